This is an optimization exercise on Yosys and OpenROAD, whose aim is small area, a short achievable clock period and few clock cycles, not a production implementation.
At most, simulation tests tie the RTL to the original design; equivalence was not proved.
Order is by start time. A run may have started before the one above it ended, and the first run may already hold edits.
Not every run is shown, and edits may drop behaviour that the tests do not exercise.
For runs 2, 3, 5, 6, 8 to 19, 22 to 24 and 27 to 30, only the layout was checked, not whether the RTL still works.

[flow/constraint.sdc]
create_clock -name core_clock -period 12.0 [get_ports {i_clk}]
set_input_delay 2.4000 -clock core_clock [delete_from_list [all_inputs] [get_ports {i_clk}]]
set_output_delay 2.4000 -clock core_clock [all_outputs]
set_load 0.01 [all_outputs]
[flow/design.v]
package b58enc_pkg;
    localparam int MAX_BYTES_DEF   = 32;
    localparam int DIGIT_SLOTS_DEF = 45;
    localparam int OUT_LIMIT       = 45;
    localparam int RADIX   = 58;
    localparam int BYTE_W  = 8;
    localparam int DIGIT_W = 6;
    localparam int CHAR_W  = 7;
    localparam int CARRY_W = 9;
    localparam int SUM_W   = 14;
    localparam int LEFT_W  = $clog2(OUT_LIMIT + 1);
    localparam int RECIP_SHIFT = 20;
    localparam int RECIP_MUL   = (1 << RECIP_SHIFT) / RADIX;
    localparam int RECIP_W     = 15;
    localparam logic [RADIX*8-1:0] ALPHABET =
        "123456789ABCDEFGHJKLMNPQRSTUVWXYZabcdefghijkmnopqrstuvwxyz";
    localparam logic [CHAR_W-1:0] ONE_CHAR = 7'h31;
    function automatic logic [CHAR_W-1:0] b58_char(input logic [DIGIT_W-1:0] d);
        logic [DIGIT_W-1:0] k;
        logic [7:0]         c;
        k = (d >= DIGIT_W'(RADIX)) ? d - DIGIT_W'(RADIX) : d;
        c = ALPHABET[(RADIX - 1 - k) * 8 +: 8];
        b58_char = c[CHAR_W-1:0];
    endfunction
endpackage
module b58enc_divmod (
    input  logic [b58enc_pkg::SUM_W-1:0]   i_x,
    output logic [b58enc_pkg::CARRY_W-1:0] o_quot,
    output logic [b58enc_pkg::DIGIT_W-1:0] o_rem
);
    localparam int PW = b58enc_pkg::SUM_W + b58enc_pkg::RECIP_W;
    logic [PW-1:0]                    prod;
    logic [b58enc_pkg::CARRY_W-1:0]   q_est;
    logic [b58enc_pkg::SUM_W-1:0]     q_ext;
    logic [b58enc_pkg::SUM_W-1:0]     q_times;
    logic [b58enc_pkg::SUM_W-1:0]     rem_est;
    always_comb begin
        prod    = PW'(i_x) * PW'(b58enc_pkg::RECIP_MUL);
        q_est   = prod[b58enc_pkg::RECIP_SHIFT +: b58enc_pkg::CARRY_W];
        q_ext   = b58enc_pkg::SUM_W'(q_est);
        q_times = (q_ext << 6) - (q_ext << 3) + (q_ext << 1);
        rem_est = i_x - q_times;
        if (rem_est >= b58enc_pkg::SUM_W'(b58enc_pkg::RADIX)) begin
            o_quot = q_est + b58enc_pkg::CARRY_W'(1);
            o_rem  = b58enc_pkg::DIGIT_W'(rem_est - b58enc_pkg::SUM_W'(b58enc_pkg::RADIX));
        end else begin
            o_quot = q_est;
            o_rem  = b58enc_pkg::DIGIT_W'(rem_est);
        end
    end
endmodule
module b58enc_ram #(
    parameter int WIDTH = b58enc_pkg::DIGIT_W,
    parameter int DEPTH = b58enc_pkg::DIGIT_SLOTS_DEF
) (
    input  logic                     i_clk,
    input  logic                     i_we,
    input  logic [$clog2(DEPTH)-1:0] i_waddr,
    input  logic [WIDTH-1:0]         i_wdata,
    input  logic                     i_re,
    input  logic [$clog2(DEPTH)-1:0] i_raddr,
    output logic [WIDTH-1:0]         o_rdata
);
    logic [WIDTH-1:0] r_mem [DEPTH];
    logic [WIDTH-1:0] r_rdata;
    always_ff @(posedge i_clk) begin
        if (i_we) begin
            r_mem[i_waddr] <= i_wdata;
        end
        if (i_re) begin
            r_rdata <= r_mem[i_raddr];
        end
    end
    assign o_rdata = r_rdata;
endmodule
module base58_encoder_unit #(
    parameter int MAX_BYTES   = b58enc_pkg::MAX_BYTES_DEF,
    parameter int DIGIT_SLOTS = b58enc_pkg::DIGIT_SLOTS_DEF
) (
    input  logic                          i_clk,
    input  logic                          i_rst_n,
    input  logic                          i_in_valid,
    output logic                          o_in_ready,
    input  logic [b58enc_pkg::BYTE_W-1:0] i_in_data_byte,
    input  logic                          i_in_last_byte,
    output logic                          o_out_valid,
    input  logic                          i_out_ready,
    output logic [b58enc_pkg::CHAR_W-1:0] o_out_char,
    output logic                          o_out_last_char,
    output logic                          o_out_overflow
);
    localparam int AW   = $clog2(DIGIT_SLOTS);
    localparam int CW   = $clog2(DIGIT_SLOTS + 1);
    localparam int BW   = $clog2(MAX_BYTES + 1);
    localparam int TW0  = (BW > CW) ? BW : CW;
    localparam int TW   = ((TW0 > b58enc_pkg::LEFT_W) ? TW0 : b58enc_pkg::LEFT_W) + 1;
    localparam int DW   = b58enc_pkg::DIGIT_W;
    localparam int LW   = b58enc_pkg::LEFT_W;
    typedef enum logic [2:0] {
        S_IDLE, S_FOLD, S_SCAN0, S_SCAN, S_SETUP, S_ONES, S_DRD, S_DOUT
    } t_state;
    t_state                          r_state, n_state;
    logic [CW-1:0]                   r_idx, n_idx;
    logic [CW-1:0]                   r_cnt, n_cnt;
    logic [b58enc_pkg::CARRY_W-1:0]  r_carry, n_carry;
    logic [BW-1:0]                   r_zp, n_zp;
    logic [BW-1:0]                   r_bytes, n_bytes;
    logic [BW-1:0]                   r_ones, n_ones;
    logic [LW-1:0]                   r_left, n_left;
    logic                            r_inzp, n_inzp;
    logic                            r_ovf, n_ovf;
    logic                            r_last, n_last;
    logic                            r_out_valid, n_out_valid;
    logic [b58enc_pkg::CHAR_W-1:0]   r_out_char, n_out_char;
    logic                            r_out_last, n_out_last;
    logic                            r_out_ovf, n_out_ovf;
    logic                            mem_we;
    logic [AW-1:0]                   mem_waddr;
    logic [DW-1:0]                   mem_wdata;
    logic                            mem_re;
    logic [AW-1:0]                   mem_raddr;
    logic [DW-1:0]                   mem_rdata;
    logic [DW-1:0]                   fold_digit;
    logic [b58enc_pkg::SUM_W-1:0]    fold_sum;
    logic [b58enc_pkg::CARRY_W-1:0]  div_quot;
    logic [DW-1:0]                   div_rem;
    logic                            in_acc;
    logic                            out_free;
    logic                            fold_go;
    logic [CW-1:0]                   idx_next;
    logic [CW-1:0]                   idx_prev;
    logic [CW-1:0]                   idx_prev2;
    logic [TW-1:0]                   total;
    b58enc_ram #(
        .WIDTH (DW),
        .DEPTH (DIGIT_SLOTS)
    ) u_digits (
        .i_clk   (i_clk),
        .i_we    (mem_we),
        .i_waddr (mem_waddr),
        .i_wdata (mem_wdata),
        .i_re    (mem_re),
        .i_raddr (mem_raddr),
        .o_rdata (mem_rdata)
    );
    b58enc_divmod u_divmod (
        .i_x    (fold_sum),
        .o_quot (div_quot),
        .o_rem  (div_rem)
    );
    assign o_in_ready      = (r_state == S_IDLE);
    assign o_out_valid     = r_out_valid;
    assign o_out_char      = r_out_char;
    assign o_out_last_char = r_out_last;
    assign o_out_overflow  = r_out_ovf;
    always_comb begin
        in_acc    = i_in_valid && (r_state == S_IDLE);
        out_free  = !r_out_valid || i_out_ready;
        idx_next  = r_idx + CW'(1);
        idx_prev  = r_idx - CW'(1);
        idx_prev2 = r_idx - CW'(2);
        fold_digit = (r_idx < r_cnt) ? mem_rdata : '0;
        fold_sum   = b58enc_pkg::SUM_W'(r_carry) + b58enc_pkg::SUM_W'({fold_digit, 8'h00});
        fold_go    = ((r_carry != '0) || (r_idx < r_cnt)) && (r_idx < CW'(DIGIT_SLOTS));
        total      = TW'(r_zp) + TW'(r_idx);
        n_state     = r_state;
        n_idx       = r_idx;
        n_cnt       = r_cnt;
        n_carry     = r_carry;
        n_zp        = r_zp;
        n_bytes     = r_bytes;
        n_ones      = r_ones;
        n_left      = r_left;
        n_inzp      = r_inzp;
        n_ovf       = r_ovf;
        n_last      = r_last;
        n_out_valid = r_out_valid && !i_out_ready;
        n_out_char  = r_out_char;
        n_out_last  = r_out_last;
        n_out_ovf   = r_out_ovf;
        mem_we    = 1'b0;
        mem_waddr = r_idx[AW-1:0];
        mem_wdata = div_rem;
        mem_re    = 1'b0;
        mem_raddr = '0;
        unique case (r_state)
            S_IDLE: begin
                if (in_acc) begin
                    n_last = i_in_last_byte;
                    if (r_bytes >= BW'(MAX_BYTES)) begin
                        n_ovf = 1'b1;
                        if (i_in_last_byte) begin
                            n_state = S_SCAN0;
                        end
                    end else begin
                        n_bytes = r_bytes + BW'(1);
                        if (r_inzp && (i_in_data_byte == '0)) begin
                            n_zp = r_zp + BW'(1);
                            if (i_in_last_byte) begin
                                n_state = S_SCAN0;
                            end
                        end else begin
                            n_inzp  = 1'b0;
                            n_carry = b58enc_pkg::CARRY_W'(i_in_data_byte);
                            n_idx   = '0;
                            mem_re  = 1'b1;
                            n_state = S_FOLD;
                        end
                    end
                end
            end
            S_FOLD: begin
                if (fold_go) begin
                    mem_we  = 1'b1;
                    n_carry = div_quot;
                    n_idx   = idx_next;
                    if (idx_next < CW'(DIGIT_SLOTS)) begin
                        mem_re    = 1'b1;
                        mem_raddr = idx_next[AW-1:0];
                    end
                end else begin
                    if (r_carry != '0) begin
                        n_ovf = 1'b1;
                    end
                    n_cnt   = r_idx;
                    n_state = r_last ? S_SCAN0 : S_IDLE;
                end
            end
            S_SCAN0: begin
                if (r_cnt == '0) begin
                    n_idx   = '0;
                    n_state = S_SETUP;
                end else begin
                    mem_re    = 1'b1;
                    mem_raddr = AW'(r_cnt - CW'(1));
                    n_idx     = r_cnt;
                    n_state   = S_SCAN;
                end
            end
            S_SCAN: begin
                if (mem_rdata != '0) begin
                    n_state = S_SETUP;
                end else if (r_idx == CW'(1)) begin
                    n_idx   = '0;
                    n_state = S_SETUP;
                end else begin
                    n_idx     = idx_prev;
                    mem_re    = 1'b1;
                    mem_raddr = idx_prev2[AW-1:0];
                end
            end
            S_SETUP: begin
                if (total == '0) begin
                    n_zp    = '0;
                    n_bytes = '0;
                    n_cnt   = '0;
                    n_inzp  = 1'b1;
                    n_ovf   = 1'b0;
                    n_state = S_IDLE;
                end else begin
                    n_left  = (total > TW'(b58enc_pkg::OUT_LIMIT)) ?
                              LW'(b58enc_pkg::OUT_LIMIT) : LW'(total);
                    n_ones  = r_zp;
                    n_state = (r_zp == '0) ? S_DRD : S_ONES;
                end
            end
            S_ONES: begin
                if (out_free) begin
                    n_out_valid = 1'b1;
                    n_out_char  = b58enc_pkg::ONE_CHAR;
                    n_out_last  = (r_left == LW'(1));
                    n_out_ovf   = r_ovf;
                    n_left      = r_left - LW'(1);
                    n_ones      = r_ones - BW'(1);
                    if (r_left == LW'(1)) begin
                        n_zp    = '0;
                        n_bytes = '0;
                        n_cnt   = '0;
                        n_inzp  = 1'b1;
                        n_ovf   = 1'b0;
                        n_state = S_IDLE;
                    end else if (r_ones == BW'(1)) begin
                        n_state = S_DRD;
                    end
                end
            end
            S_DRD: begin
                mem_re    = 1'b1;
                mem_raddr = idx_prev[AW-1:0];
                n_state   = S_DOUT;
            end
            S_DOUT: begin
                if (out_free) begin
                    n_out_valid = 1'b1;
                    n_out_char  = b58enc_pkg::b58_char(mem_rdata);
                    n_out_last  = (r_left == LW'(1));
                    n_out_ovf   = r_ovf;
                    n_left      = r_left - LW'(1);
                    n_idx       = idx_prev;
                    if (r_left == LW'(1)) begin
                        n_zp    = '0;
                        n_bytes = '0;
                        n_cnt   = '0;
                        n_inzp  = 1'b1;
                        n_ovf   = 1'b0;
                        n_state = S_IDLE;
                    end else begin
                        n_state = S_DRD;
                    end
                end
            end
            default: begin
                n_state = S_IDLE;
            end
        endcase
    end
    always_ff @(posedge i_clk) begin
        if (!i_rst_n) begin
            r_state     <= S_IDLE;
            r_idx       <= '0;
            r_cnt       <= '0;
            r_zp        <= '0;
            r_bytes     <= '0;
            r_ones      <= '0;
            r_left      <= '0;
            r_inzp      <= 1'b1;
            r_ovf       <= 1'b0;
            r_last      <= 1'b0;
            r_out_valid <= 1'b0;
        end else begin
            r_state     <= n_state;
            r_idx       <= n_idx;
            r_cnt       <= n_cnt;
            r_zp        <= n_zp;
            r_bytes     <= n_bytes;
            r_ones      <= n_ones;
            r_left      <= n_left;
            r_inzp      <= n_inzp;
            r_ovf       <= n_ovf;
            r_last      <= n_last;
            r_out_valid <= n_out_valid;
            r_carry     <= n_carry;
            r_out_char  <= n_out_char;
            r_out_last  <= n_out_last;
            r_out_ovf   <= n_out_ovf;
        end
    end
endmodule
[flow/run.sh]
#!/bin/bash
# synth_recipe.tcl (not shown) runs the flow's synth.tcl, then flattens the netlist and writes it again
# the make line also repeats each setting of config.mk as NAME=value (left out here)
make -C /OpenROAD-flow-scripts/flow DESIGN_CONFIG=/design/flow/config.mk WORK_HOME=/design/flow/orfs CLKGATE_MAP_FILE= SYNTH_SCRIPT=/design/flow/synth_recipe.tcl finish
[flow/config.mk]
export PLATFORM = sky130hd
export DESIGN_NAME = base58_encoder_unit
export DESIGN_NICKNAME = base58_encoder_unit
export VERILOG_FILES = /design/flow/design.v
export SDC_FILE = /design/flow/constraint.sdc
export NUM_CORES = 4
export LEC_CHECK = 0
export CAP_MARGIN = 20
export CORE_MARGIN = 2
export CORE_UTILIZATION = 40
export SLEW_MARGIN = 20
==> flow_summary_export.csv, run 1 <==
group,metric,value,unit
worst_setup_path,crit_type,"flip-flop to flip-flop",
floorplan,die_area,0.0541,mm2
worst_setup_path,crit_path_max_fanout,45,
logic_synthesis,synth_edf_count,294,
logic_synthesis,yosysSeqAreaShare,46.3,%
logic_synthesis,synth_area_leader_cell,"edfxtp_1",
detailed_routing,drt_iter0_markers,1256,
clock_tree,cts_hold_buf,0,
clock_tree,clk_latency,570,ps
worst_setup_path,rrSetupSlack,760,ps
logic_synthesis,syn_nets,2325,
worst_setup_path,r2r-start,"r_cnt[3]$_SDFFE_PN0P_",
worst_setup_path,critPathMaxStageDelay,550,ps
worst_setup_path,cp.required,12390,ps
floorplan,die_w,233,um
global_route,grt_max_degree,87,
timing,worst_slew_pin_slew,1070,ps
timing,max_freq,88.9,MHz
logic_synthesis,synth-seq-cells,337,
placement,dp_hpwl,36900,um
logic_synthesis,syn_area_per_cell,10.1,um2
worst_setup_path,r2r-end,"u_digits.r_mem[43][5]$_DFFE_PP_",
detailed_routing,first_pass_iters,6,
flow_run,cap_violations,0,
clock_tree,cts_buffers,38,
clock_tree,clk_pin_slew,60,ps
finish,n_antenna_cell,0,
clock_tree,clockRootBuffer,"clkbuf_16",
placement,gp_congestion,0.883,
clock_tree,htree_num_levels,2,
floorplan,fp-row-count,83,
detailed_routing,wl_per_cell,19.2,um
finish,drive_above_1_share,6.14,%
logic_synthesis,ys_top_cells_by_area,"edfxtp_1 (42%), ha_1 (10%), fa_1 (6.7%)",
placement,port_buffers,23,
timing,drv_slew,0,
worst_hold_path,min_from,"r_ovf$_SDFFE_PN0P_",
clock_tree,clock_path_buffers,3,
placement,placed_area,0.0220,mm2
worst_setup_path,crit_arrival,11630,ps
timing,min_period,11240,ps
logic_synthesis,syn_area,0.0209,mm2
logic_synthesis,synth-main-ff-cell,"edfxtp_1",
detailed_routing,ant_nets,0,
timing,setup_violations,0,
worst_hold_path,holdCritPathClass,"flip-flop to flip-flop",
logic_synthesis,ys_top_cells_by_count,"nand2_1 (328), edfxtp_1 (294), inv_1 (182), ha_1 (169), nor2_1 (150)",
floorplan,die_h,233,um
global_route,overflow,0,
timing,max_slew_margin,28.2,%
floorplan,initial_core_util,40.6,%
detailed_routing,routed_via_density,5.54,
logic_synthesis,syn_inst,2073,
logic_synthesis,synth_top_area_share,42.2,%
clock_tree,ctsResizeCount,0,
logic_synthesis,synth_cell_type_count,77,
global_route,track_usage,20.0,%
worst_setup_path,reg2reg_depth,46,
worst_setup_path,cpMostUsedCell,"inv_1",
logic_synthesis,yosysWarnings,3,
worst_setup_path,crit_path_start_kind,"flip-flop",
timing,period_share,93.7,%
logic_synthesis,async_reset_ff_share,0,%
global_route,antenna_found_initial,1,
finish,nNetsFinal,2328,
clock_tree,cts_setup_buffers,0,
worst_setup_path,cp-end-kind,"flip-flop",
clock_tree,cts_sinks,337,
detailed_routing,wirelength,53500,um
detailed_routing,vias,15402,
timing,skew,18.5,ps
logic_synthesis,synth_most_common_cell,"nand2_1",
worst_hold_path,hold_end,"r_out_ovf$_DFFE_PP_",
global_route,grt_pass1_wl,84100,um
outcome,status,"timing/DRC/antenna clean",
timing,layout_setup_ws,756,ps
worst_hold_path,hold_depth,0,
worst_setup_path,cp_slowest_cell,"fa_1",
global_route,grt_pass1_vias,14896,
placement,pre_cts_slack,441,ps
detailed_routing,drc,0,
floorplan,core_area,0.0515,mm2
floorplan,ios,24,
finish,synthToLayoutAreaGrowth,11.3,%
clock_tree,cts_tree,"built",
timing,tns,0,ps
finish,design_area,0.0233,mm2
timing,final_hold_viol_count,0,
-- cells by family (layout without fill, tap and decap cells) --
group / count (synthesis) / in the layout / synth area share [%]
AO/OA/AOI/OAI: 394 / 394 / 12.4
multiplexers: 5 / 5 / 0.359
XOR/XNOR: 61 / 61 / 2.55
AND/OR/NAND/NOR: 753 / 753 / 16.3
adder cells (fa/ha/maj): 239 / 239 / 16.8
buffers and inverters: 284 / 311 / 5.18
flip-flops: 337 / 337 / 46.3
-- routing by layer --
layer,track usage (%),vias up,wire [um]
li1,-,7357,-
met1,27.4,7539,24000
met2,32.7,407,25200
met3,2.56,97,2820
met4,6.73,2,1480
met5,0,-,9
-- final cells by class --
| cell class | count | area [um2] |
|---|---|---|
| tap | 680 | 851 |
| inverter | 183 | 687 |
| clock inverter | 19 | 203 |
| sequential | 337 | 9690 |
| clock buffer | 45 | 977 |
| timing repair buffer | 64 | 582 |
| multi-input combinational | 1452 | 10300 |
| fill | 4850 | 28200 |
-- state kept, by name, summed over array words and instances (netlist names), 6 cells and up --
signal / flops
r_left: 6
r_cnt: 6
u_digits.r_mem: 270
u_digits.r_rdata: 6
r_zp: 6
r_idx: 6
r_bytes: 6
r_ones: 6
r_out_char: 7
r_carry: 9
-- placed cells by master, fill, tap and decap left out, types with 15 or more instances in the layout --
cell             Yosys  layout
a211oi_1            17      17
a21oi_1            106     105
a22o_1              15      15
a31oi_1             37      35
and3_1              31      31
buf_4                0      37
clkbuf_16            0      38
clkdlybuf4s50_1      0      23
dfxtp_1             43      43
edfxtp_1           294     294
fa_1                70      70
ha_1               169     169
inv_1              182     182
nand2_1            328     328
nand2b_1            27      27
nand3_1            110     110
nor2_1             150     150
nor3_1              24      23
o211ai_1            17      17
o21ai_0             60      60
o22ai_1             17      17
xnor2_1             39      36
xor2_1              22      18
-- through the flow --
stage	hold WS, ps	utilization, %	std cells
2_1_floorplan	408	-	2073
3_3_place_gp	412	42.8	2715
3_5_place_dp	422	42.8	2716
4_1_cts	436	45.1	2780
5_1_grt	458	45.2	2780
6_report	435	45.2	2780
-- worst max path at each step --
stage                          start                               to  slack, ps  cells past startpoint
6_report       r_cnt[3]$_SDFFE_PN0P_  u_digits.r_mem[43][5]$_DFFE_PP_        760                     46
5_1_grt        r_cnt[3]$_SDFFE_PN0P_  u_digits.r_mem[37][5]$_DFFE_PP_         -5                     46
4_1_cts        r_cnt[3]$_SDFFE_PN0P_  u_digits.r_mem[37][5]$_DFFE_PP_        330                     44
3_5_place_dp   r_cnt[3]$_SDFFE_PN0P_  u_digits.r_mem[31][5]$_DFFE_PP_        440                     44
3_3_place_gp   r_cnt[3]$_SDFFE_PN0P_  u_digits.r_mem[44][3]$_DFFE_PP_        480                     44
2_1_floorplan  r_cnt[3]$_SDFFE_PN0P_   u_digits.r_mem[0][4]$_DFFE_PP_          8                     45
-- worst max-delay path: cells and delay by family, from the launching register on --
family          cells  cell delay (ps)
fa+ha+maj          12             4650
compound gates     10             2250
simple gates       10             2110
buf+inv            10              980
xor+xnor            4              630
flops               1              400
Testbench counts, summed over its fixed seeds: cycles 95,882.
Power of run 1 is left out: the tool's default activity adds up to more than one toggle a clock period on the data nets, which glitch-free logic cannot reach.
==> run 2, diff against run 1 <==
==> flow/design.v (replaced) <==
package b58enc_pkg;
    localparam int MAX_BYTES_DEF   = 32;
    localparam int DIGIT_SLOTS_DEF = 45;
    localparam int OUT_LIMIT       = 45;
    localparam int RADIX   = 58;
    localparam int BYTE_W  = 8;
    localparam int DIGIT_W = 6;
    localparam int CHAR_W  = 7;
    localparam int CARRY_W = 9;
    localparam int SUM_W   = 14;
    localparam int LEFT_W  = $clog2(OUT_LIMIT + 1);
    localparam int RECIP_SHIFT = 20;
    localparam int RECIP_MUL   = (1 << RECIP_SHIFT) / RADIX;
    localparam int RECIP_W     = 15;
    localparam logic [RADIX*8-1:0] ALPHABET =
        "123456789ABCDEFGHJKLMNPQRSTUVWXYZabcdefghijkmnopqrstuvwxyz";
    localparam logic [CHAR_W-1:0] ONE_CHAR = 7'h31;
    function automatic logic [CHAR_W-1:0] b58_char(input logic [DIGIT_W-1:0] d);
        logic [DIGIT_W-1:0] k;
        logic [7:0]         c;
        k = (d >= DIGIT_W'(RADIX)) ? d - DIGIT_W'(RADIX) : d;
        c = ALPHABET[(RADIX - 1 - k) * 8 +: 8];
        b58_char = c[CHAR_W-1:0];
    endfunction
    function automatic logic [DIGIT_W-1:0] dbl_digit(input logic [DIGIT_W-1:0] d, input logic c);
        logic [DIGIT_W-1:0] t;
        t = d - DIGIT_W'(29);
        dbl_digit = (d >= DIGIT_W'(29)) ? {t[DIGIT_W-2:0], c} : {d[DIGIT_W-2:0], c};
    endfunction
endpackage
module base58_encoder_unit #(
    parameter int MAX_BYTES   = b58enc_pkg::MAX_BYTES_DEF,
    parameter int DIGIT_SLOTS = b58enc_pkg::DIGIT_SLOTS_DEF,
    parameter int STEP_BITS   = 4
) (
    input  logic                          i_clk,
    input  logic                          i_rst_n,
    input  logic                          i_in_valid,
    output logic                          o_in_ready,
    input  logic [b58enc_pkg::BYTE_W-1:0] i_in_data_byte,
    input  logic                          i_in_last_byte,
    output logic                          o_out_valid,
    input  logic                          i_out_ready,
    output logic [b58enc_pkg::CHAR_W-1:0] o_out_char,
    output logic                          o_out_last_char,
    output logic                          o_out_overflow
);
    localparam int ND  = 44;                     
    localparam int DW  = b58enc_pkg::DIGIT_W;
    localparam int CW  = b58enc_pkg::CHAR_W;
    localparam int BYW = b58enc_pkg::BYTE_W;
    localparam int BW  = $clog2(MAX_BYTES + 1);
    localparam int NCH = BYW / STEP_BITS;
    localparam int NW  = $clog2(NCH + 1);
    localparam int FW  = CW + 2;                 
    typedef enum logic [1:0] {
        O_IDLE, O_ONES, O_DIG, O_FLUSH
    } t_ostate;
    logic [DW-1:0]     r_dig [ND];
    logic [DW-1:0]     n_dig [ND];
    logic [DW-1:0]     stp   [STEP_BITS+1][ND];
    logic [ND-1:0]     r_msk, n_msk;             
    logic [ND-1:0]     nz;
    logic [BYW-1:0]    r_nxt, n_nxt;
    logic              r_nxt_v, n_nxt_v;
    logic              r_nxt_last, n_nxt_last;
    logic [BYW-1:0]    r_sh, n_sh;
    logic [NW-1:0]     r_nb, n_nb;
    logic [BW-1:0]     r_zp, n_zp;
    logic [BW-1:0]     r_bytes, n_bytes;
    logic              r_inzp, n_inzp;
    logic              r_ovf, n_ovf;
    logic              r_done, n_done;
    t_ostate           r_os, n_os;
    logic [BW-1:0]     r_ozp, n_ozp;
    logic              r_oovf, n_oovf;
    logic              r_onum, n_onum;
    logic              r_ofound, n_ofound;
    logic              r_v0, n_v0, r_v1, n_v1;
    logic [FW-1:0]     r_f0, n_f0, r_f1, n_f1;
    logic              stall, step, consume, hand, shift, push, pop;
    logic [FW-1:0]     pdata;
    logic [DW-1:0]     top;
    assign o_in_ready      = !r_nxt_v;
    assign o_out_valid     = r_v0;
    assign o_out_char      = r_f0[FW-1 -: CW];
    assign o_out_last_char = r_f0[1];
    assign o_out_overflow  = r_f0[0];
    always_comb begin
        for (int i = 0; i < ND; i++) stp[0][i] = r_dig[i];
        for (int k = 0; k < STEP_BITS; k++) begin
            for (int i = 0; i < ND; i++) begin
                stp[k+1][i] = b58enc_pkg::dbl_digit(stp[k][i],
                    (i == 0) ? r_sh[BYW-1-k] : (stp[k][i-1] >= DW'(29)));
            end
        end
    end
    always_comb begin
        for (int i = 0; i < ND; i++) nz[i] = (r_dig[i] != '0);
        stall = r_msk[1];
        for (int i = 0; i + 2 < ND; i++) stall = stall | (nz[i] & !r_msk[i+1] & r_msk[i+2]);
        step    = (r_nb != '0) && !stall;
        consume = r_nxt_v && !r_done && ((r_nb == '0) || ((r_nb == NW'(1)) && step));
        hand    = r_done && (r_nb == '0) && (r_os == O_IDLE);
        top     = r_dig[ND-1];
        n_nxt      = r_nxt;
        n_nxt_v    = r_nxt_v;
        n_nxt_last = r_nxt_last;
        n_sh       = r_sh;
        n_nb       = r_nb;
        n_zp       = r_zp;
        n_bytes    = r_bytes;
        n_inzp     = r_inzp;
        n_ovf      = r_ovf;
        n_done     = r_done;
        n_os       = r_os;
        n_ozp      = r_ozp;
        n_oovf     = r_oovf;
        n_onum     = r_onum;
        n_ofound   = r_ofound;
        n_msk      = r_msk;
        if (i_in_valid && !r_nxt_v) begin
            n_nxt      = i_in_data_byte;
            n_nxt_last = i_in_last_byte;
            n_nxt_v    = 1'b1;
        end
        if (step) begin
            n_nb = r_nb - NW'(1);
            n_sh = r_sh << STEP_BITS;
        end
        if (consume) begin
            n_nxt_v = 1'b0;
            if (r_bytes >= BW'(MAX_BYTES)) begin
                n_ovf = 1'b1;
            end else begin
                n_bytes = r_bytes + BW'(1);
                if (r_inzp && (r_nxt == '0)) begin
                    n_zp = r_zp + BW'(1);
                end else begin
                    n_inzp = 1'b0;
                    n_sh   = r_nxt;
                    n_nb   = NW'(NCH);
                end
            end
            if (r_nxt_last) n_done = 1'b1;
        end
        if (hand) begin
            n_zp     = '0;
            n_bytes  = '0;
            n_inzp   = 1'b1;
            n_ovf    = 1'b0;
            n_done   = 1'b0;
        end
        shift = 1'b0;
        push  = 1'b0;
        pdata = {b58enc_pkg::ONE_CHAR, 1'b0, r_oovf};
        unique case (r_os)
            O_IDLE: begin
                if (hand) begin
                    n_ozp    = r_zp;
                    n_oovf   = r_ovf;
                    n_onum   = !r_inzp;
                    n_ofound = 1'b0;
                    if (!r_inzp) n_msk = '1;
                    if (r_zp != '0) n_os = O_ONES;
                    else            n_os = O_DIG;
                end
            end
            O_ONES: begin
                if (!r_ofound && (top == '0)) shift = 1'b1;
                if (!r_v1) begin
                    push     = 1'b1;
                    pdata[1] = !r_onum && (r_ozp == BW'(1));
                    n_ozp    = r_ozp - BW'(1);
                    if (r_ozp == BW'(1)) begin
                        if (r_onum) n_os = O_DIG;
                        else        n_os = O_IDLE;
                    end
                end
            end
            O_DIG: begin
                if (!r_ofound && (top == '0)) begin
                    shift = 1'b1;
                end else if (!r_v1) begin
                    shift    = 1'b1;
                    push     = 1'b1;
                    pdata    = {b58enc_pkg::b58_char(top), !r_msk[ND-2], r_oovf};
                    n_ofound = 1'b1;
                    if (!r_msk[ND-2]) n_os = O_IDLE;
                end
            end
            O_FLUSH: begin
                shift = 1'b1;
                if (!r_msk[ND-2]) n_os = O_IDLE;
            end
            default: begin
                n_os = O_IDLE;
            end
        endcase
        if (shift) n_msk = r_msk << 1;
        for (int i = 0; i < ND; i++) begin
            n_dig[i] = r_dig[i];
            if (r_msk[i]) begin
                if (shift) n_dig[i] = (i == 0) ? DW'(0) : r_dig[i-1];
            end else begin
                if (step) n_dig[i] = stp[STEP_BITS][i];
            end
        end
        pop  = r_v0 && i_out_ready;
        n_v0 = r_v0;
        n_v1 = r_v1;
        n_f0 = r_f0;
        n_f1 = r_f1;
        if (pop) begin
            n_f0 = r_f1;
            n_v0 = r_v1;
            n_v1 = 1'b0;
        end
        if (push) begin
            if (!n_v0) begin
                n_f0 = pdata;
                n_v0 = 1'b1;
            end else begin
                n_f1 = pdata;
                n_v1 = 1'b1;
            end
        end
    end
    always_ff @(posedge i_clk) begin
        for (int i = 0; i < ND; i++) r_dig[i] <= n_dig[i];
        if (!i_rst_n) begin
            r_msk    <= '1;
            r_nxt_v  <= 1'b0;
            r_nb     <= '0;
            r_zp     <= '0;
            r_bytes  <= '0;
            r_inzp   <= 1'b1;
            r_ovf    <= 1'b0;
            r_done   <= 1'b0;
            r_os     <= O_FLUSH;
            r_v0     <= 1'b0;
            r_v1     <= 1'b0;
        end else begin
            r_msk    <= n_msk;
            r_nxt_v  <= n_nxt_v;
            r_nb     <= n_nb;
            r_zp     <= n_zp;
            r_bytes  <= n_bytes;
            r_inzp   <= n_inzp;
            r_ovf    <= n_ovf;
            r_done   <= n_done;
            r_os     <= n_os;
            r_v0     <= n_v0;
            r_v1     <= n_v1;
        end
        r_nxt      <= n_nxt;
        r_nxt_last <= n_nxt_last;
        r_sh       <= n_sh;
        r_ozp      <= n_ozp;
        r_oovf     <= n_oovf;
        r_onum     <= n_onum;
        r_ofound   <= n_ofound;
        r_f0       <= n_f0;
        r_f1       <= n_f1;
    end
endmodule
==> run 2 against run 1 <==
Still clean on timing, DRC and antenna. Critical path depth fell by 21. Fmax rose by 76%. Flip-flop and latch count rose by 37. Clock-buffer cell count rose by 15.
==> flow_summary_export.csv, run 2 <==
group,metric,value,unit
detailed_routing,drc,0,
logic_synthesis,synth_cell_type_count,126,
worst_setup_path,cp_slowest_cell,"edfxtp_1",
placement,gp_congestion,0.860,
worst_hold_path,hold_end,"r_sh[0]$_DFF_P_",
worst_setup_path,crit_path_max_fanout,9,
floorplan,core_area,0.120,mm2
logic_synthesis,ys_top_cells_by_area,"edfxtp_1 (18%), ha_1 (9.5%), mux2i_1 (5.4%)",
logic_synthesis,synth_edf_count,291,
clock_tree,clk_latency,640,ps
clock_tree,clockRootBuffer,"clkbuf_16",
timing,skew,33.1,ps
finish,nNetsFinal,6130,
floorplan,fp-row-count,127,
logic_synthesis,syn_area_per_cell,8.18,um2
logic_synthesis,ys_top_cells_by_count,"inv_1 (459), nand2_1 (418), o21ai_0 (386), ha_1 (366), nor2_1 (360)",
clock_tree,clock_path_buffers,3,
detailed_routing,routed_via_density,5.85,
logic_synthesis,synthMuxAreaShare,8.78,%
finish,final_cells,7402,
worst_setup_path,r2r-end,"r_dig[20][4]$_DFFE_PP_",
worst_setup_path,startpoint,"r_dig[20][0]$_DFFE_PP_",
worst_hold_path,holdCritPathClass,"flip-flop to flip-flop",
floorplan,initial_core_util,40.3,%
placement,dpl.cell_count,7314,
detailed_routing,wirelength,123000,um
timing,setup_violations,0,
floorplan,die_w,352,um
clock_tree,cts_setup_buffers,0,
detailed_routing,ant_nets,0,
timing,min_period,6390,ps
detailed_routing,first_pass_iters,6,
logic_synthesis,synth_top_area_share,18.1,%
global_route,grt_max_degree,73,
worst_setup_path,cp.required,12380,ps
clock_tree,htree_num_levels,2,
timing,max_slew_margin,17.7,%
worst_setup_path,critPathMaxStageDelay,500,ps
timing,max_freq,156,MHz
timing,rsz0062_at_grt,"no",
logic_synthesis,synth-seq-cells,374,
global_route,track_usage,19.2,%
logic_synthesis,syn_area,0.0483,mm2
logic_synthesis,yosysWarnings,4,
floorplan,die_area,0.124,mm2
finish,reg_top3,"r_dig: 264 flops, r_msk: 44 flops",
placement,port_buffers,23,
finish,fillers,12075,
finish,top_register,"r_dig",
global_route,grt_pass1_vias,39682,
placement,dp_hpwl,93600,um
finish,drive_above_1_share,8.55,%
worst_setup_path,cp-end-kind,"flip-flop",
timing,period_share,53.3,%
logic_synthesis,syn_inst,5911,
worst_hold_path,hold_depth,2,
clock_tree,ctsResizeCount,0,
logic_synthesis,synth_compound_area_share,29.0,%
clock_tree,cts_sinks,374,
floorplan,die_h,352,um
worst_hold_path,min_from,"r_sh[0]$_DFF_P_",
finish,layout_commonest_cell,"inv_1",
flow_run,cap_violations,0,
worst_setup_path,rrSetupSlack,5610,ps
global_route,overflow,0,
timing,final_hold_viol_count,0,
logic_synthesis,synth-main-ff-cell,"edfxtp_1",
logic_synthesis,synth_comb_area_leader,"compound AO/OA/AOI/OAI gates",
detailed_routing,wl_per_cell,16.6,um
logic_synthesis,yosysSeqAreaShare,21.5,%
logic_synthesis,syn_nets,6290,
finish,multi_input_area,0.0350,mm2
logic_synthesis,synthSimpleGateAreaFrac,20.0,%
outcome,status,"timing/DRC/antenna clean",
logic_synthesis,async_reset_ff_share,0,%
global_route,antenna_found_initial,1,
worst_setup_path,r2r-start,"r_dig[20][0]$_DFFE_PP_",
worst_setup_path,reg2reg_depth,25,
clock_tree,cts_hold_buf,0,
logic_synthesis,synth_most_common_cell,"inv_1",
logic_synthesis,synth_area_leader_cell,"edfxtp_1",
logic_synthesis,synth_xor_area_share,5.24,%
finish,largest_reg_flops,264,
floorplan,ios,24,
finish,n_antenna_cell,0,
detailed_routing,drt_iter0_markers,3029,
detailed_routing,vias,43316,
global_route,grt_pass1_wl,202000,um
logic_synthesis,synth_fa_ha_area_share,9.48,%
clock_tree,clk_pin_slew,60,ps
worst_setup_path,crit_path_start_kind,"flip-flop",
finish,fin_util,42.8,%
finish,synthToLayoutAreaGrowth,6.18,%
worst_setup_path,crit_arrival,6770,ps
finish,final_cell_mix,"inv_1 (459), nand2_1 (418), o21ai_0 (385)",
clock_tree,cts_tree,"built",
worst_setup_path,cpMostUsedCell,"ha_1",
timing,layout_setup_ws,5610,ps
timing,worst_slew_pin_slew,1220,ps
finish,seqCellArea,0.0104,mm2
timing,tns,0,ps
placement,pre_cts_slack,5670,ps
worst_setup_path,crit_type,"flip-flop to flip-flop",
clock_tree,cts_buffers,47,
timing,drv_slew,0,
==> run 2: changes by cell type after synthesis, sizes merged, moves of 72 or more <==
| cell | before | now |
|---|---|---|
| nor2 | 150 | 362 |
| nor2b | 9 | 168 |
| inv | 182 | 497 |
| o21ai | 62 | 428 |
| nand2 | 328 | 419 |
| nor3 | 24 | 126 |
| a211oi | 19 | 91 |
| clkbuf | 83 | 169 |
| ha | 169 | 366 |
| nand2b | 27 | 193 |
| a21oi | 106 | 332 |
| mux2i | 3 | 263 |
| mux2 | 0 | 141 |
| xnor2 | 39 | 257 |
==> run 2: final cells by class <==
type	instances	share of cell area, %
clock buffer	60	2.51
inverter	508	3.73
clock inverter	28	0.658
tap	1612	3.93
timing repair buffer	34	0.610
multi-input combinational	4786	68.3
sequential	374	20.3
==> run 2: kinds of logic after synthesis <==
logic type      count (synthesis)
simple gates                 1823
buf+inv                       751
mux                           404
compound gates               1905
fa+ha+maj                     366
xor+xnor                      288
flops                         374
==> run 2: worst max-delay path, delay by kind of cell (launching register included) <==
family	cells	cell delay [ps]
adders and majority gates	4	1100
and+or+nand+nor	7	1080
AOI/OAI and AO/OA	6	1840
DFF	1	500
xor gates and xnor gates	3	960
buffers and inverters	5	660
==> run 2: worst max-delay path by stage <==
stage,end,slack (ps)
finish,r_dig[20][4]$_DFFE_PP_,5610
global route,r_dig[0][3]$_SDFFCE_PP0P_,4990
CTS,r_dig[20][4]$_DFFE_PP_,5630
detailed placement,r_dig[20][4]$_DFFE_PP_,5670
global placement,r_dig[33][2]$_DFFE_PP_,5800
floorplan,r_dig[2][4]$_DFFE_PP_,6460
==> run 2: through the flow <==
stage,hold WS [ps],cell area [um2]
after global placement,445,49700
final,454,51300
after global routing,487,51300
after floorplan,409,48300
after detailed placement,447,49700
after CTS,457,51300
==> run 2: metal layers <==
metal  GRT usage (%)  up-vias  wire (um)
met5               0        -          0
met4            3.90        0       2070
met1            26.7    20623      59900
li1                -    21785          -
met2            32.2      774      56400
met3            1.73      134       4480
Power of run 2 is left out for the same reason.
==> run 3, diff against run 2 <==
--- a/flow/config.mk
+++ b/flow/config.mk
@@ -6,4 +6,5 @@
 export NUM_CORES = 4
 export LEC_CHECK = 0
+export ABC_AREA = 1
 export CAP_MARGIN = 20
 export CORE_MARGIN = 2
==> run 3 against run 2 <==
Still clean on timing, DRC and antenna. Core utilization up 0.43 points. Non-clock buffer count fell by 5. Wire length shrank 0.52%. Flip-flop and latch count unchanged. Design area up 1.4%. Setup slack improved by 1300 ps. Area after synthesis is 0.64% higher. Cell count rose by 29%. Die area grew 0.64%. Clock-buffer cell count did not move. Clock skew fell by 5.0 ps. First-iteration DRC count fell by 4.0%. Largest cell class unchanged.
==> flow_summary_export.csv, run 3 <==
group,metric,value,unit
finish,layout_commonest_cell,"nand2_1",
clock_tree,clk_latency,630,ps
clock_tree,ctsResizeCount,0,
placement,dp_hpwl,95700,um
finish,reg_top3,"r_dig: 264 flops, r_msk: 44 flops",
floorplan,die_w,353,um
floorplan,initial_core_util,40.4,%
clock_tree,clockRootBuffer,"clkbuf_16",
timing,period_share,42.4,%
finish,largest_reg_flops,264,
outcome,status,"timing/DRC/antenna clean",
worst_setup_path,crit_path_cell_trace,"inv_1 -> ha_1 -> nand3_1 -> o311ai_0 -> nand4_1 -> nor3_1 -> nand3_4 -> o21ai_0",
timing,min_period,5090,ps
placement,dpl.cell_count,9441,
logic_synthesis,synthMuxAreaShare,0.185,%
detailed_routing,drc,0,
timing,drv_slew,0,
worst_setup_path,startpoint,"r_dig[15][0]$_DFFE_PP_",
clock_tree,cts_hold_buf,0,
global_route,grt_pass1_wl,205000,um
flow_run,cap_violations,0,
floorplan,fp-row-count,127,
worst_setup_path,r2r-end,"r_dig[25][1]$_DFFE_PP_",
logic_synthesis,synth_edf_count,291,
clock_tree,cts_buffers,47,
logic_synthesis,synth_compound_area_share,6.66,%
worst_setup_path,rrSetupSlack,6910,ps
worst_setup_path,crit_path_max_fanout,57,
detailed_routing,first_pass_iters,7,
finish,drive_above_1_share,9.06,%
finish,synthToLayoutAreaGrowth,6.98,%
logic_synthesis,synth_comb_area_leader,"simple AND/OR/NAND/NOR gates",
logic_synthesis,async_reset_ff_share,0,%
logic_synthesis,synth_area_leader_cell,"nand2_1",
finish,fillers,12793,
worst_setup_path,crit_buf_inv,1,
worst_setup_path,critPathMaxStageDelay,1100,ps
worst_setup_path,r2r-start,"r_dig[15][0]$_DFFE_PP_",
logic_synthesis,ys_top_cells_by_count,"nand2_1 (2738), inv_1 (1131), nand3_1 (1038), nor2_1 (440), ha_1 (366)",
logic_synthesis,synth_cell_type_count,60,
detailed_routing,vias,47136,
detailed_routing,wirelength,122000,um
worst_hold_path,min_from,"r_ovf$_SDFFE_PP0P_",
finish,final_cells,9530,
worst_hold_path,hold_end,"r_oovf$_DFFE_PP_",
global_route,track_usage,19.1,%
global_route,grt_pass1_vias,43230,
detailed_routing,wl_per_cell,12.8,um
clock_tree,cts_tree,"built",
worst_setup_path,path_delay_family,"compound AO/OA/AOI/OAI gates",
global_route,antenna_found_initial,0,
logic_synthesis,synth_fa_ha_area_share,9.42,%
timing,worst_slew_pin_slew,1160,ps
finish,multi_input_area,0.0332,mm2
logic_synthesis,synth-seq-cells,374,
floorplan,core_area,0.120,mm2
finish,seqCellArea,0.0104,mm2
logic_synthesis,synth-main-ff-cell,"edfxtp_1",
finish,top_register,"r_dig",
clock_tree,htree_num_levels,2,
global_route,grt_max_degree,58,
worst_hold_path,hold_depth,0,
clock_tree,clk_pin_slew,50,ps
finish,design_area,0.0520,mm2
detailed_routing,top_layer,"met4",
placement,placed_area,0.0505,mm2
worst_setup_path,reg2reg_depth,8,
timing,final_hold_viol_count,0,
worst_setup_path,cp.required,12240,ps
worst_setup_path,cp.depth,8,
worst_setup_path,cp_slowest_cell,"o21ai_0",
logic_synthesis,synth_xor_area_share,5.12,%
floorplan,die_area,0.124,mm2
logic_synthesis,syn_area_per_cell,6.17,um2
worst_hold_path,holdCritPathClass,"flip-flop to flip-flop",
detailed_routing,drt_iter0_markers,2908,
finish,final_cell_mix,"nand2_1 (2738), inv_1 (1131), nand3_1 (1037)",
floorplan,die_h,353,um
logic_synthesis,syn_nets,8264,
global_route,overflow,0,
logic_synthesis,synth_top_area_share,21.1,%
floorplan,ios,24,
logic_synthesis,yosysSeqAreaShare,21.4,%
timing,setup_violations,0,
placement,port_buffers,23,
clock_tree,clock_path_buffers,3,
clock_tree,cts_sinks,374,
placement,gp_congestion,0.873,
finish,nNetsFinal,8257,
detailed_routing,wl_met2,55400,um
timing,rsz0062_at_grt,"no",
logic_synthesis,syn_area,0.0486,mm2
timing,tns,0,ps
timing,max_freq,196,MHz
worst_setup_path,crit_arrival,5330,ps
timing,skew,28.2,ps
detailed_routing,routed_via_density,4.95,
logic_synthesis,synth_most_common_cell,"nand2_1",
worst_setup_path,crit_type,"flip-flop to flip-flop",
logic_synthesis,syn_inst,7885,
timing,max_slew_margin,21.6,%
detailed_routing,met3WireLength,3980,um
worst_setup_path,crit_path_start_kind,"flip-flop",
clock_tree,cts_setup_buffers,0,
logic_synthesis,synthSimpleGateAreaFrac,46.8,%
logic_synthesis,ys_top_cells_by_area,"nand2_1 (21%), edfxtp_1 (18%), nand3_1 (11%)",
worst_setup_path,cp-end-kind,"flip-flop",
logic_synthesis,yosysWarnings,4,
detailed_routing,ant_nets,0,
detailed_routing,wl_met1,60600,um
[run 3: metrics by stage]
stage / util, % / setup WS (ps) / hold slack, ps
finish: 43.3 / 6910 / 441
global route: 43.2 / 6650 / 454
CTS: 43.2 / 6980 / 441
detailed placement: 42.0 / 6960 / 428
global placement: 41.9 / 6860 / 422
floorplan: - / 7820 / 409
[run 3: cells by family (layout without fill, tap and decap cells)]
group,Yosys count,after routing
compound gates,551,551
xor+xnor,274,274
fa+ha+maj,366,366
buf+inv,1313,1345
flops,374,374
mux,8,8
other cells,0,1
simple gates,4999,4999
[run 3: cell type report]
class,instances,area share [%]
Tap cell,1612,3.88
Clock buffer,60,2.43
Multi-Input combinational cell,6198,63.7
Inverter,1228,8.86
Clock inverter,28,0.568
Sequential cell,374,20.0
Antenna cell,1,0.00481
Timing Repair Buffer,29,0.524
[run 3: worst max path at each step]
| stage | end | slack (ps) |
|---|---|---|
| after global placement | r_dig[30][1]$_DFFE_PP_ | 6860 |
| after floorplan | r_dig[43][1]$_DFFE_PP_ | 7820 |
| after global routing | r_dig[42][2]$_DFFE_PP_ | 6650 |
| final | r_dig[25][1]$_DFFE_PP_ | 6910 |
| after detailed placement | r_dig[29][3]$_DFFE_PP_ | 6960 |
| after CTS | r_dig[25][0]$_DFFE_PP_ | 6980 |
[run 3: per-layer routing]
layer	up-vias	global-route usage, %
li1	25138	-
met1	21207	26.2
met2	681	32.4
met3	110	1.64
met4	0	4.14
met5	-	0
Power of run 3 is left out for the same reason.
==> run 4, diff against run 3 <==
--- a/flow/design.v
+++ b/flow/design.v
@@ -23,8 +23,17 @@
         b58_char = c[CHAR_W-1:0];
     endfunction
-    function automatic logic [DIGIT_W-1:0] dbl_digit(input logic [DIGIT_W-1:0] d, input logic c);
-        logic [DIGIT_W-1:0] t;
-        t = d - DIGIT_W'(29);
-        dbl_digit = (d >= DIGIT_W'(29)) ? {t[DIGIT_W-2:0], c} : {d[DIGIT_W-2:0], c};
+    function automatic logic dbl_carry(input logic [DIGIT_W-1:0] d);
+        dbl_carry = d[5] | (d[4] & d[3] & d[2] & (d[1] | d[0]));
+    endfunction
+    function automatic logic [DIGIT_W-1:0] dbl_digit(input logic [DIGIT_W-1:0] d, input logic g,
+                                                     input logic c);
+        logic t;
+        t = d[1] | d[0];
+        dbl_digit = {d[4] ^ (g & d[3] & d[2] & t),
+                     d[3] ^ (g & d[2] & t),
+                     d[2] ^ (g & t),
+                     d[1] ^ (g & !d[0]),
+                     d[0] ^ g,
+                     c};
     endfunction
 endpackage
@@ -60,4 +69,5 @@
     logic [DW-1:0]     n_dig [ND];
     logic [DW-1:0]     stp   [STEP_BITS+1][ND];
+    logic              gc    [STEP_BITS][ND];
     logic [ND-1:0]     r_msk, n_msk;             
     logic [ND-1:0]     nz;
@@ -90,7 +100,8 @@
         for (int i = 0; i < ND; i++) stp[0][i] = r_dig[i];
         for (int k = 0; k < STEP_BITS; k++) begin
+            for (int i = 0; i < ND; i++) gc[k][i] = b58enc_pkg::dbl_carry(stp[k][i]);
             for (int i = 0; i < ND; i++) begin
-                stp[k+1][i] = b58enc_pkg::dbl_digit(stp[k][i],
-                    (i == 0) ? r_sh[BYW-1-k] : (stp[k][i-1] >= DW'(29)));
+                stp[k+1][i] = b58enc_pkg::dbl_digit(stp[k][i], gc[k][i],
+                    (i == 0) ? r_sh[BYW-1-k] : gc[k][i-1]);
             end
         end
==> run 4 against run 3 <==
Fmax up 12%. Sequential share of layout area increased by 7.8 points. Clock skew decreased by 2.7 ps. Hold slack worse by 12 ps. Cell count decreased by 32%. Design area shrank 28%. Still clean. Non-clock buffer count fell by 1. Via count decreased by 32%. Largest cell class unchanged. Critical endpoint is now r_dig[29][2]$_DFFE_PP_. Setup slack gained 540 ps. Critical path depth increased by 15. Core utilization rose by 0.66 points. Global-route usage decreased by 0.18 points.
==> flow_summary_export.csv, run 4 <==
group,metric,value,unit
outcome,status,"timing/DRC/antenna clean",
logic_synthesis,synth-seq-cells,374,
global_route,grt_pass1_wl,143000,um
finish,nNetsFinal,5512,
detailed_routing,drc,0,
global_route,grt_pass1_vias,29602,
timing,setup_violations,0,
detailed_routing,wirelength,84800,um
logic_synthesis,synth-main-ff-cell,"edfxtp_1",
logic_synthesis,syn_area,0.0345,mm2
timing,rsz0062_at_grt,"no",
floorplan,core_area,0.0853,mm2
worst_setup_path,crit_path_start_kind,"flip-flop",
finish,fillers,8945,
placement,pre_cts_slack,7590,ps
placement,gp_congestion,0.874,
logic_synthesis,syn_nets,5524,
clock_tree,cts_tree,"built",
finish,n_antenna_cell,0,
timing,tns,0,ps
logic_synthesis,async_reset_ff_share,0,%
finish,reg_top3,"r_dig: 264 flops, r_msk: 44 flops",
floorplan,die_w,298,um
finish,layout_commonest_cell,"nand2_1",
worst_hold_path,min_from,"r_ovf$_SDFFE_PP0P_",
logic_synthesis,yosysSeqAreaShare,30.2,%
global_route,grt_max_degree,57,
detailed_routing,first_pass_iters,5,
global_route,antenna_found_initial,0,
floorplan,ios,24,
clock_tree,cts_setup_buffers,0,
timing,max_freq,220,MHz
logic_synthesis,synth_most_common_cell,"nand2_1",
timing,layout_setup_ws,7450,ps
timing,period_share,37.9,%
clock_tree,clk_latency,590,ps
global_route,track_usage,18.9,%
placement,dp_hpwl,65800,um
clock_tree,clock_path_buffers,3,
logic_synthesis,yosysWarnings,5,
logic_synthesis,synth_cell_type_count,53,
timing,skew,25.5,ps
logic_synthesis,ys_top_cells_by_count,"nand2_1 (1598), inv_1 (1055), nand3_1 (500), o21ai_0 (405), edfxtp_1 (291)",
worst_setup_path,startpoint,"r_dig[29][1]$_DFFE_PP_",
worst_hold_path,hold_depth,0,
worst_setup_path,cp.required,12280,ps
flow_run,cap_violations,0,
clock_tree,ctsResizeCount,0,
floorplan,fp-row-count,107,
logic_synthesis,synth_edf_count,291,
clock_tree,cts_sinks,374,
worst_setup_path,crit_arrival,4830,ps
worst_setup_path,cp-end-kind,"flip-flop",
floorplan,initial_core_util,40.4,%
timing,max_slew_margin,33.6,%
detailed_routing,ant_nets,0,
logic_synthesis,ys_top_cells_by_area,"edfxtp_1 (25%), nand2_1 (17%), inv_1 (11%)",
worst_setup_path,reg2reg_depth,23,
placement,port_buffers,23,
placement,dpl.cell_count,6407,
floorplan,die_area,0.0886,mm2
finish,drive_above_1_share,3.23,%
logic_synthesis,synth_area_leader_cell,"edfxtp_1",
logic_synthesis,syn_inst,5324,
global_route,overflow,0,
worst_setup_path,crit_path_max_fanout,5,
detailed_routing,wl_per_cell,13.1,um
timing,min_period,4550,ps
finish,final_cells,6494,
detailed_routing,drt_iter0_markers,2015,
timing,final_hold_viol_count,0,
clock_tree,htree_num_levels,2,
clock_tree,cts_buffers,46,
clock_tree,cts_hold_buf,0,
floorplan,die_h,298,um
finish,top_register,"r_dig",
worst_hold_path,holdCritPathClass,"flip-flop to flip-flop",
logic_synthesis,synth_top_area_share,25.3,%
clock_tree,clockRootBuffer,"clkbuf_16",
worst_setup_path,r2r-start,"r_dig[29][1]$_DFFE_PP_",
timing,worst_slew_pin_slew,985,ps
timing,whs,429,ps
detailed_routing,routed_via_density,4.94,
detailed_routing,vias,32086,
logic_synthesis,syn_area_per_cell,6.48,um2
finish,largest_reg_flops,264,
finish,final_cell_mix,"nand2_1 (1597), inv_1 (1055), nand3_1 (499)",
worst_setup_path,crit_type,"flip-flop to flip-flop",
clock_tree,clk_pin_slew,60,ps
timing,drv_slew,0,
finish,synthToLayoutAreaGrowth,8.63,%
-- run 4: cell count changes in the layout (fill, tap and decap cells not counted), moves of 48 or more --
| cell | previous run | this run |
|---|---|---|
| nor2_2 | 100 | 10 |
| nand3_1 | 1037 | 499 |
| o211ai_1 | 62 | 14 |
| nand2_4 | 87 | 1 |
| nor2_1 | 440 | 279 |
| inv_1 | 1131 | 1055 |
| nand2_2 | 282 | 25 |
| nand2_1 | 2738 | 1597 |
| and2_1 | 84 | 13 |
| o21ai_0 | 248 | 405 |
| a21oi_1 | 76 | 138 |
| ha_1 | 366 | 187 |
-- run 4: worst max-delay path, stage by stage, from the launching register on --
cell and delay, ps:
edfxtp_1 470, inv_1 80, nand2_1 100, nand3_1 180
nand2_1 120, ha_1 340, nand3_1 190, nand2_1 80
nor2_1 120, nand2_1 100, nand2_1 170, ha_1 290
nand3_1 170, nand2_1 90, inv_1 80, nand4_1 140
nand2_1 200, ha_1 300, nand3_2 130, nand3_1 120
o21ai_2 280, ha_1 210, xor2_1 140, o21ai_0 140
-- run 4: cells by family after synthesis --
kind of cell    count (synthesis)  share of synthesized area (%)
buf+inv                      1161                           12.7
xor+xnor                      246                           6.33
simple gates                 2562                           31.0
flops                         374                           30.2
fa+ha+maj                     187                           6.79
compound gates                785                           12.7
mux                             9                          0.287
-- run 4: routing by layer --
metal | share of wire [%] | global-route usage, % | up-vias
met1 | 50 | 27.0 | 14380
met2 | 45 | 31.2 | 516
met3 | 3.8 | 1.85 | 86
li1 | - | - | 17104
met4 | 1.3 | 3.28 | 0
met5 | 0 | 0 | -
-- run 4: final cells by class --
cell class              count  area, um2  share of cell area [%]
flip-flops and latches    374      10400                    27.8
multi-input cells        3789      19700                    52.6
well taps                1144       1430                    3.82
inverters                1073       4030                    10.8
clock inverters            24        349                   0.932
clock buffers              62       1250                    3.34
repair buffers             28        275                   0.735
-- run 4: final timing paths --
check | end | slack [ps]
hold / removal | r_oovf$_DFFE_PP_ | 430
setup / recovery | r_dig[29][2]$_DFFE_PP_ | 7450
setup reg to reg | r_dig[29][2]$_DFFE_PP_ | 7450
hold reg to reg | r_oovf$_DFFE_PP_ | 430
-- run 4: per-stage QoR --
| step | utilization [%] | area [um2] |
|---|---|---|
| after floorplan | - | 34500 |
| after global placement | 42.0 | 35800 |
| after detailed placement | 42.0 | 35800 |
| after CTS | 43.9 | 37400 |
| after global routing | 43.9 | 37500 |
| final | 43.9 | 37500 |
Testbench counts for the RTL of run 4, summed over its fixed seeds: cycles 9,465.
Power of run 4 is left out for the same reason.
==> run 5, diff against run 4 <==
--- a/flow/design.v
+++ b/flow/design.v
@@ -63,4 +63,5 @@
     localparam int NW  = $clog2(NCH + 1);
     localparam int FW  = CW + 2;                 
+    localparam int BDW = $clog2(ND + 1);
     typedef enum logic [1:0] {
         O_IDLE, O_ONES, O_DIG, O_FLUSH
@@ -70,5 +71,6 @@
     logic [DW-1:0]     stp   [STEP_BITS+1][ND];
     logic              gc    [STEP_BITS][ND];
-    logic [ND-1:0]     r_msk, n_msk;             
+    logic [BDW-1:0]    r_bnd, n_bnd;             
+    logic [ND-1:0]     msk;
     logic [ND-1:0]     nz;
     logic [BYW-1:0]    r_nxt, n_nxt;
@@ -109,6 +111,7 @@
     always_comb begin
         for (int i = 0; i < ND; i++) nz[i] = (r_dig[i] != '0);
-        stall = r_msk[1];
-        for (int i = 0; i + 2 < ND; i++) stall = stall | (nz[i] & !r_msk[i+1] & r_msk[i+2]);
+        for (int i = 0; i < ND; i++) msk[i] = (BDW'(i) >= r_bnd);
+        stall = msk[1];
+        for (int i = 0; i + 2 < ND; i++) stall = stall | (nz[i] & !msk[i+1] & msk[i+2]);
         step    = (r_nb != '0) && !stall;
         consume = r_nxt_v && !r_done && ((r_nb == '0) || ((r_nb == NW'(1)) && step));
@@ -130,5 +133,5 @@
         n_onum     = r_onum;
         n_ofound   = r_ofound;
-        n_msk      = r_msk;
+        n_bnd      = r_bnd;
         if (i_in_valid && !r_nxt_v) begin
             n_nxt      = i_in_data_byte;
@@ -173,5 +176,5 @@
                     n_onum   = !r_inzp;
                     n_ofound = 1'b0;
-                    if (!r_inzp) n_msk = '1;
+                    if (!r_inzp) n_bnd = '0;
                     if (r_zp != '0) n_os = O_ONES;
                     else            n_os = O_DIG;
@@ -179,5 +182,5 @@
             end
             O_ONES: begin
-                if (!r_ofound && (top == '0)) shift = 1'b1;
+                if (r_onum && !r_ofound && (top == '0)) shift = 1'b1;
                 if (!r_v1) begin
                     push     = 1'b1;
@@ -196,12 +199,12 @@
                     shift    = 1'b1;
                     push     = 1'b1;
-                    pdata    = {b58enc_pkg::b58_char(top), !r_msk[ND-2], r_oovf};
+                    pdata    = {b58enc_pkg::b58_char(top), !msk[ND-2], r_oovf};
                     n_ofound = 1'b1;
-                    if (!r_msk[ND-2]) n_os = O_IDLE;
+                    if (!msk[ND-2]) n_os = O_IDLE;
                 end
             end
             O_FLUSH: begin
                 shift = 1'b1;
-                if (!r_msk[ND-2]) n_os = O_IDLE;
+                if (!msk[ND-2]) n_os = O_IDLE;
             end
             default: begin
@@ -209,8 +212,8 @@
             end
         endcase
-        if (shift) n_msk = r_msk << 1;
+        if (shift) n_bnd = r_bnd + BDW'(1);
         for (int i = 0; i < ND; i++) begin
             n_dig[i] = r_dig[i];
-            if (r_msk[i]) begin
+            if (msk[i]) begin
                 if (shift) n_dig[i] = (i == 0) ? DW'(0) : r_dig[i-1];
             end else begin
@@ -241,5 +244,5 @@
         for (int i = 0; i < ND; i++) r_dig[i] <= n_dig[i];
         if (!i_rst_n) begin
-            r_msk    <= '1;
+            r_bnd    <= '0;
             r_nxt_v  <= 1'b0;
             r_nb     <= '0;
@@ -253,5 +256,5 @@
             r_v1     <= 1'b0;
         end else begin
-            r_msk    <= n_msk;
+            r_bnd    <= n_bnd;
             r_nxt_v  <= n_nxt_v;
             r_nb     <= n_nb;
==> flow/flow/run.sh (new file) <==
#!/bin/bash
# standard layout, except that synthesis maps the logic with the ABC script in
# flow/abc_area.script (more restructuring before an area-oriented mapping);
# everything else, including the synthesis passes before ABC, is ORFS's own
set -euo pipefail
WORK=$(pwd)
rm -rf "$WORK/scripts_abc"
cp -r "$FLOW_HOME/scripts" "$WORK/scripts_abc"
cp "$WORK/flow/abc_area.script" "$WORK/scripts_abc/abc_area.script"
bash standard.sh SCRIPTS_DIR="$WORK/scripts_abc" synth > "$WORK/synth.log" 2>&1
bash standard.sh > "$WORK/layout.log" 2>&1
==> flow/flow/abc_area.script (new file) <==
strash
dc2
balance
rewrite
refactor
balance
rewrite
rewrite -z
balance
refactor -z
rewrite -z
balance
dch -f
map -a -B 0.9
topo
stime -c
buffer -c
upsize -c
dnsize -c
==> flow/standard.sh (new file) <==
#!/bin/bash
# synth_recipe.tcl (not shown) runs the flow's synth.tcl, then flattens the netlist and writes it again
# the make line also repeats each setting of config.mk as NAME=value (left out here)
make -C /OpenROAD-flow-scripts/flow DESIGN_CONFIG=/design/flow/config.mk WORK_HOME=/design/flow/orfs CLKGATE_MAP_FILE= SYNTH_SCRIPT=/design/flow/synth_recipe.tcl "${@:-finish}"
removed: flow/run.sh
==> run 5 against run 4 <==
Hold slack better by 17 ps. Global-route usage is 0.66 points higher. Via count is 13% lower. Die area decreased by 12%. Wire length down 9.6%. Fmax down 22%. Highest routed layer unchanged.
==> flow_summary_export.csv, run 5 <==
group,metric,value,unit
outcome,status,"timing/DRC/antenna clean",
detailed_routing,drt_iter0_markers,2010,
logic_synthesis,synth_edf_count,291,
timing,max_freq,172,MHz
global_route,grt_pass1_vias,25751,
floorplan,ios,24,
finish,drive_above_1_share,5.91,%
detailed_routing,vias,27899,
finish,n_antenna_cell,0,
worst_setup_path,crit_buf_inv,4,
logic_synthesis,synth_cell_type_count,57,
worst_setup_path,crit_path_cell_trace,"nor2_1 -> inv_2 -> nor2_1 -> buf_4 -> inv_1 -> nor2_1 -> a211oi_1 -> nor4_1 -> nand4_1 -> nor4_1 -> nand2_4 -> buf_4 -> o21ai_0",
floorplan,core_area,0.0746,mm2
worst_hold_path,holdCritPathClass,"flip-flop to flip-flop",
clock_tree,htree_num_levels,2,
clock_tree,cts_hold_buf,0,
logic_synthesis,synth_top_area_share,29.0,%
logic_synthesis,syn_area,0.0301,mm2
clock_tree,clk_latency,590,ps
worst_setup_path,cpMostUsedCell,"nor2_1",
worst_setup_path,crit_type,"flip-flop to flip-flop",
clock_tree,cts_tree,"built",
worst_setup_path,reg2reg_depth,13,
logic_synthesis,ys_top_cells_by_area,"edfxtp_1 (29%), nand2_1 (12%), nor2_1 (8.6%)",
finish,nNetsFinal,4639,
timing,skew,38.1,ps
worst_setup_path,critPathMaxStageDelay,800,ps
global_route,overflow,0,
logic_synthesis,synth_most_common_cell,"nand2_1",
logic_synthesis,syn_inst,4405,
logic_synthesis,async_reset_ff_share,0,%
clock_tree,cts_sinks,336,
floorplan,die_h,278,um
worst_setup_path,crit_arrival,6010,ps
logic_synthesis,syn_nets,4608,
timing,setup_violations,0,
placement,port_buffers,23,
logic_synthesis,synth-seq-cells,336,
logic_synthesis,ys_top_cells_by_count,"nand2_1 (975), nor2_1 (690), inv_1 (601), o21ai_0 (362), edfxtp_1 (291)",
clock_tree,ctsResizeCount,0,
detailed_routing,routed_via_density,5.13,
global_route,track_usage,19.5,%
logic_synthesis,synth_area_leader_cell,"edfxtp_1",
logic_synthesis,syn_area_per_cell,6.84,um2
logic_synthesis,synth-main-ff-cell,"edfxtp_1",
global_route,antenna_found_initial,0,
worst_setup_path,cp.depth,13,
timing,worst_slew_pin_slew,1020,ps
timing,max_slew_margin,31.5,%
floorplan,die_area,0.0776,mm2
worst_setup_path,crit_path_start_kind,"flip-flop",
clock_tree,clockRootBuffer,"clkbuf_16",
logic_synthesis,yosysSeqAreaShare,32.0,%
timing,final_hold_viol_count,0,
worst_setup_path,cp.required,12180,ps
worst_setup_path,path_delay_family,"simple AND/OR/NAND/NOR gates",
floorplan,die_w,278,um
timing,drv_slew,0,
timing,min_period,5820,ps
worst_setup_path,cp-end-kind,"flip-flop",
timing,rsz0062_at_grt,"no",
placement,gp_congestion,0.894,
finish,layout_commonest_cell,"nand2_1",
finish,reg_top3,"r_dig: 264 flops, r_f0: 9 flops, r_f1: 9 flops",
global_route,grt_max_degree,58,
worst_setup_path,crit_path_max_fanout,57,
detailed_routing,drc,0,
finish,top_register,"r_dig",
detailed_routing,wirelength,76600,um
detailed_routing,first_pass_iters,6,
timing,tns,0,ps
clock_tree,clk_pin_slew,60,ps
global_route,grt_pass1_wl,127000,um
placement,dp_hpwl,60800,um
detailed_routing,ant_nets,0,
clock_tree,clock_path_buffers,3,
floorplan,initial_core_util,40.4,%
finish,synthToLayoutAreaGrowth,8.88,%
timing,period_share,48.5,%
worst_setup_path,cp_slowest_cell,"nor2_1",
finish,largest_reg_flops,264,
clock_tree,cts_setup_buffers,0,
logic_synthesis,yosysWarnings,5,
finish,final_cell_mix,"nand2_1 (974), nor2_1 (690), inv_1 (601)",
worst_hold_path,hold_depth,0,
floorplan,fp-row-count,100,
clock_tree,cts_buffers,41,
detailed_routing,wl_per_cell,14.1,um
flow_run,cap_violations,0,
==> run 5: metal layers <==
metal	vias up	GRT usage, %	part of all wire (%)
met5	-	0	0
met4	0	5.27	2.4
met3	101	2.17	4.8
met2	580	32.4	44
met1	12559	27.0	48
li1	14659	-	-
==> run 5: cell type report <==
class                      instances  area [um2]
fill                            7638       41800
multi-input combinational       3316       17700
sequential                       336        9640
inverter                         711        2670
tap                              969        1210
clock buffer                      56        1110
timing repair buffer              30         283
clock inverter                    20         229
==> run 5: worst paths after layout <==
path | start | to | slack (ps)
worst max-delay path | r_bnd[5]$_SDFFE_PN0P_ | r_dig[30][3]$_DFFE_PP_ | 6180
worst min-delay path | r_ovf$_SDFFE_PP0P_ | r_oovf$_DFFE_PP_ | 450
worst max register to register | r_bnd[5]$_SDFFE_PN0P_ | r_dig[30][3]$_DFFE_PP_ | 6180
worst min register to register | r_ovf$_SDFFE_PP0P_ | r_oovf$_DFFE_PP_ | 450
==> run 5: per-stage QoR <==
step           utilization, %  setup WS (ps)  area [um2]  instances  hold slack [ps]
6_report                 44.0           6180       32800       5438              446
5_1_grt                  44.0           5700       32800       5438              474
4_1_cts                  44.0           6310       32800       5438              444
3_5_place_dp             42.2           6330       31500       5362              428
3_3_place_gp             42.2           6460       31500       5362              427
2_1_floorplan               -           8090       30100       4405              409
==> run 5: kinds of logic (layout without fill, tap and decap cells) <==
family | count (synthesis) | after routing | synth area share [%]
adder cells (fa/ha/maj) | 190 | 190 | 7.89
XOR/XNOR | 247 | 247 | 7.18
AND/OR/NAND/NOR | 2103 | 2103 | 29.2
AO/OA/AOI/OAI | 776 | 776 | 14.4
buffers and inverters | 753 | 817 | 9.40
flip-flops | 336 | 336 | 32.0
Power of run 5 is left out for the same reason.
==> run 6, diff against run 5 <==
==> flow/run.sh (new file) <==
#!/bin/bash
# synth_recipe.tcl (not shown) runs the flow's synth.tcl, then flattens the netlist and writes it again
# the make line also repeats each setting of config.mk as NAME=value (left out here)
make -C /OpenROAD-flow-scripts/flow DESIGN_CONFIG=/design/flow/config.mk WORK_HOME=/design/flow/orfs CLKGATE_MAP_FILE= SYNTH_SCRIPT=/design/flow/synth_recipe.tcl finish
removed: flow/flow/run.sh
removed: flow/flow/abc_area.script
removed: flow/standard.sh
==> run 6 against run 5 <==
Still clean on timing, DRC and antenna. Die area up 10%. Sequential share of layout area is 2.5 points lower. Critical path depth fell by 2. Clock-buffer cell count fell by 5. Cell count increased by 17%. Design area rose by 9.4%.
==> flow_summary_export.csv, run 6 <==
group,metric,value,unit
finish,largest_reg_flops,264,
detailed_routing,ant_nets,0,
clock_tree,ctsResizeCount,0,
detailed_routing,first_pass_iters,6,
worst_setup_path,reg2reg_depth,11,
clock_tree,cts_setup_buffers,0,
timing,drv_slew,0,
worst_setup_path,crit_path_cell_trace,"inv_2 -> nor2_2 -> nand2_1 -> nand3_1 -> nand2_1 -> nor3_2 -> nand2_1 -> nor2_4 -> nand2_2 -> buf_4 -> o21ai_0",
floorplan,die_area,0.0853,mm2
finish,drive_above_1_share,2.36,%
global_route,grt_pass1_wl,141000,um
worst_hold_path,hold_depth,2,
clock_tree,clk_pin_slew,60,ps
global_route,antenna_found_initial,0,
timing,rsz0062_at_grt,"no",
floorplan,core_area,0.0821,mm2
global_route,track_usage,19.7,%
floorplan,ios,24,
detailed_routing,wirelength,85100,um
clock_tree,cts_hold_buf,0,
finish,synthToLayoutAreaGrowth,8.14,%
clock_tree,clk_latency,580,ps
worst_setup_path,critPathMaxStageDelay,810,ps
clock_tree,clock_path_buffers,3,
worst_hold_path,hold_end,"r_done$_SDFFE_PP0P_",
timing,min_period,5420,ps
logic_synthesis,syn_inst,5245,
flow_run,cap_violations,0,
logic_synthesis,syn_nets,5448,
worst_setup_path,r2r-end,"r_dig[2][4]$_DFFE_PP_",
timing,skew,44.1,ps
worst_setup_path,crit_arrival,5620,ps
outcome,status,"timing/DRC/antenna clean",
logic_synthesis,yosysSeqAreaShare,29.0,%
floorplan,die_h,292,um
worst_setup_path,cpMostUsedCell,"nand2_1",
timing,tns,0,ps
finish,seqCellArea,0.00964,mm2
finish,nNetsFinal,5476,
finish,n_antenna_cell,0,
timing,setup_violations,0,
finish,fin_util,43.7,%
worst_hold_path,min_from,"r_done$_SDFFE_PP0P_",
timing,max_slew_margin,33.5,%
clock_tree,htree_num_levels,2,
worst_setup_path,crit_type,"flip-flop to flip-flop",
placement,port_buffers,23,
placement,dp_hpwl,68800,um
clock_tree,cts_tree,"built",
worst_setup_path,r2r-start,"r_bnd[5]$_SDFFE_PN0P_",
worst_setup_path,cp-end-kind,"flip-flop",
global_route,grt_pass1_vias,28619,
timing,final_hold_viol_count,0,
floorplan,fp-row-count,105,
worst_setup_path,cp.required,12200,ps
worst_hold_path,holdCritPathClass,"flip-flop to flip-flop",
logic_synthesis,yosysWarnings,5,
finish,layout_commonest_cell,"nand2_1",
detailed_routing,drc,0,
logic_synthesis,synth_top_area_share,26.3,%
logic_synthesis,syn_area,0.0332,mm2
timing,worst_slew_pin_slew,985,ps
finish,reg_top3,"r_dig: 264 flops, r_f0: 9 flops, r_f1: 9 flops",
floorplan,die_w,292,um
finish,design_area,0.0359,mm2
global_route,overflow,0,
worst_setup_path,cp_slowest_cell,"dfxtp_1",
timing,period_share,45.2,%
clock_tree,cts_sinks,336,
clock_tree,cts_buffers,40,
logic_synthesis,ys_top_cells_by_area,"edfxtp_1 (26%), nand2_1 (20%), inv_1 (12%)",
clock_tree,clockRootBuffer,"clkbuf_16",
logic_synthesis,synth-seq-cells,336,
placement,pre_cts_slack,6620,ps
logic_synthesis,synth_most_common_cell,"nand2_1",
logic_synthesis,synth_area_leader_cell,"edfxtp_1",
detailed_routing,vias,31614,
logic_synthesis,ys_top_cells_by_count,"nand2_1 (1738), inv_1 (1018), o21ai_0 (505), nand3_1 (371), nor2_1 (358)",
worst_setup_path,crit_path_max_fanout,41,
finish,multi_input_area,0.0194,mm2
finish,top_register,"r_dig",
timing,layout_setup_ws,6580,ps
detailed_routing,routed_via_density,4.96,
logic_synthesis,syn_area_per_cell,6.33,um2
worst_setup_path,rrSetupSlack,6580,ps
detailed_routing,wl_per_cell,13.3,um
finish,final_cell_mix,"nand2_1 (1736), inv_1 (1018), o21ai_0 (505)",
placement,gp_congestion,0.890,
logic_synthesis,async_reset_ff_share,0,%
logic_synthesis,synth_cell_type_count,55,
logic_synthesis,synth_edf_count,291,
timing,max_freq,184,MHz
detailed_routing,drt_iter0_markers,2179,
worst_setup_path,crit_path_start_kind,"flip-flop",
global_route,grt_max_degree,51,
floorplan,initial_core_util,40.4,%
finish,fillers,8572,
logic_synthesis,synth-main-ff-cell,"edfxtp_1",
placement,placed_area,0.0346,mm2
## run 6: cell types whose count changed after synthesis, moves of 35 or more
cell | before | now
nand2_1 | 975 | 1738
inv_1 | 601 | 1018
nor2_1 | 690 | 358
nand3_1 | 179 | 371
o21ai_0 | 362 | 505
inv_2 | 100 | 16
o21ai_1 | 85 | 19
a21oi_1 | 153 | 99
nor4_1 | 56 | 4
xnor2_1 | 91 | 47
nor2_2 | 40 | 4
o22ai_1 | 42 | 7
## run 6: kinds of logic after synthesis
| family | synth area share [%] |
|---|---|
| buffers and inverters | 12.4 |
| adders and majority gates | 7.19 |
| and+or+nand+nor | 32.4 |
| muxes | 0.132 |
| xor gates and xnor gates | 5.89 |
| DFF | 29.0 |
| AOI/OAI and AO/OA | 13.0 |
## run 6: worst max path at each step
stage,depth (start not counted),start,end
2_1_floorplan,24,r_dig[0][1]$_SDFFCE_PN0P_,r_dig[0][1]$_SDFFCE_PN0P_
3_3_place_gp,11,r_bnd[5]$_SDFFE_PN0P_,r_dig[23][3]$_DFFE_PP_
3_5_place_dp,11,r_bnd[5]$_SDFFE_PN0P_,r_dig[2][4]$_DFFE_PP_
4_1_cts,11,r_bnd[5]$_SDFFE_PN0P_,r_dig[37][5]$_DFFE_PP_
5_1_grt,11,r_bnd[5]$_SDFFE_PN0P_,r_dig[2][4]$_DFFE_PP_
6_report,11,r_bnd[5]$_SDFFE_PN0P_,r_dig[2][4]$_DFFE_PP_
## run 6: cell type report
type | count | share of cell area, %
timing repair buffer | 29 | 0.767
tap | 1070 | 3.73
multi-input combinational | 3829 | 54.2
clock inverter | 23 | 0.554
clock buffer | 51 | 3.05
inverter | 1037 | 10.8
sequential | 336 | 26.9
## run 6: worst max-delay path: cells and delay by family, from the launching register on
| family | cells | cell delay (ps) |
|---|---|---|
| flops | 1 | 810 |
| simple gates | 8 | 2530 |
| compound gates | 1 | 810 |
| buf+inv | 2 | 850 |
## run 6: per-stage QoR
stage	instances	hold slack, ps
floorplan	5245	409
global placement	6301	461
detailed placement	6301	465
CTS	6375	475
global route	6375	501
finish	6375	469
## run 6: layer usage
layer	track usage [%]	vias up	share of wire, %
li1	-	16896	-
met1	27.7	14068	49
met2	32.8	562	45
met3	2.21	88	4.1
met4	3.60	0	1.5
met5	0	-	0
Power of run 6 is left out for the same reason.
==> run 7, diff against run 6 <==
--- a/flow/design.v
+++ b/flow/design.v
@@ -63,5 +63,5 @@
     localparam int NW  = $clog2(NCH + 1);
     localparam int FW  = CW + 2;                 
-    localparam int BDW = $clog2(ND + 1);
+    localparam int PW  = $clog2(ND + 1);
     typedef enum logic [1:0] {
         O_IDLE, O_ONES, O_DIG, O_FLUSH
@@ -71,6 +71,5 @@
     logic [DW-1:0]     stp   [STEP_BITS+1][ND];
     logic              gc    [STEP_BITS][ND];
-    logic [BDW-1:0]    r_bnd, n_bnd;             
-    logic [ND-1:0]     msk;
+    logic [ND-1:0]     r_msk, n_msk;             
     logic [ND-1:0]     nz;
     logic [BYW-1:0]    r_nxt, n_nxt;
@@ -89,7 +88,13 @@
     logic              r_onum, n_onum;
     logic              r_ofound, n_ofound;
+    logic [PW-1:0]     r_opos, n_opos;           
+    logic              r_qv, n_qv;
+    logic [BW-1:0]     r_qzp, n_qzp;
+    logic              r_qovf, n_qovf;
+    logic              r_qnum, n_qnum;
+    logic [PW-1:0]     r_qpos, n_qpos;
     logic              r_v0, n_v0, r_v1, n_v1;
     logic [FW-1:0]     r_f0, n_f0, r_f1, n_f1;
-    logic              stall, step, consume, hand, shift, push, pop;
+    logic              stall, step, last_st, consume, hand, shift, push, pop, fin;
     logic [FW-1:0]     pdata;
     logic [DW-1:0]     top;
@@ -111,10 +116,10 @@
     always_comb begin
         for (int i = 0; i < ND; i++) nz[i] = (r_dig[i] != '0);
-        for (int i = 0; i < ND; i++) msk[i] = (BDW'(i) >= r_bnd);
-        stall = msk[1];
-        for (int i = 0; i + 2 < ND; i++) stall = stall | (nz[i] & !msk[i+1] & msk[i+2]);
+        stall = r_msk[1];
+        for (int i = 0; i + 2 < ND; i++) stall = stall | (nz[i] & !r_msk[i+1] & r_msk[i+2]);
         step    = (r_nb != '0) && !stall;
-        consume = r_nxt_v && !r_done && ((r_nb == '0) || ((r_nb == NW'(1)) && step));
-        hand    = r_done && (r_nb == '0) && (r_os == O_IDLE);
+        last_st = (r_nb == '0) || ((r_nb == NW'(1)) && step);
+        hand    = r_done && last_st && !r_qv;
+        consume = r_nxt_v && (!r_done || hand) && last_st;
         top     = r_dig[ND-1];
         n_nxt      = r_nxt;
@@ -123,9 +128,9 @@
         n_sh       = r_sh;
         n_nb       = r_nb;
-        n_zp       = r_zp;
-        n_bytes    = r_bytes;
-        n_inzp     = r_inzp;
-        n_ovf      = r_ovf;
-        n_done     = r_done;
+        n_zp       = hand ? '0   : r_zp;
+        n_bytes    = hand ? '0   : r_bytes;
+        n_inzp     = hand ? 1'b1 : r_inzp;
+        n_ovf      = hand ? 1'b0 : r_ovf;
+        n_done     = hand ? 1'b0 : r_done;
         n_os       = r_os;
         n_ozp      = r_ozp;
@@ -133,5 +138,11 @@
         n_onum     = r_onum;
         n_ofound   = r_ofound;
-        n_bnd      = r_bnd;
+        n_opos     = r_opos;
+        n_qv       = r_qv;
+        n_qzp      = r_qzp;
+        n_qovf     = r_qovf;
+        n_qnum     = r_qnum;
+        n_qpos     = r_qpos;
+        n_msk      = r_msk;
         if (i_in_valid && !r_nxt_v) begin
             n_nxt      = i_in_data_byte;
@@ -145,10 +156,10 @@
         if (consume) begin
             n_nxt_v = 1'b0;
-            if (r_bytes >= BW'(MAX_BYTES)) begin
+            if (n_bytes >= BW'(MAX_BYTES)) begin
                 n_ovf = 1'b1;
             end else begin
-                n_bytes = r_bytes + BW'(1);
-                if (r_inzp && (r_nxt == '0)) begin
-                    n_zp = r_zp + BW'(1);
+                n_bytes = n_bytes + BW'(1);
+                if (n_inzp && (r_nxt == '0)) begin
+                    n_zp = n_zp + BW'(1);
                 end else begin
                     n_inzp = 1'b0;
@@ -159,25 +170,10 @@
             if (r_nxt_last) n_done = 1'b1;
         end
-        if (hand) begin
-            n_zp     = '0;
-            n_bytes  = '0;
-            n_inzp   = 1'b1;
-            n_ovf    = 1'b0;
-            n_done   = 1'b0;
-        end
         shift = 1'b0;
         push  = 1'b0;
+        fin   = 1'b0;
         pdata = {b58enc_pkg::ONE_CHAR, 1'b0, r_oovf};
         unique case (r_os)
             O_IDLE: begin
-                if (hand) begin
-                    n_ozp    = r_zp;
-                    n_oovf   = r_ovf;
-                    n_onum   = !r_inzp;
-                    n_ofound = 1'b0;
-                    if (!r_inzp) n_bnd = '0;
-                    if (r_zp != '0) n_os = O_ONES;
-                    else            n_os = O_DIG;
-                end
             end
             O_ONES: begin
@@ -189,5 +185,5 @@
                     if (r_ozp == BW'(1)) begin
                         if (r_onum) n_os = O_DIG;
-                        else        n_os = O_IDLE;
+                        else        fin  = 1'b1;
                     end
                 end
@@ -199,21 +195,52 @@
                     shift    = 1'b1;
                     push     = 1'b1;
-                    pdata    = {b58enc_pkg::b58_char(top), !msk[ND-2], r_oovf};
+                    pdata    = {b58enc_pkg::b58_char(top), r_opos == PW'(1), r_oovf};
                     n_ofound = 1'b1;
-                    if (!msk[ND-2]) n_os = O_IDLE;
+                    if (r_opos == PW'(1)) fin = 1'b1;
                 end
             end
             O_FLUSH: begin
                 shift = 1'b1;
-                if (!msk[ND-2]) n_os = O_IDLE;
+                if (r_opos == PW'(1)) fin = 1'b1;
             end
             default: begin
-                n_os = O_IDLE;
+                fin = 1'b1;
             end
         endcase
-        if (shift) n_bnd = r_bnd + BDW'(1);
+        if (shift) begin
+            n_msk  = r_msk << 1;
+            n_opos = r_opos - PW'(1);
+        end
+        if (fin) n_os = O_IDLE;
+        if ((r_os == O_IDLE) || fin) begin
+            if (r_qv) begin
+                n_qv     = 1'b0;
+                n_ozp    = r_qzp;
+                n_oovf   = r_qovf;
+                n_onum   = r_qnum;
+                n_ofound = 1'b0;
+                n_opos   = r_qpos;
+                if (r_qzp != '0) n_os = O_ONES;
+                else             n_os = O_DIG;
+            end else if (hand) begin
+                n_ozp    = r_zp;
+                n_oovf   = r_ovf;
+                n_onum   = !r_inzp;
+                n_ofound = 1'b0;
+                n_opos   = r_inzp ? PW'(0) : PW'(ND);
+                if (r_zp != '0) n_os = O_ONES;
+                else            n_os = O_DIG;
+            end
+        end else if (hand) begin
+            n_qv   = 1'b1;
+            n_qzp  = r_zp;
+            n_qovf = r_ovf;
+            n_qnum = !r_inzp;
+            n_qpos = r_inzp ? PW'(0) : PW'(ND) - n_opos;
+        end
+        if (hand && !r_inzp) n_msk = '1;
         for (int i = 0; i < ND; i++) begin
             n_dig[i] = r_dig[i];
-            if (msk[i]) begin
+            if (r_msk[i]) begin
                 if (shift) n_dig[i] = (i == 0) ? DW'(0) : r_dig[i-1];
             end else begin
@@ -244,5 +271,5 @@
         for (int i = 0; i < ND; i++) r_dig[i] <= n_dig[i];
         if (!i_rst_n) begin
-            r_bnd    <= '0;
+            r_msk    <= '1;
             r_nxt_v  <= 1'b0;
             r_nb     <= '0;
@@ -253,8 +280,10 @@
             r_done   <= 1'b0;
             r_os     <= O_FLUSH;
+            r_opos   <= PW'(ND);
+            r_qv     <= 1'b0;
             r_v0     <= 1'b0;
             r_v1     <= 1'b0;
         end else begin
-            r_bnd    <= n_bnd;
+            r_msk    <= n_msk;
             r_nxt_v  <= n_nxt_v;
             r_nb     <= n_nb;
@@ -265,4 +294,6 @@
             r_done   <= n_done;
             r_os     <= n_os;
+            r_opos   <= n_opos;
+            r_qv     <= n_qv;
             r_v0     <= n_v0;
             r_v1     <= n_v1;
@@ -275,4 +306,8 @@
         r_onum     <= n_onum;
         r_ofound   <= n_ofound;
+        r_qzp      <= n_qzp;
+        r_qovf     <= n_qovf;
+        r_qnum     <= n_qnum;
+        r_qpos     <= n_qpos;
         r_f0       <= n_f0;
         r_f1       <= n_f1;
==> run 7 against run 6 <==
Still clean on timing, DRC and antenna. Design area is 10% higher. First-iteration DRC count shrank 5.7%. Synthesized cell count grew 6.8%. Area after synthesis is 10% higher. Critical path depth up 11. Non-clock buffer count down 3. Global-route usage fell by 1.5 points. Flip-flop and latch count up 59. Wire length up 1.2%. Clock-buffer cell count is 12 higher.
==> flow_summary_export.csv, run 7 <==
group,metric,value,unit
outcome,status,"timing/DRC/antenna clean",
clock_tree,htree_num_levels,2,
worst_setup_path,crit_type,"flip-flop to flip-flop",
detailed_routing,wirelength,86100,um
logic_synthesis,yosysWarnings,5,
floorplan,die_w,307,um
floorplan,fp-row-count,110,
flow_run,cap_violations,0,
global_route,grt_pass1_wl,146000,um
clock_tree,clk_latency,600,ps
timing,setup_violations,0,
worst_setup_path,crit_path_start_kind,"flip-flop",
logic_synthesis,synth_comb_area_leader,"simple AND/OR/NAND/NOR gates",
logic_synthesis,yosysSeqAreaShare,29.7,%
detailed_routing,drt_iter0_markers,2055,
finish,multi_input_area,0.0211,mm2
worst_setup_path,cp.required,12330,ps
finish,fillers,9309,
global_route,grt_pass1_vias,30913,
worst_setup_path,r2r-start,"r_dig[39][1]$_DFFE_PP_",
worst_setup_path,crit_buf_inv,3,
worst_setup_path,crit_arrival,4600,ps
clock_tree,cts_sinks,395,
floorplan,initial_core_util,40.5,%
worst_hold_path,hold_end,"r_qzp[5]$_DFFE_PP_",
timing,min_period,4270,ps
floorplan,die_area,0.0940,mm2
finish,layout_commonest_cell,"nand2_1",
worst_setup_path,cp_slowest_cell,"edfxtp_1",
worst_setup_path,path_delay_family,"simple AND/OR/NAND/NOR gates",
worst_setup_path,crit_path_max_fanout,5,
timing,skew,25.5,ps
detailed_routing,vias,33336,
logic_synthesis,synth_fa_ha_area_share,6.42,%
logic_synthesis,syn_nets,5801,
logic_synthesis,synth-main-ff-cell,"edfxtp_1",
clock_tree,ctsResizeCount,0,
logic_synthesis,async_reset_ff_share,0,%
clock_tree,cts_buffers,49,
worst_setup_path,critPathMaxStageDelay,430,ps
timing,period_share,35.6,%
clock_tree,cts_hold_buf,0,
worst_setup_path,cp-end-kind,"flip-flop",
global_route,grt_max_degree,89,
worst_setup_path,rrSetupSlack,7730,ps
logic_synthesis,syn_inst,5600,
finish,fin_util,43.8,%
timing,drv_slew,0,
floorplan,ios,24,
timing,max_freq,234,MHz
logic_synthesis,ys_top_cells_by_count,"nand2_1 (1624), inv_1 (1058), nand3_1 (428), nor2_1 (411), o21ai_0 (361)",
global_route,overflow,0,
worst_hold_path,min_from,"r_zp[5]$_SDFF_PN0_",
finish,reg_top3,"r_dig: 264 flops, r_msk: 44 flops",
worst_hold_path,hold_depth,0,
detailed_routing,drc,0,
timing,tns,0,ps
finish,top_register,"r_dig",
clock_tree,clockRootBuffer,"clkbuf_16",
finish,nNetsFinal,5770,
logic_synthesis,synth_xor_area_share,5.78,%
logic_synthesis,synth-seq-cells,395,
floorplan,core_area,0.0904,mm2
worst_hold_path,holdCritPathClass,"flip-flop to flip-flop",
worst_setup_path,r2r-end,"r_dig[39][2]$_DFFE_PP_",
finish,synthToLayoutAreaGrowth,8.10,%
placement,gp_congestion,0.869,
logic_synthesis,synth_area_leader_cell,"edfxtp_1",
clock_tree,cts_setup_buffers,0,
detailed_routing,ant_nets,0,
clock_tree,clock_path_buffers,3,
finish,largest_reg_flops,264,
logic_synthesis,synth_compound_area_share,13.6,%
logic_synthesis,synth_most_common_cell,"nand2_1",
logic_synthesis,synthSimpleGateAreaFrac,31.8,%
detailed_routing,wl_per_cell,12.7,um
logic_synthesis,syn_area,0.0366,mm2
finish,drive_above_1_share,5.88,%
finish,final_cell_mix,"nand2_1 (1624), inv_1 (1057), nand3_1 (428)",
detailed_routing,first_pass_iters,6,
clock_tree,cts_tree,"built",
timing,rsz0062_at_grt,"no",
global_route,track_usage,18.1,%
worst_setup_path,reg2reg_depth,22,
finish,seqCellArea,0.0109,mm2
placement,port_buffers,23,
timing,max_slew_margin,26.6,%
placement,dp_hpwl,67800,um
logic_synthesis,syn_area_per_cell,6.54,um2
logic_synthesis,ys_top_cells_by_area,"edfxtp_1 (24%), nand2_1 (17%), inv_1 (11%)",
global_route,antenna_found_initial,1,
logic_synthesis,synth_edf_count,298,
logic_synthesis,synth_top_area_share,24.4,%
logic_synthesis,synth_cell_type_count,69,
logic_synthesis,synthMuxAreaShare,0.0854,%
worst_setup_path,crit_path_cell_trace,"nor2_1 -> inv_1 -> nand2_1 -> inv_1 -> nor2_1 -> inv_1 -> ha_1 -> xnor2_1 -> nor2_1 -> nand4_2 -> nand2_1 -> ha_1 -> nand3_1 -> nand2_1 -> o21ai_2 -> ha_1 -> nand3_1 -> nand3_1 -> o21ai_2 -> ha_1 -> xor2_1 -> o21ai_0",
worst_setup_path,cpMostUsedCell,"ha_1",
floorplan,die_h,307,um
detailed_routing,routed_via_density,4.91,
clock_tree,clk_pin_slew,60,ps
timing,final_hold_viol_count,0,
timing,worst_slew_pin_slew,1100,ps
==> run 7: through the flow <==
| stage | std cells | setup slack [ps] | area (um2) | hold WS [ps] |
|---|---|---|---|---|
| floorplan | 5600 | 8310 | 36600 | 427 |
| global placement | 6693 | 7570 | 37800 | 443 |
| detailed placement | 6694 | 7490 | 37800 | 445 |
| CTS | 6786 | 7680 | 39600 | 461 |
| global route | 6786 | 7180 | 39600 | 471 |
| finish | 6787 | 7730 | 39600 | 459 |
==> run 7: layout make-up <==
class,count,area share [%]
timing repair buffer,26,0.638
sequential,395,27.5
antenna,1,0.00632
tap,1176,3.72
clock inverter,29,1.07
inverter,1091,10.4
clock buffer,63,3.36
multi-input combinational,4006,53.4
==> run 7: logic make-up (layout without fill, tap and decap cells) <==
| logic type | count (synthesis) | count (layout) |
|---|---|---|
| AO/OA/AOI/OAI | 845 | 845 |
| XOR/XNOR | 238 | 238 |
| adder cells (fa/ha/maj) | 188 | 188 |
| buffers and inverters | 1199 | 1209 |
| flip-flops | 395 | 395 |
| multiplexers | 3 | 3 |
| other | 0 | 1 |
| AND/OR/NAND/NOR | 2732 | 2732 |
==> run 7: routing by layer <==
layer / part of all wire (%) / GRT usage, % / wire [um] / vias up
met5: 0 / 0 / 0 / -
met3: 3.1 / 1.57 / 2630 / 60
met1: 49 / 25.1 / 42500 / 14962
li1: - / - / - / 17903
met2: 46 / 31.2 / 40000 / 411
met4: 1.2 / 2.98 / 1010 / 0
==> run 7: worst max path at each step <==
stage / from / to / slack (ps) / cells past startpoint
floorplan: r_dig[43][1]$_DFFE_PP_ / r_dig[43][2]$_DFFE_PP_ / 8310 / 25
global placement: i_out_ready / r_f0[2]$_DFF_P_ / 7570 / 8
detailed placement: i_rst_n / r_msk[24]$_SDFFE_PP1P_ / 7490 / 5
CTS: r_dig[39][1]$_DFFE_PP_ / r_dig[39][2]$_DFFE_PP_ / 7680 / 21
global route: r_dig[39][1]$_DFFE_PP_ / r_dig[39][2]$_DFFE_PP_ / 7180 / 21
finish: r_dig[39][1]$_DFFE_PP_ / r_dig[39][2]$_DFFE_PP_ / 7730 / 22
==> run 7: worst reg2reg max path: stages, from the launching register on <==
cell and delay [ps]:
edfxtp_1 430, nor2_1 240, inv_1 60, nand2_1 130, inv_1 50, nor2_1 150, inv_1 70, ha_1 190
xnor2_1 250, nor2_1 90, nand4_2 130, nand2_1 140, ha_1 330, nand3_1 120, nand2_1 140, o21ai_2 250
ha_1 290, nand3_1 200, nand3_1 130, o21ai_2 210, ha_1 190, xor2_1 140, o21ai_0 90
Testbench counts for the RTL of run 7, summed over its fixed seeds: cycles 8,481.
Power of run 7 is left out for the same reason.
==> run 8, diff against run 7 <==
--- a/flow/design.v
+++ b/flow/design.v
@@ -96,4 +96,5 @@
     logic              r_v0, n_v0, r_v1, n_v1;
     logic [FW-1:0]     r_f0, n_f0, r_f1, n_f1;
+    logic              sel_st, sel_sh, sel_hd;
     logic              stall, step, last_st, consume, hand, shift, push, pop, fin;
     logic [FW-1:0]     pdata;
@@ -241,10 +242,10 @@
         if (hand && !r_inzp) n_msk = '1;
         for (int i = 0; i < ND; i++) begin
-            n_dig[i] = r_dig[i];
-            if (r_msk[i]) begin
-                if (shift) n_dig[i] = (i == 0) ? DW'(0) : r_dig[i-1];
-            end else begin
-                if (step) n_dig[i] = stp[STEP_BITS][i];
-            end
+            sel_st = !r_msk[i] && step;
+            sel_sh = r_msk[i] && shift;
+            sel_hd = !(sel_st || sel_sh);
+            n_dig[i] = ({DW{sel_st}} & stp[STEP_BITS][i])
+                     | ({DW{sel_sh}} & ((i == 0) ? DW'(0) : r_dig[i-1]))
+                     | ({DW{sel_hd}} & r_dig[i]);
         end
         pop  = r_v0 && i_out_ready;
==> run 8 against run 7 <==
Wire length is 4.7% higher. Global-route usage is 1.4 points higher. Via count is 5.3% higher. Die area is 3.5% lower. Area after synthesis is 3.5% lower. Cell count is 5.1% higher. Still clean. Synthesized cell count is 5.6% higher. Setup slack worse by 0.84 ps. Highest routed layer unchanged. Clock skew is 12 ps higher. Non-clock buffer count stayed put.
==> flow_summary_export.csv, run 8 <==
group,metric,value,unit
outcome,status,"timing/DRC/antenna clean",
logic_synthesis,synth_edf_count,34,
timing,whs,435,ps
clock_tree,ctsResizeCount,0,
detailed_routing,routed_via_density,4.92,
worst_setup_path,r2r-start,"r_dig[32][1]$_DFF_P_",
clock_tree,clock_path_buffers,3,
floorplan,die_area,0.0907,mm2
worst_setup_path,crit_arrival,4770,ps
global_route,met1_usage,26.2,%
finish,nNetsFinal,6130,
timing,drv_slew,0,
clock_tree,clk_pin_slew,60,ps
finish,layout_commonest_cell,"nand2_1",
worst_setup_path,cp-end-kind,"flip-flop",
placement,gp_congestion,0.863,
timing,tns,0,ps
global_route,grt_pass1_wl,153000,um
global_route,track_usage,19.6,%
timing,layout_setup_ws,7730,ps
worst_setup_path,crit_path_start_kind,"flip-flop",
timing,skew,37.9,ps
timing,max_freq,234,MHz
finish,fillers,9555,
logic_synthesis,syn_area_per_cell,5.98,um2
worst_setup_path,crit_path_cell_trace,"nor2_1 -> inv_1 -> o21ai_0 -> nand2_1 -> nor2_1 -> nand2_1 -> nor2_1 -> nand4_1 -> nand2_1 -> nand3_1 -> inv_1 -> nand2_1 -> nand2_1 -> inv_2 -> buf_4 -> o211ai_1",
timing,max_slew_margin,36.6,%
finish,n_antenna_cell,0,
detailed_routing,ant_nets,0,
logic_synthesis,ys_top_cells_by_area,"dfxtp_1 (20%), nand2_1 (18%), inv_1 (14%)",
worst_hold_path,hold_depth,0,
logic_synthesis,synth_cell_type_count,61,
finish,final_cell_mix,"nand2_1 (1655), inv_1 (1318), nor2_1 (482)",
timing,min_period,4270,ps
logic_synthesis,syn_inst,5913,
floorplan,ios,24,
detailed_routing,drt_iter0_markers,2066,
finish,largest_reg_flops,264,
floorplan,die_w,301,um
worst_setup_path,cp_slowest_cell,"o21ai_0",
finish,top_register,"r_dig",
finish,synthToLayoutAreaGrowth,8.57,%
detailed_routing,vias,35104,
logic_synthesis,async_reset_ff_share,0,%
worst_setup_path,path_delay_family,"simple AND/OR/NAND/NOR gates",
logic_synthesis,synth-seq-cells,395,
clock_tree,cts_tree,"built",
worst_setup_path,crit_type,"flip-flop to flip-flop",
worst_setup_path,r2r-end,"r_msk[18]$_SDFFE_PP1P_",
worst_setup_path,cpMostUsedCell,"nand2_1",
detailed_routing,first_pass_iters,5,
finish,reg_top3,"r_dig: 264 flops, r_msk: 44 flops",
clock_tree,clockRootBuffer,"clkbuf_16",
clock_tree,cts_buffers,47,
floorplan,core_area,0.0880,mm2
global_route,grt.busiest_layer,"met2",
logic_synthesis,synth_top_area_share,20.5,%
timing,final_hold_viol_count,0,
worst_setup_path,crit_buf_inv,4,
timing,setup_violations,0,
detailed_routing,drc,0,
logic_synthesis,synth_area_leader_cell,"dfxtp_1",
finish,drive_above_1_share,4.32,%
clock_tree,cts_setup_buffers,0,
floorplan,die_h,301,um
floorplan,initial_core_util,40.2,%
worst_hold_path,min_from,"r_ovf$_SDFF_PN0_",
logic_synthesis,syn_area,0.0353,mm2
logic_synthesis,synth_most_common_cell,"nand2_1",
timing,period_share,35.6,%
worst_setup_path,critPathMaxStageDelay,730,ps
logic_synthesis,syn_nets,6114,
timing,worst_slew_pin_slew,951,ps
logic_synthesis,yosysSeqAreaShare,23.3,%
global_route,met3_usage,1.71,%
worst_setup_path,rrSetupSlack,7730,ps
global_route,antenna_found_initial,2,
detailed_routing,wirelength,90100,um
worst_hold_path,holdCritPathClass,"flip-flop to flip-flop",
logic_synthesis,ys_top_cells_by_count,"nand2_1 (1655), inv_1 (1319), nor2_1 (483), nand3_1 (420), dfxtp_1 (361)",
placement,dp_hpwl,71200,um
flow_run,cap_violations,0,
floorplan,fp-row-count,109,
logic_synthesis,yosysWarnings,5,
worst_setup_path,cp.required,12490,ps
detailed_routing,wl_per_cell,12.6,um
clock_tree,cts_sinks,395,
clock_tree,htree_num_levels,2,
worst_setup_path,crit_path_max_fanout,35,
clock_tree,clk_latency,610,ps
worst_hold_path,hold_end,"r_qovf$_DFFE_PP_",
global_route,overflow,0,
clock_tree,cts_hold_buf,0,
placement,port_buffers,23,
logic_synthesis,synth-main-ff-cell,"dfxtp_1",
global_route,gr-usage-met2,33.9,%
worst_setup_path,reg2reg_depth,16,
placement,pre_cts_slack,7310,ps
global_route,grt_pass1_vias,32841,
global_route,grt_max_degree,56,
timing,rsz0062_at_grt,"no",
==> run 8: cell families after synthesis <==
family,count (synthesis),share of synthesized area [%]
DFF,395,23.3
xor gates and xnor gates,234,5.96
buffers and inverters,1414,15.2
adders and majority gates,188,6.66
and+or+nand+nor,2768,32.6
AOI/OAI and AO/OA,908,16.0
muxes,6,0.184
==> run 8: worst register-to-register path: stages (launching register included) <==
cell and delay [ps]:
dfxtp_1 350, nor2_1 190, inv_1 80, o21ai_0 730, nand2_1 110, nor2_1 130
nand2_1 110, nor2_1 240, nand4_1 190, nand2_1 140, nand3_1 600, inv_1 380
nand2_1 120, nand2_1 120, inv_2 160, buf_4 350, o211ai_1 170
==> run 8: layout make-up <==
type | instances | area [um2] | share of cell area, %
multi-input combinational | 4104 | 21700 | 56.6
sequential | 395 | 8250 | 21.5
inverter | 1355 | 5090 | 13.3
tap | 1165 | 1460 | 3.80
clock buffer | 66 | 1310 | 3.41
clock inverter | 22 | 279 | 0.727
timing repair buffer | 26 | 253 | 0.659
==> run 8: how the worst max path moves through the flow <==
stage | depth (start not counted) | endpoint | slack (ps) | startpoint
finish | 16 | r_msk[18]$_SDFFE_PP1P_ | 7730 | r_dig[32][1]$_DFF_P_
global route | 27 | r_dig[25][2]$_DFF_P_ | 7370 | r_dig[25][1]$_DFF_P_
CTS | 11 | r_qpos[3]$_SDFFCE_PP0P_ | 7680 | r_dig[32][1]$_DFF_P_
detailed placement | 5 | r_msk[5]$_SDFFE_PP1P_ | 7310 | i_rst_n
global placement | 5 | r_msk[9]$_SDFFE_PP1P_ | 7360 | i_rst_n
floorplan | 29 | r_dig[37][2]$_DFF_P_ | 8460 | r_dig[37][1]$_DFF_P_
==> run 8: per-stage QoR <==
step / area (um2) / std cells / util, %
after floorplan: 35300 / 5913 / -
after global placement: 36800 / 7045 / 41.8
after detailed placement: 36800 / 7045 / 41.8
after CTS: 38400 / 7133 / 43.6
after global routing: 38400 / 7133 / 43.6
final: 38400 / 7133 / 43.6
==> run 8: routing by layer <==
metal  part of all wire, %  vias up
met5                     0        -
met4                   1.8        0
met3                   3.1      102
met2                    46      533
met1                    49    15698
li1                      -    18771
Power of run 8 is not shown: the default activity estimate is doubtful for this run.
==> run 9, diff against run 8 <==
--- a/flow/config.mk
+++ b/flow/config.mk
@@ -10,3 +10,4 @@
 export CORE_MARGIN = 2
 export CORE_UTILIZATION = 40
+export CTS_BUF_LIST = sky130_fd_sc_hd__clkbuf_4
 export SLEW_MARGIN = 20
==> run 9 against run 8 <==
Still clean. Wire length increased by 1.2%. Hold slack gained 5.1 ps. Setup slack improved by 10 ps. Non-clock buffer count stayed put. First-iteration DRC count is 6.6% lower. Via count grew 1.3%. Register-to-register slack improved by 20 ps. Area after synthesis stayed put. Core utilization shrank 0.21 points. Fmax rose by 0.24%. Clock skew rose by 33 ps. Critical path type is now flip-flop to output port. Highest routed layer unchanged.
==> flow_summary_export.csv, run 9 <==
group,metric,value,unit
timing,final_hold_viol_count,0,
logic_synthesis,synth_most_common_cell,"nand2_1",
detailed_routing,routed_via_density,4.91,
worst_setup_path,path_delay_family,"buffers and inverters",
logic_synthesis,async_reset_ff_share,0,%
logic_synthesis,syn_inst,5913,
logic_synthesis,synth-seq-cells,395,
worst_hold_path,hold_end,"r_qovf$_DFFE_PP_",
logic_synthesis,syn_area,0.0353,mm2
placement,port_buffers,23,
worst_setup_path,crit_path_cell_trace,"inv_1 -> clkdlybuf4s50_1",
clock_tree,clock_path_buffers,3,
finish,drive_above_1_share,5.94,%
logic_synthesis,synth_edf_count,34,
detailed_routing,drt_iter0_markers,1929,
floorplan,die_w,301,um
floorplan,die_area,0.0907,mm2
worst_setup_path,crit_buf_inv,2,
outcome,status,"timing/DRC/antenna clean",
detailed_routing,ant_nets,0,
logic_synthesis,synth_area_leader_cell,"dfxtp_1",
finish,largest_reg_flops,264,
logic_synthesis,yosysWarnings,5,
detailed_routing,wirelength,91200,um
detailed_routing,first_pass_iters,5,
logic_synthesis,syn_area_per_cell,5.98,um2
timing,rsz0062_at_grt,"no",
timing,setup_violations,0,
finish,synthToLayoutAreaGrowth,8.04,%
logic_synthesis,ys_top_cells_by_count,"nand2_1 (1655), inv_1 (1319), nor2_1 (483), nand3_1 (420), dfxtp_1 (361)",
floorplan,core_area,0.0880,mm2
logic_synthesis,ys_top_cells_by_area,"dfxtp_1 (20%), nand2_1 (18%), inv_1 (14%)",
logic_synthesis,synth_top_area_share,20.5,%
finish,nNetsFinal,6196,
worst_setup_path,r2r-start,"r_dig[32][1]$_DFF_P_",
worst_setup_path,crit_path_start_kind,"flip-flop",
timing,max_freq,235,MHz
worst_hold_path,min_from,"r_ovf$_SDFF_PN0_",
global_route,grt_max_degree,56,
worst_setup_path,crit_type,"flip-flop to output port",
worst_setup_path,cp-end-kind,"output port",
clock_tree,clk_latency,940,ps
floorplan,die_h,301,um
finish,reg_top3,"r_dig: 264 flops, r_msk: 44 flops",
clock_tree,cts_hold_buf,0,
worst_setup_path,critPathMaxStageDelay,520,ps
finish,fillers,9638,
detailed_routing,drc,0,
timing,max_slew_margin,35.8,%
placement,gp_congestion,0.863,
detailed_routing,wl_per_cell,12.6,um
clock_tree,cts_setup_buffers,0,
clock_tree,clockRootBuffer,"clkbuf_4",
timing,period_share,35.5,%
global_route,grt_pass1_wl,154000,um
clock_tree,cts_sinks,395,
worst_setup_path,cp_slowest_cell,"clkdlybuf4s50_1",
global_route,antenna_found_initial,4,
global_route,grt_pass1_vias,33527,
floorplan,fp-row-count,109,
global_route,track_usage,19.8,%
clock_tree,ctsResizeCount,0,
logic_synthesis,yosysSeqAreaShare,23.3,%
logic_synthesis,syn_nets,6114,
placement,dp_hpwl,71200,um
worst_setup_path,crit_path_max_fanout,4,
finish,top_register,"r_dig",
clock_tree,cts_tree,"built",
clock_tree,htree_num_levels,3,
worst_hold_path,hold_depth,0,
timing,skew,70.9,ps
floorplan,initial_core_util,40.2,%
logic_synthesis,synth_cell_type_count,61,
worst_setup_path,crit_arrival,1860,ps
worst_setup_path,r2r-end,"r_msk[5]$_SDFFE_PP1P_",
worst_setup_path,reg2reg_depth,16,
timing,min_period,4260,ps
flow_run,cap_violations,0,
finish,layout_commonest_cell,"nand2_1",
worst_hold_path,holdCritPathClass,"flip-flop to flip-flop",
timing,worst_slew_pin_slew,963,ps
worst_setup_path,rrSetupSlack,7750,ps
worst_setup_path,cp.required,9600,ps
finish,multi_input_area,0.0217,mm2
clock_tree,cts_buffers,113,
timing,tns,0,ps
detailed_routing,vias,35569,
finish,seqCellArea,0.00825,mm2
clock_tree,clk_pin_slew,60,ps
finish,final_cell_mix,"nand2_1 (1655), inv_1 (1318), nor2_1 (482)",
floorplan,ios,24,
logic_synthesis,synth-main-ff-cell,"dfxtp_1",
global_route,overflow,0,
timing,drv_slew,0,
run 9: cell counts after synthesis:
Identical to the previous run, type by type.
run 9: worst max-delay path by stage:
stage	startpoint	end	slack [ps]	cells after the start
after detailed placement	i_rst_n	r_msk[5]$_SDFFE_PP1P_	7310	5
after global routing	r_dig[25][0]$_DFF_P_	r_dig[25][1]$_DFF_P_	7370	26
final	r_nxt_v$_SDFFE_PP0P_	o_in_ready	7740	2
after CTS	r_nxt_v$_SDFFE_PP0P_	o_in_ready	7610	2
after floorplan	r_dig[37][1]$_DFF_P_	r_dig[37][2]$_DFF_P_	8460	29
after global placement	i_rst_n	r_msk[9]$_SDFFE_PP1P_	7360	5
run 9: worst reg2reg max path, stage by stage (launching register included):
cell      delay (ps)
dfxtp_1          350
nor2_1           190
inv_1             80
o21ai_0          690
nand2_1          110
nor2_1           130
nand2_1          110
nor2_1           240
nand4_1          190
nand2_1          140
nand3_1          610
inv_1            380
nand2_1          120
nand2_1          120
inv_2            160
buf_4            360
o211ai_1         170
run 9: per-layer routing:
| metal | wire, um | GRT usage (%) | part of all wire [%] |
|---|---|---|---|
| met1 | 44000 | 25.9 | 48 |
| met2 | 42100 | 34.2 | 46 |
| met3 | 3140 | 2.53 | 3.4 |
| met4 | 1890 | 5.45 | 2.1 |
| met5 | 0 | 0 | 0 |
run 9: metrics by stage:
stage	instances	instance area [um2]	hold WS [ps]	util, %	setup WS, ps
6_report	7249	38200	440	43.4	7740
5_1_grt	7249	38200	454	43.4	7370
4_1_cts	7242	38200	433	43.4	7610
3_5_place_dp	7045	36800	425	41.8	7310
3_3_place_gp	7045	36800	412	41.8	7360
2_1_floorplan	5913	35300	408	-	8460
run 9: area by class of cell:
type / instances / share of cell area (%)
diodes: 7 / 0.0459
repair buffers: 26 / 0.662
flip-flops and latches: 395 / 21.6
clock buffers: 166 / 3.26
inverters: 1355 / 13.3
clock inverters: 31 / 0.357
well taps: 1165 / 3.82
multi-input cells: 4104 / 56.9
run 9: cells by family (layout without fill, tap and decap cells):
family	after synthesis	in the layout	share of synthesized area, %
buffers and inverters	1414	1578	15.2
multiplexers	6	6	0.184
adder cells (fa/ha/maj)	188	188	6.66
XOR/XNOR	234	234	5.96
flip-flops	395	395	23.3
AND/OR/NAND/NOR	2768	2768	32.6
AO/OA/AOI/OAI	908	908	16.0
other	0	7	0
Power of run 9 is not shown: the default activity estimate is doubtful for this run.
==> run 10, diff against run 9 <==
==> flow/flow/run.sh (new file) <==
#!/bin/bash
# standard layout, except that synthesis maps the logic with the ABC script in
# flow/abc_area.script (more restructuring before an area-oriented mapping);
# everything else, including the synthesis passes before ABC, is ORFS's own
set -euo pipefail
WORK=$(pwd)
rm -rf "$WORK/scripts_abc"
cp -r "$FLOW_HOME/scripts" "$WORK/scripts_abc"
cp "$WORK/flow/abc_area.script" "$WORK/scripts_abc/abc_area.script"
bash standard.sh SCRIPTS_DIR="$WORK/scripts_abc" synth > "$WORK/synth.log" 2>&1
bash standard.sh > "$WORK/layout.log" 2>&1
==> flow/flow/abc_area.script (new file) <==
strash
dc2
balance
rewrite
refactor
balance
rewrite
rewrite -z
balance
refactor -z
rewrite -z
balance
dch -f
map -a -B 0.9
topo
stime -c
buffer -c
upsize -c
dnsize -c
==> flow/standard.sh (new file) <==
#!/bin/bash
# synth_recipe.tcl (not shown) runs the flow's synth.tcl, then flattens the netlist and writes it again
# the make line also repeats each setting of config.mk as NAME=value (left out here)
make -C /OpenROAD-flow-scripts/flow DESIGN_CONFIG=/design/flow/config.mk WORK_HOME=/design/flow/orfs CLKGATE_MAP_FILE= SYNTH_SCRIPT=/design/flow/synth_recipe.tcl "${@:-finish}"
removed: flow/run.sh
==> run 10 against run 9 <==
Hold slack worse by 23 ps. Via count is 15% lower. Wire length is 12% lower. Synthesized cell count is 22% lower. Clock-buffer cell count is 8 higher. Die area is 14% lower. Design area is 13% lower. Area after synthesis is 14% lower. Flip-flop and latch count stayed put. Sequential share of layout area is 3.2 points higher. Register-to-register slack worse by 1200 ps. Clock skew is 27 ps higher. Largest cell class unchanged. Highest routed layer unchanged.
==> flow_summary_export.csv, run 10 <==
group,metric,value,unit
clock_tree,clockRootBuffer,"clkbuf_4",
finish,synthToLayoutAreaGrowth,9.33,%
floorplan,initial_core_util,40.2,%
global_route,grt_pass1_wl,136000,um
worst_setup_path,cp_slowest_cell,"nand3_4",
worst_setup_path,cp-end-kind,"flip-flop",
finish,drive_above_1_share,7.18,%
clock_tree,cts_tree,"built",
worst_setup_path,reg2reg_depth,21,
logic_synthesis,synth_cell_type_count,57,
logic_synthesis,yosysWarnings,5,
worst_setup_path,startpoint,"r_dig[13][1]$_DFF_P_",
detailed_routing,drt_iter0_markers,1807,
detailed_routing,vias,30231,
outcome,status,"timing/DRC/antenna clean",
worst_setup_path,crit_path_cell_trace,"nor2_1 -> nand4_1 -> nand3_1 -> nand3_1 -> nor3_1 -> nor3b_1 -> nand3_4 -> inv_2 -> nand2_1 -> nand2_1 -> nand2_1 -> nor2_2 -> inv_1 -> nand2_1 -> nand2_1 -> nor2_1 -> nand2_1 -> nor3_1 -> and2_1 -> and3_1 -> nor3_1",
worst_hold_path,hold_end,"r_qzp[0]$_DFFE_PP_",
worst_hold_path,min_from,"r_zp[0]$_SDFF_PN0_",
worst_setup_path,crit_path_max_fanout,58,
timing,setup_violations,0,
worst_setup_path,rrSetupSlack,6540,ps
finish,reg_top3,"r_dig: 264 flops, r_msk: 44 flops",
detailed_routing,routed_via_density,5.21,
finish,layout_commonest_cell,"nand2_1",
clock_tree,clk_pin_slew,70,ps
worst_hold_path,hold_depth,0,
detailed_routing,drc,0,
global_route,track_usage,20.4,%
logic_synthesis,synth_top_area_share,23.7,%
clock_tree,clk_latency,920,ps
logic_synthesis,async_reset_ff_share,0,%
worst_setup_path,r2r-end,"r_zp[5]$_SDFF_PN0_",
worst_setup_path,r2r-start,"r_dig[13][1]$_DFF_P_",
clock_tree,cts_setup_buffers,0,
logic_synthesis,synth_edf_count,34,
floorplan,fp-row-count,101,
timing,worst_slew_pin_slew,1090,ps
worst_setup_path,critPathMaxStageDelay,780,ps
floorplan,die_area,0.0784,mm2
finish,fin_util,44.0,%
timing,tns,0,ps
finish,nNetsFinal,4932,
logic_synthesis,yosysSeqAreaShare,27.1,%
timing,final_hold_viol_count,0,
placement,port_buffers,23,
timing,drv_slew,0,
logic_synthesis,synth-main-ff-cell,"dfxtp_1",
floorplan,die_w,280,um
worst_setup_path,crit_arrival,6240,ps
worst_setup_path,cp.required,12790,ps
logic_synthesis,synth-seq-cells,395,
worst_setup_path,path_delay_family,"simple AND/OR/NAND/NOR gates",
worst_setup_path,cp.depth,21,
timing,max_freq,183,MHz
global_route,grt_pass1_vias,28764,
finish,final_cell_mix,"nand2_1 (918), nor2_1 (711), inv_1 (698)",
placement,dp_hpwl,62000,um
logic_synthesis,ys_top_cells_by_area,"dfxtp_1 (24%), nand2_1 (11%), nor2_1 (8.8%)",
worst_setup_path,cpMostUsedCell,"nand2_1",
logic_synthesis,syn_inst,4619,
timing,skew,97.7,ps
logic_synthesis,syn_nets,4820,
clock_tree,htree_num_levels,3,
worst_setup_path,crit_buf_inv,2,
timing,rsz0062_at_grt,"no",
worst_setup_path,crit_type,"flip-flop to flip-flop",
clock_tree,clock_path_buffers,3,
floorplan,die_h,280,um
clock_tree,cts_sinks,395,
logic_synthesis,synth_area_leader_cell,"dfxtp_1",
timing,min_period,5460,ps
placement,gp_congestion,0.852,
timing,max_slew_margin,27.0,%
detailed_routing,wl_per_cell,13.8,um
detailed_routing,ant_nets,0,
global_route,grt_max_degree,59,
floorplan,ios,24,
clock_tree,cts_buffers,115,
global_route,overflow,0,
clock_tree,ctsResizeCount,0,
worst_hold_path,holdCritPathClass,"flip-flop to flip-flop",
finish,top_register,"r_dig",
worst_setup_path,crit_path_start_kind,"flip-flop",
logic_synthesis,syn_area,0.0305,mm2
global_route,antenna_found_initial,2,
logic_synthesis,ys_top_cells_by_count,"nand2_1 (919), nor2_1 (712), inv_1 (698), dfxtp_1 (361), nand3_1 (228)",
timing,period_share,45.5,%
flow_run,cap_violations,0,
logic_synthesis,syn_area_per_cell,6.60,um2
detailed_routing,wirelength,80200,um
finish,largest_reg_flops,264,
detailed_routing,first_pass_iters,5,
clock_tree,cts_hold_buf,0,
floorplan,core_area,0.0757,mm2
logic_synthesis,synth_most_common_cell,"nand2_1",
-- run 10: changes by cell type after synthesis, moves of 52 or more --
cell      change
nand2_1     -736
nand3_1     -192
o221ai_1     +98
o22ai_1      -96
inv_1       -621
a22oi_1      +78
nand2_2      -57
nor2_1      +229
nor4_1       +53
o211ai_1     -52
-- run 10: worst max-delay path by stage --
| stage | endpoint | slack, ps |
|---|---|---|
| after global routing | r_zp[5]$_SDFF_PN0_ | 5850 |
| after floorplan | r_dig[28][2]$_DFF_P_ | 8120 |
| final | r_zp[5]$_SDFF_PN0_ | 6540 |
| after CTS | r_zp[5]$_SDFF_PN0_ | 6470 |
| after detailed placement | r_zp[5]$_SDFF_PN0_ | 6490 |
| after global placement | r_zp[5]$_SDFF_PN0_ | 6650 |
-- run 10: worst register-to-register path, stage by stage (launching register included) --
cell and delay, ps:
dfxtp_1 350, nor2_1 230, nand4_1 140, nand3_1 160
nand3_1 100, nor3_1 200, nor3b_1 400, nand3_4 780
inv_2 470, nand2_1 90, nand2_1 130, nand2_1 100
nor2_2 540, inv_1 330, nand2_1 150, nand2_1 150
nor2_1 370, nand2_1 100, nor3_1 170, and2_1 190
and3_1 150, nor3_1 40
-- run 10: kinds of logic after synthesis --
group           count (synthesis)  share of synthesized area, %
compound gates                807                          17.3
xor+xnor                      285                          8.22
fa+ha+maj                     191                          7.82
buf+inv                       816                          10.1
flops                         395                          27.1
simple gates                 2125                          29.5
-- run 10: final cells by class --
class	instances	area [um2]
diodes	2	5.00
clock buffers	174	1310
clock inverters	31	156
fillers	7920	42400
inverters	786	2950
multi-input cells	3408	19200
flip-flops and latches	395	8250
well taps	978	1220
repair buffers	25	245
-- run 10: routing by layer --
layer | track usage, % | vias up | part of all wire [%] | routed length (um)
li1 | - | 15784 | - | -
met1 | 27.1 | 13760 | 48 | 38600
met2 | 34.6 | 572 | 46 | 37000
met3 | 2.81 | 115 | 4.2 | 3340
met4 | 5.18 | 0 | 1.6 | 1290
met5 | 0 | - | 0 | 0
-- run 10: through the flow --
| step | hold WS, ps | instances | setup WS [ps] | instance area [um2] |
|---|---|---|---|---|
| 4_1_cts | 413 | 5797 | 6470 | 33300 |
| 6_report | 417 | 5799 | 6540 | 33300 |
| 5_1_grt | 438 | 5799 | 5850 | 33300 |
| 3_5_place_dp | 414 | 5592 | 6490 | 31800 |
| 3_3_place_gp | 414 | 5592 | 6650 | 31800 |
| 2_1_floorplan | 408 | 4619 | 8120 | 30500 |
Power of run 10 is not shown: the default activity estimate is doubtful for this run.
==> run 11, diff against run 10 <==
--- a/flow/design.v
+++ b/flow/design.v
@@ -97,5 +97,6 @@
     logic [FW-1:0]     r_f0, n_f0, r_f1, n_f1;
     logic              sel_st, sel_sh, sel_hd;
-    logic              stall, step, last_st, consume, hand, shift, push, pop, fin;
+    logic              r_stall, n_stall, nzb2;
+    logic              step, last_st, consume, hand, shift, push, pop, fin;
     logic [FW-1:0]     pdata;
     logic [DW-1:0]     top;
@@ -117,7 +118,7 @@
     always_comb begin
         for (int i = 0; i < ND; i++) nz[i] = (r_dig[i] != '0);
-        stall = r_msk[1];
-        for (int i = 0; i + 2 < ND; i++) stall = stall | (nz[i] & !r_msk[i+1] & r_msk[i+2]);
-        step    = (r_nb != '0) && !stall;
+        nzb2 = 1'b0;
+        for (int i = 0; i + 2 < ND; i++) nzb2 = nzb2 | (nz[i] & !r_msk[i+1] & r_msk[i+2]);
+        step    = (r_nb != '0) && !r_stall;
         last_st = (r_nb == '0) || ((r_nb == NW'(1)) && step);
         hand    = r_done && last_st && !r_qv;
@@ -241,4 +242,5 @@
         end
         if (hand && !r_inzp) n_msk = '1;
+        n_stall = n_msk[1] || (n_msk[ND-1] && !shift && (step || nzb2));
         for (int i = 0; i < ND; i++) begin
             sel_st = !r_msk[i] && step;
@@ -273,4 +275,5 @@
         if (!i_rst_n) begin
             r_msk    <= '1;
+            r_stall  <= 1'b1;
             r_nxt_v  <= 1'b0;
             r_nb     <= '0;
@@ -287,4 +290,5 @@
         end else begin
             r_msk    <= n_msk;
+            r_stall  <= n_stall;
             r_nxt_v  <= n_nxt_v;
             r_nb     <= n_nb;
==> flow/run.sh (new file) <==
#!/bin/bash
# synth_recipe.tcl (not shown) runs the flow's synth.tcl, then flattens the netlist and writes it again
# the make line also repeats each setting of config.mk as NAME=value (left out here)
make -C /OpenROAD-flow-scripts/flow DESIGN_CONFIG=/design/flow/config.mk WORK_HOME=/design/flow/orfs CLKGATE_MAP_FILE= SYNTH_SCRIPT=/design/flow/synth_recipe.tcl finish
removed: flow/flow/run.sh
removed: flow/flow/abc_area.script
removed: flow/standard.sh
==> run 11 against run 10 <==
Cell count grew 22%. First-iteration DRC count rose by 18%. Highest routed layer unchanged. Critical path depth decreased by 20. Fmax is 26% higher. Clock-buffer cell count shrank 10. Wire length increased by 15%. Sequential share of layout area is 3.3 points lower. Register-to-register slack gained 1300 ps. Die area is 16% higher.
==> flow_summary_export.csv, run 11 <==
group,metric,value,unit
floorplan,die_h,301,um
placement,port_buffers,23,
outcome,status,"timing/DRC/antenna clean",
floorplan,fp-row-count,109,
timing,final_hold_viol_count,0,
clock_tree,cts_buffers,113,
logic_synthesis,ys_top_cells_by_area,"dfxtp_1 (21%), nand2_1 (16%), inv_1 (13%)",
worst_setup_path,crit_buf_inv,1,
worst_setup_path,crit_path_cell_trace,"clkdlybuf4s50_1",
clock_tree,cts_sinks,396,
logic_synthesis,synth-seq-cells,396,
floorplan,die_w,301,um
timing,skew,93.0,ps
logic_synthesis,synth_most_common_cell,"nand2_1",
logic_synthesis,synth_edf_count,34,
clock_tree,clock_path_buffers,3,
placement,gp_congestion,0.877,
worst_setup_path,r2r-end,"r_dig[39][2]$_DFF_P_",
finish,fillers,9409,
finish,seqCellArea,0.00827,mm2
logic_synthesis,syn_area,0.0353,mm2
detailed_routing,drc,0,
detailed_routing,routed_via_density,4.95,
floorplan,ios,24,
logic_synthesis,synth_top_area_share,20.5,%
logic_synthesis,async_reset_ff_share,0,%
timing,max_slew_margin,22.4,%
global_route,grt_pass1_vias,33007,
floorplan,core_area,0.0880,mm2
clock_tree,htree_num_levels,3,
finish,multi_input_area,0.0220,mm2
timing,tns,0,ps
placement,dp_hpwl,71500,um
flow_run,cap_violations,0,
timing,min_period,4340,ps
worst_setup_path,path_delay_family,"buffers and inverters",
timing,worst_slew_pin_slew,1150,ps
detailed_routing,vias,35137,
worst_setup_path,cp.required,9600,ps
floorplan,die_area,0.0907,mm2
timing,rsz0062_at_grt,"no",
worst_setup_path,crit_arrival,1940,ps
logic_synthesis,synth-main-ff-cell,"dfxtp_1",
logic_synthesis,ys_top_cells_by_count,"nand2_1 (1543), inv_1 (1251), nand3_1 (419), nor2_1 (405), dfxtp_1 (362)",
global_route,grt_pass1_wl,156000,um
worst_setup_path,rrSetupSlack,7840,ps
finish,final_cell_mix,"nand2_1 (1542), inv_1 (1250), nand3_1 (419)",
finish,reg_top3,"r_dig: 264 flops, r_msk: 44 flops",
clock_tree,clk_latency,930,ps
clock_tree,cts_setup_buffers,0,
finish,fin_util,43.7,%
detailed_routing,drt_iter0_markers,2129,
finish,synthToLayoutAreaGrowth,8.83,%
logic_synthesis,yosysWarnings,5,
finish,drive_above_1_share,8.12,%
logic_synthesis,synth_area_leader_cell,"dfxtp_1",
worst_setup_path,critPathMaxStageDelay,580,ps
worst_setup_path,cp-end-kind,"output port",
worst_hold_path,hold_end,"r_qzp[1]$_DFFE_PP_",
worst_setup_path,crit_path_start_kind,"flip-flop",
logic_synthesis,syn_area_per_cell,6.17,um2
finish,layout_commonest_cell,"nand2_1",
finish,largest_reg_flops,264,
finish,nNetsFinal,6039,
timing,max_freq,231,MHz
global_route,grt_max_degree,49,
worst_hold_path,min_from,"r_zp[1]$_SDFF_PN0_",
worst_setup_path,cp_slowest_cell,"clkdlybuf4s50_1",
worst_setup_path,crit_type,"flip-flop to output port",
global_route,overflow,0,
detailed_routing,wl_per_cell,13.0,um
global_route,track_usage,20.1,%
detailed_routing,first_pass_iters,6,
detailed_routing,wirelength,92300,um
logic_synthesis,syn_inst,5730,
timing,setup_violations,0,
worst_setup_path,reg2reg_depth,25,
clock_tree,clk_pin_slew,60,ps
finish,top_register,"r_dig",
worst_setup_path,cp.depth,1,
worst_hold_path,hold_depth,0,
worst_setup_path,r2r-start,"r_dig[39][0]$_DFF_P_",
clock_tree,ctsResizeCount,0,
timing,drv_slew,0,
global_route,antenna_found_initial,1,
clock_tree,cts_hold_buf,0,
worst_hold_path,holdCritPathClass,"flip-flop to flip-flop",
clock_tree,cts_tree,"built",
clock_tree,clockRootBuffer,"clkbuf_4",
logic_synthesis,syn_nets,5931,
worst_setup_path,crit_path_max_fanout,7,
logic_synthesis,synth_cell_type_count,63,
floorplan,initial_core_util,40.2,%
timing,period_share,36.1,%
detailed_routing,ant_nets,0,
logic_synthesis,yosysSeqAreaShare,23.4,%
[run 11: cell types whose count changed after synthesis, moves of 29 or more]
| cell | change |
|---|---|
| a22oi_1 | -79 |
| inv_1 | +553 |
| inv_2 | -44 |
| nand2_1 | +624 |
| nand2_2 | +89 |
| nand3_1 | +191 |
| nor2_1 | -307 |
| nor4_1 | -50 |
| o21bai_1 | +29 |
| o221ai_1 | -70 |
| o22ai_1 | +103 |
| o311ai_0 | +34 |
| xnor2_1 | -34 |
[run 11: worst register-to-register path: stages (launching register included)]
cell	delay [ps]
dfxtp_1	330
nor2_2	200
nor2_2	80
nor2_2	160
inv_1	80
ha_1	300
nand3_1	110
nand2_1	90
nor2_1	150
nand2_1	120
nand2_2	120
ha_1	280
nand3_1	170
nand2_1	100
nor2_2	150
nand2_1	110
nand2_1	180
ha_1	290
nand3_1	110
nand2_1	80
inv_1	110
nand4_1	120
nand2_1	170
ha_1	190
xor2_1	150
o221ai_1	120
[run 11: logic make-up after synthesis]
logic type                 Yosys count  share of synthesized area (%)
buffers and inverters             1330                           14.3
AOI/OAI and AO/OA                  891                           16.8
and+or+nand+nor                   2664                           32.4
DFF                                396                           23.4
xor gates and xnor gates           258                           6.44
adders and majority gates          188                           6.66
muxes                                3                         0.0885
[run 11: metrics by stage]
stage          hold slack [ps]  instances  instance area [um2]  setup slack (ps)
6_report                   464       7101                38500              7660
5_1_grt                    471       7101                38500              7350
4_1_cts                    464       7100                38400              7560
3_5_place_dp               447       6888                36900              7400
3_3_place_gp               433       6888                36900              7470
2_1_floorplan              427       5730                35300              8480
[run 11: worst max-delay path by stage]
stage,start,slack [ps],end
floorplan,r_dig[13][1]$_DFF_P_,8480,r_dig[13][2]$_DFF_P_
global placement,i_rst_n,7470,r_msk[15]$_SDFFE_PP1P_
detailed placement,i_rst_n,7400,r_msk[16]$_SDFFE_PP1P_
CTS,r_v0$_SDFF_PN0_,7560,o_out_valid
global route,r_dig[6][1]$_DFF_P_,7350,r_dig[6][2]$_DFF_P_
finish,r_v0$_SDFF_PN0_,7660,o_out_valid
[run 11: per-layer routing]
| layer | up-vias | routed length, um | GRT usage (%) |
|---|---|---|---|
| met4 | 0 | 1700 | 5.60 |
| li1 | 18696 | - | - |
| met5 | - | 0 | 0 |
| met1 | 15684 | 45600 | 27.5 |
| met3 | 130 | 3670 | 2.33 |
| met2 | 627 | 41300 | 33.1 |
[run 11: cell type report]
type | count | area share, %
multi-input cells | 4004 | 57.3
flip-flops and latches | 396 | 21.5
inverters | 1287 | 12.6
well taps | 1165 | 3.79
clock buffers | 164 | 3.20
repair buffers | 36 | 0.853
clock inverters | 48 | 0.794
diodes | 1 | 0.00651
Power of run 11 is not shown: the default activity estimate is doubtful for this run.
==> run 12, diff against run 11 <==
==> flow/flow/run.sh (new file) <==
#!/bin/bash
# standard layout, except that synthesis maps the logic with the ABC script in
# flow/abc_area.script (more restructuring before an area-oriented mapping);
# everything else, including the synthesis passes before ABC, is ORFS's own
set -euo pipefail
WORK=$(pwd)
rm -rf "$WORK/scripts_abc"
cp -r "$FLOW_HOME/scripts" "$WORK/scripts_abc"
cp "$WORK/flow/abc_area.script" "$WORK/scripts_abc/abc_area.script"
bash standard.sh SCRIPTS_DIR="$WORK/scripts_abc" synth > "$WORK/synth.log" 2>&1
bash standard.sh > "$WORK/layout.log" 2>&1
==> flow/flow/abc_area.script (new file) <==
strash
dc2
balance
rewrite
refactor
balance
rewrite
rewrite -z
balance
refactor -z
rewrite -z
balance
dch -f
map -a -B 0.9
topo
stime -c
buffer -c
upsize -c
dnsize -c
==> flow/standard.sh (new file) <==
#!/bin/bash
# synth_recipe.tcl (not shown) runs the flow's synth.tcl, then flattens the netlist and writes it again
# the make line also repeats each setting of config.mk as NAME=value (left out here)
make -C /OpenROAD-flow-scripts/flow DESIGN_CONFIG=/design/flow/config.mk WORK_HOME=/design/flow/orfs CLKGATE_MAP_FILE= SYNTH_SCRIPT=/design/flow/synth_recipe.tcl "${@:-finish}"
removed: flow/run.sh
==> run 12 against run 11 <==
Area after synthesis shrank 13%. Cell count shrank 18%. Die area shrank 13%.
==> flow_summary_export.csv, run 12 <==
group,metric,value,unit
global_route,met1_usage,27.7,%
detailed_routing,wl_per_cell,13.8,um
clock_tree,htree_num_levels,3,
floorplan,ios,24,
global_route,grt_pass1_vias,28722,
logic_synthesis,yosysSeqAreaShare,26.8,%
floorplan,die_area,0.0794,mm2
clock_tree,cts_setup_buffers,0,
global_route,gr-usage-met2,33.3,%
logic_synthesis,syn_area_per_cell,6.70,um2
logic_synthesis,synth_area_leader_cell,"dfxtp_1",
finish,seqCellArea,0.00827,mm2
finish,nNetsFinal,4920,
timing,period_share,37.5,%
logic_synthesis,syn_area,0.0309,mm2
global_route,overflow,0,
worst_setup_path,crit_path_start_kind,"flip-flop",
floorplan,fp-row-count,101,
finish,multi_input_area,0.0196,mm2
timing,skew,88.5,ps
finish,fillers,8045,
worst_setup_path,crit_path_max_fanout,6,
logic_synthesis,async_reset_ff_share,0,%
floorplan,core_area,0.0762,mm2
timing,tns,0,ps
global_route,grt_max_degree,46,
floorplan,die_h,282,um
finish,largest_reg_flops,264,
timing,worst_slew_pin_slew,998,ps
placement,port_buffers,23,
placement,dp_hpwl,62600,um
finish,final_cell_mix,"nand2_1 (953), inv_1 (692), nor2_1 (654)",
clock_tree,clk_latency,930,ps
outcome,status,"timing/DRC/antenna clean",
detailed_routing,first_pass_iters,5,
finish,top_register,"r_dig",
detailed_routing,drc,0,
timing,final_hold_viol_count,0,
timing,drv_slew,0,
timing,rsz0062_at_grt,"no",
detailed_routing,routed_via_density,5.15,
clock_tree,cts_tree,"built",
logic_synthesis,synth_cell_type_count,73,
worst_hold_path,holdCritPathClass,"flip-flop to flip-flop",
worst_setup_path,cp.required,12760,ps
worst_setup_path,crit_type,"flip-flop to flip-flop",
placement,gp_congestion,0.875,
clock_tree,ctsResizeCount,0,
clock_tree,clockRootBuffer,"clkbuf_4",
logic_synthesis,synth_edf_count,34,
timing,min_period,4500,ps
logic_synthesis,syn_inst,4607,
logic_synthesis,synth-main-ff-cell,"dfxtp_1",
flow_run,cap_violations,0,
finish,reg_top3,"r_dig: 264 flops, r_msk: 44 flops",
timing,max_slew_margin,33.2,%
logic_synthesis,ys_top_cells_by_count,"nand2_1 (954), inv_1 (693), nor2_1 (654), dfxtp_1 (362), nand3_1 (233)",
logic_synthesis,synth_top_area_share,23.5,%
floorplan,initial_core_util,40.5,%
detailed_routing,vias,30088,
global_route,track_usage,20.3,%
global_route,grt.busiest_layer,"met2",
logic_synthesis,synth_most_common_cell,"nand2_1",
global_route,met3_usage,3.18,%
global_route,grt_pass1_wl,137000,um
timing,setup_violations,0,
clock_tree,clk_pin_slew,80,ps
logic_synthesis,yosysWarnings,5,
finish,layout_commonest_cell,"nand2_1",
worst_setup_path,critPathMaxStageDelay,410,ps
detailed_routing,wirelength,80500,um
clock_tree,cts_hold_buf,0,
finish,drive_above_1_share,8.37,%
clock_tree,clock_path_buffers,3,
timing,max_freq,222,MHz
logic_synthesis,synth-seq-cells,396,
logic_synthesis,syn_nets,4808,
detailed_routing,ant_nets,0,
worst_setup_path,crit_arrival,5260,ps
global_route,antenna_found_initial,2,
logic_synthesis,ys_top_cells_by_area,"dfxtp_1 (23%), nand2_1 (12%), inv_1 (8.4%)",
clock_tree,cts_sinks,396,
clock_tree,cts_buffers,111,
detailed_routing,drt_iter0_markers,1866,
worst_setup_path,cp_slowest_cell,"dfxtp_1",
worst_setup_path,cp-end-kind,"flip-flop",
finish,synthToLayoutAreaGrowth,9.31,%
floorplan,die_w,282,um
-- run 12: kinds of logic (layout without fill, tap and decap cells) --
| group | after synthesis | count (layout) | share of synthesized area [%] |
|---|---|---|---|
| buffers and inverters | 800 | 997 | 9.73 |
| multiplexers | 1 | 1 | 0.0324 |
| flip-flops | 396 | 396 | 26.8 |
| AO/OA/AOI/OAI | 786 | 786 | 17.7 |
| adder cells (fa/ha/maj) | 188 | 188 | 7.62 |
| other | 0 | 5 | 0 |
| XOR/XNOR | 276 | 276 | 7.88 |
| AND/OR/NAND/NOR | 2160 | 2160 | 30.3 |
-- run 12: layout make-up --
| type | count | share of cell area (%) |
|---|---|---|
| Clock inverter | 39 | 0.571 |
| Sequential cell | 396 | 24.5 |
| Timing Repair Buffer | 31 | 0.861 |
| Tap cell | 1030 | 3.82 |
| Antenna cell | 5 | 0.0371 |
| Clock buffer | 159 | 3.54 |
| Inverter | 768 | 8.55 |
| Multi-Input combinational cell | 3411 | 58.1 |
-- run 12: worst max-delay path, delay by kind of cell, from the launching register on --
family                     cells  cell delay [ps]
AOI/OAI and AO/OA              2              320
xor gates and xnor gates       2              440
adders and majority gates      4              950
buffers and inverters          5              490
DFF                            1              410
and+or+nand+nor               12             1770
-- run 12: worst paths after layout --
check	start	to	slack (ps)	depth (start not counted)
min reg2reg	r_oovf$_DFFE_PP_	r_f1[0]$_DFFE_PP_	450	0
max reg2reg	r_dig[24][3]$_DFF_P_	r_dig[24][2]$_DFF_P_	7500	25
max	r_dig[24][3]$_DFF_P_	r_dig[24][2]$_DFF_P_	7500	25
min	r_oovf$_DFFE_PP_	r_f1[0]$_DFFE_PP_	450	0
-- run 12: per-stage QoR --
step	hold slack [ps]	instance area, um2	worst slack [ps]	util [%]	cells
final	454	33700	7500	44.3	5839
after global routing	468	33700	6930	44.3	5839
after CTS	458	33700	7490	44.2	5834
after detailed placement	441	32300	6620	42.4	5636
after global placement	447	32300	6700	42.4	5636
after floorplan	427	30900	8040	-	4607
-- run 12: per-layer routing --
metal	up-vias	part of all wire (%)
li1	15769	-
met1	13668	50
met2	525	44
met3	126	3.8
met4	0	1.9
met5	-	0
Power of run 12 is not shown: the default activity estimate is doubtful for this run.
==> run 13, diff against run 12 <==
--- a/flow/design.v
+++ b/flow/design.v
@@ -98,4 +98,5 @@
     logic              sel_st, sel_sh, sel_hd;
     logic              r_stall, n_stall, nzb2;
+    logic              r_rst;                    
     logic              step, last_st, consume, hand, shift, push, pop, fin;
     logic [FW-1:0]     pdata;
@@ -261,5 +262,5 @@
             n_v1 = 1'b0;
         end
-        if (push) begin
+        if (push && !r_rst) begin
             if (!n_v0) begin
                 n_f0 = pdata;
@@ -273,8 +274,17 @@
     always_ff @(posedge i_clk) begin
         for (int i = 0; i < ND; i++) r_dig[i] <= n_dig[i];
+        r_rst <= !i_rst_n;
         if (!i_rst_n) begin
+            r_nxt_v  <= 1'b0;
+            r_v0     <= 1'b0;
+            r_v1     <= 1'b0;
+        end else begin
+            r_nxt_v  <= n_nxt_v;
+            r_v0     <= n_v0;
+            r_v1     <= n_v1;
+        end
+        if (r_rst) begin
             r_msk    <= '1;
             r_stall  <= 1'b1;
-            r_nxt_v  <= 1'b0;
             r_nb     <= '0;
             r_zp     <= '0;
@@ -286,10 +296,7 @@
             r_opos   <= PW'(ND);
             r_qv     <= 1'b0;
-            r_v0     <= 1'b0;
-            r_v1     <= 1'b0;
         end else begin
             r_msk    <= n_msk;
             r_stall  <= n_stall;
-            r_nxt_v  <= n_nxt_v;
             r_nb     <= n_nb;
             r_zp     <= n_zp;
@@ -301,6 +308,4 @@
             r_opos   <= n_opos;
             r_qv     <= n_qv;
-            r_v0     <= n_v0;
-            r_v1     <= n_v1;
         end
         r_nxt      <= n_nxt;
==> flow/run.sh (new file) <==
#!/bin/bash
# synth_recipe.tcl (not shown) runs the flow's synth.tcl, then flattens the netlist and writes it again
# the make line also repeats each setting of config.mk as NAME=value (left out here)
make -C /OpenROAD-flow-scripts/flow DESIGN_CONFIG=/design/flow/config.mk WORK_HOME=/design/flow/orfs CLKGATE_MAP_FILE= SYNTH_SCRIPT=/design/flow/synth_recipe.tcl finish
--- a/flow/config.mk
+++ b/flow/config.mk
@@ -10,4 +10,3 @@
 export CORE_MARGIN = 2
 export CORE_UTILIZATION = 40
-export CTS_BUF_LIST = sky130_fd_sc_hd__clkbuf_4
 export SLEW_MARGIN = 20
removed: flow/flow/run.sh
removed: flow/flow/abc_area.script
removed: flow/standard.sh
==> run 13 against run 12 <==
Still clean on timing, DRC and antenna. Flip-flop and latch count grew 1. Non-clock buffer count shrank 3. Hold slack gained 1.9 ps. Clock-buffer cell count shrank 83. Core utilization shrank 0.34 points. Fmax grew 7.8%. Via count grew 17%. Critical path type unchanged.
==> flow_summary_export.csv, run 13 <==
group,metric,value,unit
logic_synthesis,syn_area,0.0356,mm2
outcome,status,"timing/DRC/antenna clean",
clock_tree,clk_latency,600,ps
floorplan,initial_core_util,40.3,%
detailed_routing,vias,35266,
detailed_routing,first_pass_iters,5,
worst_setup_path,cp_slowest_cell,"ha_1",
finish,top_register,"r_dig",
timing,drv_slew,0,
logic_synthesis,synth_cell_type_count,63,
floorplan,core_area,0.0882,mm2
finish,synthToLayoutAreaGrowth,8.97,%
global_route,met3_usage,1.76,%
worst_setup_path,crit_arrival,4640,ps
timing,tns,0,ps
timing,final_hold_viol_count,0,
clock_tree,clock_path_buffers,3,
clock_tree,cts_buffers,49,
timing,max_freq,240,MHz
global_route,overflow,0,
clock_tree,htree_num_levels,2,
timing,worst_slew_pin_slew,994,ps
logic_synthesis,synth_top_area_share,20.4,%
detailed_routing,routed_via_density,4.98,
finish,final_cell_mix,"nand2_1 (1669), inv_1 (1282), nand3_1 (423)",
floorplan,ios,24,
finish,seqCellArea,0.00829,mm2
timing,rsz0062_at_grt,"no",
clock_tree,cts_tree,"built",
global_route,grt_max_degree,48,
placement,placed_area,0.0371,mm2
finish,layout_commonest_cell,"nand2_1",
logic_synthesis,synth_area_leader_cell,"dfxtp_1",
logic_synthesis,synth-seq-cells,397,
global_route,antenna_found_initial,4,
logic_synthesis,syn_area_per_cell,6.09,um2
logic_synthesis,yosysWarnings,5,
clock_tree,cts_hold_buf,0,
logic_synthesis,ys_top_cells_by_area,"dfxtp_1 (20%), nand2_1 (18%), inv_1 (14%)",
worst_setup_path,path_delay_family,"simple AND/OR/NAND/NOR gates",
worst_setup_path,crit_buf_inv,2,
finish,nNetsFinal,6074,
clock_tree,cts_sinks,397,
logic_synthesis,synth-main-ff-cell,"dfxtp_1",
timing,max_slew_margin,32.9,%
timing,skew,27.5,ps
global_route,met1_usage,27.6,%
global_route,track_usage,20.0,%
finish,drive_above_1_share,5.07,%
finish,design_area,0.0388,mm2
finish,fillers,9374,
worst_setup_path,cpMostUsedCell,"nand2_1",
clock_tree,cts_setup_buffers,0,
floorplan,fp-row-count,109,
placement,gp_congestion,0.864,
detailed_routing,ant_nets,0,
global_route,grt.busiest_layer,"met2",
timing,period_share,34.8,%
logic_synthesis,synth_most_common_cell,"nand2_1",
detailed_routing,wl_per_cell,13.1,um
flow_run,cap_violations,0,
logic_synthesis,syn_inst,5837,
finish,largest_reg_flops,264,
worst_setup_path,crit_path_start_kind,"flip-flop",
worst_setup_path,crit_type,"flip-flop to flip-flop",
clock_tree,clockRootBuffer,"clkbuf_16",
floorplan,die_area,0.0913,mm2
worst_setup_path,cp.required,12460,ps
timing,min_period,4170,ps
logic_synthesis,synth_edf_count,34,
logic_synthesis,async_reset_ff_share,0,%
detailed_routing,drt_iter0_markers,2165,
detailed_routing,wirelength,92800,um
clock_tree,ctsResizeCount,0,
worst_hold_path,holdCritPathClass,"flip-flop to flip-flop",
placement,port_buffers,23,
detailed_routing,drc,0,
clock_tree,clk_pin_slew,60,ps
global_route,grt_pass1_vias,32871,
global_route,gr-usage-met2,34.1,%
worst_setup_path,cp-end-kind,"flip-flop",
placement,dp_hpwl,73200,um
logic_synthesis,syn_nets,6038,
floorplan,die_h,302,um
worst_setup_path,critPathMaxStageDelay,340,ps
finish,reg_top3,"r_dig: 264 flops, r_msk: 44 flops",
floorplan,die_w,302,um
global_route,grt_pass1_wl,156000,um
timing,setup_violations,0,
finish,multi_input_area,0.0222,mm2
worst_setup_path,crit_path_max_fanout,5,
logic_synthesis,yosysSeqAreaShare,23.3,%
worst_setup_path,crit_path_cell_trace,"inv_1 -> nand2_1 -> nand3_2 -> nand2_1 -> ha_1 -> nand3_1 -> nand3_1 -> o21ai_1 -> ha_1 -> nand3_1 -> nand2_1 -> nor2_1 -> nand2_1 -> nand2_1 -> ha_1 -> nand3_1 -> nand2_1 -> inv_1 -> nand4_1 -> nand2_2 -> ha_1 -> xor2_1 -> o221ai_1",
logic_synthesis,ys_top_cells_by_count,"nand2_1 (1670), inv_1 (1283), nand3_1 (423), dfxtp_1 (363), nor2_1 (360)",
run 13: changes by cell type in the layout (fill, tap and decap cells not counted), moves of 39 or more:
cell | previous run | this run
nand2_1 | 953 | 1669
inv_1 | 692 | 1282
nor2_1 | 654 | 360
nand3_1 | 233 | 423
clkbuf_4 | 159 | 0
o22ai_1 | 12 | 123
o221ai_1 | 180 | 95
nand2_2 | 19 | 71
clkbuf_16 | 0 | 51
inv_2 | 72 | 24
nor3_1 | 59 | 16
nor4_1 | 46 | 7
run 13: final cells by class:
type	count	area share, %
inverters	1307	12.7
diodes	1	0.00646
multi-input cells	4090	57.2
repair buffers	28	0.691
clock inverters	15	0.345
flip-flops and latches	397	21.4
clock buffers	76	3.92
well taps	1165	3.76
run 13: through the flow:
step / hold slack [ps] / util (%) / std cells / worst slack (ps)
final: 456 / 43.9 / 7079 / 7830
after global routing: 476 / 43.9 / 7078 / 7350
after CTS: 456 / 43.9 / 7078 / 7830
after detailed placement: 443 / 42.0 / 6987 / 7730
after global placement: 440 / 42.0 / 6987 / 7710
after floorplan: 427 / - / 5837 / 8320
run 13: logic make-up after synthesis:
group / Yosys count / synth area share (%)
AND/OR/NAND/NOR: 2698 / 32.0
buffers and inverters: 1350 / 14.3
AO/OA/AOI/OAI: 944 / 17.3
flip-flops: 397 / 23.3
XOR/XNOR: 258 / 6.45
adder cells (fa/ha/maj): 188 / 6.61
multiplexers: 2 / 0.0598
run 13: layer usage:
layer / up-vias / wire length (um)
met5: - / 0
met4: 0 / 1310
met3: 93 / 3320
met2: 516 / 42100
met1: 15841 / 46100
li1: 18816 / -
run 13: worst paths after layout:
kind                                      startpoint                   end  slack [ps]  depth (start not counted)
worst max-delay path            r_dig[36][0]$_DFF_P_  r_dig[36][2]$_DFF_P_        7830                         23
worst min-delay path              r_zp[0]$_SDFF_PP0_    r_qzp[0]$_DFFE_PP_         460                          0
worst max register to register  r_dig[36][0]$_DFF_P_  r_dig[36][2]$_DFF_P_        7830                         23
worst min register to register    r_zp[0]$_SDFF_PP0_    r_qzp[0]$_DFFE_PP_         460                          0
Power of run 13 is not shown: the default activity estimate is doubtful for this run.
==> run 14, diff against run 13 <==
==> flow/flow/run.sh (new file) <==
#!/bin/bash
# standard layout, except that synthesis maps the logic with the ABC script in
# flow/abc_area.script (more restructuring before an area-oriented mapping);
# everything else, including the synthesis passes before ABC, is ORFS's own
set -euo pipefail
WORK=$(pwd)
rm -rf "$WORK/scripts_abc"
cp -r "$FLOW_HOME/scripts" "$WORK/scripts_abc"
cp "$WORK/flow/abc_area.script" "$WORK/scripts_abc/abc_area.script"
bash standard.sh SCRIPTS_DIR="$WORK/scripts_abc" synth > "$WORK/synth.log" 2>&1
bash standard.sh > "$WORK/layout.log" 2>&1
==> flow/flow/abc_area.script (new file) <==
strash
dc2
balance
rewrite
refactor
balance
rewrite
rewrite -z
balance
refactor -z
rewrite -z
balance
dch -f
map -a -B 0.9
topo
stime -c
buffer -c
upsize -c
dnsize -c
==> flow/standard.sh (new file) <==
#!/bin/bash
# synth_recipe.tcl (not shown) runs the flow's synth.tcl, then flattens the netlist and writes it again
# the make line also repeats each setting of config.mk as NAME=value (left out here)
make -C /OpenROAD-flow-scripts/flow DESIGN_CONFIG=/design/flow/config.mk WORK_HOME=/design/flow/orfs CLKGATE_MAP_FILE= SYNTH_SCRIPT=/design/flow/synth_recipe.tcl "${@:-finish}"
--- a/flow/config.mk
+++ b/flow/config.mk
@@ -10,3 +10,4 @@
 export CORE_MARGIN = 2
 export CORE_UTILIZATION = 40
+export CTS_BUF_LIST = sky130_fd_sc_hd__clkbuf_4
 export SLEW_MARGIN = 20
removed: flow/run.sh
==> run 14 against run 13 <==
Design area is 13% lower. Setup slack got worse by 390 ps. First-iteration DRC count shrank 16%. Global-route usage grew 0.17 points. Area after synthesis decreased by 13%. Core utilization increased by 0.35 points. Sequential share of layout area grew 3.2 points. Die area down 13%. Fmax is 8.6% lower. Critical path depth up 2. Critical endpoint is now r_dig[1][2]$_DFF_P_.
==> flow_summary_export.csv, run 14 <==
group,metric,value,unit
outcome,status,"timing/DRC/antenna clean",
timing,period_share,38.0,%
logic_synthesis,synth-main-ff-cell,"dfxtp_1",
floorplan,die_h,282,um
logic_synthesis,async_reset_ff_share,0,%
timing,final_hold_viol_count,0,
logic_synthesis,syn_area_per_cell,6.67,um2
logic_synthesis,synthSimpleGateAreaFrac,29.8,%
floorplan,initial_core_util,40.5,%
placement,port_buffers,23,
finish,nNetsFinal,4937,
timing,rsz0062_at_grt,"no",
worst_setup_path,crit_path_max_fanout,4,
logic_synthesis,syn_nets,4822,
timing,drv_slew,0,
worst_setup_path,crit_buf_inv,6,
worst_setup_path,cpMostUsedCell,"nand2_1",
clock_tree,clock_path_buffers,3,
detailed_routing,drt_iter0_markers,1824,
logic_synthesis,synth_comb_area_leader,"simple AND/OR/NAND/NOR gates",
timing,setup_violations,0,
worst_setup_path,cp_slowest_cell,"or3_1",
worst_setup_path,cp-end-kind,"flip-flop",
floorplan,core_area,0.0761,mm2
logic_synthesis,synth_fa_ha_area_share,7.63,%
clock_tree,cts_setup_buffers,0,
global_route,track_usage,20.1,%
finish,top_register,"r_dig",
clock_tree,cts_sinks,397,
timing,worst_slew_pin_slew,911,ps
worst_setup_path,crit_type,"flip-flop to flip-flop",
floorplan,ios,24,
logic_synthesis,synth_cell_type_count,65,
finish,synthToLayoutAreaGrowth,9.24,%
logic_synthesis,ys_top_cells_by_area,"dfxtp_1 (24%), nand2_1 (12%), inv_1 (8.9%)",
worst_setup_path,crit_arrival,5390,ps
timing,skew,111,ps
logic_synthesis,ys_top_cells_by_count,"nand2_1 (1004), inv_1 (732), nor2_1 (636), dfxtp_1 (363), xor2_1 (228)",
clock_tree,clockRootBuffer,"clkbuf_4",
placement,dp_hpwl,62400,um
worst_setup_path,crit_path_start_kind,"flip-flop",
floorplan,die_area,0.0793,mm2
global_route,overflow,0,
detailed_routing,first_pass_iters,6,
logic_synthesis,syn_area,0.0308,mm2
finish,largest_reg_flops,264,
timing,tns,0,ps
worst_setup_path,cp.required,12820,ps
detailed_routing,wl_per_cell,13.7,um
finish,drive_above_1_share,7.58,%
clock_tree,htree_num_levels,3,
floorplan,die_w,282,um
detailed_routing,wirelength,80000,um
floorplan,fp-row-count,101,
logic_synthesis,synth_most_common_cell,"nand2_1",
clock_tree,cts_buffers,112,
flow_run,cap_violations,0,
logic_synthesis,synth_compound_area_share,17.0,%
global_route,grt_max_degree,46,
logic_synthesis,yosysSeqAreaShare,26.9,%
clock_tree,clk_latency,950,ps
worst_hold_path,holdCritPathClass,"flip-flop to flip-flop",
timing,max_slew_margin,39.1,%
detailed_routing,vias,30017,
global_route,antenna_found_initial,2,
global_route,grt_pass1_wl,135000,um
finish,reg_top3,"r_dig: 264 flops, r_msk: 44 flops",
clock_tree,ctsResizeCount,0,
placement,gp_congestion,0.867,
logic_synthesis,syn_inst,4621,
logic_synthesis,synthMuxAreaShare,0.195,%
timing,whs,431,ps
logic_synthesis,synth_xor_area_share,8.42,%
timing,max_freq,219,MHz
detailed_routing,ant_nets,0,
logic_synthesis,synth_area_leader_cell,"dfxtp_1",
logic_synthesis,synth-seq-cells,397,
worst_setup_path,path_delay_family,"simple AND/OR/NAND/NOR gates",
logic_synthesis,yosysWarnings,5,
clock_tree,clk_pin_slew,70,ps
finish,layout_commonest_cell,"nand2_1",
detailed_routing,drc,0,
clock_tree,cts_hold_buf,0,
logic_synthesis,synth_top_area_share,23.6,%
clock_tree,cts_tree,"built",
detailed_routing,routed_via_density,5.14,
finish,final_cell_mix,"nand2_1 (1003), inv_1 (730), nor2_1 (634)",
worst_setup_path,critPathMaxStageDelay,400,ps
logic_synthesis,synth_edf_count,34,
timing,min_period,4560,ps
global_route,grt_pass1_vias,28193,
-- run 14: changes by cell type after synthesis, moves of 41 or more --
cell	change
o221ai_1	+107
inv_2	+41
nand3_1	-197
inv_1	-551
o21ai_0	-65
o22ai_1	-113
nor2_1	+276
nand2_2	-49
nand2_1	-666
-- run 14: stage by stage --
step	util (%)	setup slack (ps)	std cells	instance area [um2]
2_1_floorplan	-	8030	4621	30800
3_3_place_gp	42.5	7570	5652	32300
3_5_place_dp	42.5	7540	5652	32300
4_1_cts	44.3	7500	5843	33700
5_1_grt	44.3	6960	5844	33700
6_report	44.3	7440	5844	33700
-- run 14: path summary, 6_finish.rpt --
path / start / end / slack (ps) / cells past startpoint
setup / recovery: r_dig[1][3]$_DFF_P_ / r_dig[1][2]$_DFF_P_ / 7440 / 25
hold / removal: r_zp[0]$_SDFF_PP0_ / r_qzp[0]$_DFFE_PP_ / 430 / 0
setup reg to reg: r_dig[1][3]$_DFF_P_ / r_dig[1][2]$_DFF_P_ / 7440 / 25
hold reg to reg: r_zp[0]$_SDFF_PP0_ / r_qzp[0]$_DFFE_PP_ / 430 / 0
-- run 14: area by class of cell --
cell class                      count  area, um2
Antenna cell                        1       2.50
Clock buffer                      146       1100
Clock inverter                     45        275
Fill cell                        8061      42400
Inverter                          797       2990
Multi-Input combinational cell   3398      19500
Sequential cell                   397       8290
Tap cell                         1030       1290
Timing Repair Buffer               30        283
-- run 14: worst register-to-register path, delay by kind of cell (launching register included) --
kind / cells / cell delay, ps
compound gates: 2 / 450
xor+xnor: 2 / 280
fa+ha+maj: 4 / 940
buf+inv: 6 / 500
flops: 1 / 360
simple gates: 11 / 1900
-- run 14: cells by family after synthesis --
logic type	count (synthesis)
and+or+nand+nor	2149
buffers and inverters	826
AOI/OAI and AO/OA	762
DFF	397
xor gates and xnor gates	293
adders and majority gates	188
muxes	6
-- run 14: per-layer routing --
metal  wire, um  vias to the layer above  track usage, %
li1           -                    15711               -
met1      39500                    13644            27.8
met2      35600                      552            32.7
met3       3270                      108            2.62
met4       1610                        2            5.96
met5         13                        -               0
Power of run 14 is not shown: the default activity estimate is doubtful for this run.
==> run 15, diff against run 14 <==
==> flow/flow/run.sh (replaced) <==
#!/bin/bash
# standard layout, except for how synthesis maps the logic: ABC runs the script in
# flow/abc_area.script (more restructuring before an area-oriented mapping), and the
# adder extraction that would fix xor/and pairs as half-adder cells before ABC is off;
# the synthesis passes before that, the registers and every later step are ORFS's own
set -euo pipefail
WORK=$(pwd)
rm -rf "$WORK/scripts_abc"
cp -r "$FLOW_HOME/scripts" "$WORK/scripts_abc"
cp "$WORK/flow/abc_area.script" "$WORK/scripts_abc/abc_area.script"
bash standard.sh SCRIPTS_DIR="$WORK/scripts_abc" ADDER_MAP_FILE= synth > "$WORK/synth.log" 2>&1
bash standard.sh > "$WORK/layout.log" 2>&1
--- a/flow/config.mk
+++ b/flow/config.mk
@@ -10,4 +10,3 @@
 export CORE_MARGIN = 2
 export CORE_UTILIZATION = 40
-export CTS_BUF_LIST = sky130_fd_sc_hd__clkbuf_4
 export SLEW_MARGIN = 20
==> run 15 against run 14 <==
Still clean on timing, DRC and antenna. Die area up 0.78%. Flip-flop and latch count unchanged. Cell count up 5.2%.
==> flow_summary_export.csv, run 15 <==
group,metric,value,unit
worst_setup_path,crit_buf_inv,6,
clock_tree,cts_buffers,46,
finish,final_cell_mix,"nand2_1 (1099), nor2_1 (851), inv_1 (670)",
placement,port_buffers,23,
worst_setup_path,r2r-start,"r_dig[3][3]$_DFF_P_",
logic_synthesis,ys_top_cells_by_count,"nand2_1 (1100), nor2_1 (852), inv_1 (670), dfxtp_1 (363), nand3_1 (261)",
clock_tree,cts_hold_buf,0,
worst_setup_path,path_delay_family,"simple AND/OR/NAND/NOR gates",
timing,min_period,4500,ps
logic_synthesis,yosysSeqAreaShare,26.7,%
logic_synthesis,async_reset_ff_share,0,%
floorplan,die_area,0.0799,mm2
clock_tree,ctsResizeCount,0,
timing,setup_violations,0,
finish,n_antenna_cell,0,
detailed_routing,wirelength,86900,um
finish,reg_top3,"r_dig: 264 flops, r_msk: 44 flops",
logic_synthesis,syn_area_per_cell,6.19,um2
finish,layout_commonest_cell,"nand2_1",
logic_synthesis,synth_top_area_share,23.4,%
logic_synthesis,syn_area,0.0311,mm2
logic_synthesis,synth-seq-cells,397,
worst_setup_path,startpoint,"r_dig[3][3]$_DFF_P_",
detailed_routing,drc,0,
logic_synthesis,synth-main-ff-cell,"dfxtp_1",
floorplan,core_area,0.0772,mm2
global_route,antenna_found_initial,1,
finish,largest_reg_flops,264,
global_route,grt_pass1_vias,29741,
worst_setup_path,critPathMaxStageDelay,490,ps
logic_synthesis,synth_most_common_cell,"nand2_1",
worst_setup_path,r2r-end,"r_dig[3][4]$_DFF_P_",
timing,max_freq,222,MHz
detailed_routing,drt_iter0_markers,2220,
clock_tree,clockRootBuffer,"clkbuf_16",
detailed_routing,vias,31982,
detailed_routing,routed_via_density,5.20,
worst_setup_path,crit_arrival,5000,ps
clock_tree,cts_tree,"built",
placement,gp_congestion,0.911,
worst_hold_path,hold_end,"r_msk[0]$_SDFFE_PP1P_",
floorplan,ios,24,
finish,nNetsFinal,5085,
logic_synthesis,syn_inst,5021,
logic_synthesis,synth_cell_type_count,68,
worst_setup_path,crit_path_max_fanout,7,
worst_setup_path,cp_slowest_cell,"nor4_1",
clock_tree,clock_path_buffers,3,
timing,rsz0062_at_grt,"no",
clock_tree,cts_sinks,397,
timing,max_slew_margin,23.7,%
timing,drv_slew,0,
logic_synthesis,synth_edf_count,34,
worst_setup_path,cpMostUsedCell,"nand2_1",
logic_synthesis,yosysWarnings,5,
timing,tns,0,ps
finish,top_register,"r_dig",
clock_tree,clk_latency,600,ps
placement,dp_hpwl,67900,um
timing,skew,21.3,ps
finish,synthToLayoutAreaGrowth,10.3,%
detailed_routing,wl_per_cell,14.1,um
worst_setup_path,crit_path_start_kind,"flip-flop",
outcome,status,"timing/DRC/antenna clean",
logic_synthesis,synth_area_leader_cell,"dfxtp_1",
global_route,grt_pass1_wl,144000,um
timing,period_share,37.5,%
detailed_routing,first_pass_iters,5,
detailed_routing,ant_nets,0,
global_route,grt_max_degree,49,
floorplan,fp-row-count,102,
worst_setup_path,rrSetupSlack,7500,ps
worst_hold_path,holdCritPathClass,"flip-flop to flip-flop",
finish,drive_above_1_share,9.86,%
timing,final_hold_viol_count,0,
clock_tree,htree_num_levels,2,
timing,worst_slew_pin_slew,1140,ps
worst_hold_path,min_from,"r_msk[0]$_SDFFE_PP1P_",
global_route,track_usage,21.5,%
clock_tree,clk_pin_slew,70,ps
logic_synthesis,syn_nets,5034,
worst_setup_path,reg2reg_depth,27,
floorplan,die_h,283,um
worst_hold_path,hold_depth,2,
global_route,overflow,0,
floorplan,die_w,283,um
floorplan,initial_core_util,40.2,%
logic_synthesis,ys_top_cells_by_area,"dfxtp_1 (23%), nand2_1 (13%), nor2_1 (10%)",
clock_tree,cts_setup_buffers,0,
flow_run,cap_violations,0,
worst_setup_path,cp-end-kind,"flip-flop",
worst_setup_path,crit_type,"flip-flop to flip-flop",
worst_setup_path,cp.required,12490,ps
[run 15: cell families (layout without fill, tap and decap cells)]
| logic type | after synthesis | count (layout) | synth area share, % |
|---|---|---|---|
| AOI/OAI and AO/OA | 956 | 956 | 20.5 |
| xor gates and xnor gates | 193 | 193 | 5.49 |
| DFF | 397 | 397 | 26.7 |
| and+or+nand+nor | 2556 | 2556 | 36.1 |
| buffers and inverters | 912 | 1001 | 11.0 |
| muxes | 7 | 7 | 0.225 |
[run 15: per-layer routing]
| metal | up-vias | GRT usage (%) | part of all wire [%] |
|---|---|---|---|
| met3 | 113 | 2.09 | 3.9 |
| met4 | 2 | 5.43 | 2.0 |
| li1 | 16791 | - | - |
| met5 | - | 0 | 0.015 |
| met1 | 14502 | 29.2 | 48 |
| met2 | 574 | 36.4 | 46 |
[run 15: final cells by class]
| type | count | area, um2 |
|---|---|---|
| timing repair buffer | 30 | 303 |
| fill | 8143 | 42900 |
| tap | 1040 | 1300 |
| sequential | 397 | 8290 |
| multi-input combinational | 3712 | 19400 |
| inverter | 885 | 3320 |
| clock buffer | 59 | 1290 |
| clock inverter | 27 | 384 |
[run 15: worst register-to-register path, delay by kind of cell (launching register included)]
kind                   cells  cell delay, ps
AND/OR/NAND/NOR           16            2440
AO/OA/AOI/OAI              5             960
buffers and inverters      6             670
flip-flops                 1             350
[run 15: per-stage QoR]
step,hold WS [ps],utilization (%),std cells,setup slack (ps),area [um2]
after global routing,489,44.4,6150,7070,34300
after detailed placement,445,42.2,6064,7640,32600
after global placement,445,42.2,6063,7500,32600
after floorplan,427,-,5021,8410,31100
final,464,44.4,6150,7500,34300
after CTS,466,44.4,6150,7620,34300
[run 15: how the worst max path moves through the flow]
stage	end	depth (start not counted)
6_report	r_dig[3][4]$_DFF_P_	27
5_1_grt	r_dig[18][4]$_DFF_P_	28
4_1_cts	r_dig[3][2]$_DFF_P_	26
3_5_place_dp	r_dig[34][4]$_DFF_P_	26
3_3_place_gp	r_dig[3][2]$_DFF_P_	25
2_1_floorplan	r_dig[31][4]$_DFF_P_	29
Power of run 15 is not shown: the default activity estimate is doubtful for this run.
==> run 16, diff against run 15 <==
--- a/flow/config.mk
+++ b/flow/config.mk
@@ -10,3 +10,4 @@
 export CORE_MARGIN = 2
 export CORE_UTILIZATION = 40
+export CTS_BUF_LIST = sky130_fd_sc_hd__clkbuf_4
 export SLEW_MARGIN = 20
==> run 16 against run 15 <==
Still clean. Clock-buffer cell count increased by 112. Hold slack improved by 1.1 ps. First-iteration DRC count is 9.9% higher. Cell count up 2.0%. Critical path depth shrank 2. Non-clock buffer count did not move. Fmax about the same. Register-to-register slack hardly changed. Design area down 0.49%. Clock skew is 50 ps higher. Critical path type unchanged.
==> flow_summary_export.csv, run 16 <==
group,metric,value,unit
worst_setup_path,critPathMaxStageDelay,420,ps
worst_setup_path,rrSetupSlack,7490,ps
worst_hold_path,hold_end,"r_msk[0]$_SDFFE_PP1P_",
clock_tree,cts_setup_buffers,0,
logic_synthesis,synth-main-ff-cell,"dfxtp_1",
detailed_routing,wirelength,87400,um
clock_tree,clk_pin_slew,90,ps
timing,whs,465,ps
clock_tree,clk_latency,910,ps
worst_setup_path,cp_slowest_cell,"dfxtp_1",
logic_synthesis,yosysWarnings,5,
finish,final_cell_mix,"nand2_1 (1099), nor2_1 (851), inv_1 (670)",
logic_synthesis,synth_top_area_share,23.4,%
logic_synthesis,syn_nets,5034,
floorplan,ios,24,
clock_tree,clockRootBuffer,"clkbuf_4",
floorplan,initial_core_util,40.2,%
floorplan,die_h,283,um
logic_synthesis,syn_area,0.0311,mm2
finish,final_cells,6275,
logic_synthesis,yosysSeqAreaShare,26.7,%
worst_setup_path,crit_type,"flip-flop to flip-flop",
global_route,grt_max_degree,49,
floorplan,fp-row-count,102,
worst_setup_path,cp.required,12750,ps
clock_tree,cts_buffers,113,
logic_synthesis,ys_top_cells_by_area,"dfxtp_1 (23%), nand2_1 (13%), nor2_1 (10%)",
floorplan,die_w,283,um
placement,port_buffers,23,
finish,largest_reg_flops,264,
logic_synthesis,synth_most_common_cell,"nand2_1",
worst_hold_path,min_from,"r_msk[0]$_SDFFE_PP1P_",
timing,worst_slew_pin_slew,1170,ps
timing,setup_violations,0,
floorplan,core_area,0.0772,mm2
detailed_routing,wl_per_cell,13.9,um
logic_synthesis,syn_inst,5021,
detailed_routing,ant_nets,0,
worst_setup_path,crit_path_max_fanout,7,
flow_run,cap_violations,0,
global_route,grt_pass1_wl,145000,um
detailed_routing,first_pass_iters,6,
timing,skew,71.8,ps
logic_synthesis,synth-seq-cells,397,
detailed_routing,drt_iter0_markers,2440,
timing,max_freq,222,MHz
detailed_routing,routed_via_density,5.18,
timing,max_slew_margin,21.8,%
timing,drv_slew,0,
clock_tree,htree_num_levels,3,
placement,dpl.cell_count,6064,
finish,fillers,8273,
worst_setup_path,cp-end-kind,"flip-flop",
clock_tree,cts_tree,"built",
finish,synthToLayoutAreaGrowth,9.72,%
global_route,antenna_found_initial,2,
finish,layout_commonest_cell,"nand2_1",
finish,drive_above_1_share,11.6,%
timing,tns,0,ps
clock_tree,clock_path_buffers,3,
worst_setup_path,crit_buf_inv,4,
worst_setup_path,cpMostUsedCell,"nand2_1",
outcome,status,"timing/DRC/antenna clean",
finish,top_register,"r_dig",
logic_synthesis,synth_area_leader_cell,"dfxtp_1",
timing,rsz0062_at_grt,"no",
worst_setup_path,crit_path_start_kind,"flip-flop",
worst_setup_path,r2r-start,"r_dig[3][0]$_DFF_P_",
worst_setup_path,r2r-end,"r_dig[3][2]$_DFF_P_",
worst_hold_path,hold_depth,2,
timing,final_hold_viol_count,0,
placement,gp_congestion,0.911,
finish,reg_top3,"r_dig: 264 flops, r_msk: 44 flops",
floorplan,die_area,0.0799,mm2
logic_synthesis,synth_cell_type_count,68,
detailed_routing,vias,32502,
worst_setup_path,path_delay_family,"simple AND/OR/NAND/NOR gates",
global_route,grt_pass1_vias,30171,
clock_tree,cts_hold_buf,0,
logic_synthesis,synth_edf_count,34,
logic_synthesis,syn_area_per_cell,6.19,um2
global_route,track_usage,21.7,%
logic_synthesis,ys_top_cells_by_count,"nand2_1 (1100), nor2_1 (852), inv_1 (670), dfxtp_1 (363), nand3_1 (261)",
worst_setup_path,reg2reg_depth,25,
clock_tree,cts_sinks,397,
logic_synthesis,async_reset_ff_share,0,%
worst_setup_path,crit_arrival,5250,ps
detailed_routing,drc,0,
timing,min_period,4510,ps
worst_hold_path,holdCritPathClass,"flip-flop to flip-flop",
global_route,overflow,0,
timing,period_share,37.6,%
clock_tree,ctsResizeCount,0,
finish,nNetsFinal,5152,
placement,dp_hpwl,67900,um
run 16: cell counts after synthesis:
No cell type changed its count.
run 16: worst max path at each step:
stage / start / end / cells past startpoint
finish: r_dig[3][0]$_DFF_P_ / r_dig[3][2]$_DFF_P_ / 25
global route: r_dig[18][0]$_DFF_P_ / r_dig[18][4]$_DFF_P_ / 28
CTS: r_dig[34][3]$_DFF_P_ / r_dig[34][4]$_DFF_P_ / 26
detailed placement: r_dig[34][3]$_DFF_P_ / r_dig[34][4]$_DFF_P_ / 26
global placement: r_dig[3][3]$_DFF_P_ / r_dig[3][2]$_DFF_P_ / 25
floorplan: r_dig[31][3]$_DFF_P_ / r_dig[31][4]$_DFF_P_ / 29
run 16: layer usage:
metal	vias up	wire length [um]	global-route usage, %
met2	689	40200	36.5
met1	14717	41700	29.1
met5	-	13	0
li1	16978	-	-
met4	2	1570	5.87
met3	116	3930	2.66
run 16: final cells by class:
type	instances	area, um2	area share, %
antenna	1	2.50	0.00734
clock buffer	171	1280	3.76
tap	1040	1300	3.82
inverter	885	3320	9.75
multi-input combinational	3712	19400	56.8
sequential	397	8290	24.3
timing repair buffer	30	303	0.888
clock inverter	39	223	0.653
run 16: cells by family after synthesis:
logic type             Yosys count  synth area share (%)
AND/OR/NAND/NOR               2556                  36.1
AO/OA/AOI/OAI                  956                  20.5
buffers and inverters          912                  11.0
flip-flops                     397                  26.7
XOR/XNOR                       193                  5.49
multiplexers                     7                 0.225
run 16: stage by stage:
stage | instance area [um2] | worst slack [ps] | util [%]
CTS | 34100 | 7610 | 44.2
detailed placement | 32600 | 7640 | 42.2
global route | 34100 | 7070 | 44.2
floorplan | 31100 | 8410 | -
finish | 34100 | 7490 | 44.2
global placement | 32600 | 7500 | 42.2
run 16: tightest hold or removal path, stage by stage (launching register included):
cell	delay, ps
dfxtp_1	320
nand2_1	60
nand2_1	40
Power of run 16 is not shown: the default activity estimate is doubtful for this run.
==> run 17, diff against run 16 <==
--- a/flow/design.v
+++ b/flow/design.v
@@ -121,19 +121,5 @@
         nzb2 = 1'b0;
         for (int i = 0; i + 2 < ND; i++) nzb2 = nzb2 | (nz[i] & !r_msk[i+1] & r_msk[i+2]);
-        step    = (r_nb != '0) && !r_stall;
-        last_st = (r_nb == '0) || ((r_nb == NW'(1)) && step);
-        hand    = r_done && last_st && !r_qv;
-        consume = r_nxt_v && (!r_done || hand) && last_st;
-        top     = r_dig[ND-1];
-        n_nxt      = r_nxt;
-        n_nxt_v    = r_nxt_v;
-        n_nxt_last = r_nxt_last;
-        n_sh       = r_sh;
-        n_nb       = r_nb;
-        n_zp       = hand ? '0   : r_zp;
-        n_bytes    = hand ? '0   : r_bytes;
-        n_inzp     = hand ? 1'b1 : r_inzp;
-        n_ovf      = hand ? 1'b0 : r_ovf;
-        n_done     = hand ? 1'b0 : r_done;
+        top        = r_dig[ND-1];
         n_os       = r_os;
         n_ozp      = r_ozp;
@@ -148,29 +134,4 @@
         n_qpos     = r_qpos;
         n_msk      = r_msk;
-        if (i_in_valid && !r_nxt_v) begin
-            n_nxt      = i_in_data_byte;
-            n_nxt_last = i_in_last_byte;
-            n_nxt_v    = 1'b1;
-        end
-        if (step) begin
-            n_nb = r_nb - NW'(1);
-            n_sh = r_sh << STEP_BITS;
-        end
-        if (consume) begin
-            n_nxt_v = 1'b0;
-            if (n_bytes >= BW'(MAX_BYTES)) begin
-                n_ovf = 1'b1;
-            end else begin
-                n_bytes = n_bytes + BW'(1);
-                if (n_inzp && (r_nxt == '0)) begin
-                    n_zp = n_zp + BW'(1);
-                end else begin
-                    n_inzp = 1'b0;
-                    n_sh   = r_nxt;
-                    n_nb   = NW'(NCH);
-                end
-            end
-            if (r_nxt_last) n_done = 1'b1;
-        end
         shift = 1'b0;
         push  = 1'b0;
@@ -211,4 +172,43 @@
             end
         endcase
+        step    = (r_nb != '0) && ((shift && !r_msk[0]) || !r_stall);
+        last_st = (r_nb == '0) || ((r_nb == NW'(1)) && step);
+        hand    = r_done && last_st && !r_qv;
+        consume = r_nxt_v && (!r_done || hand) && last_st;
+        n_nxt      = r_nxt;
+        n_nxt_v    = r_nxt_v;
+        n_nxt_last = r_nxt_last;
+        n_sh       = r_sh;
+        n_nb       = r_nb;
+        n_zp       = hand ? '0   : r_zp;
+        n_bytes    = hand ? '0   : r_bytes;
+        n_inzp     = hand ? 1'b1 : r_inzp;
+        n_ovf      = hand ? 1'b0 : r_ovf;
+        n_done     = hand ? 1'b0 : r_done;
+        if (i_in_valid && !r_nxt_v) begin
+            n_nxt      = i_in_data_byte;
+            n_nxt_last = i_in_last_byte;
+            n_nxt_v    = 1'b1;
+        end
+        if (step) begin
+            n_nb = r_nb - NW'(1);
+            n_sh = r_sh << STEP_BITS;
+        end
+        if (consume) begin
+            n_nxt_v = 1'b0;
+            if (n_bytes >= BW'(MAX_BYTES)) begin
+                n_ovf = 1'b1;
+            end else begin
+                n_bytes = n_bytes + BW'(1);
+                if (n_inzp && (r_nxt == '0)) begin
+                    n_zp = n_zp + BW'(1);
+                end else begin
+                    n_inzp = 1'b0;
+                    n_sh   = r_nxt;
+                    n_nb   = NW'(NCH);
+                end
+            end
+            if (r_nxt_last) n_done = 1'b1;
+        end
         if (shift) begin
             n_msk  = r_msk << 1;
@@ -243,5 +243,6 @@
         end
         if (hand && !r_inzp) n_msk = '1;
-        n_stall = n_msk[1] || (n_msk[ND-1] && !shift && (step || nzb2));
+        n_stall = n_msk[1] || (n_msk[ND-1] && (shift ? (step && (nzb2 || r_msk[1]))
+                                                     : (step || nzb2)));
         for (int i = 0; i < ND; i++) begin
             sel_st = !r_msk[i] && step;
==> flow/flow/run.sh (replaced) <==
#!/bin/bash
# standard layout, except that synthesis maps the logic with the ABC script in
# flow/abc_area.script (more restructuring before an area-oriented mapping);
# everything else, including the synthesis passes before ABC, is ORFS's own
set -euo pipefail
WORK=$(pwd)
rm -rf "$WORK/scripts_abc"
cp -r "$FLOW_HOME/scripts" "$WORK/scripts_abc"
cp "$WORK/flow/abc_area.script" "$WORK/scripts_abc/abc_area.script"
bash standard.sh SCRIPTS_DIR="$WORK/scripts_abc" synth > "$WORK/synth.log" 2>&1
bash standard.sh > "$WORK/layout.log" 2>&1
--- a/flow/config.mk
+++ b/flow/config.mk
@@ -10,4 +10,3 @@
 export CORE_MARGIN = 2
 export CORE_UTILIZATION = 40
-export CTS_BUF_LIST = sky130_fd_sc_hd__clkbuf_4
 export SLEW_MARGIN = 20
==> run 17 against run 16 <==
Still clean. Wire length decreased by 10%. Core utilization about the same. Via count decreased by 9.2%. Fmax fell by 2.1%. Clock-buffer cell count shrank 107. Flip-flop and latch count unchanged. Clock skew shrank 46 ps. Global-route usage shrank 2.1 points. Cell count decreased by 9.2%. Hold slack lost 5.5 ps. Non-clock buffer count shrank 3.
==> flow_summary_export.csv, run 17 <==
group,metric,value,unit
logic_synthesis,synth_area_leader_cell,"dfxtp_1",
flow_run,cap_violations,0,
logic_synthesis,synth_cell_type_count,61,
floorplan,fp-row-count,102,
worst_setup_path,path_delay_family,"simple AND/OR/NAND/NOR gates",
global_route,met3_usage,1.94,%
finish,final_cell_mix,"nand2_1 (871), inv_1 (680), nor2_1 (642)",
logic_synthesis,synth_most_common_cell,"nand2_1",
logic_synthesis,syn_area_per_cell,6.77,um2
clock_tree,cts_tree,"built",
timing,worst_slew_pin_slew,949,ps
floorplan,initial_core_util,40.2,%
worst_setup_path,cp-end-kind,"flip-flop",
logic_synthesis,synth-seq-cells,397,
logic_synthesis,async_reset_ff_share,0,%
placement,port_buffers,23,
worst_setup_path,cp.required,12480,ps
worst_setup_path,cp_slowest_cell,"nor2_2",
timing,min_period,4600,ps
global_route,grt.busiest_layer,"met2",
floorplan,core_area,0.0771,mm2
clock_tree,ctsResizeCount,0,
worst_setup_path,crit_type,"flip-flop to flip-flop",
timing,layout_setup_ws,7400,ps
floorplan,die_h,282,um
worst_setup_path,crit_arrival,5080,ps
floorplan,ios,24,
clock_tree,clk_latency,590,ps
logic_synthesis,synth_top_area_share,23.4,%
finish,layout_commonest_cell,"nand2_1",
timing,setup_violations,0,
timing,final_hold_viol_count,0,
timing,max_slew_margin,36.8,%
finish,drive_above_1_share,8.18,%
global_route,met1_usage,27.5,%
logic_synthesis,synth_edf_count,34,
worst_setup_path,critPathMaxStageDelay,550,ps
global_route,grt_pass1_wl,133000,um
placement,pre_cts_slack,7360,ps
timing,drv_slew,0,
timing,period_share,38.4,%
clock_tree,htree_num_levels,2,
logic_synthesis,syn_area,0.0310,mm2
detailed_routing,wirelength,78400,um
placement,gp_congestion,0.879,
clock_tree,cts_buffers,47,
timing,tns,0,ps
timing,rsz0062_at_grt,"no",
finish,largest_reg_flops,264,
detailed_routing,drc,0,
detailed_routing,first_pass_iters,6,
timing,skew,25.3,ps
detailed_routing,routed_via_density,5.18,
clock_tree,cts_setup_buffers,0,
floorplan,die_w,282,um
detailed_routing,ant_nets,0,
worst_hold_path,holdCritPathClass,"flip-flop to flip-flop",
logic_synthesis,syn_nets,4781,
finish,n_antenna_cell,0,
logic_synthesis,ys_top_cells_by_count,"nand2_1 (873), inv_1 (681), nor2_1 (644), dfxtp_1 (363), nand3_1 (243)",
detailed_routing,vias,29516,
logic_synthesis,synth-main-ff-cell,"dfxtp_1",
worst_setup_path,cpMostUsedCell,"nand2_1",
global_route,grt_max_degree,59,
global_route,grt_pass1_vias,27528,
detailed_routing,wl_per_cell,13.8,um
clock_tree,clockRootBuffer,"clkbuf_16",
clock_tree,clk_pin_slew,60,ps
floorplan,die_area,0.0798,mm2
finish,top_register,"r_dig",
detailed_routing,drt_iter0_markers,1797,
clock_tree,cts_sinks,397,
logic_synthesis,syn_inst,4580,
global_route,overflow,0,
clock_tree,clock_path_buffers,3,
logic_synthesis,ys_top_cells_by_area,"dfxtp_1 (23%), nand2_1 (11%), inv_1 (8.2%)",
worst_setup_path,crit_path_start_kind,"flip-flop",
logic_synthesis,yosysSeqAreaShare,26.7,%
worst_setup_path,crit_path_max_fanout,21,
timing,max_freq,217,MHz
outcome,status,"timing/DRC/antenna clean",
finish,synthToLayoutAreaGrowth,9.84,%
clock_tree,cts_hold_buf,0,
global_route,antenna_found_initial,0,
global_route,track_usage,19.5,%
logic_synthesis,yosysWarnings,5,
worst_setup_path,crit_buf_inv,2,
finish,nNetsFinal,4824,
placement,dp_hpwl,60900,um
global_route,gr-usage-met2,32.6,%
finish,reg_top3,"r_dig: 264 flops, r_msk: 44 flops",
worst_setup_path,crit_path_cell_trace,"nor2_1 -> nand3_1 -> nor4_1 -> nand2_1 -> nand2_2 -> inv_2 -> o21ai_0 -> nand2_1 -> nand2_1 -> nand2_1 -> nor2_2 -> inv_1 -> nand2_1 -> nand2_1 -> nor2_1 -> nand2_1 -> nor4_1 -> nand2_1 -> o21ai_0 -> a21oi_1",
-- run 17: kinds of logic (layout without fill, tap and decap cells) --
family,after synthesis,after routing,synth area share (%)
adder cells (fa/ha/maj),188,188,7.59
flip-flops,397,397,26.7
AO/OA/AOI/OAI,803,803,17.8
multiplexers,6,6,0.194
buffers and inverters,786,866,9.51
AND/OR/NAND/NOR,2132,2132,30.5
XOR/XNOR,268,268,7.69
-- run 17: final cells by class --
type	count	area, um2
clock buffers	64	1350
clock inverters	22	239
fillers	8016	43000
inverters	753	2830
multi-input cells	3397	19800
flip-flops and latches	397	8290
well taps	1040	1300
repair buffers	27	260
-- run 17: per-layer routing --
metal  routed length, um  up-vias
met5                   0        -
met4                 975        0
met3                2810       65
met2               35400      445
met1               39200    13507
li1                    -    15499
-- run 17: worst paths after layout --
kind | startpoint | end | slack, ps | cells past startpoint
worst max-delay path | r_dig[43][1]$_DFF_P_ | r_zp[5]$_SDFF_PP0_ | 7400 | 20
worst min-delay path | r_zp[0]$_SDFF_PP0_ | r_qzp[0]$_DFFE_PP_ | 460 | 0
worst max register to register | r_dig[43][1]$_DFF_P_ | r_zp[5]$_SDFF_PP0_ | 7400 | 20
worst min register to register | r_zp[0]$_SDFF_PP0_ | r_qzp[0]$_DFFE_PP_ | 460 | 0
-- run 17: stage by stage --
stage          std cells  hold slack [ps]  cell area, um2  util, %
2_1_floorplan       4580              408           31000        -
3_5_place_dp        5614              428           32500     42.1
5_1_grt             5700              464           34100     44.2
4_1_cts             5700              452           34100     44.2
6_report            5700              459           34100     44.2
3_3_place_gp        5614              441           32500     42.1
Power of run 17 is not shown: the default activity estimate is doubtful for this run.
==> run 18, diff against run 17 <==
--- a/flow/config.mk
+++ b/flow/config.mk
@@ -10,3 +10,4 @@
 export CORE_MARGIN = 2
 export CORE_UTILIZATION = 40
+export CTS_BUF_LIST = sky130_fd_sc_hd__clkbuf_4
 export SLEW_MARGIN = 20
==> run 18 against run 17 <==
Non-clock buffer count stayed put. Design area is 0.32% lower. Synthesized cell count stayed put. Wire length is 0.98% higher. Global-route usage is 0.22 points higher.
==> flow_summary_export.csv, run 18 <==
group,metric,value,unit
worst_hold_path,holdCritPathClass,"flip-flop to flip-flop",
logic_synthesis,synth_cell_type_count,61,
logic_synthesis,synth-main-ff-cell,"dfxtp_1",
floorplan,ios,24,
placement,gp_congestion,0.879,
logic_synthesis,async_reset_ff_share,0,%
timing,max_freq,215,MHz
finish,design_area,0.0340,mm2
worst_setup_path,cpMostUsedCell,"nand2_1",
logic_synthesis,synth_top_area_share,23.4,%
logic_synthesis,ys_top_cells_by_count,"nand2_1 (873), inv_1 (681), nor2_1 (644), dfxtp_1 (363), nand3_1 (243)",
timing,setup_violations,0,
worst_setup_path,crit_path_start_kind,"flip-flop",
logic_synthesis,synth_area_leader_cell,"dfxtp_1",
floorplan,initial_core_util,40.2,%
outcome,status,"timing/DRC/antenna clean",
flow_run,cap_violations,0,
global_route,grt_pass1_wl,134000,um
clock_tree,clk_latency,920,ps
clock_tree,clock_path_buffers,3,
logic_synthesis,yosysWarnings,5,
global_route,overflow,0,
finish,final_cell_mix,"nand2_1 (871), inv_1 (680), nor2_1 (642)",
worst_setup_path,cp_slowest_cell,"nor2_2",
worst_setup_path,crit_buf_inv,2,
logic_synthesis,syn_area,0.0310,mm2
placement,port_buffers,23,
finish,reg_top3,"r_dig: 264 flops, r_msk: 44 flops",
detailed_routing,first_pass_iters,6,
clock_tree,cts_hold_buf,0,
worst_setup_path,crit_path_cell_trace,"nor2_1 -> nand3_1 -> nor4_1 -> nand2_1 -> nand2_2 -> inv_2 -> o21ai_0 -> nand2_1 -> nand2_1 -> nand2_1 -> nor2_2 -> inv_1 -> nand2_1 -> nand2_1 -> nor2_1 -> nand2_1 -> nor4_1 -> nand2_1 -> o21ai_0 -> a21oi_1",
worst_setup_path,path_delay_family,"simple AND/OR/NAND/NOR gates",
worst_setup_path,cp.required,12750,ps
logic_synthesis,syn_area_per_cell,6.77,um2
logic_synthesis,yosysSeqAreaShare,26.7,%
finish,largest_reg_flops,264,
timing,period_share,38.7,%
logic_synthesis,synth-seq-cells,397,
worst_setup_path,crit_arrival,5390,ps
finish,top_register,"r_dig",
floorplan,die_w,282,um
timing,tns,0,ps
clock_tree,cts_sinks,397,
logic_synthesis,synth_most_common_cell,"nand2_1",
detailed_routing,wl_per_cell,13.6,um
worst_setup_path,crit_path_max_fanout,21,
finish,layout_commonest_cell,"nand2_1",
timing,worst_slew_pin_slew,960,ps
floorplan,fp-row-count,102,
worst_setup_path,cp-end-kind,"flip-flop",
detailed_routing,ant_nets,0,
clock_tree,cts_tree,"built",
finish,nNetsFinal,4886,
floorplan,die_area,0.0798,mm2
worst_setup_path,crit_type,"flip-flop to flip-flop",
clock_tree,ctsResizeCount,0,
finish,synthToLayoutAreaGrowth,9.49,%
floorplan,core_area,0.0771,mm2
floorplan,die_h,282,um
timing,drv_slew,0,
global_route,grt_pass1_vias,28089,
detailed_routing,vias,29988,
worst_setup_path,critPathMaxStageDelay,550,ps
logic_synthesis,synth_edf_count,34,
timing,final_hold_viol_count,0,
detailed_routing,wirelength,79200,um
finish,final_cells,5818,
global_route,antenna_found_initial,2,
logic_synthesis,ys_top_cells_by_area,"dfxtp_1 (23%), nand2_1 (11%), inv_1 (8.2%)",
placement,dpl.cell_count,5614,
timing,skew,104,ps
timing,rsz0062_at_grt,"no",
placement,placed_area,0.0325,mm2
finish,drive_above_1_share,10.1,%
clock_tree,cts_buffers,109,
logic_synthesis,syn_inst,4580,
clock_tree,cts_setup_buffers,0,
clock_tree,clk_pin_slew,70,ps
detailed_routing,drc,0,
logic_synthesis,syn_nets,4781,
placement,dp_hpwl,60900,um
global_route,track_usage,19.8,%
timing,max_slew_margin,36.0,%
clock_tree,htree_num_levels,3,
detailed_routing,routed_via_density,5.15,
timing,min_period,4640,ps
clock_tree,clockRootBuffer,"clkbuf_4",
global_route,grt_max_degree,59,
detailed_routing,drt_iter0_markers,1848,
## run 18: changes by cell type in the layout (fill, tap and decap cells not counted), moves of 4 or more
cell       delta
clkbuf_4    +173
clkbuf_16    -47
clkinv_1     +18
clkbuf_1      -6
clkbuf_8     -11
clkinv_2     -10
diode_2       +4
## run 18: layer usage
metal  track usage [%]  routed length, um  up-vias
li1                  -                  -    15696
met1              27.3              39500    13652
met2              32.6              35600      529
met3              2.80               2990      111
met4              4.40               1110        0
met5                 0                  0        -
## run 18: final timing paths
check,slack [ps],start,depth (start not counted),endpoint
max reg2reg,7360,r_dig[43][1]$_DFF_P_,20,r_zp[5]$_SDFF_PP0_
min,440,r_zp[0]$_SDFF_PP0_,0,r_qzp[0]$_DFFE_PP_
min reg2reg,440,r_zp[0]$_SDFF_PP0_,0,r_qzp[0]$_DFFE_PP_
max,7360,r_dig[43][1]$_DFF_P_,20,r_zp[5]$_SDFF_PP0_
## run 18: kinds of logic after synthesis
| logic type | Yosys count | share of synthesized area (%) |
|---|---|---|
| buffers and inverters | 786 | 9.51 |
| AOI/OAI and AO/OA | 803 | 17.8 |
| adders and majority gates | 188 | 7.59 |
| and+or+nand+nor | 2132 | 30.5 |
| xor gates and xnor gates | 268 | 7.69 |
| DFF | 397 | 26.7 |
| muxes | 6 | 0.194 |
## run 18: final cells by class
type	instances	area (um2)
Antenna cell	4	10.0
Clock buffer	173	1300
Clock inverter	27	173
Fill cell	8082	43100
Inverter	753	2830
Multi-Input combinational cell	3397	19800
Sequential cell	397	8290
Tap cell	1040	1300
Timing Repair Buffer	27	260
## run 18: stage by stage
| stage | hold slack (ps) | util, % | worst slack (ps) |
|---|---|---|---|
| finish | 442 | 44.0 | 7360 |
| global route | 460 | 44.0 | 6640 |
| CTS | 444 | 44.0 | 7330 |
| detailed placement | 428 | 42.1 | 7360 |
| global placement | 441 | 42.1 | 7380 |
| floorplan | 408 | - | 8080 |
Power of run 18 is not shown: the default activity estimate is doubtful for this run.
==> run 19, diff against run 18 <==
--- a/flow/config.mk
+++ b/flow/config.mk
@@ -10,4 +10,5 @@
 export CORE_MARGIN = 2
 export CORE_UTILIZATION = 40
-export CTS_BUF_LIST = sky130_fd_sc_hd__clkbuf_4
+export CTS_BUF_LIST = sky130_fd_sc_hd__clkbuf_8
+export CTS_CLUSTER_SIZE = 24
 export SLEW_MARGIN = 20
==> run 19 against run 18 <==
Global-route usage about the same. Wire length down 0.16%. Register-to-register slack better by 20 ps. Cell count down 1.2%. Clock skew down 55 ps. Critical endpoint unchanged. Highest routed layer unchanged.
==> flow_summary_export.csv, run 19 <==
group,metric,value,unit
placement,dpl.cell_count,5614,
worst_setup_path,cp-end-kind,"flip-flop",
timing,period_share,38.5,%
logic_synthesis,synth_top_area_share,23.4,%
global_route,grt_pass1_vias,27814,
floorplan,die_area,0.0798,mm2
detailed_routing,first_pass_iters,6,
placement,placed_area,0.0325,mm2
finish,final_cells,5749,
logic_synthesis,ys_top_cells_by_area,"dfxtp_1 (23%), nand2_1 (11%), inv_1 (8.2%)",
timing,drv_slew,0,
logic_synthesis,syn_nets,4781,
floorplan,initial_core_util,40.2,%
global_route,overflow,0,
worst_hold_path,hold_depth,0,
clock_tree,cts_hold_buf,0,
logic_synthesis,syn_inst,4580,
floorplan,fp-row-count,102,
finish,layout_commonest_cell,"nand2_1",
finish,largest_reg_flops,264,
detailed_routing,wirelength,79100,um
logic_synthesis,yosysSeqAreaShare,26.7,%
placement,dp_hpwl,60900,um
clock_tree,clk_latency,700,ps
logic_synthesis,synth-main-ff-cell,"dfxtp_1",
finish,reg_top3,"r_dig: 264 flops, r_msk: 44 flops",
placement,port_buffers,23,
timing,max_freq,216,MHz
global_route,grt_max_degree,59,
timing,min_period,4630,ps
worst_setup_path,crit_arrival,5170,ps
clock_tree,cts_tree,"built",
clock_tree,clock_path_buffers,3,
clock_tree,clockRootBuffer,"clkbuf_8",
detailed_routing,drt_iter0_markers,2000,
detailed_routing,wl_met1,39400,um
timing,final_hold_viol_count,0,
finish,top_register,"r_dig",
clock_tree,ctsResizeCount,0,
detailed_routing,wl_met2,35500,um
clock_tree,cts_sinks,397,
logic_synthesis,synth_most_common_cell,"nand2_1",
clock_tree,clk_pin_slew,60,ps
clock_tree,cts_buffers,74,
logic_synthesis,synth_edf_count,34,
floorplan,die_w,282,um
detailed_routing,vias,29763,
global_route,track_usage,19.7,%
placement,gp_congestion,0.879,
worst_setup_path,reg2reg_depth,20,
global_route,grt_pass1_wl,134000,um
clock_tree,cts_setup_buffers,0,
logic_synthesis,yosysWarnings,5,
logic_synthesis,syn_area,0.0310,mm2
detailed_routing,drc,0,
finish,drive_above_1_share,8.73,%
logic_synthesis,synth_area_leader_cell,"dfxtp_1",
detailed_routing,met3WireLength,2750,um
finish,nNetsFinal,4851,
logic_synthesis,async_reset_ff_share,0,%
worst_setup_path,cp.required,12550,ps
logic_synthesis,ys_top_cells_by_count,"nand2_1 (873), inv_1 (681), nor2_1 (644), dfxtp_1 (363), nand3_1 (243)",
timing,setup_violations,0,
floorplan,core_area,0.0771,mm2
finish,design_area,0.0340,mm2
timing,rsz0062_at_grt,"no",
worst_setup_path,crit_path_start_kind,"flip-flop",
timing,max_slew_margin,37.2,%
global_route,antenna_found_initial,0,
logic_synthesis,syn_area_per_cell,6.77,um2
outcome,status,"timing/DRC/antenna clean",
finish,fillers,8050,
logic_synthesis,synth_cell_type_count,61,
worst_setup_path,crit_type,"flip-flop to flip-flop",
finish,final_cell_mix,"nand2_1 (871), inv_1 (703), nor2_1 (642)",
timing,worst_slew_pin_slew,934,ps
floorplan,die_h,282,um
timing,skew,48.8,ps
logic_synthesis,synth-seq-cells,397,
worst_setup_path,crit_path_max_fanout,21,
detailed_routing,ant_nets,0,
detailed_routing,top_layer,"met4",
finish,synthToLayoutAreaGrowth,9.67,%
clock_tree,htree_num_levels,3,
detailed_routing,routed_via_density,5.18,
floorplan,ios,24,
worst_hold_path,holdCritPathClass,"flip-flop to flip-flop",
timing,tns,0,ps
detailed_routing,wl_per_cell,13.8,um
flow_run,cap_violations,0,
run 19: cell counts after synthesis:
Identical to the previous run, type by type.
run 19: layout make-up:
| cell class | instances | area, um2 | share of cell area, % |
|---|---|---|---|
| Clock buffer | 90 | 1240 | 3.64 |
| Antenna cell | 1 | 2.50 | 0.00736 |
| Tap cell | 1040 | 1300 | 3.83 |
| Sequential cell | 397 | 8290 | 24.4 |
| Inverter | 753 | 2830 | 8.31 |
| Clock inverter | 44 | 294 | 0.865 |
| Timing Repair Buffer | 27 | 260 | 0.765 |
| Multi-Input combinational cell | 3397 | 19800 | 58.2 |
run 19: logic make-up (layout without fill, tap and decap cells):
| group | after synthesis | after routing | synth area share [%] |
|---|---|---|---|
| AND/OR/NAND/NOR | 2132 | 2132 | 30.5 |
| flip-flops | 397 | 397 | 26.7 |
| adder cells (fa/ha/maj) | 188 | 188 | 7.59 |
| XOR/XNOR | 268 | 268 | 7.69 |
| AO/OA/AOI/OAI | 803 | 803 | 17.8 |
| buffers and inverters | 786 | 914 | 9.51 |
| multiplexers | 6 | 6 | 0.194 |
| other | 0 | 1 | 0 |
run 19: critical path, cell delays in order, from the launching register on:
cell	delay [ps]
dfxtp_1	350
nor2_1	170
nand3_1	90
nor4_1	340
nand2_1	130
nand2_2	420
inv_2	60
o21ai_0	350
nand2_1	90
nand2_1	110
nand2_1	110
nor2_2	550
inv_1	380
nand2_1	160
nand2_1	150
nor2_1	330
nand2_1	110
nor4_1	270
nand2_1	110
o21ai_0	160
a21oi_1	50
run 19: worst paths after layout:
| kind | endpoint | slack (ps) | start |
|---|---|---|---|
| worst max register to register | r_zp[5]$_SDFF_PP0_ | 7370 | r_dig[43][1]$_DFF_P_ |
| worst min-delay path | r_qzp[0]$_DFFE_PP_ | 460 | r_zp[0]$_SDFF_PP0_ |
| worst max-delay path | r_zp[5]$_SDFF_PP0_ | 7370 | r_dig[43][1]$_DFF_P_ |
| worst min register to register | r_qzp[0]$_DFFE_PP_ | 460 | r_zp[0]$_SDFF_PP0_ |
run 19: metrics by stage:
| stage | worst slack, ps | utilization (%) | hold WS [ps] |
|---|---|---|---|
| after detailed placement | 7360 | 42.1 | 428 |
| after global routing | 6650 | 44.1 | 475 |
| final | 7370 | 44.1 | 455 |
| after global placement | 7380 | 42.1 | 441 |
| after CTS | 7330 | 44.1 | 461 |
| after floorplan | 8080 | - | 408 |
run 19: layer usage:
layer,vias up,track usage [%]
met5,-,0
met4,0,4.80
met3,110,2.26
met2,470,32.6
met1,13629,27.4
li1,15554,-
Power of run 19 is not shown: the default activity estimate is doubtful for this run.
==> run 20, diff against run 19 <==
--- a/flow/design.v
+++ b/flow/design.v
@@ -97,5 +97,5 @@
     logic [FW-1:0]     r_f0, n_f0, r_f1, n_f1;
     logic              sel_st, sel_sh, sel_hd;
-    logic              r_stall, n_stall, nzb2;
+    logic              r_stall, n_stall, nzb2, sure_sh;
     logic              r_rst;                    
     logic              step, last_st, consume, hand, shift, push, pop, fin;
@@ -172,5 +172,6 @@
             end
         endcase
-        step    = (r_nb != '0) && ((shift && !r_msk[0]) || !r_stall);
+        sure_sh = ((r_os == O_DIG) && !r_v1) || (r_os == O_FLUSH);
+        step    = (r_nb != '0) && ((sure_sh && !r_msk[0]) || !r_stall);
         last_st = (r_nb == '0) || ((r_nb == NW'(1)) && step);
         hand    = r_done && last_st && !r_qv;
--- a/flow/config.mk
+++ b/flow/config.mk
@@ -10,5 +10,3 @@
 export CORE_MARGIN = 2
 export CORE_UTILIZATION = 40
-export CTS_BUF_LIST = sky130_fd_sc_hd__clkbuf_8
-export CTS_CLUSTER_SIZE = 24
 export SLEW_MARGIN = 20
==> run 20 against run 19 <==
Core utilization grew 0.39 points. Non-clock buffer count is 4 higher. Critical path depth rose by 5. Flip-flop and latch count did not move. Clock skew down 28 ps. Synthesized cell count stayed put.
==> flow_summary_export.csv, run 20 <==
group,metric,value,unit
logic_synthesis,synth_area_leader_cell,"dfxtp_1",
logic_synthesis,yosysWarnings,5,
timing,max_slew_margin,37.0,%
logic_synthesis,async_reset_ff_share,0,%
finish,drive_above_1_share,6.87,%
floorplan,die_w,282,um
finish,synthToLayoutAreaGrowth,9.87,%
clock_tree,clock_path_buffers,3,
finish,reg_top3,"r_dig: 264 flops, r_msk: 44 flops",
detailed_routing,wirelength,79200,um
clock_tree,ctsResizeCount,0,
detailed_routing,drc,0,
finish,top_register,"r_dig",
clock_tree,cts_buffers,46,
worst_setup_path,crit_type,"flip-flop to flip-flop",
floorplan,core_area,0.0762,mm2
detailed_routing,wl_per_cell,13.9,um
logic_synthesis,syn_inst,4580,
timing,whs,468,ps
clock_tree,cts_setup_buffers,0,
finish,n_antenna_cell,0,
global_route,grt_max_degree,58,
worst_setup_path,crit_path_start_kind,"flip-flop",
timing,skew,21.1,ps
placement,gp_congestion,0.863,
flow_run,cap_violations,0,
logic_synthesis,synth_top_area_share,23.5,%
floorplan,die_h,282,um
finish,multi_input_area,0.0196,mm2
finish,nNetsFinal,4828,
finish,final_cell_mix,"nand2_1 (944), inv_1 (691), nor2_1 (644)",
clock_tree,clk_pin_slew,60,ps
logic_synthesis,syn_nets,4781,
clock_tree,htree_num_levels,2,
logic_synthesis,syn_area,0.0309,mm2
finish,layout_commonest_cell,"nand2_1",
detailed_routing,wl_met1,40000,um
logic_synthesis,synth_edf_count,34,
timing,setup_violations,0,
detailed_routing,wl_met2,35400,um
worst_hold_path,holdCritPathClass,"flip-flop to flip-flop",
floorplan,die_area,0.0794,mm2
clock_tree,cts_tree,"built",
logic_synthesis,ys_top_cells_by_area,"dfxtp_1 (24%), nand2_1 (12%), inv_1 (8.4%)",
finish,seqCellArea,0.00829,mm2
placement,dp_hpwl,61300,um
global_route,overflow,0,
clock_tree,cts_hold_buf,0,
global_route,track_usage,19.8,%
timing,tns,0,ps
worst_setup_path,crit_path_max_fanout,4,
logic_synthesis,synth-seq-cells,397,
detailed_routing,top_layer,"met4",
finish,largest_reg_flops,264,
detailed_routing,first_pass_iters,6,
detailed_routing,met3WireLength,2850,um
floorplan,initial_core_util,40.5,%
finish,fillers,7852,
clock_tree,cts_sinks,397,
detailed_routing,drt_iter0_markers,1859,
worst_setup_path,cp-end-kind,"flip-flop",
detailed_routing,ant_nets,0,
logic_synthesis,synth_cell_type_count,62,
timing,final_hold_viol_count,0,
logic_synthesis,synth_most_common_cell,"nand2_1",
worst_setup_path,cp.required,12450,ps
timing,rsz0062_at_grt,"no",
floorplan,ios,24,
outcome,status,"timing/DRC/antenna clean",
floorplan,fp-row-count,101,
global_route,grt_pass1_vias,27471,
detailed_routing,routed_via_density,5.17,
global_route,antenna_found_initial,0,
timing,drv_slew,0,
clock_tree,clockRootBuffer,"clkbuf_16",
logic_synthesis,ys_top_cells_by_count,"nand2_1 (946), inv_1 (692), nor2_1 (645), dfxtp_1 (363), nand3_1 (255)",
clock_tree,clk_latency,580,ps
logic_synthesis,yosysSeqAreaShare,26.9,%
global_route,grt_pass1_wl,133000,um
worst_setup_path,crit_arrival,4990,ps
timing,period_share,37.8,%
logic_synthesis,syn_area_per_cell,6.74,um2
timing,max_freq,220,MHz
timing,min_period,4540,ps
placement,port_buffers,23,
logic_synthesis,synth-main-ff-cell,"dfxtp_1",
detailed_routing,vias,29405,
timing,worst_slew_pin_slew,944,ps
==> run 20: changes by cell type after synthesis, sizes merged, moves of 8 or more <==
cell / change
nor4: -13
nand2: +39
o211ai: +40
or2: -8
a22oi: -60
nand4: +8
o221ai: +27
inv: +14
xnor2: +15
nor3: -16
o21ai: -58
nand3: +8
xor2: +19
a211o: -12
==> run 20: logic make-up (layout without fill, tap and decap cells) <==
| family | after synthesis | in the layout | synth area share [%] |
|---|---|---|---|
| flops | 397 | 397 | 26.9 |
| mux | 7 | 7 | 0.227 |
| simple gates | 2144 | 2144 | 30.1 |
| xor+xnor | 302 | 302 | 8.76 |
| buf+inv | 802 | 881 | 9.75 |
| fa+ha+maj | 188 | 188 | 7.62 |
| compound gates | 740 | 740 | 16.7 |
==> run 20: critical path: stages (launching register included) <==
cell	delay (ps)
dfxtp_1	370
nor2_1	210
nor2_1	70
nand3_1	70
inv_1	60
nor2_2	170
inv_1	70
ha_1	190
xnor2_1	170
a2111oi_1	570
a21oi_1	240
inv_2	130
nand2_1	90
xnor2_1	380
a21oi_1	80
nand3_1	100
nand2_1	110
ha_1	340
nand2_1	70
inv_1	50
nor2_1	170
nand2_1	110
nand2_1	150
ha_1	180
xor2_1	150
o221ai_1	120
==> run 20: area by class of cell <==
type	instances	share of cell area, %
Inverter	770	8.52
Tap cell	1030	3.80
Clock inverter	19	0.812
Timing Repair Buffer	31	0.856
Sequential cell	397	24.4
Clock buffer	61	3.80
Multi-Input combinational cell	3381	57.8
==> run 20: routing by layer <==
layer	GRT usage [%]	up-vias
met1	28.3	13439
met2	32.6	479
li1	-	15415
met5	0	-
met3	1.76	72
met4	3.44	0
==> run 20: path summary, 6_finish.rpt <==
kind	startpoint	to	slack [ps]	cells after the start
worst max-delay path	r_dig[40][1]$_DFF_P_	r_dig[40][2]$_DFF_P_	7460	25
worst min-delay path	r_sh[3]$_DFF_P_	r_sh[3]$_DFF_P_	470	2
worst max register to register	r_dig[40][1]$_DFF_P_	r_dig[40][2]$_DFF_P_	7460	25
worst min register to register	r_sh[3]$_DFF_P_	r_sh[3]$_DFF_P_	470	2
==> run 20: metrics by stage <==
| stage | instances | worst slack, ps | utilization [%] | instance area [um2] |
|---|---|---|---|---|
| floorplan | 4580 | 8190 | - | 30900 |
| global placement | 5609 | 7590 | 42.4 | 32300 |
| detailed placement | 5609 | 7610 | 42.4 | 32300 |
| CTS | 5689 | 7570 | 44.5 | 33900 |
| global route | 5689 | 6850 | 44.5 | 33900 |
| finish | 5689 | 7460 | 44.5 | 33900 |
Testbench counts for the RTL of run 20, summed over its fixed seeds: cycles 8,391.
Power of run 20 is not shown: the default activity estimate is doubtful for this run.
==> run 21, diff against run 20 <==
--- a/flow/config.mk
+++ b/flow/config.mk
@@ -10,3 +10,4 @@
 export CORE_MARGIN = 2
 export CORE_UTILIZATION = 40
+export CTS_BUF_LIST = sky130_fd_sc_hd__clkbuf_4
 export SLEW_MARGIN = 20
==> run 21 against run 20 <==
Wire length grew 0.58%. Area after synthesis is the same. Design area fell by 0.36%. Sequential share of layout area up 0.088 points. Flip-flop and latch count did not move. Fmax rose by 0.40%. First-iteration DRC count increased by 1.5%. Register-to-register slack better by 20 ps. Core utilization fell by 0.16 points. Synthesized cell count is the same. Hold slack lost 7.8 ps. Still clean.
==> flow_summary_export.csv, run 21 <==
group,metric,value,unit
outcome,status,"timing/DRC/antenna clean",
timing,tns,0,ps
logic_synthesis,syn_area_per_cell,6.74,um2
global_route,overflow,0,
clock_tree,cts_hold_buf,0,
clock_tree,cts_setup_buffers,0,
logic_synthesis,synth_edf_count,34,
logic_synthesis,syn_area,0.0309,mm2
global_route,grt.busiest_layer,"met2",
timing,max_slew_margin,39.1,%
floorplan,core_area,0.0762,mm2
global_route,met3_usage,2.70,%
timing,setup_violations,0,
detailed_routing,vias,29905,
finish,final_cells,5811,
detailed_routing,routed_via_density,5.15,
worst_setup_path,cp.required,12760,ps
flow_run,cap_violations,0,
worst_setup_path,crit_path_start_kind,"flip-flop",
global_route,met1_usage,28.1,%
placement,dp_hpwl,61300,um
finish,largest_reg_flops,264,
logic_synthesis,yosysSeqAreaShare,26.9,%
global_route,gr-usage-met2,32.5,%
logic_synthesis,synth_top_area_share,23.5,%
timing,period_share,37.7,%
finish,fillers,7936,
timing,worst_slew_pin_slew,914,ps
logic_synthesis,syn_nets,4781,
timing,min_period,4520,ps
finish,synthToLayoutAreaGrowth,9.47,%
logic_synthesis,synth_cell_type_count,62,
clock_tree,cts_tree,"built",
finish,reg_top3,"r_dig: 264 flops, r_msk: 44 flops",
logic_synthesis,synth-main-ff-cell,"dfxtp_1",
detailed_routing,first_pass_iters,6,
clock_tree,clockRootBuffer,"clkbuf_4",
logic_synthesis,synth_most_common_cell,"nand2_1",
timing,max_freq,221,MHz
logic_synthesis,yosysWarnings,5,
worst_setup_path,crit_path_max_fanout,4,
worst_setup_path,crit_type,"flip-flop to flip-flop",
clock_tree,clock_path_buffers,3,
logic_synthesis,syn_inst,4580,
timing,final_hold_viol_count,0,
clock_tree,clk_latency,900,ps
logic_synthesis,ys_top_cells_by_count,"nand2_1 (946), inv_1 (692), nor2_1 (645), dfxtp_1 (363), nand3_1 (255)",
clock_tree,htree_num_levels,3,
timing,skew,65.8,ps
finish,layout_commonest_cell,"nand2_1",
clock_tree,clk_pin_slew,70,ps
floorplan,die_w,282,um
finish,nNetsFinal,4889,
worst_hold_path,holdCritPathClass,"flip-flop to flip-flop",
global_route,grt_pass1_vias,28044,
placement,port_buffers,23,
global_route,antenna_found_initial,2,
floorplan,ios,24,
floorplan,fp-row-count,101,
detailed_routing,wirelength,79700,um
floorplan,die_area,0.0794,mm2
worst_setup_path,critPathMaxStageDelay,570,ps
global_route,grt_pass1_wl,135000,um
timing,drv_slew,0,
timing,rsz0062_at_grt,"no",
detailed_routing,drt_iter0_markers,1886,
floorplan,initial_core_util,40.5,%
detailed_routing,drc,0,
floorplan,die_h,282,um
worst_setup_path,cpMostUsedCell,"nand2_1",
worst_setup_path,cp_slowest_cell,"a2111oi_1",
global_route,grt_max_degree,58,
detailed_routing,wl_per_cell,13.7,um
clock_tree,ctsResizeCount,0,
logic_synthesis,ys_top_cells_by_area,"dfxtp_1 (24%), nand2_1 (12%), inv_1 (8.4%)",
clock_tree,cts_sinks,397,
finish,top_register,"r_dig",
global_route,track_usage,20.0,%
logic_synthesis,async_reset_ff_share,0,%
worst_setup_path,crit_arrival,5280,ps
detailed_routing,ant_nets,0,
placement,gp_congestion,0.863,
worst_setup_path,cp-end-kind,"flip-flop",
logic_synthesis,synth-seq-cells,397,
placement,pre_cts_slack,7610,ps
clock_tree,cts_buffers,107,
placement,dpl.cell_count,5609,
timing,layout_setup_ws,7480,ps
logic_synthesis,synth_area_leader_cell,"dfxtp_1",
finish,drive_above_1_share,8.94,%
finish,final_cell_mix,"nand2_1 (944), inv_1 (691), nor2_1 (644)",
-- run 21: cell type report --
| type | count | area [um2] | share of cell area [%] |
|---|---|---|---|
| timing repair buffer | 31 | 290 | 0.859 |
| clock buffer | 167 | 1250 | 3.71 |
| clock inverter | 31 | 179 | 0.530 |
| inverter | 770 | 2890 | 8.55 |
| antenna | 4 | 10.0 | 0.0296 |
| multi-input combinational | 3381 | 19600 | 58.0 |
| sequential | 397 | 8290 | 24.5 |
| tap | 1030 | 1290 | 3.81 |
-- run 21: logic make-up (layout without fill, tap and decap cells) --
kind of cell / Yosys count / in the layout / share of synthesized area, %
compound gates: 740 / 740 / 16.7
xor+xnor: 302 / 302 / 8.76
fa+ha+maj: 188 / 188 / 7.62
buf+inv: 802 / 999 / 9.75
flops: 397 / 397 / 26.9
mux: 7 / 7 / 0.227
other cells: 0 / 4 / 0
simple gates: 2144 / 2144 / 30.1
-- run 21: worst paths after layout --
| check | start | to | slack, ps | cells past startpoint |
|---|---|---|---|---|
| max | r_dig[40][1]$_DFF_P_ | r_dig[40][2]$_DFF_P_ | 7480 | 25 |
| min | r_oovf$_DFFE_PP_ | r_f1[0]$_DFFE_PP_ | 460 | 0 |
| max reg2reg | r_dig[40][1]$_DFF_P_ | r_dig[40][2]$_DFF_P_ | 7480 | 25 |
| min reg2reg | r_oovf$_DFFE_PP_ | r_f1[0]$_DFFE_PP_ | 460 | 0 |
-- run 21: through the flow --
step | instance area (um2) | hold slack (ps) | util, %
global placement | 32300 | 445 | 42.4
floorplan | 30900 | 427 | -
CTS | 33800 | 471 | 44.3
detailed placement | 32300 | 462 | 42.4
global route | 33800 | 470 | 44.3
finish | 33800 | 461 | 44.3
-- run 21: worst max-delay path: cells and delay by family (launching register included) --
kind | cells | cell delay (ps)
compound gates | 4 | 1010
xor+xnor | 3 | 690
fa+ha+maj | 3 | 710
buf+inv | 4 | 310
flops | 1 | 370
simple gates | 11 | 1290
-- run 21: routing by layer --
layer	share of wire, %	up-vias
met5	0	-
met4	1.5	0
met3	4.0	105
met2	44	552
met1	50	13618
li1	-	15630
Power of run 21 is not shown: the default activity estimate is doubtful for this run.
==> run 22, diff against run 21 <==
--- a/flow/design.v
+++ b/flow/design.v
@@ -26,4 +26,10 @@
         dbl_carry = d[5] | (d[4] & d[3] & d[2] & (d[1] | d[0]));
     endfunction
+    function automatic logic dbl_carry2(input logic [DIGIT_W-1:0] d, input logic c);
+        logic [DIGIT_W-2:0] x;
+        x = d[DIGIT_W-2:0];
+        if (d[DIGIT_W-1]) dbl_carry2 = (x >= 5'd12) || ((x == 5'd11) && c);
+        else              dbl_carry2 = ((x >= 5'd15) && (x <= 5'd28)) || ((x == 5'd14) && c);
+    endfunction
     function automatic logic [DIGIT_W-1:0] dbl_digit(input logic [DIGIT_W-1:0] d, input logic g,
                                                      input logic c);
@@ -110,5 +116,8 @@
         for (int i = 0; i < ND; i++) stp[0][i] = r_dig[i];
         for (int k = 0; k < STEP_BITS; k++) begin
-            for (int i = 0; i < ND; i++) gc[k][i] = b58enc_pkg::dbl_carry(stp[k][i]);
+            for (int i = 0; i < ND; i++)
+                gc[k][i] = (k == 0) ? b58enc_pkg::dbl_carry(stp[k][i])
+                         : b58enc_pkg::dbl_carry2(stp[k-1][i],
+                               (i == 0) ? r_sh[BYW-k] : gc[k-1][i-1]);
             for (int i = 0; i < ND; i++) begin
                 stp[k+1][i] = b58enc_pkg::dbl_digit(stp[k][i], gc[k][i],
--- a/flow/config.mk
+++ b/flow/config.mk
@@ -10,4 +10,3 @@
 export CORE_MARGIN = 2
 export CORE_UTILIZATION = 40
-export CTS_BUF_LIST = sky130_fd_sc_hd__clkbuf_4
 export SLEW_MARGIN = 20
==> run 22 against run 21 <==
Still clean. Clock skew down 26 ps. Synthesized cell count up 15%. Critical path depth down 9. Highest routed layer is now met5.
==> flow_summary_export.csv, run 22 <==
group,metric,value,unit
outcome,status,"timing/DRC/antenna clean",
global_route,antenna_found_initial,1,
logic_synthesis,synth_most_common_cell,"nand2_1",
worst_setup_path,critPathMaxStageDelay,540,ps
worst_setup_path,cp-end-kind,"flip-flop",
worst_setup_path,crit_path_max_fanout,48,
clock_tree,cts_tree,"built",
global_route,track_usage,21.8,%
detailed_routing,wl_per_cell,15.1,um
worst_hold_path,min_from,"r_zp[0]$_SDFF_PP0_",
logic_synthesis,ys_top_cells_by_area,"dfxtp_1 (21%), nand2_1 (10%), inv_1 (9.7%)",
worst_setup_path,crit_path_start_kind,"flip-flop",
placement,dp_hpwl,77100,um
global_route,grt_pass1_wl,162000,um
timing,rsz0062_at_grt,"no",
timing,skew,39.8,ps
floorplan,ios,24,
detailed_routing,first_pass_iters,5,
detailed_routing,vias,35135,
clock_tree,cts_setup_buffers,0,
clock_tree,clockRootBuffer,"clkbuf_16",
worst_setup_path,cp_slowest_cell,"buf_4",
logic_synthesis,synth_top_area_share,21.2,%
global_route,grt_pass1_vias,32827,
worst_hold_path,hold_end,"r_qzp[0]$_DFFE_PP_",
logic_synthesis,yosysWarnings,6,
finish,nNetsFinal,5520,
worst_hold_path,hold_depth,0,
worst_hold_path,holdCritPathClass,"flip-flop to flip-flop",
timing,worst_slew_pin_slew,1060,ps
logic_synthesis,syn_area_per_cell,6.50,um2
worst_setup_path,crit_buf_inv,5,
floorplan,die_h,297,um
logic_synthesis,yosysSeqAreaShare,24.2,%
worst_setup_path,rrSetupSlack,7850,ps
worst_setup_path,r2r-start,"r_dig[43][1]$_DFF_P_",
worst_setup_path,reg2reg_depth,16,
clock_tree,htree_num_levels,2,
finish,drive_above_1_share,5.92,%
timing,final_hold_viol_count,0,
timing,min_period,4150,ps
finish,reg_top3,"r_dig: 264 flops, r_msk: 44 flops",
worst_setup_path,crit_path_cell_trace,"nor2_1 -> nand3_1 -> nor4_1 -> inv_1 -> nand2_1 -> nand2_2 -> buf_4 -> inv_2 -> buf_4 -> nand2_1 -> nor3_1 -> nand3b_1 -> xor2_1 -> inv_1 -> o21ai_0 -> a21oi_1",
timing,tns,0,ps
logic_synthesis,ys_top_cells_by_count,"nand2_1 (914), inv_1 (888), nor2_1 (811), dfxtp_1 (363), o21ai_0 (284)",
worst_setup_path,crit_type,"flip-flop to flip-flop",
floorplan,fp-row-count,107,
clock_tree,ctsResizeCount,0,
finish,final_cell_mix,"nand2_1 (912), inv_1 (887), nor2_1 (811)",
floorplan,initial_core_util,40.3,%
floorplan,die_area,0.0880,mm2
timing,setup_violations,0,
logic_synthesis,async_reset_ff_share,0,%
worst_setup_path,cp.required,12360,ps
detailed_routing,drc,0,
finish,n_antenna_cell,0,
detailed_routing,wirelength,98200,um
detailed_routing,drt_iter0_markers,2477,
finish,fillers,9001,
clock_tree,clk_pin_slew,60,ps
logic_synthesis,synth-main-ff-cell,"dfxtp_1",
clock_tree,cts_buffers,48,
floorplan,core_area,0.0850,mm2
finish,seqCellArea,0.00829,mm2
logic_synthesis,synth_cell_type_count,84,
placement,gp_congestion,0.920,
detailed_routing,ant_nets,0,
logic_synthesis,synth_edf_count,34,
clock_tree,clk_latency,620,ps
floorplan,die_w,297,um
logic_synthesis,syn_area,0.0343,mm2
worst_setup_path,r2r-end,"r_qpos[5]$_SDFFCE_PP0P_",
timing,drv_slew,0,
finish,largest_reg_flops,264,
worst_setup_path,path_delay_family,"buffers and inverters",
flow_run,cap_violations,0,
timing,max_slew_margin,28.6,%
timing,period_share,34.6,%
logic_synthesis,syn_inst,5272,
global_route,overflow,0,
finish,multi_input_area,0.0222,mm2
logic_synthesis,synth_area_leader_cell,"dfxtp_1",
detailed_routing,routed_via_density,5.40,
logic_synthesis,synth-seq-cells,397,
clock_tree,cts_sinks,397,
placement,port_buffers,23,
clock_tree,clock_path_buffers,3,
finish,layout_commonest_cell,"nand2_1",
worst_setup_path,crit_arrival,4510,ps
clock_tree,cts_hold_buf,0,
timing,max_freq,241,MHz
finish,synthToLayoutAreaGrowth,9.17,%
global_route,grt_max_degree,49,
logic_synthesis,syn_nets,5475,
finish,top_register,"r_dig",
-- run 22: per-layer routing --
layer	vias up	global-route usage [%]	wire [um]
met5	-	0	10
li1	18019	-	-
met2	770	36.1	44400
met4	2	4.57	1400
met3	103	2.02	4550
met1	16241	30.7	47800
-- run 22: stage by stage --
step / setup slack, ps / cell area, um2 / util (%) / hold WS [ps] / instances
floorplan: 8640 / 34300 / - / 408 / 5272
global placement: 7740 / 35800 / 42.2 / 411 / 6410
detailed placement: 7720 / 35800 / 42.2 / 416 / 6411
CTS: 7900 / 37400 / 44.0 / 431 / 6501
global route: 7400 / 37400 / 44.0 / 449 / 6501
finish: 7850 / 37400 / 44.0 / 433 / 6501
-- run 22: layout make-up --
class | instances | share of cell area [%]
clock buffer | 64 | 3.54
clock inverter | 26 | 0.589
inverter | 966 | 9.70
multi-input combinational | 3874 | 59.4
sequential | 397 | 22.2
tap | 1144 | 3.83
timing repair buffer | 30 | 0.756
-- run 22: cell families after synthesis --
logic type	synth area share, %
adders and majority gates	6.94
buffers and inverters	11.0
and+or+nand+nor	28.2
DFF	24.2
AOI/OAI and AO/OA	23.3
muxes	0.234
xor gates and xnor gates	6.16
-- run 22: worst max path at each step --
stage / depth (start not counted) / to / slack, ps / start
detailed placement: 4 / r_f0[6]$_DFF_P_ / 7720 / i_out_ready
global placement: 5 / r_f0[8]$_DFF_P_ / 7740 / i_out_ready
global route: 19 / r_zp[5]$_SDFF_PP0_ / 7400 / r_v1$_SDFF_PN0_
CTS: 16 / r_qpos[5]$_SDFFCE_PP0P_ / 7900 / r_dig[43][1]$_DFF_P_
floorplan: 3 / r_f1[0]$_DFFE_PP_ / 8640 / i_out_ready
finish: 16 / r_qpos[5]$_SDFFCE_PP0P_ / 7850 / r_dig[43][1]$_DFF_P_
Power of run 22 is not shown: the default activity estimate is doubtful for this run.
==> run 23, diff against run 22 <==
--- a/flow/design.v
+++ b/flow/design.v
@@ -99,5 +99,6 @@
     logic              r_qovf, n_qovf;
     logic              r_qnum, n_qnum;
-    logic [PW-1:0]     r_qpos, n_qpos;
+    logic [PW-1:0]     r_qpos, n_qpos;           
+    logic              r_qadj, n_qadj;
     logic              r_v0, n_v0, r_v1, n_v1;
     logic [FW-1:0]     r_f0, n_f0, r_f1, n_f1;
@@ -106,4 +107,5 @@
     logic              r_rst;                    
     logic              step, last_st, consume, hand, shift, push, pop, fin;
+    logic              c_full, c_zero, c_drop, c_zp, c_load;
     logic [FW-1:0]     pdata;
     logic [DW-1:0]     top;
@@ -142,4 +144,5 @@
         n_qnum     = r_qnum;
         n_qpos     = r_qpos;
+        n_qadj     = r_qadj;
         n_msk      = r_msk;
         shift = 1'b0;
@@ -185,15 +188,13 @@
         last_st = (r_nb == '0) || ((r_nb == NW'(1)) && step);
         hand    = r_done && last_st && !r_qv;
-        consume = r_nxt_v && (!r_done || hand) && last_st;
+        consume = r_nxt_v && last_st && (!r_done || !r_qv);
+        c_full = !hand && (r_bytes >= BW'(MAX_BYTES));
+        c_zero = (hand || r_inzp) && (r_nxt == '0);
+        c_drop = consume && c_full;
+        c_zp   = consume && !c_full && c_zero;
+        c_load = consume && !c_full && !c_zero;
         n_nxt      = r_nxt;
-        n_nxt_v    = r_nxt_v;
+        n_nxt_v    = r_nxt_v && !consume;
         n_nxt_last = r_nxt_last;
-        n_sh       = r_sh;
-        n_nb       = r_nb;
-        n_zp       = hand ? '0   : r_zp;
-        n_bytes    = hand ? '0   : r_bytes;
-        n_inzp     = hand ? 1'b1 : r_inzp;
-        n_ovf      = hand ? 1'b0 : r_ovf;
-        n_done     = hand ? 1'b0 : r_done;
         if (i_in_valid && !r_nxt_v) begin
             n_nxt      = i_in_data_byte;
@@ -201,23 +202,18 @@
             n_nxt_v    = 1'b1;
         end
-        if (step) begin
-            n_nb = r_nb - NW'(1);
+        n_zp    = hand ? BW'(c_zp) : r_zp + BW'(c_zp);
+        n_bytes = hand ? BW'(consume) : r_bytes + BW'(consume && !c_full);
+        n_inzp  = (hand || r_inzp) && !c_load;
+        n_ovf   = (!hand && r_ovf) || c_drop;
+        n_done  = (!hand && r_done) || (consume && r_nxt_last);
+        if (c_load) begin
+            n_sh = r_nxt;
+            n_nb = NW'(NCH);
+        end else if (step) begin
             n_sh = r_sh << STEP_BITS;
-        end
-        if (consume) begin
-            n_nxt_v = 1'b0;
-            if (n_bytes >= BW'(MAX_BYTES)) begin
-                n_ovf = 1'b1;
-            end else begin
-                n_bytes = n_bytes + BW'(1);
-                if (n_inzp && (r_nxt == '0)) begin
-                    n_zp = n_zp + BW'(1);
-                end else begin
-                    n_inzp = 1'b0;
-                    n_sh   = r_nxt;
-                    n_nb   = NW'(NCH);
-                end
-            end
-            if (r_nxt_last) n_done = 1'b1;
+            n_nb = r_nb - NW'(1);
+        end else begin
+            n_sh = r_sh;
+            n_nb = r_nb;
         end
         if (shift) begin
@@ -233,5 +229,5 @@
                 n_onum   = r_qnum;
                 n_ofound = 1'b0;
-                n_opos   = r_qpos;
+                n_opos   = r_qpos + PW'(r_qadj);
                 if (r_qzp != '0) n_os = O_ONES;
                 else             n_os = O_DIG;
@@ -250,5 +246,6 @@
             n_qovf = r_ovf;
             n_qnum = !r_inzp;
-            n_qpos = r_inzp ? PW'(0) : PW'(ND) - n_opos;
+            n_qpos = r_inzp ? PW'(0) : PW'(ND) - r_opos;
+            n_qadj = !r_inzp && shift;
         end
         if (hand && !r_inzp) n_msk = '1;
@@ -331,4 +328,5 @@
         r_qnum     <= n_qnum;
         r_qpos     <= n_qpos;
+        r_qadj     <= n_qadj;
         r_f0       <= n_f0;
         r_f1       <= n_f1;
==> run 23 against run 22 <==
Still clean on timing, DRC and antenna. Core utilization is 0.10 points higher. Critical path depth down 14. Sequential share of layout area grew 0.28 points. Flip-flop and latch count grew 1. Hold slack better by 27 ps. Die area fell by 0.18%. Clock skew decreased by 21 ps. Design area hardly changed. Synthesized cell count fell by 0.15%. Setup slack gained 140 ps. Global-route usage hardly changed.
==> flow_summary_export.csv, run 23 <==
group,metric,value,unit
outcome,status,"timing/DRC/antenna clean",
clock_tree,clockRootBuffer,"clkbuf_16",
detailed_routing,first_pass_iters,6,
floorplan,die_h,296,um
logic_synthesis,synth-main-ff-cell,"dfxtp_1",
worst_setup_path,crit_path_cell_trace,"inv_1 -> clkdlybuf4s50_1",
logic_synthesis,synth-seq-cells,398,
logic_synthesis,syn_area,0.0342,mm2
worst_hold_path,hold_end,"r_ofound$_DFF_P_",
global_route,track_usage,21.7,%
worst_setup_path,crit_type,"flip-flop to output port",
finish,fillers,8824,
clock_tree,cts_buffers,48,
timing,final_hold_viol_count,0,
logic_synthesis,synth_most_common_cell,"nand2_1",
floorplan,die_area,0.0878,mm2
clock_tree,ctsResizeCount,0,
clock_tree,htree_num_levels,2,
global_route,gr-usage-met2,36.2,%
finish,top_register,"r_dig",
global_route,grt_pass1_vias,32589,
logic_synthesis,synth_area_leader_cell,"dfxtp_1",
clock_tree,clk_pin_slew,60,ps
finish,largest_reg_flops,264,
floorplan,die_w,296,um
global_route,antenna_found_initial,0,
worst_hold_path,min_from,"r_ofound$_DFF_P_",
finish,seqCellArea,0.00840,mm2
worst_setup_path,crit_arrival,1610,ps
finish,nNetsFinal,5519,
detailed_routing,vias,35292,
placement,port_buffers,23,
worst_setup_path,r2r-end,"r_dig[5][4]$_DFF_P_",
worst_setup_path,crit_path_start_kind,"flip-flop",
logic_synthesis,yosysSeqAreaShare,24.6,%
flow_run,cap_violations,0,
logic_synthesis,synth_cell_type_count,70,
global_route,grt_pass1_wl,162000,um
worst_setup_path,r2r-start,"r_dig[4][1]$_DFF_P_",
clock_tree,cts_sinks,398,
worst_setup_path,critPathMaxStageDelay,560,ps
worst_setup_path,cp_slowest_cell,"clkdlybuf4s50_1",
worst_setup_path,cp-end-kind,"output port",
timing,max_freq,249,MHz
worst_hold_path,holdCritPathClass,"flip-flop to flip-flop",
finish,n_antenna_cell,0,
finish,synthToLayoutAreaGrowth,9.44,%
timing,skew,18.5,ps
global_route,met3_usage,1.78,%
logic_synthesis,synth_top_area_share,20.8,%
logic_synthesis,syn_inst,5264,
finish,design_area,0.0374,mm2
finish,final_cell_mix,"inv_1 (856), nand2_1 (856), nor2_1 (801)",
worst_setup_path,crit_path_max_fanout,4,
logic_synthesis,syn_area_per_cell,6.50,um2
global_route,met1_usage,30.4,%
logic_synthesis,synth_edf_count,43,
detailed_routing,drc,0,
worst_setup_path,reg2reg_depth,24,
logic_synthesis,ys_top_cells_by_area,"dfxtp_1 (21%), nand2_1 (9.4%), inv_1 (9.4%)",
global_route,grt.busiest_layer,"met2",
logic_synthesis,yosysWarnings,6,
floorplan,fp-row-count,107,
detailed_routing,routed_via_density,5.43,
worst_hold_path,hold_depth,2,
floorplan,initial_core_util,40.3,%
placement,dp_hpwl,76000,um
timing,setup_violations,0,
detailed_routing,wl_per_cell,15.1,um
finish,multi_input_area,0.0219,mm2
floorplan,ios,24,
clock_tree,cts_setup_buffers,0,
global_route,grt_max_degree,59,
global_route,overflow,0,
timing,tns,0,ps
logic_synthesis,ys_top_cells_by_count,"nand2_1 (858), inv_1 (856), nor2_1 (802), dfxtp_1 (355), a21oi_1 (270)",
clock_tree,cts_hold_buf,0,
logic_synthesis,syn_nets,5470,
timing,min_period,4010,ps
clock_tree,clock_path_buffers,3,
detailed_routing,wirelength,97800,um
logic_synthesis,async_reset_ff_share,0,%
timing,worst_slew_pin_slew,1030,ps
finish,reg_top3,"r_dig: 264 flops, r_msk: 44 flops",
detailed_routing,ant_nets,0,
floorplan,core_area,0.0849,mm2
timing,period_share,33.4,%
detailed_routing,drt_iter0_markers,2603,
worst_setup_path,cp.required,9600,ps
timing,max_slew_margin,30.8,%
clock_tree,cts_tree,"built",
timing,rsz0062_at_grt,"no",
placement,gp_congestion,0.908,
clock_tree,clk_latency,620,ps
finish,drive_above_1_share,6.54,%
placement,placed_area,0.0358,mm2
worst_setup_path,rrSetupSlack,8050,ps
timing,drv_slew,0,
-- run 23: cell types whose count changed in the layout (fill, tap and decap cells not counted), moves of 12 or more --
| cell | before | now |
|---|---|---|
| o2111ai_1 | 21 | 36 |
| a22oi_1 | 48 | 36 |
| inv_1 | 887 | 856 |
| nand2_1 | 912 | 856 |
| o21ai_1 | 46 | 103 |
| inv_2 | 76 | 146 |
| a21oi_1 | 243 | 270 |
| o21ai_0 | 284 | 218 |
| a31oi_1 | 33 | 53 |
-- run 23: logic make-up (layout without fill, tap and decap cells) --
logic type	count (synthesis)	after routing	share of synthesized area, %
adder cells (fa/ha/maj)	193	193	7.06
buffers and inverters	1033	1122	11.3
XOR/XNOR	244	244	6.25
multiplexers	9	9	0.267
flip-flops	398	398	24.6
AO/OA/AOI/OAI	1215	1215	23.6
AND/OR/NAND/NOR	2172	2172	26.9
-- run 23: critical path: cells and delay by family (launching register included) --
kind	cells	cell delay, ps
buf+inv	2	690
flops	1	310
-- run 23: final cells by class --
class	instances	area share, %
Timing Repair Buffer	28	0.716
Clock buffer	64	3.61
Inverter	1004	10.1
Multi-Input combinational cell	3833	58.6
Clock inverter	26	0.726
Tap cell	1144	3.83
Sequential cell	398	22.4
-- run 23: stage by stage --
step	worst slack, ps	utilization (%)	instances	hold WS (ps)
global route	7630	44.1	6497	482
global placement	7740	42.2	6407	448
floorplan	8640	-	5264	422
CTS	7950	44.1	6497	464
finish	7990	44.1	6497	460
detailed placement	7740	42.2	6407	455
-- run 23: metal layers --
| metal | wire length, um | vias up | part of all wire [%] |
|---|---|---|---|
| met2 | 44500 | 848 | 45 |
| met4 | 1840 | 0 | 1.9 |
| met3 | 4670 | 116 | 4.8 |
| li1 | - | 18048 | - |
| met5 | 0 | - | 0 |
| met1 | 46800 | 16280 | 48 |
-- run 23: worst max path at each step --
stage	from	to	slack, ps	depth (start not counted)
after floorplan	i_out_ready	r_f0[1]$_DFF_P_	8640	6
after global placement	i_out_ready	r_f0[8]$_DFF_P_	7740	6
after detailed placement	i_out_ready	r_f0[8]$_DFF_P_	7740	6
after CTS	r_nxt_v$_SDFF_PN0_	o_in_ready	7950	2
after global routing	r_dig[4][2]$_DFF_P_	r_dig[5][5]$_DFF_P_	7630	27
final	r_nxt_v$_SDFF_PN0_	o_in_ready	7990	2
Power of run 23 is not shown: the default activity estimate is doubtful for this run.
==> run 24, diff against run 23 <==
--- a/flow/flow/abc_area.script
+++ b/flow/flow/abc_area.script
@@ -11,4 +11,7 @@
 rewrite -z
 balance
+&get -n
+&deepsyn -T 150
+&put
 dch -f
 map -a -B 0.9
==> run 24 against run 23 <==
Flip-flop and latch count is the same. Wire length shrank 3.7%. Critical path depth grew 18. Die area shrank 3.9%. First-iteration DRC count shrank 13%. Largest cell class unchanged.
==> flow_summary_export.csv, run 24 <==
group,metric,value,unit
floorplan,core_area,0.0817,mm2
logic_synthesis,yosysSeqAreaShare,25.6,%
clock_tree,clk_pin_slew,60,ps
global_route,antenna_found_initial,1,
clock_tree,htree_num_levels,2,
worst_setup_path,crit_path_max_fanout,6,
worst_setup_path,path_delay_family,"simple AND/OR/NAND/NOR gates",
outcome,status,"timing/DRC/antenna clean",
worst_setup_path,crit_type,"flip-flop to flip-flop",
finish,largest_reg_flops,264,
timing,period_share,36.2,%
detailed_routing,ant_nets,0,
timing,final_hold_viol_count,0,
clock_tree,cts_buffers,47,
timing,max_freq,230,MHz
logic_synthesis,syn_area,0.0328,mm2
clock_tree,cts_tree,"built",
logic_synthesis,synth_area_leader_cell,"dfxtp_1",
global_route,track_usage,21.6,%
global_route,grt_pass1_vias,30959,
logic_synthesis,async_reset_ff_share,0,%
logic_synthesis,ys_top_cells_by_count,"nand2_1 (784), inv_1 (772), nor2_1 (595), dfxtp_1 (355), a21oi_1 (315)",
detailed_routing,vias,33048,
floorplan,die_h,291,um
finish,reg_top3,"r_dig: 264 flops, r_msk: 44 flops",
detailed_routing,drt_iter0_markers,2255,
timing,setup_violations,0,
logic_synthesis,yosysWarnings,6,
worst_setup_path,cpMostUsedCell,"nand2_1",
logic_synthesis,syn_inst,4903,
detailed_routing,drc,0,
detailed_routing,wl_met1,45500,um
detailed_routing,wl_per_cell,15.5,um
timing,min_period,4340,ps
detailed_routing,routed_via_density,5.45,
finish,nNetsFinal,5158,
detailed_routing,first_pass_iters,5,
placement,gp_congestion,0.901,
clock_tree,cts_sinks,398,
logic_synthesis,synth_edf_count,43,
worst_setup_path,crit_path_start_kind,"flip-flop",
global_route,grt_max_degree,53,
clock_tree,clock_path_buffers,3,
flow_run,cap_violations,0,
logic_synthesis,synth_fa_ha_area_share,7.57,%
logic_synthesis,ys_top_cells_by_area,"dfxtp_1 (22%), nand2_1 (9.0%), inv_1 (8.8%)",
floorplan,ios,24,
detailed_routing,met3WireLength,3860,um
worst_hold_path,holdCritPathClass,"flip-flop to flip-flop",
clock_tree,cts_setup_buffers,0,
worst_setup_path,cp.required,12470,ps
timing,worst_slew_pin_slew,1060,ps
logic_synthesis,synthSimpleGateAreaFrac,24.9,%
timing,tns,0,ps
timing,rsz0062_at_grt,"no",
logic_synthesis,synthMuxAreaShare,0,%
floorplan,die_w,291,um
finish,drive_above_1_share,6.15,%
floorplan,initial_core_util,40.2,%
detailed_routing,top_layer,"met5",
clock_tree,clk_latency,590,ps
worst_setup_path,crit_path_cell_trace,"nor2_1 -> nor3_1 -> nor2_1 -> inv_2 -> nand4_1 -> a31oi_1 -> nor3_1 -> inv_1 -> ha_1 -> xnor2_1 -> a21oi_1 -> o311ai_1 -> nand2_1 -> o21ai_1 -> nand2_1 -> or2_1 -> nand2_1 -> nand2_1 -> nand3_1 -> a21oi_1",
worst_setup_path,critPathMaxStageDelay,560,ps
global_route,overflow,0,
timing,drv_slew,0,
finish,n_antenna_cell,0,
worst_setup_path,cp-end-kind,"flip-flop",
worst_setup_path,cp_slowest_cell,"nor3_1",
finish,final_cell_mix,"nand2_1 (782), inv_1 (772), nor2_1 (595)",
clock_tree,clockRootBuffer,"clkbuf_16",
detailed_routing,wl_met2,43000,um
clock_tree,cts_hold_buf,0,
logic_synthesis,synth-seq-cells,398,
logic_synthesis,synth_comb_area_leader,"simple AND/OR/NAND/NOR gates",
logic_synthesis,synth_cell_type_count,84,
logic_synthesis,synth_top_area_share,21.6,%
finish,top_register,"r_dig",
logic_synthesis,syn_area_per_cell,6.70,um2
logic_synthesis,syn_nets,5109,
finish,synthToLayoutAreaGrowth,9.23,%
placement,port_buffers,23,
logic_synthesis,synth-main-ff-cell,"dfxtp_1",
floorplan,die_area,0.0844,mm2
logic_synthesis,synth_compound_area_share,23.6,%
timing,skew,21.1,ps
floorplan,fp-row-count,105,
worst_setup_path,crit_arrival,4810,ps
timing,max_slew_margin,29.1,%
placement,dp_hpwl,73300,um
logic_synthesis,synth_most_common_cell,"nand2_1",
detailed_routing,wirelength,94200,um
clock_tree,ctsResizeCount,0,
global_route,grt_pass1_wl,155000,um
finish,layout_commonest_cell,"nand2_1",
logic_synthesis,synth_xor_area_share,7.92,%
worst_setup_path,crit_buf_inv,2,
## run 24: cell types whose count changed after synthesis, moves of 74 or more
cell      previous run  this run
nor2_1             802       595
o221ai_1           244       113
o22ai_1             19       118
inv_1              856       772
nand2_1            858       784
xnor2_1             62       140
## run 24: metal layers
layer	global-route usage (%)	vias up
li1	-	16859
met5	0	-
met1	29.5	15422
met4	5.14	2
met2	36.2	656
met3	2.51	109
## run 24: final timing paths
check | slack, ps | cells after the start | from | to
setup / recovery | 7660 | 20 | r_dig[3][1]$_DFF_P_ | r_dig[4][5]$_DFF_P_
hold / removal | 440 | 0 | r_ovf$_SDFF_PP0_ | r_qovf$_DFFE_PP_
setup reg to reg | 7660 | 20 | r_dig[3][1]$_DFF_P_ | r_dig[4][5]$_DFF_P_
hold reg to reg | 440 | 0 | r_ovf$_SDFF_PP0_ | r_qovf$_DFFE_PP_
## run 24: stage by stage
step	instances	instance area, um2	setup WS [ps]	hold slack (ps)	util (%)
after floorplan	4903	32800	8390	408	-
after global placement	5973	34400	7780	423	42.1
after detailed placement	5973	34400	7730	426	42.1
after CTS	6059	35900	7700	444	43.9
after global routing	6059	35900	7170	459	43.9
final	6059	35900	7660	440	43.9
## run 24: final cells by class
| type | instances | area (um2) |
|---|---|---|
| fillers | 8645 | 45800 |
| multi-input cells | 3595 | 21000 |
| flip-flops and latches | 398 | 8400 |
| inverters | 881 | 3310 |
| clock buffers | 68 | 1360 |
| well taps | 1070 | 1340 |
| repair buffers | 29 | 275 |
| clock inverters | 18 | 154 |
## run 24: logic make-up (layout without fill, tap and decap cells)
family,count (synthesis),after routing
AOI/OAI and AO/OA,1200,1200
xor gates and xnor gates,296,296
adders and majority gates,200,200
buffers and inverters,910,996
DFF,398,398
and+or+nand+nor,1899,1899
## run 24: worst register-to-register path: cells and delay by family (launching register included)
kind | cells | cell delay, ps
AO/OA/AOI/OAI | 5 | 830
flip-flops | 1 | 360
buffers and inverters | 2 | 320
AND/OR/NAND/NOR | 11 | 2080
adder cells (fa/ha/maj) | 1 | 240
XOR/XNOR | 1 | 390
Power of run 24 is not shown: the default activity estimate is doubtful for this run.
==> run 25, diff against run 24 <==
--- a/flow/design.v
+++ b/flow/design.v
@@ -119,5 +119,5 @@
         for (int k = 0; k < STEP_BITS; k++) begin
             for (int i = 0; i < ND; i++)
-                gc[k][i] = (k == 0) ? b58enc_pkg::dbl_carry(stp[k][i])
+                gc[k][i] = (k != 1 && k != 3) ? b58enc_pkg::dbl_carry(stp[k][i])
                          : b58enc_pkg::dbl_carry2(stp[k-1][i],
                                (i == 0) ? r_sh[BYW-k] : gc[k-1][i-1]);
--- a/flow/flow/abc_area.script
+++ b/flow/flow/abc_area.script
@@ -11,7 +11,4 @@
 rewrite -z
 balance
-&get -n
-&deepsyn -T 150
-&put
 dch -f
 map -a -B 0.9
==> run 25 against run 24 <==
Still clean on timing, DRC and antenna. Wire length decreased by 10%. Critical path depth decreased by 19. Sequential share of layout area increased by 0.45 points. Critical endpoint is now o_out_valid. Largest cell class unchanged.
==> flow_summary_export.csv, run 25 <==
group,metric,value,unit
outcome,status,"timing/DRC/antenna clean",
detailed_routing,drt_iter0_markers,1896,
floorplan,die_h,287,um
finish,drive_above_1_share,6.04,%
timing,max_freq,249,MHz
detailed_routing,ant_nets,0,
placement,dpl.cell_count,5829,
flow_run,cap_violations,0,
clock_tree,cts_tree,"built",
logic_synthesis,async_reset_ff_share,0,%
timing,max_slew_margin,39.7,%
worst_setup_path,crit_path_cell_trace,"clkdlybuf4s50_1",
logic_synthesis,syn_area,0.0321,mm2
finish,fillers,8190,
timing,setup_violations,0,
finish,fin_util,44.4,%
worst_setup_path,r2r-start,"r_dig[33][2]$_DFF_P_",
worst_setup_path,cp.depth,1,
clock_tree,clock_path_buffers,3,
finish,nNetsFinal,5034,
worst_hold_path,min_from,"r_oovf$_DFFE_PP_",
finish,n_antenna_cell,0,
worst_setup_path,reg2reg_depth,21,
clock_tree,htree_num_levels,2,
worst_setup_path,crit_arrival,1610,ps
global_route,track_usage,20.2,%
detailed_routing,wirelength,84800,um
worst_setup_path,startpoint,"r_v0$_SDFF_PN0_",
finish,synthToLayoutAreaGrowth,9.68,%
floorplan,core_area,0.0793,mm2
logic_synthesis,syn_inst,4783,
placement,dp_hpwl,66100,um
logic_synthesis,synth-main-ff-cell,"dfxtp_1",
detailed_routing,drc,0,
timing,final_hold_viol_count,0,
detailed_routing,first_pass_iters,6,
timing,rsz0062_at_grt,"no",
worst_setup_path,crit_path_max_fanout,6,
logic_synthesis,synth_cell_type_count,69,
finish,reg_top3,"r_dig: 264 flops, r_msk: 44 flops",
detailed_routing,vias,31373,
clock_tree,clockRootBuffer,"clkbuf_16",
logic_synthesis,synth_most_common_cell,"nand2_1",
timing,min_period,4010,ps
floorplan,die_area,0.0825,mm2
worst_setup_path,cp_slowest_cell,"clkdlybuf4s50_1",
logic_synthesis,ys_top_cells_by_area,"dfxtp_1 (22%), nand2_1 (9.9%), inv_1 (9.1%)",
clock_tree,ctsResizeCount,0,
timing,skew,24.6,ps
global_route,grt_max_degree,49,
finish,largest_reg_flops,264,
logic_synthesis,yosysWarnings,6,
placement,gp_congestion,0.858,
logic_synthesis,synth_area_leader_cell,"dfxtp_1",
worst_setup_path,crit_path_start_kind,"flip-flop",
timing,worst_slew_pin_slew,904,ps
global_route,grt_pass1_vias,29054,
floorplan,fp-row-count,103,
finish,layout_commonest_cell,"nand2_1",
worst_hold_path,hold_depth,0,
clock_tree,cts_buffers,47,
finish,final_cell_mix,"nand2_1 (842), inv_1 (781), nor2_1 (625)",
global_route,antenna_found_initial,0,
worst_setup_path,crit_buf_inv,1,
logic_synthesis,syn_area_per_cell,6.71,um2
clock_tree,cts_hold_buf,0,
clock_tree,clk_latency,600,ps
floorplan,initial_core_util,40.5,%
finish,final_cells,5916,
worst_setup_path,path_delay_family,"buffers and inverters",
timing,tns,0,ps
timing,layout_setup_ws,7990,ps
floorplan,ios,24,
clock_tree,cts_sinks,398,
logic_synthesis,synth_edf_count,43,
timing,period_share,33.4,%
logic_synthesis,ys_top_cells_by_count,"nand2_1 (844), inv_1 (781), nor2_1 (626), dfxtp_1 (355), o221ai_1 (231)",
worst_hold_path,holdCritPathClass,"flip-flop to flip-flop",
logic_synthesis,yosysSeqAreaShare,26.2,%
logic_synthesis,syn_nets,4989,
global_route,overflow,0,
finish,top_register,"r_dig",
detailed_routing,wl_per_cell,14.3,um
worst_setup_path,critPathMaxStageDelay,580,ps
worst_setup_path,cp.required,9600,ps
global_route,grt_pass1_wl,142000,um
worst_setup_path,crit_type,"flip-flop to output port",
clock_tree,cts_setup_buffers,0,
placement,port_buffers,23,
worst_setup_path,cp-end-kind,"output port",
timing,drv_slew,0,
logic_synthesis,synth_top_area_share,22.1,%
logic_synthesis,synth-seq-cells,398,
detailed_routing,routed_via_density,5.30,
clock_tree,clk_pin_slew,60,ps
placement,pre_cts_slack,7730,ps
floorplan,die_w,287,um
-- run 25: changes by cell type after synthesis, moves of 24 or more --
| cell | previous run | this run |
|---|---|---|
| a21oi_1 | 315 | 204 |
| a22oi_1 | 53 | 29 |
| nand2_1 | 784 | 844 |
| nand3_1 | 199 | 164 |
| nor2_1 | 595 | 626 |
| o21ai_1 | 86 | 110 |
| o221ai_1 | 113 | 231 |
| o22ai_1 | 118 | 21 |
| o31ai_1 | 40 | 14 |
| xnor2_1 | 140 | 71 |
| xor2_1 | 155 | 220 |
-- run 25: final cells by class --
type | instances | area, um2 | area share, %
clock buffer | 67 | 1340 | 3.81
clock inverter | 20 | 288 | 0.817
inverter | 883 | 3310 | 9.42
multi-input combinational | 3470 | 20300 | 57.6
sequential | 398 | 8400 | 23.9
tap | 1050 | 1310 | 3.73
timing repair buffer | 28 | 268 | 0.761
-- run 25: cell families after synthesis --
| logic type | share of synthesized area, % |
|---|---|
| AO/OA/AOI/OAI | 22.2 |
| XOR/XNOR | 7.94 |
| adder cells (fa/ha/maj) | 7.52 |
| buffers and inverters | 10.7 |
| flip-flops | 26.2 |
| multiplexers | 0.218 |
| AND/OR/NAND/NOR | 25.2 |
-- run 25: final timing paths --
check | slack [ps] | end
max | 7990 | o_out_valid
min | 460 | r_f1[0]$_DFFE_PP_
max reg2reg | 8040 | r_dig[35][5]$_DFF_P_
min reg2reg | 460 | r_f1[0]$_DFFE_PP_
-- run 25: per-stage QoR --
stage	area, um2	hold WS (ps)
detailed placement	33600	447
floorplan	32100	422
global route	35200	473
global placement	33600	442
finish	35200	462
CTS	35200	467
-- run 25: per-layer routing --
metal	part of all wire (%)	GRT usage, %	routed length, um
met5	0	0	0
met3	3.6	1.88	3060
met4	1.7	4.61	1470
met2	45	33.3	38200
met1	50	28.3	42100
Testbench counts for the RTL of run 25, summed over its fixed seeds: cycles 8,391.
Power of run 25 is not shown: the default activity estimate is doubtful for this run.
==> run 26, diff against run 25 <==
--- a/flow/flow/run.sh
+++ b/flow/flow/run.sh
@@ -9,3 +9,3 @@
 cp "$WORK/flow/abc_area.script" "$WORK/scripts_abc/abc_area.script"
 bash standard.sh SCRIPTS_DIR="$WORK/scripts_abc" synth > "$WORK/synth.log" 2>&1
-bash standard.sh > "$WORK/layout.log" 2>&1
+bash standard.sh SETUP_SLACK_MARGIN=8.3 > "$WORK/layout.log" 2>&1
==> run 26 against run 25 <==
Die area stayed put. Core utilization up 5.3 points. Non-clock buffer count rose by 183. Still clean on timing, DRC and antenna.
==> flow_summary_export.csv, run 26 <==
group,metric,value,unit
placement,port_buffers,23,
detailed_routing,drt_iter0_markers,1822,
finish,n_antenna_cell,0,
logic_synthesis,synth_area_leader_cell,"dfxtp_1",
worst_hold_path,holdCritPathClass,"flip-flop to flip-flop",
global_route,grt_pass1_vias,29377,
logic_synthesis,ys_top_cells_by_area,"dfxtp_1 (22%), nand2_1 (9.9%), inv_1 (9.1%)",
worst_setup_path,crit_buf_inv,1,
flow_run,cap_violations,0,
clock_tree,cts_tree,"built",
finish,largest_reg_flops,264,
global_route,track_usage,20.3,%
logic_synthesis,syn_area,0.0321,mm2
finish,synthToLayoutAreaGrowth,22.8,%
logic_synthesis,synth-main-ff-cell,"dfxtp_1",
worst_setup_path,rrSetupSlack,8430,ps
clock_tree,clk_latency,600,ps
global_route,grt_pass1_wl,143000,um
clock_tree,htree_num_levels,2,
worst_setup_path,reg2reg_depth,22,
detailed_routing,routed_via_density,5.31,
worst_setup_path,crit_type,"flip-flop to output port",
clock_tree,cts_sinks,398,
logic_synthesis,ys_top_cells_by_count,"nand2_1 (844), inv_1 (781), nor2_1 (626), dfxtp_1 (355), o221ai_1 (231)",
detailed_routing,drc,0,
outcome,status,"timing/DRC/antenna clean",
clock_tree,clock_path_buffers,3,
timing,rsz0062_at_grt,"yes",
logic_synthesis,synth_top_area_share,22.1,%
floorplan,die_area,0.0825,mm2
worst_setup_path,cp-end-kind,"output port",
worst_setup_path,startpoint,"r_v0$_SDFF_PN0_",
finish,nNetsFinal,5217,
finish,final_cell_mix,"nand2_1 (780), inv_1 (738), nor2_1 (531)",
floorplan,ios,24,
global_route,antenna_found_initial,0,
floorplan,die_h,287,um
timing,period_share,30.4,%
finish,fillers,7902,
detailed_routing,ant_nets,0,
timing,setup_violations,0,
detailed_routing,vias,32375,
clock_tree,clockRootBuffer,"clkbuf_16",
worst_setup_path,r2r-start,"r_dig[16][2]$_DFF_P_",
logic_synthesis,synth_cell_type_count,69,
logic_synthesis,yosysWarnings,6,
worst_setup_path,crit_path_cell_trace,"clkdlybuf4s15_1",
floorplan,core_area,0.0793,mm2
detailed_routing,first_pass_iters,6,
worst_setup_path,crit_path_max_fanout,6,
worst_setup_path,critPathMaxStageDelay,380,ps
global_route,overflow,0,
timing,skew,21.8,ps
placement,gp_congestion,0.858,
detailed_routing,wirelength,90300,um
worst_hold_path,hold_depth,0,
timing,max_freq,274,MHz
logic_synthesis,synth_most_common_cell,"nand2_1",
finish,drive_above_1_share,20.5,%
clock_tree,clk_pin_slew,60,ps
worst_setup_path,crit_path_start_kind,"flip-flop",
worst_hold_path,min_from,"r_oovf$_DFFE_PP_",
worst_hold_path,hold_end,"r_f1[0]$_DFFE_PP_",
logic_synthesis,syn_inst,4783,
finish,layout_commonest_cell,"nand2_1",
finish,reg_top3,"r_dig: 264 flops, r_msk: 44 flops",
worst_setup_path,r2r-end,"r_dig[17][5]$_DFF_P_",
clock_tree,cts_buffers,47,
logic_synthesis,synth-seq-cells,398,
floorplan,initial_core_util,40.5,%
placement,dp_hpwl,66100,um
worst_setup_path,cp.required,9600,ps
timing,max_slew_margin,42.5,%
logic_synthesis,yosysSeqAreaShare,26.2,%
finish,top_register,"r_dig",
worst_setup_path,crit_arrival,1250,ps
timing,final_hold_viol_count,0,
global_route,grt_max_degree,49,
timing,tns,0,ps
floorplan,fp-row-count,103,
logic_synthesis,async_reset_ff_share,0,%
logic_synthesis,syn_nets,4989,
worst_setup_path,path_delay_family,"flip-flops",
worst_setup_path,cp_slowest_cell,"dfxtp_2",
timing,drv_slew,0,
timing,worst_slew_pin_slew,863,ps
detailed_routing,wl_per_cell,14.8,um
floorplan,die_w,287,um
timing,min_period,3650,ps
logic_synthesis,syn_area_per_cell,6.71,um2
logic_synthesis,synth_edf_count,43,
## run 26: kinds of logic after synthesis
group	count (synthesis)	share of synthesized area, %
fa+ha+maj	193	7.52
flops	398	26.2
simple gates	1913	25.2
mux	7	0.218
xor+xnor	291	7.94
buf+inv	915	10.7
compound gates	1066	22.2
## run 26: how the worst max path moves through the flow
stage / endpoint / cells after the start
global placement: r_f0[2]$_DFF_P_ / 4
CTS: r_dig[31][5]$_DFF_P_ / 23
detailed placement: r_f0[2]$_DFF_P_ / 4
floorplan: r_f1[0]$_DFFE_PP_ / 3
global route: r_dig[18][5]$_DFF_P_ / 24
finish: o_out_valid / 1
## run 26: stage by stage
stage               cells  setup WS, ps  cell area [um2]  utilization [%]  hold slack (ps)
finish               6099          8350            39400             49.7              457
global route         6099          8150            39400             49.7              469
CTS                  5938          8230            35800             45.1              467
detailed placement   5829          7730            33600             42.4              447
global placement     5829          7730            33600             42.4              442
floorplan            4783          8640            32100                -              422
## run 26: final cells by class
type                       count  area (um2)  share of cell area, %
multi-input combinational   3470       22900                   58.1
timing repair buffer         211        1630                   4.14
clock inverter                20         288                  0.730
tap                         1050        1310                   3.33
clock buffer                  67        1340                   3.41
sequential                   398        8590                   21.8
inverter                     883        3340                   8.47
## run 26: what timing repair did
action / in CTS / in global routing
pin swaps: 19 / 216
endpoints found under the hold margin: 0 / 0
gates resized for setup: 113 / 634
endpoints found under the setup margin: 108 / 257
setup buffers: 22 / 161
hold buffers: 0 / 0
cloned: 0 / 0
## run 26: metal layers
metal / vias up / global-route usage [%] / part of all wire [%]
met4: 0 / 4.62 / 1.7
met3: 112 / 1.92 / 3.3
met2: 547 / 33.6 / 47
met5: - / 0 / 0
met1: 15047 / 28.5 / 48
li1: 16669 / - / -
Power of run 26 is not shown: the default activity estimate is doubtful for this run.
==> run 27, diff against run 26 <==
--- a/flow/design.v
+++ b/flow/design.v
@@ -17,9 +17,10 @@
     localparam logic [CHAR_W-1:0] ONE_CHAR = 7'h31;
     function automatic logic [CHAR_W-1:0] b58_char(input logic [DIGIT_W-1:0] d);
-        logic [DIGIT_W-1:0] k;
-        logic [7:0]         c;
-        k = (d >= DIGIT_W'(RADIX)) ? d - DIGIT_W'(RADIX) : d;
-        c = ALPHABET[(RADIX - 1 - k) * 8 +: 8];
-        b58_char = c[CHAR_W-1:0];
+        if (d < DIGIT_W'(9))       b58_char = CHAR_W'(d) + CHAR_W'(8'h31);
+        else if (d < DIGIT_W'(17)) b58_char = CHAR_W'(d) + CHAR_W'(8'h38);
+        else if (d < DIGIT_W'(22)) b58_char = CHAR_W'(d) + CHAR_W'(8'h39);
+        else if (d < DIGIT_W'(33)) b58_char = CHAR_W'(d) + CHAR_W'(8'h3A);
+        else if (d < DIGIT_W'(44)) b58_char = CHAR_W'(d) + CHAR_W'(8'h40);
+        else                       b58_char = CHAR_W'(d) + CHAR_W'(8'h41);
     endfunction
     function automatic logic dbl_carry(input logic [DIGIT_W-1:0] d);
@@ -78,5 +79,4 @@
     logic              gc    [STEP_BITS][ND];
     logic [ND-1:0]     r_msk, n_msk;             
-    logic [ND-1:0]     nz;
     logic [BYW-1:0]    r_nxt, n_nxt;
     logic              r_nxt_v, n_nxt_v;
@@ -104,5 +104,5 @@
     logic [FW-1:0]     r_f0, n_f0, r_f1, n_f1;
     logic              sel_st, sel_sh, sel_hd;
-    logic              r_stall, n_stall, nzb2, sure_sh;
+    logic              r_stall, n_stall, sure_sh;
     logic              r_rst;                    
     logic              step, last_st, consume, hand, shift, push, pop, fin;
@@ -129,7 +129,4 @@
     end
     always_comb begin
-        for (int i = 0; i < ND; i++) nz[i] = (r_dig[i] != '0);
-        nzb2 = 1'b0;
-        for (int i = 0; i + 2 < ND; i++) nzb2 = nzb2 | (nz[i] & !r_msk[i+1] & r_msk[i+2]);
         top        = r_dig[ND-1];
         n_os       = r_os;
@@ -250,6 +247,5 @@
         end
         if (hand && !r_inzp) n_msk = '1;
-        n_stall = n_msk[1] || (n_msk[ND-1] && (shift ? (step && (nzb2 || r_msk[1]))
-                                                     : (step || nzb2)));
+        n_stall = n_msk[1] || (n_msk[ND-1] && (!shift || step));
         for (int i = 0; i < ND; i++) begin
             sel_st = !r_msk[i] && step;
--- a/flow/flow/run.sh
+++ b/flow/flow/run.sh
@@ -9,3 +9,3 @@
 cp "$WORK/flow/abc_area.script" "$WORK/scripts_abc/abc_area.script"
 bash standard.sh SCRIPTS_DIR="$WORK/scripts_abc" synth > "$WORK/synth.log" 2>&1
-bash standard.sh SETUP_SLACK_MARGIN=8.3 > "$WORK/layout.log" 2>&1
+bash standard.sh > "$WORK/layout.log" 2>&1
==> run 27 against run 26 <==
Register-to-register slack got worse by 430 ps. Hold slack improved by 11 ps. Design area decreased by 12%. Highest routed layer unchanged. Sequential share of layout area increased by 2.4 points. Clock skew increased by 10 ps.
==> flow_summary_export.csv, run 27 <==
group,metric,value,unit
global_route,antenna_found_initial,0,
floorplan,die_area,0.0816,mm2
timing,period_share,35.5,%
finish,largest_reg_flops,264,
finish,top_register,"r_dig",
worst_setup_path,crit_path_start_kind,"flip-flop",
global_route,track_usage,19.4,%
logic_synthesis,synth_top_area_share,22.4,%
timing,rsz0062_at_grt,"no",
placement,placed_area,0.0332,mm2
logic_synthesis,synth-main-ff-cell,"dfxtp_1",
timing,layout_setup_ws,7740,ps
global_route,grt_max_degree,50,
detailed_routing,routed_via_density,5.20,
logic_synthesis,synth_area_leader_cell,"dfxtp_1",
outcome,status,"timing/DRC/antenna clean",
floorplan,core_area,0.0787,mm2
finish,n_antenna_cell,0,
worst_setup_path,cp.required,9600,ps
worst_setup_path,r2r-start,"r_dig[43][1]$_DFF_P_",
finish,fin_util,44.1,%
finish,layout_commonest_cell,"inv_1",
finish,reg_top3,"r_dig: 264 flops, r_msk: 44 flops",
timing,worst_slew_pin_slew,1010,ps
detailed_routing,wl_per_cell,13.9,um
logic_synthesis,yosysWarnings,6,
worst_setup_path,path_delay_family,"buffers and inverters",
clock_tree,cts_hold_buf,0,
finish,fillers,8207,
detailed_routing,vias,30093,
timing,drv_slew,0,
floorplan,initial_core_util,40.3,%
clock_tree,clk_latency,600,ps
detailed_routing,first_pass_iters,6,
worst_hold_path,min_from,"r_sh[4]$_DFFE_PP_",
detailed_routing,ant_nets,0,
logic_synthesis,synth-seq-cells,398,
finish,final_cell_mix,"inv_1 (828), nand2_1 (793), nor2_1 (569)",
worst_setup_path,crit_buf_inv,2,
detailed_routing,drt_iter0_markers,1949,
clock_tree,clock_path_buffers,3,
clock_tree,cts_sinks,398,
finish,drive_above_1_share,7.66,%
clock_tree,cts_buffers,47,
logic_synthesis,syn_nets,4876,
global_route,grt_pass1_vias,27891,
floorplan,die_w,286,um
finish,design_area,0.0347,mm2
worst_setup_path,cp_slowest_cell,"clkdlybuf4s50_1",
global_route,overflow,0,
flow_run,cap_violations,0,
finish,nNetsFinal,4908,
floorplan,fp-row-count,103,
worst_setup_path,crit_arrival,1860,ps
detailed_routing,drc,0,
logic_synthesis,syn_inst,4672,
worst_hold_path,holdCritPathClass,"flip-flop to flip-flop",
logic_synthesis,ys_top_cells_by_count,"inv_1 (829), nand2_1 (794), nor2_1 (570), dfxtp_1 (355), o221ai_1 (233)",
placement,gp_congestion,0.857,
clock_tree,cts_tree,"built",
detailed_routing,wirelength,80600,um
timing,setup_violations,0,
clock_tree,clockRootBuffer,"clkbuf_16",
finish,multi_input_area,0.0197,mm2
timing,max_slew_margin,32.1,%
global_route,grt_pass1_wl,136000,um
clock_tree,cts_setup_buffers,0,
logic_synthesis,synth_edf_count,43,
logic_synthesis,syn_area,0.0317,mm2
worst_setup_path,crit_path_max_fanout,4,
finish,synthToLayoutAreaGrowth,9.31,%
worst_setup_path,cp-end-kind,"output port",
clock_tree,clk_pin_slew,60,ps
timing,tns,0,ps
logic_synthesis,synth_cell_type_count,82,
worst_setup_path,crit_type,"flip-flop to output port",
worst_setup_path,crit_path_cell_trace,"inv_1 -> clkdlybuf4s50_1",
clock_tree,ctsResizeCount,0,
timing,max_freq,235,MHz
placement,pre_cts_slack,7710,ps
placement,port_buffers,23,
timing,min_period,4260,ps
worst_setup_path,startpoint,"r_nxt_v$_SDFF_PN0_",
clock_tree,htree_num_levels,2,
logic_synthesis,ys_top_cells_by_area,"dfxtp_1 (22%), inv_1 (9.8%), nand2_1 (9.4%)",
floorplan,die_h,286,um
logic_synthesis,async_reset_ff_share,0,%
timing,skew,32.1,ps
worst_setup_path,critPathMaxStageDelay,690,ps
logic_synthesis,syn_area_per_cell,6.79,um2
timing,final_hold_viol_count,0,
floorplan,ios,24,
placement,dp_hpwl,62700,um
logic_synthesis,yosysSeqAreaShare,26.5,%
logic_synthesis,synth_most_common_cell,"inv_1",
finish,seqCellArea,0.00840,mm2
## run 27: cell count changes after synthesis, moves of 28 or more
cell / change
nor2_1: -56
nand2_1: -50
inv_1: +48
nand4_1: -34
nor3_1: -31
xor2_1: -29
a21oi_1: -28
## run 27: final timing paths
kind	end	slack, ps	cells after the start
setup / recovery	o_in_ready	7740	2
hold / removal	r_dig[0][0]$_DFF_P_	470	2
hold reg to reg	r_dig[0][0]$_DFF_P_	470	2
setup reg to reg	r_opos[0]$_SDFF_PP0_	8000	16
## run 27: per-stage QoR
stage	hold slack [ps]	cells
final	468	5790
after global routing	503	5790
after CTS	469	5790
after detailed placement	455	5705
after global placement	442	5705
after floorplan	422	4672
## run 27: cell type report
cell class                 count  area share [%]
tap                         1050            3.79
inverter                     926            10.0
clock inverter                21           0.609
timing repair buffer          29           0.793
multi-input combinational   3302            56.7
clock buffer                  64            3.85
sequential                   398            24.2
## run 27: cells by family (layout without fill, tap and decap cells)
group | after synthesis | after routing | share of synthesized area (%)
XOR/XNOR | 272 | 272 | 7.53
AND/OR/NAND/NOR | 1758 | 1758 | 23.7
multiplexers | 6 | 6 | 0.189
flip-flops | 398 | 398 | 26.5
AO/OA/AOI/OAI | 1075 | 1075 | 23.1
adder cells (fa/ha/maj) | 191 | 191 | 7.53
buffers and inverters | 972 | 1040 | 11.6
## run 27: per-layer routing
layer / part of all wire (%) / vias to the layer above / routed length, um / GRT usage, %
met5: 0 / - / 0 / 0
met4: 1.4 / 0 / 1100 / 3.91
met3: 3.7 / 81 / 2980 / 1.89
met2: 45 / 507 / 36400 / 32.4
met1: 50 / 13751 / 40200 / 27.0
li1: - / 15754 / - / -
## run 27: tightest hold or removal path: stages (launching register included)
cell and delay, ps:
edfxtp_1 330, nand2_1 50, o21ai_0 60
Power of run 27 is not shown: the default activity estimate is doubtful for this run.
==> run 28, diff against run 27 <==
--- a/flow/config.mk
+++ b/flow/config.mk
@@ -10,3 +10,5 @@
 export CORE_MARGIN = 2
 export CORE_UTILIZATION = 40
+export CTS_BUF_LIST = sky130_fd_sc_hd__clkbuf_8
+export CTS_CLUSTER_SIZE = 24
 export SLEW_MARGIN = 20
==> run 28 against run 27 <==
Sequential share of layout area about the same. Wire length up 0.41%. Global-route usage increased by 0.22 points. Hold slack better by 9.3 ps. Design area is essentially flat. Cell count is 0.76% higher. Area after synthesis unchanged. Non-clock buffer count unchanged. Die area is the same. Critical endpoint unchanged. Largest cell class unchanged.
==> flow_summary_export.csv, run 28 <==
group,metric,value,unit
timing,period_share,35.7,%
logic_synthesis,syn_area_per_cell,6.79,um2
worst_setup_path,cp-end-kind,"output port",
worst_setup_path,cp.required,9600,ps
logic_synthesis,yosysSeqAreaShare,26.5,%
floorplan,die_h,286,um
timing,max_freq,233,MHz
global_route,grt_max_degree,50,
global_route,antenna_found_initial,1,
logic_synthesis,ys_top_cells_by_area,"dfxtp_1 (22%), inv_1 (9.8%), nand2_1 (9.4%)",
timing,tns,0,ps
global_route,grt_pass1_vias,28051,
timing,skew,37.1,ps
detailed_routing,drc,0,
logic_synthesis,synth_edf_count,43,
worst_hold_path,hold_depth,2,
floorplan,initial_core_util,40.3,%
detailed_routing,wl_per_cell,13.9,um
logic_synthesis,ys_top_cells_by_count,"inv_1 (829), nand2_1 (794), nor2_1 (570), dfxtp_1 (355), o221ai_1 (233)",
timing,max_slew_margin,32.4,%
worst_setup_path,crit_path_start_kind,"flip-flop",
finish,reg_top3,"r_dig: 264 flops, r_msk: 44 flops",
clock_tree,ctsResizeCount,0,
clock_tree,clockRootBuffer,"clkbuf_8",
clock_tree,clock_path_buffers,3,
finish,final_cell_mix,"inv_1 (848), nand2_1 (793), nor2_1 (569)",
logic_synthesis,synth-seq-cells,398,
detailed_routing,drt_iter0_markers,1946,
clock_tree,cts_buffers,74,
timing,drv_slew,0,
detailed_routing,first_pass_iters,6,
logic_synthesis,syn_nets,4876,
finish,largest_reg_flops,264,
finish,nNetsFinal,4935,
worst_setup_path,reg2reg_depth,16,
floorplan,core_area,0.0787,mm2
finish,top_register,"r_dig",
timing,layout_setup_ws,7710,ps
logic_synthesis,synth-main-ff-cell,"dfxtp_1",
logic_synthesis,yosysWarnings,6,
clock_tree,cts_hold_buf,0,
logic_synthesis,synth_top_area_share,22.4,%
placement,dp_hpwl,62700,um
logic_synthesis,syn_inst,4672,
clock_tree,htree_num_levels,3,
detailed_routing,routed_via_density,5.16,
floorplan,die_w,286,um
worst_setup_path,crit_path_max_fanout,4,
finish,synthToLayoutAreaGrowth,9.26,%
logic_synthesis,async_reset_ff_share,0,%
clock_tree,cts_setup_buffers,0,
floorplan,fp-row-count,103,
floorplan,ios,24,
clock_tree,clk_pin_slew,50,ps
placement,pre_cts_slack,7710,ps
worst_hold_path,holdCritPathClass,"flip-flop to flip-flop",
global_route,grt_pass1_wl,136000,um
timing,setup_violations,0,
clock_tree,cts_tree,"built",
timing,final_hold_viol_count,0,
placement,gp_congestion,0.857,
logic_synthesis,synth_most_common_cell,"inv_1",
global_route,track_usage,19.6,%
worst_setup_path,crit_type,"flip-flop to output port",
outcome,status,"timing/DRC/antenna clean",
detailed_routing,ant_nets,0,
logic_synthesis,synth_area_leader_cell,"dfxtp_1",
finish,drive_above_1_share,8.22,%
placement,port_buffers,23,
detailed_routing,wirelength,80900,um
clock_tree,cts_sinks,398,
finish,layout_commonest_cell,"inv_1",
worst_setup_path,rrSetupSlack,8010,ps
floorplan,die_area,0.0816,mm2
timing,rsz0062_at_grt,"no",
logic_synthesis,synth_cell_type_count,82,
timing,min_period,4290,ps
worst_setup_path,crit_arrival,1890,ps
timing,worst_slew_pin_slew,1010,ps
flow_run,cap_violations,0,
detailed_routing,vias,30089,
clock_tree,clk_latency,670,ps
global_route,overflow,0,
logic_synthesis,syn_area,0.0317,mm2
-- run 28: changes by cell type in the layout (fill, tap and decap cells not counted), moves of 2 or more --
cell | before | now
clkbuf_1 | 8 | 0
clkbuf_16 | 48 | 0
clkbuf_8 | 7 | 92
clkinv_2 | 9 | 6
clkinv_4 | 2 | 0
inv_1 | 828 | 848
-- run 28: kinds of logic (layout without fill, tap and decap cells) --
logic type      count (synthesis)  after routing  share of synthesized area [%]
mux                             6              6                          0.189
flops                         398            398                           26.5
fa+ha+maj                     191            191                           7.53
compound gates               1075           1075                           23.1
other cells                     0              1                              0
xor+xnor                      272            272                           7.53
buf+inv                       972           1083                           11.6
simple gates                 1758           1758                           23.7
-- run 28: stage by stage --
step / hold slack [ps] / cell area, um2 / instances / util (%)
final: 477 / 34700 / 5834 / 44.0
after CTS: 474 / 34700 / 5833 / 44.0
after floorplan: 422 / 31700 / 4672 / -
after global placement: 442 / 33200 / 5705 / 42.1
after global routing: 504 / 34700 / 5834 / 44.0
after detailed placement: 455 / 33200 / 5705 / 42.1
-- run 28: area by class of cell --
type	count	area, um2
diodes	1	2.50
clock inverters	36	263
repair buffers	29	275
fillers	8240	44100
flip-flops and latches	398	8400
multi-input cells	3302	19700
clock buffers	92	1270
inverters	926	3480
well taps	1050	1310
-- run 28: per-layer routing --
layer / wire length (um) / part of all wire, % / global-route usage [%] / vias to the layer above
li1: - / - / - / 15808
met1: 40300 / 50 / 27.0 / 13701
met2: 36300 / 45 / 32.3 / 481
met3: 2960 / 3.7 / 2.58 / 99
met4: 1360 / 1.7 / 4.80 / 0
met5: 0 / 0 / 0 / -
-- run 28: worst paths after layout --
kind / from / to
worst max-delay path: r_nxt_v$_SDFF_PN0_ / o_in_ready
worst min-delay path: r_dig[28][2]$_DFF_P_ / r_dig[28][2]$_DFF_P_
worst max register to register: r_dig[43][1]$_DFF_P_ / r_opos[0]$_SDFF_PP0_
worst min register to register: r_dig[28][2]$_DFF_P_ / r_dig[28][2]$_DFF_P_
-- run 28: critical path: stages (launching register included) --
cell and delay, ps:
dfxtp_1 300, inv_1 250, clkdlybuf4s50_1 670
Power of run 28 is not shown: the default activity estimate is doubtful for this run.
==> run 29, diff against run 28 <==
--- a/flow/design.v
+++ b/flow/design.v
@@ -80,5 +80,5 @@
     logic [ND-1:0]     r_msk, n_msk;             
     logic [BYW-1:0]    r_nxt, n_nxt;
-    logic              r_nxt_v, n_nxt_v;
+    logic              r_nxt_e, n_nxt_e;          
     logic              r_nxt_last, n_nxt_last;
     logic [BYW-1:0]    r_sh, n_sh;
@@ -110,5 +110,5 @@
     logic [FW-1:0]     pdata;
     logic [DW-1:0]     top;
-    assign o_in_ready      = !r_nxt_v;
+    assign o_in_ready      = r_nxt_e;
     assign o_out_valid     = r_v0;
     assign o_out_char      = r_f0[FW-1 -: CW];
@@ -185,5 +185,5 @@
         last_st = (r_nb == '0) || ((r_nb == NW'(1)) && step);
         hand    = r_done && last_st && !r_qv;
-        consume = r_nxt_v && last_st && (!r_done || !r_qv);
+        consume = !r_nxt_e && last_st && (!r_done || !r_qv);
         c_full = !hand && (r_bytes >= BW'(MAX_BYTES));
         c_zero = (hand || r_inzp) && (r_nxt == '0);
@@ -192,10 +192,10 @@
         c_load = consume && !c_full && !c_zero;
         n_nxt      = r_nxt;
-        n_nxt_v    = r_nxt_v && !consume;
+        n_nxt_e    = r_nxt_e || consume;
         n_nxt_last = r_nxt_last;
-        if (i_in_valid && !r_nxt_v) begin
+        if (i_in_valid && r_nxt_e) begin
             n_nxt      = i_in_data_byte;
             n_nxt_last = i_in_last_byte;
-            n_nxt_v    = 1'b1;
+            n_nxt_e    = 1'b0;
         end
         n_zp    = hand ? BW'(c_zp) : r_zp + BW'(c_zp);
@@ -280,9 +280,9 @@
         r_rst <= !i_rst_n;
         if (!i_rst_n) begin
-            r_nxt_v  <= 1'b0;
+            r_nxt_e  <= 1'b1;
             r_v0     <= 1'b0;
             r_v1     <= 1'b0;
         end else begin
-            r_nxt_v  <= n_nxt_v;
+            r_nxt_e  <= n_nxt_e;
             r_v0     <= n_v0;
             r_v1     <= n_v1;
==> flow/flow/run.sh (replaced) <==
#!/bin/bash
# standard layout, except:
# - synthesis maps the logic with the ABC script in flow/abc_area.script (more
#   restructuring before an area-oriented mapping); the synthesis passes before ABC and
#   the registers are ORFS's own
# - the port buffers that placement puts on every input and output are buf_2 cells
#   rather than the delay-buffer cells buffer_ports picks by default
# each tool's output goes to a log of its own here
set -euo pipefail
WORK=$(pwd)
rm -rf "$WORK/scripts_abc"
cp -r "$FLOW_HOME/scripts" "$WORK/scripts_abc"
cp "$WORK/flow/abc_area.script" "$WORK/scripts_abc/abc_area.script"
bash standard.sh SCRIPTS_DIR="$WORK/scripts_abc" synth > "$WORK/synth.log" 2>&1
bash standard.sh BUFFER_PORTS_ARGS="-buffer_cell sky130_fd_sc_hd__buf_2" > "$WORK/layout.log" 2>&1
--- a/flow/config.mk
+++ b/flow/config.mk
@@ -10,5 +10,3 @@
 export CORE_MARGIN = 2
 export CORE_UTILIZATION = 40
-export CTS_BUF_LIST = sky130_fd_sc_hd__clkbuf_8
-export CTS_CLUSTER_SIZE = 24
 export SLEW_MARGIN = 20
==> run 29 against run 28 <==
Design area down 1.6%. First-iteration DRC count fell by 0.72%. Flip-flop and latch count did not move. Hold slack lost 30 ps. Clock skew down 1.0 ps. Critical path type is now flip-flop to flip-flop. Highest routed layer unchanged.
==> flow_summary_export.csv, run 29 <==
group,metric,value,unit
outcome,status,"timing/DRC/antenna clean",
worst_setup_path,crit_type,"flip-flop to flip-flop",
clock_tree,cts_hold_buf,0,
finish,reg_top3,"r_dig: 264 flops, r_msk: 44 flops",
timing,period_share,36.0,%
clock_tree,clockRootBuffer,"clkbuf_16",
logic_synthesis,ys_top_cells_by_count,"nand2_1 (841), inv_1 (820), nor2_1 (560), dfxtp_1 (355), o221ai_1 (241)",
global_route,grt_pass1_wl,134000,um
clock_tree,cts_buffers,46,
detailed_routing,top_layer,"met4",
finish,top_register,"r_dig",
floorplan,die_w,283,um
worst_setup_path,crit_path_start_kind,"flip-flop",
worst_hold_path,holdCritPathClass,"flip-flop to flip-flop",
worst_setup_path,cp.required,12460,ps
placement,gp_congestion,0.855,
clock_tree,cts_setup_buffers,0,
logic_synthesis,syn_area_per_cell,6.73,um2
timing,final_hold_viol_count,0,
finish,layout_commonest_cell,"nand2_1",
logic_synthesis,syn_inst,4615,
logic_synthesis,synth_top_area_share,22.9,%
logic_synthesis,syn_nets,4820,
detailed_routing,drc,0,
placement,port_buffers,23,
finish,final_cell_mix,"nand2_1 (839), inv_1 (819), nor2_1 (559)",
logic_synthesis,ys_top_cells_by_area,"dfxtp_1 (23%), nand2_1 (10%), inv_1 (9.9%)",
finish,synthToLayoutAreaGrowth,9.79,%
finish,fin_util,44.2,%
timing,max_slew_margin,27.5,%
logic_synthesis,synth_cell_type_count,72,
floorplan,initial_core_util,40.2,%
clock_tree,clk_latency,600,ps
global_route,grt_pass1_vias,27920,
timing,drv_slew,0,
timing,tns,0,ps
floorplan,core_area,0.0772,mm2
timing,skew,36.1,ps
worst_hold_path,hold_depth,2,
worst_setup_path,r2r-end,"r_ozp[0]$_DFF_P_",
detailed_routing,wirelength,79000,um
clock_tree,htree_num_levels,2,
clock_tree,clock_path_buffers,3,
timing,rsz0062_at_grt,"no",
floorplan,die_area,0.0799,mm2
floorplan,fp-row-count,102,
worst_setup_path,rrSetupSlack,7680,ps
logic_synthesis,synth_area_leader_cell,"dfxtp_1",
logic_synthesis,yosysWarnings,6,
clock_tree,cts_sinks,398,
detailed_routing,vias,29798,
timing,worst_slew_pin_slew,1080,ps
logic_synthesis,synth_edf_count,43,
worst_setup_path,crit_path_max_fanout,11,
worst_setup_path,r2r-start,"r_dig[43][0]$_DFF_P_",
clock_tree,cts_tree,"built",
logic_synthesis,syn_area,0.0311,mm2
placement,pre_cts_slack,7730,ps
worst_setup_path,crit_arrival,4780,ps
timing,setup_violations,0,
detailed_routing,wl_met1,39700,um
detailed_routing,wl_per_cell,13.8,um
clock_tree,clk_pin_slew,60,ps
logic_synthesis,synth-main-ff-cell,"dfxtp_1",
global_route,overflow,0,
global_route,antenna_found_initial,0,
detailed_routing,routed_via_density,5.20,
floorplan,ios,24,
global_route,grt_max_degree,53,
timing,layout_setup_ws,7680,ps
logic_synthesis,synth_most_common_cell,"nand2_1",
worst_setup_path,reg2reg_depth,16,
placement,dp_hpwl,60700,um
detailed_routing,first_pass_iters,5,
timing,max_freq,231,MHz
finish,largest_reg_flops,264,
worst_hold_path,min_from,"r_sh[4]$_DFFE_PP_",
floorplan,die_h,283,um
worst_setup_path,cp-end-kind,"flip-flop",
global_route,track_usage,19.5,%
timing,min_period,4320,ps
finish,nNetsFinal,4863,
logic_synthesis,async_reset_ff_share,0,%
detailed_routing,wl_met2,35000,um
finish,n_antenna_cell,0,
finish,drive_above_1_share,5.45,%
detailed_routing,drt_iter0_markers,1932,
detailed_routing,ant_nets,0,
flow_run,cap_violations,0,
logic_synthesis,yosysSeqAreaShare,27.0,%
detailed_routing,met3WireLength,3030,um
clock_tree,ctsResizeCount,0,
logic_synthesis,synth-seq-cells,398,
worst_hold_path,hold_end,"r_dig[0][0]$_DFF_P_",
-- run 29: cell count changes in the layout (fill, tap and decap cells not counted), sizes merged, moves of 22 or more --
cell	previous run	this run
inv	938	899
clkdlybuf4s50	23	0
clkbuf	92	64
o21ai	366	333
buf	6	28
nor2	622	571
nand2	825	849
-- run 29: layout make-up --
cell class,instances,area [um2]
timing repair buffer,28,153
sequential,398,8400
tap,1040,1300
multi-input combinational,3281,19200
clock inverter,21,333
clock buffer,64,1360
fill,7911,43100
inverter,903,3390
-- run 29: worst max path at each step --
stage                          from                   end  slack (ps)  depth (start not counted)
4_1_cts        r_dig[43][0]$_DFF_P_      r_ozp[0]$_DFF_P_        7690                         16
3_5_place_dp   r_dig[43][0]$_DFF_P_      r_ozp[0]$_DFF_P_        7730                         16
3_3_place_gp   r_dig[43][0]$_DFF_P_      r_ozp[0]$_DFF_P_        7840                         16
6_report       r_dig[43][0]$_DFF_P_      r_ozp[0]$_DFF_P_        7680                         16
2_1_floorplan  r_dig[43][3]$_DFF_P_  r_dig[43][5]$_DFF_P_        8590                         23
5_1_grt        r_dig[43][0]$_DFF_P_      r_ozp[0]$_DFF_P_        7160                         16
-- run 29: worst max-delay path, stage by stage, from the launching register on --
cell	delay [ps]
dfxtp_1	480
inv_1	210
ha_1	300
nand2_1	120
nor2_1	60
inv_1	110
nor3_1	70
nor4_1	550
nand2_1	110
o31ai_1	170
a31oi_1	110
o21ai_0	240
inv_1	200
a21oi_1	790
inv_1	310
o21ai_0	190
o221ai_1	150
-- run 29: kinds of logic (layout without fill, tap and decap cells) --
family | count (synthesis) | in the layout | synth area share (%)
buffers and inverters | 936 | 1016 | 11.3
AOI/OAI and AO/OA | 1053 | 1053 | 22.6
DFF | 398 | 398 | 27.0
muxes | 7 | 7 | 0.225
and+or+nand+nor | 1745 | 1745 | 23.1
adders and majority gates | 192 | 192 | 7.73
xor gates and xnor gates | 284 | 284 | 8.03
-- run 29: metrics by stage --
stage          std cells  hold slack, ps  area [um2]
6_report            5735             447       34100
5_1_grt             5735             476       34100
4_1_cts             5735             447       34100
3_5_place_dp        5650             435       32400
3_3_place_gp        5650             439       32400
2_1_floorplan       4615             422       31100
-- run 29: metal layers --
metal | up-vias | track usage (%)
li1 | 15648 | -
met2 | 562 | 32.5
met5 | - | 0
met1 | 13499 | 27.4
met3 | 89 | 1.84
met4 | 0 | 4.30
Power of run 29 is not shown: the default activity estimate is doubtful for this run.
==> run 30, diff against run 29 <==
==> flow/flow/run.sh (replaced) <==
#!/bin/bash
# standard layout, except that synthesis maps the logic with the ABC script in
# flow/abc_area.script (more restructuring before an area-oriented mapping);
# everything else, including the synthesis passes before ABC, is ORFS's own
set -euo pipefail
WORK=$(pwd)
rm -rf "$WORK/scripts_abc"
cp -r "$FLOW_HOME/scripts" "$WORK/scripts_abc"
cp "$WORK/flow/abc_area.script" "$WORK/scripts_abc/abc_area.script"
bash standard.sh SCRIPTS_DIR="$WORK/scripts_abc" synth > "$WORK/synth.log" 2>&1
bash standard.sh > "$WORK/layout.log" 2>&1
==> run 30 against run 29 <==
Still clean on timing, DRC and antenna. Global-route usage shrank 0.14 points. Via count shrank 0.35%. Cell count is essentially flat. Wire length shrank 0.61%. Register-to-register slack gained 110 ps. Flip-flop and latch count is the same. Design area is essentially flat. Non-clock buffer count is the same. Area after synthesis is the same. Clock-buffer cell count grew 5. Critical endpoint is now r_dig[3][5]$_DFF_P_.
==> flow_summary_export.csv, run 30 <==
group,metric,value,unit
flow_run,cap_violations,0,
timing,whs,453,ps
floorplan,die_area,0.0799,mm2
worst_setup_path,crit_path_max_fanout,5,
global_route,grt_pass1_wl,133000,um
detailed_routing,wl_per_cell,13.7,um
timing,final_hold_viol_count,0,
timing,setup_violations,0,
timing,max_freq,238,MHz
finish,top_register,"r_dig",
timing,skew,26.1,ps
detailed_routing,drc,0,
timing,tns,0,ps
logic_synthesis,ys_top_cells_by_count,"nand2_1 (841), inv_1 (820), nor2_1 (560), dfxtp_1 (355), o221ai_1 (241)",
logic_synthesis,syn_area,0.0311,mm2
placement,port_buffers,23,
logic_synthesis,synth_cell_type_count,72,
floorplan,core_area,0.0772,mm2
logic_synthesis,synth_top_area_share,22.9,%
worst_setup_path,critPathMaxStageDelay,490,ps
worst_setup_path,path_delay_family,"compound AO/OA/AOI/OAI gates",
placement,dp_hpwl,59800,um
timing,min_period,4210,ps
worst_setup_path,cp_slowest_cell,"a2111oi_1",
global_route,grt_pass1_vias,27358,
logic_synthesis,synth_edf_count,43,
worst_setup_path,crit_arrival,4640,ps
detailed_routing,routed_via_density,5.18,
detailed_routing,wirelength,78500,um
placement,gp_congestion,0.862,
floorplan,die_w,283,um
logic_synthesis,yosysWarnings,6,
timing,rsz0062_at_grt,"no",
global_route,grt_max_degree,53,
timing,worst_slew_pin_slew,980,ps
clock_tree,cts_hold_buf,0,
clock_tree,clockRootBuffer,"clkbuf_16",
worst_setup_path,crit_path_start_kind,"flip-flop",
logic_synthesis,ys_top_cells_by_area,"dfxtp_1 (23%), nand2_1 (10%), inv_1 (9.9%)",
worst_setup_path,reg2reg_depth,23,
clock_tree,ctsResizeCount,0,
clock_tree,cts_tree,"built",
outcome,status,"timing/DRC/antenna clean",
logic_synthesis,synth-seq-cells,398,
worst_hold_path,hold_depth,2,
worst_setup_path,cp-end-kind,"flip-flop",
logic_synthesis,synth-main-ff-cell,"dfxtp_1",
logic_synthesis,async_reset_ff_share,0,%
logic_synthesis,synth_most_common_cell,"nand2_1",
floorplan,initial_core_util,40.2,%
finish,largest_reg_flops,264,
clock_tree,cts_sinks,398,
finish,n_antenna_cell,0,
clock_tree,clock_path_buffers,3,
logic_synthesis,syn_inst,4615,
global_route,overflow,0,
finish,synthToLayoutAreaGrowth,9.70,%
clock_tree,cts_setup_buffers,0,
detailed_routing,first_pass_iters,5,
worst_setup_path,cp.required,12440,ps
worst_setup_path,cp.depth,23,
finish,reg_top3,"r_dig: 264 flops, r_msk: 44 flops",
worst_setup_path,rrSetupSlack,7790,ps
global_route,antenna_found_initial,0,
worst_setup_path,crit_path_cell_trace,"inv_1 -> a2111oi_1 -> nor2_1 -> inv_1 -> a31oi_1 -> o22ai_1 -> nand2_1 -> o21ai_1 -> ha_1 -> inv_1 -> nor2_1 -> nor3_1 -> a21oi_1 -> inv_1 -> a31oi_1 -> o31ai_1 -> nand2_1 -> nor2_1 -> nand2_1 -> nand2_1 -> a21oi_1 -> o21ai_0 -> o221ai_1",
global_route,track_usage,19.4,%
finish,nNetsFinal,4863,
detailed_routing,ant_nets,0,
detailed_routing,vias,29693,
floorplan,fp-row-count,102,
finish,final_cells,5736,
timing,period_share,35.1,%
clock_tree,clk_latency,590,ps
timing,max_slew_margin,34.4,%
worst_setup_path,crit_type,"flip-flop to flip-flop",
clock_tree,htree_num_levels,2,
detailed_routing,drt_iter0_markers,2008,
finish,layout_commonest_cell,"nand2_1",
clock_tree,clk_pin_slew,60,ps
finish,final_cell_mix,"nand2_1 (839), inv_1 (819), nor2_1 (559)",
placement,dpl.cell_count,5650,
floorplan,ios,24,
worst_hold_path,holdCritPathClass,"flip-flop to flip-flop",
finish,fin_util,44.2,%
worst_setup_path,crit_buf_inv,4,
logic_synthesis,yosysSeqAreaShare,27.0,%
floorplan,die_h,283,um
finish,drive_above_1_share,4.83,%
clock_tree,cts_buffers,46,
logic_synthesis,syn_nets,4820,
logic_synthesis,syn_area_per_cell,6.73,um2
logic_synthesis,synth_area_leader_cell,"dfxtp_1",
timing,drv_slew,0,
## run 30: cell counts after synthesis
No cell type changed its count.
## run 30: layout make-up
class,instances,area (um2)
fillers,7917,43100
clock inverters,17,160
repair buffers,28,268
inverters,903,3390
flip-flops and latches,398,8400
well taps,1040,1300
clock buffers,69,1390
multi-input cells,3281,19200
## run 30: worst paths after layout
path / start / to
worst max register to register: r_dig[1][3]$_DFF_P_ / r_dig[3][5]$_DFF_P_
worst min register to register: r_sh[4]$_DFFE_PP_ / r_dig[0][0]$_DFF_P_
worst max-delay path: r_dig[1][3]$_DFF_P_ / r_dig[3][5]$_DFF_P_
worst min-delay path: r_sh[4]$_DFFE_PP_ / r_dig[0][0]$_DFF_P_
## run 30: logic make-up (layout without fill, tap and decap cells)
kind of cell	count (synthesis)	count (layout)	share of synthesized area, %
mux	7	7	0.225
buf+inv	936	1017	11.3
flops	398	398	27.0
fa+ha+maj	192	192	7.73
xor+xnor	284	284	8.03
compound gates	1053	1053	22.6
simple gates	1745	1745	23.1
## run 30: tightest hold or removal path, stage by stage (launching register included)
cell      delay (ps)
edfxtp_1         320
nand2_1           50
o21ai_0           60
## run 30: stage by stage
step	cell area, um2	setup WS, ps
finish	34100	7790
global route	34100	7320
CTS	34100	7790
detailed placement	32500	7660
global placement	32500	7690
floorplan	31100	8590
## run 30: metal layers
metal  vias up  share of wire (%)  track usage (%)
li1      15667                  -                -
met1     13440                 51             28.0
met2       526                 44             31.5
met3        60                3.6             2.00
met4         0                1.1             3.39
met5         -                  0                0
Power of run 30 is not shown: the default activity estimate is doubtful for this run.
==> run 31, diff against run 30 <==
--- a/flow/design.v
+++ b/flow/design.v
@@ -7,10 +7,4 @@
     localparam int DIGIT_W = 6;
     localparam int CHAR_W  = 7;
-    localparam int CARRY_W = 9;
-    localparam int SUM_W   = 14;
-    localparam int LEFT_W  = $clog2(OUT_LIMIT + 1);
-    localparam int RECIP_SHIFT = 20;
-    localparam int RECIP_MUL   = (1 << RECIP_SHIFT) / RADIX;
-    localparam int RECIP_W     = 15;
     localparam logic [RADIX*8-1:0] ALPHABET =
         "123456789ABCDEFGHJKLMNPQRSTUVWXYZabcdefghijkmnopqrstuvwxyz";
--- a/flow/flow/run.sh
+++ b/flow/flow/run.sh
@@ -9,3 +9,3 @@
 cp "$WORK/flow/abc_area.script" "$WORK/scripts_abc/abc_area.script"
 bash standard.sh SCRIPTS_DIR="$WORK/scripts_abc" synth > "$WORK/synth.log" 2>&1
-bash standard.sh > "$WORK/layout.log" 2>&1
+bash standard.sh SETUP_SLACK_MARGIN=7.8 > "$WORK/layout.log" 2>&1
==> run 31 against run 30 <==
Clock skew is essentially flat. Die area unchanged. Highest routed layer unchanged. Non-clock buffer count increased by 16.
==> flow_summary_export.csv, run 31 <==
group,metric,value,unit
global_route,grt_pass1_wl,133000,um
timing,final_hold_viol_count,0,
flow_run,cap_violations,0,
finish,largest_reg_flops,264,
finish,reg_top3,"r_dig: 264 flops, r_msk: 44 flops",
worst_setup_path,cp_slowest_cell,"clkdlybuf4s50_1",
logic_synthesis,syn_nets,4820,
detailed_routing,ant_nets,0,
floorplan,core_area,0.0772,mm2
global_route,antenna_found_initial,0,
timing,skew,26.5,ps
worst_hold_path,holdCritPathClass,"flip-flop to flip-flop",
detailed_routing,wl_per_cell,13.8,um
logic_synthesis,ys_top_cells_by_area,"dfxtp_1 (23%), nand2_1 (10%), inv_1 (9.9%)",
global_route,grt_pass1_vias,27361,
clock_tree,clk_latency,590,ps
outcome,status,"timing/DRC/antenna clean",
clock_tree,clock_path_buffers,3,
worst_hold_path,hold_end,"r_dig[0][0]$_DFF_P_",
logic_synthesis,synth_area_leader_cell,"dfxtp_1",
timing,period_share,33.4,%
logic_synthesis,synth_most_common_cell,"nand2_1",
worst_hold_path,min_from,"r_sh[4]$_DFFE_PP_",
detailed_routing,first_pass_iters,7,
logic_synthesis,synth-main-ff-cell,"dfxtp_1",
logic_synthesis,synth_top_area_share,22.9,%
finish,nNetsFinal,4879,
logic_synthesis,synth_cell_type_count,72,
timing,min_period,4010,ps
detailed_routing,wirelength,79200,um
finish,n_antenna_cell,0,
worst_hold_path,hold_depth,2,
finish,final_cell_mix,"nand2_1 (828), inv_1 (818), nor2_1 (537)",
floorplan,fp-row-count,102,
timing,worst_slew_pin_slew,977,ps
detailed_routing,vias,29807,
floorplan,ios,24,
logic_synthesis,yosysSeqAreaShare,27.0,%
finish,top_register,"r_dig",
worst_setup_path,crit_path_cell_trace,"clkdlybuf4s50_1",
logic_synthesis,syn_area_per_cell,6.73,um2
placement,port_buffers,23,
clock_tree,htree_num_levels,2,
logic_synthesis,syn_inst,4615,
logic_synthesis,yosysWarnings,6,
clock_tree,clockRootBuffer,"clkbuf_16",
timing,max_slew_margin,34.6,%
finish,drive_above_1_share,7.41,%
floorplan,die_w,283,um
placement,dp_hpwl,59800,um
clock_tree,cts_buffers,46,
finish,fillers,7884,
worst_setup_path,r2r-end,"r_dig[5][5]$_DFF_P_",
worst_setup_path,crit_path_max_fanout,6,
detailed_routing,drt_iter0_markers,2021,
finish,synthToLayoutAreaGrowth,11.9,%
clock_tree,clk_pin_slew,60,ps
clock_tree,cts_tree,"built",
detailed_routing,routed_via_density,5.18,
worst_setup_path,crit_path_start_kind,"flip-flop",
timing,tns,0,ps
worst_setup_path,cp-end-kind,"output port",
timing,rsz0062_at_grt,"yes",
worst_setup_path,reg2reg_depth,24,
worst_setup_path,crit_buf_inv,1,
worst_setup_path,rrSetupSlack,8040,ps
logic_synthesis,ys_top_cells_by_count,"nand2_1 (841), inv_1 (820), nor2_1 (560), dfxtp_1 (355), o221ai_1 (241)",
worst_setup_path,r2r-start,"r_dig[3][2]$_DFF_P_",
worst_setup_path,crit_arrival,1610,ps
clock_tree,cts_sinks,398,
floorplan,initial_core_util,40.2,%
global_route,track_usage,19.4,%
timing,max_freq,249,MHz
logic_synthesis,synth_edf_count,43,
floorplan,die_h,283,um
global_route,overflow,0,
finish,layout_commonest_cell,"nand2_1",
detailed_routing,drc,0,
floorplan,die_area,0.0799,mm2
logic_synthesis,async_reset_ff_share,0,%
worst_setup_path,critPathMaxStageDelay,600,ps
worst_setup_path,cp.required,9600,ps
worst_setup_path,path_delay_family,"buffers and inverters",
logic_synthesis,syn_area,0.0311,mm2
logic_synthesis,synth-seq-cells,398,
timing,setup_violations,0,
timing,drv_slew,0,
placement,gp_congestion,0.862,
global_route,grt_max_degree,53,
worst_setup_path,crit_type,"flip-flop to output port",
run 31: cell types whose count changed in the layout (fill, tap and decap cells not counted), sizes merged:
cell  change
buf      +16
run 31: worst max path at each step:
stage,start,end,slack [ps],cells past startpoint
3_3_place_gp,i_out_ready,r_f0[5]$_DFF_P_,7690,4
5_1_grt,r_dig[10][3]$_DFF_P_,r_dig[12][5]$_DFF_P_,7720,25
4_1_cts,r_dig[1][3]$_DFF_P_,r_dig[2][5]$_DFF_P_,7880,22
2_1_floorplan,r_dig[43][3]$_DFF_P_,r_dig[43][5]$_DFF_P_,8590,23
6_report,r_v0$_SDFF_PN0_,o_out_valid,7990,1
3_5_place_dp,i_out_ready,r_f0[3]$_DFF_P_,7660,4
run 31: timing repair:
action,in CTS,in global routing
hold buffers,0,0
pin swaps,0,14
setup endpoints to repair,1,100
setup buffers,0,16
gates resized for setup,1,118
run 31: through the flow:
step	instances	area [um2]	hold slack, ps	worst slack [ps]	util, %
final	5752	34800	453	7990	45.0
after global routing	5752	34800	483	7720	45.0
after CTS	5736	34100	450	7880	44.2
after detailed placement	5650	32500	436	7660	42.1
after global placement	5650	32500	433	7690	42.1
after floorplan	4615	31100	422	8590	-
run 31: layout make-up:
class / instances / area (um2) / area share, %
timing repair buffer: 44 / 388 / 1.12
clock inverter: 17 / 160 / 0.460
tap: 1040 / 1300 / 3.74
multi-input combinational: 3281 / 19700 / 56.8
sequential: 398 / 8400 / 24.2
inverter: 903 / 3390 / 9.75
clock buffer: 69 / 1390 / 4.00
run 31: logic make-up (layout without fill, tap and decap cells):
| family | after synthesis | after routing | share of synthesized area (%) |
|---|---|---|---|
| simple gates | 1745 | 1745 | 23.1 |
| compound gates | 1053 | 1053 | 22.6 |
| buf+inv | 936 | 1033 | 11.3 |
| flops | 398 | 398 | 27.0 |
| xor+xnor | 284 | 284 | 8.03 |
| fa+ha+maj | 192 | 192 | 7.73 |
| mux | 7 | 7 | 0.225 |
run 31: layer usage:
layer / global-route usage, % / vias up / share of wire, %
met5: 0 / - / 0
met4: 3.39 / 0 / 1.2
met3: 2.00 / 61 / 3.4
met2: 31.5 / 509 / 44
met1: 28.0 / 13547 / 51
li1: - / 15690 / -
Testbench counts for the RTL of run 31, summed over its fixed seeds: cycles 8,391.
Power of run 31 is not shown: the default activity estimate is doubtful for this run.
==> run 32, diff against run 31 <==
--- a/flow/flow/run.sh
+++ b/flow/flow/run.sh
@@ -9,3 +9,3 @@
 cp "$WORK/flow/abc_area.script" "$WORK/scripts_abc/abc_area.script"
 bash standard.sh SCRIPTS_DIR="$WORK/scripts_abc" synth > "$WORK/synth.log" 2>&1
-bash standard.sh SETUP_SLACK_MARGIN=7.8 > "$WORK/layout.log" 2>&1
+bash standard.sh SETUP_SLACK_MARGIN=8.0 > "$WORK/layout.log" 2>&1
==> run 32 against run 31 <==
Still clean on timing, DRC and antenna. Area after synthesis stayed put. Register-to-register slack gained 130 ps. Wire length is 1.7% higher. Flip-flop and latch count stayed put. Clock-buffer cell count stayed put. Core utilization increased by 1.7 points. Critical endpoint is now o_out_char[4]. Largest cell class unchanged.
==> flow_summary_export.csv, run 32 <==
group,metric,value,unit
outcome,status,"timing/DRC/antenna clean",
timing,rsz0062_at_grt,"yes",
timing,min_period,3880,ps
logic_synthesis,synth-seq-cells,398,
timing,final_hold_viol_count,0,
floorplan,fp-row-count,102,
logic_synthesis,ys_top_cells_by_area,"dfxtp_1 (23%), nand2_1 (10%), inv_1 (9.9%)",
floorplan,ios,24,
detailed_routing,wl_per_cell,13.9,um
timing,drv_slew,0,
logic_synthesis,syn_area,0.0311,mm2
finish,final_cell_mix,"inv_1 (812), nand2_1 (805), nor2_1 (499)",
timing,max_slew_margin,34.7,%
timing,setup_violations,0,
logic_synthesis,synth_cell_type_count,72,
logic_synthesis,synth_edf_count,43,
finish,reg_top3,"r_dig: 264 flops, r_msk: 44 flops",
finish,drive_above_1_share,11.9,%
logic_synthesis,ys_top_cells_by_count,"nand2_1 (841), inv_1 (820), nor2_1 (560), dfxtp_1 (355), o221ai_1 (241)",
finish,n_antenna_cell,0,
floorplan,initial_core_util,40.2,%
logic_synthesis,async_reset_ff_share,0,%
clock_tree,cts_hold_buf,0,
clock_tree,htree_num_levels,2,
finish,largest_reg_flops,264,
clock_tree,clockRootBuffer,"clkbuf_16",
logic_synthesis,synth_area_leader_cell,"dfxtp_1",
logic_synthesis,syn_inst,4615,
global_route,met3_usage,2.03,%
clock_tree,clk_latency,590,ps
logic_synthesis,yosysWarnings,6,
timing,worst_slew_pin_slew,976,ps
clock_tree,cts_tree,"built",
worst_hold_path,holdCritPathClass,"flip-flop to flip-flop",
global_route,gr-usage-met2,31.6,%
finish,fin_util,46.7,%
timing,skew,27.3,ps
timing,period_share,32.3,%
floorplan,die_area,0.0799,mm2
worst_setup_path,path_delay_family,"buffers and inverters",
finish,layout_commonest_cell,"inv_1",
placement,dpl.cell_count,5650,
worst_setup_path,cp_slowest_cell,"clkdlybuf4s50_1",
global_route,overflow,0,
detailed_routing,first_pass_iters,5,
detailed_routing,vias,30174,
finish,final_cells,5809,
finish,nNetsFinal,4936,
worst_setup_path,crit_buf_inv,1,
clock_tree,cts_buffers,46,
detailed_routing,routed_via_density,5.19,
global_route,grt_pass1_vias,27382,
logic_synthesis,synth-main-ff-cell,"dfxtp_1",
timing,max_freq,258,MHz
logic_synthesis,syn_nets,4820,
flow_run,cap_violations,0,
worst_setup_path,crit_arrival,1480,ps
logic_synthesis,synth_top_area_share,22.9,%
global_route,grt_max_degree,53,
floorplan,die_h,283,um
logic_synthesis,synth_most_common_cell,"nand2_1",
global_route,grt_pass1_wl,133000,um
placement,port_buffers,23,
clock_tree,clock_path_buffers,3,
detailed_routing,ant_nets,0,
placement,dp_hpwl,59800,um
worst_setup_path,crit_path_max_fanout,2,
worst_setup_path,crit_path_start_kind,"flip-flop",
worst_setup_path,cp.required,9600,ps
global_route,antenna_found_initial,0,
global_route,grt.busiest_layer,"met2",
global_route,met1_usage,28.0,%
floorplan,die_w,283,um
detailed_routing,drt_iter0_markers,1797,
clock_tree,cts_sinks,398,
clock_tree,clk_pin_slew,60,ps
worst_setup_path,crit_path_cell_trace,"clkdlybuf4s50_1",
finish,synthToLayoutAreaGrowth,16.1,%
detailed_routing,wirelength,80500,um
floorplan,core_area,0.0772,mm2
worst_setup_path,cp-end-kind,"output port",
detailed_routing,drc,0,
worst_setup_path,critPathMaxStageDelay,540,ps
logic_synthesis,syn_area_per_cell,6.73,um2
timing,tns,0,ps
finish,top_register,"r_dig",
global_route,track_usage,19.4,%
worst_setup_path,crit_type,"flip-flop to output port",
placement,gp_congestion,0.862,
logic_synthesis,yosysSeqAreaShare,27.0,%
-- run 32: metal layers --
metal | part of all wire, % | wire length (um)
met5 | 0 | 0
met4 | 1.2 | 950
met3 | 3.1 | 2490
met2 | 45 | 36400
met1 | 51 | 40700
-- run 32: metrics by stage --
stage / setup WS [ps] / instance area (um2) / hold WS (ps)
after global placement: 7690 / 32500 / 433
after global routing: 7910 / 36100 / 483
after detailed placement: 7660 / 32500 / 436
after CTS: 8000 / 34200 / 450
after floorplan: 8590 / 31100 / 422
final: 8120 / 36100 / 452
-- run 32: logic make-up (layout without fill, tap and decap cells) --
| logic type | count (synthesis) | count (layout) | share of synthesized area [%] |
|---|---|---|---|
| adder cells (fa/ha/maj) | 192 | 192 | 7.73 |
| AND/OR/NAND/NOR | 1745 | 1745 | 23.1 |
| XOR/XNOR | 284 | 284 | 8.03 |
| multiplexers | 7 | 7 | 0.225 |
| AO/OA/AOI/OAI | 1053 | 1053 | 22.6 |
| flip-flops | 398 | 398 | 27.0 |
| buffers and inverters | 936 | 1090 | 11.3 |
-- run 32: area by class of cell --
type	count	area, um2
inverters	903	3390
repair buffers	101	817
flip-flops and latches	398	8430
multi-input cells	3281	20600
fillers	7774	41100
well taps	1040	1300
clock inverters	17	160
clock buffers	69	1390
-- run 32: worst paths after layout --
path,cells after the start,slack [ps],start,end
worst max register to register,25,8170,r_dig[3][2]$_DFF_P_,r_dig[5][5]$_DFF_P_
worst min register to register,2,450,r_sh[4]$_DFFE_PP_,r_dig[0][0]$_DFF_P_
worst max-delay path,1,8120,r_f0[6]$_DFF_P_,o_out_char[4]
worst min-delay path,2,450,r_sh[4]$_DFFE_PP_,r_dig[0][0]$_DFF_P_
-- run 32: timing repair --
item                       4_1_cts  5_1_grt
pin swaps                        0       66
setup buffers                    0       73
setup endpoints to repair       18      183
gates resized for setup         13      321
Power of run 32 is not shown: the default activity estimate is doubtful for this run.
==> run 33, diff against run 32 <==
==> flow/flow/run.sh (replaced) <==
#!/bin/bash
# standard layout, except:
# - synthesis maps the logic with the ABC script in flow/abc_area.script (more
#   restructuring before an area-oriented mapping); the synthesis passes before ABC and
#   the registers are ORFS's own
# - timing repair after clock tree synthesis and global routing aims for 8 ns of setup
#   slack at the design's 12 ns clock (SETUP_SLACK_MARGIN), instead of the flow's 0
# each tool's output goes to a log of its own here
set -euo pipefail
WORK=$(pwd)
rm -rf "$WORK/scripts_abc"
cp -r "$FLOW_HOME/scripts" "$WORK/scripts_abc"
cp "$WORK/flow/abc_area.script" "$WORK/scripts_abc/abc_area.script"
bash standard.sh SCRIPTS_DIR="$WORK/scripts_abc" synth > "$WORK/synth.log" 2>&1
bash standard.sh SETUP_SLACK_MARGIN=8.0 > "$WORK/layout.log" 2>&1
--- a/flow/config.mk
+++ b/flow/config.mk
@@ -10,3 +10,5 @@
 export CORE_MARGIN = 2
 export CORE_UTILIZATION = 40
+export CTS_CLUSTER_DIAMETER = 80
+export CTS_CLUSTER_SIZE = 32
 export SLEW_MARGIN = 20
==> run 33 against run 32 <==
Global-route usage is 0.22 points lower. Hold slack better by 8.9 ps. Clock skew is 1.2 ps lower. Flip-flop and latch count stayed put. Via count is 0.13% lower. Die area stayed put. Still clean on timing, DRC and antenna. Highest routed layer unchanged. Register-to-register slack hardly changed.
==> flow_summary_export.csv, run 33 <==
group,metric,value,unit
clock_tree,clockRootBuffer,"clkbuf_16",
clock_tree,clk_latency,610,ps
global_route,grt_pass1_vias,27160,
finish,synthToLayoutAreaGrowth,14.4,%
logic_synthesis,synth-seq-cells,398,
global_route,track_usage,19.2,%
worst_setup_path,reg2reg_depth,25,
timing,layout_setup_ws,8090,ps
logic_synthesis,syn_nets,4820,
global_route,overflow,0,
timing,min_period,3910,ps
placement,pre_cts_slack,7660,ps
floorplan,fp-row-count,102,
placement,port_buffers,23,
placement,gp_congestion,0.862,
detailed_routing,first_pass_iters,6,
finish,reg_top3,"r_dig: 264 flops, r_msk: 44 flops",
clock_tree,cts_tree,"built",
timing,setup_violations,0,
worst_setup_path,cp_slowest_cell,"clkdlybuf4s50_1",
logic_synthesis,yosysSeqAreaShare,27.0,%
finish,top_register,"r_dig",
global_route,grt_max_degree,53,
timing,period_share,32.6,%
detailed_routing,drc,0,
clock_tree,cts_buffers,29,
outcome,status,"timing/DRC/antenna clean",
finish,n_antenna_cell,0,
worst_setup_path,critPathMaxStageDelay,540,ps
worst_setup_path,crit_buf_inv,1,
clock_tree,cts_sinks,398,
placement,placed_area,0.0325,mm2
worst_hold_path,holdCritPathClass,"flip-flop to flip-flop",
worst_hold_path,hold_end,"r_dig[0][0]$_DFF_P_",
global_route,grt_pass1_wl,132000,um
timing,worst_slew_pin_slew,938,ps
worst_setup_path,rrSetupSlack,8180,ps
worst_setup_path,r2r-end,"r_dig[5][5]$_DFF_P_",
detailed_routing,drt_iter0_markers,1966,
logic_synthesis,synth_cell_type_count,72,
worst_setup_path,crit_path_max_fanout,2,
worst_hold_path,min_from,"r_sh[4]$_DFFE_PP_",
finish,fin_util,46.0,%
timing,max_slew_margin,37.2,%
worst_setup_path,crit_type,"flip-flop to output port",
finish,final_cell_mix,"inv_1 (813), nand2_1 (806), nor2_1 (498)",
timing,final_hold_viol_count,0,
logic_synthesis,synth_top_area_share,22.9,%
finish,drive_above_1_share,11.7,%
worst_hold_path,hold_depth,2,
logic_synthesis,synth_most_common_cell,"nand2_1",
worst_setup_path,crit_path_cell_trace,"clkdlybuf4s50_1",
detailed_routing,ant_nets,0,
floorplan,die_w,283,um
timing,tns,0,ps
worst_setup_path,r2r-start,"r_dig[3][3]$_DFF_P_",
worst_setup_path,crit_arrival,1510,ps
logic_synthesis,ys_top_cells_by_area,"dfxtp_1 (23%), nand2_1 (10%), inv_1 (9.9%)",
floorplan,die_h,283,um
logic_synthesis,async_reset_ff_share,0,%
floorplan,ios,24,
floorplan,core_area,0.0772,mm2
logic_synthesis,synth_edf_count,43,
floorplan,die_area,0.0799,mm2
clock_tree,cts_hold_buf,0,
clock_tree,clock_path_buffers,3,
logic_synthesis,ys_top_cells_by_count,"nand2_1 (841), inv_1 (820), nor2_1 (560), dfxtp_1 (355), o221ai_1 (241)",
logic_synthesis,synth_area_leader_cell,"dfxtp_1",
timing,rsz0062_at_grt,"yes",
finish,largest_reg_flops,264,
global_route,antenna_found_initial,0,
detailed_routing,routed_via_density,5.22,
logic_synthesis,syn_area_per_cell,6.73,um2
logic_synthesis,yosysWarnings,6,
worst_setup_path,cp.required,9600,ps
finish,design_area,0.0355,mm2
floorplan,initial_core_util,40.2,%
timing,max_freq,256,MHz
logic_synthesis,synth-main-ff-cell,"dfxtp_1",
finish,nNetsFinal,4917,
placement,dp_hpwl,59800,um
clock_tree,htree_num_levels,1,
flow_run,cap_violations,0,
logic_synthesis,syn_area,0.0311,mm2
finish,layout_commonest_cell,"inv_1",
clock_tree,clk_pin_slew,90,ps
timing,skew,26.1,ps
detailed_routing,vias,30135,
worst_setup_path,path_delay_family,"buffers and inverters",
detailed_routing,wl_per_cell,13.9,um
detailed_routing,wirelength,80000,um
worst_setup_path,crit_path_start_kind,"flip-flop",
timing,drv_slew,0,
worst_setup_path,cp-end-kind,"output port",
logic_synthesis,syn_inst,4615,
==> run 33: cell count changes in the layout (fill, tap and decap cells not counted), sizes merged <==
cell,before,now
buf,78,76
bufinv,2,1
clkbuf,69,31
clkinv,16,12
clkinvlp,2,0
inv,900,912
==> run 33: timing repair <==
item,4_1_cts,5_1_grt
setup endpoints to repair,18,188
setup buffers,0,71
resized for setup,13,325
hold endpoints to repair,0,0
pin swaps,0,66
==> run 33: worst reg2reg max path, stage by stage (launching register included) <==
cell and delay [ps]:
dfxtp_2 380, inv_2 70, nor2_1 120, inv_2 60
nor3_2 170, nor2_2 120, a211oi_1 250, nor2_1 80
o21ai_2 160, nand2_2 130, a21oi_1 130, inv_1 60
or2_1 250, nand2_1 70, nand2_1 80, xor2_2 210
nand2_2 120, inv_2 60, nor3_1 120, nor2_1 90
o31ai_4 290, o21ai_1 140, nor2_2 140, o21ai_1 100
o21ai_1 180, o221ai_1 140
==> run 33: worst max-delay path by stage <==
stage,start,to,slack [ps],depth (start not counted)
finish,r_f0[6]$_DFF_P_,o_out_char[4],8090,1
floorplan,r_dig[43][3]$_DFF_P_,r_dig[43][5]$_DFF_P_,8590,23
CTS,r_nxt_e$_SDFF_PN1_,o_in_ready,8010,1
global route,r_dig[3][3]$_DFF_P_,r_dig[5][5]$_DFF_P_,7910,25
detailed placement,i_out_ready,r_f0[3]$_DFF_P_,7660,4
global placement,i_out_ready,r_f0[5]$_DFF_P_,7690,4
==> run 33: cells by family after synthesis <==
group,synth area share [%]
muxes,0.225
AOI/OAI and AO/OA,22.6
buffers and inverters,11.3
DFF,27.0
xor gates and xnor gates,8.03
and+or+nand+nor,23.1
adders and majority gates,7.73
==> run 33: layer usage <==
layer / routed length, um / track usage (%)
met4: 919 / 2.85
met3: 2610 / 1.50
met1: 40100 / 27.9
met5: 0 / 0
met2: 36400 / 31.5
==> run 33: metrics by stage <==
step,instances,hold slack [ps]
after global routing,5774,496
after floorplan,4615,422
after CTS,5703,457
after global placement,5650,433
after detailed placement,5650,436
final,5774,461
==> run 33: cell type report <==
class | count | area [um2]
Fill cell | 7833 | 41700
Multi-Input combinational cell | 3281 | 20600
Sequential cell | 398 | 8440
Inverter | 903 | 3390
Tap cell | 1040 | 1300
Timing Repair Buffer | 99 | 802
Clock buffer | 31 | 743
Clock inverter | 22 | 292
Power of run 33 is not shown: the default activity estimate is doubtful for this run.
==> run 34, diff against run 33 <==
--- a/flow/config.mk
+++ b/flow/config.mk
@@ -11,4 +11,4 @@
 export CORE_UTILIZATION = 40
 export CTS_CLUSTER_DIAMETER = 80
-export CTS_CLUSTER_SIZE = 32
+export CTS_CLUSTER_SIZE = 24
 export SLEW_MARGIN = 20
==> run 34 against run 33 <==
Non-clock buffer count did not move. Cell count did not move. Fmax rose by 0.19%. Wire length barely moved. Flip-flop and latch count did not move. Sequential share of layout area barely moved. Core utilization barely moved. Area after synthesis did not move. Hold slack got worse by 0.72 ps. Synthesized cell count did not move. Clock-buffer cell count did not move. Critical path depth did not move.
==> flow_summary_export.csv, run 34 <==
group,metric,value,unit
outcome,status,"timing/DRC/antenna clean",
timing,max_slew_margin,36.4,%
logic_synthesis,synth_top_area_share,22.9,%
worst_setup_path,cp-end-kind,"output port",
placement,gp_congestion,0.862,
timing,drv_slew,0,
logic_synthesis,synthSimpleGateAreaFrac,23.1,%
finish,design_area,0.0356,mm2
worst_setup_path,path_delay_family,"buffers and inverters",
timing,worst_slew_pin_slew,951,ps
timing,setup_violations,0,
floorplan,ios,24,
finish,nNetsFinal,4917,
logic_synthesis,synth-main-ff-cell,"dfxtp_1",
timing,min_period,3900,ps
logic_synthesis,syn_inst,4615,
worst_setup_path,crit_type,"flip-flop to output port",
global_route,grt_pass1_vias,27169,
floorplan,die_h,283,um
worst_setup_path,crit_buf_inv,1,
logic_synthesis,syn_area_per_cell,6.73,um2
global_route,overflow,0,
placement,placed_area,0.0325,mm2
clock_tree,htree_num_levels,1,
worst_setup_path,cp.required,9600,ps
placement,pre_cts_slack,7660,ps
clock_tree,cts_hold_buf,0,
detailed_routing,drc,0,
global_route,antenna_found_initial,0,
logic_synthesis,synthMuxAreaShare,0.225,%
clock_tree,cts_sinks,398,
detailed_routing,first_pass_iters,8,
detailed_routing,drt_iter0_markers,2030,
clock_tree,clk_latency,610,ps
finish,layout_commonest_cell,"inv_1",
timing,tns,0,ps
timing,skew,24.6,ps
worst_setup_path,critPathMaxStageDelay,540,ps
floorplan,fp-row-count,102,
logic_synthesis,syn_nets,4820,
timing,final_hold_viol_count,0,
logic_synthesis,synth_fa_ha_area_share,7.73,%
worst_setup_path,cp_slowest_cell,"clkdlybuf4s50_1",
logic_synthesis,synth_edf_count,43,
finish,drive_above_1_share,11.6,%
clock_tree,clock_path_buffers,3,
timing,layout_setup_ws,8100,ps
worst_setup_path,crit_path_max_fanout,2,
logic_synthesis,ys_top_cells_by_count,"nand2_1 (841), inv_1 (820), nor2_1 (560), dfxtp_1 (355), o221ai_1 (241)",
logic_synthesis,synth_area_leader_cell,"dfxtp_1",
placement,dp_hpwl,59800,um
timing,period_share,32.5,%
timing,max_freq,256,MHz
floorplan,core_area,0.0772,mm2
timing,rsz0062_at_grt,"yes",
flow_run,cap_violations,0,
finish,reg_top3,"r_dig: 264 flops, r_msk: 44 flops",
global_route,track_usage,19.2,%
logic_synthesis,synth_cell_type_count,72,
logic_synthesis,synth_xor_area_share,8.03,%
detailed_routing,wl_per_cell,13.9,um
global_route,grt_max_degree,53,
floorplan,die_area,0.0799,mm2
detailed_routing,wirelength,80100,um
finish,final_cell_mix,"inv_1 (813), nand2_1 (806), nor2_1 (498)",
logic_synthesis,synth_comb_area_leader,"simple AND/OR/NAND/NOR gates",
finish,largest_reg_flops,264,
finish,fillers,7822,
logic_synthesis,synth_compound_area_share,22.6,%
logic_synthesis,synth_most_common_cell,"nand2_1",
finish,n_antenna_cell,0,
worst_setup_path,crit_arrival,1500,ps
clock_tree,clockRootBuffer,"clkbuf_16",
logic_synthesis,async_reset_ff_share,0,%
logic_synthesis,yosysWarnings,6,
placement,port_buffers,23,
global_route,grt_pass1_wl,132000,um
detailed_routing,ant_nets,0,
logic_synthesis,ys_top_cells_by_area,"dfxtp_1 (23%), nand2_1 (10%), inv_1 (9.9%)",
detailed_routing,routed_via_density,5.21,
finish,fin_util,46.0,%
worst_setup_path,crit_path_cell_trace,"clkdlybuf4s50_1",
logic_synthesis,yosysSeqAreaShare,27.0,%
finish,top_register,"r_dig",
finish,synthToLayoutAreaGrowth,14.4,%
clock_tree,cts_tree,"built",
floorplan,initial_core_util,40.2,%
worst_hold_path,holdCritPathClass,"flip-flop to flip-flop",
floorplan,die_w,283,um
clock_tree,clk_pin_slew,90,ps
logic_synthesis,synth-seq-cells,398,
logic_synthesis,syn_area,0.0311,mm2
worst_setup_path,crit_path_start_kind,"flip-flop",
clock_tree,cts_buffers,29,
detailed_routing,vias,30085,
==> run 34: cell counts after synthesis <==
Identical to the previous run, type by type.
==> run 34: layout make-up <==
cell class              instances  area [um2]  area share (%)
clock inverters                22         298           0.838
flip-flops and latches        398        8440            23.7
clock buffers                  31         754            2.12
repair buffers                 99         802            2.26
inverters                     903        3390            9.54
multi-input cells            3281       20600            57.8
well taps                    1040        1300            3.66
==> run 34: what timing repair did <==
item,CTS,global route
setup endpoints to repair,18,187
pin swaps,0,66
resized for setup,13,322
setup buffers,0,71
==> run 34: path summary, 6_finish.rpt <==
kind	startpoint	to	slack (ps)	cells past startpoint
worst max-delay path	r_f0[6]$_DFF_P_	o_out_char[4]	8100	1
worst min-delay path	r_sh[4]$_DFFE_PP_	r_dig[0][0]$_DFF_P_	460	2
worst max register to register	r_dig[3][3]$_DFF_P_	r_dig[5][5]$_DFF_P_	8190	25
worst min register to register	r_sh[4]$_DFFE_PP_	r_dig[0][0]$_DFF_P_	460	2
==> run 34: cell families after synthesis <==
kind of cell	after synthesis
and+or+nand+nor	1745
xor gates and xnor gates	284
muxes	7
AOI/OAI and AO/OA	1053
buffers and inverters	936
adders and majority gates	192
DFF	398
==> run 34: metal layers <==
metal | vias up | global-route usage (%) | routed length, um
li1 | 15743 | - | -
met5 | - | 0 | 0
met3 | 58 | 1.50 | 2410
met2 | 499 | 31.5 | 36400
met1 | 13785 | 27.9 | 40300
met4 | 0 | 2.85 | 888
==> run 34: through the flow <==
| stage | hold WS, ps | instances |
|---|---|---|
| global placement | 433 | 5650 |
| global route | 494 | 5774 |
| floorplan | 422 | 4615 |
| CTS | 457 | 5703 |
| detailed placement | 436 | 5650 |
| finish | 461 | 5774 |
Power of run 34 is not shown: the default activity estimate is doubtful for this run.
==> run 35, diff against run 34 <==
--- a/flow/config.mk
+++ b/flow/config.mk
@@ -9,5 +9,5 @@
 export CAP_MARGIN = 20
 export CORE_MARGIN = 2
-export CORE_UTILIZATION = 40
+export CORE_UTILIZATION = 70
 export CTS_CLUSTER_DIAMETER = 80
 export CTS_CLUSTER_SIZE = 24
==> run 35 against run 34 <==
Still clean. Hold slack better by 21 ps. Non-clock buffer count decreased by 19. Design area fell by 3.0%. Core utilization increased by 32 points. Clock skew is essentially flat. Critical path depth unchanged. Sequential share of layout area rose by 0.76 points. Critical endpoint is now o_in_ready.
==> flow_summary_export.csv, run 35 <==
group,metric,value,unit
clock_tree,clock_path_buffers,3,
worst_hold_path,holdCritPathClass,"flip-flop to flip-flop",
floorplan,ios,24,
worst_setup_path,reg2reg_depth,22,
logic_synthesis,syn_area,0.0311,mm2
outcome,status,"timing/DRC/antenna clean",
clock_tree,clockRootBuffer,"clkbuf_16",
floorplan,fp-row-count,77,
worst_setup_path,cp.depth,1,
placement,dp_hpwl,56600,um
floorplan,die_h,215,um
timing,skew,24.7,ps
timing,rsz0062_at_grt,"yes",
global_route,grt_max_degree,53,
timing,drv_slew,0,
worst_setup_path,crit_arrival,1560,ps
logic_synthesis,synth-seq-cells,398,
global_route,antenna_found_initial,0,
global_route,grt_pass1_vias,27610,
logic_synthesis,synth_cell_type_count,72,
global_route,grt_pass1_wl,127000,um
worst_setup_path,critPathMaxStageDelay,570,ps
global_route,track_usage,31.4,%
worst_setup_path,cp.required,9600,ps
logic_synthesis,ys_top_cells_by_area,"dfxtp_1 (23%), nand2_1 (10%), inv_1 (9.9%)",
clock_tree,cts_sinks,398,
clock_tree,htree_num_levels,1,
worst_setup_path,crit_type,"flip-flop to output port",
finish,reg_top3,"r_dig: 264 flops, r_msk: 44 flops",
logic_synthesis,syn_area_per_cell,6.73,um2
logic_synthesis,syn_nets,4820,
worst_setup_path,path_delay_family,"buffers and inverters",
worst_setup_path,rrSetupSlack,8120,ps
finish,nNetsFinal,4892,
detailed_routing,wirelength,77500,um
detailed_routing,drc,0,
worst_setup_path,r2r-start,"r_dig[33][1]$_DFF_P_",
worst_setup_path,cp-end-kind,"output port",
detailed_routing,drt_iter0_markers,2738,
logic_synthesis,async_reset_ff_share,0,%
logic_synthesis,synth_most_common_cell,"nand2_1",
timing,final_hold_viol_count,0,
worst_hold_path,hold_depth,2,
timing,period_share,33.0,%
clock_tree,cts_tree,"built",
logic_synthesis,synth_area_leader_cell,"dfxtp_1",
placement,gp_congestion,0.915,
logic_synthesis,ys_top_cells_by_count,"nand2_1 (841), inv_1 (820), nor2_1 (560), dfxtp_1 (355), o221ai_1 (241)",
logic_synthesis,synth_edf_count,43,
floorplan,initial_core_util,70.6,%
timing,min_period,3960,ps
detailed_routing,vias,30938,
worst_setup_path,startpoint,"r_nxt_e$_SDFF_PN1_",
finish,final_cell_mix,"inv_1 (811), nand2_1 (811), nor2_1 (506)",
clock_tree,clk_pin_slew,100,ps
logic_synthesis,synth-main-ff-cell,"dfxtp_1",
flow_run,cap_violations,0,
worst_hold_path,min_from,"r_dig[41][2]$_DFF_P_",
worst_setup_path,crit_path_cell_trace,"clkdlybuf4s50_1",
worst_setup_path,crit_path_start_kind,"flip-flop",
worst_setup_path,crit_path_max_fanout,4,
timing,max_freq,252,MHz
finish,largest_reg_flops,264,
worst_hold_path,hold_end,"r_dig[41][2]$_DFF_P_",
worst_setup_path,r2r-end,"r_dig[35][5]$_DFF_P_",
timing,worst_slew_pin_slew,912,ps
worst_setup_path,crit_buf_inv,1,
placement,port_buffers,23,
clock_tree,cts_buffers,23,
logic_synthesis,synth_top_area_share,22.9,%
detailed_routing,wl_per_cell,14.6,um
finish,drive_above_1_share,10.7,%
finish,top_register,"r_dig",
clock_tree,clk_latency,590,ps
detailed_routing,top_layer,"met4",
logic_synthesis,syn_inst,4615,
global_route,overflow,0,
detailed_routing,ant_nets,0,
detailed_routing,first_pass_iters,7,
finish,synthToLayoutAreaGrowth,11.0,%
floorplan,core_area,0.0440,mm2
timing,tns,0,ps
floorplan,die_w,215,um
detailed_routing,routed_via_density,5.84,
finish,n_antenna_cell,0,
detailed_routing,met3WireLength,4180,um
logic_synthesis,yosysSeqAreaShare,27.0,%
worst_setup_path,cp_slowest_cell,"clkdlybuf4s50_1",
timing,max_slew_margin,39.0,%
detailed_routing,wl_met2,36500,um
detailed_routing,wl_met1,35700,um
floorplan,die_area,0.0461,mm2
timing,setup_violations,0,
logic_synthesis,yosysWarnings,6,
clock_tree,cts_hold_buf,0,
-- run 35: cell counts after synthesis --
Identical to the previous run, type by type.
-- run 35: worst min-delay path: cells and delay by family, from the launching register on --
kind | cells | cell delay, ps
DFF | 1 | 340
AOI/OAI and AO/OA | 1 | 60
and+or+nand+nor | 1 | 60
-- run 35: worst max path at each step --
stage / endpoint / slack (ps)
floorplan: r_dig[43][5]$_DFF_P_ / 8590
global placement: r_f0[5]$_DFF_P_ / 7750
detailed placement: r_ozp[0]$_DFF_P_ / 7780
CTS: r_dig[2][5]$_DFF_P_ / 8010
global route: r_dig[7][5]$_DFF_P_ / 7920
finish: o_in_ready / 8040
-- run 35: what timing repair did --
action                                  in CTS  in global routing
resized for setup                            7                322
setup buffers                                0                 52
endpoints found under the setup margin      14                182
pin swaps                                    0                 56
-- run 35: cell type report --
type                       instances  area (um2)
timing repair buffer              80         658
tap                              592         741
fill                            3455        9530
clock buffer                      30         632
inverter                         903        3390
multi-input combinational       3281       20500
sequential                       398        8450
clock inverter                    10         129
-- run 35: logic make-up (layout without fill, tap and decap cells) --
| kind of cell | Yosys count | count (layout) | share of synthesized area (%) |
|---|---|---|---|
| AO/OA/AOI/OAI | 1053 | 1053 | 22.6 |
| XOR/XNOR | 284 | 284 | 8.03 |
| adder cells (fa/ha/maj) | 192 | 192 | 7.73 |
| buffers and inverters | 936 | 1023 | 11.3 |
| flip-flops | 398 | 398 | 27.0 |
| multiplexers | 7 | 7 | 0.225 |
| AND/OR/NAND/NOR | 1745 | 1745 | 23.1 |
-- run 35: layer usage --
| layer | up-vias | global-route usage, % |
|---|---|---|
| met5 | - | 0 |
| met4 | 0 | 6.41 |
| met3 | 94 | 2.58 |
| met2 | 907 | 53.0 |
| met1 | 14256 | 43.9 |
| li1 | 15681 | - |
-- run 35: metrics by stage --
step,worst slack (ps),instance area (um2),instances,hold WS [ps],util [%]
after global routing,7920,34500,5294,498,78.4
after floorplan,8590,31100,4615,422,-
after detailed placement,7780,32000,5202,456,72.6
final,8040,34500,5294,482,78.4
after global placement,7750,32000,5202,450,72.6
after CTS,8010,32800,5242,482,74.4
Power of run 35 is not shown: the default activity estimate is doubtful for this run.
==> run 36, diff against run 35 <==
==> flow/flow/run.sh (replaced) <==
#!/bin/bash
# standard layout, except:
# - synthesis maps the logic with the ABC script in flow/abc_area.script (more
#   restructuring before an area-oriented mapping); the synthesis passes before ABC and
#   the registers are ORFS's own
# - timing repair after clock tree synthesis and global routing aims for 8.2 ns of setup
#   slack at the design's 12 ns clock (SETUP_SLACK_MARGIN), instead of the flow's 0
# each tool's output goes to a log of its own here
set -euo pipefail
WORK=$(pwd)
rm -rf "$WORK/scripts_abc"
cp -r "$FLOW_HOME/scripts" "$WORK/scripts_abc"
cp "$WORK/flow/abc_area.script" "$WORK/scripts_abc/abc_area.script"
bash standard.sh SCRIPTS_DIR="$WORK/scripts_abc" synth > "$WORK/synth.log" 2>&1
bash standard.sh SETUP_SLACK_MARGIN=8.2 > "$WORK/layout.log" 2>&1
--- a/flow/config.mk
+++ b/flow/config.mk
@@ -9,5 +9,5 @@
 export CAP_MARGIN = 20
 export CORE_MARGIN = 2
-export CORE_UTILIZATION = 70
+export CORE_UTILIZATION = 60
 export CTS_CLUSTER_DIAMETER = 80
 export CTS_CLUSTER_SIZE = 24
==> run 36 against run 35 <==
First-iteration DRC count shrank 25%. Non-clock buffer count grew 98. Core utilization shrank 6.5 points. Clock-buffer cell count grew 1. Register-to-register slack gained 110 ps. Design area grew 6.8%. Fmax grew 5.2%. Sequential share of layout area shrank 1.4 points. Via count is essentially flat. Largest cell class unchanged.
==> flow_summary_export.csv, run 36 <==
group,metric,value,unit
flow_run,cap_violations,0,
logic_synthesis,syn_inst,4615,
logic_synthesis,synth_most_common_cell,"nand2_1",
finish,n_antenna_cell,0,
detailed_routing,met3WireLength,3320,um
clock_tree,cts_buffers,29,
floorplan,initial_core_util,60.6,%
logic_synthesis,yosysSeqAreaShare,27.0,%
detailed_routing,wirelength,80900,um
floorplan,core_area,0.0513,mm2
logic_synthesis,ys_top_cells_by_count,"nand2_1 (841), inv_1 (820), nor2_1 (560), dfxtp_1 (355), o221ai_1 (241)",
finish,synthToLayoutAreaGrowth,18.6,%
logic_synthesis,ys_top_cells_by_area,"dfxtp_1 (23%), nand2_1 (10%), inv_1 (9.9%)",
worst_setup_path,cp_slowest_cell,"dfxtp_2",
outcome,status,"timing/DRC/antenna clean",
logic_synthesis,syn_nets,4820,
global_route,grt_pass1_vias,27485,
placement,dp_hpwl,57700,um
worst_setup_path,r2r-start,"r_dig[11][2]$_DFF_P_",
clock_tree,clk_latency,620,ps
worst_setup_path,crit_path_max_fanout,3,
detailed_routing,wl_per_cell,14.7,um
finish,nNetsFinal,4996,
finish,fin_util,71.8,%
clock_tree,cts_tree,"built",
clock_tree,clk_pin_slew,90,ps
detailed_routing,routed_via_density,5.63,
worst_setup_path,crit_type,"flip-flop to flip-flop",
logic_synthesis,synth-seq-cells,398,
finish,layout_commonest_cell,"inv_1",
global_route,overflow,0,
finish,drive_above_1_share,17.6,%
timing,setup_violations,0,
logic_synthesis,yosysWarnings,6,
logic_synthesis,synth_edf_count,43,
floorplan,fp-row-count,83,
worst_setup_path,crit_arrival,4270,ps
logic_synthesis,async_reset_ff_share,0,%
timing,period_share,31.4,%
floorplan,die_w,232,um
global_route,grt_max_degree,47,
detailed_routing,vias,30945,
timing,rsz0062_at_grt,"yes",
clock_tree,clockRootBuffer,"clkbuf_16",
logic_synthesis,synth_cell_type_count,72,
timing,tns,0,ps
floorplan,die_area,0.0536,mm2
logic_synthesis,synth_area_leader_cell,"dfxtp_1",
detailed_routing,wl_met1,37700,um
worst_setup_path,crit_buf_inv,4,
timing,skew,21.9,ps
finish,largest_reg_flops,264,
worst_hold_path,min_from,"r_oovf$_DFFE_PP_",
logic_synthesis,syn_area_per_cell,6.73,um2
floorplan,die_h,232,um
logic_synthesis,synth-main-ff-cell,"dfxtp_1",
placement,port_buffers,23,
detailed_routing,first_pass_iters,5,
worst_setup_path,cp-end-kind,"flip-flop",
global_route,grt_pass1_wl,129000,um
worst_setup_path,critPathMaxStageDelay,350,ps
global_route,track_usage,27.8,%
finish,final_cell_mix,"inv_1 (783), nand2_1 (781), nor2_1 (465)",
timing,final_hold_viol_count,0,
detailed_routing,drc,0,
timing,max_slew_margin,46.3,%
detailed_routing,drt_iter0_markers,2059,
worst_setup_path,crit_path_cell_trace,"inv_2 -> nor2_4 -> inv_2 -> nor3_4 -> nor2_4 -> a211oi_2 -> nor2_1 -> o21ai_1 -> nand2_2 -> a21oi_2 -> inv_1 -> or2_4 -> nand2_2 -> nand2_2 -> xor2_2 -> buf_4 -> nor3_2 -> a21oi_1 -> o311ai_2 -> nand2_1 -> nor2_2 -> o21ai_2 -> o21ai_2 -> o221ai_2",
worst_setup_path,startpoint,"r_dig[11][2]$_DFF_P_",
timing,min_period,3770,ps
worst_setup_path,cp.required,12500,ps
detailed_routing,wl_met2,38700,um
finish,reg_top3,"r_dig: 264 flops, r_msk: 44 flops",
finish,fillers,4413,
logic_synthesis,synth_top_area_share,22.9,%
clock_tree,clock_path_buffers,3,
timing,worst_slew_pin_slew,802,ps
floorplan,ios,24,
worst_setup_path,crit_path_start_kind,"flip-flop",
global_route,antenna_found_initial,0,
placement,gp_congestion,0.899,
detailed_routing,top_layer,"met4",
clock_tree,htree_num_levels,1,
detailed_routing,ant_nets,0,
logic_synthesis,syn_area,0.0311,mm2
timing,max_freq,265,MHz
worst_hold_path,holdCritPathClass,"flip-flop to flip-flop",
worst_setup_path,cpMostUsedCell,"nand2_2",
clock_tree,cts_sinks,398,
worst_setup_path,path_delay_family,"simple AND/OR/NAND/NOR gates",
timing,drv_slew,0,
finish,top_register,"r_dig",
==> run 36: cell count changes in the layout (fill, tap and decap cells not counted), moves of 23 or more <==
cell / before / now
dfxtp_2: 32 / 58
dfxtp_1: 319 / 284
nor2_4: 13 / 39
buf_4: 57 / 155
nor2_1: 506 / 465
nand2_1: 811 / 781
inv_1: 811 / 783
a21oi_1: 166 / 143
nand2_2: 37 / 64
==> run 36: path summary, 6_finish.rpt <==
check             slack [ps]  cells past startpoint                   end
setup / recovery        8230                     24  r_dig[12][5]$_DFF_P_
setup reg to reg        8230                     24  r_dig[12][5]$_DFF_P_
hold reg to reg          470                      0     r_f1[0]$_DFFE_PP_
hold / removal           470                      0     r_f1[0]$_DFFE_PP_
==> run 36: kinds of logic after synthesis <==
logic type               synth area share, %
multiplexers                           0.225
adder cells (fa/ha/maj)                 7.73
AND/OR/NAND/NOR                         23.1
flip-flops                              27.0
XOR/XNOR                                8.03
AO/OA/AOI/OAI                           22.6
buffers and inverters                   11.3
==> run 36: per-stage QoR <==
stage	hold WS [ps]	area [um2]	instances	setup slack, ps
2_1_floorplan	422	31100	4615	8590
4_1_cts	477	33600	5354	8170
5_1_grt	490	36800	5494	8000
3_5_place_dp	448	32100	5291	7650
3_3_place_gp	459	32100	5291	7670
6_report	473	36800	5494	8230
==> run 36: area by class of cell <==
| cell class | count | area, um2 | share of cell area, % |
|---|---|---|---|
| Clock buffer | 31 | 743 | 2.02 |
| Sequential cell | 398 | 8520 | 23.1 |
| Multi-Input combinational cell | 3281 | 21600 | 58.5 |
| Timing Repair Buffer | 178 | 1380 | 3.75 |
| Tap cell | 680 | 851 | 2.31 |
| Clock inverter | 23 | 375 | 1.02 |
| Inverter | 903 | 3410 | 9.25 |
==> run 36: per-layer routing <==
| layer | up-vias | track usage, % |
|---|---|---|
| met5 | - | 0 |
| met4 | 0 | 5.17 |
| met3 | 107 | 2.20 |
| met2 | 691 | 47.8 |
| met1 | 14265 | 38.3 |
| li1 | 15882 | - |
==> run 36: timing repair <==
action	in CTS	in global routing
gates resized for setup	91	561
setup buffers	9	140
pin swaps	11	157
endpoints found under the setup margin	114	218
hold buffers	0	0
Power of run 36 is not shown: the default activity estimate is doubtful for this run.
==> run 37, diff against run 36 <==
==> flow/flow/run.sh (replaced) <==
#!/bin/bash
# standard layout, except:
# - synthesis maps the logic with the ABC script in flow/abc_area.script (more
#   restructuring before an area-oriented mapping); the synthesis passes before ABC and
#   the registers are ORFS's own
# - timing repair after clock tree synthesis and global routing aims for 8 ns of setup
#   slack at the design's 12 ns clock (SETUP_SLACK_MARGIN), instead of the flow's 0
# each tool's output goes to a log of its own here
set -euo pipefail
WORK=$(pwd)
rm -rf "$WORK/scripts_abc"
cp -r "$FLOW_HOME/scripts" "$WORK/scripts_abc"
cp "$WORK/flow/abc_area.script" "$WORK/scripts_abc/abc_area.script"
bash standard.sh SCRIPTS_DIR="$WORK/scripts_abc" synth > "$WORK/synth.log" 2>&1
bash standard.sh SETUP_SLACK_MARGIN=8.0 > "$WORK/layout.log" 2>&1
==> run 37 against run 36 <==
Still clean. Flip-flop and latch count unchanged. Clock skew down 2.0 ps. Core utilization decreased by 4.0 points. Area after synthesis stayed put. Highest routed layer unchanged.
==> flow_summary_export.csv, run 37 <==
group,metric,value,unit
logic_synthesis,synth_most_common_cell,"nand2_1",
timing,setup_violations,0,
detailed_routing,ant_nets,0,
finish,n_antenna_cell,0,
placement,port_buffers,23,
timing,max_slew_margin,46.5,%
worst_setup_path,crit_path_max_fanout,6,
clock_tree,htree_num_levels,1,
logic_synthesis,synth_fa_ha_area_share,7.73,%
clock_tree,clock_path_buffers,3,
worst_setup_path,crit_buf_inv,1,
finish,synthToLayoutAreaGrowth,11.9,%
timing,min_period,3940,ps
detailed_routing,wirelength,77600,um
clock_tree,clockRootBuffer,"clkbuf_16",
logic_synthesis,syn_area_per_cell,6.73,um2
finish,nNetsFinal,4893,
worst_setup_path,r2r-end,"r_dig[6][5]$_DFF_P_",
timing,rsz0062_at_grt,"yes",
worst_setup_path,cp_slowest_cell,"clkdlybuf4s50_1",
finish,fillers,4685,
logic_synthesis,synthSimpleGateAreaFrac,23.1,%
global_route,grt_pass1_wl,128000,um
logic_synthesis,ys_top_cells_by_count,"nand2_1 (841), inv_1 (820), nor2_1 (560), dfxtp_1 (355), o221ai_1 (241)",
floorplan,initial_core_util,60.6,%
worst_setup_path,cp-end-kind,"output port",
logic_synthesis,synth-main-ff-cell,"dfxtp_1",
floorplan,die_area,0.0536,mm2
detailed_routing,first_pass_iters,5,
logic_synthesis,synthMuxAreaShare,0.225,%
placement,gp_congestion,0.899,
flow_run,cap_violations,0,
logic_synthesis,synth_top_area_share,22.9,%
logic_synthesis,synth_comb_area_leader,"simple AND/OR/NAND/NOR gates",
worst_setup_path,crit_type,"flip-flop to output port",
worst_setup_path,crit_path_start_kind,"flip-flop",
logic_synthesis,yosysWarnings,6,
timing,tns,0,ps
global_route,grt_pass1_vias,27178,
worst_hold_path,hold_depth,0,
floorplan,ios,24,
logic_synthesis,syn_nets,4820,
global_route,grt_max_degree,47,
detailed_routing,wl_per_cell,14.4,um
clock_tree,clk_latency,610,ps
worst_setup_path,cp.depth,1,
outcome,status,"timing/DRC/antenna clean",
floorplan,core_area,0.0513,mm2
logic_synthesis,syn_inst,4615,
timing,period_share,32.8,%
worst_hold_path,min_from,"r_oovf$_DFFE_PP_",
floorplan,die_h,232,um
finish,largest_reg_flops,264,
detailed_routing,vias,30212,
finish,drive_above_1_share,10.7,%
global_route,overflow,0,
floorplan,fp-row-count,83,
worst_hold_path,holdCritPathClass,"flip-flop to flip-flop",
worst_setup_path,critPathMaxStageDelay,550,ps
logic_synthesis,synth_edf_count,43,
global_route,track_usage,27.5,%
timing,skew,19.9,ps
logic_synthesis,syn_area,0.0311,mm2
floorplan,die_w,232,um
timing,worst_slew_pin_slew,800,ps
detailed_routing,routed_via_density,5.60,
logic_synthesis,async_reset_ff_share,0,%
clock_tree,cts_tree,"built",
worst_setup_path,reg2reg_depth,25,
global_route,antenna_found_initial,0,
worst_setup_path,crit_arrival,1540,ps
clock_tree,clk_pin_slew,90,ps
detailed_routing,drt_iter0_markers,1988,
detailed_routing,drc,0,
clock_tree,cts_buffers,29,
timing,max_freq,254,MHz
worst_setup_path,cp.required,9600,ps
worst_setup_path,rrSetupSlack,8200,ps
logic_synthesis,synth-seq-cells,398,
finish,reg_top3,"r_dig: 264 flops, r_msk: 44 flops",
timing,final_hold_viol_count,0,
logic_synthesis,synth_cell_type_count,72,
worst_setup_path,r2r-start,"r_dig[4][3]$_DFF_P_",
worst_setup_path,crit_path_cell_trace,"clkdlybuf4s50_1",
placement,dp_hpwl,57700,um
logic_synthesis,synth_area_leader_cell,"dfxtp_1",
worst_hold_path,hold_end,"r_f1[0]$_DFFE_PP_",
clock_tree,cts_hold_buf,0,
finish,final_cell_mix,"inv_1 (812), nand2_1 (812), nor2_1 (508)",
logic_synthesis,synth_xor_area_share,8.03,%
logic_synthesis,yosysSeqAreaShare,27.0,%
clock_tree,cts_sinks,398,
worst_setup_path,path_delay_family,"buffers and inverters",
logic_synthesis,synth_compound_area_share,22.6,%
timing,drv_slew,0,
finish,top_register,"r_dig",
logic_synthesis,ys_top_cells_by_area,"dfxtp_1 (23%), nand2_1 (10%), inv_1 (9.9%)",
[run 37: cell types whose count changed in the layout (fill, tap and decap cells not counted), sizes merged]
cell | previous run | this run
buf | 155 | 52
clkdlybuf4s50 | 12 | 23
dlygate4sd2 | 11 | 0
inv | 911 | 913
clkinv | 9 | 8
clkinvlp | 3 | 2
[run 37: worst max-delay path by stage]
stage / endpoint / slack [ps] / start
2_1_floorplan: r_dig[43][5]$_DFF_P_ / 8590 / r_dig[43][3]$_DFF_P_
3_3_place_gp: r_ozp[0]$_DFF_P_ / 7670 / r_dig[43][0]$_DFF_P_
3_5_place_dp: r_ozp[0]$_DFF_P_ / 7650 / r_dig[43][0]$_DFF_P_
4_1_cts: r_opos[0]$_SDFF_PP0_ / 7980 / r_dig[43][0]$_DFF_P_
5_1_grt: r_dig[29][5]$_DFF_P_ / 7770 / r_dig[27][2]$_DFF_P_
6_report: o_out_valid / 8060 / r_v0$_SDFF_PN0_
[run 37: cell families after synthesis]
kind of cell    after synthesis
xor+xnor                    284
fa+ha+maj                   192
buf+inv                     936
compound gates             1053
mux                           7
flops                       398
simple gates               1745
[run 37: timing repair]
| action | CTS | global route |
|---|---|---|
| setup endpoints to repair | 17 | 195 |
| pin swaps | 0 | 52 |
| setup buffers | 0 | 46 |
| endpoints found under the hold margin | 0 | 0 |
| resized for setup | 11 | 292 |
| gates cloned | 0 | 0 |
[run 37: per-layer routing]
layer  vias to the layer above  global-route usage, %  wire length [um]
met2                       600                   47.0             36600
met4                         0                   5.05               938
met5                         -                      0                 0
li1                      15696                      -                 -
met3                        78                   2.25              3060
met1                     13838                   38.1             37000
[run 37: area by class of cell]
type	instances	area, um2	area share [%]
multi-input cells	3281	20400	58.5
flip-flops and latches	398	8450	24.3
inverters	903	3400	9.76
well taps	680	851	2.45
clock buffers	31	743	2.14
repair buffers	75	621	1.78
clock inverters	23	375	1.08
[run 37: metrics by stage]
stage               utilization, %  instances  area (um2)  hold slack [ps]  setup WS (ps)
floorplan                        -       4615       31100              422           8590
global placement              62.6       5291       32100              459           7670
detailed placement            62.6       5291       32100              448           7650
CTS                           64.8       5345       33300              477           7980
global route                  67.8       5391       34800              490           7770
finish                        67.8       5391       34800              473           8060
Power of run 37 is not shown: the default activity estimate is doubtful for this run.
==> run 38, diff against run 37 <==
==> flow/flow/run.sh (replaced) <==
#!/bin/bash
# standard layout (standard.sh), except:
# - synthesis maps the logic with the ABC script in flow/abc_area.script (more
#   restructuring before an area-oriented mapping); the synthesis passes before ABC and
#   the registers are ORFS's own
# - timing repair (after floorplan, clock tree synthesis and global routing) aims for
#   8 ns of setup slack at the design's 12 ns clock (SETUP_SLACK_MARGIN) instead of 0
# each tool's output goes to a log of its own here (synth.log, layout.log, and ORFS's
# per-step logs under orfs/logs)
set -euo pipefail
WORK=$(pwd)
rm -rf "$WORK/scripts_abc"
cp -r "$FLOW_HOME/scripts" "$WORK/scripts_abc"
cp "$WORK/flow/abc_area.script" "$WORK/scripts_abc/abc_area.script"
bash standard.sh SCRIPTS_DIR="$WORK/scripts_abc" synth > "$WORK/synth.log" 2>&1
bash standard.sh SETUP_SLACK_MARGIN=8.0 > "$WORK/layout.log" 2>&1
==> run 38 against run 37 <==
Clock skew unchanged. Synthesized cell count unchanged. First-iteration DRC count stayed put. Via count did not move. Wire length is the same. Die area unchanged. Highest routed layer unchanged. Non-clock buffer count unchanged. Critical path type unchanged. Fmax stayed put.
==> flow_summary_export.csv, run 38 <==
group,metric,value,unit
outcome,status,"timing/DRC/antenna clean",
floorplan,ios,24,
global_route,met1_usage,38.1,%
floorplan,die_h,232,um
placement,gp_congestion,0.899,
timing,whs,473,ps
finish,final_cell_mix,"inv_1 (812), nand2_1 (812), nor2_1 (508)",
finish,nNetsFinal,4893,
logic_synthesis,synth_area_leader_cell,"dfxtp_1",
timing,max_freq,254,MHz
detailed_routing,first_pass_iters,5,
worst_hold_path,min_from,"r_oovf$_DFFE_PP_",
finish,reg_top3,"r_dig: 264 flops, r_msk: 44 flops",
logic_synthesis,synth_edf_count,43,
worst_setup_path,startpoint,"r_v0$_SDFF_PN0_",
worst_setup_path,cp-end-kind,"output port",
finish,fillers,4685,
timing,drv_slew,0,
clock_tree,clk_latency,610,ps
detailed_routing,wl_per_cell,14.4,um
floorplan,fp-row-count,83,
worst_hold_path,hold_depth,0,
clock_tree,clockRootBuffer,"clkbuf_16",
clock_tree,cts_sinks,398,
logic_synthesis,synth_cell_type_count,72,
detailed_routing,routed_via_density,5.60,
global_route,grt_pass1_vias,27178,
timing,tns,0,ps
floorplan,core_area,0.0513,mm2
floorplan,die_area,0.0536,mm2
clock_tree,clk_pin_slew,90,ps
timing,worst_slew_pin_slew,800,ps
worst_setup_path,crit_type,"flip-flop to output port",
global_route,antenna_found_initial,0,
worst_setup_path,crit_buf_inv,1,
logic_synthesis,yosysWarnings,6,
global_route,track_usage,27.5,%
timing,setup_violations,0,
global_route,gr-usage-met2,47.0,%
detailed_routing,wirelength,77600,um
worst_setup_path,crit_arrival,1540,ps
worst_hold_path,holdCritPathClass,"flip-flop to flip-flop",
logic_synthesis,syn_inst,4615,
logic_synthesis,async_reset_ff_share,0,%
detailed_routing,vias,30212,
detailed_routing,drc,0,
worst_setup_path,crit_path_start_kind,"flip-flop",
logic_synthesis,synth-seq-cells,398,
finish,n_antenna_cell,0,
logic_synthesis,synth-main-ff-cell,"dfxtp_1",
clock_tree,cts_buffers,29,
floorplan,initial_core_util,60.6,%
flow_run,cap_violations,0,
finish,top_register,"r_dig",
logic_synthesis,synth_top_area_share,22.9,%
floorplan,die_w,232,um
worst_setup_path,cp_slowest_cell,"clkdlybuf4s50_1",
global_route,grt.busiest_layer,"met2",
clock_tree,cts_hold_buf,0,
logic_synthesis,syn_area_per_cell,6.73,um2
finish,drive_above_1_share,10.7,%
logic_synthesis,syn_area,0.0311,mm2
placement,port_buffers,23,
global_route,overflow,0,
timing,skew,19.9,ps
finish,seqCellArea,0.00845,mm2
placement,dp_hpwl,57700,um
finish,synthToLayoutAreaGrowth,11.9,%
clock_tree,cts_tree,"built",
finish,multi_input_area,0.0204,mm2
logic_synthesis,ys_top_cells_by_area,"dfxtp_1 (23%), nand2_1 (10%), inv_1 (9.9%)",
worst_setup_path,cp.depth,1,
logic_synthesis,synth_most_common_cell,"nand2_1",
logic_synthesis,syn_nets,4820,
detailed_routing,drt_iter0_markers,1988,
timing,rsz0062_at_grt,"yes",
detailed_routing,ant_nets,0,
worst_setup_path,r2r-start,"r_dig[4][3]$_DFF_P_",
finish,largest_reg_flops,264,
worst_setup_path,path_delay_family,"buffers and inverters",
logic_synthesis,yosysSeqAreaShare,27.0,%
timing,max_slew_margin,46.5,%
worst_setup_path,critPathMaxStageDelay,550,ps
worst_setup_path,reg2reg_depth,25,
worst_setup_path,rrSetupSlack,8200,ps
timing,min_period,3940,ps
logic_synthesis,ys_top_cells_by_count,"nand2_1 (841), inv_1 (820), nor2_1 (560), dfxtp_1 (355), o221ai_1 (241)",
timing,period_share,32.8,%
clock_tree,clock_path_buffers,3,
worst_setup_path,crit_path_cell_trace,"clkdlybuf4s50_1",
global_route,grt_pass1_wl,128000,um
worst_setup_path,crit_path_max_fanout,6,
global_route,grt_max_degree,47,
global_route,met3_usage,2.25,%
timing,final_hold_viol_count,0,
clock_tree,htree_num_levels,1,
worst_setup_path,cp.required,9600,ps
## run 38: cell counts after synthesis
No cell type changed its count.
## run 38: logic make-up after synthesis
kind of cell | Yosys count | share of synthesized area (%)
XOR/XNOR | 284 | 8.03
flip-flops | 398 | 27.0
multiplexers | 7 | 0.225
buffers and inverters | 936 | 11.3
adder cells (fa/ha/maj) | 192 | 7.73
AND/OR/NAND/NOR | 1745 | 23.1
AO/OA/AOI/OAI | 1053 | 22.6
## run 38: per-layer routing
| metal | part of all wire, % | wire [um] |
|---|---|---|
| met5 | 0 | 0 |
| met4 | 1.2 | 938 |
| met3 | 3.9 | 3060 |
| met2 | 47 | 36600 |
| met1 | 48 | 37000 |
## run 38: timing repair
action | in CTS | in global routing
setup endpoints to repair | 17 | 195
pin swaps | 0 | 52
resized for setup | 11 | 292
cloned | 0 | 0
setup buffers | 0 | 46
## run 38: worst reg2reg max path, stage by stage (launching register included)
cell and delay [ps]:
dfxtp_4 370, inv_2 60, nor2_2 110, inv_2 70, nor3_4 250, nor2_4 90, a211oi_2 230, nor2_1 60
o21ai_1 150, nand2_2 100, a21oi_2 120, inv_2 40, or2_4 240, xor2_1 130, inv_1 90, o21ai_4 210
inv_4 70, nor4_4 150, a21oi_2 70, o311ai_4 310, nand2_2 80, or2_4 250, nand2_1 60, nand2_1 70
o21ai_1 170, o221ai_1 120
## run 38: final cells by class
| class | count | share of cell area, % |
|---|---|---|
| Tap cell | 680 | 2.45 |
| Clock buffer | 31 | 2.14 |
| Multi-Input combinational cell | 3281 | 58.5 |
| Clock inverter | 23 | 1.08 |
| Sequential cell | 398 | 24.3 |
| Inverter | 903 | 9.76 |
| Timing Repair Buffer | 75 | 1.78 |
## run 38: final timing paths
kind                                            end
worst min register to register    r_f1[0]$_DFFE_PP_
worst max register to register  r_dig[6][5]$_DFF_P_
worst min-delay path              r_f1[0]$_DFFE_PP_
worst max-delay path                    o_out_valid
## run 38: per-stage QoR
| stage | instance area, um2 | worst slack [ps] | util (%) | std cells |
|---|---|---|---|---|
| 3_3_place_gp | 32100 | 7670 | 62.6 | 5291 |
| 6_report | 34800 | 8060 | 67.8 | 5391 |
| 3_5_place_dp | 32100 | 7650 | 62.6 | 5291 |
| 2_1_floorplan | 31100 | 8590 | - | 4615 |
| 4_1_cts | 33300 | 7980 | 64.8 | 5345 |
| 5_1_grt | 34800 | 7770 | 67.8 | 5391 |
Power of run 38 is not shown: the default activity estimate is doubtful for this run.

[static timing again, ports no longer ideal]
The results above use ideal ports. As a check the final layouts listed here were re-extracted and re-timed, cells and wires unchanged. Step 1 sets driving cells, clkbuf_16 on the clock port and buf_2 on the other inputs (assumed; they add their load-dependent delay and slew). Step 2 moves the port delays by t, midway between the first and last clock arrival at a register: inputs arrive t later, outputs are due t later. That takes back most of the time a late clock gives input paths. Three values: ideal, step 1, step 2; two values: the first two.
| run | t (ns) | slack for setup (ns) | hold slack, ns | slew at the worst register clock pin (ns) | worst data-port slew with drivers (ns) |
|---|---|---|---|---|---|
| run 1 | 0.617 | 0.756 / 0.756 / 0.756 | 0.435 / 0.435 / 0.435 | 0.07 / 0.07 | 0.03 |
| run 2 | 0.685 | 5.606 / 5.606 / 5.606 | 0.454 / 0.454 / 0.454 | 0.06 / 0.06 | 0.04 |
| run 3 | 0.680 | 6.908 / 6.908 / 6.908 | 0.441 / 0.441 / 0.441 | 0.06 / 0.06 | 0.04 |
| run 4 | 0.639 | 7.448 / 7.448 / 7.448 | 0.429 / 0.429 / 0.429 | 0.07 / 0.07 | 0.03 |
| run 5 | 0.637 | 6.176 / 6.176 / 6.176 | 0.446 / 0.446 / 0.446 | 0.06 / 0.06 | 0.05 |
| run 6 | 0.622 | 6.579 / 6.579 / 6.579 | 0.469 / 0.469 / 0.469 | 0.07 / 0.07 | 0.05 |
| run 7 | 0.657 | 7.731 / 7.731 / 7.510 | 0.459 / 0.459 / 0.459 | 0.06 / 0.06 | 0.18 |
| run 8 | 0.656 | 7.730 / 7.730 / 7.302 | 0.435 / 0.435 / 0.435 | 0.06 / 0.06 | 0.03 |
| run 9 | 0.968 | 7.740 / 7.677 / 7.292 | 0.440 / 0.440 / 0.440 | 0.08 / 0.08 | 0.03 |
| run 10 | 0.937 | 6.544 / 6.544 / 6.544 | 0.417 / 0.417 / 0.417 | 0.08 / 0.08 | 0.05 |
| run 11 | 0.946 | 7.662 / 7.602 / 7.401 | 0.464 / 0.464 / 0.464 | 0.08 / 0.08 | 0.04 |
| run 12 | 0.942 | 7.499 / 7.499 / 6.645 | 0.454 / 0.454 / 0.454 | 0.08 / 0.08 | 0.04 |
| run 13 | 0.650 | 7.827 / 7.827 / 7.700 | 0.456 / 0.456 / 0.456 | 0.06 / 0.06 | 0.05 |
| run 14 | 0.945 | 7.436 / 7.436 / 7.436 | 0.431 / 0.431 / 0.431 | 0.08 / 0.08 | 0.03 |
| run 15 | 0.657 | 7.497 / 7.497 / 7.497 | 0.464 / 0.464 / 0.464 | 0.07 / 0.07 | 0.03 |
| run 16 | 0.934 | 7.494 / 7.494 / 7.494 | 0.465 / 0.465 / 0.465 | 0.09 / 0.09 | 0.03 |
| run 17 | 0.639 | 7.398 / 7.398 / 7.398 | 0.459 / 0.459 / 0.459 | 0.07 / 0.07 | 0.04 |
| run 18 | 0.921 | 7.359 / 7.359 / 7.359 | 0.442 / 0.442 / 0.442 | 0.07 / 0.07 | 0.04 |
| run 19 | 0.730 | 7.374 / 7.374 / 7.374 | 0.455 / 0.455 / 0.455 | 0.07 / 0.07 | 0.05 |
| run 20 | 0.633 | 7.463 / 7.463 / 7.463 | 0.468 / 0.468 / 0.468 | 0.06 / 0.06 | 0.05 |
| run 21 | 0.936 | 7.481 / 7.481 / 7.481 | 0.461 / 0.461 / 0.461 | 0.08 / 0.08 | 0.05 |
| run 22 | 0.662 | 7.852 / 7.852 / 7.852 | 0.433 / 0.433 / 0.433 | 0.06 / 0.06 | 0.04 |
| run 23 | 0.678 | 7.989 / 7.920 / 7.731 | 0.460 / 0.460 / 0.460 | 0.06 / 0.06 | 0.04 |
| run 24 | 0.642 | 7.660 / 7.660 / 7.660 | 0.440 / 0.440 / 0.440 | 0.06 / 0.06 | 0.04 |
| run 25 | 0.654 | 7.989 / 7.924 / 7.894 | 0.462 / 0.462 / 0.462 | 0.06 / 0.06 | 0.04 |
| run 26 | 0.659 | 8.352 / 8.286 / 7.894 | 0.457 / 0.457 / 0.457 | 0.07 / 0.07 | 0.04 |
| run 27 | 0.650 | 7.738 / 7.670 / 7.688 | 0.468 / 0.468 / 0.468 | 0.06 / 0.06 | 0.07 |
| run 28 | 0.716 | 7.710 / 7.644 / 7.649 | 0.477 / 0.477 / 0.477 | 0.07 / 0.07 | 0.07 |
| run 29 | 0.639 | 7.680 / 7.680 / 7.680 | 0.447 / 0.447 / 0.447 | 0.06 / 0.06 | 0.03 |
| run 30 | 0.635 | 7.792 / 7.792 / 7.792 | 0.453 / 0.453 / 0.453 | 0.07 / 0.07 | 0.05 |
| run 31 | 0.635 | 7.992 / 7.935 / 7.923 | 0.453 / 0.453 / 0.453 | 0.06 / 0.06 | 0.05 |
| run 32 | 0.635 | 8.118 / 8.061 / 7.926 | 0.452 / 0.452 / 0.452 | 0.07 / 0.07 | 0.05 |
| run 33 | 0.659 | 8.089 / 8.028 / 7.921 | 0.461 / 0.461 / 0.461 | 0.10 / 0.10 | 0.04 |
| run 34 | 0.658 | 8.097 / 8.034 / 7.920 | 0.461 / 0.461 / 0.461 | 0.10 / 0.10 | 0.04 |
| run 35 | 0.631 | 8.036 / 7.979 / 7.908 | 0.482 / 0.482 / 0.482 | 0.10 / 0.10 | 0.09 |
| run 36 | 0.670 | 8.231 / 8.231 / 7.917 | 0.473 / 0.473 / 0.473 | 0.10 / 0.10 | 0.06 |
| run 37 | 0.666 | 8.065 / 8.002 / 7.922 | 0.473 / 0.473 / 0.473 | 0.10 / 0.10 | 0.06 |
| run 38 | 0.666 | 8.065 / 8.002 / 7.922 | 0.473 / 0.473 / 0.473 | 0.10 / 0.10 | 0.06 |
After both steps setup and hold are still met in every run listed. For run 12, which loses most, drivers alone change the setup slack by 0.000 ns; drivers and shift together by -0.854 ns.
